Context: an optimization exercise on an open-source flow, tuned for small area, a short achievable clock period and few clock cycles per item. The choices shown serve that exercise and are no tape-out recipe.
Function was checked by simulation only, so behaviour that the tests miss may differ from the original.
The runs stand in the order in which they began. Some may have run side by side, so a run need not build on the results above it, and the first need not be the original design.
Some runs may be left out. An edit can pass the tests and still lose a function that they never use.
No activity file was given, so power comes from the tool's default toggle rates.

==> design.v <==
package dfu_pkg;
	localparam int DATA_W = 32;
	localparam int MUL_LATENCY = 4;
	typedef logic [DATA_W-1:0] word_t;
	typedef enum logic [4:0] {
		OP_ADD,
		OP_SUB,
		OP_MUL,
		OP_AND,
		OP_OR,
		OP_XOR,
		OP_SHL,
		OP_LSHR,
		OP_ASHR,
		OP_EQ,
		OP_NE,
		OP_UGT,
		OP_UGE,
		OP_ULT,
		OP_ULE,
		OP_SGT,
		OP_SGE,
		OP_SLT,
		OP_SLE
	} alu_op_t;
endpackage
module operand_join (
	input  logic             clk,
	input  logic             rst,
	input  logic             a_valid,
	input  logic [4:0]       a_op,
	input  dfu_pkg::word_t   a_data,
	input  logic             b_valid,
	input  dfu_pkg::word_t   b_data,
	output logic             a_ready,
	output logic             b_ready,
	output logic             tok_valid,
	output dfu_pkg::alu_op_t tok_op,
	output dfu_pkg::word_t   tok_a,
	output dfu_pkg::word_t   tok_b,
	input  logic             tok_ready
);
	logic load;
	logic take;
	assign load = ~tok_valid | tok_ready;
	assign take = a_valid & b_valid & load;
	assign a_ready = take;
	assign b_ready = take;
	always_ff @(posedge clk or posedge rst) begin
		if (rst) begin
			tok_valid <= 1'b0;
		end else if (load) begin
			tok_valid <= a_valid & b_valid;
		end
	end
	always_ff @(posedge clk) begin
		if (load) begin
			tok_op <= dfu_pkg::alu_op_t'(a_op);
			tok_a <= a_data;
			tok_b <= b_data;
		end
	end
endmodule
module int_alu (
	input  dfu_pkg::alu_op_t tok_op,
	input  dfu_pkg::word_t   tok_a,
	input  dfu_pkg::word_t   tok_b,
	output dfu_pkg::word_t   alu_s,
	output dfu_pkg::word_t   alu_c,
	output logic             alu_ci
);
	logic        is_add;
	logic        is_sub;
	logic        is_shl;
	logic        fill;
	logic        big;
	logic [31:0] src;
	logic signed [32:0] ext;
	logic [31:0] shr;
	logic [31:0] sh_res;
	logic        eq;
	logic        lt_u;
	logic        lt_s;
	dfu_pkg::word_t res;
	assign is_add = (tok_op == dfu_pkg::OP_ADD);
	assign is_sub = (tok_op == dfu_pkg::OP_SUB);
	assign is_shl = (tok_op == dfu_pkg::OP_SHL);
	assign fill = (tok_op == dfu_pkg::OP_ASHR) & tok_a[31];
	assign big = |tok_b[31:5];
	always_comb begin
		for (int i = 0; i < 32; i++) begin
			src[i] = is_shl ? tok_a[31-i] : tok_a[i];
		end
	end
	assign ext = {fill, src};
	assign shr = big ? {32{fill}} : 32'(ext >>> tok_b[4:0]);
	always_comb begin
		for (int i = 0; i < 32; i++) begin
			sh_res[i] = is_shl ? shr[31-i] : shr[i];
		end
	end
	assign eq = (tok_a == tok_b);
	assign lt_u = (tok_a < tok_b);
	assign lt_s = (tok_a[31] ^ tok_b[31]) ? tok_a[31] : lt_u;
	always_comb begin
		res = '0;
		case (tok_op)
			dfu_pkg::OP_AND:  res = tok_a & tok_b;
			dfu_pkg::OP_OR:   res = tok_a | tok_b;
			dfu_pkg::OP_XOR:  res = tok_a ^ tok_b;
			dfu_pkg::OP_SHL,
			dfu_pkg::OP_LSHR,
			dfu_pkg::OP_ASHR: res = sh_res;
			dfu_pkg::OP_EQ:   res[0] = eq;
			dfu_pkg::OP_NE:   res[0] = ~eq;
			dfu_pkg::OP_UGT:  res[0] = ~lt_u & ~eq;
			dfu_pkg::OP_UGE:  res[0] = ~lt_u;
			dfu_pkg::OP_ULT:  res[0] = lt_u;
			dfu_pkg::OP_ULE:  res[0] = lt_u | eq;
			dfu_pkg::OP_SGT:  res[0] = ~lt_s & ~eq;
			dfu_pkg::OP_SGE:  res[0] = ~lt_s;
			dfu_pkg::OP_SLT:  res[0] = lt_s;
			dfu_pkg::OP_SLE:  res[0] = lt_s | eq;
			default:          res = '0;
		endcase
	end
	assign alu_s = (is_add | is_sub) ? tok_a : res;
	assign alu_c = is_add ? tok_b : (is_sub ? ~tok_b : '0);
	assign alu_ci = is_sub;
endmodule
module mul_pipe (
	input  logic [31:0] x,
	input  logic [31:0] y,
	output logic [31:0] s,
	output logic [31:0] c
);
	logic [15:0] b_one;
	logic [15:0] b_two;
	logic [15:0] b_neg;
	logic pp_0_0;
	logic pp_0_1;
	logic pp_0_2;
	logic pp_0_3;
	logic pp_0_4;
	logic pp_0_5;
	logic pp_0_6;
	logic pp_0_7;
	logic pp_0_8;
	logic pp_0_9;
	logic pp_0_10;
	logic pp_0_11;
	logic pp_0_12;
	logic pp_0_13;
	logic pp_0_14;
	logic pp_0_15;
	logic pp_0_16;
	logic pp_0_17;
	logic pp_0_18;
	logic pp_0_19;
	logic pp_0_20;
	logic pp_0_21;
	logic pp_0_22;
	logic pp_0_23;
	logic pp_0_24;
	logic pp_0_25;
	logic pp_0_26;
	logic pp_0_27;
	logic pp_0_28;
	logic pp_0_29;
	logic pp_0_30;
	logic pp_0_31;
	logic pp_1_0;
	logic pp_1_1;
	logic pp_1_2;
	logic pp_1_3;
	logic pp_1_4;
	logic pp_1_5;
	logic pp_1_6;
	logic pp_1_7;
	logic pp_1_8;
	logic pp_1_9;
	logic pp_1_10;
	logic pp_1_11;
	logic pp_1_12;
	logic pp_1_13;
	logic pp_1_14;
	logic pp_1_15;
	logic pp_1_16;
	logic pp_1_17;
	logic pp_1_18;
	logic pp_1_19;
	logic pp_1_20;
	logic pp_1_21;
	logic pp_1_22;
	logic pp_1_23;
	logic pp_1_24;
	logic pp_1_25;
	logic pp_1_26;
	logic pp_1_27;
	logic pp_1_28;
	logic pp_1_29;
	logic pp_2_0;
	logic pp_2_1;
	logic pp_2_2;
	logic pp_2_3;
	logic pp_2_4;
	logic pp_2_5;
	logic pp_2_6;
	logic pp_2_7;
	logic pp_2_8;
	logic pp_2_9;
	logic pp_2_10;
	logic pp_2_11;
	logic pp_2_12;
	logic pp_2_13;
	logic pp_2_14;
	logic pp_2_15;
	logic pp_2_16;
	logic pp_2_17;
	logic pp_2_18;
	logic pp_2_19;
	logic pp_2_20;
	logic pp_2_21;
	logic pp_2_22;
	logic pp_2_23;
	logic pp_2_24;
	logic pp_2_25;
	logic pp_2_26;
	logic pp_2_27;
	logic pp_3_0;
	logic pp_3_1;
	logic pp_3_2;
	logic pp_3_3;
	logic pp_3_4;
	logic pp_3_5;
	logic pp_3_6;
	logic pp_3_7;
	logic pp_3_8;
	logic pp_3_9;
	logic pp_3_10;
	logic pp_3_11;
	logic pp_3_12;
	logic pp_3_13;
	logic pp_3_14;
	logic pp_3_15;
	logic pp_3_16;
	logic pp_3_17;
	logic pp_3_18;
	logic pp_3_19;
	logic pp_3_20;
	logic pp_3_21;
	logic pp_3_22;
	logic pp_3_23;
	logic pp_3_24;
	logic pp_3_25;
	logic pp_4_0;
	logic pp_4_1;
	logic pp_4_2;
	logic pp_4_3;
	logic pp_4_4;
	logic pp_4_5;
	logic pp_4_6;
	logic pp_4_7;
	logic pp_4_8;
	logic pp_4_9;
	logic pp_4_10;
	logic pp_4_11;
	logic pp_4_12;
	logic pp_4_13;
	logic pp_4_14;
	logic pp_4_15;
	logic pp_4_16;
	logic pp_4_17;
	logic pp_4_18;
	logic pp_4_19;
	logic pp_4_20;
	logic pp_4_21;
	logic pp_4_22;
	logic pp_4_23;
	logic pp_5_0;
	logic pp_5_1;
	logic pp_5_2;
	logic pp_5_3;
	logic pp_5_4;
	logic pp_5_5;
	logic pp_5_6;
	logic pp_5_7;
	logic pp_5_8;
	logic pp_5_9;
	logic pp_5_10;
	logic pp_5_11;
	logic pp_5_12;
	logic pp_5_13;
	logic pp_5_14;
	logic pp_5_15;
	logic pp_5_16;
	logic pp_5_17;
	logic pp_5_18;
	logic pp_5_19;
	logic pp_5_20;
	logic pp_5_21;
	logic pp_6_0;
	logic pp_6_1;
	logic pp_6_2;
	logic pp_6_3;
	logic pp_6_4;
	logic pp_6_5;
	logic pp_6_6;
	logic pp_6_7;
	logic pp_6_8;
	logic pp_6_9;
	logic pp_6_10;
	logic pp_6_11;
	logic pp_6_12;
	logic pp_6_13;
	logic pp_6_14;
	logic pp_6_15;
	logic pp_6_16;
	logic pp_6_17;
	logic pp_6_18;
	logic pp_6_19;
	logic pp_7_0;
	logic pp_7_1;
	logic pp_7_2;
	logic pp_7_3;
	logic pp_7_4;
	logic pp_7_5;
	logic pp_7_6;
	logic pp_7_7;
	logic pp_7_8;
	logic pp_7_9;
	logic pp_7_10;
	logic pp_7_11;
	logic pp_7_12;
	logic pp_7_13;
	logic pp_7_14;
	logic pp_7_15;
	logic pp_7_16;
	logic pp_7_17;
	logic pp_8_0;
	logic pp_8_1;
	logic pp_8_2;
	logic pp_8_3;
	logic pp_8_4;
	logic pp_8_5;
	logic pp_8_6;
	logic pp_8_7;
	logic pp_8_8;
	logic pp_8_9;
	logic pp_8_10;
	logic pp_8_11;
	logic pp_8_12;
	logic pp_8_13;
	logic pp_8_14;
	logic pp_8_15;
	logic pp_9_0;
	logic pp_9_1;
	logic pp_9_2;
	logic pp_9_3;
	logic pp_9_4;
	logic pp_9_5;
	logic pp_9_6;
	logic pp_9_7;
	logic pp_9_8;
	logic pp_9_9;
	logic pp_9_10;
	logic pp_9_11;
	logic pp_9_12;
	logic pp_9_13;
	logic pp_10_0;
	logic pp_10_1;
	logic pp_10_2;
	logic pp_10_3;
	logic pp_10_4;
	logic pp_10_5;
	logic pp_10_6;
	logic pp_10_7;
	logic pp_10_8;
	logic pp_10_9;
	logic pp_10_10;
	logic pp_10_11;
	logic pp_11_0;
	logic pp_11_1;
	logic pp_11_2;
	logic pp_11_3;
	logic pp_11_4;
	logic pp_11_5;
	logic pp_11_6;
	logic pp_11_7;
	logic pp_11_8;
	logic pp_11_9;
	logic pp_12_0;
	logic pp_12_1;
	logic pp_12_2;
	logic pp_12_3;
	logic pp_12_4;
	logic pp_12_5;
	logic pp_12_6;
	logic pp_12_7;
	logic pp_13_0;
	logic pp_13_1;
	logic pp_13_2;
	logic pp_13_3;
	logic pp_13_4;
	logic pp_13_5;
	logic pp_14_0;
	logic pp_14_1;
	logic pp_14_2;
	logic pp_14_3;
	logic pp_15_0;
	logic pp_15_1;
	logic s1;
	logic c1;
	logic s2;
	logic c2;
	logic s3;
	logic c3;
	logic s4;
	logic c4;
	logic s5;
	logic c5;
	logic s6;
	logic c6;
	logic s7;
	logic c7;
	logic s8;
	logic c8;
	logic s9;
	logic c9;
	logic s10;
	logic c10;
	logic s11;
	logic c11;
	logic s12;
	logic c12;
	logic s13;
	logic c13;
	logic s14;
	logic c14;
	logic s15;
	logic c15;
	logic s16;
	logic c16;
	logic s17;
	logic c17;
	logic s18;
	logic c18;
	logic s19;
	logic c19;
	logic s20;
	logic c20;
	logic s21;
	logic c21;
	logic s22;
	logic c22;
	logic s23;
	logic c23;
	logic s24;
	logic c24;
	logic s25;
	logic c25;
	logic s26;
	logic c26;
	logic s27;
	logic c27;
	logic s28;
	logic c28;
	logic s29;
	logic c29;
	logic s30;
	logic c30;
	logic s31;
	logic c31;
	logic s32;
	logic c32;
	logic s33;
	logic c33;
	logic s34;
	logic c34;
	logic s35;
	logic c35;
	logic s36;
	logic c36;
	logic s37;
	logic c37;
	logic s38;
	logic c38;
	logic s39;
	logic c39;
	logic s40;
	logic c40;
	logic s41;
	logic c41;
	logic s42;
	logic c42;
	logic s43;
	logic c43;
	logic s44;
	logic c44;
	logic s45;
	logic c45;
	logic s46;
	logic c46;
	logic s47;
	logic c47;
	logic s48;
	logic c48;
	logic s49;
	logic c49;
	logic s50;
	logic c50;
	logic s51;
	logic c51;
	logic s52;
	logic c52;
	logic s53;
	logic c53;
	logic s54;
	logic c54;
	logic s55;
	logic c55;
	logic s56;
	logic c56;
	logic s57;
	logic c57;
	logic s58;
	logic c58;
	logic s59;
	logic c59;
	logic s60;
	logic c60;
	logic s61;
	logic c61;
	logic s62;
	logic c62;
	logic s63;
	logic c63;
	logic s64;
	logic c64;
	logic s65;
	logic c65;
	logic s66;
	logic c66;
	logic s67;
	logic c67;
	logic s68;
	logic c68;
	logic s69;
	logic c69;
	logic s70;
	logic c70;
	logic s71;
	logic c71;
	logic s72;
	logic c72;
	logic s73;
	logic c73;
	logic s74;
	logic c74;
	logic s75;
	logic c75;
	logic s76;
	logic c76;
	logic s77;
	logic c77;
	logic s78;
	logic c78;
	logic s79;
	logic c79;
	logic s80;
	logic c80;
	logic s81;
	logic c81;
	logic s82;
	logic c82;
	logic s83;
	logic c83;
	logic s84;
	logic c84;
	logic s85;
	logic c85;
	logic s86;
	logic c86;
	logic s87;
	logic c87;
	logic s88;
	logic c88;
	logic s89;
	logic c89;
	logic s90;
	logic c90;
	logic s91;
	logic c91;
	logic s92;
	logic c92;
	logic s93;
	logic c93;
	logic s94;
	logic c94;
	logic s95;
	logic c95;
	logic s96;
	logic c96;
	logic s97;
	logic c97;
	logic s98;
	logic c98;
	logic s99;
	logic c99;
	logic s100;
	logic c100;
	logic s101;
	logic c101;
	logic s102;
	logic c102;
	logic s103;
	logic c103;
	logic s104;
	logic c104;
	logic s105;
	logic c105;
	logic s106;
	logic c106;
	logic s107;
	logic c107;
	logic s108;
	logic c108;
	logic s109;
	logic c109;
	logic s110;
	logic c110;
	logic s111;
	logic c111;
	logic s112;
	logic c112;
	logic s113;
	logic c113;
	logic s114;
	logic c114;
	logic s115;
	logic c115;
	logic s116;
	logic c116;
	logic s117;
	logic c117;
	logic s118;
	logic c118;
	logic s119;
	logic c119;
	logic s120;
	logic c120;
	logic s121;
	logic c121;
	logic s122;
	logic c122;
	logic s123;
	logic c123;
	logic s124;
	logic c124;
	logic s125;
	logic c125;
	logic s126;
	logic c126;
	logic s127;
	logic c127;
	logic s128;
	logic c128;
	logic s129;
	logic c129;
	logic s130;
	logic c130;
	logic s131;
	logic c131;
	logic s132;
	logic c132;
	logic s133;
	logic c133;
	logic s134;
	logic c134;
	logic s135;
	logic c135;
	logic s136;
	logic c136;
	logic s137;
	logic c137;
	logic s138;
	logic c138;
	logic s139;
	logic c139;
	logic s140;
	logic c140;
	logic s141;
	logic c141;
	logic s142;
	logic c142;
	logic s143;
	logic c143;
	logic s144;
	logic c144;
	logic s145;
	logic c145;
	logic s146;
	logic c146;
	logic s147;
	logic c147;
	logic s148;
	logic c148;
	logic s149;
	logic c149;
	logic s150;
	logic c150;
	logic s151;
	logic c151;
	logic s152;
	logic c152;
	logic s153;
	logic c153;
	logic s154;
	logic c154;
	logic s155;
	logic c155;
	logic s156;
	logic c156;
	logic s157;
	logic c157;
	logic s158;
	logic c158;
	logic s159;
	logic c159;
	logic s160;
	logic c160;
	logic s161;
	logic c161;
	logic s162;
	logic c162;
	logic s163;
	logic c163;
	logic s164;
	logic c164;
	logic s165;
	logic c165;
	logic s166;
	logic c166;
	logic s167;
	logic c167;
	logic s168;
	logic c168;
	logic s169;
	logic c169;
	logic s170;
	logic c170;
	logic s171;
	logic c171;
	logic s172;
	logic c172;
	logic s173;
	logic c173;
	logic s174;
	logic c174;
	logic s175;
	logic c175;
	logic s176;
	logic c176;
	logic s177;
	logic c177;
	logic s178;
	logic c178;
	logic s179;
	logic c179;
	logic s180;
	logic c180;
	logic s181;
	logic c181;
	logic s182;
	logic c182;
	logic s183;
	logic c183;
	logic s184;
	logic c184;
	logic s185;
	logic c185;
	logic s186;
	logic c186;
	logic s187;
	logic c187;
	logic s188;
	logic c188;
	logic s189;
	logic c189;
	logic s190;
	logic c190;
	logic s191;
	logic c191;
	logic s192;
	logic c192;
	logic s193;
	logic c193;
	logic s194;
	logic c194;
	logic s195;
	logic c195;
	logic s196;
	logic c196;
	logic s197;
	logic c197;
	logic s198;
	logic c198;
	logic s199;
	logic c199;
	logic s200;
	logic c200;
	logic s201;
	logic c201;
	logic s202;
	logic c202;
	logic s203;
	logic c203;
	logic s204;
	logic c204;
	logic s205;
	logic c205;
	logic s206;
	logic c206;
	logic s207;
	logic c207;
	logic s208;
	logic c208;
	logic s209;
	logic c209;
	logic s210;
	logic c210;
	logic s211;
	logic c211;
	logic s212;
	logic c212;
	logic s213;
	logic c213;
	logic s214;
	logic c214;
	logic s215;
	logic c215;
	logic s216;
	logic c216;
	logic s217;
	logic c217;
	logic s218;
	logic c218;
	logic s219;
	logic c219;
	logic s220;
	logic c220;
	logic s221;
	logic c221;
	logic s222;
	logic c222;
	logic s223;
	logic c223;
	logic s224;
	logic c224;
	logic s225;
	logic c225;
	logic s226;
	logic c226;
	logic s227;
	logic c227;
	logic s228;
	logic c228;
	logic s229;
	logic c229;
	logic s230;
	logic c230;
	logic s231;
	logic c231;
	logic s232;
	logic c232;
	logic s233;
	logic c233;
	logic s234;
	logic c234;
	logic s235;
	logic c235;
	logic s236;
	logic c236;
	logic s237;
	logic c237;
	logic s238;
	logic c238;
	logic s239;
	logic c239;
	logic s240;
	logic c240;
	assign b_one[0] = y[0] ^ 1'b0;
	assign b_two[0] = (y[1] & ~y[0] & ~1'b0) | (~y[1] & y[0] & 1'b0);
	assign b_neg[0] = y[1];
	assign pp_0_0 = (b_one[0] & x[0]) ^ b_neg[0];
	assign pp_0_1 = ((b_one[0] & x[1]) | (b_two[0] & x[0])) ^ b_neg[0];
	assign pp_0_2 = ((b_one[0] & x[2]) | (b_two[0] & x[1])) ^ b_neg[0];
	assign pp_0_3 = ((b_one[0] & x[3]) | (b_two[0] & x[2])) ^ b_neg[0];
	assign pp_0_4 = ((b_one[0] & x[4]) | (b_two[0] & x[3])) ^ b_neg[0];
	assign pp_0_5 = ((b_one[0] & x[5]) | (b_two[0] & x[4])) ^ b_neg[0];
	assign pp_0_6 = ((b_one[0] & x[6]) | (b_two[0] & x[5])) ^ b_neg[0];
	assign pp_0_7 = ((b_one[0] & x[7]) | (b_two[0] & x[6])) ^ b_neg[0];
	assign pp_0_8 = ((b_one[0] & x[8]) | (b_two[0] & x[7])) ^ b_neg[0];
	assign pp_0_9 = ((b_one[0] & x[9]) | (b_two[0] & x[8])) ^ b_neg[0];
	assign pp_0_10 = ((b_one[0] & x[10]) | (b_two[0] & x[9])) ^ b_neg[0];
	assign pp_0_11 = ((b_one[0] & x[11]) | (b_two[0] & x[10])) ^ b_neg[0];
	assign pp_0_12 = ((b_one[0] & x[12]) | (b_two[0] & x[11])) ^ b_neg[0];
	assign pp_0_13 = ((b_one[0] & x[13]) | (b_two[0] & x[12])) ^ b_neg[0];
	assign pp_0_14 = ((b_one[0] & x[14]) | (b_two[0] & x[13])) ^ b_neg[0];
	assign pp_0_15 = ((b_one[0] & x[15]) | (b_two[0] & x[14])) ^ b_neg[0];
	assign pp_0_16 = ((b_one[0] & x[16]) | (b_two[0] & x[15])) ^ b_neg[0];
	assign pp_0_17 = ((b_one[0] & x[17]) | (b_two[0] & x[16])) ^ b_neg[0];
	assign pp_0_18 = ((b_one[0] & x[18]) | (b_two[0] & x[17])) ^ b_neg[0];
	assign pp_0_19 = ((b_one[0] & x[19]) | (b_two[0] & x[18])) ^ b_neg[0];
	assign pp_0_20 = ((b_one[0] & x[20]) | (b_two[0] & x[19])) ^ b_neg[0];
	assign pp_0_21 = ((b_one[0] & x[21]) | (b_two[0] & x[20])) ^ b_neg[0];
	assign pp_0_22 = ((b_one[0] & x[22]) | (b_two[0] & x[21])) ^ b_neg[0];
	assign pp_0_23 = ((b_one[0] & x[23]) | (b_two[0] & x[22])) ^ b_neg[0];
	assign pp_0_24 = ((b_one[0] & x[24]) | (b_two[0] & x[23])) ^ b_neg[0];
	assign pp_0_25 = ((b_one[0] & x[25]) | (b_two[0] & x[24])) ^ b_neg[0];
	assign pp_0_26 = ((b_one[0] & x[26]) | (b_two[0] & x[25])) ^ b_neg[0];
	assign pp_0_27 = ((b_one[0] & x[27]) | (b_two[0] & x[26])) ^ b_neg[0];
	assign pp_0_28 = ((b_one[0] & x[28]) | (b_two[0] & x[27])) ^ b_neg[0];
	assign pp_0_29 = ((b_one[0] & x[29]) | (b_two[0] & x[28])) ^ b_neg[0];
	assign pp_0_30 = ((b_one[0] & x[30]) | (b_two[0] & x[29])) ^ b_neg[0];
	assign pp_0_31 = ((b_one[0] & x[31]) | (b_two[0] & x[30])) ^ b_neg[0];
	assign b_one[1] = y[2] ^ y[1];
	assign b_two[1] = (y[3] & ~y[2] & ~y[1]) | (~y[3] & y[2] & y[1]);
	assign b_neg[1] = y[3];
	assign pp_1_0 = (b_one[1] & x[0]) ^ b_neg[1];
	assign pp_1_1 = ((b_one[1] & x[1]) | (b_two[1] & x[0])) ^ b_neg[1];
	assign pp_1_2 = ((b_one[1] & x[2]) | (b_two[1] & x[1])) ^ b_neg[1];
	assign pp_1_3 = ((b_one[1] & x[3]) | (b_two[1] & x[2])) ^ b_neg[1];
	assign pp_1_4 = ((b_one[1] & x[4]) | (b_two[1] & x[3])) ^ b_neg[1];
	assign pp_1_5 = ((b_one[1] & x[5]) | (b_two[1] & x[4])) ^ b_neg[1];
	assign pp_1_6 = ((b_one[1] & x[6]) | (b_two[1] & x[5])) ^ b_neg[1];
	assign pp_1_7 = ((b_one[1] & x[7]) | (b_two[1] & x[6])) ^ b_neg[1];
	assign pp_1_8 = ((b_one[1] & x[8]) | (b_two[1] & x[7])) ^ b_neg[1];
	assign pp_1_9 = ((b_one[1] & x[9]) | (b_two[1] & x[8])) ^ b_neg[1];
	assign pp_1_10 = ((b_one[1] & x[10]) | (b_two[1] & x[9])) ^ b_neg[1];
	assign pp_1_11 = ((b_one[1] & x[11]) | (b_two[1] & x[10])) ^ b_neg[1];
	assign pp_1_12 = ((b_one[1] & x[12]) | (b_two[1] & x[11])) ^ b_neg[1];
	assign pp_1_13 = ((b_one[1] & x[13]) | (b_two[1] & x[12])) ^ b_neg[1];
	assign pp_1_14 = ((b_one[1] & x[14]) | (b_two[1] & x[13])) ^ b_neg[1];
	assign pp_1_15 = ((b_one[1] & x[15]) | (b_two[1] & x[14])) ^ b_neg[1];
	assign pp_1_16 = ((b_one[1] & x[16]) | (b_two[1] & x[15])) ^ b_neg[1];
	assign pp_1_17 = ((b_one[1] & x[17]) | (b_two[1] & x[16])) ^ b_neg[1];
	assign pp_1_18 = ((b_one[1] & x[18]) | (b_two[1] & x[17])) ^ b_neg[1];
	assign pp_1_19 = ((b_one[1] & x[19]) | (b_two[1] & x[18])) ^ b_neg[1];
	assign pp_1_20 = ((b_one[1] & x[20]) | (b_two[1] & x[19])) ^ b_neg[1];
	assign pp_1_21 = ((b_one[1] & x[21]) | (b_two[1] & x[20])) ^ b_neg[1];
	assign pp_1_22 = ((b_one[1] & x[22]) | (b_two[1] & x[21])) ^ b_neg[1];
	assign pp_1_23 = ((b_one[1] & x[23]) | (b_two[1] & x[22])) ^ b_neg[1];
	assign pp_1_24 = ((b_one[1] & x[24]) | (b_two[1] & x[23])) ^ b_neg[1];
	assign pp_1_25 = ((b_one[1] & x[25]) | (b_two[1] & x[24])) ^ b_neg[1];
	assign pp_1_26 = ((b_one[1] & x[26]) | (b_two[1] & x[25])) ^ b_neg[1];
	assign pp_1_27 = ((b_one[1] & x[27]) | (b_two[1] & x[26])) ^ b_neg[1];
	assign pp_1_28 = ((b_one[1] & x[28]) | (b_two[1] & x[27])) ^ b_neg[1];
	assign pp_1_29 = ((b_one[1] & x[29]) | (b_two[1] & x[28])) ^ b_neg[1];
	assign b_one[2] = y[4] ^ y[3];
	assign b_two[2] = (y[5] & ~y[4] & ~y[3]) | (~y[5] & y[4] & y[3]);
	assign b_neg[2] = y[5];
	assign pp_2_0 = (b_one[2] & x[0]) ^ b_neg[2];
	assign pp_2_1 = ((b_one[2] & x[1]) | (b_two[2] & x[0])) ^ b_neg[2];
	assign pp_2_2 = ((b_one[2] & x[2]) | (b_two[2] & x[1])) ^ b_neg[2];
	assign pp_2_3 = ((b_one[2] & x[3]) | (b_two[2] & x[2])) ^ b_neg[2];
	assign pp_2_4 = ((b_one[2] & x[4]) | (b_two[2] & x[3])) ^ b_neg[2];
	assign pp_2_5 = ((b_one[2] & x[5]) | (b_two[2] & x[4])) ^ b_neg[2];
	assign pp_2_6 = ((b_one[2] & x[6]) | (b_two[2] & x[5])) ^ b_neg[2];
	assign pp_2_7 = ((b_one[2] & x[7]) | (b_two[2] & x[6])) ^ b_neg[2];
	assign pp_2_8 = ((b_one[2] & x[8]) | (b_two[2] & x[7])) ^ b_neg[2];
	assign pp_2_9 = ((b_one[2] & x[9]) | (b_two[2] & x[8])) ^ b_neg[2];
	assign pp_2_10 = ((b_one[2] & x[10]) | (b_two[2] & x[9])) ^ b_neg[2];
	assign pp_2_11 = ((b_one[2] & x[11]) | (b_two[2] & x[10])) ^ b_neg[2];
	assign pp_2_12 = ((b_one[2] & x[12]) | (b_two[2] & x[11])) ^ b_neg[2];
	assign pp_2_13 = ((b_one[2] & x[13]) | (b_two[2] & x[12])) ^ b_neg[2];
	assign pp_2_14 = ((b_one[2] & x[14]) | (b_two[2] & x[13])) ^ b_neg[2];
	assign pp_2_15 = ((b_one[2] & x[15]) | (b_two[2] & x[14])) ^ b_neg[2];
	assign pp_2_16 = ((b_one[2] & x[16]) | (b_two[2] & x[15])) ^ b_neg[2];
	assign pp_2_17 = ((b_one[2] & x[17]) | (b_two[2] & x[16])) ^ b_neg[2];
	assign pp_2_18 = ((b_one[2] & x[18]) | (b_two[2] & x[17])) ^ b_neg[2];
	assign pp_2_19 = ((b_one[2] & x[19]) | (b_two[2] & x[18])) ^ b_neg[2];
	assign pp_2_20 = ((b_one[2] & x[20]) | (b_two[2] & x[19])) ^ b_neg[2];
	assign pp_2_21 = ((b_one[2] & x[21]) | (b_two[2] & x[20])) ^ b_neg[2];
	assign pp_2_22 = ((b_one[2] & x[22]) | (b_two[2] & x[21])) ^ b_neg[2];
	assign pp_2_23 = ((b_one[2] & x[23]) | (b_two[2] & x[22])) ^ b_neg[2];
	assign pp_2_24 = ((b_one[2] & x[24]) | (b_two[2] & x[23])) ^ b_neg[2];
	assign pp_2_25 = ((b_one[2] & x[25]) | (b_two[2] & x[24])) ^ b_neg[2];
	assign pp_2_26 = ((b_one[2] & x[26]) | (b_two[2] & x[25])) ^ b_neg[2];
	assign pp_2_27 = ((b_one[2] & x[27]) | (b_two[2] & x[26])) ^ b_neg[2];
	assign b_one[3] = y[6] ^ y[5];
	assign b_two[3] = (y[7] & ~y[6] & ~y[5]) | (~y[7] & y[6] & y[5]);
	assign b_neg[3] = y[7];
	assign pp_3_0 = (b_one[3] & x[0]) ^ b_neg[3];
	assign pp_3_1 = ((b_one[3] & x[1]) | (b_two[3] & x[0])) ^ b_neg[3];
	assign pp_3_2 = ((b_one[3] & x[2]) | (b_two[3] & x[1])) ^ b_neg[3];
	assign pp_3_3 = ((b_one[3] & x[3]) | (b_two[3] & x[2])) ^ b_neg[3];
	assign pp_3_4 = ((b_one[3] & x[4]) | (b_two[3] & x[3])) ^ b_neg[3];
	assign pp_3_5 = ((b_one[3] & x[5]) | (b_two[3] & x[4])) ^ b_neg[3];
	assign pp_3_6 = ((b_one[3] & x[6]) | (b_two[3] & x[5])) ^ b_neg[3];
	assign pp_3_7 = ((b_one[3] & x[7]) | (b_two[3] & x[6])) ^ b_neg[3];
	assign pp_3_8 = ((b_one[3] & x[8]) | (b_two[3] & x[7])) ^ b_neg[3];
	assign pp_3_9 = ((b_one[3] & x[9]) | (b_two[3] & x[8])) ^ b_neg[3];
	assign pp_3_10 = ((b_one[3] & x[10]) | (b_two[3] & x[9])) ^ b_neg[3];
	assign pp_3_11 = ((b_one[3] & x[11]) | (b_two[3] & x[10])) ^ b_neg[3];
	assign pp_3_12 = ((b_one[3] & x[12]) | (b_two[3] & x[11])) ^ b_neg[3];
	assign pp_3_13 = ((b_one[3] & x[13]) | (b_two[3] & x[12])) ^ b_neg[3];
	assign pp_3_14 = ((b_one[3] & x[14]) | (b_two[3] & x[13])) ^ b_neg[3];
	assign pp_3_15 = ((b_one[3] & x[15]) | (b_two[3] & x[14])) ^ b_neg[3];
	assign pp_3_16 = ((b_one[3] & x[16]) | (b_two[3] & x[15])) ^ b_neg[3];
	assign pp_3_17 = ((b_one[3] & x[17]) | (b_two[3] & x[16])) ^ b_neg[3];
	assign pp_3_18 = ((b_one[3] & x[18]) | (b_two[3] & x[17])) ^ b_neg[3];
	assign pp_3_19 = ((b_one[3] & x[19]) | (b_two[3] & x[18])) ^ b_neg[3];
	assign pp_3_20 = ((b_one[3] & x[20]) | (b_two[3] & x[19])) ^ b_neg[3];
	assign pp_3_21 = ((b_one[3] & x[21]) | (b_two[3] & x[20])) ^ b_neg[3];
	assign pp_3_22 = ((b_one[3] & x[22]) | (b_two[3] & x[21])) ^ b_neg[3];
	assign pp_3_23 = ((b_one[3] & x[23]) | (b_two[3] & x[22])) ^ b_neg[3];
	assign pp_3_24 = ((b_one[3] & x[24]) | (b_two[3] & x[23])) ^ b_neg[3];
	assign pp_3_25 = ((b_one[3] & x[25]) | (b_two[3] & x[24])) ^ b_neg[3];
	assign b_one[4] = y[8] ^ y[7];
	assign b_two[4] = (y[9] & ~y[8] & ~y[7]) | (~y[9] & y[8] & y[7]);
	assign b_neg[4] = y[9];
	assign pp_4_0 = (b_one[4] & x[0]) ^ b_neg[4];
	assign pp_4_1 = ((b_one[4] & x[1]) | (b_two[4] & x[0])) ^ b_neg[4];
	assign pp_4_2 = ((b_one[4] & x[2]) | (b_two[4] & x[1])) ^ b_neg[4];
	assign pp_4_3 = ((b_one[4] & x[3]) | (b_two[4] & x[2])) ^ b_neg[4];
	assign pp_4_4 = ((b_one[4] & x[4]) | (b_two[4] & x[3])) ^ b_neg[4];
	assign pp_4_5 = ((b_one[4] & x[5]) | (b_two[4] & x[4])) ^ b_neg[4];
	assign pp_4_6 = ((b_one[4] & x[6]) | (b_two[4] & x[5])) ^ b_neg[4];
	assign pp_4_7 = ((b_one[4] & x[7]) | (b_two[4] & x[6])) ^ b_neg[4];
	assign pp_4_8 = ((b_one[4] & x[8]) | (b_two[4] & x[7])) ^ b_neg[4];
	assign pp_4_9 = ((b_one[4] & x[9]) | (b_two[4] & x[8])) ^ b_neg[4];
	assign pp_4_10 = ((b_one[4] & x[10]) | (b_two[4] & x[9])) ^ b_neg[4];
	assign pp_4_11 = ((b_one[4] & x[11]) | (b_two[4] & x[10])) ^ b_neg[4];
	assign pp_4_12 = ((b_one[4] & x[12]) | (b_two[4] & x[11])) ^ b_neg[4];
	assign pp_4_13 = ((b_one[4] & x[13]) | (b_two[4] & x[12])) ^ b_neg[4];
	assign pp_4_14 = ((b_one[4] & x[14]) | (b_two[4] & x[13])) ^ b_neg[4];
	assign pp_4_15 = ((b_one[4] & x[15]) | (b_two[4] & x[14])) ^ b_neg[4];
	assign pp_4_16 = ((b_one[4] & x[16]) | (b_two[4] & x[15])) ^ b_neg[4];
	assign pp_4_17 = ((b_one[4] & x[17]) | (b_two[4] & x[16])) ^ b_neg[4];
	assign pp_4_18 = ((b_one[4] & x[18]) | (b_two[4] & x[17])) ^ b_neg[4];
	assign pp_4_19 = ((b_one[4] & x[19]) | (b_two[4] & x[18])) ^ b_neg[4];
	assign pp_4_20 = ((b_one[4] & x[20]) | (b_two[4] & x[19])) ^ b_neg[4];
	assign pp_4_21 = ((b_one[4] & x[21]) | (b_two[4] & x[20])) ^ b_neg[4];
	assign pp_4_22 = ((b_one[4] & x[22]) | (b_two[4] & x[21])) ^ b_neg[4];
	assign pp_4_23 = ((b_one[4] & x[23]) | (b_two[4] & x[22])) ^ b_neg[4];
	assign b_one[5] = y[10] ^ y[9];
	assign b_two[5] = (y[11] & ~y[10] & ~y[9]) | (~y[11] & y[10] & y[9]);
	assign b_neg[5] = y[11];
	assign pp_5_0 = (b_one[5] & x[0]) ^ b_neg[5];
	assign pp_5_1 = ((b_one[5] & x[1]) | (b_two[5] & x[0])) ^ b_neg[5];
	assign pp_5_2 = ((b_one[5] & x[2]) | (b_two[5] & x[1])) ^ b_neg[5];
	assign pp_5_3 = ((b_one[5] & x[3]) | (b_two[5] & x[2])) ^ b_neg[5];
	assign pp_5_4 = ((b_one[5] & x[4]) | (b_two[5] & x[3])) ^ b_neg[5];
	assign pp_5_5 = ((b_one[5] & x[5]) | (b_two[5] & x[4])) ^ b_neg[5];
	assign pp_5_6 = ((b_one[5] & x[6]) | (b_two[5] & x[5])) ^ b_neg[5];
	assign pp_5_7 = ((b_one[5] & x[7]) | (b_two[5] & x[6])) ^ b_neg[5];
	assign pp_5_8 = ((b_one[5] & x[8]) | (b_two[5] & x[7])) ^ b_neg[5];
	assign pp_5_9 = ((b_one[5] & x[9]) | (b_two[5] & x[8])) ^ b_neg[5];
	assign pp_5_10 = ((b_one[5] & x[10]) | (b_two[5] & x[9])) ^ b_neg[5];
	assign pp_5_11 = ((b_one[5] & x[11]) | (b_two[5] & x[10])) ^ b_neg[5];
	assign pp_5_12 = ((b_one[5] & x[12]) | (b_two[5] & x[11])) ^ b_neg[5];
	assign pp_5_13 = ((b_one[5] & x[13]) | (b_two[5] & x[12])) ^ b_neg[5];
	assign pp_5_14 = ((b_one[5] & x[14]) | (b_two[5] & x[13])) ^ b_neg[5];
	assign pp_5_15 = ((b_one[5] & x[15]) | (b_two[5] & x[14])) ^ b_neg[5];
	assign pp_5_16 = ((b_one[5] & x[16]) | (b_two[5] & x[15])) ^ b_neg[5];
	assign pp_5_17 = ((b_one[5] & x[17]) | (b_two[5] & x[16])) ^ b_neg[5];
	assign pp_5_18 = ((b_one[5] & x[18]) | (b_two[5] & x[17])) ^ b_neg[5];
	assign pp_5_19 = ((b_one[5] & x[19]) | (b_two[5] & x[18])) ^ b_neg[5];
	assign pp_5_20 = ((b_one[5] & x[20]) | (b_two[5] & x[19])) ^ b_neg[5];
	assign pp_5_21 = ((b_one[5] & x[21]) | (b_two[5] & x[20])) ^ b_neg[5];
	assign b_one[6] = y[12] ^ y[11];
	assign b_two[6] = (y[13] & ~y[12] & ~y[11]) | (~y[13] & y[12] & y[11]);
	assign b_neg[6] = y[13];
	assign pp_6_0 = (b_one[6] & x[0]) ^ b_neg[6];
	assign pp_6_1 = ((b_one[6] & x[1]) | (b_two[6] & x[0])) ^ b_neg[6];
	assign pp_6_2 = ((b_one[6] & x[2]) | (b_two[6] & x[1])) ^ b_neg[6];
	assign pp_6_3 = ((b_one[6] & x[3]) | (b_two[6] & x[2])) ^ b_neg[6];
	assign pp_6_4 = ((b_one[6] & x[4]) | (b_two[6] & x[3])) ^ b_neg[6];
	assign pp_6_5 = ((b_one[6] & x[5]) | (b_two[6] & x[4])) ^ b_neg[6];
	assign pp_6_6 = ((b_one[6] & x[6]) | (b_two[6] & x[5])) ^ b_neg[6];
	assign pp_6_7 = ((b_one[6] & x[7]) | (b_two[6] & x[6])) ^ b_neg[6];
	assign pp_6_8 = ((b_one[6] & x[8]) | (b_two[6] & x[7])) ^ b_neg[6];
	assign pp_6_9 = ((b_one[6] & x[9]) | (b_two[6] & x[8])) ^ b_neg[6];
	assign pp_6_10 = ((b_one[6] & x[10]) | (b_two[6] & x[9])) ^ b_neg[6];
	assign pp_6_11 = ((b_one[6] & x[11]) | (b_two[6] & x[10])) ^ b_neg[6];
	assign pp_6_12 = ((b_one[6] & x[12]) | (b_two[6] & x[11])) ^ b_neg[6];
	assign pp_6_13 = ((b_one[6] & x[13]) | (b_two[6] & x[12])) ^ b_neg[6];
	assign pp_6_14 = ((b_one[6] & x[14]) | (b_two[6] & x[13])) ^ b_neg[6];
	assign pp_6_15 = ((b_one[6] & x[15]) | (b_two[6] & x[14])) ^ b_neg[6];
	assign pp_6_16 = ((b_one[6] & x[16]) | (b_two[6] & x[15])) ^ b_neg[6];
	assign pp_6_17 = ((b_one[6] & x[17]) | (b_two[6] & x[16])) ^ b_neg[6];
	assign pp_6_18 = ((b_one[6] & x[18]) | (b_two[6] & x[17])) ^ b_neg[6];
	assign pp_6_19 = ((b_one[6] & x[19]) | (b_two[6] & x[18])) ^ b_neg[6];
	assign b_one[7] = y[14] ^ y[13];
	assign b_two[7] = (y[15] & ~y[14] & ~y[13]) | (~y[15] & y[14] & y[13]);
	assign b_neg[7] = y[15];
	assign pp_7_0 = (b_one[7] & x[0]) ^ b_neg[7];
	assign pp_7_1 = ((b_one[7] & x[1]) | (b_two[7] & x[0])) ^ b_neg[7];
	assign pp_7_2 = ((b_one[7] & x[2]) | (b_two[7] & x[1])) ^ b_neg[7];
	assign pp_7_3 = ((b_one[7] & x[3]) | (b_two[7] & x[2])) ^ b_neg[7];
	assign pp_7_4 = ((b_one[7] & x[4]) | (b_two[7] & x[3])) ^ b_neg[7];
	assign pp_7_5 = ((b_one[7] & x[5]) | (b_two[7] & x[4])) ^ b_neg[7];
	assign pp_7_6 = ((b_one[7] & x[6]) | (b_two[7] & x[5])) ^ b_neg[7];
	assign pp_7_7 = ((b_one[7] & x[7]) | (b_two[7] & x[6])) ^ b_neg[7];
	assign pp_7_8 = ((b_one[7] & x[8]) | (b_two[7] & x[7])) ^ b_neg[7];
	assign pp_7_9 = ((b_one[7] & x[9]) | (b_two[7] & x[8])) ^ b_neg[7];
	assign pp_7_10 = ((b_one[7] & x[10]) | (b_two[7] & x[9])) ^ b_neg[7];
	assign pp_7_11 = ((b_one[7] & x[11]) | (b_two[7] & x[10])) ^ b_neg[7];
	assign pp_7_12 = ((b_one[7] & x[12]) | (b_two[7] & x[11])) ^ b_neg[7];
	assign pp_7_13 = ((b_one[7] & x[13]) | (b_two[7] & x[12])) ^ b_neg[7];
	assign pp_7_14 = ((b_one[7] & x[14]) | (b_two[7] & x[13])) ^ b_neg[7];
	assign pp_7_15 = ((b_one[7] & x[15]) | (b_two[7] & x[14])) ^ b_neg[7];
	assign pp_7_16 = ((b_one[7] & x[16]) | (b_two[7] & x[15])) ^ b_neg[7];
	assign pp_7_17 = ((b_one[7] & x[17]) | (b_two[7] & x[16])) ^ b_neg[7];
	assign b_one[8] = y[16] ^ y[15];
	assign b_two[8] = (y[17] & ~y[16] & ~y[15]) | (~y[17] & y[16] & y[15]);
	assign b_neg[8] = y[17];
	assign pp_8_0 = (b_one[8] & x[0]) ^ b_neg[8];
	assign pp_8_1 = ((b_one[8] & x[1]) | (b_two[8] & x[0])) ^ b_neg[8];
	assign pp_8_2 = ((b_one[8] & x[2]) | (b_two[8] & x[1])) ^ b_neg[8];
	assign pp_8_3 = ((b_one[8] & x[3]) | (b_two[8] & x[2])) ^ b_neg[8];
	assign pp_8_4 = ((b_one[8] & x[4]) | (b_two[8] & x[3])) ^ b_neg[8];
	assign pp_8_5 = ((b_one[8] & x[5]) | (b_two[8] & x[4])) ^ b_neg[8];
	assign pp_8_6 = ((b_one[8] & x[6]) | (b_two[8] & x[5])) ^ b_neg[8];
	assign pp_8_7 = ((b_one[8] & x[7]) | (b_two[8] & x[6])) ^ b_neg[8];
	assign pp_8_8 = ((b_one[8] & x[8]) | (b_two[8] & x[7])) ^ b_neg[8];
	assign pp_8_9 = ((b_one[8] & x[9]) | (b_two[8] & x[8])) ^ b_neg[8];
	assign pp_8_10 = ((b_one[8] & x[10]) | (b_two[8] & x[9])) ^ b_neg[8];
	assign pp_8_11 = ((b_one[8] & x[11]) | (b_two[8] & x[10])) ^ b_neg[8];
	assign pp_8_12 = ((b_one[8] & x[12]) | (b_two[8] & x[11])) ^ b_neg[8];
	assign pp_8_13 = ((b_one[8] & x[13]) | (b_two[8] & x[12])) ^ b_neg[8];
	assign pp_8_14 = ((b_one[8] & x[14]) | (b_two[8] & x[13])) ^ b_neg[8];
	assign pp_8_15 = ((b_one[8] & x[15]) | (b_two[8] & x[14])) ^ b_neg[8];
	assign b_one[9] = y[18] ^ y[17];
	assign b_two[9] = (y[19] & ~y[18] & ~y[17]) | (~y[19] & y[18] & y[17]);
	assign b_neg[9] = y[19];
	assign pp_9_0 = (b_one[9] & x[0]) ^ b_neg[9];
	assign pp_9_1 = ((b_one[9] & x[1]) | (b_two[9] & x[0])) ^ b_neg[9];
	assign pp_9_2 = ((b_one[9] & x[2]) | (b_two[9] & x[1])) ^ b_neg[9];
	assign pp_9_3 = ((b_one[9] & x[3]) | (b_two[9] & x[2])) ^ b_neg[9];
	assign pp_9_4 = ((b_one[9] & x[4]) | (b_two[9] & x[3])) ^ b_neg[9];
	assign pp_9_5 = ((b_one[9] & x[5]) | (b_two[9] & x[4])) ^ b_neg[9];
	assign pp_9_6 = ((b_one[9] & x[6]) | (b_two[9] & x[5])) ^ b_neg[9];
	assign pp_9_7 = ((b_one[9] & x[7]) | (b_two[9] & x[6])) ^ b_neg[9];
	assign pp_9_8 = ((b_one[9] & x[8]) | (b_two[9] & x[7])) ^ b_neg[9];
	assign pp_9_9 = ((b_one[9] & x[9]) | (b_two[9] & x[8])) ^ b_neg[9];
	assign pp_9_10 = ((b_one[9] & x[10]) | (b_two[9] & x[9])) ^ b_neg[9];
	assign pp_9_11 = ((b_one[9] & x[11]) | (b_two[9] & x[10])) ^ b_neg[9];
	assign pp_9_12 = ((b_one[9] & x[12]) | (b_two[9] & x[11])) ^ b_neg[9];
	assign pp_9_13 = ((b_one[9] & x[13]) | (b_two[9] & x[12])) ^ b_neg[9];
	assign b_one[10] = y[20] ^ y[19];
	assign b_two[10] = (y[21] & ~y[20] & ~y[19]) | (~y[21] & y[20] & y[19]);
	assign b_neg[10] = y[21];
	assign pp_10_0 = (b_one[10] & x[0]) ^ b_neg[10];
	assign pp_10_1 = ((b_one[10] & x[1]) | (b_two[10] & x[0])) ^ b_neg[10];
	assign pp_10_2 = ((b_one[10] & x[2]) | (b_two[10] & x[1])) ^ b_neg[10];
	assign pp_10_3 = ((b_one[10] & x[3]) | (b_two[10] & x[2])) ^ b_neg[10];
	assign pp_10_4 = ((b_one[10] & x[4]) | (b_two[10] & x[3])) ^ b_neg[10];
	assign pp_10_5 = ((b_one[10] & x[5]) | (b_two[10] & x[4])) ^ b_neg[10];
	assign pp_10_6 = ((b_one[10] & x[6]) | (b_two[10] & x[5])) ^ b_neg[10];
	assign pp_10_7 = ((b_one[10] & x[7]) | (b_two[10] & x[6])) ^ b_neg[10];
	assign pp_10_8 = ((b_one[10] & x[8]) | (b_two[10] & x[7])) ^ b_neg[10];
	assign pp_10_9 = ((b_one[10] & x[9]) | (b_two[10] & x[8])) ^ b_neg[10];
	assign pp_10_10 = ((b_one[10] & x[10]) | (b_two[10] & x[9])) ^ b_neg[10];
	assign pp_10_11 = ((b_one[10] & x[11]) | (b_two[10] & x[10])) ^ b_neg[10];
	assign b_one[11] = y[22] ^ y[21];
	assign b_two[11] = (y[23] & ~y[22] & ~y[21]) | (~y[23] & y[22] & y[21]);
	assign b_neg[11] = y[23];
	assign pp_11_0 = (b_one[11] & x[0]) ^ b_neg[11];
	assign pp_11_1 = ((b_one[11] & x[1]) | (b_two[11] & x[0])) ^ b_neg[11];
	assign pp_11_2 = ((b_one[11] & x[2]) | (b_two[11] & x[1])) ^ b_neg[11];
	assign pp_11_3 = ((b_one[11] & x[3]) | (b_two[11] & x[2])) ^ b_neg[11];
	assign pp_11_4 = ((b_one[11] & x[4]) | (b_two[11] & x[3])) ^ b_neg[11];
	assign pp_11_5 = ((b_one[11] & x[5]) | (b_two[11] & x[4])) ^ b_neg[11];
	assign pp_11_6 = ((b_one[11] & x[6]) | (b_two[11] & x[5])) ^ b_neg[11];
	assign pp_11_7 = ((b_one[11] & x[7]) | (b_two[11] & x[6])) ^ b_neg[11];
	assign pp_11_8 = ((b_one[11] & x[8]) | (b_two[11] & x[7])) ^ b_neg[11];
	assign pp_11_9 = ((b_one[11] & x[9]) | (b_two[11] & x[8])) ^ b_neg[11];
	assign b_one[12] = y[24] ^ y[23];
	assign b_two[12] = (y[25] & ~y[24] & ~y[23]) | (~y[25] & y[24] & y[23]);
	assign b_neg[12] = y[25];
	assign pp_12_0 = (b_one[12] & x[0]) ^ b_neg[12];
	assign pp_12_1 = ((b_one[12] & x[1]) | (b_two[12] & x[0])) ^ b_neg[12];
	assign pp_12_2 = ((b_one[12] & x[2]) | (b_two[12] & x[1])) ^ b_neg[12];
	assign pp_12_3 = ((b_one[12] & x[3]) | (b_two[12] & x[2])) ^ b_neg[12];
	assign pp_12_4 = ((b_one[12] & x[4]) | (b_two[12] & x[3])) ^ b_neg[12];
	assign pp_12_5 = ((b_one[12] & x[5]) | (b_two[12] & x[4])) ^ b_neg[12];
	assign pp_12_6 = ((b_one[12] & x[6]) | (b_two[12] & x[5])) ^ b_neg[12];
	assign pp_12_7 = ((b_one[12] & x[7]) | (b_two[12] & x[6])) ^ b_neg[12];
	assign b_one[13] = y[26] ^ y[25];
	assign b_two[13] = (y[27] & ~y[26] & ~y[25]) | (~y[27] & y[26] & y[25]);
	assign b_neg[13] = y[27];
	assign pp_13_0 = (b_one[13] & x[0]) ^ b_neg[13];
	assign pp_13_1 = ((b_one[13] & x[1]) | (b_two[13] & x[0])) ^ b_neg[13];
	assign pp_13_2 = ((b_one[13] & x[2]) | (b_two[13] & x[1])) ^ b_neg[13];
	assign pp_13_3 = ((b_one[13] & x[3]) | (b_two[13] & x[2])) ^ b_neg[13];
	assign pp_13_4 = ((b_one[13] & x[4]) | (b_two[13] & x[3])) ^ b_neg[13];
	assign pp_13_5 = ((b_one[13] & x[5]) | (b_two[13] & x[4])) ^ b_neg[13];
	assign b_one[14] = y[28] ^ y[27];
	assign b_two[14] = (y[29] & ~y[28] & ~y[27]) | (~y[29] & y[28] & y[27]);
	assign b_neg[14] = y[29];
	assign pp_14_0 = (b_one[14] & x[0]) ^ b_neg[14];
	assign pp_14_1 = ((b_one[14] & x[1]) | (b_two[14] & x[0])) ^ b_neg[14];
	assign pp_14_2 = ((b_one[14] & x[2]) | (b_two[14] & x[1])) ^ b_neg[14];
	assign pp_14_3 = ((b_one[14] & x[3]) | (b_two[14] & x[2])) ^ b_neg[14];
	assign b_one[15] = y[30] ^ y[29];
	assign b_two[15] = (y[31] & ~y[30] & ~y[29]) | (~y[31] & y[30] & y[29]);
	assign b_neg[15] = y[31];
	assign pp_15_0 = (b_one[15] & x[0]) ^ b_neg[15];
	assign pp_15_1 = ((b_one[15] & x[1]) | (b_two[15] & x[0])) ^ b_neg[15];
	assign s1 = pp_0_24 ^ pp_1_22;
	assign c1 = pp_0_24 & pp_1_22;
	assign s2 = pp_0_25 ^ pp_1_23;
	assign c2 = pp_0_25 & pp_1_23;
	assign s3 = pp_0_26 ^ pp_1_24 ^ pp_2_22;
	assign c3 = (pp_0_26 & pp_1_24) | (pp_0_26 & pp_2_22) | (pp_1_24 & pp_2_22);
	assign s4 = pp_3_20 ^ pp_4_18;
	assign c4 = pp_3_20 & pp_4_18;
	assign s5 = pp_0_27 ^ pp_1_25 ^ pp_2_23;
	assign c5 = (pp_0_27 & pp_1_25) | (pp_0_27 & pp_2_23) | (pp_1_25 & pp_2_23);
	assign s6 = pp_3_21 ^ pp_4_19;
	assign c6 = pp_3_21 & pp_4_19;
	assign s7 = pp_0_28 ^ pp_1_26 ^ pp_2_24;
	assign c7 = (pp_0_28 & pp_1_26) | (pp_0_28 & pp_2_24) | (pp_1_26 & pp_2_24);
	assign s8 = pp_3_22 ^ pp_4_20 ^ pp_5_18;
	assign c8 = (pp_3_22 & pp_4_20) | (pp_3_22 & pp_5_18) | (pp_4_20 & pp_5_18);
	assign s9 = pp_6_16 ^ pp_7_14;
	assign c9 = pp_6_16 & pp_7_14;
	assign s10 = pp_0_29 ^ pp_1_27 ^ pp_2_25;
	assign c10 = (pp_0_29 & pp_1_27) | (pp_0_29 & pp_2_25) | (pp_1_27 & pp_2_25);
	assign s11 = pp_3_23 ^ pp_4_21 ^ pp_5_19;
	assign c11 = (pp_3_23 & pp_4_21) | (pp_3_23 & pp_5_19) | (pp_4_21 & pp_5_19);
	assign s12 = pp_6_17 ^ pp_7_15;
	assign c12 = pp_6_17 & pp_7_15;
	assign s13 = pp_0_30 ^ pp_1_28 ^ pp_2_26;
	assign c13 = (pp_0_30 & pp_1_28) | (pp_0_30 & pp_2_26) | (pp_1_28 & pp_2_26);
	assign s14 = pp_3_24 ^ pp_4_22 ^ pp_5_20;
	assign c14 = (pp_3_24 & pp_4_22) | (pp_3_24 & pp_5_20) | (pp_4_22 & pp_5_20);
	assign s15 = pp_6_18 ^ pp_7_16 ^ pp_8_14;
	assign c15 = (pp_6_18 & pp_7_16) | (pp_6_18 & pp_8_14) | (pp_7_16 & pp_8_14);
	assign s16 = pp_9_12 ^ pp_10_10;
	assign c16 = pp_9_12 & pp_10_10;
	assign s17 = pp_0_31 ^ pp_1_29 ^ pp_2_27;
	assign c17 = (pp_0_31 & pp_1_29) | (pp_0_31 & pp_2_27) | (pp_1_29 & pp_2_27);
	assign s18 = pp_3_25 ^ pp_4_23 ^ pp_5_21;
	assign c18 = (pp_3_25 & pp_4_23) | (pp_3_25 & pp_5_21) | (pp_4_23 & pp_5_21);
	assign s19 = pp_6_19 ^ pp_7_17 ^ pp_8_15;
	assign c19 = (pp_6_19 & pp_7_17) | (pp_6_19 & pp_8_15) | (pp_7_17 & pp_8_15);
	assign s20 = pp_9_13 ^ pp_10_11;
	assign c20 = pp_9_13 & pp_10_11;
	assign s21 = pp_0_16 ^ pp_1_14;
	assign c21 = pp_0_16 & pp_1_14;
	assign s22 = pp_0_17 ^ pp_1_15;
	assign c22 = pp_0_17 & pp_1_15;
	assign s23 = pp_0_18 ^ pp_1_16 ^ pp_2_14;
	assign c23 = (pp_0_18 & pp_1_16) | (pp_0_18 & pp_2_14) | (pp_1_16 & pp_2_14);
	assign s24 = pp_3_12 ^ pp_4_10;
	assign c24 = pp_3_12 & pp_4_10;
	assign s25 = pp_0_19 ^ pp_1_17 ^ pp_2_15;
	assign c25 = (pp_0_19 & pp_1_17) | (pp_0_19 & pp_2_15) | (pp_1_17 & pp_2_15);
	assign s26 = pp_3_13 ^ pp_4_11;
	assign c26 = pp_3_13 & pp_4_11;
	assign s27 = pp_0_20 ^ pp_1_18 ^ pp_2_16;
	assign c27 = (pp_0_20 & pp_1_18) | (pp_0_20 & pp_2_16) | (pp_1_18 & pp_2_16);
	assign s28 = pp_3_14 ^ pp_4_12 ^ pp_5_10;
	assign c28 = (pp_3_14 & pp_4_12) | (pp_3_14 & pp_5_10) | (pp_4_12 & pp_5_10);
	assign s29 = pp_6_8 ^ pp_7_6;
	assign c29 = pp_6_8 & pp_7_6;
	assign s30 = pp_0_21 ^ pp_1_19 ^ pp_2_17;
	assign c30 = (pp_0_21 & pp_1_19) | (pp_0_21 & pp_2_17) | (pp_1_19 & pp_2_17);
	assign s31 = pp_3_15 ^ pp_4_13 ^ pp_5_11;
	assign c31 = (pp_3_15 & pp_4_13) | (pp_3_15 & pp_5_11) | (pp_4_13 & pp_5_11);
	assign s32 = pp_6_9 ^ pp_7_7;
	assign c32 = pp_6_9 & pp_7_7;
	assign s33 = pp_0_22 ^ pp_1_20 ^ pp_2_18;
	assign c33 = (pp_0_22 & pp_1_20) | (pp_0_22 & pp_2_18) | (pp_1_20 & pp_2_18);
	assign s34 = pp_3_16 ^ pp_4_14 ^ pp_5_12;
	assign c34 = (pp_3_16 & pp_4_14) | (pp_3_16 & pp_5_12) | (pp_4_14 & pp_5_12);
	assign s35 = pp_6_10 ^ pp_7_8 ^ pp_8_6;
	assign c35 = (pp_6_10 & pp_7_8) | (pp_6_10 & pp_8_6) | (pp_7_8 & pp_8_6);
	assign s36 = pp_9_4 ^ pp_10_2;
	assign c36 = pp_9_4 & pp_10_2;
	assign s37 = pp_0_23 ^ pp_1_21 ^ pp_2_19;
	assign c37 = (pp_0_23 & pp_1_21) | (pp_0_23 & pp_2_19) | (pp_1_21 & pp_2_19);
	assign s38 = pp_3_17 ^ pp_4_15 ^ pp_5_13;
	assign c38 = (pp_3_17 & pp_4_15) | (pp_3_17 & pp_5_13) | (pp_4_15 & pp_5_13);
	assign s39 = pp_6_11 ^ pp_7_9 ^ pp_8_7;
	assign c39 = (pp_6_11 & pp_7_9) | (pp_6_11 & pp_8_7) | (pp_7_9 & pp_8_7);
	assign s40 = pp_9_5 ^ pp_10_3;
	assign c40 = pp_9_5 & pp_10_3;
	assign s41 = s1 ^ pp_2_20 ^ pp_3_18;
	assign c41 = (s1 & pp_2_20) | (s1 & pp_3_18) | (pp_2_20 & pp_3_18);
	assign s42 = pp_4_16 ^ pp_5_14 ^ pp_6_12;
	assign c42 = (pp_4_16 & pp_5_14) | (pp_4_16 & pp_6_12) | (pp_5_14 & pp_6_12);
	assign s43 = pp_7_10 ^ pp_8_8 ^ pp_9_6;
	assign c43 = (pp_7_10 & pp_8_8) | (pp_7_10 & pp_9_6) | (pp_8_8 & pp_9_6);
	assign s44 = pp_10_4 ^ pp_11_2 ^ pp_12_0;
	assign c44 = (pp_10_4 & pp_11_2) | (pp_10_4 & pp_12_0) | (pp_11_2 & pp_12_0);
	assign s45 = s2 ^ pp_2_21 ^ pp_3_19;
	assign c45 = (s2 & pp_2_21) | (s2 & pp_3_19) | (pp_2_21 & pp_3_19);
	assign s46 = pp_4_17 ^ pp_5_15 ^ pp_6_13;
	assign c46 = (pp_4_17 & pp_5_15) | (pp_4_17 & pp_6_13) | (pp_5_15 & pp_6_13);
	assign s47 = pp_7_11 ^ pp_8_9 ^ pp_9_7;
	assign c47 = (pp_7_11 & pp_8_9) | (pp_7_11 & pp_9_7) | (pp_8_9 & pp_9_7);
	assign s48 = pp_10_5 ^ pp_11_3 ^ pp_12_1;
	assign c48 = (pp_10_5 & pp_11_3) | (pp_10_5 & pp_12_1) | (pp_11_3 & pp_12_1);
	assign s49 = s3 ^ s4 ^ pp_5_16;
	assign c49 = (s3 & s4) | (s3 & pp_5_16) | (s4 & pp_5_16);
	assign s50 = pp_6_14 ^ pp_7_12 ^ pp_8_10;
	assign c50 = (pp_6_14 & pp_7_12) | (pp_6_14 & pp_8_10) | (pp_7_12 & pp_8_10);
	assign s51 = pp_9_8 ^ pp_10_6 ^ pp_11_4;
	assign c51 = (pp_9_8 & pp_10_6) | (pp_9_8 & pp_11_4) | (pp_10_6 & pp_11_4);
	assign s52 = pp_12_2 ^ pp_13_0 ^ b_neg[13];
	assign c52 = (pp_12_2 & pp_13_0) | (pp_12_2 & b_neg[13]) | (pp_13_0 & b_neg[13]);
	assign s53 = s5 ^ s6 ^ pp_5_17;
	assign c53 = (s5 & s6) | (s5 & pp_5_17) | (s6 & pp_5_17);
	assign s54 = pp_6_15 ^ pp_7_13 ^ pp_8_11;
	assign c54 = (pp_6_15 & pp_7_13) | (pp_6_15 & pp_8_11) | (pp_7_13 & pp_8_11);
	assign s55 = pp_9_9 ^ pp_10_7 ^ pp_11_5;
	assign c55 = (pp_9_9 & pp_10_7) | (pp_9_9 & pp_11_5) | (pp_10_7 & pp_11_5);
	assign s56 = pp_12_3 ^ pp_13_1 ^ c3;
	assign c56 = (pp_12_3 & pp_13_1) | (pp_12_3 & c3) | (pp_13_1 & c3);
	assign s57 = s7 ^ s8 ^ s9;
	assign c57 = (s7 & s8) | (s7 & s9) | (s8 & s9);
	assign s58 = pp_8_12 ^ pp_9_10 ^ pp_10_8;
	assign c58 = (pp_8_12 & pp_9_10) | (pp_8_12 & pp_10_8) | (pp_9_10 & pp_10_8);
	assign s59 = pp_11_6 ^ pp_12_4 ^ pp_13_2;
	assign c59 = (pp_11_6 & pp_12_4) | (pp_11_6 & pp_13_2) | (pp_12_4 & pp_13_2);
	assign s60 = pp_14_0 ^ b_neg[14] ^ c5;
	assign c60 = (pp_14_0 & b_neg[14]) | (pp_14_0 & c5) | (b_neg[14] & c5);
	assign s61 = s10 ^ s11 ^ s12;
	assign c61 = (s10 & s11) | (s10 & s12) | (s11 & s12);
	assign s62 = pp_8_13 ^ pp_9_11 ^ pp_10_9;
	assign c62 = (pp_8_13 & pp_9_11) | (pp_8_13 & pp_10_9) | (pp_9_11 & pp_10_9);
	assign s63 = pp_11_7 ^ pp_12_5 ^ pp_13_3;
	assign c63 = (pp_11_7 & pp_12_5) | (pp_11_7 & pp_13_3) | (pp_12_5 & pp_13_3);
	assign s64 = pp_14_1 ^ c7 ^ c8;
	assign c64 = (pp_14_1 & c7) | (pp_14_1 & c8) | (c7 & c8);
	assign s65 = s13 ^ s14 ^ s15;
	assign c65 = (s13 & s14) | (s13 & s15) | (s14 & s15);
	assign s66 = s16 ^ pp_11_8 ^ pp_12_6;
	assign c66 = (s16 & pp_11_8) | (s16 & pp_12_6) | (pp_11_8 & pp_12_6);
	assign s67 = pp_13_4 ^ pp_14_2 ^ pp_15_0;
	assign c67 = (pp_13_4 & pp_14_2) | (pp_13_4 & pp_15_0) | (pp_14_2 & pp_15_0);
	assign s68 = b_neg[15] ^ c10 ^ c11;
	assign c68 = (b_neg[15] & c10) | (b_neg[15] & c11) | (c10 & c11);
	assign s69 = s17 ^ s18 ^ s19;
	assign c69 = (s17 & s18) | (s17 & s19) | (s18 & s19);
	assign s70 = s20 ^ pp_11_9 ^ pp_12_7;
	assign c70 = (s20 & pp_11_9) | (s20 & pp_12_7) | (pp_11_9 & pp_12_7);
	assign s71 = pp_13_5 ^ pp_14_3 ^ pp_15_1;
	assign c71 = (pp_13_5 & pp_14_3) | (pp_13_5 & pp_15_1) | (pp_14_3 & pp_15_1);
	assign s72 = c13 ^ c14 ^ c15;
	assign c72 = (c13 & c14) | (c13 & c15) | (c14 & c15);
	assign s73 = pp_0_10 ^ pp_1_8;
	assign c73 = pp_0_10 & pp_1_8;
	assign s74 = pp_0_11 ^ pp_1_9;
	assign c74 = pp_0_11 & pp_1_9;
	assign s75 = pp_0_12 ^ pp_1_10 ^ pp_2_8;
	assign c75 = (pp_0_12 & pp_1_10) | (pp_0_12 & pp_2_8) | (pp_1_10 & pp_2_8);
	assign s76 = pp_3_6 ^ pp_4_4;
	assign c76 = pp_3_6 & pp_4_4;
	assign s77 = pp_0_13 ^ pp_1_11 ^ pp_2_9;
	assign c77 = (pp_0_13 & pp_1_11) | (pp_0_13 & pp_2_9) | (pp_1_11 & pp_2_9);
	assign s78 = pp_3_7 ^ pp_4_5;
	assign c78 = pp_3_7 & pp_4_5;
	assign s79 = pp_0_14 ^ pp_1_12 ^ pp_2_10;
	assign c79 = (pp_0_14 & pp_1_12) | (pp_0_14 & pp_2_10) | (pp_1_12 & pp_2_10);
	assign s80 = pp_3_8 ^ pp_4_6 ^ pp_5_4;
	assign c80 = (pp_3_8 & pp_4_6) | (pp_3_8 & pp_5_4) | (pp_4_6 & pp_5_4);
	assign s81 = pp_6_2 ^ pp_7_0;
	assign c81 = pp_6_2 & pp_7_0;
	assign s82 = pp_0_15 ^ pp_1_13 ^ pp_2_11;
	assign c82 = (pp_0_15 & pp_1_13) | (pp_0_15 & pp_2_11) | (pp_1_13 & pp_2_11);
	assign s83 = pp_3_9 ^ pp_4_7 ^ pp_5_5;
	assign c83 = (pp_3_9 & pp_4_7) | (pp_3_9 & pp_5_5) | (pp_4_7 & pp_5_5);
	assign s84 = pp_6_3 ^ pp_7_1;
	assign c84 = pp_6_3 & pp_7_1;
	assign s85 = s21 ^ pp_2_12 ^ pp_3_10;
	assign c85 = (s21 & pp_2_12) | (s21 & pp_3_10) | (pp_2_12 & pp_3_10);
	assign s86 = pp_4_8 ^ pp_5_6 ^ pp_6_4;
	assign c86 = (pp_4_8 & pp_5_6) | (pp_4_8 & pp_6_4) | (pp_5_6 & pp_6_4);
	assign s87 = pp_7_2 ^ pp_8_0 ^ b_neg[8];
	assign c87 = (pp_7_2 & pp_8_0) | (pp_7_2 & b_neg[8]) | (pp_8_0 & b_neg[8]);
	assign s88 = s22 ^ pp_2_13 ^ pp_3_11;
	assign c88 = (s22 & pp_2_13) | (s22 & pp_3_11) | (pp_2_13 & pp_3_11);
	assign s89 = pp_4_9 ^ pp_5_7 ^ pp_6_5;
	assign c89 = (pp_4_9 & pp_5_7) | (pp_4_9 & pp_6_5) | (pp_5_7 & pp_6_5);
	assign s90 = pp_7_3 ^ pp_8_1 ^ c21;
	assign c90 = (pp_7_3 & pp_8_1) | (pp_7_3 & c21) | (pp_8_1 & c21);
	assign s91 = s23 ^ s24 ^ pp_5_8;
	assign c91 = (s23 & s24) | (s23 & pp_5_8) | (s24 & pp_5_8);
	assign s92 = pp_6_6 ^ pp_7_4 ^ pp_8_2;
	assign c92 = (pp_6_6 & pp_7_4) | (pp_6_6 & pp_8_2) | (pp_7_4 & pp_8_2);
	assign s93 = pp_9_0 ^ b_neg[9] ^ c22;
	assign c93 = (pp_9_0 & b_neg[9]) | (pp_9_0 & c22) | (b_neg[9] & c22);
	assign s94 = s25 ^ s26 ^ pp_5_9;
	assign c94 = (s25 & s26) | (s25 & pp_5_9) | (s26 & pp_5_9);
	assign s95 = pp_6_7 ^ pp_7_5 ^ pp_8_3;
	assign c95 = (pp_6_7 & pp_7_5) | (pp_6_7 & pp_8_3) | (pp_7_5 & pp_8_3);
	assign s96 = pp_9_1 ^ c23 ^ c24;
	assign c96 = (pp_9_1 & c23) | (pp_9_1 & c24) | (c23 & c24);
	assign s97 = s27 ^ s28 ^ s29;
	assign c97 = (s27 & s28) | (s27 & s29) | (s28 & s29);
	assign s98 = pp_8_4 ^ pp_9_2 ^ pp_10_0;
	assign c98 = (pp_8_4 & pp_9_2) | (pp_8_4 & pp_10_0) | (pp_9_2 & pp_10_0);
	assign s99 = b_neg[10] ^ c25 ^ c26;
	assign c99 = (b_neg[10] & c25) | (b_neg[10] & c26) | (c25 & c26);
	assign s100 = s30 ^ s31 ^ s32;
	assign c100 = (s30 & s31) | (s30 & s32) | (s31 & s32);
	assign s101 = pp_8_5 ^ pp_9_3 ^ pp_10_1;
	assign c101 = (pp_8_5 & pp_9_3) | (pp_8_5 & pp_10_1) | (pp_9_3 & pp_10_1);
	assign s102 = c27 ^ c28 ^ c29;
	assign c102 = (c27 & c28) | (c27 & c29) | (c28 & c29);
	assign s103 = s33 ^ s34 ^ s35;
	assign c103 = (s33 & s34) | (s33 & s35) | (s34 & s35);
	assign s104 = s36 ^ pp_11_0 ^ b_neg[11];
	assign c104 = (s36 & pp_11_0) | (s36 & b_neg[11]) | (pp_11_0 & b_neg[11]);
	assign s105 = c30 ^ c31 ^ c32;
	assign c105 = (c30 & c31) | (c30 & c32) | (c31 & c32);
	assign s106 = s37 ^ s38 ^ s39;
	assign c106 = (s37 & s38) | (s37 & s39) | (s38 & s39);
	assign s107 = s40 ^ pp_11_1 ^ c33;
	assign c107 = (s40 & pp_11_1) | (s40 & c33) | (pp_11_1 & c33);
	assign s108 = c34 ^ c35 ^ c36;
	assign c108 = (c34 & c35) | (c34 & c36) | (c35 & c36);
	assign s109 = s41 ^ s42 ^ s43;
	assign c109 = (s41 & s42) | (s41 & s43) | (s42 & s43);
	assign s110 = s44 ^ b_neg[12] ^ c37;
	assign c110 = (s44 & b_neg[12]) | (s44 & c37) | (b_neg[12] & c37);
	assign s111 = c38 ^ c39 ^ c40;
	assign c111 = (c38 & c39) | (c38 & c40) | (c39 & c40);
	assign s112 = s45 ^ s46 ^ s47;
	assign c112 = (s45 & s46) | (s45 & s47) | (s46 & s47);
	assign s113 = s48 ^ c1 ^ c41;
	assign c113 = (s48 & c1) | (s48 & c41) | (c1 & c41);
	assign s114 = c42 ^ c43 ^ c44;
	assign c114 = (c42 & c43) | (c42 & c44) | (c43 & c44);
	assign s115 = s49 ^ s50 ^ s51;
	assign c115 = (s49 & s50) | (s49 & s51) | (s50 & s51);
	assign s116 = s52 ^ c2 ^ c45;
	assign c116 = (s52 & c2) | (s52 & c45) | (c2 & c45);
	assign s117 = c46 ^ c47 ^ c48;
	assign c117 = (c46 & c47) | (c46 & c48) | (c47 & c48);
	assign s118 = s53 ^ s54 ^ s55;
	assign c118 = (s53 & s54) | (s53 & s55) | (s54 & s55);
	assign s119 = s56 ^ c4 ^ c49;
	assign c119 = (s56 & c4) | (s56 & c49) | (c4 & c49);
	assign s120 = c50 ^ c51 ^ c52;
	assign c120 = (c50 & c51) | (c50 & c52) | (c51 & c52);
	assign s121 = s57 ^ s58 ^ s59;
	assign c121 = (s57 & s58) | (s57 & s59) | (s58 & s59);
	assign s122 = s60 ^ c6 ^ c53;
	assign c122 = (s60 & c6) | (s60 & c53) | (c6 & c53);
	assign s123 = c54 ^ c55 ^ c56;
	assign c123 = (c54 & c55) | (c54 & c56) | (c55 & c56);
	assign s124 = s61 ^ s62 ^ s63;
	assign c124 = (s61 & s62) | (s61 & s63) | (s62 & s63);
	assign s125 = s64 ^ c9 ^ c57;
	assign c125 = (s64 & c9) | (s64 & c57) | (c9 & c57);
	assign s126 = c58 ^ c59 ^ c60;
	assign c126 = (c58 & c59) | (c58 & c60) | (c59 & c60);
	assign s127 = s65 ^ s66 ^ s67;
	assign c127 = (s65 & s66) | (s65 & s67) | (s66 & s67);
	assign s128 = s68 ^ c12 ^ c61;
	assign c128 = (s68 & c12) | (s68 & c61) | (c12 & c61);
	assign s129 = c62 ^ c63 ^ c64;
	assign c129 = (c62 & c63) | (c62 & c64) | (c63 & c64);
	assign s130 = s69 ^ s70 ^ s71;
	assign c130 = (s69 & s70) | (s69 & s71) | (s70 & s71);
	assign s131 = s72 ^ c16 ^ c65;
	assign c131 = (s72 & c16) | (s72 & c65) | (c16 & c65);
	assign s132 = c66 ^ c67 ^ c68;
	assign c132 = (c66 & c67) | (c66 & c68) | (c67 & c68);
	assign s133 = pp_0_6 ^ pp_1_4;
	assign c133 = pp_0_6 & pp_1_4;
	assign s134 = pp_0_7 ^ pp_1_5;
	assign c134 = pp_0_7 & pp_1_5;
	assign s135 = pp_0_8 ^ pp_1_6 ^ pp_2_4;
	assign c135 = (pp_0_8 & pp_1_6) | (pp_0_8 & pp_2_4) | (pp_1_6 & pp_2_4);
	assign s136 = pp_3_2 ^ pp_4_0;
	assign c136 = pp_3_2 & pp_4_0;
	assign s137 = pp_0_9 ^ pp_1_7 ^ pp_2_5;
	assign c137 = (pp_0_9 & pp_1_7) | (pp_0_9 & pp_2_5) | (pp_1_7 & pp_2_5);
	assign s138 = pp_3_3 ^ pp_4_1;
	assign c138 = pp_3_3 & pp_4_1;
	assign s139 = s73 ^ pp_2_6 ^ pp_3_4;
	assign c139 = (s73 & pp_2_6) | (s73 & pp_3_4) | (pp_2_6 & pp_3_4);
	assign s140 = pp_4_2 ^ pp_5_0 ^ b_neg[5];
	assign c140 = (pp_4_2 & pp_5_0) | (pp_4_2 & b_neg[5]) | (pp_5_0 & b_neg[5]);
	assign s141 = s74 ^ pp_2_7 ^ pp_3_5;
	assign c141 = (s74 & pp_2_7) | (s74 & pp_3_5) | (pp_2_7 & pp_3_5);
	assign s142 = pp_4_3 ^ pp_5_1 ^ c73;
	assign c142 = (pp_4_3 & pp_5_1) | (pp_4_3 & c73) | (pp_5_1 & c73);
	assign s143 = s75 ^ s76 ^ pp_5_2;
	assign c143 = (s75 & s76) | (s75 & pp_5_2) | (s76 & pp_5_2);
	assign s144 = pp_6_0 ^ b_neg[6] ^ c74;
	assign c144 = (pp_6_0 & b_neg[6]) | (pp_6_0 & c74) | (b_neg[6] & c74);
	assign s145 = s77 ^ s78 ^ pp_5_3;
	assign c145 = (s77 & s78) | (s77 & pp_5_3) | (s78 & pp_5_3);
	assign s146 = pp_6_1 ^ c75 ^ c76;
	assign c146 = (pp_6_1 & c75) | (pp_6_1 & c76) | (c75 & c76);
	assign s147 = s79 ^ s80 ^ s81;
	assign c147 = (s79 & s80) | (s79 & s81) | (s80 & s81);
	assign s148 = b_neg[7] ^ c77 ^ c78;
	assign c148 = (b_neg[7] & c77) | (b_neg[7] & c78) | (c77 & c78);
	assign s149 = s82 ^ s83 ^ s84;
	assign c149 = (s82 & s83) | (s82 & s84) | (s83 & s84);
	assign s150 = c79 ^ c80 ^ c81;
	assign c150 = (c79 & c80) | (c79 & c81) | (c80 & c81);
	assign s151 = s85 ^ s86 ^ s87;
	assign c151 = (s85 & s86) | (s85 & s87) | (s86 & s87);
	assign s152 = c82 ^ c83 ^ c84;
	assign c152 = (c82 & c83) | (c82 & c84) | (c83 & c84);
	assign s153 = s88 ^ s89 ^ s90;
	assign c153 = (s88 & s89) | (s88 & s90) | (s89 & s90);
	assign s154 = c85 ^ c86 ^ c87;
	assign c154 = (c85 & c86) | (c85 & c87) | (c86 & c87);
	assign s155 = s91 ^ s92 ^ s93;
	assign c155 = (s91 & s92) | (s91 & s93) | (s92 & s93);
	assign s156 = c88 ^ c89 ^ c90;
	assign c156 = (c88 & c89) | (c88 & c90) | (c89 & c90);
	assign s157 = s94 ^ s95 ^ s96;
	assign c157 = (s94 & s95) | (s94 & s96) | (s95 & s96);
	assign s158 = c91 ^ c92 ^ c93;
	assign c158 = (c91 & c92) | (c91 & c93) | (c92 & c93);
	assign s159 = s97 ^ s98 ^ s99;
	assign c159 = (s97 & s98) | (s97 & s99) | (s98 & s99);
	assign s160 = c94 ^ c95 ^ c96;
	assign c160 = (c94 & c95) | (c94 & c96) | (c95 & c96);
	assign s161 = s100 ^ s101 ^ s102;
	assign c161 = (s100 & s101) | (s100 & s102) | (s101 & s102);
	assign s162 = c97 ^ c98 ^ c99;
	assign c162 = (c97 & c98) | (c97 & c99) | (c98 & c99);
	assign s163 = s103 ^ s104 ^ s105;
	assign c163 = (s103 & s104) | (s103 & s105) | (s104 & s105);
	assign s164 = c100 ^ c101 ^ c102;
	assign c164 = (c100 & c101) | (c100 & c102) | (c101 & c102);
	assign s165 = s106 ^ s107 ^ s108;
	assign c165 = (s106 & s107) | (s106 & s108) | (s107 & s108);
	assign s166 = c103 ^ c104 ^ c105;
	assign c166 = (c103 & c104) | (c103 & c105) | (c104 & c105);
	assign s167 = s109 ^ s110 ^ s111;
	assign c167 = (s109 & s110) | (s109 & s111) | (s110 & s111);
	assign s168 = c106 ^ c107 ^ c108;
	assign c168 = (c106 & c107) | (c106 & c108) | (c107 & c108);
	assign s169 = s112 ^ s113 ^ s114;
	assign c169 = (s112 & s113) | (s112 & s114) | (s113 & s114);
	assign s170 = c109 ^ c110 ^ c111;
	assign c170 = (c109 & c110) | (c109 & c111) | (c110 & c111);
	assign s171 = s115 ^ s116 ^ s117;
	assign c171 = (s115 & s116) | (s115 & s117) | (s116 & s117);
	assign s172 = c112 ^ c113 ^ c114;
	assign c172 = (c112 & c113) | (c112 & c114) | (c113 & c114);
	assign s173 = s118 ^ s119 ^ s120;
	assign c173 = (s118 & s119) | (s118 & s120) | (s119 & s120);
	assign s174 = c115 ^ c116 ^ c117;
	assign c174 = (c115 & c116) | (c115 & c117) | (c116 & c117);
	assign s175 = s121 ^ s122 ^ s123;
	assign c175 = (s121 & s122) | (s121 & s123) | (s122 & s123);
	assign s176 = c118 ^ c119 ^ c120;
	assign c176 = (c118 & c119) | (c118 & c120) | (c119 & c120);
	assign s177 = s124 ^ s125 ^ s126;
	assign c177 = (s124 & s125) | (s124 & s126) | (s125 & s126);
	assign s178 = c121 ^ c122 ^ c123;
	assign c178 = (c121 & c122) | (c121 & c123) | (c122 & c123);
	assign s179 = s127 ^ s128 ^ s129;
	assign c179 = (s127 & s128) | (s127 & s129) | (s128 & s129);
	assign s180 = c124 ^ c125 ^ c126;
	assign c180 = (c124 & c125) | (c124 & c126) | (c125 & c126);
	assign s181 = s130 ^ s131 ^ s132;
	assign c181 = (s130 & s131) | (s130 & s132) | (s131 & s132);
	assign s182 = c127 ^ c128 ^ c129;
	assign c182 = (c127 & c128) | (c127 & c129) | (c128 & c129);
	assign s183 = pp_0_4 ^ pp_1_2;
	assign c183 = pp_0_4 & pp_1_2;
	assign s184 = pp_0_5 ^ pp_1_3;
	assign c184 = pp_0_5 & pp_1_3;
	assign s185 = s133 ^ pp_2_2 ^ pp_3_0;
	assign c185 = (s133 & pp_2_2) | (s133 & pp_3_0) | (pp_2_2 & pp_3_0);
	assign s186 = s134 ^ pp_2_3 ^ pp_3_1;
	assign c186 = (s134 & pp_2_3) | (s134 & pp_3_1) | (pp_2_3 & pp_3_1);
	assign s187 = s135 ^ s136 ^ b_neg[4];
	assign c187 = (s135 & s136) | (s135 & b_neg[4]) | (s136 & b_neg[4]);
	assign s188 = s137 ^ s138 ^ c135;
	assign c188 = (s137 & s138) | (s137 & c135) | (s138 & c135);
	assign s189 = s139 ^ s140 ^ c137;
	assign c189 = (s139 & s140) | (s139 & c137) | (s140 & c137);
	assign s190 = s141 ^ s142 ^ c139;
	assign c190 = (s141 & s142) | (s141 & c139) | (s142 & c139);
	assign s191 = s143 ^ s144 ^ c141;
	assign c191 = (s143 & s144) | (s143 & c141) | (s144 & c141);
	assign s192 = s145 ^ s146 ^ c143;
	assign c192 = (s145 & s146) | (s145 & c143) | (s146 & c143);
	assign s193 = s147 ^ s148 ^ c145;
	assign c193 = (s147 & s148) | (s147 & c145) | (s148 & c145);
	assign s194 = s149 ^ s150 ^ c147;
	assign c194 = (s149 & s150) | (s149 & c147) | (s150 & c147);
	assign s195 = s151 ^ s152 ^ c149;
	assign c195 = (s151 & s152) | (s151 & c149) | (s152 & c149);
	assign s196 = s153 ^ s154 ^ c151;
	assign c196 = (s153 & s154) | (s153 & c151) | (s154 & c151);
	assign s197 = s155 ^ s156 ^ c153;
	assign c197 = (s155 & s156) | (s155 & c153) | (s156 & c153);
	assign s198 = s157 ^ s158 ^ c155;
	assign c198 = (s157 & s158) | (s157 & c155) | (s158 & c155);
	assign s199 = s159 ^ s160 ^ c157;
	assign c199 = (s159 & s160) | (s159 & c157) | (s160 & c157);
	assign s200 = s161 ^ s162 ^ c159;
	assign c200 = (s161 & s162) | (s161 & c159) | (s162 & c159);
	assign s201 = s163 ^ s164 ^ c161;
	assign c201 = (s163 & s164) | (s163 & c161) | (s164 & c161);
	assign s202 = s165 ^ s166 ^ c163;
	assign c202 = (s165 & s166) | (s165 & c163) | (s166 & c163);
	assign s203 = s167 ^ s168 ^ c165;
	assign c203 = (s167 & s168) | (s167 & c165) | (s168 & c165);
	assign s204 = s169 ^ s170 ^ c167;
	assign c204 = (s169 & s170) | (s169 & c167) | (s170 & c167);
	assign s205 = s171 ^ s172 ^ c169;
	assign c205 = (s171 & s172) | (s171 & c169) | (s172 & c169);
	assign s206 = s173 ^ s174 ^ c171;
	assign c206 = (s173 & s174) | (s173 & c171) | (s174 & c171);
	assign s207 = s175 ^ s176 ^ c173;
	assign c207 = (s175 & s176) | (s175 & c173) | (s176 & c173);
	assign s208 = s177 ^ s178 ^ c175;
	assign c208 = (s177 & s178) | (s177 & c175) | (s178 & c175);
	assign s209 = s179 ^ s180 ^ c177;
	assign c209 = (s179 & s180) | (s179 & c177) | (s180 & c177);
	assign s210 = s181 ^ s182 ^ c179;
	assign c210 = (s181 & s182) | (s181 & c179) | (s182 & c179);
	assign s211 = pp_0_2 ^ pp_1_0;
	assign c211 = pp_0_2 & pp_1_0;
	assign s212 = pp_0_3 ^ pp_1_1;
	assign c212 = pp_0_3 & pp_1_1;
	assign s213 = s183 ^ pp_2_0 ^ b_neg[2];
	assign c213 = (s183 & pp_2_0) | (s183 & b_neg[2]) | (pp_2_0 & b_neg[2]);
	assign s214 = s184 ^ pp_2_1 ^ c183;
	assign c214 = (s184 & pp_2_1) | (s184 & c183) | (pp_2_1 & c183);
	assign s215 = s185 ^ b_neg[3] ^ c184;
	assign c215 = (s185 & b_neg[3]) | (s185 & c184) | (b_neg[3] & c184);
	assign s216 = s186 ^ c133 ^ c185;
	assign c216 = (s186 & c133) | (s186 & c185) | (c133 & c185);
	assign s217 = s187 ^ c134 ^ c186;
	assign c217 = (s187 & c134) | (s187 & c186) | (c134 & c186);
	assign s218 = s188 ^ c136 ^ c187;
	assign c218 = (s188 & c136) | (s188 & c187) | (c136 & c187);
	assign s219 = s189 ^ c138 ^ c188;
	assign c219 = (s189 & c138) | (s189 & c188) | (c138 & c188);
	assign s220 = s190 ^ c140 ^ c189;
	assign c220 = (s190 & c140) | (s190 & c189) | (c140 & c189);
	assign s221 = s191 ^ c142 ^ c190;
	assign c221 = (s191 & c142) | (s191 & c190) | (c142 & c190);
	assign s222 = s192 ^ c144 ^ c191;
	assign c222 = (s192 & c144) | (s192 & c191) | (c144 & c191);
	assign s223 = s193 ^ c146 ^ c192;
	assign c223 = (s193 & c146) | (s193 & c192) | (c146 & c192);
	assign s224 = s194 ^ c148 ^ c193;
	assign c224 = (s194 & c148) | (s194 & c193) | (c148 & c193);
	assign s225 = s195 ^ c150 ^ c194;
	assign c225 = (s195 & c150) | (s195 & c194) | (c150 & c194);
	assign s226 = s196 ^ c152 ^ c195;
	assign c226 = (s196 & c152) | (s196 & c195) | (c152 & c195);
	assign s227 = s197 ^ c154 ^ c196;
	assign c227 = (s197 & c154) | (s197 & c196) | (c154 & c196);
	assign s228 = s198 ^ c156 ^ c197;
	assign c228 = (s198 & c156) | (s198 & c197) | (c156 & c197);
	assign s229 = s199 ^ c158 ^ c198;
	assign c229 = (s199 & c158) | (s199 & c198) | (c158 & c198);
	assign s230 = s200 ^ c160 ^ c199;
	assign c230 = (s200 & c160) | (s200 & c199) | (c160 & c199);
	assign s231 = s201 ^ c162 ^ c200;
	assign c231 = (s201 & c162) | (s201 & c200) | (c162 & c200);
	assign s232 = s202 ^ c164 ^ c201;
	assign c232 = (s202 & c164) | (s202 & c201) | (c164 & c201);
	assign s233 = s203 ^ c166 ^ c202;
	assign c233 = (s203 & c166) | (s203 & c202) | (c166 & c202);
	assign s234 = s204 ^ c168 ^ c203;
	assign c234 = (s204 & c168) | (s204 & c203) | (c168 & c203);
	assign s235 = s205 ^ c170 ^ c204;
	assign c235 = (s205 & c170) | (s205 & c204) | (c170 & c204);
	assign s236 = s206 ^ c172 ^ c205;
	assign c236 = (s206 & c172) | (s206 & c205) | (c172 & c205);
	assign s237 = s207 ^ c174 ^ c206;
	assign c237 = (s207 & c174) | (s207 & c206) | (c174 & c206);
	assign s238 = s208 ^ c176 ^ c207;
	assign c238 = (s208 & c176) | (s208 & c207) | (c176 & c207);
	assign s239 = s209 ^ c178 ^ c208;
	assign c239 = (s209 & c178) | (s209 & c208) | (c178 & c208);
	assign s240 = s210 ^ c180 ^ c209;
	assign c240 = (s210 & c180) | (s210 & c209) | (c180 & c209);
	assign s[0] = pp_0_0;
	assign s[1] = pp_0_1;
	assign s[2] = s211;
	assign s[3] = s212;
	assign s[4] = s213;
	assign s[5] = s214;
	assign s[6] = s215;
	assign s[7] = s216;
	assign s[8] = s217;
	assign s[9] = s218;
	assign s[10] = s219;
	assign s[11] = s220;
	assign s[12] = s221;
	assign s[13] = s222;
	assign s[14] = s223;
	assign s[15] = s224;
	assign s[16] = s225;
	assign s[17] = s226;
	assign s[18] = s227;
	assign s[19] = s228;
	assign s[20] = s229;
	assign s[21] = s230;
	assign s[22] = s231;
	assign s[23] = s232;
	assign s[24] = s233;
	assign s[25] = s234;
	assign s[26] = s235;
	assign s[27] = s236;
	assign s[28] = s237;
	assign s[29] = s238;
	assign s[30] = s239;
	assign s[31] = s240;
	assign c[0] = b_neg[0];
	assign c[1] = 1'b0;
	assign c[2] = b_neg[1];
	assign c[3] = c211;
	assign c[4] = c212;
	assign c[5] = c213;
	assign c[6] = c214;
	assign c[7] = c215;
	assign c[8] = c216;
	assign c[9] = c217;
	assign c[10] = c218;
	assign c[11] = c219;
	assign c[12] = c220;
	assign c[13] = c221;
	assign c[14] = c222;
	assign c[15] = c223;
	assign c[16] = c224;
	assign c[17] = c225;
	assign c[18] = c226;
	assign c[19] = c227;
	assign c[20] = c228;
	assign c[21] = c229;
	assign c[22] = c230;
	assign c[23] = c231;
	assign c[24] = c232;
	assign c[25] = c233;
	assign c[26] = c234;
	assign c[27] = c235;
	assign c[28] = c236;
	assign c[29] = c237;
	assign c[30] = c238;
	assign c[31] = c239;
endmodule
module result_buffer (
	input  logic           clk,
	input  logic           rst,
	input  logic           in_valid,
	input  dfu_pkg::word_t in_s,
	input  dfu_pkg::word_t in_c,
	input  logic           in_ci,
	output logic           in_ready,
	output logic           res_valid,
	output dfu_pkg::word_t res_data,
	input  logic           res_ready
);
	dfu_pkg::word_t s_q;
	dfu_pkg::word_t c_q;
	logic           ci_q;
	logic [32:0]    sum;
	assign in_ready = ~res_valid | res_ready;
	always_ff @(posedge clk or posedge rst) begin
		if (rst) begin
			res_valid <= 1'b0;
		end else if (in_ready) begin
			res_valid <= in_valid;
		end
	end
	always_ff @(posedge clk) begin
		if (in_ready) begin
			s_q <= in_s;
			c_q <= in_c;
			ci_q <= in_ci;
		end
	end
	assign sum = {s_q, 1'b1} + {c_q, ci_q};
	assign res_data = sum[32:1];
endmodule
module dfu_top (
	input  logic        clk,
	input  logic        rst,
	input  logic        a_valid,
	input  logic [4:0]  a_op,
	input  logic [31:0] a_data,
	output logic        a_ready,
	input  logic        b_valid,
	input  logic [31:0] b_data,
	output logic        b_ready,
	output logic        res_valid,
	output logic [31:0] res_data,
	input  logic        res_ready
);
	logic             tok_valid;
	dfu_pkg::alu_op_t tok_op;
	dfu_pkg::word_t   tok_a;
	dfu_pkg::word_t   tok_b;
	logic             tok_ready;
	dfu_pkg::word_t   alu_s;
	dfu_pkg::word_t   alu_c;
	logic             alu_ci;
	dfu_pkg::word_t   mul_s;
	dfu_pkg::word_t   mul_c;
	logic             is_mul;
	operand_join join0 (
		.clk       (clk),
		.rst       (rst),
		.a_valid   (a_valid),
		.a_op      (a_op),
		.a_data    (a_data),
		.b_valid   (b_valid),
		.b_data    (b_data),
		.a_ready   (a_ready),
		.b_ready   (b_ready),
		.tok_valid (tok_valid),
		.tok_op    (tok_op),
		.tok_a     (tok_a),
		.tok_b     (tok_b),
		.tok_ready (tok_ready)
	);
	int_alu alu0 (
		.tok_op (tok_op),
		.tok_a  (tok_a),
		.tok_b  (tok_b),
		.alu_s  (alu_s),
		.alu_c  (alu_c),
		.alu_ci (alu_ci)
	);
	mul_pipe mul0 (
		.x (tok_a),
		.y (tok_b),
		.s (mul_s),
		.c (mul_c)
	);
	assign is_mul = (tok_op == dfu_pkg::OP_MUL);
	result_buffer rbuf0 (
		.clk       (clk),
		.rst       (rst),
		.in_valid  (tok_valid),
		.in_s      (is_mul ? mul_s : alu_s),
		.in_c      (is_mul ? mul_c : alu_c),
		.in_ci     (alu_ci),
		.in_ready  (tok_ready),
		.res_valid (res_valid),
		.res_data  (res_data),
		.res_ready (res_ready)
	);
endmodule
==> run.sh <==
#!/bin/bash
# synth_recipe.tcl (not shown) runs the flow's synth.tcl, then flattens the netlist and writes it again
# the make line also repeats each setting of config.mk as NAME=value (left out here)
make -C /OpenROAD-flow-scripts/flow DESIGN_CONFIG=/design/flow/config.mk WORK_HOME=/design/flow/orfs CLKGATE_MAP_FILE= SYNTH_SCRIPT=/design/flow/synth_recipe.tcl finish
==> config.mk <==
export PLATFORM = sky130hd
export DESIGN_NAME = dfu_top
export DESIGN_NICKNAME = dfu_top
export VERILOG_FILES = /design/flow/design.v
export SDC_FILE = /design/flow/constraint.sdc
export NUM_CORES = 4
export LEC_CHECK = 0
export CAP_MARGIN = 20
export CORE_MARGIN = 2
export CORE_UTILIZATION = 40
export SLEW_MARGIN = 20
==> constraint.sdc <==
create_clock -name core_clock -period 9.0 [get_ports {clk}]
set_input_delay 1.8000 -clock core_clock [delete_from_list [all_inputs] [get_ports {clk}]]
set_output_delay 1.8000 -clock core_clock [all_outputs]
set_load 0.01 [all_outputs]
==> impl_metrics.tcl, run 1 <==
set metrics [dict create \
    outcome "timing/DRC/antenna clean" \
    cts_sinks 136 \
    die_h_microns 245.1 \
    grt.busiest_layer "met2" \
    detailed_placement_wirelength_estimate_microns 76360 \
    multi_input_area_sq_um 17260 \
    insertion_delay_ns 0.50 \
    timing_worst_setup_path_type "reg2reg" \
    cp-end-kind "flop" \
    power_density_nw_per_um2 286.6 \
    i_o_pin_count 109 \
    area.sequential_sq_um 4074 \
    synthesis.area_per_instance_sq_um 8.776 \
    ys_types 77 \
    global_route.usage.met3_pct 9.272 \
    synth_async_sr_flop_share_pct 1.471 \
    unrepaired_setup_endpoints_after_global_routing "no" \
    nNetsFinal 3035 \
    timing.fmax_mhz 147.3 \
    ys_seq_area_share_pct 17.52 \
    relSlewSlack_pct 20.67 \
    max-clock-path-buffers 2 \
    startpoint_class "flop" \
    detailedRoute.firstIterationViolations 3312 \
    peakVddDrop_mv 0.2496 \
    cts.clk_slew.worst_paths_ns 0.07 \
    antenna_left 0 \
    main_flop_type_after_synthesis "sky130_fd_sc_hd__edfxtp_1" \
    cp_data_required_time_ns 9.23 \
    drcViolationCount 0 \
    synth_enable_flop_cells 134 \
    post_route_cells_drive_above_1_share_pct 6.804 \
    worst-endpoint-arrival_ns 7.02 \
    ctsRootBufferMaster "sky130_fd_sc_hd__clkbuf_16" \
    min-delay-path-class "reg2reg" \
    syn_nets 3081 \
    die_width_microns 245.1 \
    area_of_the_die_sq_um 60070 \
    area.growth.synth_to_final_pct 9.957 \
    fin_tns_setup_ns 0 \
    post_cts.repair.setup_buffers 0 \
    pin_count_of_the_biggest_net_entering_global_routing 75 \
    detailroute.via_count 22129 \
    drt_first_pass_iters 7 \
    global_router_s_overall_resource_usage_pct 34.49 \
    grt.overflow.total 0 \
    yosys_register_bits 136 \
    syn-instance-count 2649 \
    fp.coreArea_sq_um 57590 \
    globalRouteMet1Util_pct 46.35 \
    reg2regPathDepth 19 \
    place.port_buffers 108 \
    nFillCells 5604 \
    grt_pass1_wl_microns 150300 \
    finalHoldViolations 0 \
    synthesis.yosys.warnings 3 \
    cts-buffers-inserted 17 \
    finalClockSkew_ns 0.01801 \
    timing.final.max_slew_violations 0 \
    routability_congestion_estimate_from_global_placement 0.9864 \
    timing.max_cap.violations 0 \
    avgRoutedWirePerCell_microns 30.68 \
    routed_wirelength_microns 103800 \
    final-setup-viol-count 0 \
    routed_via_density 6.543 \
    start_util_pct 40.37 \
    cts-hold-fix-buffers 0 \
    worst_hold_path.num_cells 1 \
    total_power_mw 7.325 \
    timing.final.crit_share_pct 75.44 \
    timing.final.crit_period_ns 6.789 \
    power_leakage_nw 10.17 \
    cts_tree "done" \
    post_synth_instance_area_sq_um 23250 \
    antenna_found_initial 1 \
    worst_max_slew_pin_slew_ns 1.190 \
    path_max_fanout 18 \
    std_cell_rows 88 \
    mostFrequentLayoutCells "sky130_fd_sc_hd__inv_1, sky130_fd_sc_hd__xnor2_1, sky130_fd_sc_hd__a22oi_1, sky130_fd_sc_hd__a21oi_1, sky130_fd_sc_hd__fa_1" \
    layout.cells.most_common "sky130_fd_sc_hd__inv_1" \
    postCtsResizedCells 0 \
    gr-usage-met2_pct 50.59 \
    h_tree_depth 4 \
    vias_in_the_first_global_route 21229 \
]
==> where the power goes <==
part | switching (mW) | total [mW] | internal, mW
combinational | 3.20 | 5.71 | 2.50
clock | 0.327 | 0.739 | 0.412
sequential | 0.0988 | 0.879 | 0.781
total | 3.63 | 7.33 | 3.70
==> stage by stage <==
stage	area (sq um)	cells	worst slack [ns]	utilization, %	hold WS, ns
after detailed placement	24930	3347	2.315	43.30	0.4617
after global routing	25560	3381	1.886	44.39	0.5081
after floorplan	23250	2649	2.619	-	0.4351
after global placement	24930	3347	2.394	43.30	0.4475
after CTS	25530	3379	2.269	44.33	0.4812
final	25560	3382	2.211	44.39	0.4863
==> worst max-delay path: stages (launching register included) <==
cell and delay, ns:
sky130_fd_sc_hd__edfxtp_1 0.81, sky130_fd_sc_hd__inv_1 0.55, sky130_fd_sc_hd__ha_1 0.86, sky130_fd_sc_hd__a22oi_1 0.21, sky130_fd_sc_hd__xnor2_1 0.22, sky130_fd_sc_hd__fa_1 0.48, sky130_fd_sc_hd__fa_1 0.54, sky130_fd_sc_hd__fa_1 0.56
sky130_fd_sc_hd__inv_1 0.05, sky130_fd_sc_hd__fa_1 0.52, sky130_fd_sc_hd__inv_1 0.05, sky130_fd_sc_hd__fa_1 0.43, sky130_fd_sc_hd__xor2_1 0.16, sky130_fd_sc_hd__xnor2_1 0.21, sky130_fd_sc_hd__xnor2_1 0.16, sky130_fd_sc_hd__xnor2_1 0.16
sky130_fd_sc_hd__xnor2_1 0.15, sky130_fd_sc_hd__xnor2_1 0.16, sky130_fd_sc_hd__xnor2_1 0.14, sky130_fd_sc_hd__a21oi_1 0.08
==> synthesized netlist by cell type (all sizes together) (6+ instances only) <==
cell type | n | area, sq um
a21oi | 209 | 1046
a221o | 15 | 150.1
mux4 | 35 | 807.0
a22oi | 220 | 1652
nand3b | 8 | 60.06
nand4 | 8 | 50.05
o221ai | 6 | 52.55
nor2 | 139 | 554.3
o21bai | 9 | 67.56
o31ai | 8 | 60.06
ha | 169 | 2115
nand3 | 31 | 155.2
clkbuf | 180 | 679.4
a211oi | 25 | 187.7
xor2 | 22 | 192.7
o22ai | 21 | 131.4
buf | 75 | 310.3
a31oi | 25 | 156.4
and2 | 10 | 62.56
xnor2 | 243 | 2128
nand2b | 17 | 106.4
inv | 254 | 953.4
a221oi | 72 | 630.6
nor2b | 7 | 43.79
o211ai | 25 | 187.7
o2111ai | 7 | 61.31
nor3 | 17 | 90.09
edfxtp | 134 | 4024
nor4 | 11 | 75.07
mux2 | 9 | 105.1
fa | 189 | 3784
o21ai | 159 | 799.5
o21a | 13 | 97.59
nand2 | 158 | 600.6
a21o | 14 | 105.1
mux2i | 37 | 370.4
==> state kept, by name, indices dropped and copies added (netlist names) <==
register,flops
join0.tok_valid,1
rbuf0.c_q,32
rbuf0.ci_q,1
join0.tok_op,5
join0.tok_a,32
rbuf0.s_q,32
join0.tok_b,32
rbuf0.res_valid,1
==> area by class of cell <==
type | instances | share of cell area (%)
well taps | 765 | 3.744
repair buffers | 190 | 6.696
flip-flops and latches | 136 | 15.94
multi-input cells | 2000 | 67.50
clock buffers | 17 | 1.664
diodes | 1 | 0.009789
clock inverters | 15 | 0.6608
inverters | 258 | 3.788
==> metal layers <==
metal / wire length (microns) / vias up / part of all wire [%]
met2: 43800 / 1485 / 42
met4: 6160 / 0 / 5.9
li1: - / 9398 / -
met3: 11730 / 260 / 11
met1: 42070 / 10986 / 41
met5: 0 / - / 0
==> cells by family after synthesis <==
group / synth area share, %
AND/OR/NAND/NOR: 8.256
XOR/XNOR: 9.983
buffers and inverters: 8.423
adder cells (fa/ha/maj): 25.37
multiplexers: 5.516
AO/OA/AOI/OAI: 24.93
flip-flops: 17.52
==> worst paths after layout <==
| kind | from | to | slack (ns) |
|---|---|---|---|
| max | join0.tok_b[13]$_DFFE_PN_ | rbuf0.s_q[31]$_DFFE_PP_ | 2.21 |
| min | join0.tok_valid$_DFFE_PP0N_ | rbuf0.res_valid$_DFFE_PP0P_ | 0.49 |
| max reg2reg | join0.tok_b[13]$_DFFE_PN_ | rbuf0.s_q[31]$_DFFE_PP_ | 2.21 |
| min reg2reg | join0.tok_valid$_DFFE_PP0N_ | rbuf0.res_valid$_DFFE_PP0P_ | 0.49 |
| max in group asynchronous | rst | rbuf0.res_valid$_DFFE_PP0P_ | 7.44 |
| min in group asynchronous | rst | join0.tok_valid$_DFFE_PP0N_ | 1.45 |
Testbench counts, summed over its fixed seeds: cycles 18,324, items 16,000.
==> run 2, diff against run 1 <==
--- a/config.mk
+++ b/config.mk
@@ -10,2 +10,3 @@
 export CORE_UTILIZATION = 40
+export SETUP_SLACK_MARGIN = 4.7
 export SLEW_MARGIN = 20
==> run 2 against run 1 <==
  * Count of clock-buffer cells in the layout unchanged
  * Largest cell class unchanged
  * Combinational power rose by 22%
  * Cell area rose by 14%
  * Total power rose by 17%
  * Sequential share of layout area decreased by 2.0 points
  * Critical path type unchanged
  * Clock power rose by 7.3%
  * Hold slack better by 0.0048 ns
  * Non-clock buffer count rose by 156
  * Flip-flop and latch count did not move
  * Via count grew 7.4%
==> impl_metrics.tcl, run 2 <==
set metrics [dict create \
    timing.max_cap.violations 0 \
    syn-instance-count 2649 \
    gr-usage-met2_pct 53.43 \
    synth.area.mux_share_pct 5.516 \
    grt.busiest_layer "met2" \
    final-setup-viol-count 0 \
    hold_path.startpoint "join0.tok_valid$_DFFE_PP0N_" \
    insertion_delay_ns 0.49 \
    finish.cell_count_without_fillers 3545 \
    combPwrFrac_pct 80.8 \
    crit_path_from "join0.tok_b[18]$_DFFE_PN_" \
    mostFrequentLayoutCells "sky130_fd_sc_hd__xnor2_1, sky130_fd_sc_hd__inv_1, sky130_fd_sc_hd__a22oi_1, sky130_fd_sc_hd__a21oi_1, sky130_fd_sc_hd__buf_4" \
    globalRouteMet1Util_pct 46.77 \
    post_route_cells_drive_above_1_share_pct 24.59 \
    fin_tns_setup_ns 0 \
    global_route.usage.met3_pct 14.60 \
    worst_max_slew_pin_slew_ns 1.157 \
    synth_comb_area_leader "adder cells" \
    die_width_microns 245.1 \
    finalClockSkew_ns 0.01927 \
    cts_sinks 136 \
    std_cell_rows 88 \
    synthesis.area_per_instance_sq_um 8.776 \
    critical_path.cell_chain "inv_1 > ha_4 > a22oi_1 > xnor2_1 > ha_1 > inv_1 > fa_1 > fa_1 > inv_1 > fa_1 > inv_1 > fa_1 > xor2_1 > xnor2_1 > xnor2_1 > xnor2_1 > xnor2_1 > xnor2_1 > xnor2_1 > a21oi_1" \
    ys_seq_area_share_pct 17.52 \
    unrepaired_setup_endpoints_after_global_routing "yes" \
    detailed_placement_wirelength_estimate_microns 75050 \
    synth-simple-area-share_pct 8.256 \
    fin_worst_hold_slack_ns 0.4911 \
    critPathSlowestCell "sky130_fd_sc_hd__edfxtp_1" \
    post_synth_instance_area_sq_um 23250 \
    antenna_left 0 \
    path_max_fanout 14 \
    ys_types 77 \
    routability_congestion_estimate_from_global_placement 1.028 \
    place.port_buffers 108 \
    area_of_the_die_sq_um 60070 \
    power_leakage_nw 11.53 \
    total_power_mw 8.595 \
    outcome "timing/DRC/antenna clean" \
    cts-hold-fix-buffers 0 \
    timing.final.crit_period_ns 5.471 \
    nNetsFinal 3196 \
    finalHoldViolations 0 \
    cp_data_required_time_ns 9.20 \
    global_router_s_overall_resource_usage_pct 36.83 \
    path_common_cell "sky130_fd_sc_hd__xnor2_1" \
    startpoint_class "flop" \
    drt_first_pass_iters 7 \
    synthesis.yosys.warnings 3 \
    yosys.area_share.adder_pct 25.37 \
    yosys_register_bits 136 \
    die_h_microns 245.1 \
    synthXorXnorAreaFrac_pct 9.983 \
    routed_via_density 6.705 \
    cts_tree "done" \
    cp-end-kind "flop" \
    syn_nets 3081 \
    pin_count_of_the_biggest_net_entering_global_routing 71 \
    synth.top_cell.area_share_pct 17.31 \
    fp.coreArea_sq_um 57590 \
    detailedRoute.firstIterationViolations 3939 \
    drcViolationCount 0 \
    min-delay-path-class "reg2reg" \
    r2r_startpoint "join0.tok_b[18]$_DFFE_PN_" \
    synth_enable_flop_cells 134 \
    i_o_pin_count 109 \
    seq_power_share_pct 10.0 \
    timing.final.crit_share_pct 60.79 \
    pre_cts_ws_ns 2.678 \
    relSlewSlack_pct 22.85 \
    worst-endpoint-arrival_ns 5.67 \
    max-clock-path-buffers 2 \
    ctsRootBufferMaster "sky130_fd_sc_hd__clkbuf_16" \
    synth-compound-area-share_pct 24.93 \
    worst_path_dominant_cell_family "adder cells" \
    synth_common_cells "sky130_fd_sc_hd__inv_1, sky130_fd_sc_hd__xnor2_1, sky130_fd_sc_hd__a22oi_1" \
    synth_async_sr_flop_share_pct 1.471 \
    cts.clk_slew.worst_paths_ns 0.08 \
    max_stage_delay_ns 0.63 \
    start_util_pct 40.37 \
    antenna_found_initial 6 \
    grt_pass1_wl_microns 160500 \
    layout.cells.most_common "sky130_fd_sc_hd__xnor2_1" \
    main_flop_type_after_synthesis "sky130_fd_sc_hd__edfxtp_1" \
    p_sw_mw 4.254 \
    avgRoutedWirePerCell_microns 31.60 \
    cts-buffers-inserted 17 \
    area.growth.synth_to_final_pct 25.81 \
    timing_worst_setup_path_type "reg2reg" \
    grt.overflow.total 0 \
    timing.fmax_mhz 182.8 \
    cellInternalPower_mw 4.340 \
    synth.area.top_cells "sky130_fd_sc_hd__edfxtp_1, sky130_fd_sc_hd__fa_1, sky130_fd_sc_hd__xnor2_1" \
    routed_wirelength_microns 112000 \
    placed_cells 3333 \
    peakVddDrop_mv 0.4491 \
    vias_in_the_first_global_route 22981 \
    p_clk_share_pct 9.2 \
    sw_frac_of_total_pct 49.50 \
    synth_area_leader_cell "sky130_fd_sc_hd__edfxtp_1" \
    cp.buffers_inverters 4 \
    power_density_nw_per_um2 293.8 \
    yosysMostFrequentCell "sky130_fd_sc_hd__inv_1" \
    h_tree_depth 4 \
    nFillCells 5257 \
    finalWorstSetupSlack_ns 3.529 \
    timing.final.max_slew_violations 0 \
    detailroute.via_count 23770 \
]
==> run 2: final timing paths <==
check                                              endpoint  slack [ns]  cells past startpoint
max in group asynchronous       join0.tok_valid$_DFFE_PP0N_        7.40                      2
worst max register to register      rbuf0.s_q[31]$_DFFE_PP_        3.53                     20
worst min-delay path            rbuf0.res_valid$_DFFE_PP0P_        0.49                      1
min in group asynchronous       rbuf0.res_valid$_DFFE_PP0P_        1.49                      2
worst min register to register  rbuf0.res_valid$_DFFE_PP0P_        0.49                      1
worst max-delay path                rbuf0.s_q[31]$_DFFE_PP_        3.53                     20
==> run 2: through the flow <==
step | util, % | area [sq um]
CTS | 49.95 | 28770
detailed placement | 44.06 | 25370
finish | 50.79 | 29250
floorplan | - | 24370
global placement | 44.06 | 25370
global route | 50.78 | 29240
==> run 2: final cells by class <==
class | instances | area [sq um] | share of cell area [%]
sequential | 136 | 4074 | 13.93
clock inverter | 15 | 214.0 | 0.7315
timing repair inverter | 3 | 22.52 | 0.07700
clock buffer | 17 | 425.4 | 1.454
timing repair buffer | 346 | 3481 | 11.90
antenna | 3 | 7.507 | 0.02567
inverter | 258 | 1106 | 3.781
multi-input combinational | 2002 | 18960 | 64.83
tap | 765 | 957.2 | 3.272
==> run 2: logic make-up (layout without fill, tap and decap cells) <==
logic type      count (synthesis)  in the layout
xor+xnor                      265            265
buf+inv                       513            639
compound gates                874            874
simple gates                  422            424
other cells                     0              3
fa+ha+maj                     358            358
flops                         136            136
mux                            81             81
==> run 2: power groups by stage <==
stage          logic (mW)  registers (mW)  clock network [mW]
2_1_floorplan        4.09           0.827                   0
3_3_place_gp         6.06           0.888                   0
3_5_place_dp         6.16           0.891                   0
4_1_cts              6.65           0.856               0.802
5_1_grt              7.52           0.864               0.825
6_report             6.94           0.861               0.793
==> run 2: repair_timing <==
item / CTS / global route
setup buffers: 141 / 16
gates cloned: 19 / 1
gates resized for setup: 415 / 96
pin swaps: 125 / 55
endpoints found under the setup margin: 82 / 79
==> run 2: routing by layer <==
| metal | up-vias | wire (microns) |
|---|---|---|
| met5 | - | 25 |
| li1 | 9754 | - |
| met3 | 454 | 16550 |
| met4 | 4 | 7662 |
| met1 | 11592 | 41260 |
| met2 | 1966 | 46510 |
==> run 3, diff against run 2 <==
--- a/design.v
+++ b/design.v
@@ -39,3 +39,6 @@
 	output dfu_pkg::word_t   tok_a,
-	output dfu_pkg::word_t   tok_b,
+	output logic [15:0]      tok_one,
+	output logic [15:0]      tok_two,
+	output logic [15:0]      tok_neg,
+	output logic             tok_inv,
 	input  logic             tok_ready
@@ -44,2 +47,10 @@
 	logic take;
+	logic           is_sh;
+	logic           is_rsh;
+	logic           inv;
+	logic           big;
+	dfu_pkg::word_t a_in;
+	logic [15:0]    one_in;
+	logic [15:0]    two_in;
+	logic [15:0]    neg_in;
 	assign load = ~tok_valid | tok_ready;
@@ -48,2 +59,22 @@
 	assign b_ready = take;
+	assign is_rsh = (a_op == dfu_pkg::OP_LSHR) | (a_op == dfu_pkg::OP_ASHR);
+	assign is_sh = is_rsh | (a_op == dfu_pkg::OP_SHL);
+	assign inv = (a_op == dfu_pkg::OP_ASHR) & a_data[31];
+	assign big = |b_data[31:5];
+	always_comb begin
+		for (int i = 0; i < 32; i++) begin
+			a_in[i] = is_rsh ? (a_data[31-i] ^ inv) : a_data[i];
+		end
+		for (int j = 0; j < 16; j++) begin
+			if (is_sh) begin
+				one_in[j] = ~big & (b_data[4:0] == 5'(2*j));
+				two_in[j] = ~big & (b_data[4:0] == 5'(2*j+1));
+				neg_in[j] = 1'b0;
+			end else begin
+				one_in[j] = b_data[2*j] ^ ((j > 0) ? b_data[(2*j+31)%32] : 1'b0);
+				two_in[j] = ~one_in[j] & (b_data[2*j+1] ^ b_data[2*j]);
+				neg_in[j] = b_data[2*j+1];
+			end
+		end
+	end
 	always_ff @(posedge clk or posedge rst) begin
@@ -58,4 +89,7 @@
 			tok_op <= dfu_pkg::alu_op_t'(a_op);
-			tok_a <= a_data;
-			tok_b <= b_data;
+			tok_a <= a_in;
+			tok_one <= one_in;
+			tok_two <= two_in;
+			tok_neg <= neg_in;
+			tok_inv <= inv;
 		end
@@ -66,3 +100,4 @@
 	input  dfu_pkg::word_t   tok_a,
-	input  dfu_pkg::word_t   tok_b,
+	input  logic [15:0]      tok_one,
+	input  logic [15:0]      tok_neg,
 	output dfu_pkg::word_t   alu_s,
@@ -71,35 +106,20 @@
 );
-	logic        is_add;
-	logic        is_sub;
-	logic        is_shl;
-	logic        fill;
-	logic        big;
-	logic [31:0] src;
-	logic signed [32:0] ext;
-	logic [31:0] shr;
-	logic [31:0] sh_res;
-	logic        eq;
-	logic        lt_u;
-	logic        lt_s;
+	dfu_pkg::word_t b;
+	logic           is_add;
+	logic           is_sub;
+	logic           eq;
+	logic           lt_u;
+	logic           lt_s;
 	dfu_pkg::word_t res;
-	assign is_add = (tok_op == dfu_pkg::OP_ADD);
-	assign is_sub = (tok_op == dfu_pkg::OP_SUB);
-	assign is_shl = (tok_op == dfu_pkg::OP_SHL);
-	assign fill = (tok_op == dfu_pkg::OP_ASHR) & tok_a[31];
-	assign big = |tok_b[31:5];
-	always_comb begin
-		for (int i = 0; i < 32; i++) begin
-			src[i] = is_shl ? tok_a[31-i] : tok_a[i];
-		end
-	end
-	assign ext = {fill, src};
-	assign shr = big ? {32{fill}} : 32'(ext >>> tok_b[4:0]);
 	always_comb begin
-		for (int i = 0; i < 32; i++) begin
-			sh_res[i] = is_shl ? shr[31-i] : shr[i];
+		for (int j = 0; j < 16; j++) begin
+			b[2*j+1] = tok_neg[j];
+			b[2*j] = tok_one[j] ^ ((j > 0) ? tok_neg[(j+15)%16] : 1'b0);
 		end
 	end
-	assign eq = (tok_a == tok_b);
-	assign lt_u = (tok_a < tok_b);
-	assign lt_s = (tok_a[31] ^ tok_b[31]) ? tok_a[31] : lt_u;
+	assign is_add = (tok_op == dfu_pkg::OP_ADD);
+	assign is_sub = (tok_op == dfu_pkg::OP_SUB);
+	assign eq = (tok_a == b);
+	assign lt_u = (tok_a < b);
+	assign lt_s = (tok_a[31] ^ b[31]) ? tok_a[31] : lt_u;
 	always_comb begin
@@ -107,8 +127,5 @@
 		case (tok_op)
-			dfu_pkg::OP_AND:  res = tok_a & tok_b;
-			dfu_pkg::OP_OR:   res = tok_a | tok_b;
-			dfu_pkg::OP_XOR:  res = tok_a ^ tok_b;
-			dfu_pkg::OP_SHL,
-			dfu_pkg::OP_LSHR,
-			dfu_pkg::OP_ASHR: res = sh_res;
+			dfu_pkg::OP_AND:  res = tok_a & b;
+			dfu_pkg::OP_OR:   res = tok_a | b;
+			dfu_pkg::OP_XOR:  res = tok_a ^ b;
 			dfu_pkg::OP_EQ:   res[0] = eq;
@@ -127,3 +144,3 @@
 	assign alu_s = (is_add | is_sub) ? tok_a : res;
-	assign alu_c = is_add ? tok_b : (is_sub ? ~tok_b : '0);
+	assign alu_c = is_add ? b : (is_sub ? ~b : '0);
 	assign alu_ci = is_sub;
@@ -132,3 +149,5 @@
 	input  logic [31:0] x,
-	input  logic [31:0] y,
+	input  logic [15:0] b_one,
+	input  logic [15:0] b_two,
+	input  logic [15:0] b_neg,
 	output logic [31:0] s,
@@ -136,5 +155,2 @@
 );
-	logic [15:0] b_one;
-	logic [15:0] b_two;
-	logic [15:0] b_neg;
 	logic pp_0_0;
@@ -891,5 +907,2 @@
 	logic c240;
-	assign b_one[0] = y[0] ^ 1'b0;
-	assign b_two[0] = (y[1] & ~y[0] & ~1'b0) | (~y[1] & y[0] & 1'b0);
-	assign b_neg[0] = y[1];
 	assign pp_0_0 = (b_one[0] & x[0]) ^ b_neg[0];
@@ -926,5 +939,2 @@
 	assign pp_0_31 = ((b_one[0] & x[31]) | (b_two[0] & x[30])) ^ b_neg[0];
-	assign b_one[1] = y[2] ^ y[1];
-	assign b_two[1] = (y[3] & ~y[2] & ~y[1]) | (~y[3] & y[2] & y[1]);
-	assign b_neg[1] = y[3];
 	assign pp_1_0 = (b_one[1] & x[0]) ^ b_neg[1];
@@ -959,5 +969,2 @@
 	assign pp_1_29 = ((b_one[1] & x[29]) | (b_two[1] & x[28])) ^ b_neg[1];
-	assign b_one[2] = y[4] ^ y[3];
-	assign b_two[2] = (y[5] & ~y[4] & ~y[3]) | (~y[5] & y[4] & y[3]);
-	assign b_neg[2] = y[5];
 	assign pp_2_0 = (b_one[2] & x[0]) ^ b_neg[2];
@@ -990,5 +997,2 @@
 	assign pp_2_27 = ((b_one[2] & x[27]) | (b_two[2] & x[26])) ^ b_neg[2];
-	assign b_one[3] = y[6] ^ y[5];
-	assign b_two[3] = (y[7] & ~y[6] & ~y[5]) | (~y[7] & y[6] & y[5]);
-	assign b_neg[3] = y[7];
 	assign pp_3_0 = (b_one[3] & x[0]) ^ b_neg[3];
@@ -1019,5 +1023,2 @@
 	assign pp_3_25 = ((b_one[3] & x[25]) | (b_two[3] & x[24])) ^ b_neg[3];
-	assign b_one[4] = y[8] ^ y[7];
-	assign b_two[4] = (y[9] & ~y[8] & ~y[7]) | (~y[9] & y[8] & y[7]);
-	assign b_neg[4] = y[9];
 	assign pp_4_0 = (b_one[4] & x[0]) ^ b_neg[4];
@@ -1046,5 +1047,2 @@
 	assign pp_4_23 = ((b_one[4] & x[23]) | (b_two[4] & x[22])) ^ b_neg[4];
-	assign b_one[5] = y[10] ^ y[9];
-	assign b_two[5] = (y[11] & ~y[10] & ~y[9]) | (~y[11] & y[10] & y[9]);
-	assign b_neg[5] = y[11];
 	assign pp_5_0 = (b_one[5] & x[0]) ^ b_neg[5];
@@ -1071,5 +1069,2 @@
 	assign pp_5_21 = ((b_one[5] & x[21]) | (b_two[5] & x[20])) ^ b_neg[5];
-	assign b_one[6] = y[12] ^ y[11];
-	assign b_two[6] = (y[13] & ~y[12] & ~y[11]) | (~y[13] & y[12] & y[11]);
-	assign b_neg[6] = y[13];
 	assign pp_6_0 = (b_one[6] & x[0]) ^ b_neg[6];
@@ -1094,5 +1089,2 @@
 	assign pp_6_19 = ((b_one[6] & x[19]) | (b_two[6] & x[18])) ^ b_neg[6];
-	assign b_one[7] = y[14] ^ y[13];
-	assign b_two[7] = (y[15] & ~y[14] & ~y[13]) | (~y[15] & y[14] & y[13]);
-	assign b_neg[7] = y[15];
 	assign pp_7_0 = (b_one[7] & x[0]) ^ b_neg[7];
@@ -1115,5 +1107,2 @@
 	assign pp_7_17 = ((b_one[7] & x[17]) | (b_two[7] & x[16])) ^ b_neg[7];
-	assign b_one[8] = y[16] ^ y[15];
-	assign b_two[8] = (y[17] & ~y[16] & ~y[15]) | (~y[17] & y[16] & y[15]);
-	assign b_neg[8] = y[17];
 	assign pp_8_0 = (b_one[8] & x[0]) ^ b_neg[8];
@@ -1134,5 +1123,2 @@
 	assign pp_8_15 = ((b_one[8] & x[15]) | (b_two[8] & x[14])) ^ b_neg[8];
-	assign b_one[9] = y[18] ^ y[17];
-	assign b_two[9] = (y[19] & ~y[18] & ~y[17]) | (~y[19] & y[18] & y[17]);
-	assign b_neg[9] = y[19];
 	assign pp_9_0 = (b_one[9] & x[0]) ^ b_neg[9];
@@ -1151,5 +1137,2 @@
 	assign pp_9_13 = ((b_one[9] & x[13]) | (b_two[9] & x[12])) ^ b_neg[9];
-	assign b_one[10] = y[20] ^ y[19];
-	assign b_two[10] = (y[21] & ~y[20] & ~y[19]) | (~y[21] & y[20] & y[19]);
-	assign b_neg[10] = y[21];
 	assign pp_10_0 = (b_one[10] & x[0]) ^ b_neg[10];
@@ -1166,5 +1149,2 @@
 	assign pp_10_11 = ((b_one[10] & x[11]) | (b_two[10] & x[10])) ^ b_neg[10];
-	assign b_one[11] = y[22] ^ y[21];
-	assign b_two[11] = (y[23] & ~y[22] & ~y[21]) | (~y[23] & y[22] & y[21]);
-	assign b_neg[11] = y[23];
 	assign pp_11_0 = (b_one[11] & x[0]) ^ b_neg[11];
@@ -1179,5 +1159,2 @@
 	assign pp_11_9 = ((b_one[11] & x[9]) | (b_two[11] & x[8])) ^ b_neg[11];
-	assign b_one[12] = y[24] ^ y[23];
-	assign b_two[12] = (y[25] & ~y[24] & ~y[23]) | (~y[25] & y[24] & y[23]);
-	assign b_neg[12] = y[25];
 	assign pp_12_0 = (b_one[12] & x[0]) ^ b_neg[12];
@@ -1190,5 +1167,2 @@
 	assign pp_12_7 = ((b_one[12] & x[7]) | (b_two[12] & x[6])) ^ b_neg[12];
-	assign b_one[13] = y[26] ^ y[25];
-	assign b_two[13] = (y[27] & ~y[26] & ~y[25]) | (~y[27] & y[26] & y[25]);
-	assign b_neg[13] = y[27];
 	assign pp_13_0 = (b_one[13] & x[0]) ^ b_neg[13];
@@ -1199,5 +1173,2 @@
 	assign pp_13_5 = ((b_one[13] & x[5]) | (b_two[13] & x[4])) ^ b_neg[13];
-	assign b_one[14] = y[28] ^ y[27];
-	assign b_two[14] = (y[29] & ~y[28] & ~y[27]) | (~y[29] & y[28] & y[27]);
-	assign b_neg[14] = y[29];
 	assign pp_14_0 = (b_one[14] & x[0]) ^ b_neg[14];
@@ -1206,5 +1177,2 @@
 	assign pp_14_3 = ((b_one[14] & x[3]) | (b_two[14] & x[2])) ^ b_neg[14];
-	assign b_one[15] = y[30] ^ y[29];
-	assign b_two[15] = (y[31] & ~y[30] & ~y[29]) | (~y[31] & y[30] & y[29]);
-	assign b_neg[15] = y[31];
 	assign pp_15_0 = (b_one[15] & x[0]) ^ b_neg[15];
@@ -1807,3 +1775,6 @@
 	dfu_pkg::word_t   tok_a;
-	dfu_pkg::word_t   tok_b;
+	logic [15:0]      tok_one;
+	logic [15:0]      tok_two;
+	logic [15:0]      tok_neg;
+	logic             tok_inv;
 	logic             tok_ready;
@@ -1814,3 +1785,7 @@
 	dfu_pkg::word_t   mul_c;
-	logic             is_mul;
+	dfu_pkg::word_t   rsh;
+	logic             use_mul;
+	logic             use_rsh;
+	dfu_pkg::word_t   in_s;
+	dfu_pkg::word_t   in_c;
 	operand_join join0 (
@@ -1828,3 +1803,6 @@
 		.tok_a     (tok_a),
-		.tok_b     (tok_b),
+		.tok_one   (tok_one),
+		.tok_two   (tok_two),
+		.tok_neg   (tok_neg),
+		.tok_inv   (tok_inv),
 		.tok_ready (tok_ready)
@@ -1832,16 +1810,27 @@
 	int_alu alu0 (
-		.tok_op (tok_op),
-		.tok_a  (tok_a),
-		.tok_b  (tok_b),
-		.alu_s  (alu_s),
-		.alu_c  (alu_c),
-		.alu_ci (alu_ci)
+		.tok_op  (tok_op),
+		.tok_a   (tok_a),
+		.tok_one (tok_one),
+		.tok_neg (tok_neg),
+		.alu_s   (alu_s),
+		.alu_c   (alu_c),
+		.alu_ci  (alu_ci)
 	);
 	mul_pipe mul0 (
-		.x (tok_a),
-		.y (tok_b),
-		.s (mul_s),
-		.c (mul_c)
+		.x     (tok_a),
+		.b_one (tok_one),
+		.b_two (tok_two),
+		.b_neg (tok_neg),
+		.s     (mul_s),
+		.c     (mul_c)
 	);
-	assign is_mul = (tok_op == dfu_pkg::OP_MUL);
+	assign use_mul = (tok_op == dfu_pkg::OP_MUL) | (tok_op == dfu_pkg::OP_SHL);
+	assign use_rsh = (tok_op == dfu_pkg::OP_LSHR) | (tok_op == dfu_pkg::OP_ASHR);
+	always_comb begin
+		for (int i = 0; i < 32; i++) begin
+			rsh[i] = (mul_s[31-i] | mul_c[31-i]) ^ tok_inv;
+		end
+	end
+	assign in_s = use_mul ? mul_s : (use_rsh ? rsh : alu_s);
+	assign in_c = use_mul ? mul_c : alu_c;
 	result_buffer rbuf0 (
@@ -1850,4 +1839,4 @@
 		.in_valid  (tok_valid),
-		.in_s      (is_mul ? mul_s : alu_s),
-		.in_c      (is_mul ? mul_c : alu_c),
+		.in_s      (in_s),
+		.in_c      (in_c),
 		.in_ci     (alu_ci),
==> run 3 against run 2 <==
  * Still clean on timing, DRC and antenna
  * Core utilization rose by 0.34 points
  * Hold slack got worse by 0.021 ns
  * Flip-flop and latch count rose by 17
  * Synthesized cell count fell by 10%
  * Sequential share of layout area rose by 2.7 points
  * Wire length fell by 23%
  * Global-route usage fell by 6.6 points
  * First-iteration DRC count fell by 38%
  * Via count fell by 16%
  * Area after synthesis fell by 5.7%
  * Cell area fell by 5.6%
==> impl_metrics.tcl, run 3 <==
set metrics [dict create \
    outcome "timing/DRC/antenna clean" \
    die_h_microns 238.1 \
    finalClockSkew_ns 0.01422 \
    layout.cells.most_common "sky130_fd_sc_hd__xnor2_1" \
    synthesis.yosys.warnings 4 \
    post_synth_instance_area_sq_um 21910 \
    area_of_the_die_sq_um 56670 \
    insertion_delay_ns 0.49 \
    timing.fmax_mhz 193.2 \
    max-clock-path-buffers 2 \
    multi_input_area_sq_um 16990 \
    unrepaired_setup_endpoints_after_global_routing "yes" \
    cts-buffers-inserted 17 \
    detailroute.via_count 19939 \
    synth_enable_flop_cells 151 \
    vias_in_the_first_global_route 20085 \
    synth_area_leader_cell "sky130_fd_sc_hd__edfxtp_1" \
    reg2regPathDepth 19 \
    ys_seq_area_share_pct 20.92 \
    antenna_found_initial 1 \
    routability_congestion_estimate_from_global_placement 0.9635 \
    timing.final.max_slew_violations 0 \
    yosysMostFrequentCell "sky130_fd_sc_hd__xnor2_1" \
    nFillCells 4960 \
    ctsRootBufferMaster "sky130_fd_sc_hd__clkbuf_16" \
    nNetsFinal 2955 \
    syn-instance-count 2372 \
    fin_tns_setup_ns 0 \
    cts_tree "done" \
    synth.area.top_cells "sky130_fd_sc_hd__edfxtp_1, sky130_fd_sc_hd__fa_1, sky130_fd_sc_hd__xnor2_1" \
    cts_sinks 153 \
    post_route_cells_drive_above_1_share_pct 23.57 \
    drcViolationCount 0 \
    worst_hold_path.num_cells 1 \
    worst_max_slew_pin_slew_ns 1.017 \
    timing.final.crit_period_ns 5.177 \
    detailedRoute.firstIterationViolations 2437 \
    std_cell_rows 85 \
    finalHoldViolations 0 \
    synth_async_sr_flop_share_pct 1.307 \
    drt_first_pass_iters 10 \
    cp-end-kind "flop" \
    synthesis.area_per_instance_sq_um 9.239 \
    top_regs "join0.tok_a: 32 flops, rbuf0.c_q: 32 flops, rbuf0.s_q: 32 flops" \
    yosys_register_bits 153 \
    syn_nets 2790 \
    min-delay-path-class "reg2reg" \
    area.sequential_sq_um 4584 \
    i_o_pin_count 109 \
    fp.coreArea_sq_um 54030 \
    die_width_microns 238.1 \
    crit_path_from "join0.tok_one[4]$_DFFE_PN_" \
    r2r_startpoint "join0.tok_one[4]$_DFFE_PN_" \
    path_max_fanout 25 \
    start_util_pct 40.56 \
    timing.final.crit_share_pct 57.52 \
    avgRoutedWirePerCell_microns 26.63 \
    synth_common_cells "sky130_fd_sc_hd__xnor2_1, sky130_fd_sc_hd__inv_1, sky130_fd_sc_hd__a22oi_1" \
    cts.clk_slew.worst_paths_ns 0.07 \
    ys_types 71 \
    detailed_placement_wirelength_estimate_microns 56000 \
    main_flop_type_after_synthesis "sky130_fd_sc_hd__edfxtp_1" \
    h_tree_depth 4 \
    place.port_buffers 108 \
    pin_count_of_the_biggest_net_entering_global_routing 73 \
    relSlewSlack_pct 32.01 \
    r2r-end "rbuf0.s_q[0]$_DFFE_PP_" \
    timing.max_cap.violations 0 \
    timing.critical_path.to "rbuf0.s_q[0]$_DFFE_PP_" \
    worst-endpoint-arrival_ns 5.49 \
    area.growth.synth_to_final_pct 26.06 \
    antenna_left 0 \
    antenna_cells_inserted 0 \
    grt.overflow.total 0 \
    mostFrequentLayoutCells "sky130_fd_sc_hd__xnor2_1, sky130_fd_sc_hd__inv_1, sky130_fd_sc_hd__a22oi_1, sky130_fd_sc_hd__fa_1, sky130_fd_sc_hd__buf_4" \
    routed_via_density 6.143 \
    routed_wirelength_microns 86430 \
    cp_data_required_time_ns 9.31 \
    grt_pass1_wl_microns 127000 \
    timing_worst_setup_path_type "reg2reg" \
    startpoint_class "flop" \
    global_router_s_overall_resource_usage_pct 30.25 \
    final-setup-viol-count 0 \
    synth.top_cell.area_share_pct 20.69 \
    r2r_setup_slack_ns 3.82 \
]
-- run 3: cell types whose count changed after synthesis, sizes merged, moves of 26 or more --
cell / change
a221oi: -40
inv: +32
nor2: -26
o21ai: -102
mux4: -35
mux2i: -32
clkbuf: -43
xnor2: +131
a21oi: -117
a22oi: +48
xor2: +29
-- run 3: how the worst min path moves through the flow --
stage,startpoint,endpoint,slack [ns]
floorplan,join0.tok_valid$_DFFE_PP0N_,rbuf0.res_valid$_DFFE_PP0P_,0.44
global placement,join0.tok_valid$_DFFE_PP0N_,rbuf0.res_valid$_DFFE_PP0P_,0.45
detailed placement,join0.tok_valid$_DFFE_PP0N_,rbuf0.res_valid$_DFFE_PP0P_,0.45
CTS,join0.tok_valid$_DFFE_PP0N_,rbuf0.res_valid$_DFFE_PP0P_,0.48
global route,join0.tok_valid$_DFFE_PP0N_,rbuf0.res_valid$_DFFE_PP0P_,0.49
finish,join0.tok_valid$_DFFE_PP0N_,rbuf0.res_valid$_DFFE_PP0P_,0.47
-- run 3: layer usage --
layer | track usage [%] | vias up | part of all wire, %
met3 | 9.440 | 344 | 12
li1 | - | 8494 | -
met5 | 0 | - | 0.015
met4 | 17.37 | 2 | 6.7
met2 | 45.58 | 1323 | 43
met1 | 38.35 | 9776 | 38
-- run 3: worst max-delay path: stages (launching register included) --
cell                       delay [ns]
sky130_fd_sc_hd__edfxtp_1        0.35
sky130_fd_sc_hd__buf_6           0.32
sky130_fd_sc_hd__a22oi_2         0.17
sky130_fd_sc_hd__xnor2_2         0.17
sky130_fd_sc_hd__fa_1            0.49
sky130_fd_sc_hd__fa_1            0.52
sky130_fd_sc_hd__fa_1            0.49
sky130_fd_sc_hd__inv_1           0.05
sky130_fd_sc_hd__fa_1            0.49
sky130_fd_sc_hd__inv_1           0.07
sky130_fd_sc_hd__fa_2            0.33
sky130_fd_sc_hd__xor2_1          0.17
sky130_fd_sc_hd__xnor2_1         0.18
sky130_fd_sc_hd__xnor2_1         0.15
sky130_fd_sc_hd__xnor2_1         0.17
sky130_fd_sc_hd__xnor2_1         0.17
sky130_fd_sc_hd__xnor2_1         0.16
sky130_fd_sc_hd__nor2_1          0.08
sky130_fd_sc_hd__xor2_1          0.16
sky130_fd_sc_hd__a221oi_2        0.28
-- run 3: metrics by stage --
stage	setup WS (ns)	hold WS, ns	utilization [%]	instance area [sq um]	std cells
after global placement	3.091	0.4467	44.13	23840	3019
after detailed placement	2.970	0.4544	44.13	23840	3019
after global routing	3.661	0.4911	51.13	27630	3246
final	3.823	0.4705	51.13	27630	3246
after CTS	3.811	0.4760	49.71	26860	3212
after floorplan	2.405	0.4351	-	22840	2372
-- run 3: final cells by class --
type                    count  area share (%)
clock buffers              17           1.540
inverters                 289           4.103
well taps                 696           3.152
repair buffers            352           12.36
clock inverters            15          0.7383
flip-flops and latches    153           16.59
multi-input cells        1724           61.51
-- run 3: kinds of logic after synthesis --
kind of cell               count (synthesis)  synth area share (%)
xor gates and xnor gates                 425                 17.12
buffers and inverters                    495                 8.701
muxes                                      8                0.3825
adders and majority gates                344                 26.11
AOI/OAI and AO/OA                        606                 19.83
DFF                                      153                 20.92
and+or+nand+nor                          341                 6.931
-- run 3: repair_timing --
action	4_1_cts	5_1_grt
pin swaps	158	53
hold buffers	0	0
setup buffers	157	32
cloned	4	2
resized for setup	380	100
setup endpoints to repair	78	150
Testbench counts for the RTL of run 3, summed over its fixed seeds: cycles 18,324, items 16,000.
Power of run 3 is not shown: the default activity estimate is doubtful for this run.
==> run 4, diff against run 3 <==
--- a/config.mk
+++ b/config.mk
@@ -7,2 +7,3 @@
 export LEC_CHECK = 0
+export ABC_CLOCK_PERIOD_IN_PS = 4300
 export CAP_MARGIN = 20
==> run 4 against run 3 <==
  * Still clean
  * Flip-flop and latch count stayed put
  * Clock skew unchanged
  * Core utilization unchanged
  * Hold slack did not move
==> impl_metrics.tcl, run 4 <==
set metrics [dict create \
    outcome "timing/DRC/antenna clean" \
    area.growth.synth_to_final_pct 26.06 \
    grt.overflow.total 0 \
    drcViolationCount 0 \
    max_stage_delay_ns 0.52 \
    synthXorXnorAreaFrac_pct 17.12 \
    r2r_startpoint "join0.tok_one[4]$_DFFE_PN_" \
    area.sequential_sq_um 4584 \
    placedInstanceArea_sq_um 23840 \
    routed_wirelength_microns 86430 \
    synth.area.mux_share_pct 0.3825 \
    critical_path.cell_chain "buf_6 > a22oi_2 > xnor2_2 > fa_1 > fa_1 > fa_1 > inv_1 > fa_1 > inv_1 > fa_2 > xor2_1 > xnor2_1 > xnor2_1 > xnor2_1 > xnor2_1 > xnor2_1 > nor2_1 > xor2_1 > a221oi_2" \
    timing.final.max_slew_violations 0 \
    cts.clk_slew.worst_paths_ns 0.07 \
    h_tree_depth 4 \
    hold_path.startpoint "join0.tok_valid$_DFFE_PP0N_" \
    path_max_fanout 25 \
    yosysMostFrequentCell "sky130_fd_sc_hd__xnor2_1" \
    detailed_placement_wirelength_estimate_microns 56000 \
    min-delay-path-class "reg2reg" \
    i_o_pin_count 109 \
    min_delay_worst_endpoint "rbuf0.res_valid$_DFFE_PP0P_" \
    ys_seq_area_share_pct 20.92 \
    synth-compound-area-share_pct 19.83 \
    vias_in_the_first_global_route 20085 \
    die_width_microns 238.1 \
    synth_common_cells "sky130_fd_sc_hd__xnor2_1, sky130_fd_sc_hd__inv_1, sky130_fd_sc_hd__a22oi_1" \
    routability_congestion_estimate_from_global_placement 0.9635 \
    syn_nets 2790 \
    ys_types 71 \
    main_flop_type_after_synthesis "sky130_fd_sc_hd__edfxtp_1" \
    pin_count_of_the_biggest_net_entering_global_routing 73 \
    mostFrequentLayoutCells "sky130_fd_sc_hd__xnor2_1, sky130_fd_sc_hd__inv_1, sky130_fd_sc_hd__a22oi_1, sky130_fd_sc_hd__fa_1, sky130_fd_sc_hd__buf_4" \
    cp-end-kind "flop" \
    reg2regPathDepth 19 \
    synth_enable_flop_cells 151 \
    avgRoutedWirePerCell_microns 26.63 \
    synth.area.top_cells "sky130_fd_sc_hd__edfxtp_1, sky130_fd_sc_hd__fa_1, sky130_fd_sc_hd__xnor2_1" \
    cts_sinks 153 \
    unrepaired_setup_endpoints_after_global_routing "yes" \
    syn-instance-count 2372 \
    grt_pass1_wl_microns 127000 \
    timing_worst_setup_path_type "reg2reg" \
    area_of_the_die_sq_um 56670 \
    timing.fmax_mhz 193.2 \
    final-setup-viol-count 0 \
    place.port_buffers 108 \
    finish.instance_area_sq_um 27630 \
    synth.top_cell.area_share_pct 20.69 \
    nNetsFinal 2955 \
    die_h_microns 238.1 \
    synth-simple-area-share_pct 6.931 \
    max-clock-path-buffers 2 \
    cts-hold-fix-buffers 0 \
    routed_via_density 6.143 \
    detailedRoute.firstIterationViolations 2437 \
    critPathSlowestCell "sky130_fd_sc_hd__fa_1" \
    cp_data_required_time_ns 9.31 \
    nFillCells 4960 \
    top_regs "join0.tok_a: 32 flops, rbuf0.c_q: 32 flops, rbuf0.s_q: 32 flops" \
    fp.coreArea_sq_um 54030 \
    timing.final.crit_share_pct 57.52 \
    insertion_delay_ns 0.49 \
    r2r-end "rbuf0.s_q[0]$_DFFE_PP_" \
    antenna_cells_inserted 0 \
    cts-buffers-inserted 17 \
    synth_comb_area_leader "adder cells" \
    synth_async_sr_flop_share_pct 1.307 \
    startpoint_class "flop" \
    finalClockSkew_ns 0.01422 \
    synthesis.yosys.warnings 4 \
    cts_tree "done" \
    fin_tns_setup_ns 0 \
    start_util_pct 40.56 \
    drt_first_pass_iters 10 \
    yosys_register_bits 153 \
    r2r_setup_slack_ns 3.82 \
    ctsRootBufferMaster "sky130_fd_sc_hd__clkbuf_16" \
    detailroute.via_count 19939 \
    antenna_left 0 \
    worst_hold_path.num_cells 1 \
    synthesis.area_per_instance_sq_um 9.239 \
    post_route_cells_drive_above_1_share_pct 23.57 \
    layout.cells.most_common "sky130_fd_sc_hd__xnor2_1" \
    path_common_cell "sky130_fd_sc_hd__xnor2_1" \
    timing.max_cap.violations 0 \
    relSlewSlack_pct 32.01 \
    worst-endpoint-arrival_ns 5.49 \
    timing.final.crit_period_ns 5.177 \
    antenna_found_initial 1 \
    yosys.area_share.adder_pct 26.11 \
    finalHoldViolations 0 \
    worst_max_slew_pin_slew_ns 1.017 \
    multi_input_area_sq_um 16990 \
    global_router_s_overall_resource_usage_pct 30.25 \
    std_cell_rows 85 \
    post_synth_instance_area_sq_um 21910 \
    synth_area_leader_cell "sky130_fd_sc_hd__edfxtp_1" \
]
-- run 4: how the worst max path moves through the flow --
| stage | from | endpoint |
|---|---|---|
| CTS | rbuf0.s_q[1]$_DFFE_PP_ | res_data[31] |
| detailed placement | join0.tok_neg[6]$_SDFFCE_PN0N_ | rbuf0.s_q[0]$_DFFE_PP_ |
| global route | join0.tok_neg[2]$_SDFFCE_PN0N_ | rbuf0.s_q[0]$_DFFE_PP_ |
| floorplan | res_ready | b_ready |
| global placement | join0.tok_neg[6]$_SDFFCE_PN0N_ | rbuf0.s_q[0]$_DFFE_PP_ |
| finish | join0.tok_one[4]$_DFFE_PN_ | rbuf0.s_q[0]$_DFFE_PP_ |
-- run 4: logic make-up after synthesis --
group	after synthesis
AOI/OAI and AO/OA	606
adders and majority gates	344
buffers and inverters	495
and+or+nand+nor	341
muxes	8
DFF	153
xor gates and xnor gates	425
-- run 4: per-stage QoR --
stage	hold WS, ns	setup slack, ns	util, %	std cells
detailed placement	0.4544	2.970	44.13	3019
global placement	0.4467	3.091	44.13	3019
floorplan	0.4351	2.405	-	2372
finish	0.4705	3.823	51.13	3246
CTS	0.4760	3.811	49.71	3212
global route	0.4911	3.661	51.13	3246
-- run 4: area by class of cell --
| class | instances | share of cell area (%) |
|---|---|---|
| multi-input cells | 1724 | 61.51 |
| flip-flops and latches | 153 | 16.59 |
| repair buffers | 352 | 12.36 |
| inverters | 289 | 4.103 |
| well taps | 696 | 3.152 |
| clock buffers | 17 | 1.540 |
| clock inverters | 15 | 0.7383 |
-- run 4: worst max-delay path: cells and delay by family (launching register included) --
kind                     cells  cell delay [ns]
adder cells (fa/ha/maj)      5             2.32
XOR/XNOR                     8             1.33
AO/OA/AOI/OAI                2             0.45
buffers and inverters        3             0.44
flip-flops                   1             0.35
AND/OR/NAND/NOR              1             0.08
-- run 4: metal layers --
metal	share of wire [%]	routed length (microns)	GRT usage, %	vias up
li1	-	-	-	8494
met1	38	32480	38.35	9776
met2	43	37490	45.58	1323
met3	12	10680	9.440	344
met4	6.7	5762	17.37	2
met5	0.015	13	0	-
-- run 4: what timing repair did --
action                                  CTS  global route
cloned                                    4             2
hold endpoints to repair                  0             0
endpoints found under the setup margin   78           150
setup buffers                           157            32
pin swaps                               158            53
gates resized for setup                 380           100
Power of run 4 is not shown: the default activity estimate is doubtful for this run.
==> run 5, diff against run 4 <==
==> flow/run.sh (new file) <==
#!/bin/bash
# The standard layout, with the full and half adder cells kept out of
# synthesis: the reduction tree is mapped to plain gates, which are faster.
set -euo pipefail
cat >> config.mk <<'EOC'
export DONT_USE_CELLS = sky130_fd_sc_hd__fa_1 sky130_fd_sc_hd__fa_2 sky130_fd_sc_hd__fa_4 sky130_fd_sc_hd__ha_1 sky130_fd_sc_hd__ha_2 sky130_fd_sc_hd__ha_4
EOC
bash standard.sh finish > standard.log 2>&1
==> standard.sh (new file) <==
#!/bin/bash
# synth_recipe.tcl (not shown) runs the flow's synth.tcl, then flattens the netlist and writes it again
# the make line also repeats each setting of config.mk as NAME=value (left out here)
make -C /OpenROAD-flow-scripts/flow DESIGN_CONFIG=/design/flow/config.mk WORK_HOME=/design/flow/orfs CLKGATE_MAP_FILE= SYNTH_SCRIPT=/design/flow/synth_recipe.tcl "${@:-finish}"
--- a/config.mk
+++ b/config.mk
@@ -7,3 +7,2 @@
 export LEC_CHECK = 0
-export ABC_CLOCK_PERIOD_IN_PS = 4300
 export CAP_MARGIN = 20
@@ -13 +12,2 @@
 export SLEW_MARGIN = 20
+export DONT_USE_CELLS = sky130_fd_sc_hd__fa_1 sky130_fd_sc_hd__fa_2 sky130_fd_sc_hd__fa_4 sky130_fd_sc_hd__ha_1 sky130_fd_sc_hd__ha_2 sky130_fd_sc_hd__ha_4
removed: run.sh
==> run 5 against run 4 <==
  * Count of clock-buffer cells in the layout is 1 higher
  * Non-clock buffer count shrank 30
  * Sequential share of layout area rose by 0.054 points
  * Flip-flop and latch count unchanged
  * Synthesized cell count up 15%
  * Maximum frequency shrank 13%
  * Via count increased by 12%
  * Area after synthesis increased by 6.2%
  * Critical path type is now reg2out
  * Largest cell class unchanged
==> impl_metrics.tcl, run 5 <==
set metrics [dict create \
    outcome "timing/DRC/antenna clean" \
    final-setup-viol-count 0 \
    cts.clk_slew.worst_paths_ns 0.08 \
    post_synth_instance_area_sq_um 23280 \
    detailroute.via_count 22315 \
    avgRoutedWirePerCell_microns 24.61 \
    syn_nets 2790 \
    nNetsFinal 2882 \
    grt.overflow.total 0 \
    max-clock-path-buffers 2 \
    antenna_left 0 \
    finalClockSkew_ns 0.01965 \
    synthesis.yosys.warnings 4 \
    insertion_delay_ns 0.49 \
    cp_data_required_time_ns 7.20 \
    timing.fmax_mhz 168.9 \
    yosysMostFrequentCell "sky130_fd_sc_hd__xnor2_1" \
    grt_pass1_wl_microns 129500 \
    main_flop_type_after_synthesis "sky130_fd_sc_hd__edfxtp_1" \
    finalHoldViolations 0 \
    worst_max_slew_pin_slew_ns 1.182 \
    layout.cells.most_common "sky130_fd_sc_hd__xnor2_1" \
    routed_wirelength_microns 88240 \
    timing.final.max_slew_violations 0 \
    post_route_cells_drive_above_1_share_pct 17.48 \
    antenna_cells_inserted 0 \
    place.port_buffers 108 \
    nFillCells 5416 \
    timing_worst_setup_path_type "reg2out" \
    ys_types 86 \
    h_tree_depth 4 \
    global_router_s_overall_resource_usage_pct 28.49 \
    synth_async_sr_flop_share_pct 1.307 \
    syn-instance-count 2716 \
    critical_path.cell_chain "o22ai_2 > o221ai_2 > o211ai_2 > inv_1 > maj3_2 > maj3_2 > maj3_2 > maj3_2 > maj3_2 > maj3_2 > maj3_2 > xnor2_2 > buf_2" \
    fin_tns_setup_ns 0 \
    fp.coreArea_sq_um 57590 \
    min-delay-path-class "reg2reg" \
    vias_in_the_first_global_route 21158 \
    max_stage_delay_ns 0.49 \
    mostFrequentLayoutCells "sky130_fd_sc_hd__xnor2_1, sky130_fd_sc_hd__a22oi_1, sky130_fd_sc_hd__nand2_1, sky130_fd_sc_hd__nor2_1, sky130_fd_sc_hd__buf_4" \
    std_cell_rows 88 \
    startpoint_class "flop" \
    cp-end-kind "output pin" \
    relSlewSlack_pct 21.18 \
    drt_first_pass_iters 7 \
    area.growth.synth_to_final_pct 18.27 \
    unrepaired_setup_endpoints_after_global_routing "yes" \
    i_o_pin_count 109 \
    ctsRootBufferMaster "sky130_fd_sc_hd__clkbuf_16" \
    cts-hold-fix-buffers 0 \
    synth_enable_flop_cells 151 \
    timing.final.crit_share_pct 65.78 \
    area_of_the_die_sq_um 60150 \
    start_util_pct 40.43 \
    cts_sinks 153 \
    worst-endpoint-arrival_ns 4.12 \
    cts_tree "done" \
    path_common_cell "sky130_fd_sc_hd__maj3_2" \
    critPathSlowestCell "sky130_fd_sc_hd__edfxtp_1" \
    routed_via_density 6.223 \
    yosys_register_bits 153 \
    synth.top_cell.area_share_pct 23.55 \
    timing.max_cap.violations 0 \
    finish.cell_count_without_fillers 3586 \
    ys_seq_area_share_pct 19.69 \
    path_max_fanout 5 \
    placed_cells 3399 \
    cts-buffers-inserted 17 \
    die_width_microns 245.3 \
    synth_common_cells "sky130_fd_sc_hd__xnor2_1, sky130_fd_sc_hd__a22oi_1, sky130_fd_sc_hd__nand2_1" \
    antenna_found_initial 1 \
    pin_count_of_the_biggest_net_entering_global_routing 82 \
    synthesis.area_per_instance_sq_um 8.572 \
    timing.final.crit_period_ns 5.920 \
    synth.area.top_cells "sky130_fd_sc_hd__xnor2_1, sky130_fd_sc_hd__edfxtp_1, sky130_fd_sc_hd__a22oi_1" \
    detailedRoute.firstIterationViolations 2773 \
    routability_congestion_estimate_from_global_placement 0.9215 \
    detailed_placement_wirelength_estimate_microns 55450 \
    synth_area_leader_cell "sky130_fd_sc_hd__xnor2_1" \
    top_regs "join0.tok_a: 32 flops, rbuf0.c_q: 32 flops, rbuf0.s_q: 32 flops" \
    drcViolationCount 0 \
    die_h_microns 245.3 \
]
run 5: cell count changes after synthesis, sizes merged, moves of 46 or more:
cell	previous run	this run
buf	69	158
ha	155	0
fa	189	0
maj3	0	170
inv	286	63
xnor2	374	633
nor2	113	159
nand2	134	199
xor2	51	138
run 5: area by class of cell:
cell class	instances	area [sq um]	area share, %
Clock inverter	14	97.59	0.3544
Inverter	64	242.7	0.8815
Timing Repair Buffer	322	2972	10.79
Tap cell	765	957.2	3.476
Sequential cell	153	4584	16.65
Multi-Input combinational cell	2250	18250	66.29
Clock buffer	18	429.2	1.559
run 5: per-stage QoR:
stage                     setup WS (ns)  hold WS (ns)  instance area, sq um  util (%)
after floorplan                   2.405        0.4351                 23450         -
after global placement            3.054        0.4478                 24810     43.08
after detailed placement          3.061        0.4595                 24810     43.08
after CTS                         3.113        0.4817                 26590     46.18
after global routing              2.950        0.4975                 27540     47.82
final                             3.080        0.4869                 27540     47.82
run 5: worst max-delay path: cells and delay by family, from the launching register on:
family | cells | cell delay (ns)
AO/OA/AOI/OAI | 3 | 0.48
XOR/XNOR | 1 | 0.14
flip-flops | 1 | 0.49
buffers and inverters | 2 | 0.22
adder cells (fa/ha/maj) | 7 | 2.30
run 5: worst paths after layout:
| check | cells after the start | from | slack [ns] | endpoint |
|---|---|---|---|---|
| hold reg to reg | 1 | join0.tok_valid$_DFFE_PP0N_ | 0.49 | rbuf0.res_valid$_DFFE_PP0P_ |
| setup reg to reg | 13 | join0.tok_a[18]$_DFFE_PN_ | 4.69 | rbuf0.s_q[2]$_DFFE_PP_ |
| min in group asynchronous | 2 | rst | 1.47 | join0.tok_valid$_DFFE_PP0N_ |
| setup / recovery | 13 | rbuf0.c_q[1]$_SDFFCE_PN0P_ | 3.08 | res_data[12] |
| max in group asynchronous | 2 | rst | 7.42 | rbuf0.res_valid$_DFFE_PP0P_ |
| hold / removal | 1 | join0.tok_valid$_DFFE_PP0N_ | 0.49 | rbuf0.res_valid$_DFFE_PP0P_ |
run 5: cells by family (layout without fill, tap and decap cells):
kind of cell | count (synthesis) | after routing | synth area share (%)
flip-flops | 153 | 153 | 19.69
XOR/XNOR | 824 | 824 | 34.61
AO/OA/AOI/OAI | 697 | 697 | 21.03
AND/OR/NAND/NOR | 552 | 553 | 10.93
multiplexers | 6 | 6 | 0.2687
adder cells (fa/ha/maj) | 170 | 170 | 7.427
buffers and inverters | 314 | 418 | 6.046
run 5: repair_timing:
action / in CTS / in global routing
gates resized for setup: 214 / 122
setup buffers: 112 / 39
cloned: 1 / 3
pin swaps: 58 / 69
endpoints found under the setup margin: 63 / 68
run 5: layer usage:
layer	wire, microns	part of all wire, %	vias to the layer above	global-route usage, %
met3	10340	12	344	6.987
met4	4366	4.9	2	13.68
li1	-	-	9867	-
met2	38740	44	1485	43.76
met5	13	0.015	-	0
met1	34780	39	10617	37.37
Power of run 5 is not shown: the default activity estimate is doubtful for this run.
==> run 6, diff against run 5 <==
--- a/design.v
+++ b/design.v
@@ -1736,2 +1736,3 @@
 );
+	logic           sc_valid;
 	dfu_pkg::word_t s_q;
@@ -1739,9 +1740,11 @@
 	logic           ci_q;
+	logic           sc_ready;
 	logic [32:0]    sum;
-	assign in_ready = ~res_valid | res_ready;
+	assign sc_ready = ~res_valid | res_ready;
+	assign in_ready = ~sc_valid | sc_ready;
 	always_ff @(posedge clk or posedge rst) begin
 		if (rst) begin
-			res_valid <= 1'b0;
+			sc_valid <= 1'b0;
 		end else if (in_ready) begin
-			res_valid <= in_valid;
+			sc_valid <= in_valid;
 		end
@@ -1756,3 +1759,14 @@
 	assign sum = {s_q, 1'b1} + {c_q, ci_q};
-	assign res_data = sum[32:1];
+	always_ff @(posedge clk or posedge rst) begin
+		if (rst) begin
+			res_valid <= 1'b0;
+		end else if (sc_ready) begin
+			res_valid <= sc_valid;
+		end
+	end
+	always_ff @(posedge clk) begin
+		if (sc_ready) begin
+			res_data <= sum[32:1];
+		end
+	end
 endmodule
==> run 6 against run 5 <==
  * Still clean
  * Maximum frequency increased by 32%
  * Area after synthesis is 3.8% higher
  * Non-clock buffer count fell by 29
  * Largest cell class unchanged
==> impl_metrics.tcl, run 6 <==
set metrics [dict create \
    grt.overflow.total 0 \
    detailroute.wirelength.met2_microns 40920 \
    layout.cells.most_common "sky130_fd_sc_hd__xnor2_1" \
    ys_seq_area_share_pct 23.06 \
    yosysMostFrequentCell "sky130_fd_sc_hd__xnor2_1" \
    crit_path_from "rbuf0.s_q[0]$_DFFE_PP_" \
    drt_first_pass_iters 6 \
    cp.buffers_inverters 0 \
    worst_max_slew_pin_slew_ns 1.178 \
    vias_in_the_first_global_route 21298 \
    timing_worst_setup_path_type "reg2reg" \
    timing.max_cap.violations 0 \
    hold_path.startpoint "join0.tok_valid$_DFFE_PP0N_" \
    worst-endpoint-arrival_ns 4.73 \
    post_route_cells_drive_above_1_share_pct 12.92 \
    relSlewSlack_pct 19.45 \
    pin_count_of_the_biggest_net_entering_global_routing 83 \
    h_tree_depth 4 \
    antenna_found_initial 1 \
    nFillCells 5652 \
    ys_types 79 \
    startpoint_class "flop" \
    finalHoldViolations 0 \
    die_h_microns 249.7 \
    placedInstanceArea_sq_um 25830 \
    routed_wirelength_microns 92120 \
    r2r-end "rbuf0.res_data[18]$_DFFE_PP_" \
    i_o_pin_count 109 \
    finalClockSkew_ns 0.02057 \
    critical_path.cell_chain "maj3_2 > a2111o_1 > and3_4 > o21ba_4 > maj3_2 > maj3_2 > maj3_2 > maj3_2 > maj3_2 > maj3_2 > maj3_2 > maj3_2 > xnor2_1" \
    path_common_cell "sky130_fd_sc_hd__maj3_2" \
    r2r_setup_slack_ns 4.52 \
    min-delay-path-class "reg2reg" \
    final-setup-viol-count 0 \
    ctsRootBufferMaster "sky130_fd_sc_hd__clkbuf_16" \
    multi_input_area_sq_um 18030 \
    finalWorstSetupSlack_ns 4.522 \
    area.growth.synth_to_final_pct 17.23 \
    place.port_buffers 108 \
    yosys_register_bits 186 \
    cts.clk_slew.worst_paths_ns 0.08 \
    main_flop_type_after_synthesis "sky130_fd_sc_hd__edfxtp_1" \
    cp_data_required_time_ns 9.25 \
    avgRoutedWirePerCell_microns 25.32 \
    synth_enable_flop_cells 183 \
    max_stage_delay_ns 0.44 \
    grt_pass1_wl_microns 132500 \
    detailedRoute.firstIterationViolations 2848 \
    worst_hold_path.num_cells 1 \
    critPathSlowestCell "sky130_fd_sc_hd__a2111o_1" \
    path_max_fanout 2 \
    synth_common_cells "sky130_fd_sc_hd__xnor2_1, sky130_fd_sc_hd__a22oi_1, sky130_fd_sc_hd__clkbuf_1" \
    routed_via_density 6.278 \
    timing.final.crit_share_pct 49.75 \
    cts_tree "done" \
    finish.instance_area_sq_um 28320 \
    die_width_microns 249.7 \
    fin_tns_setup_ns 0 \
    fp.coreArea_sq_um 60020 \
    synth.area.top_cells "sky130_fd_sc_hd__edfxtp_1, sky130_fd_sc_hd__xnor2_1, sky130_fd_sc_hd__a22oi_1" \
    area_of_the_die_sq_um 62370 \
    outcome "timing/DRC/antenna clean" \
    start_util_pct 40.25 \
    unrepaired_setup_endpoints_after_global_routing "yes" \
    syn-instance-count 2781 \
    fin_worst_hold_slack_ns 0.5770 \
    antenna_left 0 \
    cts_sinks 186 \
    timing.final.crit_period_ns 4.478 \
    std_cell_rows 90 \
    synthesis.yosys.warnings 4 \
    syn_nets 2855 \
    synth_async_sr_flop_share_pct 1.613 \
    nNetsFinal 2916 \
    timing.final.max_slew_violations 0 \
    timing.fmax_mhz 223.3 \
    detailed_placement_wirelength_estimate_microns 57020 \
    detailroute.via_count 22841 \
    drcViolationCount 0 \
    routability_congestion_estimate_from_global_placement 0.9241 \
    worst_path_dominant_cell_family "adder cells" \
    reg2regPathDepth 13 \
    m1WireLength_microns 35530 \
    pre_cts_ws_ns 3.874 \
    cp-end-kind "flop" \
    insertion_delay_ns 0.50 \
    met3_length_microns 11060 \
    cts-buffers-inserted 17 \
    synth.top_cell.area_share_pct 22.75 \
    synthesis.area_per_instance_sq_um 8.686 \
    global_router_s_overall_resource_usage_pct 28.18 \
    area.sequential_sq_um 5570 \
    topRoutingLayerUsed "met5" \
    min_delay_worst_endpoint "rbuf0.sc_valid$_DFFE_PP0P_" \
    synth_area_leader_cell "sky130_fd_sc_hd__edfxtp_1" \
    cts-hold-fix-buffers 0 \
    r2r_startpoint "rbuf0.s_q[0]$_DFFE_PP_" \
    max-clock-path-buffers 2 \
    mostFrequentLayoutCells "sky130_fd_sc_hd__xnor2_1, sky130_fd_sc_hd__a22oi_1, sky130_fd_sc_hd__nand2_1, sky130_fd_sc_hd__edfxtp_1, sky130_fd_sc_hd__maj3_1" \
    post_synth_instance_area_sq_um 24160 \
]
-- run 6: cell count changes in the layout (fill, tap and decap cells not counted), moves of 13 or more --
| cell | change |
|---|---|
| sky130_fd_sc_hd__a21oi_1 | +17 |
| sky130_fd_sc_hd__buf_2 | -23 |
| sky130_fd_sc_hd__buf_4 | -22 |
| sky130_fd_sc_hd__clkdlybuf4s50_1 | +28 |
| sky130_fd_sc_hd__edfxtp_1 | +32 |
| sky130_fd_sc_hd__inv_1 | +17 |
| sky130_fd_sc_hd__maj3_1 | +23 |
| sky130_fd_sc_hd__maj3_2 | -20 |
| sky130_fd_sc_hd__nand2_1 | -13 |
| sky130_fd_sc_hd__nor2_1 | -24 |
| sky130_fd_sc_hd__xnor2_1 | +17 |
| sky130_fd_sc_hd__xnor2_2 | -28 |
-- run 6: logic make-up after synthesis --
family / share of synthesized area, %
AO/OA/AOI/OAI: 20.65
XOR/XNOR: 32.59
adder cells (fa/ha/maj): 7.215
buffers and inverters: 5.195
flip-flops: 23.06
multiplexers: 0.3833
AND/OR/NAND/NOR: 10.91
-- run 6: worst max-delay path by stage --
stage / end / slack (ns) / cells past startpoint
floorplan: rbuf0.res_data[18]$_DFFE_PP_ / 4.66 / 13
global placement: rbuf0.s_q[1]$_DFFE_PP_ / 3.93 / 13
detailed placement: rbuf0.s_q[1]$_DFFE_PP_ / 3.87 / 13
CTS: rbuf0.res_data[18]$_DFFE_PP_ / 4.59 / 13
global route: rbuf0.res_data[18]$_DFFE_PP_ / 4.42 / 13
finish: rbuf0.res_data[18]$_DFFE_PP_ / 4.52 / 13
-- run 6: timing repair --
item	CTS	global route
setup buffers	74	38
cloned	2	5
pin swaps	29	52
resized for setup	89	115
endpoints found under the setup margin	29	19
-- run 6: through the flow --
step                      utilization, %  std cells
after floorplan                        -       2781
final                              47.18       3638
after global placement             42.98       3483
after detailed placement           43.04       3486
after global routing               47.18       3637
after CTS                          45.56       3594
-- run 6: area by class of cell --
cell class              count  area share (%)
diodes                      1        0.008837
clock buffers              17           1.502
clock inverters            15          0.4330
inverters                  80           1.078
multi-input cells        2264           63.67
flip-flops and latches    186           19.67
well taps                 782           3.455
repair buffers            293           10.18
-- run 6: layer usage --
| metal | global-route usage (%) | up-vias |
|---|---|---|
| met4 | 13.41 | 2 |
| met2 | 44.09 | 1524 |
| met5 | 0 | - |
| met1 | 35.99 | 10890 |
| met3 | 7.635 | 334 |
| li1 | - | 10091 |
Testbench counts for the RTL of run 6, summed over its fixed seeds: cycles 18,336, items 16,000.
Power of run 6 is not shown: the default activity estimate is doubtful for this run.
==> run 7, diff against run 6 <==
--- a/config.mk
+++ b/config.mk
@@ -12,2 +12,3 @@
 export SLEW_MARGIN = 20
+export SYNTH_HIERARCHICAL = 1
 export DONT_USE_CELLS = sky130_fd_sc_hd__fa_1 sky130_fd_sc_hd__fa_2 sky130_fd_sc_hd__fa_4 sky130_fd_sc_hd__ha_1 sky130_fd_sc_hd__ha_2 sky130_fd_sc_hd__ha_4
==> run 7 against run 6 <==
  * Area after synthesis is 4.6% higher
  * Global-route usage down 3.0 points
  * Critical path depth shrank 7
  * Die area rose by 4.6%
  * Maximum frequency grew 1.1%
  * Hold slack worse by 0.11 ns
  * Worst setup slack better by 0.049 ns
  * Wire length is 6.9% lower
  * Clock skew is 0.0073 ns lower
  * Synthesized cell count is 7.4% higher
==> impl_metrics.tcl, run 7 <==
set metrics [dict create \
    outcome "timing/DRC/antenna clean" \
    syn-instance-count 2987 \
    ctsRootBufferMaster "sky130_fd_sc_hd__clkbuf_16" \
    synth_async_sr_flop_share_pct 1.613 \
    startpoint_class "primary input" \
    vias_in_the_first_global_route 21984 \
    cp_data_required_time_ns 7.20 \
    routed_wirelength_microns 85770 \
    main_flop_type_after_synthesis "sky130_fd_sc_hd__edfxtp_1" \
    synthesis.yosys.warnings 10 \
    timing.fmax_mhz 225.8 \
    min-delay-path-class "reg2reg" \
    fp.coreArea_sq_um 62740 \
    post_route_cells_drive_above_1_share_pct 11.79 \
    timing.final.crit_period_ns 4.428 \
    antenna_left 0 \
    synth_enable_flop_cells 183 \
    finish.utilization_pct 45.57 \
    synth.top_cell.area_share_pct 21.74 \
    detailroute.via_count 22841 \
    area.growth.synth_to_final_pct 13.12 \
    timing.final.crit_share_pct 49.21 \
    post_synth_instance_area_sq_um 25270 \
    detailed_placement_wirelength_estimate_microns 54810 \
    cts_tree "done" \
    ys_types 97 \
    finalClockSkew_ns 0.01326 \
    worst_max_slew_pin_slew_ns 1.046 \
    area.sequential_sq_um 5570 \
    avgRoutedWirePerCell_microns 22.23 \
    finalHoldViolations 0 \
    ys_seq_area_share_pct 22.04 \
    place.port_buffers 108 \
    insertion_delay_ns 0.47 \
    yosys_register_bits 186 \
    antenna_cells_inserted 0 \
    nFillCells 5975 \
    h_tree_depth 4 \
    std_cell_rows 92 \
    antenna_found_initial 0 \
    routed_via_density 5.920 \
    start_util_pct 40.29 \
    cts.clk_slew.worst_paths_ns 0.08 \
    cp-end-kind "output pin" \
    multi_input_area_sq_um 18500 \
    timing.final.max_slew_violations 0 \
    cts-buffers-inserted 17 \
    yosysMostFrequentCell "sky130_fd_sc_hd__xnor2_1" \
    die_h_microns 255.4 \
    final-setup-viol-count 0 \
    die_width_microns 255.4 \
    grt_pass1_wl_microns 129000 \
    global_router_s_overall_resource_usage_pct 25.22 \
    synth.area.top_cells "sky130_fd_sc_hd__edfxtp_1, sky130_fd_sc_hd__xnor2_1, sky130_fd_sc_hd__a22oi_1" \
    routability_congestion_estimate_from_global_placement 0.8985 \
    worst-endpoint-arrival_ns 2.63 \
    synthesis.area_per_instance_sq_um 8.461 \
    path_max_fanout 2 \
    pin_count_of_the_biggest_net_entering_global_routing 81 \
    detailedRoute.firstIterationViolations 2451 \
    nNetsFinal 3073 \
    grt.overflow.total 0 \
    i_o_pin_count 109 \
    layout.cells.most_common "sky130_fd_sc_hd__xnor2_1" \
    drcViolationCount 0 \
    fin_tns_setup_ns 0 \
    cts_sinks 186 \
    syn_nets 3061 \
    synth_area_leader_cell "sky130_fd_sc_hd__edfxtp_1" \
    area_of_the_die_sq_um 65210 \
    cts-hold-fix-buffers 0 \
    timing_worst_setup_path_type "in2out" \
    unrepaired_setup_endpoints_after_global_routing "yes" \
    synth_common_cells "sky130_fd_sc_hd__xnor2_1, sky130_fd_sc_hd__nand2_1, sky130_fd_sc_hd__a22oi_1" \
    max-clock-path-buffers 2 \
    timing.max_cap.violations 0 \
    relSlewSlack_pct 30.24 \
    mostFrequentLayoutCells "sky130_fd_sc_hd__xnor2_1, sky130_fd_sc_hd__nand2_1, sky130_fd_sc_hd__a22oi_1, sky130_fd_sc_hd__nor2_1, sky130_fd_sc_hd__xor2_1" \
    drt_first_pass_iters 6 \
]
## run 7: final cells by class
class                           count  area share, %
Multi-Input combinational cell   2483          64.70
Sequential cell                   186          19.48
Timing Repair Buffer              277          9.619
Tap cell                          846          3.702
Clock buffer                       17          1.488
Clock inverter                     15         0.5558
Inverter                           34         0.4464
## run 7: path summary, 6_finish.rpt
kind                                       startpoint                     endpoint  slack (ns)  depth (start not counted)
setup / recovery                            res_ready                      a_ready        4.57                          6
hold / removal             rbuf0.sc_valid$_DFFE_PP0P_  rbuf0.res_valid$_DFFE_PP0P_        0.46                          1
setup reg to reg           join0.tok_two[3]$_DFFE_PN_       rbuf0.s_q[1]$_DFFE_PP_        4.65                         17
hold reg to reg            rbuf0.sc_valid$_DFFE_PP0P_  rbuf0.res_valid$_DFFE_PP0P_        0.46                          1
max in group asynchronous                         rst  rbuf0.res_valid$_DFFE_PP0P_        7.37                          2
min in group asynchronous                         rst  join0.tok_valid$_DFFE_PP0N_        1.50                          2
## run 7: cells by family (layout without fill, tap and decap cells)
| kind of cell | count (synthesis) | count (layout) | synth area share (%) |
|---|---|---|---|
| adder cells (fa/ha/maj) | 137 | 137 | 5.480 |
| AND/OR/NAND/NOR | 727 | 727 | 13.22 |
| multiplexers | 59 | 59 | 2.985 |
| flip-flops | 186 | 186 | 22.04 |
| buffers and inverters | 318 | 343 | 6.362 |
| other | 1 | 1 | 0.01484 |
| XOR/XNOR | 838 | 838 | 30.98 |
| AO/OA/AOI/OAI | 721 | 721 | 18.92 |
## run 7: per-module statistics from Yosys (local to each module, per instance)
module | cells inside | times used | flops+latches | cell area [sq um]
int_alu | 452 | 1 | 0 | 2716
result_buffer | 341 | 1 | 99 | 4703
dfu_top | 251 | 1 | 0 | 1634
operand_join | 365 | 1 | 87 | 4287
mul_pipe | 1578 | 1 | 0 | 11930
## run 7: stage by stage
stage          cell area (sq um)  worst slack [ns]  hold WS (ns)  cells
2_1_floorplan              25280             1.654        0.4348   2987
3_3_place_gp               26410             3.071        0.4479   3716
3_5_place_dp               26440             3.101        0.4485   3718
4_1_cts                    27810             4.570        0.4687   3819
5_1_grt                    28590             4.488        0.4822   3858
6_report                   28590             4.572        0.4629   3858
## run 7: timing repair
action | in CTS | in global routing
pin swaps | 1 | 26
setup endpoints to repair | 20 | 20
setup buffers | 67 | 37
cloned | 2 | 2
resized for setup | 57 | 93
## run 7: worst max-delay path: stages
cell                       delay [ns]
sky130_fd_sc_hd__buf_6           0.09
sky130_fd_sc_hd__nand3b_1        0.21
sky130_fd_sc_hd__buf_12          0.16
sky130_fd_sc_hd__nand2b_4        0.13
sky130_fd_sc_hd__nor2b_4         0.13
sky130_fd_sc_hd__buf_6           0.11
## run 7: layer usage
metal	wire length [microns]	track usage, %	vias to the layer above
li1	-	-	10468
met1	33860	32.37	10744
met2	38660	40.46	1313
met3	8721	5.040	316
met4	4532	12.22	0
met5	0	0	-
Power of run 7 is not shown: the default activity estimate is doubtful for this run.
==> run 8, diff against run 7 <==
==> run.sh (new file) <==
#!/bin/bash
# synth_recipe.tcl (not shown) runs the flow's synth.tcl, then flattens the netlist and writes it again
# the make line also repeats each setting of config.mk as NAME=value (left out here)
make -C /OpenROAD-flow-scripts/flow DESIGN_CONFIG=/design/flow/config.mk WORK_HOME=/design/flow/orfs CLKGATE_MAP_FILE= SYNTH_SCRIPT=/design/flow/synth_recipe.tcl finish
--- a/config.mk
+++ b/config.mk
@@ -13,2 +13 @@
 export SYNTH_HIERARCHICAL = 1
-export DONT_USE_CELLS = sky130_fd_sc_hd__fa_1 sky130_fd_sc_hd__fa_2 sky130_fd_sc_hd__fa_4 sky130_fd_sc_hd__ha_1 sky130_fd_sc_hd__ha_2 sky130_fd_sc_hd__ha_4
removed: flow/run.sh
removed: standard.sh
==> run 8 against run 7 <==
  * Global-route usage grew 0.79 points
  * Critical endpoint is now rbuf0.s_q[3]$_DFFE_PP_
  * Count of clock-buffer cells in the layout is the same
  * Cell area shrank 3.1%
  * Core utilization grew 0.51 points
  * Still clean
  * Area after synthesis shrank 3.9%
  * Clock skew grew 0.0013 ns
  * Die area shrank 3.9%
  * Maximum frequency shrank 12%
  * First-iteration DRC count shrank 25%
==> impl_metrics.tcl, run 8 <==
set metrics [dict create \
    detailedRoute.firstIterationViolations 1826 \
    drcViolationCount 0 \
    pin_count_of_the_biggest_net_entering_global_routing 71 \
    synth_area_leader_cell "sky130_fd_sc_hd__edfxtp_1" \
    max-clock-path-buffers 2 \
    fp.coreArea_sq_um 60130 \
    start_util_pct 40.38 \
    area_of_the_die_sq_um 62700 \
    reg2regPathDepth 16 \
    detailed_placement_wirelength_estimate_microns 56690 \
    post_synth_instance_area_sq_um 24280 \
    fin_tns_setup_ns 0 \
    outcome "timing/DRC/antenna clean" \
    timing_worst_setup_path_type "reg2reg" \
    mostFrequentLayoutCells "sky130_fd_sc_hd__inv_1, sky130_fd_sc_hd__xnor2_1, sky130_fd_sc_hd__nand2_1, sky130_fd_sc_hd__a22oi_1, sky130_fd_sc_hd__edfxtp_1" \
    worst_max_slew_pin_slew_ns 1.022 \
    final-setup-viol-count 0 \
    place.port_buffers 108 \
    synthXorXnorAreaFrac_pct 14.25 \
    routability_congestion_estimate_from_global_placement 0.9289 \
    r2r-end "rbuf0.s_q[3]$_DFFE_PP_" \
    timing.max_cap.violations 0 \
    cts_tree "done" \
    yosys.area_share.adder_pct 23.46 \
    std_cell_rows 90 \
    main_flop_type_after_synthesis "sky130_fd_sc_hd__edfxtp_1" \
    syn_nets 3013 \
    synth_async_sr_flop_share_pct 1.613 \
    cts_sinks 186 \
    routed_via_density 5.848 \
    timing.final.crit_share_pct 55.91 \
    vias_in_the_first_global_route 20288 \
    syn-instance-count 2597 \
    timing.final.max_slew_violations 0 \
    synth.area.top_cells "sky130_fd_sc_hd__edfxtp_1, sky130_fd_sc_hd__fa_1, sky130_fd_sc_hd__xnor2_1" \
    area.sequential_sq_um 5570 \
    yosys_register_bits 186 \
    timing.fmax_mhz 198.7 \
    detailroute.via_count 19935 \
    insertion_delay_ns 0.50 \
    synth.top_cell.area_share_pct 22.63 \
    cp_data_required_time_ns 9.22 \
    post_route_cells_drive_above_1_share_pct 15.73 \
    nFillCells 5781 \
    i_o_pin_count 109 \
    max_stage_delay_ns 0.58 \
    min-delay-path-class "reg2reg" \
    timing.critical_path.to "rbuf0.s_q[3]$_DFFE_PP_" \
    yosysMostFrequentCell "sky130_fd_sc_hd__inv_1" \
    synth_comb_area_leader "adder cells" \
    synth_enable_flop_cells 183 \
    timing.final.crit_period_ns 5.032 \
    die_h_microns 250.4 \
    r2r_setup_slack_ns 3.97 \
    area.growth.synth_to_final_pct 14.11 \
    critical_path.cell_chain "buf_12 > buf_6 > buf_6 > a22oi_2 > xor2_2 > fa_2 > inv_2 > fa_2 > fa_2 > fa_2 > fa_2 > fa_2 > nor2_2 > xnor2_1 > nand2_1 > a31oi_1" \
    routed_wirelength_microns 81360 \
    layout.cells.most_common "sky130_fd_sc_hd__inv_1" \
    ys_types 86 \
    path_max_fanout 4 \
    critPathSlowestCell "sky130_fd_sc_hd__fa_2" \
    cts-hold-fix-buffers 0 \
    antenna_left 0 \
    cts-buffers-inserted 17 \
    synth-simple-area-share_pct 8.316 \
    synthesis.yosys.warnings 10 \
    grt.overflow.total 0 \
    worst-endpoint-arrival_ns 5.25 \
    die_width_microns 250.4 \
    nNetsFinal 3029 \
    cp.buffers_inverters 4 \
    antenna_found_initial 1 \
    startpoint_class "flop" \
    multi_input_area_sq_um 16730 \
    cts.clk_slew.worst_paths_ns 0.07 \
    critical_path_depth 16 \
    ctsRootBufferMaster "sky130_fd_sc_hd__clkbuf_16" \
    finalClockSkew_ns 0.01454 \
    synthesis.area_per_instance_sq_um 9.351 \
    avgRoutedWirePerCell_microns 23.87 \
    r2r_startpoint "join0.tok_one[2]$_DFFE_PN_" \
    drt_first_pass_iters 8 \
    finalHoldViolations 0 \
    unrepaired_setup_endpoints_after_global_routing "yes" \
    synth_common_cells "sky130_fd_sc_hd__inv_1, sky130_fd_sc_hd__a22oi_1, sky130_fd_sc_hd__xnor2_1" \
    h_tree_depth 4 \
    synth-compound-area-share_pct 18.09 \
    synth.area.mux_share_pct 2.329 \
    ys_seq_area_share_pct 22.94 \
    cp-end-kind "flop" \
    path_common_cell "sky130_fd_sc_hd__fa_2" \
    crit_path_from "join0.tok_one[2]$_DFFE_PN_" \
    grt_pass1_wl_microns 122500 \
    worst_path_dominant_cell_family "adder cells" \
    global_router_s_overall_resource_usage_pct 26.01 \
    relSlewSlack_pct 31.64 \
]
[run 8: changes by cell type in the layout (fill, tap and decap cells not counted), moves of 36 or more]
cell	before	now
sky130_fd_sc_hd__maj3_1	121	0
sky130_fd_sc_hd__a22oi_1	249	208
sky130_fd_sc_hd__xnor2_1	576	247
sky130_fd_sc_hd__ha_1	0	153
sky130_fd_sc_hd__xor2_1	190	124
sky130_fd_sc_hd__fa_1	0	158
sky130_fd_sc_hd__a21oi_1	153	43
sky130_fd_sc_hd__and2_1	41	5
sky130_fd_sc_hd__a22oi_2	11	52
sky130_fd_sc_hd__nor2_1	236	106
sky130_fd_sc_hd__nand2_1	280	231
sky130_fd_sc_hd__inv_1	34	302
[run 8: layout make-up]
type	instances	share of cell area (%)
antenna	1	0.009030
tap	782	3.531
sequential	186	20.10
clock inverter	15	0.4876
clock buffer	17	1.535
timing repair buffer	261	9.604
inverter	320	4.353
multi-input combinational	1827	60.38
[run 8: routing by layer]
layer | wire length [microns] | track usage, % | part of all wire (%) | vias to the layer above
li1 | - | - | - | 8836
met1 | 32080 | 32.23 | 39 | 9821
met2 | 38330 | 42.66 | 47 | 1015
met3 | 5940 | 3.648 | 7.3 | 261
met4 | 5008 | 16.63 | 6.2 | 2
met5 | 11 | 0 | 0.014 | -
[run 8: logic make-up after synthesis]
kind of cell / count (synthesis)
DFF: 186
and+or+nand+nor: 458
muxes: 40
buffers and inverters: 584
xor gates and xnor gates: 388
other: 1
adders and majority gates: 342
AOI/OAI and AO/OA: 598
[run 8: worst min path at each step]
| stage | from | to | slack [ns] | cells past startpoint |
|---|---|---|---|---|
| finish | rbuf0.sc_valid$_DFFE_PP0P_ | rbuf0.res_valid$_DFFE_PP0P_ | 0.47 | 1 |
| global placement | rbuf0.sc_valid$_DFFE_PP0P_ | rbuf0.res_valid$_DFFE_PP0P_ | 0.46 | 1 |
| CTS | rbuf0.sc_valid$_DFFE_PP0P_ | rbuf0.res_valid$_DFFE_PP0P_ | 0.48 | 1 |
| detailed placement | rbuf0.sc_valid$_DFFE_PP0P_ | rbuf0.res_valid$_DFFE_PP0P_ | 0.46 | 1 |
| floorplan | rbuf0.sc_valid$_DFFE_PP0P_ | rbuf0.res_valid$_DFFE_PP0P_ | 0.43 | 1 |
| global route | rbuf0.sc_valid$_DFFE_PP0P_ | rbuf0.res_valid$_DFFE_PP0P_ | 0.51 | 1 |
[run 8: repair_timing]
item                                   CTS  global route
setup buffers                           92             5
endpoints found under the hold margin    0             0
setup endpoints to repair               47            49
cloned                                   4             0
gates resized for setup                113            33
pin swaps                               53            11
[run 8: through the flow]
step / hold WS [ns] / utilization, % / setup WS (ns) / std cells / instance area, sq um
2_1_floorplan: 0.4348 / - / 1.654 / 2597 / 25110
3_3_place_gp: 0.4582 / 42.73 / 2.945 / 3275 / 25700
3_5_place_dp: 0.4622 / 42.73 / 2.916 / 3275 / 25700
4_1_cts: 0.4782 / 45.81 / 4.054 / 3403 / 27550
5_1_grt: 0.5062 / 46.08 / 3.823 / 3408 / 27710
6_report: 0.4747 / 46.08 / 3.968 / 3409 / 27710
[run 8: per-module statistics from Yosys, one instance, submodules excluded]
module,flops+latches,cells
dfu_top,0,251
int_alu,0,447
mul_pipe,0,1198
operand_join,87,357
result_buffer,99,344
Power of run 8 is not shown: the default activity estimate is doubtful for this run.
==> run 9, diff against run 8 <==
--- a/design.v
+++ b/design.v
@@ -43,2 +43,3 @@
 	output logic             tok_inv,
+	output logic             tok_cmp,
 	input  logic             tok_ready
@@ -55,2 +56,6 @@
 	logic [15:0]    neg_in;
+	logic           eq;
+	logic           lt_u;
+	logic           lt_s;
+	logic           cmp_in;
 	assign load = ~tok_valid | tok_ready;
@@ -79,2 +84,20 @@
 	end
+	assign eq = (a_data == b_data);
+	assign lt_u = (a_data < b_data);
+	assign lt_s = (a_data[31] ^ b_data[31]) ? a_data[31] : lt_u;
+	always_comb begin
+		case (a_op)
+			dfu_pkg::OP_EQ:  cmp_in = eq;
+			dfu_pkg::OP_NE:  cmp_in = ~eq;
+			dfu_pkg::OP_UGT: cmp_in = ~lt_u & ~eq;
+			dfu_pkg::OP_UGE: cmp_in = ~lt_u;
+			dfu_pkg::OP_ULT: cmp_in = lt_u;
+			dfu_pkg::OP_ULE: cmp_in = lt_u | eq;
+			dfu_pkg::OP_SGT: cmp_in = ~lt_s & ~eq;
+			dfu_pkg::OP_SGE: cmp_in = ~lt_s;
+			dfu_pkg::OP_SLT: cmp_in = lt_s;
+			dfu_pkg::OP_SLE: cmp_in = lt_s | eq;
+			default:         cmp_in = 1'b0;
+		endcase
+	end
 	always_ff @(posedge clk or posedge rst) begin
@@ -94,2 +117,3 @@
 			tok_inv <= inv;
+			tok_cmp <= cmp_in;
 		end
@@ -102,2 +126,3 @@
 	input  logic [15:0]      tok_neg,
+	input  logic             tok_cmp,
 	output dfu_pkg::word_t   alu_s,
@@ -109,5 +134,2 @@
 	logic           is_sub;
-	logic           eq;
-	logic           lt_u;
-	logic           lt_s;
 	dfu_pkg::word_t res;
@@ -121,22 +143,8 @@
 	assign is_sub = (tok_op == dfu_pkg::OP_SUB);
-	assign eq = (tok_a == b);
-	assign lt_u = (tok_a < b);
-	assign lt_s = (tok_a[31] ^ b[31]) ? tok_a[31] : lt_u;
 	always_comb begin
-		res = '0;
 		case (tok_op)
-			dfu_pkg::OP_AND:  res = tok_a & b;
-			dfu_pkg::OP_OR:   res = tok_a | b;
-			dfu_pkg::OP_XOR:  res = tok_a ^ b;
-			dfu_pkg::OP_EQ:   res[0] = eq;
-			dfu_pkg::OP_NE:   res[0] = ~eq;
-			dfu_pkg::OP_UGT:  res[0] = ~lt_u & ~eq;
-			dfu_pkg::OP_UGE:  res[0] = ~lt_u;
-			dfu_pkg::OP_ULT:  res[0] = lt_u;
-			dfu_pkg::OP_ULE:  res[0] = lt_u | eq;
-			dfu_pkg::OP_SGT:  res[0] = ~lt_s & ~eq;
-			dfu_pkg::OP_SGE:  res[0] = ~lt_s;
-			dfu_pkg::OP_SLT:  res[0] = lt_s;
-			dfu_pkg::OP_SLE:  res[0] = lt_s | eq;
-			default:          res = '0;
+			dfu_pkg::OP_AND: res = tok_a & b;
+			dfu_pkg::OP_OR:  res = tok_a | b;
+			dfu_pkg::OP_XOR: res = tok_a ^ b;
+			default:         res = {31'h0, tok_cmp};
 		endcase
@@ -1731,2 +1739,4 @@
 	input  logic           in_ci,
+	input  logic           in_rev,
+	input  logic           in_inv,
 	output logic           in_ready,
@@ -1740,2 +1750,5 @@
 	logic           ci_q;
+	logic           rev_q;
+	logic           inv_q;
+	dfu_pkg::word_t res_d;
 	logic           sc_ready;
@@ -1756,2 +1769,4 @@
 			ci_q <= in_ci;
+			rev_q <= in_rev;
+			inv_q <= in_inv;
 		end
@@ -1759,2 +1774,7 @@
 	assign sum = {s_q, 1'b1} + {c_q, ci_q};
+	always_comb begin
+		for (int i = 0; i < 32; i++) begin
+			res_d[i] = rev_q ? (sum[32-i] ^ inv_q) : sum[i+1];
+		end
+	end
 	always_ff @(posedge clk or posedge rst) begin
@@ -1768,3 +1788,3 @@
 		if (sc_ready) begin
-			res_data <= sum[32:1];
+			res_data <= res_d;
 		end
@@ -1793,2 +1813,3 @@
 	logic             tok_inv;
+	logic             tok_cmp;
 	logic             tok_ready;
@@ -1799,3 +1820,2 @@
 	dfu_pkg::word_t   mul_c;
-	dfu_pkg::word_t   rsh;
 	logic             use_mul;
@@ -1821,2 +1841,3 @@
 		.tok_inv   (tok_inv),
+		.tok_cmp   (tok_cmp),
 		.tok_ready (tok_ready)
@@ -1828,2 +1849,3 @@
 		.tok_neg (tok_neg),
+		.tok_cmp (tok_cmp),
 		.alu_s   (alu_s),
@@ -1842,9 +1864,4 @@
 	assign use_rsh = (tok_op == dfu_pkg::OP_LSHR) | (tok_op == dfu_pkg::OP_ASHR);
-	always_comb begin
-		for (int i = 0; i < 32; i++) begin
-			rsh[i] = (mul_s[31-i] | mul_c[31-i]) ^ tok_inv;
-		end
-	end
-	assign in_s = use_mul ? mul_s : (use_rsh ? rsh : alu_s);
-	assign in_c = use_mul ? mul_c : alu_c;
+	assign in_s = (use_mul | use_rsh) ? mul_s : alu_s;
+	assign in_c = (use_mul | use_rsh) ? mul_c : alu_c;
 	result_buffer rbuf0 (
@@ -1856,2 +1873,4 @@
 		.in_ci     (alu_ci),
+		.in_rev    (use_rsh),
+		.in_inv    (tok_inv),
 		.in_ready  (tok_ready),
==> flow/run.sh (new file) <==
#!/bin/bash
# The standard layout, with the full and half adder cells kept out of
# synthesis: the reduction tree is mapped to plain gates, which are faster.
set -euo pipefail
cat >> config.mk <<'EOC'
export DONT_USE_CELLS = sky130_fd_sc_hd__fa_1 sky130_fd_sc_hd__fa_2 sky130_fd_sc_hd__fa_4 sky130_fd_sc_hd__ha_1 sky130_fd_sc_hd__ha_2 sky130_fd_sc_hd__ha_4
EOC
bash standard.sh finish > standard.log 2>&1
==> standard.sh (new file) <==
#!/bin/bash
# synth_recipe.tcl (not shown) runs the flow's synth.tcl, then flattens the netlist and writes it again
# the make line also repeats each setting of config.mk as NAME=value (left out here)
make -C /OpenROAD-flow-scripts/flow DESIGN_CONFIG=/design/flow/config.mk WORK_HOME=/design/flow/orfs CLKGATE_MAP_FILE= SYNTH_SCRIPT=/design/flow/synth_recipe.tcl "${@:-finish}"
--- a/config.mk
+++ b/config.mk
@@ -13 +13,2 @@
 export SYNTH_HIERARCHICAL = 1
+export DONT_USE_CELLS = sky130_fd_sc_hd__fa_1 sky130_fd_sc_hd__fa_2 sky130_fd_sc_hd__fa_4 sky130_fd_sc_hd__ha_1 sky130_fd_sc_hd__ha_2 sky130_fd_sc_hd__ha_4
removed: run.sh
==> run 9 against run 8 <==
  * Flip-flop and latch count increased by 3
  * Maximum frequency increased by 18%
  * Die area increased by 5.6%
  * Register-to-register slack improved by 0.86 ns
  * Cell area increased by 1.0%
  * Critical endpoint is now a_ready
  * Largest cell class unchanged
==> impl_metrics.tcl, run 9 <==
set metrics [dict create \
    crit_path_from "res_ready" \
    topRoutingLayerUsed "met4" \
    synth.area.top_cells "sky130_fd_sc_hd__xnor2_1, sky130_fd_sc_hd__edfxtp_1, sky130_fd_sc_hd__a22oi_1" \
    yosysMostFrequentCell "sky130_fd_sc_hd__xnor2_1" \
    synth_area_leader_cell "sky130_fd_sc_hd__xnor2_1" \
    insertion_delay_ns 0.47 \
    placed_cells 3674 \
    finalClockSkew_ns 0.01885 \
    mostFrequentLayoutCells "sky130_fd_sc_hd__xnor2_1, sky130_fd_sc_hd__a22oi_1, sky130_fd_sc_hd__nor2_1, sky130_fd_sc_hd__edfxtp_1, sky130_fd_sc_hd__xor2_1" \
    start_util_pct 40.61 \
    timing.final.crit_period_ns 4.250 \
    unrepaired_setup_endpoints_after_global_routing "no" \
    finalHoldViolations 0 \
    path_common_cell "sky130_fd_sc_hd__buf_6" \
    nNetsFinal 2975 \
    cts-buffers-inserted 17 \
    relSlewSlack_pct 35.57 \
    power_leakage_nw 9.734 \
    drt_first_pass_iters 7 \
    grt_pass1_wl_microns 131900 \
    worst_max_slew_pin_slew_ns 0.9665 \
    post_synth_instance_area_sq_um 25660 \
    timing_worst_setup_path_type "in2out" \
    finish.cell_count_without_fillers 3760 \
    synth_enable_flop_cells 186 \
    main_flop_type_after_synthesis "sky130_fd_sc_hd__edfxtp_1" \
    ys_types 99 \
    fp.coreArea_sq_um 63200 \
    synthesis.yosys.warnings 9 \
    cts.clk_slew.worst_paths_ns 0.08 \
    synth_common_cells "sky130_fd_sc_hd__xnor2_1, sky130_fd_sc_hd__a22oi_1, sky130_fd_sc_hd__nor2_1" \
    m1WireLength_microns 34500 \
    detailedRoute.firstIterationViolations 2527 \
    timing.max_cap.violations 0 \
    min-delay-path-class "reg2reg" \
    fin_tns_setup_ns 0 \
    min_delay_worst_endpoint "rbuf0.inv_q$_DFFE_PP_" \
    cp_data_required_time_ns 7.20 \
    max-clock-path-buffers 2 \
    ys_seq_area_share_pct 22.06 \
    std_cell_rows 92 \
    vias_in_the_first_global_route 22000 \
    r2r_startpoint "join0.tok_two[1]$_DFFE_PN_" \
    critical_path.cell_chain "buf_6 > nand3b_1 > nand2b_4 > nor2b_4 > buf_6" \
    cp.buffers_inverters 2 \
    timing.final.crit_share_pct 47.22 \
    post_route_cells_drive_above_1_share_pct 9.815 \
    critPathSlowestCell "sky130_fd_sc_hd__nand3b_1" \
    synthesis.area_per_instance_sq_um 8.702 \
    syn-instance-count 2949 \
    worst-endpoint-arrival_ns 2.45 \
    die_width_microns 257.3 \
    place.port_buffers 108 \
    avgRoutedWirePerCell_microns 23.47 \
    synth_async_sr_flop_share_pct 1.587 \
    pre_cts_ws_ns 3.829 \
    routability_congestion_estimate_from_global_placement 0.9049 \
    finalWorstSetupSlack_ns 4.750 \
    die_h_microns 257.3 \
    antenna_left 0 \
    reg2regPathDepth 12 \
    outcome "timing/DRC/antenna clean" \
    h_tree_depth 4 \
    i_o_pin_count 109 \
    max_stage_delay_ns 0.16 \
    finish.instance_area_sq_um 28000 \
    r2r-end "rbuf0.s_q[30]$_DFFE_PP_" \
    timing.fmax_mhz 235.3 \
    worst_path_dominant_cell_family "simple AND/OR/NAND/NOR gates" \
    cts_tree "done" \
    area.growth.synth_to_final_pct 9.088 \
    hold_path.startpoint "join0.tok_inv$_DFFE_PN_" \
    power_density_nw_per_um2 390.5 \
    cp-end-kind "output pin" \
    synth.top_cell.area_share_pct 23.04 \
    global_router_s_overall_resource_usage_pct 25.77 \
    antenna_found_initial 0 \
    routed_via_density 6.015 \
    r2r_setup_slack_ns 4.83 \
    area_of_the_die_sq_um 66200 \
    worst_hold_path.num_cells 0 \
    placedInstanceArea_sq_um 26790 \
    syn_nets 3023 \
    startpoint_class "primary input" \
    drcViolationCount 0 \
    routed_wirelength_microns 88230 \
    cts_sinks 189 \
    layout.cells.most_common "sky130_fd_sc_hd__xnor2_1" \
    ctsRootBufferMaster "sky130_fd_sc_hd__clkbuf_16" \
    detailroute.via_count 22617 \
    path_max_fanout 2 \
    detailroute.wirelength.met2_microns 41130 \
    final-setup-viol-count 0 \
    antenna_cells_inserted 0 \
    peakVddDrop_mv 0.3072 \
    timing.final.max_slew_violations 0 \
    yosys_register_bits 189 \
    pin_count_of_the_biggest_net_entering_global_routing 78 \
    fin_worst_hold_slack_ns 0.4455 \
    grt.overflow.total 0 \
    cts-hold-fix-buffers 0 \
    detailed_placement_wirelength_estimate_microns 56760 \
    met3_length_microns 8203 \
]
==> run 9: cell count changes after synthesis, sizes merged, moves of 31 or more <==
cell,delta
o211ai,+32
nand2,-69
fa,-189
mux2,+35
maj3,+139
nand2b,+31
nor2,+103
inv,-258
a21oi,+82
xor2,+36
ha,-153
xnor2,+427
==> run 9: worst max-delay path by stage <==
stage,end,slack [ns],cells after the start
after floorplan,b_ready,1.58,4
after global placement,b_ready,3.80,5
after detailed placement,a_ready,3.83,5
after CTS,rbuf0.s_q[30]$_DFFE_PP_,4.71,11
after global routing,a_ready,4.70,5
final,a_ready,4.75,5
==> run 9: kinds of logic after synthesis <==
group	after synthesis	share of synthesized area [%]
other	1	0.01461
xor gates and xnor gates	879	31.92
adders and majority gates	139	5.465
and+or+nand+nor	645	12.15
DFF	189	22.06
AOI/OAI and AO/OA	661	17.93
muxes	90	3.871
buffers and inverters	345	6.592
==> run 9: power breakdown <==
group | switching, mW | total, mW | leakage, nW | internal [mW]
Combinational | 4.77 | 8.67 | 7.34 | 3.90
Clock | 0.385 | 0.806 | 0.290 | 0.422
Sequential | 0.203 | 1.46 | 2.11 | 1.26
==> run 9: modules after synthesis (local to each module, per instance) <==
module / cells / cell area, sq um / flops+latches
dfu_top: 76 / 853.3 / 0
int_alu: 256 / 1593 / 0
mul_pipe: 1578 / 11930 / 0
operand_join: 536 / 5344 / 88
result_buffer: 503 / 5941 / 101
==> run 9: metrics by stage <==
stage | util, % | total power, mW
2_1_floorplan | - | 9.522
3_3_place_gp | 42.39 | 9.751
3_5_place_dp | 42.39 | 9.922
4_1_cts | 43.67 | 10.78
5_1_grt | 44.30 | 11.64
6_report | 44.30 | 10.93
==> run 9: layout make-up <==
cell class	instances	area, sq um
timing repair buffer	217	2061
inverter	61	229.0
clock inverter	14	175.2
fill	6070	35200
multi-input combinational	2415	18380
tap	846	1059
clock buffer	18	429.2
sequential	189	5660
==> run 9: per-layer routing <==
| layer | GRT usage, % | up-vias |
|---|---|---|
| li1 | - | 10247 |
| met1 | 32.13 | 10856 |
| met2 | 43.07 | 1216 |
| met3 | 4.521 | 298 |
| met4 | 12.27 | 0 |
| met5 | 0 | - |
==> run 9: timing repair <==
item,4_1_cts,5_1_grt
pin swaps,1,1
setup buffers,21,33
endpoints found under the setup margin,10,21
gates resized for setup,20,16
Testbench counts for the RTL of run 9, summed over its fixed seeds: cycles 18,336, items 16,000.
==> run 10, diff against run 9 <==
--- a/design.v
+++ b/design.v
@@ -44,3 +44,4 @@
 	output logic             tok_cmp,
-	input  logic             tok_ready
+	input  logic             down_full,
+	input  logic             res_ready
 );
@@ -60,3 +61,3 @@
 	logic           cmp_in;
-	assign load = ~tok_valid | tok_ready;
+	assign load = ~(tok_valid & down_full) | res_ready;
 	assign take = a_valid & b_valid & load;
@@ -1742,2 +1743,3 @@
 	output logic           in_ready,
+	output logic           down_full,
 	output logic           res_valid,
@@ -1756,3 +1758,4 @@
 	assign sc_ready = ~res_valid | res_ready;
-	assign in_ready = ~sc_valid | sc_ready;
+	assign in_ready = ~(sc_valid & res_valid) | res_ready;
+	assign down_full = sc_valid & res_valid;
 	always_ff @(posedge clk or posedge rst) begin
@@ -1815,2 +1818,3 @@
 	logic             tok_ready;
+	logic             down_full;
 	dfu_pkg::word_t   alu_s;
@@ -1842,3 +1846,4 @@
 		.tok_cmp   (tok_cmp),
-		.tok_ready (tok_ready)
+		.down_full (down_full),
+		.res_ready (res_ready)
 	);
@@ -1876,2 +1881,3 @@
 		.in_ready  (tok_ready),
+		.down_full (down_full),
 		.res_valid (res_valid),
==> run 10 against run 9 <==
  * Still clean
  * Cell area is essentially flat
  * First-iteration DRC count is 2.9% lower
  * Clock power rose by 4.1%
  * Sequential share of layout area is essentially flat
  * Critical path depth increased by 6
  * Combinational power up 0.5%
  * Total power is 0.74% higher
  * Final cell count did not move
  * Hold slack worse by 0.0092 ns
  * Clock skew grew 0.00068 ns
  * Sequential power hardly changed
==> impl_metrics.tcl, run 10 <==
set metrics [dict create \
    path_common_cell "sky130_fd_sc_hd__xnor2_1" \
    max-clock-path-buffers 2 \
    synth_common_cells "sky130_fd_sc_hd__xnor2_1, sky130_fd_sc_hd__a22oi_1, sky130_fd_sc_hd__nor2_1" \
    synth.area.top_cells "sky130_fd_sc_hd__xnor2_1, sky130_fd_sc_hd__edfxtp_1, sky130_fd_sc_hd__a22oi_1" \
    finalHoldViolations 0 \
    routed_via_density 6.003 \
    final-setup-viol-count 0 \
    critPathSlowestCell "sky130_fd_sc_hd__edfxtp_1" \
    pin_count_of_the_biggest_net_entering_global_routing 81 \
    synthesis.area_per_instance_sq_um 8.702 \
    layout.cells.most_common "sky130_fd_sc_hd__xnor2_1" \
    start_util_pct 40.55 \
    globalRouteMet1Util_pct 31.16 \
    post_route_cells_drive_above_1_share_pct 9.581 \
    detailroute.via_count 22572 \
    vias_in_the_first_global_route 22131 \
    outcome "timing/DRC/antenna clean" \
    die_h_microns 257.3 \
    finalClockSkew_ns 0.01954 \
    drt_first_pass_iters 7 \
    syn_nets 3024 \
    h_tree_depth 4 \
    grt.busiest_layer "met2" \
    die_width_microns 257.3 \
    min-delay-path-class "reg2reg" \
    cts_sinks 189 \
    timing.fmax_mhz 238.9 \
    ctsRootBufferMaster "sky130_fd_sc_hd__clkbuf_16" \
    std_cell_rows 92 \
    r2r_startpoint "join0.tok_two[9]$_DFFE_PN_" \
    detailedRoute.firstIterationViolations 2453 \
    main_flop_type_after_synthesis "sky130_fd_sc_hd__edfxtp_1" \
    ys_types 99 \
    area.growth.synth_to_final_pct 9.110 \
    ys_seq_area_share_pct 22.05 \
    timing_worst_setup_path_type "reg2reg" \
    r2r-end "rbuf0.s_q[30]$_DFFE_PP_" \
    peakVddDrop_mv 0.4786 \
    fin_worst_hold_slack_ns 0.4363 \
    synth_async_sr_flop_share_pct 1.587 \
    synthesis.yosys.warnings 9 \
    crit_path_from "join0.tok_two[9]$_DFFE_PN_" \
    synth_enable_flop_cells 186 \
    startpoint_class "flop" \
    finish.instance_area_sq_um 28010 \
    power_density_nw_per_um2 393.2 \
    worst_max_slew_pin_slew_ns 1.035 \
    cts-buffers-inserted 17 \
    routability_congestion_estimate_from_global_placement 0.9048 \
    place.port_buffers 108 \
    total_power_mw 11.01 \
    antenna_left 0 \
    fp.coreArea_sq_um 63310 \
    nNetsFinal 2973 \
    yosysMostFrequentCell "sky130_fd_sc_hd__xnor2_1" \
    mostFrequentLayoutCells "sky130_fd_sc_hd__xnor2_1, sky130_fd_sc_hd__a22oi_1, sky130_fd_sc_hd__nor2_1, sky130_fd_sc_hd__edfxtp_1, sky130_fd_sc_hd__xor2_1" \
    yosys_register_bits 189 \
    timing.critical_path.to "rbuf0.s_q[30]$_DFFE_PP_" \
    reg2regPathDepth 11 \
    nFillCells 6211 \
    timing.final.crit_period_ns 4.186 \
    cts.clk_slew.worst_paths_ns 0.07 \
    area_of_the_die_sq_um 66220 \
    cts_tree "done" \
    insertion_delay_ns 0.46 \
    relSlewSlack_pct 30.99 \
    pre_cts_ws_ns 3.750 \
    power_leakage_nw 9.738 \
    global_route.usage.met3_pct 5.073 \
    global_router_s_overall_resource_usage_pct 25.43 \
    timing.final.max_slew_violations 0 \
    path_max_fanout 13 \
    i_o_pin_count 109 \
    grt_pass1_wl_microns 130700 \
    post_synth_instance_area_sq_um 25670 \
    cp_data_required_time_ns 9.20 \
    gr-usage-met2_pct 41.85 \
    unrepaired_setup_endpoints_after_global_routing "no" \
    cp-end-kind "flop" \
    placedInstanceArea_sq_um 26790 \
    detailed_placement_wirelength_estimate_microns 56440 \
    finalWorstSetupSlack_ns 4.814 \
    antenna_found_initial 1 \
    max_stage_delay_ns 0.97 \
    syn-instance-count 2950 \
    r2r_setup_slack_ns 4.81 \
    grt.overflow.total 0 \
    worst-endpoint-arrival_ns 4.39 \
    synth_area_leader_cell "sky130_fd_sc_hd__xnor2_1" \
    fin_tns_setup_ns 0 \
    synth.top_cell.area_share_pct 23.03 \
    timing.final.crit_share_pct 46.51 \
    drcViolationCount 0 \
    critical_path.cell_chain "a22oi_1 > xnor2_1 > xnor3_1 > xor2_1 > xnor2_1 > xnor3_2 > or2_0 > a32oi_1 > o211ai_1 > xnor2_1 > mux2_2" \
    avgRoutedWirePerCell_microns 23.06 \
    routed_wirelength_microns 86690 \
    timing.max_cap.violations 0 \
]
run 10: cell count changes after synthesis, sizes merged:
cell | previous run | this run
nand2b | 45 | 44
nand3b | 4 | 5
and2 | 33 | 34
run 10: repair_timing:
item	CTS	global route
setup buffers	34	17
resized for setup	20	13
pin swaps	1	1
setup endpoints to repair	22	12
hold buffers	0	0
hold endpoints to repair	0	0
run 10: kinds of logic (layout without fill, tap and decap cells):
| logic type | count (synthesis) | count (layout) | synth area share [%] |
|---|---|---|---|
| xor+xnor | 879 | 879 | 31.91 |
| compound gates | 661 | 661 | 17.93 |
| simple gates | 646 | 646 | 12.18 |
| buf+inv | 345 | 307 | 6.590 |
| flops | 189 | 189 | 22.05 |
| fa+ha+maj | 139 | 139 | 5.464 |
| mux | 90 | 90 | 3.870 |
| other cells | 1 | 3 | 0.01461 |
run 10: worst max-delay path, delay by kind of cell, from the launching register on:
kind                      cells  cell delay, ns
AOI/OAI and AO/OA             3            0.51
xor gates and xnor gates      6            1.90
muxes                         1            0.28
DFF                           1            0.97
and+or+nand+nor               1            0.27
run 10: per-layer routing:
metal | wire (microns) | up-vias
met4 | 4797 | 0
met3 | 8099 | 294
li1 | - | 10245
met5 | 0 | -
met2 | 39950 | 1208
met1 | 33850 | 10825
run 10: area by class of cell:
class                           count  area (sq um)  area share (%)
Clock inverter                     12         186.4          0.6656
Inverter                           61         229.0          0.8175
Antenna cell                        2         5.005         0.01787
Tap cell                          846          1059           3.779
Sequential cell                   189          5660           20.21
Timing Repair Buffer              214          2049           7.317
Clock buffer                       20         436.7           1.559
Multi-Input combinational cell   2416         18380           65.63
run 10: worst min-delay path by stage:
stage,startpoint,to,slack [ns],cells after the start
floorplan,join0.tok_inv$_DFFE_PN_,rbuf0.inv_q$_DFFE_PP_,0.40,0
global placement,join0.tok_inv$_DFFE_PN_,rbuf0.inv_q$_DFFE_PP_,0.42,0
detailed placement,join0.tok_inv$_DFFE_PN_,rbuf0.inv_q$_DFFE_PP_,0.42,0
CTS,join0.tok_inv$_DFFE_PN_,rbuf0.inv_q$_DFFE_PP_,0.43,0
global route,join0.tok_inv$_DFFE_PN_,rbuf0.inv_q$_DFFE_PP_,0.44,0
finish,join0.tok_inv$_DFFE_PN_,rbuf0.inv_q$_DFFE_PP_,0.44,0
run 10: per-module statistics from Yosys, one instance, submodules excluded:
module	flip-flops and latches	cells	area (sq um)
mul_pipe	0	1578	11930
result_buffer	101	504	5947
operand_join	88	536	5345
int_alu	0	256	1593
dfu_top	0	76	853.3
run 10: through the flow:
step	cells	util [%]
finish	3760	44.24
floorplan	2950	-
global placement	3675	42.31
global route	3759	44.24
detailed placement	3675	42.31
CTS	3741	43.83
run 10: power by group:
part	leakage [nW]	switching [mW]	internal (mW)
logic	7.33	4.81	3.90
clock network	0.303	0.368	0.471
registers	2.11	0.207	1.26
total	9.74	5.39	5.63
Testbench counts for the RTL of run 10, summed over its fixed seeds: cycles 18,336, items 16,000.
==> run 11, diff against run 10 <==
--- a/config.mk
+++ b/config.mk
@@ -10,3 +10,3 @@
 export CORE_UTILIZATION = 40
-export SETUP_SLACK_MARGIN = 4.7
+export SETUP_SLACK_MARGIN = 5.0
 export SLEW_MARGIN = 20
==> run 11 against run 10 <==
  * Register-to-register slack gained 0.20 ns
  * Synthesized cell count is the same
  * Combinational power grew 2.6%
  * Worst setup slack gained 0.028 ns
  * Sequential power is essentially flat
  * Final cell count grew 0.96%
==> impl_metrics.tcl, run 11 <==
set metrics [dict create \
    outcome "timing/DRC/antenna clean" \
    avgRoutedWirePerCell_microns 23.13 \
    p_clk_share_pct 7.5 \
    power_density_nw_per_um2 392.9 \
    seq_power_share_pct 12.9 \
    std_cell_rows 92 \
    area_of_the_die_sq_um 66220 \
    sw_frac_of_total_pct 48.64 \
    timing.critical_path.to "a_ready" \
    synth_area_leader_cell "sky130_fd_sc_hd__xnor2_1" \
    finalHoldViolations 0 \
    fin_worst_hold_slack_ns 0.4376 \
    power_leakage_nw 10.03 \
    combPwrFrac_pct 79.6 \
    path_max_fanout 2 \
    cts.clk_slew.worst_paths_ns 0.07 \
    routability_congestion_estimate_from_global_placement 0.9048 \
    r2r_setup_slack_ns 5.01 \
    synth_common_cells "sky130_fd_sc_hd__xnor2_1, sky130_fd_sc_hd__a22oi_1, sky130_fd_sc_hd__nor2_1" \
    timing.fmax_mhz 240.5 \
    ys_seq_area_share_pct 22.05 \
    fin_tns_setup_ns 0 \
    min-delay-path-class "reg2reg" \
    area.growth.synth_to_final_pct 11.39 \
    antenna_found_initial 1 \
    cts_tree "done" \
    finalClockSkew_ns 0.01539 \
    die_h_microns 257.3 \
    unrepaired_setup_endpoints_after_global_routing "yes" \
    cp.buffers_inverters 2 \
    syn-instance-count 2950 \
    post_synth_instance_area_sq_um 25670 \
    h_tree_depth 4 \
    synth.area.top_cells "sky130_fd_sc_hd__xnor2_1, sky130_fd_sc_hd__edfxtp_1, sky130_fd_sc_hd__a22oi_1" \
    nNetsFinal 3010 \
    pin_count_of_the_biggest_net_entering_global_routing 81 \
    finalWorstSetupSlack_ns 4.842 \
    place.port_buffers 108 \
    pre_cts_ws_ns 3.750 \
    r2r-end "rbuf0.s_q[31]$_DFFE_PP_" \
    routed_via_density 6.002 \
    yosys_register_bits 189 \
    timing.final.crit_period_ns 4.158 \
    worst_path_dominant_cell_family "simple AND/OR/NAND/NOR gates" \
    critical_path.cell_chain "buf_6 > nand3b_1 > nor2b_4 > buf_6" \
    cp_data_required_time_ns 7.20 \
    cp-end-kind "output pin" \
    drcViolationCount 0 \
    r2r_startpoint "join0.tok_a[28]$_DFFE_PN_" \
    insertion_delay_ns 0.46 \
    mostFrequentLayoutCells "sky130_fd_sc_hd__xnor2_1, sky130_fd_sc_hd__a22oi_1, sky130_fd_sc_hd__nor2_1, sky130_fd_sc_hd__edfxtp_1, sky130_fd_sc_hd__xor2_1" \
    startpoint_class "primary input" \
    p_sw_mw 5.464 \
    synth_async_sr_flop_share_pct 1.587 \
    timing.max_cap.violations 0 \
    final-setup-viol-count 0 \
    worst_max_slew_pin_slew_ns 1.034 \
    timing.final.crit_share_pct 46.20 \
    start_util_pct 40.55 \
    ctsRootBufferMaster "sky130_fd_sc_hd__clkbuf_16" \
    timing_worst_setup_path_type "in2out" \
    path_common_cell "sky130_fd_sc_hd__buf_6" \
    placedInstanceArea_sq_um 26790 \
    fp.coreArea_sq_um 63310 \
    cellInternalPower_mw 5.770 \
    vias_in_the_first_global_route 22244 \
    die_width_microns 257.3 \
    cts-buffers-inserted 17 \
    timing.final.max_slew_violations 0 \
    relSlewSlack_pct 31.09 \
    max-clock-path-buffers 2 \
    ys_types 99 \
    critPathSlowestCell "sky130_fd_sc_hd__nand3b_1" \
    detailedRoute.firstIterationViolations 2297 \
    critical_path_depth 4 \
    global_router_s_overall_resource_usage_pct 25.70 \
    finish.utilization_pct 45.17 \
    antenna_left 0 \
    synthesis.yosys.warnings 9 \
    detailroute.via_count 22783 \
    detailed_placement_wirelength_estimate_microns 56440 \
    peakVddDrop_mv 0.4802 \
    grt_pass1_wl_microns 132100 \
    i_o_pin_count 109 \
    cts_sinks 189 \
    layout.cells.most_common "sky130_fd_sc_hd__xnor2_1" \
    post_route_cells_drive_above_1_share_pct 11.60 \
    main_flop_type_after_synthesis "sky130_fd_sc_hd__edfxtp_1" \
    reg2regPathDepth 12 \
    yosysMostFrequentCell "sky130_fd_sc_hd__xnor2_1" \
    finish.instance_area_sq_um 28590 \
    synthesis.area_per_instance_sq_um 8.702 \
    max_stage_delay_ns 0.19 \
    drt_first_pass_iters 6 \
    grt.overflow.total 0 \
    synth_enable_flop_cells 186 \
    crit_path_from "res_ready" \
    routed_wirelength_microns 87790 \
    worst-endpoint-arrival_ns 2.36 \
    nFillCells 6139 \
    synth.top_cell.area_share_pct 23.03 \
    syn_nets 3024 \
]
[run 11: cell types whose count changed in the layout (fill, tap and decap cells not counted), moves of 4 or more]
cell,before,now
sky130_fd_sc_hd__xnor2_1,673,665
sky130_fd_sc_hd__a22oi_1,259,255
sky130_fd_sc_hd__buf_6,9,28
sky130_fd_sc_hd__buf_12,11,15
sky130_fd_sc_hd__a22oi_2,0,4
sky130_fd_sc_hd__xnor2_2,7,15
sky130_fd_sc_hd__buf_4,86,97
[run 11: repair_timing]
item                       4_1_cts  5_1_grt
resized for setup               43       52
setup buffers                   68       20
setup endpoints to repair       61       64
hold buffers                     0        0
pin swaps                        3       15
[run 11: how the worst min path moves through the flow]
| stage | end | slack, ns | from | cells after the start |
|---|---|---|---|---|
| 2_1_floorplan | rbuf0.inv_q$_DFFE_PP_ | 0.40 | join0.tok_inv$_DFFE_PN_ | 0 |
| 6_report | rbuf0.inv_q$_DFFE_PP_ | 0.44 | join0.tok_inv$_DFFE_PN_ | 0 |
| 5_1_grt | rbuf0.inv_q$_DFFE_PP_ | 0.44 | join0.tok_inv$_DFFE_PN_ | 0 |
| 3_3_place_gp | rbuf0.inv_q$_DFFE_PP_ | 0.42 | join0.tok_inv$_DFFE_PN_ | 0 |
| 3_5_place_dp | rbuf0.inv_q$_DFFE_PP_ | 0.42 | join0.tok_inv$_DFFE_PN_ | 0 |
| 4_1_cts | rbuf0.inv_q$_DFFE_PP_ | 0.43 | join0.tok_inv$_DFFE_PN_ | 0 |
[run 11: through the flow]
stage	power [mW]	cells
after CTS	11.00	3775
after detailed placement	9.929	3675
after global placement	9.747	3675
after floorplan	9.522	2950
final	11.23	3796
after global routing	11.91	3796
[run 11: cells by family after synthesis]
| family | share of synthesized area (%) |
|---|---|
| DFF | 22.05 |
| adders and majority gates | 5.464 |
| muxes | 3.870 |
| buffers and inverters | 6.590 |
| xor gates and xnor gates | 31.91 |
| other | 0.01461 |
| and+or+nand+nor | 12.18 |
| AOI/OAI and AO/OA | 17.93 |
[run 11: area by class of cell]
cell class / instances / area (sq um) / share of cell area (%)
diodes: 1 / 2.502 / 0.008751
clock inverters: 12 / 186.4 / 0.6520
clock buffers: 20 / 436.7 / 1.527
well taps: 846 / 1059 / 3.702
inverters: 61 / 229.0 / 0.8007
repair buffers: 251 / 2482 / 8.681
flip-flops and latches: 189 / 5660 / 19.80
multi-input cells: 2416 / 18540 / 64.83
[run 11: power by group through the flow]
| stage | clock [mW] | combinational (mW) | sequential [mW] |
|---|---|---|---|
| finish | 0.841 | 8.94 | 1.45 |
| global placement | 0 | 8.24 | 1.51 |
| floorplan | 0 | 8.09 | 1.43 |
| detailed placement | 0 | 8.41 | 1.52 |
| global route | 0.883 | 9.55 | 1.48 |
| CTS | 0.849 | 8.69 | 1.46 |
[run 11: layer usage]
metal | up-vias | wire [microns] | GRT usage (%)
li1 | 10332 | - | -
met1 | 10897 | 34580 | 31.75
met2 | 1244 | 40490 | 42.29
met3 | 310 | 7821 | 5.024
met4 | 0 | 4912 | 13.66
met5 | - | 0 | 0
[run 11: Yosys stat by module (local to each module, per instance)]
| module | copies in the design | cells inside | flops+latches |
|---|---|---|---|
| dfu_top | 1 | 76 | 0 |
| int_alu | 1 | 256 | 0 |
| mul_pipe | 1 | 1578 | 0 |
| operand_join | 1 | 536 | 88 |
| result_buffer | 1 | 504 | 101 |
==> run 12, diff against run 11 <==
--- a/config.mk
+++ b/config.mk
@@ -9,3 +9,3 @@
 export CORE_MARGIN = 2
-export CORE_UTILIZATION = 40
+export CORE_UTILIZATION = 55
 export SETUP_SLACK_MARGIN = 5.0
==> run 12 against run 11 <==
  * Flip-flop and latch count is the same
  * Non-clock buffer count grew 54
  * Core utilization grew 18 points
  * Final cell count shrank 4.9%
  * Wire length grew 4.5%
  * Sequential power is essentially flat
  * Total power grew 7.9%
  * Cell area grew 2.1%
  * Highest routed layer is now met5
==> impl_metrics.tcl, run 12 <==
set metrics [dict create \
    avgRoutedWirePerCell_microns 25.40 \
    final-setup-viol-count 0 \
    ys_seq_area_share_pct 22.05 \
    detailedRoute.firstIterationViolations 2648 \
    layout.cells.most_common "sky130_fd_sc_hd__xnor2_1" \
    drcViolationCount 0 \
    routability_congestion_estimate_from_global_placement 0.9054 \
    p_clk_share_pct 6.8 \
    synthesis.area_per_instance_sq_um 8.702 \
    fin_tns_setup_ns 0 \
    seq_power_share_pct 12.0 \
    placed_cells 3437 \
    cts-buffers-inserted 17 \
    sw_frac_of_total_pct 48.80 \
    yosysMostFrequentCell "sky130_fd_sc_hd__xnor2_1" \
    combPwrFrac_pct 81.2 \
    detailed_placement_wirelength_estimate_microns 58360 \
    nNetsFinal 3065 \
    grt.overflow.total 0 \
    pin_count_of_the_biggest_net_entering_global_routing 80 \
    die_width_microns 220.0 \
    min-delay-path-class "reg2reg" \
    post_route_cells_drive_above_1_share_pct 15.01 \
    std_cell_rows 79 \
    place.port_buffers 108 \
    i_o_pin_count 109 \
    global_router_s_overall_resource_usage_pct 36.75 \
    antenna_cells_inserted 0 \
    timing.final.crit_period_ns 4.133 \
    die_h_microns 220.0 \
    synth_area_leader_cell "sky130_fd_sc_hd__xnor2_1" \
    r2r_setup_slack_ns 4.90 \
    routed_via_density 6.420 \
    cellInternalPower_mw 6.208 \
    power_density_nw_per_um2 415.2 \
    finish.instance_area_sq_um 29200 \
    max-clock-path-buffers 2 \
    placedInstanceArea_sq_um 26500 \
    ys_types 99 \
    fp.coreArea_sq_um 46360 \
    syn_nets 3024 \
    synth_enable_flop_cells 186 \
    vias_in_the_first_global_route 22247 \
    timing.final.max_slew_violations 0 \
    detailroute.via_count 23182 \
    finish.cell_count_without_fillers 3611 \
    finish.utilization_pct 62.99 \
    routed_wirelength_microns 91710 \
    synth.area.top_cells "sky130_fd_sc_hd__xnor2_1, sky130_fd_sc_hd__edfxtp_1, sky130_fd_sc_hd__a22oi_1" \
    synth_common_cells "sky130_fd_sc_hd__xnor2_1, sky130_fd_sc_hd__a22oi_1, sky130_fd_sc_hd__nor2_1" \
    cts.clk_slew.worst_paths_ns 0.08 \
    min_delay_worst_endpoint "rbuf0.inv_q$_DFFE_PP_" \
    post_synth_instance_area_sq_um 25670 \
    cp_data_required_time_ns 7.20 \
    cts_tree "done" \
    worst_hold_path.num_cells 0 \
    main_flop_type_after_synthesis "sky130_fd_sc_hd__edfxtp_1" \
    synthesis.yosys.warnings 9 \
    total_power_mw 12.13 \
    r2r-end "rbuf0.s_q[30]$_DFFE_PP_" \
    unrepaired_setup_endpoints_after_global_routing "yes" \
    ctsRootBufferMaster "sky130_fd_sc_hd__clkbuf_16" \
    syn-instance-count 2950 \
    cts-hold-fix-buffers 0 \
    power_leakage_nw 10.52 \
    yosys_register_bits 189 \
    worst-endpoint-arrival_ns 2.33 \
    drt_first_pass_iters 6 \
    path_max_fanout 3 \
    area.growth.synth_to_final_pct 13.75 \
    antenna_found_initial 1 \
    mostFrequentLayoutCells "sky130_fd_sc_hd__xnor2_1, sky130_fd_sc_hd__a22oi_1, sky130_fd_sc_hd__nor2_1, sky130_fd_sc_hd__edfxtp_1, sky130_fd_sc_hd__nand2_1" \
    cts_sinks 189 \
    area_of_the_die_sq_um 48420 \
    p_sw_mw 5.917 \
    r2r_startpoint "join0.tok_two[0]$_DFFE_PN_" \
    finalHoldViolations 0 \
    reg2regPathDepth 13 \
    cp-end-kind "output pin" \
    synth_async_sr_flop_share_pct 1.587 \
    antenna_left 0 \
    timing.max_cap.violations 0 \
    grt_pass1_wl_microns 133400 \
    startpoint_class "primary input" \
    h_tree_depth 4 \
    hold_path.startpoint "join0.tok_inv$_DFFE_PN_" \
    peakVddDrop_mv 1.502 \
    insertion_delay_ns 0.45 \
    timing_worst_setup_path_type "in2out" \
    relSlewSlack_pct 31.67 \
    finalClockSkew_ns 0.01311 \
    worst_max_slew_pin_slew_ns 1.025 \
    synth.top_cell.area_share_pct 23.03 \
    start_util_pct 55.38 \
    timing.fmax_mhz 241.9 \
    outcome "timing/DRC/antenna clean" \
    timing.final.crit_share_pct 45.93 \
]
## run 12: modules after synthesis (local to each module, per instance)
module | area [sq um] | cells
mul_pipe | 11930 | 1578
result_buffer | 5947 | 504
operand_join | 5345 | 536
int_alu | 1593 | 256
dfu_top | 853.3 | 76
## run 12: worst max path at each step
| stage | from | endpoint | slack, ns | depth (start not counted) |
|---|---|---|---|---|
| 3_3_place_gp | res_ready | a_ready | 3.69 | 4 |
| 6_report | res_ready | a_ready | 4.87 | 4 |
| 4_1_cts | res_ready | a_ready | 4.86 | 4 |
| 2_1_floorplan | res_ready | b_ready | 2.38 | 3 |
| 5_1_grt | join0.tok_two[0]$_DFFE_PN_ | rbuf0.s_q[30]$_DFFE_PP_ | 4.78 | 13 |
| 3_5_place_dp | res_ready | a_ready | 3.70 | 4 |
## run 12: power by group through the flow
| stage | registers, mW | clock network (mW) | logic, mW |
|---|---|---|---|
| 2_1_floorplan | 1.43 | 0 | 8.09 |
| 3_3_place_gp | 1.53 | 0 | 8.34 |
| 3_5_place_dp | 1.54 | 0 | 8.51 |
| 4_1_cts | 1.46 | 0.834 | 9.23 |
| 5_1_grt | 1.48 | 0.865 | 10.4 |
| 6_report | 1.46 | 0.822 | 9.84 |
## run 12: cells by family after synthesis
family	count (synthesis)	share of synthesized area, %
and+or+nand+nor	646	12.18
buffers and inverters	345	6.590
other	1	0.01461
AOI/OAI and AO/OA	661	17.93
DFF	189	22.05
xor gates and xnor gates	879	31.91
muxes	90	3.870
adders and majority gates	139	5.464
## run 12: worst max-delay path, stage by stage
cell and delay (ns):
sky130_fd_sc_hd__buf_6 0.09, sky130_fd_sc_hd__nand3b_1 0.17, sky130_fd_sc_hd__nor2b_4 0.15, sky130_fd_sc_hd__buf_6 0.12
## run 12: through the flow
step                hold WS [ns]  worst slack (ns)
finish                    0.4225             4.867
global route              0.4248             4.784
CTS                       0.4221             4.861
detailed placement        0.4061             3.701
global placement          0.4045             3.695
floorplan                 0.4003             2.379
## run 12: layout make-up
| class | count | area [sq um] |
|---|---|---|
| Clock inverter | 15 | 216.5 |
| Tap cell | 607 | 759.5 |
| Clock buffer | 17 | 425.4 |
| Sequential cell | 189 | 5660 |
| Fill cell | 3984 | 17160 |
| Timing Repair Buffer | 305 | 3093 |
| Inverter | 61 | 229.0 |
| Multi-Input combinational cell | 2417 | 18820 |
## run 12: per-layer routing
layer / GRT usage (%) / share of wire [%] / vias up
li1: - / - / 10428
met1: 44.22 / 37 / 11094
met2: 62.01 / 47 / 1279
met3: 7.785 / 9.9 / 379
met4: 18.41 / 6.4 / 2
met5: 0 / 0.012 / -
## run 12: what timing repair did
item / in CTS / in global routing
setup endpoints to repair: 63 / 35
pin swaps: 28 / 51
cloned: 2 / 8
endpoints found under the hold margin: 0 / 0
resized for setup: 91 / 94
setup buffers: 83 / 49
==> run 13, diff against run 12 <==
--- a/design.v
+++ b/design.v
@@ -43,3 +43,2 @@
 	output logic             tok_inv,
-	output logic             tok_cmp,
 	input  logic             down_full,
@@ -57,8 +56,10 @@
 	logic [15:0]    neg_in;
-	logic           eq;
-	logic           lt_u;
-	logic           lt_s;
-	logic           cmp_in;
-	assign load = ~(tok_valid & down_full) | res_ready;
-	assign take = a_valid & b_valid & load;
+	join_ready rdy0 (
+		.a_valid   (a_valid),
+		.b_valid   (b_valid),
+		.all_full  (tok_valid & down_full),
+		.res_ready (res_ready),
+		.load      (load),
+		.take      (take)
+	);
 	assign a_ready = take;
@@ -85,20 +86,2 @@
 	end
-	assign eq = (a_data == b_data);
-	assign lt_u = (a_data < b_data);
-	assign lt_s = (a_data[31] ^ b_data[31]) ? a_data[31] : lt_u;
-	always_comb begin
-		case (a_op)
-			dfu_pkg::OP_EQ:  cmp_in = eq;
-			dfu_pkg::OP_NE:  cmp_in = ~eq;
-			dfu_pkg::OP_UGT: cmp_in = ~lt_u & ~eq;
-			dfu_pkg::OP_UGE: cmp_in = ~lt_u;
-			dfu_pkg::OP_ULT: cmp_in = lt_u;
-			dfu_pkg::OP_ULE: cmp_in = lt_u | eq;
-			dfu_pkg::OP_SGT: cmp_in = ~lt_s & ~eq;
-			dfu_pkg::OP_SGE: cmp_in = ~lt_s;
-			dfu_pkg::OP_SLT: cmp_in = lt_s;
-			dfu_pkg::OP_SLE: cmp_in = lt_s | eq;
-			default:         cmp_in = 1'b0;
-		endcase
-	end
 	always_ff @(posedge clk or posedge rst) begin
@@ -118,3 +101,2 @@
 			tok_inv <= inv;
-			tok_cmp <= cmp_in;
 		end
@@ -122,2 +104,13 @@
 endmodule
+module join_ready (
+	input  logic a_valid,
+	input  logic b_valid,
+	input  logic all_full,
+	input  logic res_ready,
+	output logic load,
+	output logic take
+);
+	assign load = ~all_full | res_ready;
+	assign take = a_valid & b_valid & (~all_full | res_ready);
+endmodule
 module int_alu (
@@ -127,3 +120,2 @@
 	input  logic [15:0]      tok_neg,
-	input  logic             tok_cmp,
 	output dfu_pkg::word_t   alu_s,
@@ -135,2 +127,3 @@
 	logic           is_sub;
+	logic           is_cmp;
 	dfu_pkg::word_t res;
@@ -144,2 +137,3 @@
 	assign is_sub = (tok_op == dfu_pkg::OP_SUB);
+	assign is_cmp = (tok_op >= dfu_pkg::OP_EQ) & (tok_op <= dfu_pkg::OP_SLE);
 	always_comb begin
@@ -149,8 +143,8 @@
 			dfu_pkg::OP_XOR: res = tok_a ^ b;
-			default:         res = {31'h0, tok_cmp};
+			default:         res = '0;
 		endcase
 	end
-	assign alu_s = (is_add | is_sub) ? tok_a : res;
-	assign alu_c = is_add ? b : (is_sub ? ~b : '0);
-	assign alu_ci = is_sub;
+	assign alu_s = (is_add | is_sub | is_cmp) ? tok_a : res;
+	assign alu_c = is_add ? b : ((is_sub | is_cmp) ? ~b : '0);
+	assign alu_ci = is_sub | is_cmp;
 endmodule
@@ -1740,3 +1734,3 @@
 	input  logic           in_ci,
-	input  logic           in_rev,
+	input  dfu_pkg::alu_op_t in_op,
 	input  logic           in_inv,
@@ -1752,3 +1746,11 @@
 	logic           ci_q;
-	logic           rev_q;
+	dfu_pkg::alu_op_t op_q;
+	logic           rev;
+	logic           cout;
+	logic           x31;
+	logic           y31;
+	logic           eq;
+	logic           lt_u;
+	logic           lt_s;
+	logic           cmp;
 	logic           inv_q;
@@ -1756,3 +1758,4 @@
 	logic           sc_ready;
-	logic [32:0]    sum;
+	logic [33:0]    full;
+	dfu_pkg::word_t sum;
 	assign sc_ready = ~res_valid | res_ready;
@@ -1772,3 +1775,3 @@
 			ci_q <= in_ci;
-			rev_q <= in_rev;
+			op_q <= in_op;
 			inv_q <= in_inv;
@@ -1776,6 +1779,33 @@
 	end
-	assign sum = {s_q, 1'b1} + {c_q, ci_q};
+	assign full = {1'b0, s_q, 1'b1} + {1'b0, c_q, ci_q};
+	assign sum = full[32:1];
+	assign cout = full[33];
+	assign x31 = s_q[31];
+	assign y31 = ~c_q[31];
+	assign eq = (sum == '0);
+	assign lt_u = ~cout;
+	assign lt_s = (x31 ^ y31) ? x31 : lt_u;
 	always_comb begin
-		for (int i = 0; i < 32; i++) begin
-			res_d[i] = rev_q ? (sum[32-i] ^ inv_q) : sum[i+1];
+		case (op_q)
+			dfu_pkg::OP_EQ:  cmp = eq;
+			dfu_pkg::OP_NE:  cmp = ~eq;
+			dfu_pkg::OP_UGT: cmp = ~lt_u & ~eq;
+			dfu_pkg::OP_UGE: cmp = ~lt_u;
+			dfu_pkg::OP_ULT: cmp = lt_u;
+			dfu_pkg::OP_ULE: cmp = lt_u | eq;
+			dfu_pkg::OP_SGT: cmp = ~lt_s & ~eq;
+			dfu_pkg::OP_SGE: cmp = ~lt_s;
+			dfu_pkg::OP_SLT: cmp = lt_s;
+			dfu_pkg::OP_SLE: cmp = lt_s | eq;
+			default:         cmp = 1'b0;
+		endcase
+	end
+	assign rev = (op_q == dfu_pkg::OP_LSHR) | (op_q == dfu_pkg::OP_ASHR);
+	always_comb begin
+		if ((op_q >= dfu_pkg::OP_EQ) & (op_q <= dfu_pkg::OP_SLE)) begin
+			res_d = {31'h0, cmp};
+		end else begin
+			for (int i = 0; i < 32; i++) begin
+				res_d[i] = rev ? (sum[31-i] ^ inv_q) : sum[i];
+			end
 		end
@@ -1816,3 +1846,2 @@
 	logic             tok_inv;
-	logic             tok_cmp;
 	logic             tok_ready;
@@ -1845,3 +1874,2 @@
 		.tok_inv   (tok_inv),
-		.tok_cmp   (tok_cmp),
 		.down_full (down_full),
@@ -1854,3 +1882,2 @@
 		.tok_neg (tok_neg),
-		.tok_cmp (tok_cmp),
 		.alu_s   (alu_s),
@@ -1878,3 +1905,3 @@
 		.in_ci     (alu_ci),
-		.in_rev    (use_rsh),
+		.in_op     (tok_op),
 		.in_inv    (tok_inv),
--- a/config.mk
+++ b/config.mk
@@ -9,3 +9,3 @@
 export CORE_MARGIN = 2
-export CORE_UTILIZATION = 55
+export CORE_UTILIZATION = 40
 export SETUP_SLACK_MARGIN = 5.0
==> run 13 against run 12 <==
  * Critical path depth unchanged
  * Synthesized cell count up 1.2%
  * Area after synthesis down 1.1%
  * Wire length down 4.8%
  * Die area increased by 35%
  * Clock skew rose by 0.0024 ns
  * Hold slack better by 0.0011 ns
  * Sequential power rose by 11%
  * Global-route usage fell by 11 points
  * Maximum frequency is 0.54% higher
  * Cell area down 4.2%
  * Via count down 1.6%
  * Critical path type unchanged
==> impl_metrics.tcl, run 13 <==
set metrics [dict create \
    power_density_nw_per_um2 408.8 \
    place.port_buffers 108 \
    area_of_the_die_sq_um 65520 \
    peakVddDrop_mv 0.3171 \
    nFillCells 6104 \
    r2r-end "rbuf0.s_q[30]$_DFFE_PP_" \
    timing.final.crit_period_ns 4.111 \
    cts.clk_slew.worst_paths_ns 0.08 \
    area.growth.synth_to_final_pct 10.22 \
    seq_power_share_pct 14.1 \
    main_flop_type_after_synthesis "sky130_fd_sc_hd__edfxtp_1" \
    start_util_pct 40.33 \
    insertion_delay_ns 0.46 \
    cts_tree "done" \
    drcViolationCount 0 \
    post_route_cells_drive_above_1_share_pct 10.38 \
    std_cell_rows 92 \
    synthesis.area_per_instance_sq_um 8.504 \
    synth.area.top_cells "sky130_fd_sc_hd__edfxtp_1, sky130_fd_sc_hd__xnor2_1, sky130_fd_sc_hd__a22oi_1" \
    finalHoldViolations 0 \
    cts_sinks 192 \
    r2r_startpoint "join0.tok_one[4]$_DFFE_PP_" \
    yosys_register_bits 192 \
    timing.final.crit_share_pct 45.68 \
    r2r_setup_slack_ns 5.03 \
    grt.overflow.total 0 \
    h_tree_depth 4 \
    synth_async_sr_flop_share_pct 1.563 \
    final-setup-viol-count 0 \
    timing.fmax_mhz 243.2 \
    synth_common_cells "sky130_fd_sc_hd__xnor2_1, sky130_fd_sc_hd__a22oi_1, sky130_fd_sc_hd__nand2_1" \
    max-clock-path-buffers 2 \
    timing.final.max_slew_violations 0 \
    p_clk_share_pct 6.5 \
    placedInstanceArea_sq_um 26450 \
    detailroute.via_count 22813 \
    fp.coreArea_sq_um 62970 \
    relSlewSlack_pct 25.90 \
    sw_frac_of_total_pct 48.13 \
    drt_first_pass_iters 6 \
    syn_nets 3060 \
    avgRoutedWirePerCell_microns 23.00 \
    global_router_s_overall_resource_usage_pct 25.87 \
    combPwrFrac_pct 79.4 \
    cp_data_required_time_ns 7.20 \
    die_width_microns 256.0 \
    finalClockSkew_ns 0.01548 \
    routability_congestion_estimate_from_global_placement 0.8931 \
    die_h_microns 256.0 \
    detailed_placement_wirelength_estimate_microns 56200 \
    synth.top_cell.area_share_pct 22.35 \
    vias_in_the_first_global_route 22467 \
    worst_max_slew_pin_slew_ns 1.108 \
    synthesis.yosys.warnings 9 \
    mostFrequentLayoutCells "sky130_fd_sc_hd__xnor2_1, sky130_fd_sc_hd__a22oi_1, sky130_fd_sc_hd__nand2_1, sky130_fd_sc_hd__nor2_1, sky130_fd_sc_hd__xor2_1" \
    power_leakage_nw 9.742 \
    antenna_left 0 \
    timing.max_cap.violations 0 \
    outcome "timing/DRC/antenna clean" \
    worst-endpoint-arrival_ns 2.31 \
    finish.instance_area_sq_um 27990 \
    post_synth_instance_area_sq_um 25390 \
    ys_seq_area_share_pct 22.64 \
    cp-end-kind "output pin" \
    detailedRoute.firstIterationViolations 2487 \
    unrepaired_setup_endpoints_after_global_routing "yes" \
    path_max_fanout 3 \
    reg2regPathDepth 12 \
    ctsRootBufferMaster "sky130_fd_sc_hd__clkbuf_16" \
    timing_worst_setup_path_type "in2out" \
    p_sw_mw 5.507 \
    antenna_found_initial 1 \
    yosysMostFrequentCell "sky130_fd_sc_hd__xnor2_1" \
    min_delay_worst_endpoint "rbuf0.inv_q$_DFFE_PP_" \
    i_o_pin_count 109 \
    min-delay-path-class "reg2reg" \
    worst_hold_path.num_cells 0 \
    routed_wirelength_microns 87290 \
    startpoint_class "primary input" \
    hold_path.startpoint "join0.tok_inv$_DFFE_PP_" \
    nNetsFinal 3009 \
    synth_area_leader_cell "sky130_fd_sc_hd__edfxtp_1" \
    cts-buffers-inserted 17 \
    cellInternalPower_mw 5.936 \
    synth_enable_flop_cells 189 \
    layout.cells.most_common "sky130_fd_sc_hd__xnor2_1" \
    routed_via_density 6.011 \
    ys_types 105 \
    grt_pass1_wl_microns 131600 \
    syn-instance-count 2986 \
    fin_tns_setup_ns 0 \
    pin_count_of_the_biggest_net_entering_global_routing 81 \
]
-- run 13: cell families after synthesis --
kind of cell,after synthesis,share of synthesized area [%]
DFF,192,22.64
muxes,70,3.084
buffers and inverters,347,6.844
AOI/OAI and AO/OA,767,20.29
other,1,0.01477
adders and majority gates,124,4.917
xor gates and xnor gates,815,29.74
and+or+nand+nor,670,12.46
-- run 13: critical path, cell delays in order --
cell	delay, ns
sky130_fd_sc_hd__buf_6	0.10
sky130_fd_sc_hd__nand2b_4	0.13
sky130_fd_sc_hd__and3_4	0.17
sky130_fd_sc_hd__buf_6	0.11
-- run 13: Yosys stat by module, one instance, submodules excluded --
module,times used,area (sq um)
operand_join,1,4347
mul_pipe,1,11930
join_ready,1,20.02
int_alu,1,1411
result_buffer,1,6844
dfu_top,1,839.6
-- run 13: power groups by stage --
stage / sequential (mW) / combinational, mW / clock [mW]
floorplan: 1.50 / 8.52 / 0
global placement: 1.66 / 8.39 / 0
detailed placement: 1.67 / 8.60 / 0
CTS: 1.61 / 8.84 / 0.756
global route: 1.66 / 9.82 / 0.794
finish: 1.62 / 9.08 / 0.742
-- run 13: metal layers --
| layer | GRT usage, % | wire length [microns] |
|---|---|---|
| met5 | 0 | 13 |
| met3 | 6.645 | 8677 |
| met4 | 13.00 | 3944 |
| met1 | 31.60 | 34170 |
| met2 | 42.17 | 40480 |
-- run 13: how the worst max path moves through the flow --
stage              start  endpoint  slack [ns]  cells after the start
2_1_floorplan  res_ready   b_ready        4.28                      3
3_3_place_gp   res_ready   b_ready        3.99                      4
3_5_place_dp   res_ready   a_ready        3.97                      4
4_1_cts        res_ready   a_ready        4.89                      4
5_1_grt        res_ready   b_ready        4.88                      4
6_report       res_ready   a_ready        4.89                      4
-- run 13: layout make-up --
type	count	area, sq um	area share, %
diodes	1	2.502	0.008941
repair buffers	224	2250	8.038
inverters	53	198.9	0.7108
clock inverters	13	126.4	0.4515
well taps	846	1059	3.782
clock buffers	19	432.9	1.547
multi-input cells	2447	18170	64.92
flip-flops and latches	192	5751	20.55
-- run 13: timing repair --
action | 4_1_cts | 5_1_grt
gates resized for setup | 50 | 54
hold buffers | 0 | 0
endpoints found under the setup margin | 23 | 25
setup buffers | 45 | 15
pin swaps | 3 | 11
-- run 13: metrics by stage --
stage / setup WS [ns] / hold WS [ns] / std cells / util [%] / total power [mW]
final: 4.889 / 0.4237 / 3795 / 44.45 / 11.44
after global routing: 4.876 / 0.4420 / 3794 / 44.45 / 12.27
after CTS: 4.890 / 0.4209 / 3779 / 43.85 / 11.21
after detailed placement: 3.972 / 0.4098 / 3702 / 42.01 / 10.27
after global placement: 3.989 / 0.4075 / 3701 / 41.99 / 10.05
after floorplan: 4.284 / 0.4003 / 2986 / - / 10.01
Testbench counts for the RTL of run 13, summed over its fixed seeds: cycles 18,336, items 16,000.
==> run 14, diff against run 13 <==
==> flow/run.sh (replaced) <==
#!/bin/bash
# The standard layout, with two changes to how it is made:
# - the full and half adder cells are kept out of synthesis, so the
#   reduction tree is mapped to plain gates, which are faster;
# - every port still gets its own buffer, but a plain buf_1 (resized
#   later by the repair steps as timing needs) instead of the larger
#   clock-delay buffer the port buffering picks by default.
set -euo pipefail
cat >> config.mk <<'EOC'
export DONT_USE_CELLS = sky130_fd_sc_hd__fa_1 sky130_fd_sc_hd__fa_2 sky130_fd_sc_hd__fa_4 sky130_fd_sc_hd__ha_1 sky130_fd_sc_hd__ha_2 sky130_fd_sc_hd__ha_4
export BUFFER_PORTS_ARGS = -buffer_cell sky130_fd_sc_hd__buf_1
EOC
bash standard.sh finish > standard.log 2>&1
--- a/config.mk
+++ b/config.mk
@@ -14 +14,2 @@
 export DONT_USE_CELLS = sky130_fd_sc_hd__fa_1 sky130_fd_sc_hd__fa_2 sky130_fd_sc_hd__fa_4 sky130_fd_sc_hd__ha_1 sky130_fd_sc_hd__ha_2 sky130_fd_sc_hd__ha_4
+export BUFFER_PORTS_ARGS = -buffer_cell sky130_fd_sc_hd__buf_1
==> run 14 against run 13 <==
  * Register-to-register slack worse by 0.05 ns
  * Final cell count up 0.79%
  * Critical path depth unchanged
  * Highest routed layer unchanged
  * Flip-flop and latch count unchanged
  * Core utilization down 0.63 points
  * Area after synthesis unchanged
  * Cell area down 1.4%
  * Largest power group unchanged
==> impl_metrics.tcl, run 14 <==
set metrics [dict create \
    timing.fmax_mhz 242.4 \
    cts-buffers-inserted 17 \
    std_cell_rows 92 \
    antenna_found_initial 5 \
    worst_hold_path.num_cells 0 \
    timing_worst_setup_path_type "in2out" \
    final-setup-viol-count 0 \
    cts_tree "done" \
    mostFrequentLayoutCells "sky130_fd_sc_hd__xnor2_1, sky130_fd_sc_hd__a22oi_1, sky130_fd_sc_hd__nand2_1, sky130_fd_sc_hd__nor2_1, sky130_fd_sc_hd__xor2_1" \
    antenna_left 0 \
    grt.overflow.total 0 \
    placed_cells 3698 \
    nFillCells 6071 \
    path_common_cell "sky130_fd_sc_hd__buf_6" \
    peakVddDrop_mv 0.3569 \
    startpoint_class "primary input" \
    fin_tns_setup_ns 0 \
    post_route_cells_drive_above_1_share_pct 11.22 \
    place.port_buffers 108 \
    insertion_delay_ns 0.46 \
    unrepaired_setup_endpoints_after_global_routing "yes" \
    routed_via_density 6.041 \
    outcome "timing/DRC/antenna clean" \
    critical_path.cell_chain "buf_6 > nand2b_4 > and3_4 > buf_6" \
    power_leakage_nw 9.607 \
    i_o_pin_count 109 \
    pre_cts_ws_ns 4.642 \
    relSlewSlack_pct 29.55 \
    ctsRootBufferMaster "sky130_fd_sc_hd__clkbuf_16" \
    yosys_register_bits 192 \
    area_of_the_die_sq_um 65520 \
    synth_common_cells "sky130_fd_sc_hd__xnor2_1, sky130_fd_sc_hd__a22oi_1, sky130_fd_sc_hd__nand2_1" \
    total_power_mw 11.49 \
    area.growth.synth_to_final_pct 8.647 \
    syn-instance-count 2986 \
    die_h_microns 256.0 \
    finalWorstSetupSlack_ns 4.875 \
    worst-endpoint-arrival_ns 2.33 \
    max_stage_delay_ns 0.18 \
    finish.cell_count_without_fillers 3825 \
    synth_async_sr_flop_share_pct 1.563 \
    reg2regPathDepth 13 \
    finalHoldViolations 0 \
    synth_enable_flop_cells 189 \
    timing.final.crit_share_pct 45.84 \
    timing.final.crit_period_ns 4.125 \
    crit_path_from "res_ready" \
    avgRoutedWirePerCell_microns 22.72 \
    cts_sinks 192 \
    post_synth_instance_area_sq_um 25390 \
    routed_wirelength_microns 86920 \
    critPathSlowestCell "sky130_fd_sc_hd__and3_4" \
    synth.area.top_cells "sky130_fd_sc_hd__edfxtp_1, sky130_fd_sc_hd__xnor2_1, sky130_fd_sc_hd__a22oi_1" \
    detailroute.via_count 23106 \
    detailed_placement_wirelength_estimate_microns 56330 \
    yosysMostFrequentCell "sky130_fd_sc_hd__xnor2_1" \
    pin_count_of_the_biggest_net_entering_global_routing 77 \
    drt_first_pass_iters 9 \
    die_width_microns 256.0 \
    grt_pass1_wl_microns 128600 \
    max-clock-path-buffers 2 \
    timing.final.max_slew_violations 0 \
    synthesis.area_per_instance_sq_um 8.504 \
    synth_area_leader_cell "sky130_fd_sc_hd__edfxtp_1" \
    detailedRoute.firstIterationViolations 2809 \
    min-delay-path-class "reg2reg" \
    fp.coreArea_sq_um 62970 \
    cp_data_required_time_ns 7.20 \
    start_util_pct 40.33 \
    worst_max_slew_pin_slew_ns 1.054 \
    global_router_s_overall_resource_usage_pct 25.26 \
    synthesis.yosys.warnings 9 \
    ys_types 105 \
    min_delay_worst_endpoint "rbuf0.inv_q$_DFFE_PP_" \
    vias_in_the_first_global_route 21711 \
    cts.clk_slew.worst_paths_ns 0.07 \
    h_tree_depth 4 \
    power_density_nw_per_um2 416.4 \
    finalClockSkew_ns 0.01830 \
    nNetsFinal 3039 \
    timing.max_cap.violations 0 \
    hold_path.startpoint "join0.tok_inv$_DFFE_PP_" \
    r2r-end "rbuf0.s_q[30]$_DFFE_PP_" \
    area.sequential_sq_um 5751 \
    main_flop_type_after_synthesis "sky130_fd_sc_hd__edfxtp_1" \
    synth.top_cell.area_share_pct 22.35 \
    path_max_fanout 3 \
    routability_congestion_estimate_from_global_placement 0.8961 \
    ys_seq_area_share_pct 22.64 \
    r2r_startpoint "join0.tok_one[4]$_DFFE_PP_" \
    multi_input_area_sq_um 18150 \
    r2r_setup_slack_ns 4.98 \
    cp-end-kind "output pin" \
    layout.cells.most_common "sky130_fd_sc_hd__xnor2_1" \
    syn_nets 3060 \
    drcViolationCount 0 \
]
## run 14: cell types whose count changed in the layout (fill, tap and decap cells not counted), sizes merged
cell | previous run | this run
buf | 117 | 249
clkdlybuf4s50 | 103 | 0
clkbuf | 21 | 24
clkdlybuf4s15 | 2 | 0
bufinv | 1 | 2
inv | 60 | 59
## run 14: final cells by class
| class | count | area share [%] |
|---|---|---|
| Clock inverter | 13 | 0.5442 |
| Clock buffer | 19 | 1.605 |
| Antenna cell | 1 | 0.009070 |
| Timing Repair Buffer | 254 | 6.662 |
| Multi-Input combinational cell | 2447 | 65.78 |
| Tap cell | 846 | 3.837 |
| Sequential cell | 192 | 20.84 |
| Inverter | 53 | 0.7211 |
## run 14: kinds of logic after synthesis
group                    synth area share (%)
AO/OA/AOI/OAI                           20.29
flip-flops                              22.64
adder cells (fa/ha/maj)                 4.917
buffers and inverters                   6.844
multiplexers                            3.084
other                                 0.01477
XOR/XNOR                                29.74
AND/OR/NAND/NOR                         12.46
## run 14: metal layers
layer / track usage [%] / part of all wire, %
met5: 0 / 0.059
met4: 11.94 / 5.0
met3: 5.744 / 11
met2: 40.60 / 45
met1: 32.07 / 39
## run 14: what timing repair did
item / CTS / global route
gates resized for setup: 8 / 83
cloned: 0 / 3
setup buffers: 22 / 69
hold buffers: 0 / 0
pin swaps: 1 / 11
setup endpoints to repair: 20 / 22
## run 14: worst max path at each step
stage	end	slack [ns]	depth (start not counted)
3_5_place_dp	rbuf0.s_q[30]$_DFFE_PP_	4.64	12
2_1_floorplan	b_ready	4.28	3
5_1_grt	rbuf0.s_q[30]$_DFFE_PP_	4.86	14
6_report	b_ready	4.87	4
4_1_cts	b_ready	4.86	4
3_3_place_gp	b_ready	4.70	4
## run 14: per-module statistics from Yosys (local to each module, per instance)
module / cells inside / area (sq um)
dfu_top: 74 / 839.6
int_alu: 268 / 1411
join_ready: 2 / 20.02
mul_pipe: 1578 / 11930
operand_join: 379 / 4347
result_buffer: 685 / 6844
## run 14: power breakdown
| part | leakage, nW | switching, mW | internal (mW) |
|---|---|---|---|
| combinational | 7.21 | 4.91 | 4.16 |
| clock | 0.292 | 0.365 | 0.423 |
| sequential | 2.11 | 0.307 | 1.32 |
## run 14: critical path: cells and delay by family
kind                   cells  cell delay [ns]
buffers and inverters      2             0.21
and+or+nand+nor            2             0.31
## run 14: stage by stage
stage	cell area, sq um	hold slack [ns]	utilization (%)
after CTS	26540	0.4428	42.15
after global placement	25740	0.4099	40.88
final	27590	0.4356	43.82
after detailed placement	25740	0.4245	40.88
after floorplan	25400	0.4003	-
after global routing	27590	0.4546	43.81
==> run 15, diff against run 14 <==
--- a/config.mk
+++ b/config.mk
@@ -10,2 +10,3 @@
 export CORE_UTILIZATION = 40
+export CTS_BUF_LIST = sky130_fd_sc_hd__clkbuf_4 sky130_fd_sc_hd__clkbuf_8
 export SETUP_SLACK_MARGIN = 5.0
==> run 15 against run 14 <==
  * Flip-flop and latch count unchanged
  * Die area unchanged
  * Hold slack better by 0.0083 ns
  * Wire length increased by 0.31%
  * Core utilization shrank 0.25 points
  * Highest routed layer unchanged
  * Clock power decreased by 23%
  * Sequential share of layout area up 0.12 points
  * Critical path type unchanged
  * Combinational power barely moved
  * Clock skew up 0.0076 ns
  * Worst setup slack is essentially flat
  * Via count grew 0.35%
  * Maximum frequency about the same
==> impl_metrics.tcl, run 15 <==
set metrics [dict create \
    path_max_fanout 3 \
    cts_sinks 192 \
    synth.top_cell.area_share_pct 22.35 \
    power_density_nw_per_um2 412.4 \
    antenna_found_initial 4 \
    peakVddDrop_mv 0.4044 \
    h_tree_depth 4 \
    detailedRoute.firstIterationViolations 2781 \
    yosysMostFrequentCell "sky130_fd_sc_hd__xnor2_1" \
    synth_area_leader_cell "sky130_fd_sc_hd__edfxtp_1" \
    timing_worst_setup_path_type "in2out" \
    die_width_microns 256.0 \
    synthesis.yosys.warnings 9 \
    fin_tns_setup_ns 0 \
    finish.instance_area_sq_um 27440 \
    std_cell_rows 92 \
    main_flop_type_after_synthesis "sky130_fd_sc_hd__edfxtp_1" \
    routed_wirelength_microns 87180 \
    routability_congestion_estimate_from_global_placement 0.8961 \
    synth_common_cells "sky130_fd_sc_hd__xnor2_1, sky130_fd_sc_hd__a22oi_1, sky130_fd_sc_hd__nand2_1" \
    detailed_placement_wirelength_estimate_microns 56330 \
    max-clock-path-buffers 2 \
    area.growth.synth_to_final_pct 8.036 \
    syn-instance-count 2986 \
    power_leakage_nw 9.543 \
    start_util_pct 40.33 \
    timing.final.max_slew_violations 0 \
    worst-endpoint-arrival_ns 2.33 \
    synth_async_sr_flop_share_pct 1.563 \
    grt_pass1_wl_microns 128900 \
    vias_in_the_first_global_route 21770 \
    mostFrequentLayoutCells "sky130_fd_sc_hd__xnor2_1, sky130_fd_sc_hd__a22oi_1, sky130_fd_sc_hd__nand2_1, sky130_fd_sc_hd__nor2_1, sky130_fd_sc_hd__xor2_1" \
    finish.utilization_pct 43.57 \
    area_of_the_die_sq_um 65520 \
    cp-end-kind "output pin" \
    min-delay-path-class "reg2reg" \
    drt_first_pass_iters 9 \
    worst_max_slew_pin_slew_ns 1.039 \
    antenna_left 0 \
    globalRouteMet1Util_pct 31.94 \
    grt.overflow.total 0 \
    cts_tree "done" \
    i_o_pin_count 109 \
    syn_nets 3060 \
    unrepaired_setup_endpoints_after_global_routing "yes" \
    yosys_register_bits 192 \
    die_h_microns 256.0 \
    global_route.usage.met3_pct 5.991 \
    timing.final.crit_period_ns 4.126 \
    timing.fmax_mhz 242.4 \
    detailroute.via_count 23187 \
    ctsRootBufferMaster "sky130_fd_sc_hd__clkbuf_8" \
    finalClockSkew_ns 0.02595 \
    timing.final.crit_share_pct 45.84 \
    nNetsFinal 3044 \
    placedInstanceArea_sq_um 25740 \
    post_synth_instance_area_sq_um 25390 \
    outcome "timing/DRC/antenna clean" \
    routed_via_density 6.051 \
    cts.clk_slew.worst_paths_ns 0.11 \
    gr-usage-met2_pct 40.63 \
    grt.busiest_layer "met2" \
    cts-buffers-inserted 17 \
    ys_seq_area_share_pct 22.64 \
    drcViolationCount 0 \
    r2r_setup_slack_ns 4.94 \
    global_router_s_overall_resource_usage_pct 25.32 \
    cts-hold-fix-buffers 0 \
    synth.area.top_cells "sky130_fd_sc_hd__edfxtp_1, sky130_fd_sc_hd__xnor2_1, sky130_fd_sc_hd__a22oi_1" \
    post_route_cells_drive_above_1_share_pct 11.33 \
    final-setup-viol-count 0 \
    startpoint_class "primary input" \
    avgRoutedWirePerCell_microns 22.75 \
    synthesis.area_per_instance_sq_um 8.504 \
    fin_worst_hold_slack_ns 0.4439 \
    layout.cells.most_common "sky130_fd_sc_hd__xnor2_1" \
    place.port_buffers 108 \
    ys_types 105 \
    relSlewSlack_pct 30.52 \
    insertion_delay_ns 0.52 \
    timing.max_cap.violations 0 \
    fp.coreArea_sq_um 62970 \
    synth_enable_flop_cells 189 \
    pin_count_of_the_biggest_net_entering_global_routing 77 \
    cp_data_required_time_ns 7.20 \
    finalHoldViolations 0 \
]
[run 15: changes by cell type in the layout (fill, tap and decap cells not counted), sizes merged]
cell    previous run  this run
diode              1         3
clkbuf            24        27
buf              249       251
[run 15: metrics by stage]
stage	std cells	setup WS [ns]	total power [mW]
finish	3832	4.874	11.32
global route	3830	4.834	12.11
CTS	3756	4.863	10.79
detailed placement	3698	4.642	10.10
global placement	3698	4.699	9.919
floorplan	2986	4.284	10.01
[run 15: where the power goes]
part           switching, mW  total [mW]  internal, mW  leakage (nW)
Clock                  0.342       0.606         0.264         0.208
Combinational           4.91        9.09          4.18          7.23
Sequential             0.306        1.62          1.32          2.11
[run 15: per-module statistics from Yosys, one instance, submodules excluded]
| module | cells inside | cell area (sq um) | flops+latches |
|---|---|---|---|
| mul_pipe | 1578 | 11930 | 0 |
| operand_join | 379 | 4347 | 87 |
| int_alu | 268 | 1411 | 0 |
| result_buffer | 685 | 6844 | 105 |
| join_ready | 2 | 20.02 | 0 |
| dfu_top | 74 | 839.6 | 0 |
[run 15: path summary, 6_finish.rpt]
kind                                            start  depth (start not counted)                          end
max                                         res_ready                          4                      b_ready
min                           join0.tok_inv$_DFFE_PP_                          0        rbuf0.inv_q$_DFFE_PP_
max in group asynchronous                         rst                          2   rbuf0.sc_valid$_DFFE_PP0P_
min in group asynchronous                         rst                          2  join0.tok_valid$_DFFE_PP0P_
min reg2reg                   join0.tok_inv$_DFFE_PP_                          0        rbuf0.inv_q$_DFFE_PP_
max reg2reg                join0.tok_two[4]$_DFFE_PP_                         13      rbuf0.s_q[30]$_DFFE_PP_
[run 15: worst max-delay path: stages]
cell                       delay [ns]
sky130_fd_sc_hd__buf_6           0.09
sky130_fd_sc_hd__nand2b_4        0.13
sky130_fd_sc_hd__and3_4          0.18
sky130_fd_sc_hd__buf_6           0.12
[run 15: cell type report]
type / instances / area, sq um
fillers: 6085 / 35530
inverters: 53 / 198.9
clock buffers: 19 / 255.2
diodes: 3 / 7.507
repair buffers: 259 / 1878
flip-flops and latches: 192 / 5751
clock inverters: 13 / 150.1
multi-input cells: 2447 / 18140
well taps: 846 / 1059
[run 15: routing by layer]
| metal | wire [microns] | vias to the layer above |
|---|---|---|
| met2 | 39260 | 1363 |
| met3 | 9235 | 324 |
| li1 | - | 10505 |
| met5 | 33 | - |
| met4 | 4444 | 4 |
| met1 | 34220 | 10991 |
[run 15: logic make-up after synthesis]
| group | after synthesis | share of synthesized area, % |
|---|---|---|
| xor gates and xnor gates | 815 | 29.74 |
| adders and majority gates | 124 | 4.917 |
| buffers and inverters | 347 | 6.844 |
| muxes | 70 | 3.084 |
| DFF | 192 | 22.64 |
| AOI/OAI and AO/OA | 767 | 20.29 |
| other | 1 | 0.01477 |
| and+or+nand+nor | 670 | 12.46 |
[run 15: what timing repair did]
item	CTS	global route
setup endpoints to repair	20	23
setup buffers	26	69
pin swaps	1	12
cloned	0	4
resized for setup	9	80
==> run 16, diff against run 15 <==
--- a/config.mk
+++ b/config.mk
@@ -10,3 +10,2 @@
 export CORE_UTILIZATION = 40
-export CTS_BUF_LIST = sky130_fd_sc_hd__clkbuf_4 sky130_fd_sc_hd__clkbuf_8
 export SETUP_SLACK_MARGIN = 5.0
@@ -14,2 +13,3 @@
 export SYNTH_HIERARCHICAL = 1
+export TNS_END_PERCENT = 0
 export DONT_USE_CELLS = sky130_fd_sc_hd__fa_1 sky130_fd_sc_hd__fa_2 sky130_fd_sc_hd__fa_4 sky130_fd_sc_hd__ha_1 sky130_fd_sc_hd__ha_2 sky130_fd_sc_hd__ha_4
==> run 16 against run 15 <==
  * Still clean
  * Flip-flop and latch count unchanged
  * Combinational power is 3.5% lower
  * First-iteration DRC count decreased by 4.6%
  * Clock power increased by about 30%
  * Die area stayed put
  * Via count is 1.7% lower
  * Worst setup slack got worse by 0.00055 ns
  * Total power is 1.2% lower
  * Critical path depth unchanged
  * Wire length decreased by 1.8%
  * Sequential power barely moved
  * Non-clock buffer count down 36
  * Highest routed layer unchanged
==> impl_metrics.tcl, run 16 <==
set metrics [dict create \
    startpoint_class "primary input" \
    r2r_startpoint "join0.tok_one[4]$_DFFE_PP_" \
    routed_via_density 6.007 \
    outcome "timing/DRC/antenna clean" \
    global_route.usage.met3_pct 5.833 \
    worst_max_slew_pin_slew_ns 1.021 \
    cts_tree "done" \
    power_leakage_nw 9.312 \
    synth_common_cells "sky130_fd_sc_hd__xnor2_1, sky130_fd_sc_hd__a22oi_1, sky130_fd_sc_hd__nand2_1" \
    cts.clk_slew.worst_paths_ns 0.07 \
    finalClockSkew_ns 0.01938 \
    peakVddDrop_mv 0.3033 \
    die_width_microns 256.0 \
    worst-endpoint-arrival_ns 2.33 \
    area_of_the_die_sq_um 65520 \
    syn_nets 3060 \
    yosys_register_bits 192 \
    drcViolationCount 0 \
    main_flop_type_after_synthesis "sky130_fd_sc_hd__edfxtp_1" \
    relSlewSlack_pct 31.75 \
    timing.final.max_slew_violations 0 \
    synth_async_sr_flop_share_pct 1.563 \
    finish.cell_count_without_fillers 3793 \
    cp-end-kind "output pin" \
    detailroute.via_count 22786 \
    synth.top_cell.area_share_pct 22.35 \
    finish.instance_area_sq_um 27010 \
    yosysMostFrequentCell "sky130_fd_sc_hd__xnor2_1" \
    power_density_nw_per_um2 414.0 \
    final-setup-viol-count 0 \
    synth_area_leader_cell "sky130_fd_sc_hd__edfxtp_1" \
    timing.final.crit_period_ns 4.126 \
    max-clock-path-buffers 2 \
    detailedRoute.firstIterationViolations 2652 \
    avgRoutedWirePerCell_microns 22.58 \
    globalRouteMet1Util_pct 32.01 \
    place.port_buffers 108 \
    hold_path.startpoint "join0.tok_inv$_DFFE_PP_" \
    cp_data_required_time_ns 7.20 \
    ys_seq_area_share_pct 22.64 \
    post_synth_instance_area_sq_um 25390 \
    global_router_s_overall_resource_usage_pct 25.26 \
    cts-buffers-inserted 17 \
    fp.coreArea_sq_um 62970 \
    synthesis.area_per_instance_sq_um 8.504 \
    routability_congestion_estimate_from_global_placement 0.8961 \
    ctsRootBufferMaster "sky130_fd_sc_hd__clkbuf_16" \
    placed_cells 3698 \
    gr-usage-met2_pct 40.58 \
    antenna_left 0 \
    i_o_pin_count 109 \
    fin_tns_setup_ns 0 \
    grt.overflow.total 0 \
    placedInstanceArea_sq_um 25740 \
    area.growth.synth_to_final_pct 6.376 \
    pre_cts_ws_ns 4.642 \
    std_cell_rows 92 \
    pin_count_of_the_biggest_net_entering_global_routing 77 \
    nNetsFinal 3008 \
    drt_first_pass_iters 6 \
    antenna_cells_inserted 0 \
    timing.max_cap.violations 0 \
    layout.cells.most_common "sky130_fd_sc_hd__xnor2_1" \
    detailed_placement_wirelength_estimate_microns 56330 \
    h_tree_depth 4 \
    crit_path_from "res_ready" \
    synth.area.top_cells "sky130_fd_sc_hd__edfxtp_1, sky130_fd_sc_hd__xnor2_1, sky130_fd_sc_hd__a22oi_1" \
    finalWorstSetupSlack_ns 4.874 \
    start_util_pct 40.33 \
    path_max_fanout 3 \
    cts_sinks 192 \
    antenna_found_initial 2 \
    grt_pass1_wl_microns 128600 \
    syn-instance-count 2986 \
    vias_in_the_first_global_route 21666 \
    mostFrequentLayoutCells "sky130_fd_sc_hd__xnor2_1, sky130_fd_sc_hd__a22oi_1, sky130_fd_sc_hd__nand2_1, sky130_fd_sc_hd__nor2_1, sky130_fd_sc_hd__xor2_1" \
    routed_wirelength_microns 85650 \
    die_h_microns 256.0 \
    min-delay-path-class "reg2reg" \
    timing.fmax_mhz 242.4 \
    finalHoldViolations 0 \
    grt.busiest_layer "met2" \
    synthesis.yosys.warnings 9 \
    insertion_delay_ns 0.47 \
    nFillCells 6123 \
    total_power_mw 11.18 \
    ys_types 105 \
    r2r_setup_slack_ns 4.96 \
    timing_worst_setup_path_type "in2out" \
    timing.final.crit_share_pct 45.85 \
    unrepaired_setup_endpoints_after_global_routing "yes" \
    post_route_cells_drive_above_1_share_pct 9.433 \
    synth_enable_flop_cells 189 \
]
-- run 16: changes by cell type in the layout (fill, tap and decap cells not counted), sizes merged --
cell    previous run  this run
buf              251       221
clkbuf            27        21
diode              3         0
-- run 16: timing repair --
action / CTS / global route
setup endpoints to repair: 20 / 23
resized for setup: 7 / 36
hold buffers: 0 / 0
setup buffers: 17 / 46
pin swaps: 1 / 3
-- run 16: layer usage --
| metal | routed length (microns) | vias to the layer above |
|---|---|---|
| li1 | - | 10440 |
| met1 | 34000 | 10748 |
| met2 | 38650 | 1275 |
| met3 | 8647 | 319 |
| met4 | 4339 | 4 |
| met5 | 19 | - |
-- run 16: logic make-up (layout without fill, tap and decap cells) --
family,count (synthesis),after routing,synth area share (%)
AND/OR/NAND/NOR,670,670,12.46
AO/OA/AOI/OAI,767,767,20.29
flip-flops,192,192,22.64
other,1,1,0.01477
XOR/XNOR,815,815,29.74
multiplexers,70,70,3.084
buffers and inverters,347,308,6.844
adder cells (fa/ha/maj),124,124,4.917
-- run 16: critical path, stage by stage --
cell                       delay, ns
sky130_fd_sc_hd__buf_6          0.09
sky130_fd_sc_hd__nand2b_4       0.13
sky130_fd_sc_hd__and3_4         0.18
sky130_fd_sc_hd__buf_6          0.12
-- run 16: path summary, 6_finish.rpt --
kind,to,cells past startpoint
min in group asynchronous,join0.tok_valid$_DFFE_PP0P_,2
worst max-delay path,b_ready,4
worst max register to register,rbuf0.s_q[30]$_DFFE_PP_,13
worst min register to register,rbuf0.inv_q$_DFFE_PP_,0
max in group asynchronous,rbuf0.sc_valid$_DFFE_PP0P_,2
worst min-delay path,rbuf0.inv_q$_DFFE_PP_,0
-- run 16: area by class of cell --
cell class	count	area, sq um	area share, %
Sequential cell	192	5751	21.29
Timing Repair Buffer	223	1426	5.280
Clock buffer	19	442.9	1.640
Inverter	53	198.9	0.7365
Multi-Input combinational cell	2447	17990	66.58
Tap cell	846	1059	3.918
Clock inverter	13	150.1	0.5558
-- run 16: where the power goes --
| group | switching, mW | internal (mW) | total, mW |
|---|---|---|---|
| combinational | 4.77 | 3.99 | 8.77 |
| sequential | 0.312 | 1.32 | 1.63 |
| clock | 0.365 | 0.423 | 0.789 |
| total | 5.45 | 5.73 | 11.2 |
-- run 16: Yosys stat by module, one instance, submodules excluded --
module,cells,copies in the design
mul_pipe,1578,1
result_buffer,685,1
operand_join,379,1
int_alu,268,1
dfu_top,74,1
join_ready,2,1
-- run 16: through the flow --
stage                     hold slack (ns)  util (%)
after floorplan                    0.4003         -
after global placement             0.4099     40.88
after detailed placement           0.4245     40.88
after CTS                          0.4428     42.09
after global routing               0.4546     42.90
final                              0.4363     42.90
==> run 17, diff against run 16 <==
--- a/design.v
+++ b/design.v
@@ -116,15 +116,6 @@
 module int_alu (
-	input  dfu_pkg::alu_op_t tok_op,
-	input  dfu_pkg::word_t   tok_a,
-	input  logic [15:0]      tok_one,
-	input  logic [15:0]      tok_neg,
-	output dfu_pkg::word_t   alu_s,
-	output dfu_pkg::word_t   alu_c,
-	output logic             alu_ci
+	input  logic [15:0]    tok_one,
+	input  logic [15:0]    tok_neg,
+	output dfu_pkg::word_t b
 );
-	dfu_pkg::word_t b;
-	logic           is_add;
-	logic           is_sub;
-	logic           is_cmp;
-	dfu_pkg::word_t res;
 	always_comb begin
@@ -135,25 +126,20 @@
 	end
-	assign is_add = (tok_op == dfu_pkg::OP_ADD);
-	assign is_sub = (tok_op == dfu_pkg::OP_SUB);
-	assign is_cmp = (tok_op >= dfu_pkg::OP_EQ) & (tok_op <= dfu_pkg::OP_SLE);
-	always_comb begin
-		case (tok_op)
-			dfu_pkg::OP_AND: res = tok_a & b;
-			dfu_pkg::OP_OR:  res = tok_a | b;
-			dfu_pkg::OP_XOR: res = tok_a ^ b;
-			default:         res = '0;
-		endcase
-	end
-	assign alu_s = (is_add | is_sub | is_cmp) ? tok_a : res;
-	assign alu_c = is_add ? b : ((is_sub | is_cmp) ? ~b : '0);
-	assign alu_ci = is_sub | is_cmp;
 endmodule
 module mul_pipe (
-	input  logic [31:0] x,
-	input  logic [15:0] b_one,
-	input  logic [15:0] b_two,
-	input  logic [15:0] b_neg,
-	output logic [31:0] s,
-	output logic [31:0] c
+	input  dfu_pkg::alu_op_t op,
+	input  logic [31:0]      x,
+	input  logic [15:0]      b_one,
+	input  logic [15:0]      b_two,
+	input  logic [15:0]      b_neg,
+	input  logic [31:0]      b,
+	output logic [31:0]      in_s,
+	output logic [31:0]      in_c,
+	output logic             in_ci
 );
+	logic [31:0] s;
+	logic [31:0] c;
+	logic        sel_m;
+	logic        sel_x;
+	logic        is_add;
+	logic        is_sub;
 	logic pp_0_0;
@@ -1726,2 +1712,26 @@
 	assign c[31] = c239;
+	assign sel_m = (op == dfu_pkg::OP_MUL) | (op == dfu_pkg::OP_SHL) |
+		(op == dfu_pkg::OP_LSHR) | (op == dfu_pkg::OP_ASHR);
+	assign is_add = (op == dfu_pkg::OP_ADD);
+	assign is_sub = (op == dfu_pkg::OP_SUB) |
+		((op >= dfu_pkg::OP_EQ) & (op <= dfu_pkg::OP_SLE));
+	assign sel_x = is_add | is_sub;
+	always_comb begin
+		if (sel_m) begin
+			in_s = s;
+			in_c = c;
+		end else if (sel_x) begin
+			in_s = x;
+			in_c = is_sub ? ~b : b;
+		end else begin
+			in_c = '0;
+			case (op)
+				dfu_pkg::OP_AND: in_s = x & b;
+				dfu_pkg::OP_OR:  in_s = x | b;
+				dfu_pkg::OP_XOR: in_s = x ^ b;
+				default:         in_s = '0;
+			endcase
+		end
+	end
+	assign in_ci = is_sub;
 endmodule
@@ -1848,11 +1858,6 @@
 	logic             down_full;
-	dfu_pkg::word_t   alu_s;
-	dfu_pkg::word_t   alu_c;
-	logic             alu_ci;
-	dfu_pkg::word_t   mul_s;
-	dfu_pkg::word_t   mul_c;
-	logic             use_mul;
-	logic             use_rsh;
+	dfu_pkg::word_t   b;
 	dfu_pkg::word_t   in_s;
 	dfu_pkg::word_t   in_c;
+	logic             in_ci;
 	operand_join join0 (
@@ -1878,11 +1883,8 @@
 	int_alu alu0 (
-		.tok_op  (tok_op),
-		.tok_a   (tok_a),
 		.tok_one (tok_one),
 		.tok_neg (tok_neg),
-		.alu_s   (alu_s),
-		.alu_c   (alu_c),
-		.alu_ci  (alu_ci)
+		.b       (b)
 	);
 	mul_pipe mul0 (
+		.op    (tok_op),
 		.x     (tok_a),
@@ -1891,9 +1893,7 @@
 		.b_neg (tok_neg),
-		.s     (mul_s),
-		.c     (mul_c)
+		.b     (b),
+		.in_s  (in_s),
+		.in_c  (in_c),
+		.in_ci (in_ci)
 	);
-	assign use_mul = (tok_op == dfu_pkg::OP_MUL) | (tok_op == dfu_pkg::OP_SHL);
-	assign use_rsh = (tok_op == dfu_pkg::OP_LSHR) | (tok_op == dfu_pkg::OP_ASHR);
-	assign in_s = (use_mul | use_rsh) ? mul_s : alu_s;
-	assign in_c = (use_mul | use_rsh) ? mul_c : alu_c;
 	result_buffer rbuf0 (
@@ -1904,3 +1904,3 @@
 		.in_c      (in_c),
-		.in_ci     (alu_ci),
+		.in_ci     (in_ci),
 		.in_op     (tok_op),
==> run 17 against run 16 <==
  * Non-clock buffer count is 28 lower
  * Critical path type unchanged
  * Synthesized cell count is 4.8% lower
  * First-iteration DRC count is 23% lower
  * Sequential share of layout area is 0.18 points higher
  * Core utilization is 0.20 points lower
  * Count of clock-buffer cells in the layout is 2 lower
  * Still clean
  * Largest power group unchanged
  * Combinational power hardly changed
  * Clock skew is 0.00073 ns lower
  * Final cell count is 3.3% lower
  * Largest cell class unchanged
==> impl_metrics.tcl, run 17 <==
set metrics [dict create \
    cp.buffers_inverters 2 \
    cts.clk_slew.worst_paths_ns 0.08 \
    finish.utilization_pct 42.70 \
    worst-endpoint-arrival_ns 2.32 \
    timing.final.crit_period_ns 4.123 \
    ys_types 103 \
    syn_nets 2918 \
    r2r_startpoint "join0.tok_two[7]$_DFFE_PP_" \
    synth_async_sr_flop_share_pct 1.563 \
    syn-instance-count 2844 \
    cts_sinks 192 \
    antenna_left 0 \
    synthesis.yosys.warnings 10 \
    grt_pass1_wl_microns 124100 \
    vias_in_the_first_global_route 21222 \
    cts-buffers-inserted 17 \
    detailedRoute.firstIterationViolations 2044 \
    insertion_delay_ns 0.49 \
    fin_tns_setup_ns 0 \
    critical_path_depth 4 \
    main_flop_type_after_synthesis "sky130_fd_sc_hd__edfxtp_1" \
    i_o_pin_count 109 \
    h_tree_depth 4 \
    timing_worst_setup_path_type "in2out" \
    area.growth.synth_to_final_pct 6.143 \
    ctsRootBufferMaster "sky130_fd_sc_hd__clkbuf_16" \
    finalClockSkew_ns 0.01865 \
    cp-end-kind "output pin" \
    peakVddDrop_mv 0.3878 \
    path_common_cell "sky130_fd_sc_hd__buf_6" \
    layout.cells.most_common "sky130_fd_sc_hd__xnor2_1" \
    power_leakage_nw 9.082 \
    routability_congestion_estimate_from_global_placement 0.9356 \
    r2r_setup_slack_ns 4.90 \
    r2r-end "rbuf0.s_q[30]$_DFFE_PP_" \
    yosys_register_bits 192 \
    grt.overflow.total 0 \
    cts_tree "done" \
    area_of_the_die_sq_um 65120 \
    global_router_s_overall_resource_usage_pct 24.95 \
    mostFrequentLayoutCells "sky130_fd_sc_hd__xnor2_1, sky130_fd_sc_hd__a22oi_1, sky130_fd_sc_hd__nand2_1, sky130_fd_sc_hd__edfxtp_1, sky130_fd_sc_hd__xor2_1" \
    power_density_nw_per_um2 416.0 \
    detailed_placement_wirelength_estimate_microns 54220 \
    post_synth_instance_area_sq_um 25240 \
    place.port_buffers 108 \
    ys_seq_area_share_pct 22.79 \
    avgRoutedWirePerCell_microns 22.40 \
    min_delay_worst_endpoint "rbuf0.inv_q$_DFFE_PP_" \
    critPathSlowestCell "sky130_fd_sc_hd__and3_4" \
    synth-simple-area-share_pct 10.40 \
    relSlewSlack_pct 28.89 \
    timing.fmax_mhz 242.6 \
    hold_path.startpoint "join0.tok_inv$_DFFE_PP_" \
    outcome "timing/DRC/antenna clean" \
    post_route_cells_drive_above_1_share_pct 9.823 \
    synth.area.top_cells "sky130_fd_sc_hd__edfxtp_1, sky130_fd_sc_hd__xnor2_1, sky130_fd_sc_hd__a22oi_1" \
    synth_common_cells "sky130_fd_sc_hd__xnor2_1, sky130_fd_sc_hd__a22oi_1, sky130_fd_sc_hd__nand2_1" \
    drcViolationCount 0 \
    reg2regPathDepth 10 \
    worst_max_slew_pin_slew_ns 1.067 \
    pin_count_of_the_biggest_net_entering_global_routing 75 \
    routed_wirelength_microns 82110 \
    timing.final.crit_share_pct 45.81 \
    antenna_found_initial 0 \
    yosys.area_share.adder_pct 6.678 \
    worst_path_dominant_cell_family "simple AND/OR/NAND/NOR gates" \
    startpoint_class "primary input" \
    max_stage_delay_ns 0.18 \
    std_cell_rows 92 \
    final-setup-viol-count 0 \
    synth.area.mux_share_pct 0.2380 \
    detailroute.via_count 21987 \
    cp_data_required_time_ns 7.20 \
    critical_path.cell_chain "buf_6 > nand2b_4 > and3_4 > buf_6" \
    timing.final.max_slew_violations 0 \
    die_h_microns 255.2 \
    antenna_cells_inserted 0 \
    synth_enable_flop_cells 189 \
    start_util_pct 40.23 \
    drt_first_pass_iters 7 \
    max-clock-path-buffers 2 \
    die_width_microns 255.2 \
    synth_area_leader_cell "sky130_fd_sc_hd__edfxtp_1" \
    nNetsFinal 2881 \
    synth-compound-area-share_pct 20.94 \
    synthesis.area_per_instance_sq_um 8.874 \
    synthXorXnorAreaFrac_pct 32.47 \
    timing.max_cap.violations 0 \
    unrepaired_setup_endpoints_after_global_routing "yes" \
    worst_hold_path.num_cells 0 \
    synth_comb_area_leader "XOR/XNOR gates" \
    synth.top_cell.area_share_pct 22.49 \
    fp.coreArea_sq_um 62740 \
    yosysMostFrequentCell "sky130_fd_sc_hd__xnor2_1" \
    min-delay-path-class "reg2reg" \
    finalHoldViolations 0 \
    routed_via_density 5.998 \
    path_max_fanout 2 \
]
[run 17: through the flow]
stage / area (sq um) / power (mW) / worst slack [ns] / std cells / hold slack (ns)
floorplan: 25240 / 8.623 / 4.284 / 2844 / 0.4003
global route: 26790 / 11.89 / 4.859 / 3666 / 0.4688
global placement: 25810 / 10.12 / 4.676 / 3602 / 0.4598
finish: 26790 / 11.15 / 4.877 / 3666 / 0.4630
detailed placement: 25810 / 10.29 / 4.668 / 3602 / 0.4569
CTS: 26450 / 11.12 / 4.891 / 3638 / 0.4717
[run 17: cell type report]
cell class | count | area [sq um]
fill | 6146 | 35950
multi-input combinational | 2324 | 17900
sequential | 192 | 5751
timing repair buffer | 195 | 1196
tap | 846 | 1059
clock buffer | 17 | 425.4
inverter | 77 | 289.0
clock inverter | 15 | 171.4
[run 17: power breakdown]
part / internal (mW) / leakage, nW / switching (mW) / total, mW
combinational: 4.19 / 6.68 / 4.56 / 8.75
sequential: 1.29 / 2.11 / 0.309 / 1.60
clock: 0.417 / 0.292 / 0.377 / 0.794
total: 5.90 / 9.08 / 5.24 / 11.1
[run 17: modules after synthesis, one instance, submodules excluded, a selection]
module         cell area (sq um)  copies in the design
int_alu                    259.0                     1
join_ready                 20.02                     1
mul_pipe                   13770                     1
operand_join                4347                     1
result_buffer               6840                     1
[run 17: worst max path at each step]
stage,from,end
after floorplan,res_ready,b_ready
after global placement,res_ready,a_ready
after detailed placement,res_ready,b_ready
after CTS,res_ready,b_ready
after global routing,res_ready,a_ready
final,res_ready,a_ready
[run 17: routing by layer]
layer	routed length (microns)	track usage, %	vias up	share of wire [%]
li1	-	-	10060	-
met1	32680	31.22	10519	40
met2	37650	40.67	1146	46
met3	7921	5.665	262	9.6
met4	3847	11.83	0	4.7
met5	0	0	-	0
[run 17: cell families after synthesis]
logic type / Yosys count
xor gates and xnor gates: 853
muxes: 6
adders and majority gates: 163
buffers and inverters: 328
and+or+nand+nor: 552
DFF: 192
AOI/OAI and AO/OA: 750
[run 17: repair_timing]
item                       CTS  global route
hold buffers                 0             0
setup buffers                4            27
gates resized for setup      4             5
setup endpoints to repair    8            29
Testbench counts for the RTL of run 17, summed over its fixed seeds: cycles 18,336, items 16,000.
==> run 18, diff against run 17 <==
--- a/config.mk
+++ b/config.mk
@@ -10,3 +10,3 @@
 export CORE_UTILIZATION = 40
-export SETUP_SLACK_MARGIN = 5.0
+export SETUP_SLACK_MARGIN = 4.8
 export SLEW_MARGIN = 20
==> run 18 against run 17 <==
  * Clock power barely moved
  * Total power barely moved
  * Still clean on timing, DRC and antenna
  * Critical endpoint is now b_ready
  * Via count down 0.62%
==> impl_metrics.tcl, run 18 <==
set metrics [dict create \
    synthesis.area_per_instance_sq_um 8.874 \
    cp_data_required_time_ns 7.20 \
    timing.fmax_mhz 240.5 \
    drt_first_pass_iters 8 \
    startpoint_class "primary input" \
    start_util_pct 40.23 \
    post_synth_instance_area_sq_um 25240 \
    max-clock-path-buffers 2 \
    std_cell_rows 92 \
    routed_via_density 5.975 \
    grt_pass1_wl_microns 124100 \
    yosysMostFrequentCell "sky130_fd_sc_hd__xnor2_1" \
    worst-endpoint-arrival_ns 2.36 \
    peakVddDrop_mv 0.3905 \
    nFillCells 6150 \
    area.growth.synth_to_final_pct 5.751 \
    avgRoutedWirePerCell_microns 22.49 \
    fin_worst_hold_slack_ns 0.4590 \
    pin_count_of_the_biggest_net_entering_global_routing 75 \
    synth_enable_flop_cells 189 \
    multi_input_area_sq_um 17900 \
    ys_types 103 \
    timing.final.crit_period_ns 4.158 \
    final-setup-viol-count 0 \
    syn_nets 2918 \
    yosys_register_bits 192 \
    insertion_delay_ns 0.49 \
    timing.final.max_slew_violations 0 \
    placedInstanceArea_sq_um 25810 \
    syn-instance-count 2844 \
    relSlewSlack_pct 28.43 \
    ys_seq_area_share_pct 22.79 \
    outcome "timing/DRC/antenna clean" \
    ctsRootBufferMaster "sky130_fd_sc_hd__clkbuf_16" \
    timing.final.crit_share_pct 46.20 \
    routability_congestion_estimate_from_global_placement 0.9356 \
    cts.clk_slew.worst_paths_ns 0.08 \
    synth_common_cells "sky130_fd_sc_hd__xnor2_1, sky130_fd_sc_hd__a22oi_1, sky130_fd_sc_hd__nand2_1" \
    post_route_cells_drive_above_1_share_pct 9.392 \
    synth_area_leader_cell "sky130_fd_sc_hd__edfxtp_1" \
    path_max_fanout 3 \
    cts_sinks 192 \
    total_power_mw 11.14 \
    vias_in_the_first_global_route 21216 \
    synth.top_cell.area_share_pct 22.49 \
    power_leakage_nw 9.021 \
    die_h_microns 255.2 \
    layout.cells.most_common "sky130_fd_sc_hd__xnor2_1" \
    timing_worst_setup_path_type "in2out" \
    synth.area.top_cells "sky130_fd_sc_hd__edfxtp_1, sky130_fd_sc_hd__xnor2_1, sky130_fd_sc_hd__a22oi_1" \
    cts_tree "done" \
    place.port_buffers 108 \
    i_o_pin_count 109 \
    die_width_microns 255.2 \
    finish.instance_area_sq_um 26690 \
    drcViolationCount 0 \
    detailroute.via_count 21850 \
    nNetsFinal 2872 \
    unrepaired_setup_endpoints_after_global_routing "yes" \
    finalClockSkew_ns 0.01662 \
    cts-buffers-inserted 17 \
    antenna_left 0 \
    h_tree_depth 4 \
    min-delay-path-class "reg2reg" \
    routed_wirelength_microns 82230 \
    area.sequential_sq_um 5751 \
    area_of_the_die_sq_um 65120 \
    synthesis.yosys.warnings 10 \
    grt.overflow.total 0 \
    worst_max_slew_pin_slew_ns 1.073 \
    finalHoldViolations 0 \
    postCtsResizedCells 0 \
    detailed_placement_wirelength_estimate_microns 54220 \
    antenna_found_initial 0 \
    fp.coreArea_sq_um 62740 \
    detailedRoute.firstIterationViolations 2063 \
    finish.utilization_pct 42.54 \
    antenna_cells_inserted 0 \
    mostFrequentLayoutCells "sky130_fd_sc_hd__xnor2_1, sky130_fd_sc_hd__a22oi_1, sky130_fd_sc_hd__nand2_1, sky130_fd_sc_hd__edfxtp_1, sky130_fd_sc_hd__xor2_1" \
    fin_tns_setup_ns 0 \
    main_flop_type_after_synthesis "sky130_fd_sc_hd__edfxtp_1" \
    timing.max_cap.violations 0 \
    cts-hold-fix-buffers 0 \
    cp-end-kind "output pin" \
    power_density_nw_per_um2 417.4 \
    global_router_s_overall_resource_usage_pct 24.95 \
    synth_async_sr_flop_share_pct 1.563 \
]
[run 18: Yosys stat by module (local to each module, per instance), excerpt]
module         cell area, sq um  times used  flops+latches
mul_pipe                  13770           1              0
result_buffer              6840           1            105
operand_join               4347           1             87
int_alu                   259.0           1              0
join_ready                20.02           1              0
[run 18: logic make-up (layout without fill, tap and decap cells)]
kind of cell             count (synthesis)  count (layout)  synth area share, %
AND/OR/NAND/NOR                        552             552                10.40
adder cells (fa/ha/maj)                163             163                6.678
buffers and inverters                  328             295                6.490
AO/OA/AOI/OAI                          750             750                20.94
flip-flops                             192             192                22.79
multiplexers                             6               6               0.2380
XOR/XNOR                               853             853                32.47
[run 18: final cells by class]
| type | instances | share of cell area (%) |
|---|---|---|
| clock buffer | 17 | 1.594 |
| clock inverter | 15 | 0.6423 |
| inverter | 77 | 1.083 |
| multi-input combinational | 2324 | 67.05 |
| sequential | 192 | 21.55 |
| tap | 846 | 3.966 |
| timing repair buffer | 186 | 4.116 |
[run 18: repair_timing]
action	4_1_cts	5_1_grt
endpoints found under the setup margin	2	16
setup buffers	1	21
gates cloned	0	0
endpoints found under the hold margin	0	0
[run 18: final timing paths]
kind	to	startpoint	cells after the start	slack, ns
worst max-delay path	b_ready	res_ready	4	4.84
worst min-delay path	rbuf0.inv_q$_DFFE_PP_	join0.tok_inv$_DFFE_PP_	0	0.46
worst max register to register	rbuf0.c_q[29]$_DFFE_PP_	join0.tok_a[16]$_DFFE_PP_	11	4.89
worst min register to register	rbuf0.inv_q$_DFFE_PP_	join0.tok_inv$_DFFE_PP_	0	0.46
max in group asynchronous	rbuf0.res_valid$_DFFE_PP0P_	rst	2	7.75
min in group asynchronous	join0.tok_valid$_DFFE_PP0P_	rst	2	1.14
[run 18: critical path: stages]
cell	delay [ns]
sky130_fd_sc_hd__buf_1	0.10
sky130_fd_sc_hd__nand2b_4	0.13
sky130_fd_sc_hd__and3_4	0.17
sky130_fd_sc_hd__buf_1	0.15
[run 18: routing by layer]
layer | global-route usage [%] | vias up | part of all wire, %
met3 | 5.522 | 250 | 9.6
met2 | 40.57 | 1120 | 46
met5 | 0 | - | 0
li1 | - | 10035 | -
met4 | 11.96 | 0 | 4.4
met1 | 31.32 | 10445 | 40
[run 18: stage by stage]
| step | instances | worst slack, ns |
|---|---|---|
| floorplan | 2844 | 4.284 |
| global placement | 3602 | 4.676 |
| detailed placement | 3602 | 4.668 |
| CTS | 3635 | 4.838 |
| global route | 3657 | 4.785 |
| finish | 3657 | 4.842 |
[run 18: power breakdown]
part	internal [mW]	switching, mW	total [mW]
sequential	1.29	0.315	1.61
combinational	4.19	4.55	8.74
clock	0.417	0.376	0.793
==> run 19, diff against run 18 <==
--- a/design.v
+++ b/design.v
@@ -48,2 +48,3 @@
 	logic take;
+	logic not_full;
 	logic           is_sh;
@@ -56,2 +57,4 @@
 	logic [15:0]    neg_in;
+	assign not_full = ~(tok_valid & down_full);
+	assign load = not_full | res_ready;
 	join_ready rdy0 (
@@ -59,5 +62,4 @@
 		.b_valid   (b_valid),
-		.all_full  (tok_valid & down_full),
+		.not_full  (not_full),
 		.res_ready (res_ready),
-		.load      (load),
 		.take      (take)
@@ -107,9 +109,7 @@
 	input  logic b_valid,
-	input  logic all_full,
+	input  logic not_full,
 	input  logic res_ready,
-	output logic load,
 	output logic take
 );
-	assign load = ~all_full | res_ready;
-	assign take = a_valid & b_valid & (~all_full | res_ready);
+	assign take = a_valid & b_valid & (not_full | res_ready);
 endmodule
--- a/config.mk
+++ b/config.mk
@@ -10,3 +10,3 @@
 export CORE_UTILIZATION = 40
-export SETUP_SLACK_MARGIN = 4.8
+export SETUP_SLACK_MARGIN = 5.0
 export SLEW_MARGIN = 20
==> run 19 against run 18 <==
  * Die area is essentially flat
  * Clock skew grew 0.0076 ns
  * Non-clock buffer count up 25
  * Register-to-register slack better by 0.20 ns
  * Clock power is 1% lower
  * Area after synthesis about the same
  * Final cell count up 0.66%
  * First-iteration DRC count rose by 12%
==> impl_metrics.tcl, run 19 <==
set metrics [dict create \
    detailed_placement_wirelength_estimate_microns 56340 \
    r2r_startpoint "rbuf0.c_q[2]$_DFFE_PP_" \
    timing.final.crit_period_ns 4.040 \
    timing_worst_setup_path_type "in2out" \
    worst-endpoint-arrival_ns 2.24 \
    pre_cts_ws_ns 4.595 \
    routed_via_density 5.996 \
    synth.area.top_cells "sky130_fd_sc_hd__edfxtp_1, sky130_fd_sc_hd__xnor2_1, sky130_fd_sc_hd__a22oi_1" \
    outcome "timing/DRC/antenna clean" \
    timing.final.max_slew_violations 0 \
    power_density_nw_per_um2 426.0 \
    insertion_delay_ns 0.49 \
    fin_tns_setup_ns 0 \
    post_route_cells_drive_above_1_share_pct 10.48 \
    global_router_s_overall_resource_usage_pct 25.24 \
    grt.overflow.total 0 \
    cts_tree "done" \
    synthesis.yosys.warnings 10 \
    ys_types 102 \
    yosysMostFrequentCell "sky130_fd_sc_hd__xnor2_1" \
    syn_nets 2917 \
    syn-instance-count 2843 \
    synth_area_leader_cell "sky130_fd_sc_hd__edfxtp_1" \
    timing.max_cap.violations 0 \
    drcViolationCount 0 \
    ys_seq_area_share_pct 22.80 \
    h_tree_depth 4 \
    startpoint_class "primary input" \
    std_cell_rows 92 \
    placed_cells 3601 \
    final-setup-viol-count 0 \
    avgRoutedWirePerCell_microns 22.77 \
    place.port_buffers 108 \
    max-clock-path-buffers 2 \
    antenna_cells_inserted 0 \
    routability_congestion_estimate_from_global_placement 0.9093 \
    die_width_microns 255.1 \
    timing.fmax_mhz 247.5 \
    finalWorstSetupSlack_ns 4.960 \
    synth_async_sr_flop_share_pct 1.563 \
    detailroute.via_count 22072 \
    cp_data_required_time_ns 7.20 \
    grt_pass1_wl_microns 125900 \
    area.growth.synth_to_final_pct 7.098 \
    antenna_found_initial 0 \
    vias_in_the_first_global_route 21128 \
    relSlewSlack_pct 27.31 \
    routed_wirelength_microns 83820 \
    i_o_pin_count 109 \
    cp-end-kind "output pin" \
    timing.critical_path.to "a_ready" \
    synth_enable_flop_cells 189 \
    antenna_left 0 \
    fin_worst_hold_slack_ns 0.4472 \
    layout.cells.most_common "sky130_fd_sc_hd__xnor2_1" \
    peakVddDrop_mv 0.3131 \
    unrepaired_setup_endpoints_after_global_routing "yes" \
    area_of_the_die_sq_um 65090 \
    fp.coreArea_sq_um 62740 \
    cts.clk_slew.worst_paths_ns 0.09 \
    cts-buffers-inserted 17 \
    drt_first_pass_iters 6 \
    finalHoldViolations 0 \
    power_leakage_nw 9.192 \
    synth_common_cells "sky130_fd_sc_hd__xnor2_1, sky130_fd_sc_hd__a22oi_1, sky130_fd_sc_hd__nand2_1" \
    finalClockSkew_ns 0.02418 \
    ctsRootBufferMaster "sky130_fd_sc_hd__clkbuf_16" \
    cts_sinks 192 \
    yosys_register_bits 192 \
    crit_path_from "res_ready" \
    pin_count_of_the_biggest_net_entering_global_routing 82 \
    mostFrequentLayoutCells "sky130_fd_sc_hd__xnor2_1, sky130_fd_sc_hd__a22oi_1, sky130_fd_sc_hd__nand2_1, sky130_fd_sc_hd__edfxtp_1, sky130_fd_sc_hd__xor2_1" \
    nNetsFinal 2896 \
    detailedRoute.firstIterationViolations 2312 \
    synthesis.area_per_instance_sq_um 8.873 \
    die_h_microns 255.1 \
    finish.cell_count_without_fillers 3681 \
    post_synth_instance_area_sq_um 25230 \
    min-delay-path-class "reg2reg" \
    worst_max_slew_pin_slew_ns 1.090 \
    r2r-end "rbuf0.res_data[0]$_DFFE_PP_" \
    main_flop_type_after_synthesis "sky130_fd_sc_hd__edfxtp_1" \
    path_max_fanout 3 \
    total_power_mw 11.51 \
    start_util_pct 40.21 \
    synth.top_cell.area_share_pct 22.50 \
    timing.final.crit_share_pct 44.89 \
    r2r_setup_slack_ns 5.09 \
    reg2regPathDepth 11 \
]
==> run 19: cell types whose count changed in the layout (fill, tap and decap cells not counted), moves of 2 or more <==
cell	delta
sky130_fd_sc_hd__clkinvlp_4	+2
sky130_fd_sc_hd__nor4_1	-2
sky130_fd_sc_hd__buf_4	+13
sky130_fd_sc_hd__buf_6	+3
sky130_fd_sc_hd__xnor2_1	-2
sky130_fd_sc_hd__bufinv_16	-2
sky130_fd_sc_hd__clkinv_4	-2
sky130_fd_sc_hd__buf_1	-3
sky130_fd_sc_hd__nand2_1	+3
sky130_fd_sc_hd__buf_12	+6
sky130_fd_sc_hd__buf_8	+4
sky130_fd_sc_hd__clkinv_8	+4
sky130_fd_sc_hd__xnor2_2	+2
sky130_fd_sc_hd__nor4_2	+2
==> run 19: area by class of cell <==
class	instances	area, sq um
fill	6058	35720
multi-input combinational	2324	17920
sequential	192	5751
timing repair buffer	211	1409
tap	846	1059
clock buffer	17	425.4
inverter	76	285.3
clock inverter	15	167.7
==> run 19: layer usage <==
| metal | routed length [microns] | vias up | track usage, % |
|---|---|---|---|
| met5 | 0 | - | 0 |
| met3 | 7740 | 239 | 4.668 |
| met2 | 38770 | 1171 | 41.65 |
| met4 | 3190 | 0 | 10.83 |
| met1 | 34120 | 10557 | 32.26 |
| li1 | - | 10105 | - |
==> run 19: worst min path at each step <==
stage,start,end,slack (ns),depth (start not counted)
finish,join0.tok_inv$_DFFE_PP_,rbuf0.inv_q$_DFFE_PP_,0.45,0
global route,join0.tok_inv$_DFFE_PP_,rbuf0.inv_q$_DFFE_PP_,0.47,0
CTS,join0.tok_inv$_DFFE_PP_,rbuf0.inv_q$_DFFE_PP_,0.45,0
detailed placement,join0.tok_inv$_DFFE_PP_,rbuf0.inv_q$_DFFE_PP_,0.44,0
global placement,join0.tok_valid$_DFFE_PP0P_,rbuf0.sc_valid$_DFFE_PP0P_,0.44,1
floorplan,join0.tok_inv$_DFFE_PP_,rbuf0.inv_q$_DFFE_PP_,0.40,0
==> run 19: repair_timing <==
| item | in CTS | in global routing |
|---|---|---|
| hold buffers | 0 | 0 |
| endpoints found under the setup margin | 22 | 31 |
| pin swaps | 0 | 1 |
| resized for setup | 0 | 18 |
| setup buffers | 3 | 44 |
==> run 19: per-stage QoR <==
stage,instance area [sq um],util (%)
after global placement,25800,41.12
after detailed placement,25800,41.12
after CTS,26410,42.10
after global routing,27020,43.06
final,27020,43.06
after floorplan,25230,-
==> run 19: critical path: stages <==
cell	delay, ns
sky130_fd_sc_hd__buf_8	0.10
sky130_fd_sc_hd__o211a_1	0.20
sky130_fd_sc_hd__buf_2	0.14
==> run 19: where the power goes <==
| part | internal, mW | total, mW | switching (mW) | leakage (nW) |
|---|---|---|---|---|
| clock | 0.373 | 0.784 | 0.412 | 0.279 |
| sequential | 1.30 | 1.62 | 0.314 | 2.10 |
| combinational | 4.35 | 9.11 | 4.76 | 6.81 |
==> run 19: per-module statistics from Yosys (local to each module, per instance), a selection <==
module	flip-flops and latches	copies in the design	cells	area (sq um)
int_alu	0	1	32	259.0
join_ready	0	1	1	10.01
result_buffer	105	1	653	6840
mul_pipe	0	1	1778	13770
operand_join	87	1	379	4344
==> run 19: cell families after synthesis <==
kind of cell               after synthesis  share of synthesized area, %
AOI/OAI and AO/OA                      750                         20.97
xor gates and xnor gates               853                         32.49
adders and majority gates              163                         6.681
buffers and inverters                  327                         6.478
DFF                                    192                         22.80
muxes                                    6                        0.2381
and+or+nand+nor                        552                         10.35
Testbench counts for the RTL of run 19, summed over its fixed seeds: cycles 18,336, items 16,000.
==> run 20, diff against run 19 <==
--- a/design.v
+++ b/design.v
@@ -116,6 +116,15 @@
 module int_alu (
-	input  logic [15:0]    tok_one,
-	input  logic [15:0]    tok_neg,
-	output dfu_pkg::word_t b
+	input  dfu_pkg::alu_op_t tok_op,
+	input  dfu_pkg::word_t   tok_a,
+	input  logic [15:0]      tok_one,
+	input  logic [15:0]      tok_neg,
+	output dfu_pkg::word_t   alu_s,
+	output dfu_pkg::word_t   alu_c,
+	output logic             alu_ci
 );
+	dfu_pkg::word_t b;
+	logic           is_add;
+	logic           is_sub;
+	logic           is_cmp;
+	dfu_pkg::word_t res;
 	always_comb begin
@@ -126,20 +135,25 @@
 	end
+	assign is_add = (tok_op == dfu_pkg::OP_ADD);
+	assign is_sub = (tok_op == dfu_pkg::OP_SUB);
+	assign is_cmp = (tok_op >= dfu_pkg::OP_EQ) & (tok_op <= dfu_pkg::OP_SLE);
+	always_comb begin
+		case (tok_op)
+			dfu_pkg::OP_AND: res = tok_a & b;
+			dfu_pkg::OP_OR:  res = tok_a | b;
+			dfu_pkg::OP_XOR: res = tok_a ^ b;
+			default:         res = '0;
+		endcase
+	end
+	assign alu_s = (is_add | is_sub | is_cmp) ? tok_a : res;
+	assign alu_c = is_add ? b : ((is_sub | is_cmp) ? ~b : '0);
+	assign alu_ci = is_sub | is_cmp;
 endmodule
 module mul_pipe (
-	input  dfu_pkg::alu_op_t op,
-	input  logic [31:0]      x,
-	input  logic [15:0]      b_one,
-	input  logic [15:0]      b_two,
-	input  logic [15:0]      b_neg,
-	input  logic [31:0]      b,
-	output logic [31:0]      in_s,
-	output logic [31:0]      in_c,
-	output logic             in_ci
+	input  logic [31:0] x,
+	input  logic [15:0] b_one,
+	input  logic [15:0] b_two,
+	input  logic [15:0] b_neg,
+	output logic [31:0] s,
+	output logic [31:0] c
 );
-	logic [31:0] s;
-	logic [31:0] c;
-	logic        sel_m;
-	logic        sel_x;
-	logic        is_add;
-	logic        is_sub;
 	logic pp_0_0;
@@ -1712,26 +1726,2 @@
 	assign c[31] = c239;
-	assign sel_m = (op == dfu_pkg::OP_MUL) | (op == dfu_pkg::OP_SHL) |
-		(op == dfu_pkg::OP_LSHR) | (op == dfu_pkg::OP_ASHR);
-	assign is_add = (op == dfu_pkg::OP_ADD);
-	assign is_sub = (op == dfu_pkg::OP_SUB) |
-		((op >= dfu_pkg::OP_EQ) & (op <= dfu_pkg::OP_SLE));
-	assign sel_x = is_add | is_sub;
-	always_comb begin
-		if (sel_m) begin
-			in_s = s;
-			in_c = c;
-		end else if (sel_x) begin
-			in_s = x;
-			in_c = is_sub ? ~b : b;
-		end else begin
-			in_c = '0;
-			case (op)
-				dfu_pkg::OP_AND: in_s = x & b;
-				dfu_pkg::OP_OR:  in_s = x | b;
-				dfu_pkg::OP_XOR: in_s = x ^ b;
-				default:         in_s = '0;
-			endcase
-		end
-	end
-	assign in_ci = is_sub;
 endmodule
@@ -1858,6 +1848,11 @@
 	logic             down_full;
-	dfu_pkg::word_t   b;
+	dfu_pkg::word_t   alu_s;
+	dfu_pkg::word_t   alu_c;
+	logic             alu_ci;
+	dfu_pkg::word_t   mul_s;
+	dfu_pkg::word_t   mul_c;
+	logic             use_mul;
+	logic             use_rsh;
 	dfu_pkg::word_t   in_s;
 	dfu_pkg::word_t   in_c;
-	logic             in_ci;
 	operand_join join0 (
@@ -1883,8 +1878,11 @@
 	int_alu alu0 (
+		.tok_op  (tok_op),
+		.tok_a   (tok_a),
 		.tok_one (tok_one),
 		.tok_neg (tok_neg),
-		.b       (b)
+		.alu_s   (alu_s),
+		.alu_c   (alu_c),
+		.alu_ci  (alu_ci)
 	);
 	mul_pipe mul0 (
-		.op    (tok_op),
 		.x     (tok_a),
@@ -1893,7 +1891,9 @@
 		.b_neg (tok_neg),
-		.b     (b),
-		.in_s  (in_s),
-		.in_c  (in_c),
-		.in_ci (in_ci)
+		.s     (mul_s),
+		.c     (mul_c)
 	);
+	assign use_mul = (tok_op == dfu_pkg::OP_MUL) | (tok_op == dfu_pkg::OP_SHL);
+	assign use_rsh = (tok_op == dfu_pkg::OP_LSHR) | (tok_op == dfu_pkg::OP_ASHR);
+	assign in_s = (use_mul | use_rsh) ? mul_s : alu_s;
+	assign in_c = (use_mul | use_rsh) ? mul_c : alu_c;
 	result_buffer rbuf0 (
@@ -1904,3 +1904,3 @@
 		.in_c      (in_c),
-		.in_ci     (in_ci),
+		.in_ci     (alu_ci),
 		.in_op     (tok_op),
==> run 20 against run 19 <==
  * Core utilization increased by 1.2 points
  * Largest cell class unchanged
  * Critical path type unchanged
  * Clock skew increased by 0.0051 ns
  * Critical path depth unchanged
  * Flip-flop and latch count unchanged
  * Synthesized cell count increased by 5.0%
  * Non-clock buffer count increased by 68
  * Die area increased by 0.61%
  * Global-route usage increased by 0.60 points
  * Hold slack improved by 0.0057 ns
  * Maximum frequency about the same
==> impl_metrics.tcl, run 20 <==
set metrics [dict create \
    outcome "timing/DRC/antenna clean" \
    detailroute.via_count 23048 \
    path_max_fanout 2 \
    area.growth.synth_to_final_pct 9.519 \
    fp.coreArea_sq_um 62850 \
    mostFrequentLayoutCells "sky130_fd_sc_hd__xnor2_1, sky130_fd_sc_hd__a22oi_1, sky130_fd_sc_hd__nand2_1, sky130_fd_sc_hd__nor2_1, sky130_fd_sc_hd__xor2_1" \
    nNetsFinal 3063 \
    ctsRootBufferMaster "sky130_fd_sc_hd__clkbuf_16" \
    finalClockSkew_ns 0.02924 \
    synth.area.top_cells "sky130_fd_sc_hd__edfxtp_1, sky130_fd_sc_hd__xnor2_1, sky130_fd_sc_hd__a22oi_1" \
    yosysMostFrequentCell "sky130_fd_sc_hd__xnor2_1" \
    detailed_placement_wirelength_estimate_microns 57210 \
    routed_via_density 5.990 \
    fin_tns_setup_ns 0 \
    insertion_delay_ns 0.48 \
    place.port_buffers 108 \
    synth_enable_flop_cells 189 \
    synthesis.area_per_instance_sq_um 8.503 \
    critical_path.cell_chain "buf_8 > o211a_1 > buf_2" \
    ys_seq_area_share_pct 22.66 \
    ys_types 104 \
    die_h_microns 255.9 \
    synth.top_cell.area_share_pct 22.36 \
    antenna_left 0 \
    synth_common_cells "sky130_fd_sc_hd__xnor2_1, sky130_fd_sc_hd__a22oi_1, sky130_fd_sc_hd__nand2_1" \
    syn_nets 3059 \
    post_route_cells_drive_above_1_share_pct 11.66 \
    layout.cells.most_common "sky130_fd_sc_hd__xnor2_1" \
    i_o_pin_count 109 \
    timing.final.crit_period_ns 4.038 \
    global_router_s_overall_resource_usage_pct 25.84 \
    max-clock-path-buffers 2 \
    main_flop_type_after_synthesis "sky130_fd_sc_hd__edfxtp_1" \
    start_util_pct 40.38 \
    cts.clk_slew.worst_paths_ns 0.08 \
    cts-buffers-inserted 17 \
    synth_async_sr_flop_share_pct 1.563 \
    drt_first_pass_iters 13 \
    timing_worst_setup_path_type "in2out" \
    synth_area_leader_cell "sky130_fd_sc_hd__edfxtp_1" \
    critPathSlowestCell "sky130_fd_sc_hd__o211a_1" \
    grt.overflow.total 0 \
    routed_wirelength_microns 88810 \
    finalHoldViolations 0 \
    timing.fmax_mhz 247.7 \
    std_cell_rows 92 \
    yosys_register_bits 192 \
    vias_in_the_first_global_route 21946 \
    cts_tree "done" \
    antenna_found_initial 1 \
    die_width_microns 255.9 \
    detailedRoute.firstIterationViolations 2592 \
    final-setup-viol-count 0 \
    cp-end-kind "output pin" \
    relSlewSlack_pct 27.38 \
    timing.max_cap.violations 0 \
    timing.final.crit_share_pct 44.87 \
    cts_sinks 192 \
    cp.buffers_inverters 2 \
    pre_cts_ws_ns 4.321 \
    routability_congestion_estimate_from_global_placement 0.8988 \
    avgRoutedWirePerCell_microns 23.08 \
    syn-instance-count 2985 \
    drcViolationCount 0 \
    min-delay-path-class "reg2reg" \
    area_of_the_die_sq_um 65480 \
    unrepaired_setup_endpoints_after_global_routing "yes" \
    h_tree_depth 4 \
    startpoint_class "primary input" \
    worst_max_slew_pin_slew_ns 1.086 \
    cts-hold-fix-buffers 0 \
    post_synth_instance_area_sq_um 25380 \
    cp_data_required_time_ns 7.20 \
    grt_pass1_wl_microns 131000 \
    pin_count_of_the_biggest_net_entering_global_routing 73 \
    worst_path_dominant_cell_family "buffers and inverters" \
    synthesis.yosys.warnings 9 \
    timing.final.max_slew_violations 0 \
    worst-endpoint-arrival_ns 2.24 \
    max_stage_delay_ns 0.20 \
    antenna_cells_inserted 0 \
    finalWorstSetupSlack_ns 4.962 \
]
[run 20: cell count changes in the layout (fill, tap and decap cells not counted), moves of 22 or more]
cell	delta
sky130_fd_sc_hd__mux2_2	+60
sky130_fd_sc_hd__xnor2_1	-25
sky130_fd_sc_hd__nor2_1	+64
sky130_fd_sc_hd__maj3_2	-36
sky130_fd_sc_hd__buf_4	+46
sky130_fd_sc_hd__inv_1	-22
sky130_fd_sc_hd__a21oi_1	+30
sky130_fd_sc_hd__nand2_1	+37
[run 20: modules after synthesis, one instance, submodules excluded]
| module | flip-flops and latches | area, sq um |
|---|---|---|
| dfu_top | 0 | 839.6 |
| int_alu | 0 | 1411 |
| result_buffer | 105 | 6844 |
| operand_join | 87 | 4344 |
| mul_pipe | 0 | 11930 |
| join_ready | 0 | 10.01 |
[run 20: layer usage]
layer / global-route usage, % / wire (microns) / vias to the layer above / part of all wire [%]
met1: 32.62 / 35750 / 10962 / 40
met3: 6.328 / 8653 / 307 / 9.7
li1: - / - / 10553 / -
met2: 41.49 / 40320 / 1224 / 45
met5: 0 / 13 / - / 0.015
met4: 12.09 / 4069 / 2 / 4.6
[run 20: final cells by class]
type                       instances  area [sq um]
tap                              846          1059
timing repair buffer             279          2097
clock buffer                      19         452.9
clock inverter                    13         167.7
multi-input combinational       2447         18080
inverter                          52         195.2
sequential                       192          5751
fill                            6128         35050
[run 20: path summary, 6_finish.rpt]
check,startpoint,endpoint,slack [ns],cells past startpoint
max,res_ready,a_ready,4.96,3
min,join0.tok_inv$_DFFE_PP_,rbuf0.inv_q$_DFFE_PP_,0.45,0
max reg2reg,join0.tok_two[5]$_DFFE_PP_,rbuf0.c_q[24]$_DFFE_PP_,4.99,13
min reg2reg,join0.tok_inv$_DFFE_PP_,rbuf0.inv_q$_DFFE_PP_,0.45,0
max in group asynchronous,rst,rbuf0.res_valid$_DFFE_PP0P_,7.74,2
min in group asynchronous,rst,join0.tok_valid$_DFFE_PP0P_,1.14,2
[run 20: through the flow]
step,area [sq um],cells,utilization [%],hold WS (ns)
global placement,25690,3693,40.88,0.4058
global route,27800,3848,44.23,0.4609
CTS,26890,3782,42.78,0.4424
floorplan,25380,2985,-,0.4003
detailed placement,25710,3694,40.90,0.4295
finish,27800,3848,44.23,0.4530
[run 20: what timing repair did]
action                     CTS  global route
pin swaps                    2            24
setup buffers               56            61
cloned                       0             5
setup endpoints to repair   24            26
resized for setup           17            60
[run 20: cells by family (layout without fill, tap and decap cells)]
kind of cell	after synthesis	after routing	share of synthesized area, %
AO/OA/AOI/OAI	767	767	20.32
XOR/XNOR	815	815	29.76
adder cells (fa/ha/maj)	124	124	4.920
buffers and inverters	346	363	6.832
flip-flops	192	192	22.66
multiplexers	70	70	3.086
other	1	1	0.01477
AND/OR/NAND/NOR	670	670	12.41
Testbench counts for the RTL of run 20, summed over its fixed seeds: cycles 18,336, items 16,000.
Power of run 20 is not shown: the default activity estimate is doubtful for this run.
==> run 21, diff against run 20 <==
==> design.v: back to that of run 19 <==
--- a/config.mk
+++ b/config.mk
@@ -10,2 +10,3 @@
 export CORE_UTILIZATION = 40
+export CTS_BUF_LIST = sky130_fd_sc_hd__clkbuf_8
 export SETUP_SLACK_MARGIN = 5.0
==> run 21 against run 20 <==
  * Wire length shrank 5.9%
  * Flip-flop and latch count unchanged
  * Critical endpoint unchanged
  * Non-clock buffer count shrank 68
  * Critical path depth stayed put
  * Critical path type unchanged
  * Register-to-register slack improved by 0.13 ns
  * Highest routed layer is now met4
==> impl_metrics.tcl, run 21 <==
set metrics [dict create \
    timing.fmax_mhz 247.5 \
    relSlewSlack_pct 27.71 \
    place.port_buffers 108 \
    cp-end-kind "output pin" \
    synthesis.area_per_instance_sq_um 8.873 \
    antenna_left 0 \
    layout.cells.most_common "sky130_fd_sc_hd__xnor2_1" \
    r2r_setup_slack_ns 5.12 \
    synth_enable_flop_cells 189 \
    grt.overflow.total 0 \
    r2r-end "rbuf0.s_q[31]$_DFFE_PP_" \
    outcome "timing/DRC/antenna clean" \
    drt_first_pass_iters 6 \
    antenna_found_initial 0 \
    mostFrequentLayoutCells "sky130_fd_sc_hd__xnor2_1, sky130_fd_sc_hd__a22oi_1, sky130_fd_sc_hd__nand2_1, sky130_fd_sc_hd__edfxtp_1, sky130_fd_sc_hd__xor2_1" \
    min-delay-path-class "reg2reg" \
    syn_nets 2917 \
    pin_count_of_the_biggest_net_entering_global_routing 82 \
    worst_max_slew_pin_slew_ns 1.084 \
    area_of_the_die_sq_um 65090 \
    cts_sinks 192 \
    cts.clk_slew.worst_paths_ns 0.12 \
    post_synth_instance_area_sq_um 25230 \
    synth_async_sr_flop_share_pct 1.563 \
    fp.coreArea_sq_um 62740 \
    yosysMostFrequentCell "sky130_fd_sc_hd__xnor2_1" \
    start_util_pct 40.21 \
    r2r_startpoint "join0.tok_one[10]$_DFFE_PP_" \
    worst_hold_path.num_cells 0 \
    finalHoldViolations 0 \
    ys_types 102 \
    vias_in_the_first_global_route 21123 \
    h_tree_depth 4 \
    timing_worst_setup_path_type "in2out" \
    nNetsFinal 2896 \
    cp.buffers_inverters 2 \
    finish.utilization_pct 42.76 \
    std_cell_rows 92 \
    grt_pass1_wl_microns 125700 \
    cp_data_required_time_ns 7.20 \
    yosys_register_bits 192 \
    post_route_cells_drive_above_1_share_pct 10.48 \
    unrepaired_setup_endpoints_after_global_routing "yes" \
    detailed_placement_wirelength_estimate_microns 56340 \
    synth_area_leader_cell "sky130_fd_sc_hd__edfxtp_1" \
    fin_tns_setup_ns 0 \
    startpoint_class "primary input" \
    worst-endpoint-arrival_ns 2.24 \
    max_stage_delay_ns 0.20 \
    timing.final.crit_period_ns 4.040 \
    multi_input_area_sq_um 17920 \
    die_width_microns 255.1 \
    max-clock-path-buffers 2 \
    timing.final.max_slew_violations 0 \
    main_flop_type_after_synthesis "sky130_fd_sc_hd__edfxtp_1" \
    detailroute.via_count 21982 \
    path_max_fanout 3 \
    timing.final.crit_share_pct 44.89 \
    insertion_delay_ns 0.55 \
    timing.max_cap.violations 0 \
    finalClockSkew_ns 0.02381 \
    antenna_cells_inserted 0 \
    reg2regPathDepth 11 \
    worst_path_dominant_cell_family "buffers and inverters" \
    routed_wirelength_microns 83610 \
    power_leakage_nw 9.104 \
    synthesis.yosys.warnings 10 \
    global_router_s_overall_resource_usage_pct 25.18 \
    peakVddDrop_mv 0.3063 \
    power_density_nw_per_um2 421.5 \
    area.growth.synth_to_final_pct 6.339 \
    synth.area.top_cells "sky130_fd_sc_hd__edfxtp_1, sky130_fd_sc_hd__xnor2_1, sky130_fd_sc_hd__a22oi_1" \
    cts-hold-fix-buffers 0 \
    routed_via_density 5.972 \
    detailedRoute.firstIterationViolations 2253 \
    cts_tree "done" \
    min_delay_worst_endpoint "rbuf0.inv_q$_DFFE_PP_" \
    ys_seq_area_share_pct 22.80 \
    die_h_microns 255.1 \
    critPathSlowestCell "sky130_fd_sc_hd__o211a_1" \
    routability_congestion_estimate_from_global_placement 0.9093 \
    syn-instance-count 2843 \
    nFillCells 6078 \
    final-setup-viol-count 0 \
    i_o_pin_count 109 \
    hold_path.startpoint "join0.tok_inv$_DFFE_PP_" \
    synth_common_cells "sky130_fd_sc_hd__xnor2_1, sky130_fd_sc_hd__a22oi_1, sky130_fd_sc_hd__nand2_1" \
    synth.top_cell.area_share_pct 22.50 \
    area.sequential_sq_um 5751 \
    cts-buffers-inserted 17 \
    drcViolationCount 0 \
    fin_worst_hold_slack_ns 0.4478 \
    critical_path.cell_chain "buf_8 > o211a_1 > buf_2" \
    avgRoutedWirePerCell_microns 22.71 \
    ctsRootBufferMaster "sky130_fd_sc_hd__clkbuf_8" \
]
run 21: worst reg2reg max path: cells and delay by family, from the launching register on:
family          cells  cell delay (ns)
flops               1             0.91
compound gates      2             0.43
fa+ha+maj           1             0.34
xor+xnor            8             2.06
run 21: final cells by class:
type | instances | area share [%]
multi-input combinational | 2324 | 66.80
tap | 846 | 3.946
sequential | 192 | 21.44
clock inverter | 15 | 0.6250
inverter | 76 | 1.063
clock buffer | 17 | 0.8722
timing repair buffer | 211 | 5.252
run 21: stage by stage:
step	worst slack (ns)	std cells	power [mW]	instance area, sq um
detailed placement	4.595	3601	10.59	25800
global route	4.945	3681	12.06	26820
floorplan	4.625	2843	8.868	25230
global placement	4.634	3601	10.44	25800
finish	4.960	3681	11.31	26820
CTS	4.825	3636	11.23	26220
run 21: cells by family (layout without fill, tap and decap cells):
family	after synthesis	in the layout	share of synthesized area (%)
DFF	192	192	22.80
muxes	6	6	0.2381
and+or+nand+nor	552	552	10.35
buffers and inverters	327	319	6.478
adders and majority gates	163	163	6.681
xor gates and xnor gates	853	853	32.49
AOI/OAI and AO/OA	750	750	20.97
run 21: report_power, final:
group / switching (mW) / leakage [nW] / internal, mW
clock network: 0.385 / 0.192 / 0.209
registers: 0.314 / 2.10 / 1.30
logic: 4.75 / 6.81 / 4.35
run 21: Yosys stat by module (local to each module, per instance), excerpt:
module | cells inside | flops+latches
join_ready | 1 | 0
result_buffer | 653 | 105
mul_pipe | 1778 | 0
operand_join | 379 | 87
int_alu | 32 | 0
run 21: timing repair:
action                                  in CTS  in global routing
gates cloned                                 0                  0
endpoints found under the setup margin      22                 31
gates resized for setup                      0                 18
setup buffers                                3                 44
pin swaps                                    0                  1
endpoints found under the hold margin        0                  0
run 21: per-layer routing:
layer	global-route usage [%]	up-vias	share of wire [%]
met4	10.28	0	3.8
met1	32.24	10500	41
met3	4.566	263	9.0
li1	-	10089	-
met5	0	-	0
met2	41.80	1130	46
run 21: how the worst max path moves through the flow:
stage                                       endpoint  cells after the start  slack, ns                      start
after detailed placement  join0.tok_one[8]$_DFFE_PP_                      5       4.60                  b_data[9]
after global routing                         a_ready                      3       4.94                  res_ready
after global placement    join0.tok_one[8]$_DFFE_PP_                      5       4.63                  b_data[9]
after floorplan               rbuf0.c_q[0]$_DFFE_PP_                      1       4.63                  res_ready
after CTS                    rbuf0.s_q[31]$_DFFE_PP_                     11       4.82  join0.tok_a[10]$_DFFE_PP_
final                                        a_ready                      3       4.96                  res_ready
Testbench counts for the RTL of run 21, summed over its fixed seeds: cycles 18,336, items 16,000.

## re-timing with driven ports
The flow's constraints put no driver on any port. The routed layouts listed below were extracted and timed again, unchanged, in two steps.
Step 1: set_driving_cell puts a clkbuf_16 on clk and a buf_2 on each other input, an assumption about the parent block.
Step 2, shift: input delay + t, output delay - t, t = (earliest + latest rising clock arrival at the registers) / 2. This alone moves slack from input paths to output paths.
Three values: no drivers, after step 1, after step 2; two values: the first two.
| run | shift t [ns] | setup WS [ns] | clock arrival spread, ns | worst slew at a driven data input, ns | cell pins on the clock port's net |
|---|---|---|---|---|---|
| run 1 | 0.548 | 2.211 / 2.211 / 2.211 | 0.018 / 0.018 | 0.06 | 1 |
| run 2 | 0.536 | 3.529 / 3.529 / 3.529 | 0.020 / 0.019 | 0.09 | 1 |
| run 3 | 0.553 | 3.823 / 3.792 / 3.823 | 0.015 / 0.014 | 0.04 | 1 |
| run 4 | 0.553 | 3.823 / 3.792 / 3.823 | 0.015 / 0.014 | 0.04 | 1 |
| run 5 | 0.549 | 3.080 / 3.016 / 3.565 | 0.019 / 0.020 | 0.04 | 1 |
| run 6 | 0.548 | 4.522 / 4.522 / 4.331 | 0.021 / 0.022 | 0.04 | 1 |
| run 7 | 0.522 | 4.572 / 4.536 / 4.400 | 0.014 / 0.013 | 0.06 | 1 |
| run 8 | 0.550 | 3.968 / 3.968 / 3.968 | 0.015 / 0.015 | 0.05 | 1 |
| run 9 | 0.516 | 4.750 / 4.718 / 4.446 | 0.019 / 0.019 | 0.07 | 1 |
| run 10 | 0.504 | 4.814 / 4.806 / 4.430 | 0.020 / 0.019 | 0.08 | 1 |
| run 11 | 0.506 | 4.842 / 4.808 / 4.617 | 0.016 / 0.015 | 0.08 | 1 |
| run 12 | 0.499 | 4.867 / 4.836 / 4.585 | 0.013 / 0.013 | 0.05 | 1 |
| run 13 | 0.514 | 4.889 / 4.858 / 4.590 | 0.017 / 0.017 | 0.06 | 1 |
| run 14 | 0.510 | 4.875 / 4.842 / 4.751 | 0.019 / 0.019 | 0.08 | 1 |
| run 15 | 0.565 | 4.874 / 4.842 / 4.730 | 0.025 / 0.026 | 0.08 | 1 |
| run 16 | 0.516 | 4.874 / 4.841 / 4.727 | 0.020 / 0.019 | 0.07 | 1 |
| run 17 | 0.544 | 4.877 / 4.844 / 4.844 | 0.019 / 0.019 | 0.04 | 1 |
| run 18 | 0.542 | 4.842 / 4.816 / 4.816 | 0.016 / 0.017 | 0.04 | 1 |
| run 19 | 0.542 | 4.960 / 4.918 / 4.614 | 0.025 / 0.025 | 0.05 | 1 |
| run 20 | 0.528 | 4.962 / 4.915 / 4.800 | 0.031 / 0.031 | 0.06 | 1 |
| run 21 | 0.597 | 4.960 / 4.918 / 4.585 | 0.024 / 0.024 | 0.05 | 1 |
After both steps setup and hold are still met in every run listed. The setup slack of run 10, which loses most, moves by -0.008 ns with the drivers and by -0.384 ns with both steps.
